Context: an optimization exercise on an open-source flow, tuned for small area, a short achievable clock period and few clock cycles per item. The choices shown serve that exercise and are no tape-out recipe. At most, simulation tests tie the RTL to the original design; equivalence was not proved. Order is by start time. A run may have started before the one above it ended, and the first run may already hold edits. Not every run is shown, and edits may drop behaviour that the tests do not exercise. For runs 3, 4 and 7 to 19, only the layout was checked, not whether the RTL still works. Power figures rest on the tool's default switching activity, not on a simulated workload.

==> flow/design.v <==
`default_nettype none
package div_pkg;
  localparam int DATA_W  = 32;
  localparam int STAGES  = DATA_W / 2;    
  localparam int LATENCY = STAGES + 2;    
  localparam logic [DATA_W-1:0] INT_MIN = {1'b1, {(DATA_W-1){1'b0}}};
  localparam logic [1:0] OP_DIV  = 2'd0;
  localparam logic [1:0] OP_DIVU = 2'd1;
  localparam logic [1:0] OP_REM  = 2'd2;
  localparam logic [1:0] OP_REMU = 2'd3;
  localparam int OP_REM_BIT   = 1;
  localparam int OP_UNSGN_BIT = 0;
  localparam int CTL_W = 6;
  localparam int REM_W = DATA_W + 2;
  localparam int STG_W = REM_W + DATA_W + DATA_W + REM_W;
endpackage
`default_nettype wire
`timescale 1ns/1ps
`default_nettype none
module div_radix4_stage (
  input  wire                           CLK,
  input  wire                           stall,
  input  wire  [div_pkg::REM_W-1:0]     in_rem,
  input  wire  [div_pkg::DATA_W-1:0]    in_quo,
  input  wire  [div_pkg::DATA_W-1:0]    in_dvs,
  input  wire  [div_pkg::REM_W-1:0]     in_dvs3,
  output logic [div_pkg::REM_W-1:0]     out_rem,
  output logic [div_pkg::DATA_W-1:0]    out_quo,
  output logic [div_pkg::DATA_W-1:0]    out_dvs,
  output logic [div_pkg::REM_W-1:0]     out_dvs3
);
  logic [div_pkg::DATA_W+2:0] sh;
  logic [div_pkg::DATA_W+2:0] d1;
  logic [div_pkg::DATA_W+2:0] d2;
  logic [div_pkg::DATA_W+2:0] d3;
  logic [1:0]                 digit;
  logic [div_pkg::REM_W-1:0]  nxt_rem;
  logic [div_pkg::DATA_W-1:0] nxt_quo;
  assign sh = {1'b0, in_rem[div_pkg::DATA_W-1:0], in_quo[div_pkg::DATA_W-1 -: 2]};
  assign d1 = sh - {3'b000, in_dvs};
  assign d2 = sh - {2'b00, in_dvs, 1'b0};
  assign d3 = sh - {1'b0, in_dvs3};
  always_comb begin
    if (!d3[div_pkg::DATA_W+2]) begin
      nxt_rem = d3[div_pkg::DATA_W+1:0];
      digit   = 2'd3;
    end else if (!d2[div_pkg::DATA_W+2]) begin
      nxt_rem = d2[div_pkg::DATA_W+1:0];
      digit   = 2'd2;
    end else if (!d1[div_pkg::DATA_W+2]) begin
      nxt_rem = d1[div_pkg::DATA_W+1:0];
      digit   = 2'd1;
    end else begin
      nxt_rem = sh[div_pkg::DATA_W+1:0];
      digit   = 2'd0;
    end
    nxt_quo = {in_quo[div_pkg::DATA_W-3:0], digit};
  end
  always_ff @(posedge CLK) begin
    if (!stall) begin
      out_rem  <= nxt_rem;
      out_quo  <= nxt_quo;
      out_dvs  <= in_dvs;
      out_dvs3 <= in_dvs3;
    end
  end
endmodule
`default_nettype wire
`timescale 1ns/1ps
`default_nettype none
module div_stage_array (
  input  wire                         CLK,
  input  wire                         RST_N,
  input  wire                         stall,
  input  wire  [div_pkg::STG_W-1:0]   data_in,
  input  wire  [div_pkg::CTL_W-1:0]   ctl_in,
  input  wire                         valid_in,
  output logic [div_pkg::STG_W-1:0]   data_out,
  output logic [div_pkg::CTL_W-1:0]   ctl_out,
  output logic                        valid_out
);
  localparam int RW = div_pkg::REM_W;
  localparam int DW = div_pkg::DATA_W;
  logic [div_pkg::STAGES:0][div_pkg::STG_W-1:0]   stage_d;
  logic [div_pkg::STAGES-1:0][div_pkg::CTL_W-1:0] ctl_q;
  logic [div_pkg::STAGES-1:0]                     valid_q;
  assign stage_d[0] = data_in;
  for (genvar g = 0; g < div_pkg::STAGES; g++) begin : g_stage
    div_radix4_stage u_stage (
      .CLK      (CLK),
      .stall    (stall),
      .in_rem   (stage_d[g][RW+DW+DW +: RW]),
      .in_quo   (stage_d[g][RW+DW +: DW]),
      .in_dvs   (stage_d[g][RW +: DW]),
      .in_dvs3  (stage_d[g][0 +: RW]),
      .out_rem  (stage_d[g+1][RW+DW+DW +: RW]),
      .out_quo  (stage_d[g+1][RW+DW +: DW]),
      .out_dvs  (stage_d[g+1][RW +: DW]),
      .out_dvs3 (stage_d[g+1][0 +: RW])
    );
  end
  assign data_out = stage_d[div_pkg::STAGES];
  always_ff @(posedge CLK) begin
    if (!stall) begin
      ctl_q <= {ctl_q[div_pkg::STAGES-2:0], ctl_in};
    end
  end
  always_ff @(posedge CLK) begin
    if (!RST_N) begin
      valid_q <= '0;
    end else if (!stall) begin
      valid_q <= {valid_q[div_pkg::STAGES-2:0], valid_in};
    end
  end
  assign ctl_out   = ctl_q[div_pkg::STAGES-1];
  assign valid_out = valid_q[div_pkg::STAGES-1];
endmodule
`default_nettype wire
`timescale 1ns/1ps
`default_nettype none
module div_operand_prep (
  input  wire                         CLK,
  input  wire                         RST_N,
  input  wire  [div_pkg::DATA_W-1:0]  req_a,
  input  wire  [div_pkg::DATA_W-1:0]  req_b,
  input  wire  [1:0]                  req_op,
  input  wire                         req_valid,
  input  wire                         stall,
  input  wire                         req_ready,
  output logic [div_pkg::STG_W-1:0]   data,
  output logic [div_pkg::CTL_W-1:0]   ctl,
  output logic                        valid
);
  logic                       accept;
  logic                       sgn;
  logic                       a_neg;
  logic                       b_neg;
  logic [div_pkg::DATA_W-1:0] a_mag;
  logic [div_pkg::DATA_W-1:0] b_mag;
  assign accept = req_valid & req_ready;
  assign sgn   = ~req_op[div_pkg::OP_UNSGN_BIT];
  assign a_neg = sgn & req_a[div_pkg::DATA_W-1];
  assign b_neg = sgn & req_b[div_pkg::DATA_W-1];
  assign a_mag = a_neg ? -req_a : req_a;   
  assign b_mag = b_neg ? -req_b : req_b;
  always_ff @(posedge CLK) begin
    if (!RST_N) begin
      valid <= 1'b0;
    end else if (!stall) begin
      valid <= accept;
    end
  end
  always_ff @(posedge CLK) begin
    if (accept) begin
      data <= {{div_pkg::REM_W{1'b0}},
               a_mag,
               b_mag,
               {2'b00, b_mag} + {1'b0, b_mag, 1'b0}};
      ctl  <= {req_op,
               a_neg,
               a_neg ^ b_neg,
               (req_b == '0),
               sgn && (req_a == div_pkg::INT_MIN) && (req_b == '1)};
    end
  end
endmodule
`default_nettype wire
`timescale 1ns/1ps
`default_nettype none
module div_result_fix (
  input  wire                         CLK,
  input  wire                         RST_N,
  input  wire  [div_pkg::STG_W-1:0]   data,
  input  wire  [div_pkg::CTL_W-1:0]   ctl,
  input  wire                         valid,
  input  wire                         res_ready,
  output logic [div_pkg::DATA_W-1:0]  res,
  output logic                        res_valid,
  output logic                        stall
);
  localparam int RW = div_pkg::REM_W;
  localparam int DW = div_pkg::DATA_W;
  logic [div_pkg::DATA_W-1:0] q_mag;
  logic [div_pkg::DATA_W-1:0] r_mag;
  logic [div_pkg::DATA_W-1:0] res_d;
  logic                       op_rem;
  logic                       a_neg;
  logic                       q_neg;
  logic                       div_zero;
  logic                       overflow;
  assign q_mag = data[RW+DW +: DW];
  assign r_mag = data[RW+DW+DW +: DW];
  assign op_rem   = ctl[4 + div_pkg::OP_REM_BIT];
  assign a_neg    = ctl[3];
  assign q_neg    = ctl[2];
  assign div_zero = ctl[1];
  assign overflow = ctl[0];
  always_comb begin
    if (overflow) begin
      res_d = op_rem ? '0 : div_pkg::INT_MIN;
    end else if (div_zero && !op_rem) begin
      res_d = '1;
    end else if (op_rem) begin
      res_d = a_neg ? -r_mag : r_mag;
    end else begin
      res_d = q_neg ? -q_mag : q_mag;
    end
  end
  assign stall = ~RST_N | (res_valid & ~res_ready);   
  always_ff @(posedge CLK) begin
    if (!RST_N) begin
      res_valid <= 1'b0;
    end else if (!stall) begin
      res_valid <= valid;
    end
  end
  always_ff @(posedge CLK) begin
    if (!stall) begin
      res <= res_d;
    end
  end
endmodule
`default_nettype wire
`timescale 1ns/1ps
`default_nettype none
module div_top (
  input  wire                         CLK,
  input  wire                         RST_N,
  input  wire  [div_pkg::DATA_W-1:0]  req_a,
  input  wire  [div_pkg::DATA_W-1:0]  req_b,
  input  wire  [1:0]                  req_op,
  input  wire                         req_valid,
  output logic                        req_ready,
  output logic [div_pkg::DATA_W-1:0]  res,
  output logic                        res_valid,
  input  wire                         res_ready
);
  logic [div_pkg::STG_W-1:0] prep_data;
  logic [div_pkg::CTL_W-1:0] prep_ctl;
  logic                      prep_valid;
  logic [div_pkg::STG_W-1:0] arr_data;
  logic [div_pkg::CTL_W-1:0] arr_ctl;
  logic                      arr_valid;
  logic                      stall;
  assign req_ready = ~stall;   
  div_operand_prep u_prep (
    .CLK       (CLK),
    .RST_N     (RST_N),
    .req_a     (req_a),
    .req_b     (req_b),
    .req_op    (req_op),
    .req_valid (req_valid),
    .stall     (stall),
    .req_ready (req_ready),
    .data      (prep_data),
    .ctl       (prep_ctl),
    .valid     (prep_valid)
  );
  div_stage_array u_array (
    .CLK       (CLK),
    .RST_N     (RST_N),
    .stall     (stall),
    .data_in   (prep_data),
    .ctl_in    (prep_ctl),
    .valid_in  (prep_valid),
    .data_out  (arr_data),
    .ctl_out   (arr_ctl),
    .valid_out (arr_valid)
  );
  div_result_fix u_fix (
    .CLK       (CLK),
    .RST_N     (RST_N),
    .data      (arr_data),
    .ctl       (arr_ctl),
    .valid     (arr_valid),
    .res_ready (res_ready),
    .res       (res),
    .res_valid (res_valid),
    .stall     (stall)
  );
endmodule
`default_nettype wire
==> flow/run.sh <==
#!/bin/bash
# synth_recipe.tcl (not shown) runs the flow's synth.tcl, then flattens the netlist and writes it again
# the make line also repeats each setting of config.mk as NAME=value (left out here)
make -C /OpenROAD-flow-scripts/flow DESIGN_CONFIG=/design/flow/config.mk WORK_HOME=/design/flow/orfs CLKGATE_MAP_FILE= SYNTH_SCRIPT=/design/flow/synth_recipe.tcl finish
==> flow/config.mk <==
export PLATFORM = sky130hd
export DESIGN_NAME = div_top
export DESIGN_NICKNAME = div_top
export VERILOG_FILES = /design/flow/design.v
export SDC_FILE = /design/flow/constraint.sdc
export NUM_CORES = 4
export LEC_CHECK = 0
export CAP_MARGIN = 20
export CORE_MARGIN = 2
export CORE_UTILIZATION = 40
export SLEW_MARGIN = 20
==> flow/constraint.sdc <==
create_clock -name core_clock -period 5.5 [get_ports {CLK}]
set_input_delay 1.1000 -clock core_clock [delete_from_list [all_inputs] [get_ports {CLK}]]
set_output_delay 1.1000 -clock core_clock [all_outputs]
set_load 0.01 [all_outputs]
==> results of run 1 <==
==> per-stage QoR <==
step / total power (W) / hold slack [ns] / TNS [ns] / utilization
after CTS: 0.1021 / 0.3840 / 0 / 0.4493
final: 0.1017 / 0.3891 / 0 / 0.4495
after floorplan: 0.06868 / 0.4003 / -3254.68 / -
after global placement: 0.08354 / 0.4004 / -2.276 / 0.4268
after detailed placement: 0.08397 / 0.4045 / -1.618 / 0.4268
after global routing: 0.1097 / 0.3797 / 0 / 0.4495
==> Yosys cell counts, drive strengths merged (108+ instances only) <==
master,number,area (µm²)
xor2,525,4598
mux2i,173,1732
nor3,195,975.9
o21bai,130,975.9
nor2,1015,3810
nand3,255,1276
nand2b,294,1839
nand2,966,3626
o21ai,1061,5314
a211oi,306,2307
ha,1496,18720
o211ai,200,1501
a31oi,147,919.6
xnor2,784,6867
o21a,272,2042
edfxtp,2213,66450
a21oi,1454,7277
inv,1288,4835
a21o,667,5007
nor2b,180,1126
clkbuf,286,1074
or3,108,675.7
==> worst register-to-register path, cell delays in order (launching register included) <==
cell,delay [ns]
edfxtp_1,0.40
inv_1,0.06
ha_1,0.25
fa_1,0.43
and2b_1,0.26
o31ai_1,0.13
a211oi_2,0.37
o2111ai_1,0.33
o211ai_1,0.47
a2111oi_1,0.19
o31a_1,0.40
or4_1,0.58
a311oi_4,0.31
buf_12,0.29
a211oi_1,0.16
a31o_2,0.22
==> sequential cells by signal, indices dropped and copies added, names as in the netlist <==
name,flops
u_prep.data,97
u_array.valid_q,16
u_prep.ctl,5
u_array.g_stage.u_stage.out_dvs,478
u_array.g_stage.u_stage.out_rem,512
u_array.g_stage.u_stage.out_dvs3,497
u_array.ctl_q,80
u_fix.res_valid,1
u_fix.res,32
u_prep.valid,1
u_array.g_stage.u_stage.out_quo,512
==> worst min path at each step <==
stage                                           startpoint                                      to  slack [ns]
global placement                           u_prep.data[68]   u_array.g_stage[0].u_stage.out_quo[4]        0.40
CTS                  u_array.g_stage[3].u_stage.out_quo[5]   u_array.g_stage[4].u_stage.out_quo[7]        0.38
detailed placement                       u_array.ctl_q[14]                       u_array.ctl_q[20]        0.40
global route         u_array.g_stage[4].u_stage.out_quo[2]   u_array.g_stage[5].u_stage.out_quo[4]        0.38
floorplan                                    u_prep.ctl[0]                        u_array.ctl_q[0]        0.40
finish              u_array.g_stage[3].u_stage.out_quo[19]  u_array.g_stage[4].u_stage.out_quo[21]        0.39
==> cell type report <==
class                   instances  area (µm²)  share of cell area
clock inverters               154        1735             0.01000
inverters                    1289        4838             0.02788
diodes                         21       52.55           0.0003029
clock buffers                 324        6953             0.04007
repair buffers                428        4079             0.02351
well taps                    5175        6475             0.03732
multi-input cells           11600       82570              0.4758
flip-flops and latches       2231       66810              0.3851
==> cells by family (layout without fill, tap and decap cells) <==
family | count (synthesis) | after routing
AOI/OAI and AO/OA | 5016 | 5016
xor gates and xnor gates | 1309 | 1309
adders and majority gates | 1545 | 1545
buffers and inverters | 1628 | 2195
DFF | 2231 | 2231
muxes | 234 | 234
other | 0 | 21
and+or+nand+nor | 3498 | 3498
==> routing by layer <==
metal	global-route usage	up-vias	wire, µm
li1	-	58200	-
met2	0.4098	2038	225800
met3	0.01803	878	11200
met4	0.1067	0	23330
met1	0.2280	55410	163200
met5	0	-	0
==> power by group <==
part           switching, W  leakage [nW]  internal, W  total, W
clock               0.00742          4.20       0.0102    0.0176
combinational        0.0328          46.3       0.0244    0.0572
sequential          0.00344          21.8       0.0234    0.0269
total                0.0436          72.2       0.0581     0.102
==> impl_metrics.json, run 1 <==
{
  "setup_ws_ns": 0.4268,
  "dp_slack_ns": -0.3461,
  "grt_overflow": 0,
  "num_rows": 228,
  "power.density_nw_per_um2": 585.9,
  "hold_path_depth": 0,
  "syn_avg_cell_area_um2": 10.04,
  "drc": 0,
  "die_x_um": 626.8,
  "dpl.hpwl_um": 342200,
  "criticalPathCategory": "reg2reg",
  "ff2ff_path_depth": 15,
  "crit_arrival_ns": 5.73,
  "synth_cell_types": 94,
  "max_stage_delay_ns": 0.58,
  "maxCapViolations": 0,
  "final_common_cell": "edfxtp_1",
  "synth_simple_gate_area_frac": 0.1071,
  "yosys.area_share.xor_xnor": 0.07389,
  "r2r-end": "u_array.g_stage[1].u_stage.out_rem[8]",
  "synth_seq_cells": 2231,
  "cts_tree": "built",
  "clk_latency_ns": 0.93,
  "synth-edff-count": 2213,
  "rsz0062_at_grt": "no",
  "cp-end-kind": "register",
  "synthesis.area_um2": 155200,
  "drive_gt1_frac": 0.05784,
  "totalWireLength_um": 423500,
  "routabilityCongestion": 0.9037,
  "die_h_um": 626.8,
  "synthToLayoutAreaGrowth_pct": 11.83,
  "nets": 17430,
  "synth_comb_area_leader": "compound AO/OA/AOI/OAI gates",
  "fillCellCount": 36530,
  "die_area_um2": 392900,
  "cts_buffer_depth": 4,
  "stdcell_area_um2": 173500,
  "synthAdderAreaFrac": 0.1269,
  "ys.flop_type": "edfxtp_1",
  "setup_viol": 0,
  "finalClockSkew_ns": 0.05281,
  "p_leak_nw": 72.22,
  "post_cts_resized": 0,
  "final_cell_mix": "2213 x edfxtp_1, 1496 x ha_1, 1454 x a21oi_1",
  "routedWlPerCell_um": 19.96,
  "min_period_ns": 5.073,
  "worstSetupPathDepth": 15,
  "reg2reg_slack_ns": 0.43,
  "grt_pass1_vias": 116800,
  "drtPass1Iterations": 7,
  "worstSetupStartpointType": "register",
  "holdBufCountCts": 0,
  "cts_setup_buffers": 0,
  "finalHoldViolCount": 0,
  "cp_top_family": "compound AO/OA/AOI/OAI gates",
  "placed_area_um2": 164700,
  "stdcell_count": 21220,
  "coreArea_um2": 386000,
  "antenna_found_initial": 5,
  "yosys_warnings": 4,
  "r2r-start": "u_array.g_stage[0].u_stage.out_quo[30]",
  "cts_sinks": 2231,
  "outcome": "no timing/DRC/antenna violations",
  "yosysSeqAreaShare": 0.4306,
  "maxSlewViolCount": 0,
  "grt_pass1_wl_um": 655400,
  "crit_required_ns": 6.16,
  "cts_htree_levels": 5,
  "crit_fanout": 60,
  "place_inst": 20720,
  "cp_cell_sequence": "inv_1 -> ha_1 -> fa_1 -> and2b_1 -> o31ai_1 -> a211oi_2 -> o2111ai_1 -> o211ai_1 -> a2111oi_1 -> o31a_1 -> or4_1 -> a311oi_4 -> buf_12 -> a211oi_1 -> a31o_2",
  "hold_class": "reg2reg",
  "grt_max_degree": 166,
  "worst_ir_drop_vdd_mv": 0.3648,
  "grt_usage": 0.2118,
  "critPathCapture": "u_array.g_stage[1].u_stage.out_rem[8]",
  "numCtsBuffers": 266,
  "drtIter0Drc": 7150,
  "max_slew_margin": 0.3280,
  "crit_start": "u_array.g_stage[0].u_stage.out_quo[30]",
  "synthCells": 15460,
  "fin_crit_sh": 0.9224,
  "io_pins": 104,
  "ys_async_sr_fraction": 0,
  "synth_compound_area_frac": 0.2062,
  "io_buffers": 103,
  "path_buf_inv": 2,
  "clkSlewWorstSetupHoldPaths_ns": 0.06,
  "start_util": 0.4020,
  "tightest_slew_ns": 0.9826,
  "vias": 116500,
  "viasPerCell": 5.490,
  "max_freq_ghz": 0.1971,
  "ant_nets": 0,
  "cts_root_buffer": "clkbuf_16",
  "cp_slowest_cell": "or4_1",
  "synth.mux.area_fraction": 0.01559
}
Testbench counts, summed over its fixed seeds: cycles 16,144, items 16,000.
==> run 2: changes to the inputs <==
==> flow/design.v (replaced) <==
`default_nettype none
package div_pkg;
  localparam int DATA_W = 32;
  localparam int CNT_W  = 5;    
  localparam logic [DATA_W-1:0] INT_MIN = {1'b1, {(DATA_W-1){1'b0}}};
  localparam logic [1:0] OP_DIV  = 2'd0;
  localparam logic [1:0] OP_DIVU = 2'd1;
  localparam logic [1:0] OP_REM  = 2'd2;
  localparam logic [1:0] OP_REMU = 2'd3;
  localparam int OP_REM_BIT   = 1;
  localparam int OP_UNSGN_BIT = 0;
endpackage
`default_nettype wire
`timescale 1ns/1ps
`default_nettype none
module div_radix4_stage (
  input  wire                           en,
  input  wire  [div_pkg::DATA_W-1:0]    in_rem,
  input  wire  [div_pkg::DATA_W-1:0]    in_quo,
  input  wire  [div_pkg::DATA_W:0]      in_dvs,
  output logic [div_pkg::DATA_W-1:0]    out_rem,
  output logic [div_pkg::DATA_W-1:0]    out_quo,
  output logic [div_pkg::DATA_W:0]      out_dvs
);
  localparam int DW = div_pkg::DATA_W;
  logic [DW+1:0] d1;
  logic [DW:0]   d0;
  logic [DW-1:0] r1;
  logic          q1, q0;
  assign d1 = {2'b00, in_rem} - {1'b0, in_dvs};
  assign q1 = ~d1[DW+1];
  assign r1 = q1 ? d1[DW-1:0] : in_rem;
  assign d0 = {1'b0, r1} - {1'b0, in_dvs[DW:1]};
  assign q0 = ~d0[DW];
  always_comb begin
    if (en) begin
      out_rem = q0 ? d0[DW-1:0] : r1;
      out_quo = {in_quo[DW-3:0], q1, q0};
      out_dvs = {2'b00, in_dvs[DW:2]};
    end else begin
      out_rem = in_rem;
      out_quo = in_quo;
      out_dvs = in_dvs;
    end
  end
endmodule
`default_nettype wire
`timescale 1ns/1ps
`default_nettype none
module div_stage_array (
  input  wire                         CLK,
  input  wire                         RST_N,
  input  wire                         load,
  input  wire                         take,
  input  wire  [div_pkg::DATA_W-1:0]  in_rem,
  input  wire  [div_pkg::DATA_W:0]    in_dvs,
  input  wire  [div_pkg::CNT_W-1:0]   in_cnt,
  input  wire                         in_q_ones,
  input  wire                         in_neg,
  input  wire                         in_op_rem,
  output logic [div_pkg::DATA_W-1:0]  rem,
  output logic [div_pkg::DATA_W-1:0]  quo,
  output logic                        neg,
  output logic                        op_rem,
  output logic                        done,
  output logic                        valid
);
  localparam int DW = div_pkg::DATA_W;
  logic [DW:0]                dvs;
  logic [div_pkg::CNT_W-1:0]  cnt;
  logic [DW-1:0]              s_rem, s_quo;
  logic [DW:0]                s_dvs;
  logic [div_pkg::CNT_W-1:0]  s_cnt;
  logic [DW-1:0]              n_rem, n_quo;
  logic [DW:0]                n_dvs;
  assign s_rem = load ? in_rem : rem;
  assign s_quo = load ? {DW{in_q_ones}} : quo;
  assign s_dvs = load ? in_dvs : dvs;
  assign s_cnt = load ? in_cnt : cnt;
  div_radix4_stage u_step (
    .en      (s_cnt != '0),
    .in_rem  (s_rem),
    .in_quo  (s_quo),
    .in_dvs  (s_dvs),
    .out_rem (n_rem),
    .out_quo (n_quo),
    .out_dvs (n_dvs)
  );
  assign done = valid & (cnt == '0);
  always_ff @(posedge CLK) begin
    if (!RST_N) begin
      valid <= 1'b0;
    end else if (load) begin
      valid <= 1'b1;
    end else if (take) begin
      valid <= 1'b0;
    end
  end
  always_ff @(posedge CLK) begin
    rem <= n_rem;
    quo <= n_quo;
    dvs <= n_dvs;
    cnt <= (s_cnt != '0) ? s_cnt - 1'b1 : s_cnt;
    if (load) begin
      neg    <= in_neg;
      op_rem <= in_op_rem;
    end
  end
endmodule
`default_nettype wire
`timescale 1ns/1ps
`default_nettype none
module div_operand_prep (
  input  wire                         CLK,
  input  wire                         RST_N,
  input  wire  [div_pkg::DATA_W-1:0]  req_a,
  input  wire  [div_pkg::DATA_W-1:0]  req_b,
  input  wire  [1:0]                  req_op,
  input  wire                         accept,
  input  wire                         take,
  output logic [div_pkg::DATA_W-1:0]  rem,      
  output logic [div_pkg::DATA_W:0]    dvs,      
  output logic [div_pkg::CNT_W-1:0]   cnt,      
  output logic                        q_ones,   
  output logic                        neg,      
  output logic                        op_rem,
  output logic                        valid
);
  localparam int DW = div_pkg::DATA_W;
  logic          sgn, a_neg, b_neg, dz;
  logic [DW-1:0] a_mag, b_mag;
  logic [5:0]    la, lb;
  logic [6:0]    k;
  logic [DW:0]   sh;
  assign sgn   = ~req_op[div_pkg::OP_UNSGN_BIT];
  assign a_neg = sgn & req_a[DW-1];
  assign b_neg = sgn & req_b[DW-1];
  assign a_mag = a_neg ? -req_a : req_a;   
  assign b_mag = b_neg ? -req_b : req_b;
  assign dz    = (req_b == '0);
  always_comb begin
    la = 6'd32;
    lb = 6'd32;
    for (int i = 0; i < DW; i++) begin
      if (a_mag[i]) la = DW - 1 - i;
      if (b_mag[i]) lb = DW - 1 - i;
    end
  end
  assign k  = {1'b0, lb} - {1'b0, la};
  assign sh = {1'b0, b_mag} << {k[4:1], 1'b1};
  always_ff @(posedge CLK) begin
    if (!RST_N) begin
      valid <= 1'b0;
    end else if (accept) begin
      valid <= 1'b1;
    end else if (take) begin
      valid <= 1'b0;
    end
  end
  always_ff @(posedge CLK) begin
    if (accept) begin
      rem    <= a_mag;
      dvs    <= sh;
      cnt    <= (dz || k[6]) ? '0 : k[5:1] + 5'd1;
      q_ones <= dz & ~req_op[div_pkg::OP_REM_BIT];
      neg    <= req_op[div_pkg::OP_REM_BIT] ? a_neg : (a_neg ^ b_neg) & ~dz;
      op_rem <= req_op[div_pkg::OP_REM_BIT];
    end
  end
endmodule
`default_nettype wire
`timescale 1ns/1ps
`default_nettype none
module div_result_fix (
  input  wire  [div_pkg::DATA_W-1:0]  rem,
  input  wire  [div_pkg::DATA_W-1:0]  quo,
  input  wire                         neg,
  input  wire                         op_rem,
  output logic [div_pkg::DATA_W-1:0]  res
);
  logic [div_pkg::DATA_W-1:0] mag;
  assign mag = op_rem ? rem : quo;
  assign res = neg ? -mag : mag;
endmodule
`default_nettype wire
`timescale 1ns/1ps
`default_nettype none
module div_top (
  input  wire                         CLK,
  input  wire                         RST_N,
  input  wire  [div_pkg::DATA_W-1:0]  req_a,
  input  wire  [div_pkg::DATA_W-1:0]  req_b,
  input  wire  [1:0]                  req_op,
  input  wire                         req_valid,
  output logic                        req_ready,
  output logic [div_pkg::DATA_W-1:0]  res,
  output logic                        res_valid,
  input  wire                         res_ready
);
  localparam int DW = div_pkg::DATA_W;
  logic [DW-1:0]             p_rem;
  logic [DW:0]               p_dvs;
  logic [div_pkg::CNT_W-1:0] p_cnt;
  logic                      p_q_ones, p_neg, p_op_rem, p_valid;
  logic [DW-1:0]             c_rem, c_quo;
  logic                      c_neg, c_op_rem, c_done, c_valid;
  logic                      take, load, accept;
  assign take      = c_done & res_ready;
  assign load      = p_valid & (take | ~c_valid);
  assign req_ready = RST_N & (~p_valid | load);
  assign accept    = req_valid & req_ready;
  div_operand_prep u_prep (
    .CLK    (CLK),
    .RST_N  (RST_N),
    .req_a  (req_a),
    .req_b  (req_b),
    .req_op (req_op),
    .accept (accept),
    .take   (load),
    .rem    (p_rem),
    .dvs    (p_dvs),
    .cnt    (p_cnt),
    .q_ones (p_q_ones),
    .neg    (p_neg),
    .op_rem (p_op_rem),
    .valid  (p_valid)
  );
  div_stage_array u_core (
    .CLK       (CLK),
    .RST_N     (RST_N),
    .load      (load),
    .take      (take),
    .in_rem    (p_rem),
    .in_dvs    (p_dvs),
    .in_cnt    (p_cnt),
    .in_q_ones (p_q_ones),
    .in_neg    (p_neg),
    .in_op_rem (p_op_rem),
    .rem       (c_rem),
    .quo       (c_quo),
    .neg       (c_neg),
    .op_rem    (c_op_rem),
    .done      (c_done),
    .valid     (c_valid)
  );
  div_result_fix u_fix (
    .rem    (c_rem),
    .quo    (c_quo),
    .neg    (c_neg),
    .op_rem (c_op_rem),
    .res    (res)
  );
  assign res_valid = c_done;
endmodule
`default_nettype wire
==> impl_metrics.json, run 2 <==
{
  "die_area_um2": 40090,
  "synthesis.area_um2": 15400,
  "syn_avg_cell_area_um2": 7.960,
  "final_common_cell": "buf_4",
  "start_util": 0.4080,
  "maxCapViolations": 0,
  "io_buffers": 103,
  "holdBufCountCts": 0,
  "min_period_ns": 6.585,
  "stdcell_area_um2": 25210,
  "finalClockSkew_ns": 0.02410,
  "max_stage_delay_ns": 0.38,
  "n_antenna_cell": 0,
  "final_cell_mix": "606 x buf_4, 208 x nand2_1, 177 x nor2_1",
  "yosys_warnings": 3,
  "finalHoldViolCount": 0,
  "r2r-start": "u_core.cnt[1]",
  "totalWireLength_um": 61150,
  "cp-end-kind": "register",
  "viasPerCell": 5.633,
  "yosysSeqAreaShare": 0.2807,
  "cts_buffer_depth": 2,
  "synth_top_area_frac": 0.1482,
  "ant_nets": 0,
  "cp_top_family": "compound AO/OA/AOI/OAI gates",
  "ys.flop_type": "dfxtp_1",
  "outcome": "complete, but fails checks",
  "synth-edff-count": 76,
  "crit_fanout": 11,
  "cp_common_cell": "a21o_1",
  "drtIter0Drc": 1365,
  "cts_tree": "built",
  "yosysTopAreaCell": "edfxtp_1",
  "antenna_found_initial": 0,
  "reg2reg_slack_ns": -1.07,
  "drive_gt1_frac": 0.3998,
  "rsz0062_at_grt": "yes",
  "ys_top_cells_by_area": "edfxtp_1 15%, dfxtp_1 13%, mux2i_1 8.5%, ha_1 6.2%, nand2_1 5.5%",
  "cts_root_buffer": "clkbuf_16",
  "placed_area_um2": 21490,
  "tightest_slew_ns": 0.8729,
  "nets": 2792,
  "maxSlewViolCount": 0,
  "synthToLayoutAreaGrowth_pct": 63.69,
  "io_pins": 104,
  "crit_required_ns": 5.89,
  "synth_cell_types": 81,
  "setup_ws_ns": -1.085,
  "setup_viol": 56,
  "drtPass1Iterations": 6,
  "drc": 0,
  "die_h_um": 200.2,
  "cts_htree_levels": 4,
  "cp_slowest_cell": "a221o_1",
  "grt_pass1_wl_um": 88000,
  "synthCells": 1935,
  "worstSetupStartpointType": "primary input",
  "max_freq_ghz": 0.1519,
  "coreArea_um2": 37760,
  "so_faults": "setup timing",
  "crit_start": "res_ready",
  "hold_class": "reg2reg",
  "routabilityCongestion": 0.9468,
  "path_buf_inv": 8,
  "criticalPathCategory": "in2reg",
  "crit_arrival_ns": 6.98,
  "synth_seq_cells": 178,
  "largest_reg_flops": 33,
  "num_rows": 71,
  "ys_async_sr_fraction": 0,
  "grt_usage": 0.2735,
  "cts_sinks": 178,
  "vias": 17840,
  "grt_pass1_vias": 16750,
  "die_x_um": 200.2,
  "largest-register": "u_core.dvs",
  "dpl.hpwl_um": 43520,
  "numCtsBuffers": 17,
  "max_slew_margin": 0.4181,
  "fin_crit_sh": 1.197,
  "dp_slack_ns": -1.948,
  "clk_latency_ns": 0.46,
  "synth_commonest_cells": "224 x nand2_1, 207 x nor2_1, 167 x a21oi_1",
  "grt_max_degree": 73,
  "routedWlPerCell_um": 19.31,
  "hp-start": "u_prep.neg",
  "clkSlewWorstSetupHoldPaths_ns": 0.08,
  "grt_overflow": 0,
  "synth.most_common_cell": "nand2_1"
}
## run 2: cell types whose count changed after synthesis, sizes merged, moves of 808 or more
cell    previous run  this run
nor2            1015       207
inv             1288        66
edfxtp          2213        76
a21oi           1454       167
o21ai           1061       112
ha              1496        76
## run 2: per-layer routing
layer	vias up	wire length, µm	global-route usage
met5	-	0	0
met4	0	2938	0.1226
met3	182	3501	0.03612
met2	641	29830	0.4740
met1	8543	24880	0.3381
li1	8474	-	-
## run 2: cell type report
cell class / instances / area, µm²
Fill cell: 3010 / 12540
Multi-Input combinational cell: 1593 / 12420
Timing Repair inverter: 1 / 6.256
Timing Repair Buffer: 785 / 6942
Sequential cell: 178 / 4325
Tap cell: 511 / 639.4
Inverter: 67 / 274.0
Clock inverter: 13 / 163.9
Clock buffer: 19 / 442.9
## run 2: path summary, 6_finish.rpt
kind,to,cells after the start
hold reg to reg,u_core.neg,0
setup / recovery,u_core.rem[2],35
hold / removal,u_core.neg,0
setup reg to reg,u_core.rem[2],35
## run 2: cells by family (layout without fill, tap and decap cells)
logic type                 count (synthesis)  count (layout)  synth area share
muxes                                    165             165            0.1100
buffers and inverters                    164             885           0.04045
AOI/OAI and AO/OA                        527             527            0.2158
and+or+nand+nor                          672             672            0.2011
DFF                                      178             178            0.2807
xor gates and xnor gates                 150             150           0.08627
adders and majority gates                 79              79           0.06564
## run 2: per-stage QoR
step,setup TNS [ns],utilization,cells,hold slack (ns)
detailed placement,-85.38,0.5693,3014,0.4147
CTS,-32.71,0.6205,3121,0.4303
floorplan,-39.31,-,1935,0.4003
finish,-34.56,0.6678,3167,0.4255
global placement,-81.23,0.5693,3014,0.4147
global route,-46.92,0.6678,3167,0.4309
## run 2: repair_timing
item,4_1_cts,5_1_grt
pin swaps,81,131
hold endpoints to repair,0,0
endpoints found under the setup margin,75,76
gates cloned,10,14
setup buffers,66,41
gates resized for setup,163,297
Testbench counts for the RTL of run 2, summed over its fixed seeds: cycles 51,162, items 16,000.
Power of run 2 is not shown: the default activity estimate is doubtful for this run.
==> run 3: changes to the inputs <==
==> flow/design.v (replaced) <==
`default_nettype none
package div_pkg;
  localparam int DATA_W = 32;
  localparam int STEPS    = 1;
  localparam int PREP_REG = 1;
  localparam int QB     = 2 * STEPS;         
  localparam int QB_LG  = $clog2(QB);
  localparam int DVS_W  = DATA_W + QB;       
  localparam int CNT_W  = 6 - QB_LG;         
  localparam logic [DATA_W-1:0] INT_MIN = {1'b1, {(DATA_W-1){1'b0}}};
  localparam logic [1:0] OP_DIV  = 2'd0;
  localparam logic [1:0] OP_DIVU = 2'd1;
  localparam logic [1:0] OP_REM  = 2'd2;
  localparam logic [1:0] OP_REMU = 2'd3;
  localparam int OP_REM_BIT   = 1;
  localparam int OP_UNSGN_BIT = 0;
endpackage
`default_nettype wire
`timescale 1ns/1ps
`default_nettype none
module div_radix4_stage #(
  parameter int DVW = 34
) (
  input  wire  [div_pkg::DATA_W-1:0]    in_rem,
  input  wire  [DVW-1:0]                in_dvs,
  output logic [div_pkg::DATA_W-1:0]    out_rem,
  output logic [1:0]                    digit
);
  localparam int DW = div_pkg::DATA_W;
  localparam int XW = DVW + 2;   
  logic [XW-1:0] r, e, e2, ne, ne2, s3, c3;
  logic [XW-1:0] d1, d2, d3;
  logic          q1, q2, q3;
  assign r   = {{(XW-DW){1'b0}}, in_rem};
  assign e   = {3'b000, in_dvs[DVW-1:1]};
  assign e2  = {2'b00, in_dvs};
  assign ne  = ~e;
  assign ne2 = ~e2;
  assign s3 = r ^ ne ^ ne2;
  assign c3 = (r & ne) | (r & ne2) | (ne & ne2);
  assign d1 = r - e;
  assign d2 = r - e2;
  assign d3 = s3 + {c3[XW-2:0], 1'b1} + 1'b1;
  assign q1 = ~d1[XW-1];
  assign q2 = ~d2[XW-1];
  assign q3 = ~d3[XW-1];
  always_comb begin
    if (q3) begin
      out_rem = d3[DW-1:0];
      digit   = 2'd3;
    end else if (q2) begin
      out_rem = d2[DW-1:0];
      digit   = 2'd2;
    end else if (q1) begin
      out_rem = d1[DW-1:0];
      digit   = 2'd1;
    end else begin
      out_rem = in_rem;
      digit   = 2'd0;
    end
  end
endmodule
`default_nettype wire
`timescale 1ns/1ps
`default_nettype none
module div_stage_array (
  input  wire                          CLK,
  input  wire                          RST_N,
  input  wire                          sel,    
  input  wire                          load,   
  input  wire                          take,   
  input  wire  [div_pkg::DATA_W-1:0]   in_rem,
  input  wire  [div_pkg::DVS_W-1:0]    in_dvs,
  input  wire  [div_pkg::CNT_W-1:0]    in_cnt,
  input  wire                          in_q_ones,
  input  wire                          in_neg,
  input  wire                          in_op_rem,
  output logic [div_pkg::DATA_W-1:0]   rem,
  output logic [div_pkg::DATA_W-1:0]   quo,
  output logic                         neg,
  output logic                         op_rem,
  output logic                         done,
  output logic                         busy,
  output logic                         valid
);
  localparam int DW = div_pkg::DATA_W;
  localparam int VW = div_pkg::DVS_W;
  localparam int QB = div_pkg::QB;
  localparam int ST = div_pkg::STEPS;
  logic [VW-1:0]             dvs;
  logic [div_pkg::CNT_W-1:0] cnt;
  logic [DW-1:0]             s_rem, s_quo;
  logic [VW-1:0]             s_dvs;
  logic [div_pkg::CNT_W-1:0] s_cnt;
  logic [ST:0][DW-1:0]       t_rem;
  logic [ST-1:0][1:0]        t_dig;
  logic                      step;
  assign s_rem = sel ? in_rem : rem;
  assign s_quo = sel ? {DW{in_q_ones}} : quo;
  assign s_dvs = sel ? in_dvs : dvs;
  assign s_cnt = sel ? in_cnt : cnt;
  assign t_rem[0] = s_rem;
  for (genvar g = 0; g < ST; g++) begin : g_step
    div_radix4_stage #(.DVW(VW - 2*g)) u_step (
      .in_rem  (t_rem[g]),
      .in_dvs  (s_dvs[VW-1:2*g]),
      .out_rem (t_rem[g+1]),
      .digit   (t_dig[g])
    );
  end
  assign busy = valid & (cnt != '0);
  assign done = valid & (cnt == '0);
  assign step = load | busy;
  always_ff @(posedge CLK) begin
    if (!RST_N) begin
      valid <= 1'b0;
    end else if (load) begin
      valid <= 1'b1;
    end else if (take) begin
      valid <= 1'b0;
    end
  end
  always_ff @(posedge CLK) begin
    if (step) begin
      if (s_cnt != '0) begin
        rem <= t_rem[ST];
        quo <= {s_quo[DW-QB-1:0], t_dig};
        dvs <= {{QB{1'b0}}, s_dvs[VW-1:QB]};
        cnt <= s_cnt - 1'b1;
      end else begin
        rem <= s_rem;
        quo <= s_quo;
        dvs <= s_dvs;
        cnt <= s_cnt;
      end
    end
    if (load) begin
      neg    <= in_neg;
      op_rem <= in_op_rem;
    end
  end
endmodule
`default_nettype wire
`timescale 1ns/1ps
`default_nettype none
module div_operand_prep (
  input  wire                          CLK,
  input  wire                          RST_N,
  input  wire  [div_pkg::DATA_W-1:0]   req_a,
  input  wire  [div_pkg::DATA_W-1:0]   req_b,
  input  wire  [1:0]                   req_op,
  input  wire                          accept,   
  input  wire                          take,     
  output logic                         free,     
  output logic [div_pkg::DATA_W-1:0]   rem,      
  output logic [div_pkg::DVS_W-1:0]    dvs,      
  output logic [div_pkg::CNT_W-1:0]    cnt,      
  output logic                         q_ones,   
  output logic                         neg,      
  output logic                         op_rem,
  output logic                         valid
);
  localparam int DW = div_pkg::DATA_W;
  localparam int QB = div_pkg::QB;
  logic          sgn, a_neg, b_neg;
  logic [DW-1:0] a_mag, b_mag;
  logic [DW-1:0] m_a, m_b;
  logic          m_dz, m_a_neg, m_q_neg, m_rem, m_valid;
  assign sgn   = ~req_op[div_pkg::OP_UNSGN_BIT];
  assign a_neg = sgn & req_a[DW-1];
  assign b_neg = sgn & req_b[DW-1];
  assign a_mag = a_neg ? -req_a : req_a;   
  assign b_mag = b_neg ? -req_b : req_b;
  if (div_pkg::PREP_REG != 0) begin : g_mag_reg
    logic mv;
    always_ff @(posedge CLK) begin
      if (!RST_N) begin
        mv <= 1'b0;
      end else if (accept) begin
        mv <= 1'b1;
      end else if (take | ~valid) begin
        mv <= 1'b0;
      end
    end
    always_ff @(posedge CLK) begin
      if (accept) begin
        m_a     <= a_mag;
        m_b     <= b_mag;
        m_dz    <= (req_b == '0);
        m_a_neg <= a_neg;
        m_q_neg <= a_neg ^ b_neg;
        m_rem   <= req_op[div_pkg::OP_REM_BIT];
      end
    end
    assign m_valid = mv;
    assign free    = ~mv | ~valid;
  end else begin : g_mag_comb
    assign m_a     = a_mag;
    assign m_b     = b_mag;
    assign m_dz    = (req_b == '0);
    assign m_a_neg = a_neg;
    assign m_q_neg = a_neg ^ b_neg;
    assign m_rem   = req_op[div_pkg::OP_REM_BIT];
    assign m_valid = accept;
    assign free    = ~valid;
  end
  logic [5:0]           la, lb;
  logic [6:0]           k;
  logic [DW+QB-1:0]     sh;
  logic [div_pkg::CNT_W-1:0] n_cnt;
  always_comb begin
    la = 6'd32;
    lb = 6'd32;
    for (int i = 0; i < DW; i++) begin
      if (m_a[i]) la = DW - 1 - i;
      if (m_b[i]) lb = DW - 1 - i;
    end
  end
  assign k     = {1'b0, lb} - {1'b0, la};
  assign sh    = {{QB{1'b0}}, m_b} << (k[4:0] | 5'(QB - 1));
  assign n_cnt = (m_dz || k[6]) ? '0 : (k[5:0] >> div_pkg::QB_LG) + 1'b1;
  logic load_s;
  assign load_s = m_valid & (~valid | take);
  always_ff @(posedge CLK) begin
    if (!RST_N) begin
      valid <= 1'b0;
    end else if (load_s) begin
      valid <= 1'b1;
    end else if (take) begin
      valid <= 1'b0;
    end
  end
  always_ff @(posedge CLK) begin
    if (load_s) begin
      rem    <= m_a;
      dvs    <= sh;
      cnt    <= n_cnt;
      q_ones <= m_dz & ~m_rem;
      neg    <= m_rem ? m_a_neg : m_q_neg & ~m_dz;
      op_rem <= m_rem;
    end
  end
endmodule
`default_nettype wire
`timescale 1ns/1ps
`default_nettype none
module div_result_fix (
  input  wire                          CLK,
  input  wire                          RST_N,
  input  wire  [div_pkg::DATA_W-1:0]   rem,
  input  wire  [div_pkg::DATA_W-1:0]   quo,
  input  wire                          neg,
  input  wire                          op_rem,
  input  wire                          take,
  input  wire                          res_ready,
  output logic [div_pkg::DATA_W-1:0]   res,
  output logic                         res_valid
);
  logic [div_pkg::DATA_W-1:0] mag;
  assign mag = op_rem ? rem : quo;
  always_ff @(posedge CLK) begin
    if (!RST_N) begin
      res_valid <= 1'b0;
    end else if (take) begin
      res_valid <= 1'b1;
    end else if (res_ready) begin
      res_valid <= 1'b0;
    end
  end
  always_ff @(posedge CLK) begin
    if (take) begin
      res <= neg ? -mag : mag;
    end
  end
endmodule
`default_nettype wire
`timescale 1ns/1ps
`default_nettype none
module div_top (
  input  wire                         CLK,
  input  wire                         RST_N,
  input  wire  [div_pkg::DATA_W-1:0]  req_a,
  input  wire  [div_pkg::DATA_W-1:0]  req_b,
  input  wire  [1:0]                  req_op,
  input  wire                         req_valid,
  output logic                        req_ready,
  output logic [div_pkg::DATA_W-1:0]  res,
  output logic                        res_valid,
  input  wire                         res_ready
);
  localparam int DW = div_pkg::DATA_W;
  logic [DW-1:0]              p_rem;
  logic [div_pkg::DVS_W-1:0]  p_dvs;
  logic [div_pkg::CNT_W-1:0]  p_cnt;
  logic                       p_q_ones, p_neg, p_op_rem, p_valid, p_free;
  logic [DW-1:0]              c_rem, c_quo;
  logic                       c_neg, c_op_rem, c_done, c_busy, c_valid;
  logic                       take, sel, load, accept;
  assign take      = c_done & (~res_valid | res_ready);
  assign sel       = p_valid & ~c_busy;
  assign load      = p_valid & (~c_valid | take);
  assign req_ready = RST_N & (p_free | load);
  assign accept    = req_valid & req_ready;
  div_operand_prep u_prep (
    .CLK    (CLK),
    .RST_N  (RST_N),
    .req_a  (req_a),
    .req_b  (req_b),
    .req_op (req_op),
    .accept (accept),
    .take   (load),
    .free   (p_free),
    .rem    (p_rem),
    .dvs    (p_dvs),
    .cnt    (p_cnt),
    .q_ones (p_q_ones),
    .neg    (p_neg),
    .op_rem (p_op_rem),
    .valid  (p_valid)
  );
  div_stage_array u_core (
    .CLK       (CLK),
    .RST_N     (RST_N),
    .sel       (sel),
    .load      (load),
    .take      (take),
    .in_rem    (p_rem),
    .in_dvs    (p_dvs),
    .in_cnt    (p_cnt),
    .in_q_ones (p_q_ones),
    .in_neg    (p_neg),
    .in_op_rem (p_op_rem),
    .rem       (c_rem),
    .quo       (c_quo),
    .neg       (c_neg),
    .op_rem    (c_op_rem),
    .done      (c_done),
    .busy      (c_busy),
    .valid     (c_valid)
  );
  div_result_fix u_fix (
    .CLK       (CLK),
    .RST_N     (RST_N),
    .rem       (c_rem),
    .quo       (c_quo),
    .neg       (c_neg),
    .op_rem    (c_op_rem),
    .take      (take),
    .res_ready (res_ready),
    .res       (res),
    .res_valid (res_valid)
  );
endmodule
`default_nettype wire
==> impl_metrics.json, run 3 <==
{
  "crit_required_ns": 5.80,
  "coreArea_um2": 52870,
  "stdcell_count": 3163,
  "die_area_um2": 55580,
  "io_pins": 104,
  "synth.most_common_cell": "edfxtp_1",
  "cts_htree_levels": 2,
  "cts_root_buffer": "clkbuf_16",
  "clkSlewWorstSetupHoldPaths_ns": 0.06,
  "grt_max_degree": 74,
  "final_common_cell": "edfxtp_1",
  "synthCells": 2219,
  "worst_ir_drop_vdd_mv": 0.1986,
  "outcome": "no timing/DRC/antenna violations",
  "cp_cell_sequence": "or3_4 -> o31ai_4 -> nand2_4 -> clkbuf_4 -> buf_4 -> mux2i_1 -> buf_4 -> fa_1 -> ha_4 -> and3_1 -> a221o_1 -> a221o_1 -> o2bb2ai_2 -> buf_4 -> o41ai_4 -> buf_12 -> o21ai_2 -> a31oi_1 -> o21ai_1 -> a221o_1",
  "ant_nets": 0,
  "finalPower_w": 0.009545,
  "max_slew_margin": 0.3342,
  "routedWlPerCell_um": 21.51,
  "grt_overflow": 0,
  "worstSetupStartpointType": "register",
  "numCtsBuffers": 35,
  "grt_pass1_vias": 17710,
  "fin_crit_sh": 0.9786,
  "top_regs": "u_core.dvs (34), u_prep.dvs (33)",
  "final_util": 0.4892,
  "fillCellCount": 4992,
  "final_cell_mix": "278 x edfxtp_1, 256 x nand2_1, 169 x buf_4",
  "place_inst": 3088,
  "synth_cell_types": 89,
  "cp_slowest_cell": "fa_1",
  "p_leak_nw": 10.05,
  "routabilityCongestion": 1.039,
  "drc": 0,
  "vias": 18340,
  "dpl.hpwl_um": 53150,
  "tightest_slew_ns": 0.9949,
  "num_rows": 84,
  "synth-edff-count": 278,
  "cp_top_family": "compound AO/OA/AOI/OAI gates",
  "crit_arrival_ns": 5.68,
  "clk_latency_ns": 0.55,
  "start_util": 0.4064,
  "synthToLayoutAreaGrowth_pct": 20.37,
  "drive_gt1_frac": 0.1285,
  "criticalPathCategory": "reg2reg",
  "grt_usage": 0.2419,
  "cts_buffer_depth": 3,
  "viasPerCell": 5.798,
  "antenna_found_initial": 0,
  "setup_viol": 0,
  "cts_sinks": 282,
  "path_buf_inv": 5,
  "drtIter0Drc": 1551,
  "placed_area_um2": 24410,
  "maxSlewViolCount": 0,
  "ys_top_cells_by_area": "edfxtp_1 39%, mux2i_1 6.8%, ha_1 6.3%, nand2_1 4.5%, xnor2_1 4.1%",
  "yosys_warnings": 4,
  "largest_reg_flops": 34,
  "yosysSeqAreaShare": 0.3923,
  "stdcell_area_um2": 25860,
  "power.density_nw_per_um2": 369.1,
  "syn_avg_cell_area_um2": 9.682,
  "max_stage_delay_ns": 0.47,
  "synth_seq_cells": 282,
  "crit_fanout": 14,
  "grt_pass1_wl_um": 104300,
  "largest-register": "u_core.dvs",
  "finalHoldViolCount": 0,
  "synthesis.area_um2": 21480,
  "die_x_um": 235.8,
  "ys.flop_type": "edfxtp_1",
  "die_h_um": 235.8,
  "maxCapViolations": 0,
  "ys_async_sr_fraction": 0,
  "nets": 2668,
  "cts_tree": "built",
  "n_antenna_cell": 0,
  "hold_class": "reg2reg",
  "max_freq_ghz": 0.1858,
  "synth_commonest_cells": "278 x edfxtp_1, 260 x nand2_1, 165 x nor2_1",
  "min_period_ns": 5.382,
  "yosysTopAreaCell": "edfxtp_1",
  "totalWireLength_um": 68040,
  "finalClockSkew_ns": 0.02752,
  "rsz0062_at_grt": "yes",
  "io_buffers": 103,
  "cp-end-kind": "register",
  "drtPass1Iterations": 5,
  "synth_top_area_frac": 0.3886
}
run 3: area by class of cell:
type / instances / area, µm² / area share
clock buffer: 42 / 923.4 / 0.03571
clock inverter: 16 / 187.7 / 0.007258
inverter: 59 / 221.5 / 0.008564
multi-input combinational: 1791 / 12720 / 0.4920
sequential: 282 / 8428 / 0.3259
tap: 688 / 860.8 / 0.03329
timing repair buffer: 285 / 2516 / 0.09730
run 3: path summary, 6_finish.rpt:
kind,cells after the start,end,slack [ns],startpoint
min reg2reg,0,u_core.op_rem,0.43,u_prep.op_rem
max,20,u_core.rem[19],0.12,u_core.cnt[2]
max reg2reg,20,u_core.rem[19],0.12,u_core.cnt[2]
min,0,u_core.op_rem,0.43,u_prep.op_rem
run 3: timing repair:
action,4_1_cts,5_1_grt
setup buffers,1,16
gates resized for setup,2,36
pin swaps,1,7
setup endpoints to repair,5,30
hold buffers,0,0
run 3: cells by family (layout without fill, tap and decap cells):
family	after synthesis	count (layout)	share of synthesized area
xor+xnor	172	172	0.07047
fa+ha+maj	144	144	0.09644
buf+inv	146	402	0.02726
mux	157	157	0.07594
flops	282	282	0.3923
compound gates	582	582	0.1766
simple gates	736	736	0.1610
run 3: per-stage QoR:
stage | setup TNS, ns | hold WS [ns] | setup slack [ns]
2_1_floorplan | 0 | 0.4003 | 0.002378
3_3_place_gp | 0 | 0.4027 | 0.06049
3_5_place_dp | -0.2176 | 0.4147 | -0.05973
4_1_cts | 0 | 0.4284 | 0.00005462
5_1_grt | -0.09591 | 0.4384 | -0.08373
6_report | 0 | 0.4271 | 0.1175
run 3: layer usage:
layer,wire length [µm],global-route usage,vias up
met5,0,0,-
li1,-,-,8758
met4,2668,0.09400,0
met2,31610,0.3975,610
met1,29690,0.3244,8845
met3,4070,0.03189,125
run 3: power breakdown:
part           switching [W]  internal (W)  total (W)
clock network       0.000937       0.00135    0.00228
registers           0.000190       0.00267    0.00286
logic                0.00251       0.00189    0.00441
==> run 4: changes to the inputs <==
--- a/flow/config.mk
+++ b/flow/config.mk
@@ -5,7 +5,9 @@
 export SDC_FILE = /design/flow/constraint.sdc
 export NUM_CORES = 4
 export LEC_CHECK = 0
+export ABC_CLOCK_PERIOD_IN_PS = 2500
 export CAP_MARGIN = 20
 export CORE_MARGIN = 2
 export CORE_UTILIZATION = 40
+export SETUP_SLACK_MARGIN = 2.6
 export SLEW_MARGIN = 20
==> impl_metrics.json, run 4 <==
{
  "clk_latency_ns": 0.56,
  "yosys_warnings": 4,
  "yosysTopAreaCell": "edfxtp_1",
  "die_h_um": 235.8,
  "drive_gt1_frac": 0.2874,
  "p_leak_nw": 11.35,
  "synth_comb_area_leader": "compound AO/OA/AOI/OAI gates",
  "start_util": 0.4064,
  "cts_htree_levels": 2,
  "crit_arrival_ns": 5.62,
  "power.density_nw_per_um2": 358.2,
  "numCtsBuffers": 34,
  "dpl.hpwl_um": 51320,
  "syn_avg_cell_area_um2": 9.682,
  "fillCellCount": 4491,
  "cts_buffer_depth": 3,
  "crit_required_ns": 5.81,
  "synth_top_area_frac": 0.3886,
  "ant_nets": 0,
  "yosys.area_share.xor_xnor": 0.07047,
  "hold_class": "reg2reg",
  "synthCells": 2219,
  "die_area_um2": 55580,
  "dp_slack_ns": 0.1875,
  "placed_area_um2": 24330,
  "synth_simple_gate_area_frac": 0.1610,
  "grt_overflow": 0,
  "vias": 19690,
  "cts_root_buffer": "clkbuf_16",
  "antenna_found_initial": 0,
  "ys.flop_type": "edfxtp_1",
  "io_buffers": 103,
  "setup_ws_ns": 0.1925,
  "routabilityCongestion": 0.9324,
  "synth.most_common_cell": "edfxtp_1",
  "drtPass1Iterations": 6,
  "max_freq_ghz": 0.1884,
  "final_cell_mix": "278 x edfxtp_1, 225 x nand2_1, 198 x buf_4",
  "ys_top_cells_by_area": "edfxtp_1 39%, mux2i_1 6.8%, ha_1 6.3%, nand2_1 4.5%, xnor2_1 4.1%",
  "viasPerCell": 5.966,
  "synthAdderAreaFrac": 0.09644,
  "synth_cell_types": 89,
  "fin_crit_sh": 0.9650,
  "synth-edff-count": 278,
  "tightest_slew_ns": 1.152,
  "synthToLayoutAreaGrowth_pct": 39.30,
  "clkSlewWorstSetupHoldPaths_ns": 0.07,
  "top_regs": "u_core.dvs (34), u_prep.dvs (33)",
  "grt_pass1_vias": 18990,
  "synthesis.area_um2": 21480,
  "largest_reg_flops": 34,
  "final_common_cell": "edfxtp_1",
  "largest-register": "u_core.dvs",
  "outcome": "no timing/DRC/antenna violations",
  "setup_viol": 0,
  "cts_sinks": 282,
  "ys_async_sr_fraction": 0,
  "die_x_um": 235.8,
  "min_period_ns": 5.308,
  "finalClockSkew_ns": 0.03902,
  "maxCapViolations": 0,
  "grt_max_degree": 74,
  "grt_pass1_wl_um": 111000,
  "cts_tree": "built",
  "io_pins": 104,
  "synth.mux.area_fraction": 0.07594,
  "drtIter0Drc": 1533,
  "worstSetupStartpointType": "register",
  "rsz0062_at_grt": "yes",
  "synth_compound_area_frac": 0.1766,
  "synth_seq_cells": 282,
  "stdcell_area_um2": 29930,
  "nets": 2805,
  "criticalPathCategory": "reg2reg",
  "num_rows": 84,
  "n_antenna_cell": 0,
  "cp-end-kind": "register",
  "drc": 0,
  "synth_commonest_cells": "278 x edfxtp_1, 260 x nand2_1, 165 x nor2_1",
  "crit_fanout": 6,
  "finalHoldViolCount": 0,
  "coreArea_um2": 52870,
  "totalWireLength_um": 76600,
  "maxSlewViolCount": 0,
  "worst_ir_drop_vdd_mv": 0.1948,
  "fin_tns_setup_ns": 0,
  "max_slew_margin": 0.2321,
  "grt_usage": 0.2587,
  "yosysSeqAreaShare": 0.3923,
  "routedWlPerCell_um": 23.20
}
run 4: changes by cell type in the layout (fill, tap and decap cells not counted), sizes merged, moves of 2 or more:
cell | previous run | this run
dlymetal6s2s | 0 | 8
inv | 63 | 59
nand2b | 24 | 26
clkinv | 7 | 12
o21ai | 123 | 125
o21a | 25 | 27
buf | 181 | 307
xnor2 | 101 | 103
clkdlybuf4s50 | 103 | 88
bufinv | 3 | 7
bufbuf | 0 | 4
run 4: final cells by class:
class                      instances  area, µm²  share of cell area
multi-input combinational       1800      14870              0.4969
inverter                          59      237.7            0.007943
clock inverter                    21      279.0            0.009323
clock buffer                      37      883.3             0.02952
sequential                       282       8428              0.2816
tap                              688      860.8             0.02876
timing repair buffer             414       4368              0.1459
run 4: repair_timing:
action	4_1_cts	5_1_grt
pin swaps	98	101
gates cloned	23	6
endpoints found under the setup margin	295	254
setup buffers	123	56
hold buffers	0	0
resized for setup	353	217
hold endpoints to repair	0	0
run 4: worst max-delay path: stages (launching register included):
cell and delay (ns):
edfxtp_1 0.40, or3_4 0.43, o31ai_4 0.35, and2_4 0.31, buf_12 0.14, mux2i_4 0.22, inv_2 0.08, fa_1 0.52
ha_4 0.23, a21o_1 0.17, a221o_1 0.38, a221o_1 0.40, o2bb2ai_4 0.18, o41a_4 0.42, nor2_4 0.21, nand2_4 0.13
buf_4 0.16, nor3_1 0.16, or3_1 0.13, a21oi_1 0.04
run 4: per-layer routing:
metal | vias up | GRT usage | part of all wire
li1 | 9083 | - | -
met4 | 0 | 0.1172 | 0.048
met1 | 9628 | 0.3272 | 0.41
met5 | - | 0 | 0
met2 | 769 | 0.4381 | 0.48
met3 | 213 | 0.03811 | 0.058
run 4: logic make-up after synthesis:
family | after synthesis
mux | 157
compound gates | 582
flops | 282
xor+xnor | 172
fa+ha+maj | 144
buf+inv | 146
simple gates | 736
run 4: path summary, 6_finish.rpt:
kind / start / to / slack [ns] / depth (start not counted)
min reg2reg: u_prep.op_rem / u_core.op_rem / 0.42 / 0
min: u_prep.op_rem / u_core.op_rem / 0.42 / 0
max: u_core.cnt[3] / u_core.rem[20] / 0.19 / 19
max reg2reg: u_core.cnt[3] / u_core.rem[20] / 0.19 / 19
run 4: per-stage QoR:
step | hold slack (ns) | power [W] | instances | util
2_1_floorplan | 0.4003 | 0.005770 | 2219 | -
3_3_place_gp | 0.4108 | 0.006994 | 3035 | 0.4601
3_5_place_dp | 0.4222 | 0.007036 | 3035 | 0.4601
4_1_cts | 0.4309 | 0.01012 | 3239 | 0.5374
5_1_grt | 0.4344 | 0.01121 | 3301 | 0.5661
6_report | 0.4241 | 0.01072 | 3301 | 0.5661
run 4: report_power, final:
group | total (W) | switching (W) | internal [W]
sequential | 0.00288 | 0.000215 | 0.00267
combinational | 0.00543 | 0.00295 | 0.00247
clock | 0.00241 | 0.000930 | 0.00148
total | 0.0107 | 0.00410 | 0.00662
==> run 5: changes to the inputs <==
--- a/flow/design.v
+++ b/flow/design.v
@@ -4,7 +4,7 @@
   localparam int STEPS    = 1;
   localparam int PREP_REG = 1;
   localparam int QB     = 2 * STEPS;         
-  localparam int QB_LG  = $clog2(QB);
+  localparam int QB_LG  = (QB <= 1) ? 0 : (QB <= 2) ? 1 : (QB <= 4) ? 2 : 3;
   localparam int DVS_W  = DATA_W + QB;       
   localparam int CNT_W  = 6 - QB_LG;         
   localparam logic [DATA_W-1:0] INT_MIN = {1'b1, {(DATA_W-1){1'b0}}};
@@ -18,6 +18,34 @@
 `default_nettype wire
 `timescale 1ns/1ps
 `default_nettype none
+module div_add #(
+  parameter int W = 32
+) (
+  input  wire  [W-1:0] a,
+  input  wire  [W-1:0] b,
+  input  wire          cin,
+  output logic [W-1:0] sum,
+  output logic         cout
+);
+  localparam int LV = (W < 32) ? 5 : (W < 64) ? 6 : 7;   
+  logic [LV:0][W:0] g;
+  logic [LV:0][W:0] p;
+  assign g[0] = {a & b, cin};
+  assign p[0] = {a ^ b, 1'b0};
+  for (genvar l = 0; l < LV; l++) begin : g_lvl
+    for (genvar i = 0; i <= W; i++) begin : g_bit
+      if (i >= (1 << l)) begin : g_op
+        assign g[l+1][i] = g[l][i] | (p[l][i] & g[l][i - (1 << l)]);
+        assign p[l+1][i] = p[l][i] & p[l][i - (1 << l)];
+      end else begin : g_pass
+        assign g[l+1][i] = g[l][i];
+        assign p[l+1][i] = p[l][i];
+      end
+    end
+  end
+  assign sum  = p[0][W:1] ^ g[LV][W-1:0];
+  assign cout = g[LV][W];
+endmodule
 module div_radix4_stage #(
   parameter int DVW = 34
 ) (
@@ -28,21 +56,17 @@
 );
   localparam int DW = div_pkg::DATA_W;
   localparam int XW = DVW + 2;   
-  logic [XW-1:0] r, e, e2, ne, ne2, s3, c3;
+  logic [XW-1:0] r, ne, ne2, s3, c3;
   logic [XW-1:0] d1, d2, d3;
   logic          q1, q2, q3;
   assign r   = {{(XW-DW){1'b0}}, in_rem};
-  assign e   = {3'b000, in_dvs[DVW-1:1]};
-  assign e2  = {2'b00, in_dvs};
-  assign ne  = ~e;
-  assign ne2 = ~e2;
+  assign ne  = ~{3'b000, in_dvs[DVW-1:1]};
+  assign ne2 = ~{2'b00, in_dvs};
   assign s3 = r ^ ne ^ ne2;
   assign c3 = (r & ne) | (r & ne2) | (ne & ne2);
-  assign d1 = r - e;
-  assign d2 = r - e2;
-  assign d3 = s3 + {c3[XW-2:0], 1'b1} + 1'b1;
-  assign q1 = ~d1[XW-1];
-  assign q2 = ~d2[XW-1];
+  div_add #(.W(XW)) u_d1 (.a(r),  .b(ne),                  .cin(1'b1), .sum(d1), .cout(q1));
+  div_add #(.W(XW)) u_d2 (.a(r),  .b(ne2),                 .cin(1'b1), .sum(d2), .cout(q2));
+  div_add #(.W(XW)) u_d3 (.a(s3), .b({c3[XW-2:0], 1'b1}),  .cin(1'b1), .sum(d3), .cout());
   assign q3 = ~d3[XW-1];
   always_comb begin
     if (q3) begin
@@ -72,13 +96,14 @@
   input  wire  [div_pkg::DATA_W-1:0]   in_rem,
   input  wire  [div_pkg::DVS_W-1:0]    in_dvs,
   input  wire  [div_pkg::CNT_W-1:0]    in_cnt,
-  input  wire                          in_q_ones,
   input  wire                          in_neg,
   input  wire                          in_op_rem,
   output logic [div_pkg::DATA_W-1:0]   rem,
   output logic [div_pkg::DATA_W-1:0]   quo,
   output logic                         neg,
   output logic                         op_rem,
+  input  wire                          in_q_ones,
+  output logic                         q_ones,
   output logic                         done,
   output logic                         busy,
   output logic                         valid
@@ -96,7 +121,7 @@
   logic [ST-1:0][1:0]        t_dig;
   logic                      step;
   assign s_rem = sel ? in_rem : rem;
-  assign s_quo = sel ? {DW{in_q_ones}} : quo;
+  assign s_quo = sel ? '0 : quo;
   assign s_dvs = sel ? in_dvs : dvs;
   assign s_cnt = sel ? in_cnt : cnt;
   assign t_rem[0] = s_rem;
@@ -108,8 +133,14 @@
       .digit   (t_dig[g])
     );
   end
-  assign busy = valid & (cnt != '0);
-  assign done = valid & (cnt == '0);
+  always_ff @(posedge CLK) begin
+    if (!RST_N) begin
+      busy <= 1'b0;
+    end else begin
+      busy <= step & (s_cnt > 1);
+    end
+  end
+  assign done = valid & ~busy;
   assign step = load | busy;
   always_ff @(posedge CLK) begin
     if (!RST_N) begin
@@ -122,21 +153,15 @@
   end
   always_ff @(posedge CLK) begin
     if (step) begin
-      if (s_cnt != '0) begin
-        rem <= t_rem[ST];
-        quo <= {s_quo[DW-QB-1:0], t_dig};
-        dvs <= {{QB{1'b0}}, s_dvs[VW-1:QB]};
-        cnt <= s_cnt - 1'b1;
-      end else begin
-        rem <= s_rem;
-        quo <= s_quo;
-        dvs <= s_dvs;
-        cnt <= s_cnt;
-      end
+      rem <= t_rem[ST];
+      quo <= {s_quo[DW-QB-1:0], t_dig};
+      dvs <= {{QB{1'b0}}, s_dvs[VW-1:QB]};
+      cnt <= (s_cnt != '0) ? s_cnt - 1'b1 : s_cnt;
     end
     if (load) begin
       neg    <= in_neg;
       op_rem <= in_op_rem;
+      q_ones <= in_q_ones;
     end
   end
 endmodule
@@ -169,8 +194,8 @@
   assign sgn   = ~req_op[div_pkg::OP_UNSGN_BIT];
   assign a_neg = sgn & req_a[DW-1];
   assign b_neg = sgn & req_b[DW-1];
-  assign a_mag = a_neg ? -req_a : req_a;   
-  assign b_mag = b_neg ? -req_b : req_b;
+  div_cneg #(.W(DW)) u_nega (.x(req_a), .neg(a_neg), .y(a_mag));
+  div_cneg #(.W(DW)) u_negb (.x(req_b), .neg(b_neg), .y(b_mag));
   if (div_pkg::PREP_REG != 0) begin : g_mag_reg
     logic mv;
     always_ff @(posedge CLK) begin
@@ -208,14 +233,8 @@
   logic [6:0]           k;
   logic [DW+QB-1:0]     sh;
   logic [div_pkg::CNT_W-1:0] n_cnt;
-  always_comb begin
-    la = 6'd32;
-    lb = 6'd32;
-    for (int i = 0; i < DW; i++) begin
-      if (m_a[i]) la = DW - 1 - i;
-      if (m_b[i]) lb = DW - 1 - i;
-    end
-  end
+  div_lzc u_lza (.x(m_a), .n(la));
+  div_lzc u_lzb (.x(m_b), .n(lb));
   assign k     = {1'b0, lb} - {1'b0, la};
   assign sh    = {{QB{1'b0}}, m_b} << (k[4:0] | 5'(QB - 1));
   assign n_cnt = (m_dz || k[6]) ? '0 : (k[5:0] >> div_pkg::QB_LG) + 1'b1;
@@ -233,7 +252,7 @@
   always_ff @(posedge CLK) begin
     if (load_s) begin
       rem    <= m_a;
-      dvs    <= sh;
+      dvs    <= (n_cnt == '0) ? '1 : sh;
       cnt    <= n_cnt;
       q_ones <= m_dz & ~m_rem;
       neg    <= m_rem ? m_a_neg : m_q_neg & ~m_dz;
@@ -242,6 +261,63 @@
   end
 endmodule
 `default_nettype wire
+`default_nettype none
+module div_lzc (
+  input  wire  [31:0] x,
+  output logic [5:0]  n
+);
+  logic [15:0]      v0;
+  logic [15:0][0:0] c0;
+  logic [7:0]       v1;
+  logic [7:0][1:0]  c1;
+  logic [3:0]       v2;
+  logic [3:0][2:0]  c2;
+  logic [1:0]       v3;
+  logic [1:0][3:0]  c3;
+  logic             v4;
+  logic [4:0]       c4;
+  for (genvar i = 0; i < 16; i++) begin : g_l0
+    assign v0[i] = x[2*i+1] | x[2*i];
+    assign c0[i] = ~x[2*i+1];
+  end
+  for (genvar i = 0; i < 8; i++) begin : g_l1
+    assign v1[i] = v0[2*i+1] | v0[2*i];
+    assign c1[i] = v0[2*i+1] ? {1'b0, c0[2*i+1]} : {1'b1, c0[2*i]};
+  end
+  for (genvar i = 0; i < 4; i++) begin : g_l2
+    assign v2[i] = v1[2*i+1] | v1[2*i];
+    assign c2[i] = v1[2*i+1] ? {1'b0, c1[2*i+1]} : {1'b1, c1[2*i]};
+  end
+  for (genvar i = 0; i < 2; i++) begin : g_l3
+    assign v3[i] = v2[2*i+1] | v2[2*i];
+    assign c3[i] = v2[2*i+1] ? {1'b0, c2[2*i+1]} : {1'b1, c2[2*i]};
+  end
+  assign v4 = v3[1] | v3[0];
+  assign c4 = v3[1] ? {1'b0, c3[1]} : {1'b1, c3[0]};
+  assign n = v4 ? {1'b0, c4} : 6'd32;
+endmodule
+module div_cneg #(
+  parameter int W = 32
+) (
+  input  wire  [W-1:0] x,
+  input  wire          neg,
+  output logic [W-1:0] y
+);
+  localparam int LV = (W <= 32) ? 5 : 6;   
+  logic [LV:0][W-1:0] o;
+  assign o[0] = {x[W-2:0], 1'b0};
+  for (genvar l = 0; l < LV; l++) begin : g_lvl
+    for (genvar i = 0; i < W; i++) begin : g_bit
+      if (i >= (1 << l)) begin : g_op
+        assign o[l+1][i] = o[l][i] | o[l][i - (1 << l)];
+      end else begin : g_pass
+        assign o[l+1][i] = o[l][i];
+      end
+    end
+  end
+  assign y = x ^ ({W{neg}} & o[LV]);
+endmodule
+`default_nettype wire
 `timescale 1ns/1ps
 `default_nettype none
 module div_result_fix (
@@ -251,13 +327,15 @@
   input  wire  [div_pkg::DATA_W-1:0]   quo,
   input  wire                          neg,
   input  wire                          op_rem,
+  input  wire                          q_ones,
   input  wire                          take,
   input  wire                          res_ready,
   output logic [div_pkg::DATA_W-1:0]   res,
   output logic                         res_valid
 );
-  logic [div_pkg::DATA_W-1:0] mag;
+  logic [div_pkg::DATA_W-1:0] mag, sgn_mag;
   assign mag = op_rem ? rem : quo;
+  div_cneg #(.W(div_pkg::DATA_W)) u_neg (.x(mag), .neg(neg), .y(sgn_mag));
   always_ff @(posedge CLK) begin
     if (!RST_N) begin
       res_valid <= 1'b0;
@@ -269,7 +347,7 @@
   end
   always_ff @(posedge CLK) begin
     if (take) begin
-      res <= neg ? -mag : mag;
+      res <= q_ones ? '1 : sgn_mag;
     end
   end
 endmodule
@@ -294,7 +372,7 @@
   logic [div_pkg::CNT_W-1:0]  p_cnt;
   logic                       p_q_ones, p_neg, p_op_rem, p_valid, p_free;
   logic [DW-1:0]              c_rem, c_quo;
-  logic                       c_neg, c_op_rem, c_done, c_busy, c_valid;
+  logic                       c_neg, c_op_rem, c_q_ones, c_done, c_busy, c_valid;
   logic                       take, sel, load, accept;
   assign take      = c_done & (~res_valid | res_ready);
   assign sel       = p_valid & ~c_busy;
@@ -327,13 +405,14 @@
     .in_rem    (p_rem),
     .in_dvs    (p_dvs),
     .in_cnt    (p_cnt),
-    .in_q_ones (p_q_ones),
     .in_neg    (p_neg),
     .in_op_rem (p_op_rem),
     .rem       (c_rem),
     .quo       (c_quo),
     .neg       (c_neg),
     .op_rem    (c_op_rem),
+    .in_q_ones (p_q_ones),
+    .q_ones    (c_q_ones),
     .done      (c_done),
     .busy      (c_busy),
     .valid     (c_valid)
@@ -345,6 +424,7 @@
     .quo       (c_quo),
     .neg       (c_neg),
     .op_rem    (c_op_rem),
+    .q_ones    (c_q_ones),
     .take      (take),
     .res_ready (res_ready),
     .res       (res),
==> flow/config.mk (replaced) <==
export PLATFORM = sky130hd
export DESIGN_NAME = div_top
export DESIGN_NICKNAME = div_top
export VERILOG_FILES = /design/flow/design.v
export SDC_FILE = /design/flow/constraint.sdc
export NUM_CORES = 4
export LEC_CHECK = 0
export CAP_MARGIN = 20
export CORE_MARGIN = 2
export CORE_UTILIZATION = 40
export SLEW_MARGIN = 20
==> impl_metrics.json, run 5 <==
{
  "max_freq_ghz": 0.1955,
  "synth_commonest_cells": "278 x edfxtp_1, 200 x nand2_1, 170 x xnor2_1",
  "synthCells": 2230,
  "cts_buffer_depth": 3,
  "clk_latency_ns": 0.56,
  "coreArea_um2": 52760,
  "tightest_slew_ns": 0.9980,
  "start_util": 0.4061,
  "finalHoldViolCount": 0,
  "dpl.hpwl_um": 46910,
  "outcome": "no timing/DRC/antenna violations",
  "io_buffers": 103,
  "rsz0062_at_grt": "no",
  "synth-edff-count": 278,
  "synth_cell_types": 82,
  "cp_top_family": "compound AO/OA/AOI/OAI gates",
  "synth_seq_cells": 283,
  "drc": 0,
  "reg2reg_slack_ns": 0.38,
  "worstSetupStartpointType": "register",
  "totalWireLength_um": 58550,
  "largest_reg_flops": 34,
  "crit_required_ns": 5.79,
  "max_slew_margin": 0.3346,
  "crit_fanout": 24,
  "power.density_nw_per_um2": 399.6,
  "maxCapViolations": 0,
  "path_buf_inv": 3,
  "synthesis.area_um2": 21430,
  "syn_avg_cell_area_um2": 9.609,
  "grt_overflow": 0,
  "crit_arrival_ns": 5.41,
  "setup_viol": 0,
  "p_leak_nw": 9.730,
  "ff2ff_path_depth": 19,
  "cts_tree": "built",
  "numCtsBuffers": 34,
  "routedWlPerCell_um": 18.92,
  "yosys_warnings": 4,
  "drive_gt1_frac": 0.08683,
  "ant_nets": 0,
  "ys.flop_type": "edfxtp_1",
  "drtPass1Iterations": 7,
  "cts_sinks": 283,
  "place_inst": 3031,
  "grt_pass1_vias": 16630,
  "timing.hold.ws_ns": 0.4201,
  "criticalPathCategory": "reg2reg",
  "finalClockSkew_ns": 0.02565,
  "worstSetupPathDepth": 19,
  "grt_max_degree": 74,
  "synthToLayoutAreaGrowth_pct": 16.61,
  "cp_cell_sequence": "nor2b_4 -> buf_12 -> nor2_1 -> a21oi_1 -> ha_1 -> nand2b_1 -> ha_1 -> nand2_1 -> nor2_1 -> a221o_1 -> a21oi_1 -> o21ai_1 -> a211oi_2 -> o21a_1 -> buf_4 -> o21ba_2 -> buf_12 -> nor2_1 -> a221o_1",
  "synth_top_area_frac": 0.3896,
  "die_area_um2": 55440,
  "cp-end-kind": "register",
  "stdcell_count": 3095,
  "grt_pass1_wl_um": 91180,
  "num_rows": 84,
  "largest-register": "u_prep.dvs",
  "cts_root_buffer": "clkbuf_16",
  "final_common_cell": "edfxtp_1",
  "io_pins": 104,
  "fin_crit_sh": 0.9301,
  "critPathCapture": "u_core.rem[16]",
  "final_cell_mix": "278 x edfxtp_1, 200 x nand2_1, 170 x xnor2_1",
  "ys_top_cells_by_area": "edfxtp_1 39%, mux2i_1 7.1%, xnor2_1 6.9%, ha_1 5.5%, a21oi_1 3.6%",
  "nets": 2565,
  "cts_htree_levels": 2,
  "crit_start": "u_core.busy",
  "routabilityCongestion": 0.9197,
  "cp_common_cell": "nor2_1",
  "yosysTopAreaCell": "edfxtp_1",
  "antenna_found_initial": 0,
  "worst_ir_drop_vdd_mv": 0.1945,
  "die_h_um": 235.5,
  "viasPerCell": 5.493,
  "yosysSeqAreaShare": 0.3943,
  "r2r-end": "u_core.rem[16]",
  "synth.most_common_cell": "edfxtp_1",
  "holdBufCountCts": 0,
  "hold_class": "reg2reg",
  "max_stage_delay_ns": 0.45,
  "clkSlewWorstSetupHoldPaths_ns": 0.06,
  "cp_slowest_cell": "a21oi_1",
  "drtIter0Drc": 1187,
  "min_period_ns": 5.115,
  "r2r-start": "u_core.busy",
  "ys_async_sr_fraction": 0,
  "die_x_um": 235.5,
  "n_antenna_cell": 0,
  "maxSlewViolCount": 0,
  "vias": 17000,
  "grt_usage": 0.2072
}
-- run 5: changes by cell type in the layout (fill, tap and decap cells not counted), moves of 28 or more --
cell | before | now
mux2i_4 | 44 | 0
and2_1 | 9 | 42
inv_1 | 47 | 149
mux2i_1 | 81 | 148
xnor2_1 | 98 | 170
a31oi_1 | 40 | 9
buf_4 | 198 | 83
nand2b_1 | 22 | 70
a21oi_1 | 118 | 156
o21ai_0 | 77 | 135
buf_6 | 66 | 0
a21oi_2 | 28 | 0
-- run 5: cell families (layout without fill, tap and decap cells) --
logic type	Yosys count	in the layout	share of synthesized area
AO/OA/AOI/OAI	533	533	0.1569
XOR/XNOR	224	224	0.09191
adder cells (fa/ha/maj)	129	129	0.07871
buffers and inverters	226	403	0.04035
flip-flops	283	283	0.3943
multiplexers	170	170	0.08210
AND/OR/NAND/NOR	665	665	0.1558
-- run 5: repair_timing --
item / 4_1_cts / 5_1_grt
setup endpoints to repair: 0 / 41
gates resized for setup: 0 / 4
hold endpoints to repair: 0 / 0
setup buffers: 0 / 6
-- run 5: area by class of cell --
type                    instances  area, µm²
clock buffers                  41      877.1
clock inverters                17      190.2
multi-input cells            1721      12230
fillers                      4955      27770
well taps                     688      860.8
repair buffers                194       1814
inverters                     151      568.0
flip-flops and latches        283       8448
-- run 5: metal layers --
metal  vias to the layer above  share of wire  global-route usage
met2                       502           0.45              0.3338
met1                      7981           0.46              0.2853
met3                        97          0.062             0.03447
met5                         -              0                   0
met4                         0          0.027             0.06369
li1                       8421              -                   -
-- run 5: power by group --
group,internal (W),switching (W),leakage (nW),total (W)
Combinational,0.00208,0.00282,6.66,0.00491
Clock,0.00125,0.000918,0.512,0.00216
Sequential,0.00271,0.000208,2.56,0.00291
Total,0.00604,0.00395,9.73,0.00999
-- run 5: worst min-delay path by stage --
| stage | startpoint | end | cells past startpoint |
|---|---|---|---|
| final | u_prep.q_ones | u_core.q_ones | 0 |
| after global routing | u_prep.op_rem | u_core.op_rem | 0 |
| after CTS | u_prep.q_ones | u_core.q_ones | 0 |
| after detailed placement | u_prep.q_ones | u_core.q_ones | 0 |
| after global placement | u_prep.q_ones | u_core.q_ones | 0 |
| after floorplan | u_prep.neg | u_core.neg | 0 |
-- run 5: through the flow --
stage / setup TNS [ns] / util / area (µm²) / worst slack [ns] / total power, W
final: 0 / 0.4736 / 24990 / 0.3845 / 0.009985
after global routing: 0 / 0.4736 / 24990 / 0.01970 / 0.01064
after CTS: 0 / 0.4726 / 24930 / 0.2061 / 0.009974
after detailed placement: 0 / 0.4523 / 23870 / 0.07466 / 0.007758
after global placement: 0 / 0.4523 / 23870 / 0.1216 / 0.007712
after floorplan: -0.3034 / - / 21480 / -0.004100 / 0.006269
Testbench counts for the RTL of run 5, summed over its fixed seeds: cycles 51,178, items 16,000.
==> run 6: changes to the inputs <==
--- a/flow/config.mk
+++ b/flow/config.mk
@@ -8,4 +8,6 @@
 export CAP_MARGIN = 20
 export CORE_MARGIN = 2
 export CORE_UTILIZATION = 40
+export SETUP_SLACK_MARGIN = 2.0
 export SLEW_MARGIN = 20
+export SYNTH_HIERARCHICAL = 1
==> impl_metrics.json, run 6 <==
{
  "num_rows": 87,
  "worstSetupStartpointType": "register",
  "cts_tree": "built",
  "die_x_um": 243.8,
  "finalClockSkew_ns": 0.03158,
  "cts_htree_levels": 2,
  "io_pins": 104,
  "maxCapViolations": 0,
  "drc": 0,
  "grt_max_degree": 75,
  "start_util": 0.4065,
  "holdBufCountCts": 0,
  "worst_ir_drop_vdd_mv": 0.1984,
  "numCtsBuffers": 34,
  "drtIter0Drc": 1196,
  "drive_gt1_frac": 0.2598,
  "nets": 2594,
  "synthesis.area_um2": 23010,
  "stdcell_count": 3150,
  "drtPass1Iterations": 5,
  "n_antenna_cell": 0,
  "ant_nets": 0,
  "cp-end-kind": "register",
  "synthToLayoutAreaGrowth_pct": 23.21,
  "min_period_ns": 4.870,
  "outcome": "no timing/DRC/antenna violations",
  "power.density_nw_per_um2": 379.6,
  "viasPerCell": 5.643,
  "largest_reg_flops": 34,
  "max_slew_margin": 0.3370,
  "cp_cell_sequence": "nor2b_4 -> buf_12 -> buf_16 -> buf_4 -> mux2_4 -> fa_1 -> ha_4 -> nand4_4 -> or3_4 -> a211oi_4 -> o211ai_4 -> nor2_4 -> o22ai_4 -> o211ai_2 -> xor2_2 -> buf_6 -> buf_12 -> nor2b_4 -> clkbuf_16 -> a221o_1",
  "grt_usage": 0.2153,
  "die_h_um": 243.8,
  "cp_slowest_cell": "fa_1",
  "io_buffers": 103,
  "fillCellCount": 5066,
  "cts_sinks": 283,
  "final_common_cell": "edfxtp_1",
  "max_stage_delay_ns": 0.52,
  "coreArea_um2": 56600,
  "clk_latency_ns": 0.56,
  "syn_avg_cell_area_um2": 10.80,
  "fin_tns_setup_ns": 0,
  "final_cell_mix": "278 x edfxtp_1, 158 x xnor2_1, 135 x a21oi_1",
  "yosys_warnings": 10,
  "routedWlPerCell_um": 20.55,
  "finalHoldViolCount": 0,
  "cts_root_buffer": "clkbuf_16",
  "tightest_slew_ns": 0.9945,
  "hold_class": "reg2reg",
  "grt_overflow": 0,
  "largest-register": "u_prep.dvs",
  "crit_arrival_ns": 5.15,
  "crit_fanout": 8,
  "clkSlewWorstSetupHoldPaths_ns": 0.05,
  "antenna_found_initial": 1,
  "crit_required_ns": 5.78,
  "totalWireLength_um": 64750,
  "cts_buffer_depth": 3,
  "setup_viol": 0,
  "synthCells": 2131,
  "routabilityCongestion": 0.9319,
  "p_leak_nw": 10.59,
  "max_freq_ghz": 0.2053,
  "die_area_um2": 59450,
  "rsz0062_at_grt": "yes",
  "dpl.hpwl_um": 47930,
  "fin_crit_sh": 0.8855,
  "vias": 17770,
  "grt_pass1_vias": 17780,
  "criticalPathCategory": "reg2reg",
  "maxSlewViolCount": 0,
  "place_inst": 2947,
  "grt_pass1_wl_um": 100900
}
==> run 6: layout make-up <==
class	instances	area, µm²	share of cell area
Tap cell	756	945.9	0.03337
Inverter	90	372.9	0.01315
Sequential cell	283	8449	0.2981
Multi-Input combinational cell	1689	14520	0.5123
Timing Repair Buffer	272	3018	0.1065
Clock inverter	19	162.7	0.005738
Clock buffer	41	877.1	0.03094
==> run 6: worst paths after layout <==
check                           slack (ns)  cells past startpoint             end     startpoint
worst max-delay path                  0.63                     20  u_core.rem[16]   u_prep.valid
worst min-delay path                  0.43                      0   u_core.q_ones  u_prep.q_ones
worst max register to register        0.63                     20  u_core.rem[16]   u_prep.valid
worst min register to register        0.43                      0   u_core.q_ones  u_prep.q_ones
==> run 6: report_power, final <==
part | switching (W) | total [W] | internal (W) | leakage [nW]
Clock | 0.000886 | 0.00212 | 0.00124 | 0.501
Combinational | 0.00305 | 0.00581 | 0.00276 | 7.49
Sequential | 0.000154 | 0.00282 | 0.00267 | 2.60
Total | 0.00409 | 0.0108 | 0.00667 | 10.6
==> run 6: timing repair <==
action / in CTS / in global routing
setup buffers: 99 / 24
gates cloned: 17 / 3
setup endpoints to repair: 82 / 202
endpoints found under the hold margin: 0 / 0
pin swaps: 45 / 48
gates resized for setup: 132 / 68
==> run 6: per-stage QoR <==
stage          hold WS [ns]  power [W]  utilization  instance area [µm²]  worst slack, ns
6_report             0.4251    0.01076       0.5008                28350           0.6298
5_1_grt              0.4408    0.01135       0.5008                28350           0.5133
4_1_cts              0.4310    0.01052       0.4918                27840           0.6688
3_5_place_dp         0.4143   0.007757       0.4417                25000           0.2968
3_3_place_gp         0.4097   0.007744       0.4414                24990           0.4479
2_1_floorplan        0.4003   0.006613            -                23470            1.032
==> run 6: layer usage <==
layer  vias up  wire (µm)  track usage
met2       535      31320       0.3730
li1       8420          -            -
met3       125       2992      0.02534
met4         0       2409      0.07514
met1      8694      28030       0.2769
met5         -          0            0
==> run 6: critical path: cells and delay by family (launching register included) <==
| kind | cells | cell delay [ns] |
|---|---|---|
| adders and majority gates | 2 | 0.83 |
| DFF | 1 | 0.33 |
| muxes | 1 | 0.31 |
| xor gates and xnor gates | 1 | 0.10 |
| buffers and inverters | 6 | 0.89 |
| and+or+nand+nor | 5 | 0.97 |
| AOI/OAI and AO/OA | 5 | 1.13 |
==> run 7: changes to the inputs <==
--- a/flow/design.v
+++ b/flow/design.v
@@ -1,8 +1,7 @@
 `default_nettype none
 package div_pkg;
   localparam int DATA_W = 32;
-  localparam int STEPS    = 1;
-  localparam int PREP_REG = 1;
+  localparam int STEPS = 1;
   localparam int QB     = 2 * STEPS;         
   localparam int QB_LG  = (QB <= 1) ? 0 : (QB <= 2) ? 1 : (QB <= 4) ? 2 : 3;
   localparam int DVS_W  = DATA_W + QB;       
@@ -176,7 +175,6 @@
   input  wire  [1:0]                   req_op,
   input  wire                          accept,   
   input  wire                          take,     
-  output logic                         free,     
   output logic [div_pkg::DATA_W-1:0]   rem,      
   output logic [div_pkg::DVS_W-1:0]    dvs,      
   output logic [div_pkg::CNT_W-1:0]    cnt,      
@@ -187,76 +185,49 @@
 );
   localparam int DW = div_pkg::DATA_W;
   localparam int QB = div_pkg::QB;
-  logic          sgn, a_neg, b_neg;
-  logic [DW-1:0] a_mag, b_mag;
-  logic [DW-1:0] m_a, m_b;
-  logic          m_dz, m_a_neg, m_q_neg, m_rem, m_valid;
+  logic                      sgn, a_neg, b_neg, dz, op_r, a_p2, b_p2;
+  logic [DW-1:0]             a_mag, b_mag;
+  logic [5:0]                la, lb;
+  logic [6:0]                k;
+  logic [DW+QB-1:0]          sh;
+  logic [div_pkg::CNT_W-1:0] n_cnt;
   assign sgn   = ~req_op[div_pkg::OP_UNSGN_BIT];
+  assign op_r  = req_op[div_pkg::OP_REM_BIT];
   assign a_neg = sgn & req_a[DW-1];
   assign b_neg = sgn & req_b[DW-1];
+  assign dz    = (req_b == '0);
   div_cneg #(.W(DW)) u_nega (.x(req_a), .neg(a_neg), .y(a_mag));
   div_cneg #(.W(DW)) u_negb (.x(req_b), .neg(b_neg), .y(b_mag));
-  if (div_pkg::PREP_REG != 0) begin : g_mag_reg
-    logic mv;
-    always_ff @(posedge CLK) begin
-      if (!RST_N) begin
-        mv <= 1'b0;
-      end else if (accept) begin
-        mv <= 1'b1;
-      end else if (take | ~valid) begin
-        mv <= 1'b0;
-      end
-    end
-    always_ff @(posedge CLK) begin
-      if (accept) begin
-        m_a     <= a_mag;
-        m_b     <= b_mag;
-        m_dz    <= (req_b == '0);
-        m_a_neg <= a_neg;
-        m_q_neg <= a_neg ^ b_neg;
-        m_rem   <= req_op[div_pkg::OP_REM_BIT];
-      end
+  div_lzc u_lza (.x(req_a ^ {DW{a_neg}}), .n(la));
+  div_lzc u_lzb (.x(req_b ^ {DW{b_neg}}), .n(lb));
+  always_comb begin
+    a_p2 = a_neg;
+    b_p2 = b_neg;
+    for (int i = 0; i < DW-1; i++) begin
+      a_p2 = a_p2 & (req_a[i+1] | ~req_a[i]);
+      b_p2 = b_p2 & (req_b[i+1] | ~req_b[i]);
     end
-    assign m_valid = mv;
-    assign free    = ~mv | ~valid;
-  end else begin : g_mag_comb
-    assign m_a     = a_mag;
-    assign m_b     = b_mag;
-    assign m_dz    = (req_b == '0);
-    assign m_a_neg = a_neg;
-    assign m_q_neg = a_neg ^ b_neg;
-    assign m_rem   = req_op[div_pkg::OP_REM_BIT];
-    assign m_valid = accept;
-    assign free    = ~valid;
-  end
-  logic [5:0]           la, lb;
-  logic [6:0]           k;
-  logic [DW+QB-1:0]     sh;
-  logic [div_pkg::CNT_W-1:0] n_cnt;
-  div_lzc u_lza (.x(m_a), .n(la));
-  div_lzc u_lzb (.x(m_b), .n(lb));
-  assign k     = {1'b0, lb} - {1'b0, la};
-  assign sh    = {{QB{1'b0}}, m_b} << (k[4:0] | 5'(QB - 1));
-  assign n_cnt = (m_dz || k[6]) ? '0 : (k[5:0] >> div_pkg::QB_LG) + 1'b1;
-  logic load_s;
-  assign load_s = m_valid & (~valid | take);
+  end
+  assign k     = {1'b0, lb} - {1'b0, la} + {6'd0, a_p2} - {6'd0, b_p2};
+  assign sh    = {{QB{1'b0}}, b_mag} << (k[4:0] | 5'd1);
+  assign n_cnt = (dz || k[6]) ? '0 : (k[5:0] >> div_pkg::QB_LG) + 1'b1;
   always_ff @(posedge CLK) begin
     if (!RST_N) begin
       valid <= 1'b0;
-    end else if (load_s) begin
+    end else if (accept) begin
       valid <= 1'b1;
     end else if (take) begin
       valid <= 1'b0;
     end
   end
   always_ff @(posedge CLK) begin
-    if (load_s) begin
-      rem    <= m_a;
+    if (accept) begin
+      rem    <= a_mag;
       dvs    <= (n_cnt == '0) ? '1 : sh;
       cnt    <= n_cnt;
-      q_ones <= m_dz & ~m_rem;
-      neg    <= m_rem ? m_a_neg : m_q_neg & ~m_dz;
-      op_rem <= m_rem;
+      q_ones <= dz & ~op_r;
+      neg    <= op_r ? a_neg : (a_neg ^ b_neg) & ~dz;
+      op_rem <= op_r;
     end
   end
 endmodule
@@ -321,35 +292,17 @@
 `timescale 1ns/1ps
 `default_nettype none
 module div_result_fix (
-  input  wire                          CLK,
-  input  wire                          RST_N,
   input  wire  [div_pkg::DATA_W-1:0]   rem,
   input  wire  [div_pkg::DATA_W-1:0]   quo,
   input  wire                          neg,
   input  wire                          op_rem,
   input  wire                          q_ones,
-  input  wire                          take,
-  input  wire                          res_ready,
-  output logic [div_pkg::DATA_W-1:0]   res,
-  output logic                         res_valid
+  output logic [div_pkg::DATA_W-1:0]   res
 );
   logic [div_pkg::DATA_W-1:0] mag, sgn_mag;
   assign mag = op_rem ? rem : quo;
   div_cneg #(.W(div_pkg::DATA_W)) u_neg (.x(mag), .neg(neg), .y(sgn_mag));
-  always_ff @(posedge CLK) begin
-    if (!RST_N) begin
-      res_valid <= 1'b0;
-    end else if (take) begin
-      res_valid <= 1'b1;
-    end else if (res_ready) begin
-      res_valid <= 1'b0;
-    end
-  end
-  always_ff @(posedge CLK) begin
-    if (take) begin
-      res <= q_ones ? '1 : sgn_mag;
-    end
-  end
+  assign res = q_ones ? '1 : sgn_mag;
 endmodule
 `default_nettype wire
 `timescale 1ns/1ps
@@ -370,14 +323,14 @@
   logic [DW-1:0]              p_rem;
   logic [div_pkg::DVS_W-1:0]  p_dvs;
   logic [div_pkg::CNT_W-1:0]  p_cnt;
-  logic                       p_q_ones, p_neg, p_op_rem, p_valid, p_free;
+  logic                       p_q_ones, p_neg, p_op_rem, p_valid;
   logic [DW-1:0]              c_rem, c_quo;
   logic                       c_neg, c_op_rem, c_q_ones, c_done, c_busy, c_valid;
   logic                       take, sel, load, accept;
-  assign take      = c_done & (~res_valid | res_ready);
+  assign take      = c_done & res_ready;
   assign sel       = p_valid & ~c_busy;
   assign load      = p_valid & (~c_valid | take);
-  assign req_ready = RST_N & (p_free | load);
+  assign req_ready = RST_N & (~p_valid | load);
   assign accept    = req_valid & req_ready;
   div_operand_prep u_prep (
     .CLK    (CLK),
@@ -387,7 +340,6 @@
     .req_op (req_op),
     .accept (accept),
     .take   (load),
-    .free   (p_free),
     .rem    (p_rem),
     .dvs    (p_dvs),
     .cnt    (p_cnt),
@@ -418,17 +370,13 @@
     .valid     (c_valid)
   );
   div_result_fix u_fix (
-    .CLK       (CLK),
-    .RST_N     (RST_N),
     .rem       (c_rem),
     .quo       (c_quo),
     .neg       (c_neg),
     .op_rem    (c_op_rem),
     .q_ones    (c_q_ones),
-    .take      (take),
-    .res_ready (res_ready),
-    .res       (res),
-    .res_valid (res_valid)
+    .res       (res)
   );
+  assign res_valid = c_done;
 endmodule
 `default_nettype wire
--- a/flow/config.mk
+++ b/flow/config.mk
@@ -8,6 +8,4 @@
 export CAP_MARGIN = 20
 export CORE_MARGIN = 2
 export CORE_UTILIZATION = 40
-export SETUP_SLACK_MARGIN = 2.0
 export SLEW_MARGIN = 20
-export SYNTH_HIERARCHICAL = 1
==> impl_metrics.json, run 7 <==
{
  "cts_sinks": 181,
  "totalWireLength_um": 66890,
  "dp_slack_ns": -1.188,
  "coreArea_um2": 49050,
  "final_common_cell": "buf_4",
  "largest_reg_flops": 34,
  "die_area_um2": 51690,
  "die_x_um": 227.4,
  "routedWlPerCell_um": 20.17,
  "dpl.hpwl_um": 53470,
  "max_slew_margin": 0.3123,
  "crit_required_ns": 5.71,
  "grt_max_degree": 75,
  "outcome": "complete, but fails checks",
  "cts_buffer_depth": 2,
  "vias": 19010,
  "stdcell_area_um2": 25240,
  "crit_arrival_ns": 5.81,
  "grt_pass1_vias": 18510,
  "finalClockSkew_ns": 0.01795,
  "worst_ir_drop_vdd_mv": 0.3119,
  "synthCells": 2318,
  "worstSetupStartpointType": "primary input",
  "setup_viol": 22,
  "io_buffers": 103,
  "drtPass1Iterations": 5,
  "synthesis.area_um2": 19950,
  "cts_htree_levels": 4,
  "setup_ws_ns": -0.1022,
  "yosysTopAreaCell": "edfxtp_1",
  "synth.most_common_cell": "edfxtp_1",
  "synth_seq_cells": 181,
  "criticalPathCategory": "in2reg",
  "drive_gt1_frac": 0.2216,
  "power.density_nw_per_um2": 492.1,
  "finalPower_w": 0.01242,
  "min_period_ns": 5.602,
  "largest-register": "u_prep.dvs",
  "drc": 0,
  "rsz0062_at_grt": "yes",
  "max_freq_ghz": 0.1785,
  "maxCapViolations": 0,
  "numCtsBuffers": 17,
  "ys.flop_type": "edfxtp_1",
  "drtIter0Drc": 1553,
  "p_leak_nw": 10.43,
  "synth_commonest_cells": "178 x edfxtp_1, 175 x nand2_1, 164 x a21oi_1",
  "routabilityCongestion": 0.9459,
  "tightest_slew_ns": 1.032,
  "ant_nets": 0,
  "syn_avg_cell_area_um2": 8.608,
  "die_h_um": 227.4,
  "io_pins": 104,
  "so_faults": "setup timing",
  "placed_area_um2": 23830,
  "antenna_found_initial": 0,
  "synthToLayoutAreaGrowth_pct": 26.51,
  "grt_usage": 0.2580,
  "cts_tree": "built",
  "hold_path_depth": 0,
  "num_rows": 81,
  "n_antenna_cell": 0,
  "grt_pass1_wl_um": 104400,
  "synth_cell_types": 93,
  "holdBufCountCts": 0,
  "final_cell_mix": "324 x buf_4, 178 x edfxtp_1, 169 x nand2_1",
  "grt_overflow": 0,
  "viasPerCell": 5.732,
  "hold_class": "reg2reg",
  "synth-edff-count": 178,
  "reg2reg_slack_ns": 0.49,
  "ys_top_cells_by_area": "edfxtp_1 27%, ha_1 7.4%, mux2i_1 5.7%, xnor2_1 4.7%, a21oi_1 4.1%",
  "ff2ff_path_depth": 14,
  "yosysSeqAreaShare": 0.2709,
  "clk_latency_ns": 0.45,
  "finalHoldViolCount": 0,
  "fin_crit_sh": 1.019,
  "clkSlewWorstSetupHoldPaths_ns": 0.08,
  "cp-end-kind": "register",
  "crit_fanout": 5,
  "cts_root_buffer": "clkbuf_16",
  "synth_top_area_frac": 0.2679,
  "nets": 2863,
  "start_util": 0.4068,
  "ys_async_sr_fraction": 0,
  "yosys_warnings": 3,
  "maxSlewViolCount": 0
}
==> run 7: cell families (layout without fill, tap and decap cells) <==
group	after synthesis	in the layout	synth area share
XOR/XNOR	167	167	0.07368
buffers and inverters	260	595	0.05198
flip-flops	181	181	0.2709
AND/OR/NAND/NOR	704	704	0.1773
AO/OA/AOI/OAI	683	683	0.2281
multiplexers	170	170	0.08904
adder cells (fa/ha/maj)	153	153	0.1091
==> run 7: area by class of cell <==
type                            instances  area [µm²]
Fill cell                            4671       23810
Multi-Input combinational cell       1877       14060
Sequential cell                       181        5405
Timing Repair Buffer                  455        3928
Tap cell                              664       830.8
Clock buffer                           17       425.4
Inverter                              108       422.9
Clock inverter                         15       173.9
==> run 7: path summary, 6_finish.rpt <==
kind | from | to
setup / recovery | req_a[11] | u_prep.dvs[33]
hold reg to reg | u_prep.q_ones | u_core.q_ones
setup reg to reg | u_prep.valid | u_core.rem[11]
hold / removal | u_prep.q_ones | u_core.q_ones
==> run 7: worst max-delay path, cell delays in order <==
cell and delay, ns:
buf_6 0.09, or4_4 0.56, o22ai_4 0.22, a31oi_4 0.12
o21ai_1 0.14, nand3_1 0.11, o21ai_2 0.09, buf_6 0.13
a21oi_4 0.05, fa_2 0.56, o21ai_1 0.06, nor3_1 0.18
nand3_1 0.11, nor3_2 0.12, ha_2 0.21, inv_2 0.04
fa_2 0.56, inv_4 0.05, ha_4 0.18, nand3_2 0.07
o21ai_2 0.05, nand2_1 0.07, a211oi_2 0.08, a211oi_4 0.34
inv_2 0.08, a2111o_1 0.31, o221a_2 0.13
==> run 7: metal layers <==
layer,vias to the layer above,global-route usage,share of wire
met1,9118,0.3425,0.44
met3,91,0.03098,0.051
met5,-,0,0
met4,0,0.08455,0.031
li1,9230,-,-
met2,574,0.4361,0.47
==> run 7: through the flow <==
stage               instances    util  hold slack [ns]  TNS (ns)
detailed placement       3250  0.4857           0.4319    -38.07
CTS                      3308  0.5066           0.4510    -1.736
global placement         3250  0.4857           0.4300    -32.46
floorplan                2318       -           0.4003    -11.19
finish                   3317  0.5146           0.4527   -0.8173
global route             3317  0.5146           0.4783    -5.993
==> run 7: what timing repair did <==
action                     in CTS  in global routing
resized for setup             111                 79
setup buffers                  25                  8
pin swaps                      40                 40
setup endpoints to repair      37                 38
gates cloned                    2                  0
==> run 7: where the power goes <==
| group | leakage, nW | internal (W) | switching [W] |
|---|---|---|---|
| Sequential | 1.71 | 0.00201 | 0.000244 |
| Clock | 0.286 | 0.000616 | 0.000662 |
| Combinational | 8.43 | 0.00391 | 0.00499 |
==> run 8: changes to the inputs <==
--- a/flow/design.v
+++ b/flow/design.v
@@ -94,7 +94,7 @@
   input  wire                          take,   
   input  wire  [div_pkg::DATA_W-1:0]   in_rem,
   input  wire  [div_pkg::DVS_W-1:0]    in_dvs,
-  input  wire  [div_pkg::CNT_W-1:0]    in_cnt,
+  input  wire  [div_pkg::CNT_W-1:0]    in_cnt,   
   input  wire                          in_neg,
   input  wire                          in_op_rem,
   output logic [div_pkg::DATA_W-1:0]   rem,
@@ -122,7 +122,7 @@
   assign s_rem = sel ? in_rem : rem;
   assign s_quo = sel ? '0 : quo;
   assign s_dvs = sel ? in_dvs : dvs;
-  assign s_cnt = sel ? in_cnt : cnt;
+  assign s_cnt = sel ? in_cnt : cnt - 1'b1;
   assign t_rem[0] = s_rem;
   for (genvar g = 0; g < ST; g++) begin : g_step
     div_radix4_stage #(.DVW(VW - 2*g)) u_step (
@@ -136,7 +136,7 @@
     if (!RST_N) begin
       busy <= 1'b0;
     end else begin
-      busy <= step & (s_cnt > 1);
+      busy <= step & (s_cnt != '0);
     end
   end
   assign done = valid & ~busy;
@@ -155,7 +155,7 @@
       rem <= t_rem[ST];
       quo <= {s_quo[DW-QB-1:0], t_dig};
       dvs <= {{QB{1'b0}}, s_dvs[VW-1:QB]};
-      cnt <= (s_cnt != '0) ? s_cnt - 1'b1 : s_cnt;
+      cnt <= s_cnt;
     end
     if (load) begin
       neg    <= in_neg;
@@ -188,7 +188,8 @@
   logic                      sgn, a_neg, b_neg, dz, op_r, a_p2, b_p2;
   logic [DW-1:0]             a_mag, b_mag;
   logic [5:0]                la, lb;
-  logic [6:0]                k;
+  logic [6:0]                t, k;
+  logic                      none;
   logic [DW+QB-1:0]          sh;
   logic [div_pkg::CNT_W-1:0] n_cnt;
   assign sgn   = ~req_op[div_pkg::OP_UNSGN_BIT];
@@ -208,9 +209,11 @@
       b_p2 = b_p2 & (req_b[i+1] | ~req_b[i]);
     end
   end
-  assign k     = {1'b0, lb} - {1'b0, la} + {6'd0, a_p2} - {6'd0, b_p2};
+  div_add #(.W(7)) u_t (.a({1'b0, lb}), .b(~{1'b0, la}), .cin(a_p2),  .sum(t), .cout());
+  div_add #(.W(7)) u_k (.a(t),          .b(7'd0),        .cin(~b_p2), .sum(k), .cout());
+  assign none  = dz | k[6];
   assign sh    = {{QB{1'b0}}, b_mag} << (k[4:0] | 5'd1);
-  assign n_cnt = (dz || k[6]) ? '0 : (k[5:0] >> div_pkg::QB_LG) + 1'b1;
+  assign n_cnt = none ? '0 : k[5:1];
   always_ff @(posedge CLK) begin
     if (!RST_N) begin
       valid <= 1'b0;
@@ -223,7 +226,7 @@
   always_ff @(posedge CLK) begin
     if (accept) begin
       rem    <= a_mag;
-      dvs    <= (n_cnt == '0) ? '1 : sh;
+      dvs    <= sh | {(DW+QB){none}};
       cnt    <= n_cnt;
       q_ones <= dz & ~op_r;
       neg    <= op_r ? a_neg : (a_neg ^ b_neg) & ~dz;
--- a/flow/config.mk
+++ b/flow/config.mk
@@ -8,4 +8,5 @@
 export CAP_MARGIN = 20
 export CORE_MARGIN = 2
 export CORE_UTILIZATION = 40
+export SETUP_SLACK_MARGIN = 0.8
 export SLEW_MARGIN = 20
==> impl_metrics.json, run 8 <==
{
  "io_buffers": 103,
  "drc": 0,
  "coreArea_um2": 47650,
  "cp-end-kind": "register",
  "ff2ff_path_depth": 20,
  "routedWlPerCell_um": 20.03,
  "grt_pass1_wl_um": 101000,
  "finalClockSkew_ns": 0.02395,
  "synth_top_area_frac": 0.2768,
  "grt_usage": 0.2554,
  "largest_reg_flops": 34,
  "drtIter0Drc": 1531,
  "finalPower_w": 0.01389,
  "totalWireLength_um": 66730,
  "fillCellCount": 4217,
  "dpl.hpwl_um": 49920,
  "tightest_slew_ns": 0.9495,
  "worst_ir_drop_vdd_mv": 0.3001,
  "p_int_w": 0.007637,
  "power_frac_clock": 0.091,
  "final_common_cell": "buf_4",
  "power.density_nw_per_um2": 516.6,
  "synth-edff-count": 178,
  "combPwrFrac": 0.750,
  "ys_top_cells_by_area": "edfxtp_1 28%, ha_1 7.1%, mux2i_1 6.0%, nand2_1 5.3%, xnor2_1 5.3%",
  "grt_overflow": 0,
  "ant_nets": 0,
  "grt_pass1_vias": 18420,
  "io_pins": 104,
  "crit_arrival_ns": 5.33,
  "pwr-share-seq": 0.159,
  "seq_area_um2": 5410,
  "die_area_um2": 50040,
  "synthToLayoutAreaGrowth_pct": 39.23,
  "synth_commonest_cells": "273 x nand2_1, 178 x edfxtp_1, 163 x a21oi_1",
  "outcome": "no timing/DRC/antenna violations",
  "nets": 2915,
  "syn_avg_cell_area_um2": 8.479,
  "switchingPower_w": 0.006249,
  "synth_cell_types": 93,
  "vias": 19190,
  "cts_htree_levels": 4,
  "max_freq_ghz": 0.1950,
  "p_leak_nw": 10.94,
  "synthesis.area_um2": 19310,
  "synth_seq_cells": 181,
  "synthCells": 2277,
  "min_period_ns": 5.128,
  "final_util": 0.5642,
  "hold_path_depth": 0,
  "clkSlewWorstSetupHoldPaths_ns": 0.08,
  "criticalPathCategory": "in2reg",
  "n_antenna_cell": 0,
  "cts_root_buffer": "clkbuf_16",
  "maxSlewViolCount": 0,
  "num_rows": 80,
  "grt_max_degree": 75,
  "hold_class": "reg2reg",
  "multi_input_area_um2": 14660,
  "holdBufCountCts": 0,
  "crit_fanout": 5,
  "finalHoldViolCount": 0,
  "synth.most_common_cell": "nand2_1",
  "reg2reg_slack_ns": 0.83,
  "antenna_found_initial": 0,
  "maxCapViolations": 0,
  "fin_crit_sh": 0.9324,
  "ys_async_sr_fraction": 0,
  "cts_buffer_depth": 2,
  "setup_viol": 0,
  "cts_tree": "built",
  "drtPass1Iterations": 6,
  "yosysTopAreaCell": "edfxtp_1",
  "placed_area_um2": 23540,
  "worstSetupStartpointType": "primary input",
  "clk_latency_ns": 0.47,
  "drive_gt1_frac": 0.2868,
  "die_h_um": 223.7,
  "p_sw_frac": 0.4500,
  "crit_required_ns": 5.71,
  "largest-register": "u_prep.dvs",
  "yosys_warnings": 3,
  "ys.flop_type": "edfxtp_1",
  "stdcell_area_um2": 26880,
  "cts_sinks": 181,
  "viasPerCell": 5.762,
  "numCtsBuffers": 17,
  "start_util": 0.4052,
  "routabilityCongestion": 1.004,
  "yosysSeqAreaShare": 0.2800,
  "rsz0062_at_grt": "yes",
  "final_cell_mix": "350 x buf_4, 254 x nand2_1, 178 x edfxtp_1",
  "max_slew_margin": 0.3670,
  "die_x_um": 223.7
}
run 8: cell count changes after synthesis, moves of 11 or more:
cell and delta:
nand2b_1 +28, nand3_1 -14, mux2_2 -35, a21o_1 -31
nand2_1 +98, clkbuf_1 -16, a31oi_1 -11, nor3_1 -17
inv_1 -15, and2_1 +12, o21ai_0 -17, nor2_1 -18
nor2b_1 +18
run 8: power groups by stage:
| stage | sequential [W] | combinational, W | clock, W |
|---|---|---|---|
| after detailed placement | 0.00223 | 0.00844 | 0 |
| after floorplan | 0.00212 | 0.00580 | 0 |
| after global routing | 0.00224 | 0.0113 | 0.00134 |
| after CTS | 0.00221 | 0.00929 | 0.00129 |
| after global placement | 0.00222 | 0.00831 | 0 |
| final | 0.00221 | 0.0104 | 0.00126 |
run 8: final timing paths:
check                startpoint        endpoint
setup / recovery      req_op[0]  u_prep.dvs[30]
hold / removal    u_prep.q_ones   u_core.q_ones
setup reg to reg   u_prep.valid   u_core.rem[9]
hold reg to reg   u_prep.q_ones   u_core.q_ones
run 8: final cells by class:
type,count,share of cell area
clock buffers,18,0.01597
inverters,93,0.01327
clock inverters,14,0.006749
well taps,615,0.02863
multi-input cells,1871,0.5453
flip-flops and latches,181,0.2013
repair buffers,539,0.1888
run 8: logic make-up (layout without fill, tap and decap cells):
kind of cell	after synthesis	after routing	synth area share
AO/OA/AOI/OAI	593	594	0.1982
adder cells (fa/ha/maj)	142	142	0.1049
XOR/XNOR	179	179	0.08237
buffers and inverters	226	664	0.04672
multiplexers	142	142	0.07744
flip-flops	181	181	0.2800
AND/OR/NAND/NOR	814	814	0.2104
run 8: per-layer routing:
metal  vias to the layer above  GRT usage  share of wire
met5                         -          0              0
met4                         0    0.06043          0.027
met2                       637     0.4452           0.48
met1                      9268     0.3382           0.44
li1                       9175          -              -
met3                       113    0.03017          0.052
run 8: worst max-delay path, stage by stage:
cell      delay [ns]
buf_6           0.10
nand2b_4        0.17
inv_6           0.09
nand2_4         0.06
a311oi_2        0.30
o21ai_2         0.10
a21oi_2         0.16
a21oi_2         0.05
o22ai_1         0.13
a22oi_1         0.11
a211o_1         0.29
a211oi_2        0.25
ha_1            0.32
buf_6           0.14
nor2b_1         0.12
o21ai_1         0.12
nand2b_1        0.12
a21o_1          0.21
a21oi_2         0.17
xnor2_2         0.14
o211ai_1        0.15
mux2i_1         0.19
a21oi_4         0.29
buf_12          0.18
buf_12          0.11
buf_16          0.10
nand2_1         0.05
run 8: what timing repair did:
| action | in CTS | in global routing |
|---|---|---|
| setup endpoints to repair | 90 | 84 |
| endpoints found under the hold margin | 0 | 0 |
| resized for setup | 243 | 189 |
| cloned | 13 | 9 |
| pin swaps | 74 | 95 |
| setup buffers | 53 | 33 |
run 8: through the flow:
step | hold slack, ns | worst slack, ns | setup TNS, ns | instances
2_1_floorplan | 0.4003 | 0.3100 | 0 | 2277
3_5_place_dp | 0.4147 | -0.5354 | -17.57 | 3191
6_report | 0.4374 | 0.3721 | 0 | 3331
4_1_cts | 0.4388 | 0.5169 | 0 | 3289
5_1_grt | 0.4497 | 0.2021 | 0 | 3331
3_3_place_gp | 0.4101 | -0.4652 | -14.07 | 3191
==> run 9: changes to the inputs <==
--- a/flow/design.v
+++ b/flow/design.v
@@ -175,6 +175,7 @@
   input  wire  [1:0]                   req_op,
   input  wire                          accept,   
   input  wire                          take,     
+  output logic                         free,     
   output logic [div_pkg::DATA_W-1:0]   rem,      
   output logic [div_pkg::DVS_W-1:0]    dvs,      
   output logic [div_pkg::CNT_W-1:0]    cnt,      
@@ -186,27 +187,48 @@
   localparam int DW = div_pkg::DATA_W;
   localparam int QB = div_pkg::QB;
   logic                      sgn, a_neg, b_neg, dz, op_r, a_p2, b_p2;
+  logic [DW-1:0]             in_a, in_b;
+  logic [1:0]                in_op;
+  logic                      in_valid, move;
   logic [DW-1:0]             a_mag, b_mag;
   logic [5:0]                la, lb;
   logic [6:0]                t, k;
   logic                      none;
   logic [DW+QB-1:0]          sh;
   logic [div_pkg::CNT_W-1:0] n_cnt;
-  assign sgn   = ~req_op[div_pkg::OP_UNSGN_BIT];
-  assign op_r  = req_op[div_pkg::OP_REM_BIT];
-  assign a_neg = sgn & req_a[DW-1];
-  assign b_neg = sgn & req_b[DW-1];
-  assign dz    = (req_b == '0);
-  div_cneg #(.W(DW)) u_nega (.x(req_a), .neg(a_neg), .y(a_mag));
-  div_cneg #(.W(DW)) u_negb (.x(req_b), .neg(b_neg), .y(b_mag));
-  div_lzc u_lza (.x(req_a ^ {DW{a_neg}}), .n(la));
-  div_lzc u_lzb (.x(req_b ^ {DW{b_neg}}), .n(lb));
+  assign move = in_valid & (~valid | take);
+  assign free = ~in_valid | move;
+  always_ff @(posedge CLK) begin
+    if (!RST_N) begin
+      in_valid <= 1'b0;
+    end else if (accept) begin
+      in_valid <= 1'b1;
+    end else if (move) begin
+      in_valid <= 1'b0;
+    end
+  end
+  always_ff @(posedge CLK) begin
+    if (accept) begin
+      in_a  <= req_a;
+      in_b  <= req_b;
+      in_op <= req_op;
+    end
+  end
+  assign sgn   = ~in_op[div_pkg::OP_UNSGN_BIT];
+  assign op_r  = in_op[div_pkg::OP_REM_BIT];
+  assign a_neg = sgn & in_a[DW-1];
+  assign b_neg = sgn & in_b[DW-1];
+  assign dz    = (in_b == '0);
+  div_cneg #(.W(DW)) u_nega (.x(in_a), .neg(a_neg), .y(a_mag));
+  div_cneg #(.W(DW)) u_negb (.x(in_b), .neg(b_neg), .y(b_mag));
+  div_lzc u_lza (.x(in_a ^ {DW{a_neg}}), .n(la));
+  div_lzc u_lzb (.x(in_b ^ {DW{b_neg}}), .n(lb));
   always_comb begin
     a_p2 = a_neg;
     b_p2 = b_neg;
     for (int i = 0; i < DW-1; i++) begin
-      a_p2 = a_p2 & (req_a[i+1] | ~req_a[i]);
-      b_p2 = b_p2 & (req_b[i+1] | ~req_b[i]);
+      a_p2 = a_p2 & (in_a[i+1] | ~in_a[i]);
+      b_p2 = b_p2 & (in_b[i+1] | ~in_b[i]);
     end
   end
   div_add #(.W(7)) u_t (.a({1'b0, lb}), .b(~{1'b0, la}), .cin(a_p2),  .sum(t), .cout());
@@ -217,14 +239,14 @@
   always_ff @(posedge CLK) begin
     if (!RST_N) begin
       valid <= 1'b0;
-    end else if (accept) begin
+    end else if (move) begin
       valid <= 1'b1;
     end else if (take) begin
       valid <= 1'b0;
     end
   end
   always_ff @(posedge CLK) begin
-    if (accept) begin
+    if (move) begin
       rem    <= a_mag;
       dvs    <= sh | {(DW+QB){none}};
       cnt    <= n_cnt;
@@ -326,14 +348,14 @@
   logic [DW-1:0]              p_rem;
   logic [div_pkg::DVS_W-1:0]  p_dvs;
   logic [div_pkg::CNT_W-1:0]  p_cnt;
-  logic                       p_q_ones, p_neg, p_op_rem, p_valid;
+  logic                       p_q_ones, p_neg, p_op_rem, p_valid, p_free;
   logic [DW-1:0]              c_rem, c_quo;
   logic                       c_neg, c_op_rem, c_q_ones, c_done, c_busy, c_valid;
   logic                       take, sel, load, accept;
   assign take      = c_done & res_ready;
   assign sel       = p_valid & ~c_busy;
   assign load      = p_valid & (~c_valid | take);
-  assign req_ready = RST_N & (~p_valid | load);
+  assign req_ready = RST_N & (p_free | load);
   assign accept    = req_valid & req_ready;
   div_operand_prep u_prep (
     .CLK    (CLK),
@@ -343,6 +365,7 @@
     .req_op (req_op),
     .accept (accept),
     .take   (load),
+    .free   (p_free),
     .rem    (p_rem),
     .dvs    (p_dvs),
     .cnt    (p_cnt),
==> impl_metrics.json, run 9 <==
{
  "ys_top_cells_by_area": "edfxtp_1 34%, ha_1 6.4%, xnor2_1 4.9%, nand2_1 4.5%, mux2i_1 4.2%",
  "synthesis.area_um2": 21460,
  "num_rows": 84,
  "clkSlewWorstSetupHoldPaths_ns": 0.06,
  "io_pins": 104,
  "drtIter0Drc": 1459,
  "drc": 0,
  "synthToLayoutAreaGrowth_pct": 26.92,
  "die_x_um": 235.6,
  "syn_avg_cell_area_um2": 9.080,
  "finalClockSkew_ns": 0.01367,
  "cts_buffer_depth": 3,
  "p_leak_nw": 10.36,
  "grt_pass1_vias": 18520,
  "numCtsBuffers": 29,
  "viasPerCell": 5.829,
  "synth_cell_types": 93,
  "fin_tns_setup_ns": 0,
  "n_antenna_cell": 0,
  "largest_reg_flops": 34,
  "cts_sinks": 248,
  "ys.flop_type": "edfxtp_1",
  "finalHoldViolCount": 0,
  "min_period_ns": 4.804,
  "grt_max_degree": 67,
  "stdcell_count": 3321,
  "final_common_cell": "edfxtp_1",
  "holdBufCountCts": 0,
  "max_slew_margin": 0.3586,
  "io_buffers": 103,
  "totalWireLength_um": 67760,
  "setup_viol": 0,
  "ys_async_sr_fraction": 0,
  "routabilityCongestion": 1.009,
  "cp-end-kind": "output pin",
  "crit_required_ns": 4.40,
  "stdcell_area_um2": 27230,
  "hold_class": "reg2reg",
  "power.density_nw_per_um2": 448.3,
  "fin_crit_sh": 0.8735,
  "grt_pass1_wl_um": 104100,
  "synthCells": 2363,
  "rsz0062_at_grt": "yes",
  "maxCapViolations": 0,
  "placed_area_um2": 24210,
  "drive_gt1_frac": 0.2085,
  "cts_tree": "built",
  "outcome": "no timing/DRC/antenna violations",
  "maxSlewViolCount": 0,
  "synth_seq_cells": 248,
  "synth_commonest_cells": "255 x nand2_1, 244 x edfxtp_1, 171 x a21oi_1",
  "worst_ir_drop_vdd_mv": 0.2667,
  "max_freq_ghz": 0.2082,
  "dpl.hpwl_um": 51930,
  "synth_top_area_frac": 0.3415,
  "drtPass1Iterations": 6,
  "yosys_warnings": 3,
  "die_h_um": 235.6,
  "die_area_um2": 55510,
  "clk_latency_ns": 0.60,
  "cts_root_buffer": "clkbuf_16",
  "yosysTopAreaCell": "edfxtp_1",
  "ant_nets": 0,
  "routedWlPerCell_um": 20.40,
  "nets": 2822,
  "grt_overflow": 0,
  "synth-edff-count": 244,
  "coreArea_um2": 52760,
  "crit_fanout": 7,
  "tightest_slew_ns": 0.9553,
  "grt_usage": 0.2338,
  "largest-register": "u_prep.dvs",
  "antenna_found_initial": 0,
  "yosysSeqAreaShare": 0.3452,
  "place_inst": 3165,
  "crit_arrival_ns": 3.70,
  "start_util": 0.4067,
  "synth.most_common_cell": "nand2_1",
  "vias": 19360,
  "criticalPathCategory": "reg2out",
  "cts_htree_levels": 1,
  "timing.hold.ws_ns": 0.5103,
  "worstSetupStartpointType": "register",
  "final_cell_mix": "244 x edfxtp_1, 241 x nand2_1, 190 x buf_4"
}
run 9: changes by cell type after synthesis, sizes merged, moves of 10 or more:
cell    previous run  this run
nand3             44        68
nand2            273       255
mux2i            116        89
nand2b            79        48
mux2              23        44
edfxtp           178       244
o311ai            12         2
o21ai            140       178
run 9: cell families (layout without fill, tap and decap cells):
logic type	Yosys count	in the layout	share of synthesized area
buf+inv	219	487	0.04041
mux	134	134	0.06566
fa+ha+maj	142	142	0.09435
compound gates	670	671	0.2001
simple gates	772	773	0.1792
flops	248	248	0.3452
xor+xnor	178	178	0.07511
run 9: power by group:
part / internal [W] / switching [W]
clock network: 0.00108 / 0.000819
logic: 0.00340 / 0.00422
registers: 0.00249 / 0.000210
run 9: final timing paths:
| check | slack [ns] | cells past startpoint | end | start |
|---|---|---|---|---|
| max | 0.70 | 12 | res[25] | u_core.op_rem |
| max reg2reg | 0.75 | 23 | u_prep.dvs[29] | u_prep.in_op[0] |
| min reg2reg | 0.51 | 0 | u_core.q_ones | u_prep.q_ones |
| min | 0.51 | 0 | u_core.q_ones | u_prep.q_ones |
run 9: per-stage QoR:
| stage | setup slack (ns) | util | total power (W) |
|---|---|---|---|
| finish | 0.6960 | 0.5162 | 0.01221 |
| CTS | 0.4917 | 0.4921 | 0.01144 |
| detailed placement | 0.03265 | 0.4588 | 0.009245 |
| global route | 0.5263 | 0.5162 | 0.01299 |
| floorplan | 0.8021 | - | 0.007366 |
| global placement | 0.1396 | 0.4588 | 0.009211 |
run 9: critical path, stage by stage (launching register included):
cell	delay, ns
edfxtp_1	0.41
buf_12	0.16
mux2_4	0.30
or3_4	0.42
nor4_4	0.20
nand4_1	0.18
buf_4	0.18
or3_4	0.38
or3_4	0.38
o21ai_2	0.15
xnor2_1	0.12
nand2b_1	0.06
buf_2	0.14
run 9: routing by layer:
metal / up-vias / GRT usage / wire (µm)
li1: 9231 / - / -
met1: 9299 / 0.3221 / 30440
met2: 688 / 0.3856 / 31390
met3: 141 / 0.02720 / 3809
met4: 0 / 0.06987 / 2129
met5: - / 0 / 0
run 9: what timing repair did:
item                                    in CTS  in global routing
setup buffers                               49                 46
gates resized for setup                    135                170
endpoints found under the setup margin      93                 91
pin swaps                                   46                 52
gates cloned                                 1                  4
run 9: area by class of cell:
type	instances	area (µm²)
clock buffer	37	755.7
sequential	248	7412
tap	688	860.8
inverter	92	350.3
timing repair buffer	341	3211
multi-input combinational	1898	14470
clock inverter	17	171.4
fill	4857	25530
==> run 10: changes to the inputs <==
--- a/flow/design.v
+++ b/flow/design.v
@@ -89,78 +89,64 @@
 module div_stage_array (
   input  wire                          CLK,
   input  wire                          RST_N,
-  input  wire                          sel,    
-  input  wire                          load,   
-  input  wire                          take,   
+  input  wire                          load,    
+  input  wire                          take,    
   input  wire  [div_pkg::DATA_W-1:0]   in_rem,
   input  wire  [div_pkg::DVS_W-1:0]    in_dvs,
-  input  wire  [div_pkg::CNT_W-1:0]    in_cnt,   
+  input  wire                          in_run,
+  input  wire  [div_pkg::CNT_W-1:0]    in_cnt,
   input  wire                          in_neg,
   input  wire                          in_op_rem,
+  input  wire                          in_q_ones,
   output logic [div_pkg::DATA_W-1:0]   rem,
   output logic [div_pkg::DATA_W-1:0]   quo,
   output logic                         neg,
   output logic                         op_rem,
-  input  wire                          in_q_ones,
   output logic                         q_ones,
   output logic                         done,
-  output logic                         busy,
   output logic                         valid
 );
   localparam int DW = div_pkg::DATA_W;
   localparam int VW = div_pkg::DVS_W;
   localparam int QB = div_pkg::QB;
-  localparam int ST = div_pkg::STEPS;
   logic [VW-1:0]             dvs;
-  logic [div_pkg::CNT_W-1:0] cnt;
-  logic [DW-1:0]             s_rem, s_quo;
-  logic [VW-1:0]             s_dvs;
-  logic [div_pkg::CNT_W-1:0] s_cnt;
-  logic [ST:0][DW-1:0]       t_rem;
-  logic [ST-1:0][1:0]        t_dig;
-  logic                      step;
-  assign s_rem = sel ? in_rem : rem;
-  assign s_quo = sel ? '0 : quo;
-  assign s_dvs = sel ? in_dvs : dvs;
-  assign s_cnt = sel ? in_cnt : cnt - 1'b1;
-  assign t_rem[0] = s_rem;
-  for (genvar g = 0; g < ST; g++) begin : g_step
-    div_radix4_stage #(.DVW(VW - 2*g)) u_step (
-      .in_rem  (t_rem[g]),
-      .in_dvs  (s_dvs[VW-1:2*g]),
-      .out_rem (t_rem[g+1]),
-      .digit   (t_dig[g])
-    );
-  end
-  always_ff @(posedge CLK) begin
-    if (!RST_N) begin
-      busy <= 1'b0;
-    end else begin
-      busy <= step & (s_cnt != '0);
-    end
-  end
+  logic [div_pkg::CNT_W-1:0] cnt;    
+  logic                      busy;   
+  logic [DW-1:0]             t_rem;
+  logic [1:0]                t_dig;
+  div_radix4_stage #(.DVW(VW)) u_step (
+    .in_rem  (rem),
+    .in_dvs  (dvs),
+    .out_rem (t_rem),
+    .digit   (t_dig)
+  );
   assign done = valid & ~busy;
-  assign step = load | busy;
   always_ff @(posedge CLK) begin
     if (!RST_N) begin
       valid <= 1'b0;
+      busy  <= 1'b0;
     end else if (load) begin
       valid <= 1'b1;
-    end else if (take) begin
-      valid <= 1'b0;
+      busy  <= in_run;
+    end else begin
+      if (take) valid <= 1'b0;
+      if (busy) busy <= (cnt != '0);
     end
   end
   always_ff @(posedge CLK) begin
-    if (step) begin
-      rem <= t_rem[ST];
-      quo <= {s_quo[DW-QB-1:0], t_dig};
-      dvs <= {{QB{1'b0}}, s_dvs[VW-1:QB]};
-      cnt <= s_cnt;
-    end
     if (load) begin
+      rem    <= in_rem;
+      quo    <= '0;
+      dvs    <= in_dvs;
+      cnt    <= in_cnt;
       neg    <= in_neg;
       op_rem <= in_op_rem;
       q_ones <= in_q_ones;
+    end else if (busy) begin
+      rem    <= t_rem;
+      quo    <= {quo[DW-QB-1:0], t_dig};
+      dvs    <= {{QB{1'b0}}, dvs[VW-1:QB]};
+      cnt    <= cnt - 1'b1;
     end
   end
 endmodule
@@ -175,9 +161,9 @@
   input  wire  [1:0]                   req_op,
   input  wire                          accept,   
   input  wire                          take,     
-  output logic                         free,     
   output logic [div_pkg::DATA_W-1:0]   rem,      
   output logic [div_pkg::DVS_W-1:0]    dvs,      
+  output logic                         run,      
   output logic [div_pkg::CNT_W-1:0]    cnt,      
   output logic                         q_ones,   
   output logic                         neg,      
@@ -186,25 +172,20 @@
 );
   localparam int DW = div_pkg::DATA_W;
   localparam int QB = div_pkg::QB;
-  logic                      sgn, a_neg, b_neg, dz, op_r, a_p2, b_p2;
   logic [DW-1:0]             in_a, in_b;
   logic [1:0]                in_op;
-  logic                      in_valid, move;
+  logic                      sgn, a_neg, b_neg, dz, op_r, a_p2, b_p2;
   logic [DW-1:0]             a_mag, b_mag;
   logic [5:0]                la, lb;
   logic [6:0]                t, k;
   logic                      none;
-  logic [DW+QB-1:0]          sh;
-  logic [div_pkg::CNT_W-1:0] n_cnt;
-  assign move = in_valid & (~valid | take);
-  assign free = ~in_valid | move;
   always_ff @(posedge CLK) begin
     if (!RST_N) begin
-      in_valid <= 1'b0;
+      valid <= 1'b0;
     end else if (accept) begin
-      in_valid <= 1'b1;
-    end else if (move) begin
-      in_valid <= 1'b0;
+      valid <= 1'b1;
+    end else if (take) begin
+      valid <= 1'b0;
     end
   end
   always_ff @(posedge CLK) begin
@@ -233,28 +214,14 @@
   end
   div_add #(.W(7)) u_t (.a({1'b0, lb}), .b(~{1'b0, la}), .cin(a_p2),  .sum(t), .cout());
   div_add #(.W(7)) u_k (.a(t),          .b(7'd0),        .cin(~b_p2), .sum(k), .cout());
-  assign none  = dz | k[6];
-  assign sh    = {{QB{1'b0}}, b_mag} << (k[4:0] | 5'd1);
-  assign n_cnt = none ? '0 : k[5:1];
-  always_ff @(posedge CLK) begin
-    if (!RST_N) begin
-      valid <= 1'b0;
-    end else if (move) begin
-      valid <= 1'b1;
-    end else if (take) begin
-      valid <= 1'b0;
-    end
-  end
-  always_ff @(posedge CLK) begin
-    if (move) begin
-      rem    <= a_mag;
-      dvs    <= sh | {(DW+QB){none}};
-      cnt    <= n_cnt;
-      q_ones <= dz & ~op_r;
-      neg    <= op_r ? a_neg : (a_neg ^ b_neg) & ~dz;
-      op_rem <= op_r;
-    end
-  end
+  assign none   = dz | k[6];
+  assign rem    = a_mag;
+  assign dvs    = {{QB{1'b0}}, b_mag} << (k[4:0] | 5'd1);
+  assign run    = ~none;
+  assign cnt    = k[5:1];
+  assign q_ones = dz & ~op_r;
+  assign neg    = op_r ? a_neg : (a_neg ^ b_neg) & ~dz;
+  assign op_rem = op_r;
 endmodule
 `default_nettype wire
 `default_nettype none
@@ -348,14 +315,13 @@
   logic [DW-1:0]              p_rem;
   logic [div_pkg::DVS_W-1:0]  p_dvs;
   logic [div_pkg::CNT_W-1:0]  p_cnt;
-  logic                       p_q_ones, p_neg, p_op_rem, p_valid, p_free;
+  logic                       p_run, p_q_ones, p_neg, p_op_rem, p_valid;
   logic [DW-1:0]              c_rem, c_quo;
-  logic                       c_neg, c_op_rem, c_q_ones, c_done, c_busy, c_valid;
-  logic                       take, sel, load, accept;
+  logic                       c_neg, c_op_rem, c_q_ones, c_done, c_valid;
+  logic                       take, load, accept;
   assign take      = c_done & res_ready;
-  assign sel       = p_valid & ~c_busy;
   assign load      = p_valid & (~c_valid | take);
-  assign req_ready = RST_N & (p_free | load);
+  assign req_ready = RST_N & (~p_valid | load);
   assign accept    = req_valid & req_ready;
   div_operand_prep u_prep (
     .CLK    (CLK),
@@ -365,9 +331,9 @@
     .req_op (req_op),
     .accept (accept),
     .take   (load),
-    .free   (p_free),
     .rem    (p_rem),
     .dvs    (p_dvs),
+    .run    (p_run),
     .cnt    (p_cnt),
     .q_ones (p_q_ones),
     .neg    (p_neg),
@@ -377,22 +343,21 @@
   div_stage_array u_core (
     .CLK       (CLK),
     .RST_N     (RST_N),
-    .sel       (sel),
     .load      (load),
     .take      (take),
     .in_rem    (p_rem),
     .in_dvs    (p_dvs),
+    .in_run    (p_run),
     .in_cnt    (p_cnt),
     .in_neg    (p_neg),
     .in_op_rem (p_op_rem),
+    .in_q_ones (p_q_ones),
     .rem       (c_rem),
     .quo       (c_quo),
     .neg       (c_neg),
     .op_rem    (c_op_rem),
-    .in_q_ones (p_q_ones),
     .q_ones    (c_q_ones),
     .done      (c_done),
-    .busy      (c_busy),
     .valid     (c_valid)
   );
   div_result_fix u_fix (
--- a/flow/config.mk
+++ b/flow/config.mk
@@ -8,5 +8,4 @@
 export CAP_MARGIN = 20
 export CORE_MARGIN = 2
 export CORE_UTILIZATION = 40
-export SETUP_SLACK_MARGIN = 0.8
 export SLEW_MARGIN = 20
==> impl_metrics.json, run 10 <==
{
  "outcome": "no timing/DRC/antenna violations",
  "yosysTopAreaCell": "edfxtp_1",
  "ys_async_sr_fraction": 0,
  "crit_start": "u_prep.in_op[0]",
  "viasPerCell": 5.956,
  "ys.flop_type": "edfxtp_1",
  "cp_slowest_cell": "fa_1",
  "maxSlewViolCount": 0,
  "r2r-start": "u_prep.in_op[0]",
  "yosys_warnings": 3,
  "hold_class": "reg2reg",
  "nets": 2515,
  "synthesis.area_um2": 18650,
  "grt_pass1_vias": 16320,
  "synth_top_area_frac": 0.2255,
  "cp_common_cell": "nand2b_1",
  "synth.most_common_cell": "a21oi_1",
  "grt_usage": 0.2430,
  "maxCapViolations": 0,
  "setup_viol": 0,
  "yosysSeqAreaShare": 0.2630,
  "start_util": 0.4031,
  "cp_cell_sequence": "nand2b_1 -> buf_4 -> nand2b_1 -> o32ai_2 -> nand2_1 -> nor2b_1 -> a211oi_1 -> a21oi_1 -> a211oi_2 -> fa_1 -> xnor2_1 -> and4_1 -> a31o_2 -> nor2_4 -> buf_6 -> mux2_2 -> a311o_1 -> o221ai_1 -> a32oi_1 -> o21ai_1",
  "p_leak_nw": 8.151,
  "synth_commonest_cells": "186 x a21oi_1, 183 x nor2_1, 174 x nand2_1",
  "dpl.hpwl_um": 46620,
  "ant_nets": 0,
  "routabilityCongestion": 0.9878,
  "io_pins": 104,
  "stdcell_area_um2": 21220,
  "synth_cell_types": 94,
  "final_common_cell": "a21oi_1",
  "synth_seq_cells": 175,
  "finalHoldViolCount": 0,
  "drtPass1Iterations": 6,
  "worst_ir_drop_vdd_mv": 0.2693,
  "crit_fanout": 26,
  "largest_reg_flops": 34,
  "finalClockSkew_ns": 0.01208,
  "syn_avg_cell_area_um2": 8.362,
  "drc": 0,
  "worstSetupStartpointType": "register",
  "max_freq_ghz": 0.1890,
  "tightest_slew_ns": 1.032,
  "cts_root_buffer": "clkbuf_16",
  "cts_sinks": 175,
  "clk_latency_ns": 0.47,
  "path_buf_inv": 2,
  "antenna_found_initial": 2,
  "timing.hold.ws_ns": 0.5112,
  "rsz0062_at_grt": "yes",
  "totalWireLength_um": 58920,
  "grt_overflow": 0,
  "power.density_nw_per_um2": 345.9,
  "placed_area_um2": 20480,
  "crit_arrival_ns": 5.61,
  "final_util": 0.4588,
  "synthToLayoutAreaGrowth_pct": 13.81,
  "drive_gt1_frac": 0.08247,
  "ys_top_cells_by_area": "edfxtp_1 23%, ha_1 7.3%, mux2i_1 5.3%, xnor2_1 5.1%, a21oi_1 5.0%",
  "die_h_um": 219.9,
  "criticalPathCategory": "reg2reg",
  "largest-register": "u_core.dvs",
  "crit_required_ns": 5.82,
  "die_area_um2": 48360,
  "cp_top_family": "compound AO/OA/AOI/OAI gates",
  "die_x_um": 219.9,
  "synthCells": 2230,
  "max_slew_margin": 0.3121,
  "cp-end-kind": "register",
  "clkSlewWorstSetupHoldPaths_ns": 0.08,
  "io_buffers": 103,
  "grt_pass1_wl_um": 91630,
  "coreArea_um2": 46260,
  "final_cell_mix": "185 x a21oi_1, 182 x nor2_1, 173 x nand2_1",
  "max_stage_delay_ns": 0.53,
  "routedWlPerCell_um": 20.16,
  "grt_max_degree": 72,
  "cts_buffer_depth": 2,
  "vias": 17410,
  "numCtsBuffers": 17,
  "num_rows": 79,
  "n_antenna_cell": 0,
  "hp-start": "u_core.quo[30]",
  "fin_crit_sh": 0.9620,
  "fin_tns_setup_ns": 0,
  "drtIter0Drc": 1640,
  "synth-edff-count": 140,
  "cts_tree": "built",
  "holdBufCountCts": 0,
  "cts_htree_levels": 4,
  "min_period_ns": 5.291
}
[run 10: final cells by class]
class | count | area [µm²]
clock buffers | 17 | 425.4
clock inverters | 15 | 191.4
fillers | 4555 | 25040
inverters | 84 | 315.3
multi-input cells | 1840 | 12920
flip-flops and latches | 175 | 4906
well taps | 607 | 759.5
repair buffers | 185 | 1704
[run 10: repair_timing]
action	CTS	global route
setup endpoints to repair	0	30
setup buffers	0	4
resized for setup	0	14
[run 10: report_power, final]
part / internal (W) / total, W / switching (W) / leakage [nW]
Clock: 0.000694 / 0.00133 / 0.000634 / 0.303
Sequential: 0.00162 / 0.00181 / 0.000185 / 1.60
Combinational: 0.00177 / 0.00420 / 0.00243 / 6.25
Total: 0.00409 / 0.00734 / 0.00325 / 8.15
[run 10: metal layers]
layer | GRT usage | up-vias | routed length [µm]
met5 | 0 | - | 13
met4 | 0.1011 | 2 | 2200
met3 | 0.03506 | 91 | 3652
met2 | 0.3776 | 667 | 25920
met1 | 0.3370 | 8269 | 27140
li1 | - | 8380 | -
[run 10: cells by family (layout without fill, tap and decap cells)]
family / count (synthesis) / after routing / synth area share
adder cells (fa/ha/maj): 143 / 143 / 0.1091
XOR/XNOR: 180 / 182 / 0.08877
flip-flops: 175 / 175 / 0.2630
AO/OA/AOI/OAI: 682 / 682 / 0.2376
multiplexers: 109 / 109 / 0.05938
AND/OR/NAND/NOR: 724 / 724 / 0.1926
buffers and inverters: 217 / 301 / 0.04952
[run 10: stage by stage]
stage                     worst slack, ns  cells  total power (W)
after CTS                         0.06971   2917         0.007257
after global placement             0.1450   2885         0.005859
after detailed placement           0.1090   2885         0.005910
after floorplan                   0.02486   2230         0.004817
final                              0.2090   2923         0.007341
after global routing             -0.04055   2923         0.007845
[run 10: worst min-delay path: stages (launching register included)]
cell	delay [ns]
dfxtp_1	0.33
mux2i_1	0.07
nor2_1	0.08
[run 10: final timing paths]
kind	to	slack, ns	depth (start not counted)
worst min-delay path	u_core.quo[30]	0.51	2
worst min register to register	u_core.quo[30]	0.51	2
worst max register to register	u_core.dvs[31]	0.21	20
worst max-delay path	u_core.dvs[31]	0.21	20
==> run 11: changes to the inputs <==
--- a/flow/design.v
+++ b/flow/design.v
@@ -172,8 +172,8 @@
 );
   localparam int DW = div_pkg::DATA_W;
   localparam int QB = div_pkg::QB;
-  logic [DW-1:0]             in_a, in_b;
-  logic [1:0]                in_op;
+  logic [DW-1:0]             in_a, in_b;     
+  logic                      in_a_neg, in_b_neg, in_dz, in_rem;
   logic                      sgn, a_neg, b_neg, dz, op_r, a_p2, b_p2;
   logic [DW-1:0]             a_mag, b_mag;
   logic [5:0]                la, lb;
@@ -188,28 +188,31 @@
       valid <= 1'b0;
     end
   end
+  assign sgn   = ~req_op[div_pkg::OP_UNSGN_BIT];
+  assign a_neg = sgn & req_a[DW-1];
+  assign b_neg = sgn & req_b[DW-1];
   always_ff @(posedge CLK) begin
     if (accept) begin
-      in_a  <= req_a;
-      in_b  <= req_b;
-      in_op <= req_op;
+      in_a     <= req_a ^ {DW{a_neg}};
+      in_b     <= req_b ^ {DW{b_neg}};
+      in_a_neg <= a_neg;
+      in_b_neg <= b_neg;
+      in_dz    <= (req_b == '0);
+      in_rem   <= req_op[div_pkg::OP_REM_BIT];
     end
   end
-  assign sgn   = ~in_op[div_pkg::OP_UNSGN_BIT];
-  assign op_r  = in_op[div_pkg::OP_REM_BIT];
-  assign a_neg = sgn & in_a[DW-1];
-  assign b_neg = sgn & in_b[DW-1];
-  assign dz    = (in_b == '0);
-  div_cneg #(.W(DW)) u_nega (.x(in_a), .neg(a_neg), .y(a_mag));
-  div_cneg #(.W(DW)) u_negb (.x(in_b), .neg(b_neg), .y(b_mag));
-  div_lzc u_lza (.x(in_a ^ {DW{a_neg}}), .n(la));
-  div_lzc u_lzb (.x(in_b ^ {DW{b_neg}}), .n(lb));
+  assign op_r = in_rem;
+  assign dz   = in_dz;
+  div_cinc #(.W(DW)) u_inca (.x(in_a), .inc(in_a_neg), .y(a_mag));
+  div_cinc #(.W(DW)) u_incb (.x(in_b), .inc(in_b_neg), .y(b_mag));
+  div_lzc u_lza (.x(in_a), .n(la));
+  div_lzc u_lzb (.x(in_b), .n(lb));
   always_comb begin
-    a_p2 = a_neg;
-    b_p2 = b_neg;
+    a_p2 = in_a_neg;
+    b_p2 = in_b_neg;
     for (int i = 0; i < DW-1; i++) begin
-      a_p2 = a_p2 & (in_a[i+1] | ~in_a[i]);
-      b_p2 = b_p2 & (in_b[i+1] | ~in_b[i]);
+      a_p2 = a_p2 & (in_a[i] | ~in_a[i+1]);
+      b_p2 = b_p2 & (in_b[i] | ~in_b[i+1]);
     end
   end
   div_add #(.W(7)) u_t (.a({1'b0, lb}), .b(~{1'b0, la}), .cin(a_p2),  .sum(t), .cout());
@@ -220,7 +223,7 @@
   assign run    = ~none;
   assign cnt    = k[5:1];
   assign q_ones = dz & ~op_r;
-  assign neg    = op_r ? a_neg : (a_neg ^ b_neg) & ~dz;
+  assign neg    = op_r ? in_a_neg : (in_a_neg ^ in_b_neg) & ~dz;
   assign op_rem = op_r;
 endmodule
 `default_nettype wire
@@ -259,6 +262,27 @@
   assign c4 = v3[1] ? {1'b0, c3[1]} : {1'b1, c3[0]};
   assign n = v4 ? {1'b0, c4} : 6'd32;
 endmodule
+module div_cinc #(
+  parameter int W = 32
+) (
+  input  wire  [W-1:0] x,
+  input  wire          inc,
+  output logic [W-1:0] y
+);
+  localparam int LV = (W <= 32) ? 5 : 6;   
+  logic [LV:0][W-1:0] a;
+  assign a[0] = {x[W-2:0], 1'b1};
+  for (genvar l = 0; l < LV; l++) begin : g_lvl
+    for (genvar i = 0; i < W; i++) begin : g_bit
+      if (i >= (1 << l)) begin : g_op
+        assign a[l+1][i] = a[l][i] & a[l][i - (1 << l)];
+      end else begin : g_pass
+        assign a[l+1][i] = a[l][i];
+      end
+    end
+  end
+  assign y = x ^ ({W{inc}} & a[LV]);
+endmodule
 module div_cneg #(
   parameter int W = 32
 ) (
@@ -284,17 +308,35 @@
 `timescale 1ns/1ps
 `default_nettype none
 module div_result_fix (
+  input  wire                          CLK,
+  input  wire                          RST_N,
   input  wire  [div_pkg::DATA_W-1:0]   rem,
   input  wire  [div_pkg::DATA_W-1:0]   quo,
   input  wire                          neg,
   input  wire                          op_rem,
   input  wire                          q_ones,
-  output logic [div_pkg::DATA_W-1:0]   res
+  input  wire                          take,
+  input  wire                          res_ready,
+  output logic [div_pkg::DATA_W-1:0]   res,
+  output logic                         res_valid
 );
   logic [div_pkg::DATA_W-1:0] mag, sgn_mag;
   assign mag = op_rem ? rem : quo;
   div_cneg #(.W(div_pkg::DATA_W)) u_neg (.x(mag), .neg(neg), .y(sgn_mag));
-  assign res = q_ones ? '1 : sgn_mag;
+  always_ff @(posedge CLK) begin
+    if (!RST_N) begin
+      res_valid <= 1'b0;
+    end else if (take) begin
+      res_valid <= 1'b1;
+    end else if (res_ready) begin
+      res_valid <= 1'b0;
+    end
+  end
+  always_ff @(posedge CLK) begin
+    if (take) begin
+      res <= q_ones ? '1 : sgn_mag;
+    end
+  end
 endmodule
 `default_nettype wire
 `timescale 1ns/1ps
@@ -319,7 +361,7 @@
   logic [DW-1:0]              c_rem, c_quo;
   logic                       c_neg, c_op_rem, c_q_ones, c_done, c_valid;
   logic                       take, load, accept;
-  assign take      = c_done & res_ready;
+  assign take      = c_done & (~res_valid | res_ready);
   assign load      = p_valid & (~c_valid | take);
   assign req_ready = RST_N & (~p_valid | load);
   assign accept    = req_valid & req_ready;
@@ -361,13 +403,17 @@
     .valid     (c_valid)
   );
   div_result_fix u_fix (
+    .CLK       (CLK),
+    .RST_N     (RST_N),
     .rem       (c_rem),
     .quo       (c_quo),
     .neg       (c_neg),
     .op_rem    (c_op_rem),
     .q_ones    (c_q_ones),
-    .res       (res)
+    .take      (take),
+    .res_ready (res_ready),
+    .res       (res),
+    .res_valid (res_valid)
   );
-  assign res_valid = c_done;
 endmodule
 `default_nettype wire
==> impl_metrics.json, run 11 <==
{
  "crit_required_ns": 5.83,
  "cts_htree_levels": 1,
  "ant_nets": 0,
  "drive_gt1_frac": 0.08613,
  "coreArea_um2": 49050,
  "hold_class": "reg2reg",
  "synth-edff-count": 174,
  "crit_fanout": 14,
  "nets": 2571,
  "antenna_found_initial": 0,
  "grt_max_degree": 79,
  "reg2reg_slack_ns": 0.36,
  "n_antenna_cell": 0,
  "finalPower_w": 0.007572,
  "io_pins": 104,
  "largest_reg_flops": 34,
  "syn_avg_cell_area_um2": 8.852,
  "cts_tree": "built",
  "ys_async_sr_fraction": 0,
  "cts_setup_buffers": 0,
  "outcome": "no timing/DRC/antenna violations",
  "drtPass1Iterations": 5,
  "clkSlewWorstSetupHoldPaths_ns": 0.06,
  "post_cts_resized": 0,
  "maxCapViolations": 0,
  "timing.hold.ws_ns": 0.5098,
  "grt_pass1_wl_um": 98030,
  "drc": 0,
  "cts_buffer_depth": 3,
  "max_stage_delay_ns": 0.50,
  "totalWireLength_um": 62670,
  "finalClockSkew_ns": 0.02159,
  "cp_cell_sequence": "nor4_1 -> nand2_1 -> o21ai_0 -> a311oi_1 -> o2111ai_1 -> o21ai_0 -> a21oi_1 -> fa_1 -> xor2_1 -> buf_4 -> o211a_1 -> nand2_2 -> xor2_2 -> buf_4 -> mux2i_1 -> a211oi_1 -> o31ai_1",
  "cp-end-kind": "register",
  "ys.flop_type": "edfxtp_1",
  "yosysSeqAreaShare": 0.2981,
  "multi_input_area_um2": 13230,
  "synthesis.area_um2": 19940,
  "cp_slowest_cell": "nor4_1",
  "synth.most_common_cell": "nor2_1",
  "p_leak_nw": 8.783,
  "num_rows": 81,
  "finalHoldViolCount": 0,
  "fillCellCount": 4848,
  "viasPerCell": 5.860,
  "rsz0062_at_grt": "no",
  "power.density_nw_per_um2": 329.3,
  "cts_sinks": 210,
  "holdBufCountCts": 0,
  "tightest_slew_ns": 1.086,
  "start_util": 0.4066,
  "setup_viol": 0,
  "fin_tns_setup_ns": 0,
  "cts_root_buffer": "clkbuf_16",
  "synth_cell_types": 93,
  "ys_top_cells_by_area": "edfxtp_1 26%, xnor2_1 6.9%, ha_1 6.8%, mux2i_1 4.6%, a21oi_1 4.0%",
  "grt_usage": 0.2435,
  "routabilityCongestion": 0.9790,
  "synthCells": 2253,
  "max_slew_margin": 0.2759,
  "seq_area_um2": 5947,
  "worstSetupStartpointType": "register",
  "synth_seq_cells": 210,
  "criticalPathCategory": "reg2reg",
  "numCtsBuffers": 27,
  "synth_commonest_cells": "206 x nor2_1, 174 x edfxtp_1, 163 x nand2_1",
  "yosysTopAreaCell": "edfxtp_1",
  "final_common_cell": "nor2_1",
  "grt_overflow": 0,
  "min_period_ns": 5.145,
  "cp_top_family": "compound AO/OA/AOI/OAI gates",
  "dpl.hpwl_um": 50170,
  "grt_pass1_vias": 17360,
  "clk_latency_ns": 0.58,
  "vias": 17840,
  "synthToLayoutAreaGrowth_pct": 15.32,
  "path_buf_inv": 2,
  "routedWlPerCell_um": 20.59,
  "crit_arrival_ns": 5.47,
  "fin_crit_sh": 0.9354,
  "die_area_um2": 51660,
  "yosys_warnings": 4,
  "die_x_um": 227.3,
  "final_cell_mix": "206 x nor2_1, 174 x edfxtp_1, 163 x nand2_1",
  "drtIter0Drc": 1476,
  "maxSlewViolCount": 0,
  "io_buffers": 103,
  "die_h_um": 227.3,
  "final_util": 0.4689,
  "max_freq_ghz": 0.1944,
  "synth_top_area_frac": 0.2620,
  "largest-register": "u_core.dvs",
  "worst_ir_drop_vdd_mv": 0.2584
}
run 11: changes by cell type in the layout (fill, tap and decap cells not counted), moves of 17 or more:
cell | previous run | this run
a21oi_1 | 185 | 159
and2_1 | 19 | 36
edfxtp_1 | 140 | 174
nand3_1 | 64 | 35
nand4_1 | 15 | 32
nor2_1 | 182 | 206
o211ai_1 | 22 | 40
o21ai_0 | 139 | 93
xnor2_1 | 109 | 156
run 11: final timing paths:
| path | from | endpoint | cells past startpoint |
|---|---|---|---|
| max reg2reg | u_prep.in_a[7] | u_core.dvs[25] | 17 |
| min | u_core.quo[31] | u_core.quo[31] | 2 |
| max | u_prep.in_a[7] | u_core.dvs[25] | 17 |
| min reg2reg | u_core.quo[31] | u_core.quo[31] | 2 |
run 11: report_power, final:
| group | total [W] | internal, W | switching (W) |
|---|---|---|---|
| registers | 0.00209 | 0.00193 | 0.000160 |
| logic | 0.00369 | 0.00159 | 0.00210 |
| clock network | 0.00180 | 0.00107 | 0.000725 |
| total | 0.00757 | 0.00458 | 0.00299 |
run 11: final cells by class:
type / instances / area share
tap: 664 / 0.03612
timing repair buffer: 194 / 0.07725
clock inverter: 15 / 0.007073
multi-input combinational: 1840 / 0.5754
sequential: 210 / 0.2586
clock buffer: 35 / 0.03155
inverter: 86 / 0.01404
run 11: cell families after synthesis:
family	after synthesis	share of synthesized area
mux	109	0.05810
flops	210	0.2981
buf+inv	204	0.04329
fa+ha+maj	142	0.1015
xor+xnor	222	0.1018
compound gates	631	0.2124
simple gates	735	0.1847
run 11: per-layer routing:
layer	wire length [µm]	global-route usage	up-vias	share of wire
li1	-	-	8592	-
met1	28000	0.3275	8490	0.45
met2	29160	0.4100	634	0.47
met3	3509	0.02607	123	0.056
met4	2003	0.07780	0	0.032
met5	0	0	-	0
run 11: worst reg2reg max path: stages (launching register included):
cell	delay, ns
edfxtp_1	0.49
nor4_1	0.50
nand2_1	0.26
o21ai_0	0.14
a311oi_1	0.09
o2111ai_1	0.22
o21ai_0	0.13
a21oi_1	0.32
fa_1	0.31
xor2_1	0.42
buf_4	0.27
o211a_1	0.28
nand2_2	0.19
xor2_2	0.38
buf_4	0.27
mux2i_1	0.13
a211oi_1	0.42
o31ai_1	0.10
run 11: stage by stage:
stage          std cells  cell area, µm²  worst slack (ns)
6_report            3044           23000            0.3552
5_1_grt             3044           23000           0.04728
4_1_cts             3043           22960            0.2192
3_5_place_dp        2993           22070            0.2481
3_3_place_gp        2993           22070            0.2951
2_1_floorplan       2253           19950            0.3176
==> run 12: changes to the inputs <==
==> flow/design.v: back to that of run 10 <==
--- a/flow/config.mk
+++ b/flow/config.mk
@@ -8,4 +8,5 @@
 export CAP_MARGIN = 20
 export CORE_MARGIN = 2
 export CORE_UTILIZATION = 40
+export SETUP_SLACK_MARGIN = 1.0
 export SLEW_MARGIN = 20
==> impl_metrics.json, run 12 <==
{
  "maxSlewViolCount": 0,
  "routabilityCongestion": 0.9374,
  "cts_buffer_depth": 2,
  "ys_top_cells_by_area": "edfxtp_1 23%, ha_1 7.3%, mux2i_1 5.3%, xnor2_1 5.1%, a21oi_1 5.0%",
  "rsz0062_at_grt": "yes",
  "stdcell_area_um2": 23310,
  "numCtsBuffers": 17,
  "max_stage_delay_ns": 0.42,
  "num_rows": 79,
  "grt_pass1_wl_um": 96650,
  "grt_usage": 0.2556,
  "syn_avg_cell_area_um2": 8.362,
  "outcome": "no timing/DRC/antenna violations",
  "drc": 0,
  "cp_top_family": "simple AND/OR/NAND/NOR gates",
  "criticalPathCategory": "reg2reg",
  "coreArea_um2": 46260,
  "crit_required_ns": 5.70,
  "setup_viol": 0,
  "n_antenna_cell": 0,
  "drive_gt1_frac": 0.1734,
  "io_buffers": 103,
  "cts_root_buffer": "clkbuf_16",
  "largest-register": "u_core.dvs",
  "crit_fanout": 7,
  "path_buf_inv": 5,
  "cp_cell_sequence": "nand2b_4 -> inv_6 -> buf_12 -> and3_1 -> a21oi_1 -> nor3_2 -> nor2b_4 -> or3_4 -> a221oi_4 -> ha_4 -> xor2_4 -> and2_4 -> o31a_1 -> nor2_4 -> buf_6 -> buf_12 -> nor4_4 -> a311oi_1 -> buf_4 -> mux2_4 -> o211ai_1 -> a22oi_1",
  "die_area_um2": 48360,
  "nets": 2615,
  "yosysTopAreaCell": "edfxtp_1",
  "grt_overflow": 0,
  "clkSlewWorstSetupHoldPaths_ns": 0.07,
  "cts_sinks": 175,
  "synthCells": 2230,
  "cp_common_cell": "buf_12",
  "synth_commonest_cells": "186 x a21oi_1, 183 x nor2_1, 174 x nand2_1",
  "maxCapViolations": 0,
  "dpl.hpwl_um": 46440,
  "placed_area_um2": 20540,
  "start_util": 0.4031,
  "p_leak_nw": 8.926,
  "finalHoldViolCount": 0,
  "clk_latency_ns": 0.48,
  "synthesis.area_um2": 18650,
  "viasPerCell": 5.986,
  "worstSetupStartpointType": "register",
  "tightest_slew_ns": 1.021,
  "synth_top_area_frac": 0.2255,
  "synth_seq_cells": 175,
  "reg2reg_slack_ns": 0.66,
  "worst_ir_drop_vdd_mv": 0.2297,
  "cts_htree_levels": 4,
  "cts_tree": "built",
  "yosys_warnings": 3,
  "power.density_nw_per_um2": 337.7,
  "final_cell_mix": "177 x nor2_1, 176 x a21oi_1, 168 x nand2_1",
  "fin_crit_sh": 0.8798,
  "antenna_found_initial": 1,
  "place_inst": 2877,
  "fin_tns_setup_ns": 0,
  "min_period_ns": 4.839,
  "synth-edff-count": 140,
  "drtIter0Drc": 1805,
  "io_pins": 104,
  "grt_max_degree": 82,
  "largest_reg_flops": 34,
  "die_x_um": 219.9,
  "stdcell_count": 3023,
  "synth.most_common_cell": "a21oi_1",
  "grt_pass1_vias": 17180,
  "synthToLayoutAreaGrowth_pct": 25.02,
  "cp-end-kind": "register",
  "vias": 18100,
  "crit_arrival_ns": 5.04,
  "ys.flop_type": "edfxtp_1",
  "max_slew_margin": 0.3191,
  "die_h_um": 219.9,
  "ant_nets": 0,
  "drtPass1Iterations": 6,
  "cp_slowest_cell": "edfxtp_1",
  "totalWireLength_um": 62150,
  "hold_class": "reg2reg",
  "routedWlPerCell_um": 20.56,
  "ys_async_sr_fraction": 0,
  "yosysSeqAreaShare": 0.2630,
  "synth_cell_types": 94,
  "final_common_cell": "nor2_1",
  "max_freq_ghz": 0.2067,
  "finalClockSkew_ns": 0.01694
}
## run 12: cell types whose count changed after synthesis, sizes merged, moves of 18 or more
cell    previous run  this run
a21oi            160       186
and2              39        20
clkbuf            66        89
edfxtp           174       140
nand3             36        64
nor2             207       185
o211ai            41        23
o21ai             98       144
xnor2            162       115
## run 12: routing by layer
metal / routed length [µm] / up-vias / GRT usage
li1: - / 8578 / -
met1: 28010 / 8685 / 0.3503
met2: 27870 / 704 / 0.4053
met3: 3583 / 128 / 0.02926
met4: 2684 / 0 / 0.1121
met5: 0 / - / 0
## run 12: cells by family (layout without fill, tap and decap cells)
| group | after synthesis | in the layout | share of synthesized area |
|---|---|---|---|
| compound gates | 682 | 682 | 0.2376 |
| simple gates | 724 | 727 | 0.1926 |
| mux | 109 | 109 | 0.05938 |
| fa+ha+maj | 143 | 143 | 0.1091 |
| xor+xnor | 180 | 184 | 0.08877 |
| flops | 175 | 175 | 0.2630 |
| buf+inv | 217 | 396 | 0.04952 |
## run 12: path summary, 6_finish.rpt
check,startpoint,end,cells after the start
worst min register to register,u_core.quo[31],u_core.quo[31],2
worst max register to register,u_prep.in_op[0],u_core.dvs[17],22
worst min-delay path,u_core.quo[31],u_core.quo[31],2
worst max-delay path,u_prep.in_op[0],u_core.dvs[17],22
## run 12: worst register-to-register path, stage by stage, from the launching register on
cell      delay, ns
edfxtp_1       0.42
nand2b_4       0.23
inv_6          0.07
buf_12         0.15
and3_1         0.19
a21oi_1        0.25
nor3_2         0.10
nor2b_4        0.15
or3_4          0.39
a221oi_4       0.33
ha_4           0.32
xor2_4         0.24
and2_4         0.19
o31a_1         0.26
nor2_4         0.07
buf_6          0.14
buf_12         0.12
nor4_4         0.12
a311oi_1       0.08
buf_4          0.16
mux2_4         0.30
o211ai_1       0.19
a22oi_1        0.09
## run 12: final cells by class
class,count,area (µm²)
clock buffer,17,425.4
clock inverter,15,175.2
fill,4379,22950
inverter,84,332.8
multi-input combinational,1845,13990
sequential,175,4906
tap,607,759.5
timing repair buffer,279,2716
timing repair inverter,1,8.758
## run 12: report_power, final
part	internal [W]	switching (W)
clock network	0.000688	0.000629
logic	0.00212	0.00262
registers	0.00162	0.000194
## run 12: metrics by stage
step | worst slack (ns) | hold slack [ns] | utilization | total power (W)
floorplan | 0.8018 | 0.4561 | - | 0.004844
global placement | 0.04587 | 0.4722 | 0.4440 | 0.005873
detailed placement | 0.04188 | 0.4883 | 0.4440 | 0.005923
CTS | 0.7648 | 0.5040 | 0.4888 | 0.007649
global route | 0.4765 | 0.5516 | 0.5039 | 0.008407
finish | 0.6611 | 0.5000 | 0.5039 | 0.007873
## run 12: repair_timing
item,in CTS,in global routing
pin swaps,47,62
hold buffers,0,0
setup buffers,76,23
cloned,11,4
endpoints found under the hold margin,0,0
gates resized for setup,170,98
endpoints found under the setup margin,113,101
==> run 13: changes to the inputs <==
==> flow/design.v: back to that of run 11 <==
==> impl_metrics.json, run 13 <==
{
  "outcome": "no timing/DRC/antenna violations",
  "dpl.hpwl_um": 49130,
  "rsz0062_at_grt": "yes",
  "synth_seq_cells": 210,
  "io_pins": 104,
  "clk_latency_ns": 0.58,
  "coreArea_um2": 49050,
  "synthToLayoutAreaGrowth_pct": 19.99,
  "die_area_um2": 51660,
  "cts_tree": "built",
  "n_antenna_cell": 0,
  "io_buffers": 103,
  "cp-end-kind": "register",
  "yosysTopAreaCell": "edfxtp_1",
  "fin_crit_sh": 0.8158,
  "cts_root_buffer": "clkbuf_16",
  "ys.flop_type": "edfxtp_1",
  "numCtsBuffers": 26,
  "synth_top_area_frac": 0.2620,
  "finalHoldViolCount": 0,
  "nets": 2626,
  "grt_max_degree": 69,
  "p_leak_nw": 9.166,
  "yosysSeqAreaShare": 0.2981,
  "synth_cell_types": 93,
  "worst_ir_drop_vdd_mv": 0.2965,
  "viasPerCell": 5.816,
  "maxCapViolations": 0,
  "grt_overflow": 0,
  "cts_htree_levels": 1,
  "reg2reg_slack_ns": 1.01,
  "synth-edff-count": 174,
  "syn_avg_cell_area_um2": 8.852,
  "worstSetupStartpointType": "register",
  "cts_buffer_depth": 3,
  "drtIter0Drc": 1368,
  "start_util": 0.4066,
  "antenna_found_initial": 1,
  "fin_tns_setup_ns": 0,
  "routabilityCongestion": 0.9449,
  "final_common_cell": "nor2_1",
  "max_freq_ghz": 0.2229,
  "drc": 0,
  "grt_pass1_vias": 17430,
  "grt_pass1_wl_um": 96690,
  "criticalPathCategory": "reg2reg",
  "max_slew_margin": 0.3035,
  "crit_arrival_ns": 4.81,
  "die_h_um": 227.3,
  "synthCells": 2253,
  "die_x_um": 227.3,
  "power.density_nw_per_um2": 334.1,
  "clkSlewWorstSetupHoldPaths_ns": 0.06,
  "final_util": 0.4878,
  "totalWireLength_um": 63080,
  "min_period_ns": 4.487,
  "largest-register": "u_core.dvs",
  "place_inst": 2993,
  "finalPower_w": 0.007995,
  "num_rows": 81,
  "crit_required_ns": 5.82,
  "crit_fanout": 12,
  "synth_commonest_cells": "206 x nor2_1, 174 x edfxtp_1, 163 x nand2_1",
  "tightest_slew_ns": 1.035,
  "ys_top_cells_by_area": "edfxtp_1 26%, xnor2_1 6.9%, ha_1 6.8%, mux2i_1 4.6%, a21oi_1 4.0%",
  "synthesis.area_um2": 19940,
  "setup_viol": 0,
  "hold_class": "reg2reg",
  "stdcell_count": 3098,
  "routedWlPerCell_um": 20.36,
  "yosys_warnings": 4,
  "vias": 18020,
  "final_cell_mix": "204 x nor2_1, 174 x edfxtp_1, 162 x nand2_1",
  "cts_sinks": 210,
  "finalClockSkew_ns": 0.02100,
  "synth.most_common_cell": "nor2_1",
  "drive_gt1_frac": 0.1282,
  "drtPass1Iterations": 5,
  "largest_reg_flops": 34,
  "ant_nets": 0,
  "maxSlewViolCount": 0,
  "grt_usage": 0.2387,
  "ys_async_sr_fraction": 0
}
[run 13: worst paths after layout]
| path | startpoint | to | cells past startpoint |
|---|---|---|---|
| hold reg to reg | u_core.quo[31] | u_core.quo[31] | 2 |
| setup reg to reg | u_prep.in_b[12] | u_core.dvs[29] | 16 |
| setup / recovery | u_prep.in_b[12] | u_core.dvs[29] | 16 |
| hold / removal | u_core.quo[31] | u_core.quo[31] | 2 |
[run 13: routing by layer]
metal	global-route usage	part of all wire
met4	0.08244	0.031
met3	0.02904	0.055
met2	0.4007	0.47
met1	0.3176	0.44
met5	0	0
[run 13: repair_timing]
action	CTS	global route
pin swaps	5	23
setup buffers	9	45
setup endpoints to repair	74	95
gates resized for setup	31	49
gates cloned	1	2
hold buffers	0	0
[run 13: kinds of logic (layout without fill, tap and decap cells)]
kind of cell | after synthesis | in the layout | share of synthesized area
flops | 210 | 210 | 0.2981
simple gates | 735 | 736 | 0.1847
xor+xnor | 222 | 223 | 0.1018
mux | 109 | 109 | 0.05810
buf+inv | 204 | 382 | 0.04329
compound gates | 631 | 632 | 0.2124
fa+ha+maj | 142 | 142 | 0.1015
[run 13: metrics by stage]
step / setup WS, ns / area [µm²] / hold WS (ns)
floorplan: 1.006 / 19980 / 0.4596
global placement: 0.3978 / 22050 / 0.4803
detailed placement: 0.3338 / 22050 / 0.5012
CTS: 0.9783 / 23330 / 0.5187
global route: 0.8508 / 23930 / 0.5417
finish: 1.013 / 23930 / 0.5040
[run 13: final cells by class]
cell class / instances / area (µm²)
Clock buffer: 30 / 675.6
Clock inverter: 18 / 341.6
Fill cell: 4725 / 25120
Inverter: 86 / 322.8
Multi-Input combinational cell: 1842 / 13620
Sequential cell: 210 / 5947
Tap cell: 664 / 830.8
Timing Repair Buffer: 248 / 2196
[run 13: where the power goes]
part	internal, W	total (W)	switching [W]
Clock	0.00130	0.00205	0.000744
Combinational	0.00168	0.00387	0.00219
Sequential	0.00193	0.00207	0.000149
[run 13: worst max-delay path: stages, from the launching register on]
cell and delay, ns:
edfxtp_1 0.38, or3_4 0.42, or3_4 0.39, o21ai_2 0.13, nor3_2 0.05, nor2_2 0.16, nor4_4 0.08, fa_2 0.50
xor2_4 0.23, o211ai_4 0.10, buf_6 0.22, nand3_4 0.17, a2111oi_4 0.35, a31oi_1 0.12, mux4_2 0.50, and2_1 0.18
a221o_1 0.25
==> run 14: changes to the inputs <==
--- a/flow/config.mk
+++ b/flow/config.mk
@@ -8,5 +8,5 @@
 export CAP_MARGIN = 20
 export CORE_MARGIN = 2
 export CORE_UTILIZATION = 40
-export SETUP_SLACK_MARGIN = 1.0
+export SETUP_SLACK_MARGIN = 1.8
 export SLEW_MARGIN = 20
==> impl_metrics.json, run 14 <==
{
  "outcome": "no timing/DRC/antenna violations",
  "grt_usage": 0.2585,
  "max_freq_ghz": 0.2282,
  "nets": 2724,
  "crit_required_ns": 5.83,
  "fin_tns_setup_ns": 0,
  "max_slew_margin": 0.2998,
  "finalHoldViolCount": 0,
  "dpl.hpwl_um": 49820,
  "totalWireLength_um": 67860,
  "final_util": 0.5313,
  "start_util": 0.4066,
  "worstSetupStartpointType": "register",
  "synth_top_area_frac": 0.2620,
  "antenna_found_initial": 0,
  "cp_top_family": "compound AO/OA/AOI/OAI gates",
  "setup_viol": 0,
  "n_antenna_cell": 0,
  "timing.hold.ws_ns": 0.4977,
  "synth.mux.area_fraction": 0.05810,
  "synth_commonest_cells": "206 x nor2_1, 174 x edfxtp_1, 163 x nand2_1",
  "dp_slack_ns": 0.5210,
  "finalPower_w": 0.008649,
  "yosys_warnings": 4,
  "grt_pass1_wl_um": 103900,
  "p_int_w": 0.005184,
  "yosys.area_share.xor_xnor": 0.1018,
  "routedWlPerCell_um": 21.22,
  "drive_gt1_frac": 0.2178,
  "holdBufCountCts": 0,
  "met2_wirelength_um": 32290,
  "synthToLayoutAreaGrowth_pct": 30.68,
  "yosysSeqAreaShare": 0.2981,
  "cts_buffer_depth": 3,
  "ys_async_sr_fraction": 0,
  "drtPass1Iterations": 5,
  "die_area_um2": 51660,
  "drtIter0Drc": 1525,
  "pwr-share-seq": 0.239,
  "num_rows": 81,
  "syn_avg_cell_area_um2": 8.852,
  "coreArea_um2": 49050,
  "path_buf_inv": 4,
  "p_sw_frac": 0.4006,
  "routabilityCongestion": 0.9913,
  "setup_ws_ns": 1.119,
  "cp_cell_sequence": "buf_4 -> inv_1 -> a21oi_1 -> o21ai_2 -> a311oi_2 -> o2111ai_1 -> o21ai_1 -> a21oi_2 -> fa_2 -> xnor2_4 -> nand3_4 -> buf_6 -> buf_12 -> nand3_4 -> a2111oi_4 -> a31oi_1 -> mux4_2 -> and2_4 -> a221o_1",
  "cp_common_cell": "nand3_4",
  "synth_seq_cells": 210,
  "synthCells": 2253,
  "grt_pass1_vias": 18170,
  "synth.most_common_cell": "nor2_1",
  "top_layer": "met4",
  "final_common_cell": "nor2_1",
  "grt_overflow": 0,
  "vias": 18870,
  "maxCapViolations": 0,
  "die_h_um": 227.3,
  "cts_root_buffer": "clkbuf_16",
  "combPwrFrac": 0.539,
  "switchingPower_w": 0.003465,
  "synth_comb_area_leader": "compound AO/OA/AOI/OAI gates",
  "drc": 0,
  "cp-end-kind": "register",
  "power.density_nw_per_um2": 331.9,
  "grt_max_degree": 69,
  "fillCellCount": 4475,
  "largest-register": "u_core.dvs",
  "cts_tree": "built",
  "synthAdderAreaFrac": 0.1015,
  "ant_nets": 0,
  "criticalPathCategory": "reg2reg",
  "io_pins": 104,
  "tightest_slew_ns": 1.039,
  "fin_crit_sh": 0.7966,
  "viasPerCell": 5.900,
  "synth-edff-count": 174,
  "synth_simple_gate_area_frac": 0.1847,
  "synth_cell_types": 93,
  "clk_latency_ns": 0.61,
  "p_leak_nw": 9.956,
  "min_period_ns": 4.381,
  "power_frac_clock": 0.222,
  "yosysTopAreaCell": "edfxtp_1",
  "ys.flop_type": "edfxtp_1",
  "cts_sinks": 210,
  "maxSlewViolCount": 0,
  "largest_reg_flops": 34,
  "numCtsBuffers": 28,
  "cp_slowest_cell": "mux4_2",
  "finalClockSkew_ns": 0.04228,
  "die_x_um": 227.3,
  "worst_ir_drop_vdd_mv": 0.2593,
  "crit_fanout": 5,
  "cts_htree_levels": 1,
  "met1_length_um": 28760,
  "synth_compound_area_frac": 0.2124,
  "crit_arrival_ns": 4.71,
  "synthesis.area_um2": 19940,
  "final_cell_mix": "195 x nor2_1, 180 x buf_4, 174 x edfxtp_1",
  "io_buffers": 103,
  "ys_top_cells_by_area": "edfxtp_1 26%, xnor2_1 6.9%, ha_1 6.8%, mux2i_1 4.6%, a21oi_1 4.0%",
  "clkSlewWorstSetupHoldPaths_ns": 0.06,
  "max_stage_delay_ns": 0.50,
  "hold_class": "reg2reg",
  "rsz0062_at_grt": "yes",
  "wl_met3_um": 3872
}
==> run 14: cell count changes in the layout (fill, tap and decap cells not counted), sizes merged, moves of 2 or more <==
cell,delta
buf,+93
bufinv,-5
clkinv,+4
clkbuf,+3
and3,+2
clkinvlp,+2
==> run 14: path summary, 6_finish.rpt <==
check	start	end	slack, ns	cells past startpoint
worst max-delay path	u_prep.in_a[4]	u_core.dvs[29]	1.12	19
worst max register to register	u_prep.in_a[4]	u_core.dvs[29]	1.12	19
worst min-delay path	u_core.quo[31]	u_core.quo[31]	0.50	2
worst min register to register	u_core.quo[31]	u_core.quo[31]	0.50	2
==> run 14: layout make-up <==
type	count	area [µm²]	area share
flip-flops and latches	210	5947	0.2282
clock buffers	32	715.7	0.02746
multi-input cells	1843	14630	0.5612
inverters	86	334.1	0.01282
clock inverters	20	241.5	0.009266
repair buffers	343	3366	0.1291
well taps	664	830.8	0.03188
==> run 14: metrics by stage <==
step                instances  area (µm²)
floorplan                2253       20220
global placement         2979       22150
detailed placement       2979       22150
CTS                      3151       25170
global route             3198       26060
finish                   3198       26060
==> run 14: what timing repair did <==
item / CTS / global route
resized for setup: 214 / 112
setup buffers: 107 / 45
cloned: 13 / 0
setup endpoints to repair: 117 / 108
pin swaps: 77 / 73
==> run 14: routing by layer <==
| layer | global-route usage | up-vias |
|---|---|---|
| met4 | 0.1065 | 0 |
| met3 | 0.02646 | 179 |
| met2 | 0.4382 | 701 |
| li1 | - | 8901 |
| met5 | 0 | - |
| met1 | 0.3367 | 9087 |
==> run 14: logic make-up after synthesis <==
logic type,Yosys count
AOI/OAI and AO/OA,631
xor gates and xnor gates,222
adders and majority gates,142
buffers and inverters,204
DFF,210
muxes,109
and+or+nand+nor,735
==> run 14: power by group through the flow <==
stage	Combinational (W)	Sequential, W	Clock (W)
2_1_floorplan	0.00273	0.00205	0
3_3_place_gp	0.00359	0.00211	0
3_5_place_dp	0.00362	0.00212	0
4_1_cts	0.00428	0.00207	0.00195
5_1_grt	0.00503	0.00208	0.00202
6_report	0.00466	0.00207	0.00192
==> run 14: worst reg2reg max path, stage by stage, from the launching register on <==
cell	delay, ns
edfxtp_1	0.42
buf_4	0.13
inv_1	0.05
a21oi_1	0.25
o21ai_2	0.08
a311oi_2	0.21
o2111ai_1	0.16
o21ai_1	0.13
a21oi_2	0.12
fa_2	0.47
xnor2_4	0.22
nand3_4	0.13
buf_6	0.13
buf_12	0.10
nand3_4	0.11
a2111oi_4	0.39
a31oi_1	0.10
mux4_2	0.50
and2_4	0.15
a221o_1	0.25
==> run 15: changes to the inputs <==
--- a/flow/design.v
+++ b/flow/design.v
@@ -173,12 +173,29 @@
   localparam int DW = div_pkg::DATA_W;
   localparam int QB = div_pkg::QB;
   logic [DW-1:0]             in_a, in_b;     
+  logic [6:0]                in_k;           
   logic                      in_a_neg, in_b_neg, in_dz, in_rem;
-  logic                      sgn, a_neg, b_neg, dz, op_r, a_p2, b_p2;
-  logic [DW-1:0]             a_mag, b_mag;
+  logic                      sgn, a_neg, b_neg, a_p2, b_p2;
+  logic [DW-1:0]             ya, yb, a_mag, b_mag;
   logic [5:0]                la, lb;
   logic [6:0]                t, k;
-  logic                      none;
+  assign sgn   = ~req_op[div_pkg::OP_UNSGN_BIT];
+  assign a_neg = sgn & req_a[DW-1];
+  assign b_neg = sgn & req_b[DW-1];
+  assign ya    = req_a ^ {DW{a_neg}};
+  assign yb    = req_b ^ {DW{b_neg}};
+  div_lzc u_lza (.x(ya), .n(la));
+  div_lzc u_lzb (.x(yb), .n(lb));
+  always_comb begin
+    a_p2 = a_neg;
+    b_p2 = b_neg;
+    for (int i = 0; i < DW-1; i++) begin
+      a_p2 = a_p2 & (ya[i] | ~ya[i+1]);
+      b_p2 = b_p2 & (yb[i] | ~yb[i+1]);
+    end
+  end
+  div_add #(.W(7)) u_t (.a({1'b0, lb}), .b(~{1'b0, la}), .cin(a_p2),  .sum(t), .cout());
+  div_add #(.W(7)) u_k (.a(t),          .b(7'd0),        .cin(~b_p2), .sum(k), .cout());
   always_ff @(posedge CLK) begin
     if (!RST_N) begin
       valid <= 1'b0;
@@ -188,43 +205,26 @@
       valid <= 1'b0;
     end
   end
-  assign sgn   = ~req_op[div_pkg::OP_UNSGN_BIT];
-  assign a_neg = sgn & req_a[DW-1];
-  assign b_neg = sgn & req_b[DW-1];
   always_ff @(posedge CLK) begin
     if (accept) begin
-      in_a     <= req_a ^ {DW{a_neg}};
-      in_b     <= req_b ^ {DW{b_neg}};
+      in_a     <= ya;
+      in_b     <= yb;
+      in_k     <= k;
       in_a_neg <= a_neg;
       in_b_neg <= b_neg;
       in_dz    <= (req_b == '0);
       in_rem   <= req_op[div_pkg::OP_REM_BIT];
     end
   end
-  assign op_r = in_rem;
-  assign dz   = in_dz;
   div_cinc #(.W(DW)) u_inca (.x(in_a), .inc(in_a_neg), .y(a_mag));
   div_cinc #(.W(DW)) u_incb (.x(in_b), .inc(in_b_neg), .y(b_mag));
-  div_lzc u_lza (.x(in_a), .n(la));
-  div_lzc u_lzb (.x(in_b), .n(lb));
-  always_comb begin
-    a_p2 = in_a_neg;
-    b_p2 = in_b_neg;
-    for (int i = 0; i < DW-1; i++) begin
-      a_p2 = a_p2 & (in_a[i] | ~in_a[i+1]);
-      b_p2 = b_p2 & (in_b[i] | ~in_b[i+1]);
-    end
-  end
-  div_add #(.W(7)) u_t (.a({1'b0, lb}), .b(~{1'b0, la}), .cin(a_p2),  .sum(t), .cout());
-  div_add #(.W(7)) u_k (.a(t),          .b(7'd0),        .cin(~b_p2), .sum(k), .cout());
-  assign none   = dz | k[6];
   assign rem    = a_mag;
-  assign dvs    = {{QB{1'b0}}, b_mag} << (k[4:0] | 5'd1);
-  assign run    = ~none;
-  assign cnt    = k[5:1];
-  assign q_ones = dz & ~op_r;
-  assign neg    = op_r ? in_a_neg : (in_a_neg ^ in_b_neg) & ~dz;
-  assign op_rem = op_r;
+  assign dvs    = {{QB{1'b0}}, b_mag} << (in_k[4:0] | 5'd1);
+  assign run    = ~(in_dz | in_k[6]);
+  assign cnt    = in_k[5:1];
+  assign q_ones = in_dz & ~in_rem;
+  assign neg    = in_rem ? in_a_neg : (in_a_neg ^ in_b_neg) & ~in_dz;
+  assign op_rem = in_rem;
 endmodule
 `default_nettype wire
 `default_nettype none
--- a/flow/config.mk
+++ b/flow/config.mk
@@ -8,5 +8,5 @@
 export CAP_MARGIN = 20
 export CORE_MARGIN = 2
 export CORE_UTILIZATION = 40
-export SETUP_SLACK_MARGIN = 1.8
+export SETUP_SLACK_MARGIN = 1.0
 export SLEW_MARGIN = 20
==> impl_metrics.json, run 15 <==
{
  "crit_fanout": 4,
  "ant_nets": 0,
  "tightest_slew_ns": 1.013,
  "ys_top_cells_by_area": "edfxtp_1 27%, xnor2_1 7.3%, ha_1 6.9%, a21oi_1 4.5%, mux2i_1 4.0%",
  "cp_slowest_cell": "clkdlybuf4s50_1",
  "cp_top_family": "simple AND/OR/NAND/NOR gates",
  "grt_usage": 0.2290,
  "drive_gt1_frac": 0.1383,
  "clk_latency_ns": 0.57,
  "max_stage_delay_ns": 0.59,
  "maxCapViolations": 0,
  "worst_ir_drop_vdd_mv": 0.2275,
  "hp-start": "u_core.quo[31]",
  "hold_end": "u_core.quo[31]",
  "fillCellCount": 4548,
  "worstSetupStartpointType": "primary input",
  "synthesis.area_um2": 19840,
  "die_x_um": 226.7,
  "yosysSeqAreaShare": 0.3088,
  "synth-edff-count": 180,
  "antenna_found_initial": 0,
  "synth_commonest_cells": "188 x nor2_1, 182 x nand2_1, 180 x a21oi_1, 180 x edfxtp_1, 165 x xnor2_1",
  "synth_comb_area_leader": "compound AO/OA/AOI/OAI gates",
  "drtPass1Iterations": 5,
  "final_cell_mix": "182 x nand2_1, 181 x nor2_1, 180 x edfxtp_1",
  "holdBufCountCts": 0,
  "finalClockSkew_ns": 0.01711,
  "grt_pass1_wl_um": 93270,
  "syn_avg_cell_area_um2": 8.744,
  "synth_simple_gate_area_frac": 0.1852,
  "synthCells": 2269,
  "r2r-end": "u_core.rem[3]",
  "start_util": 0.4053,
  "use_met1": 0.3140,
  "hold_class": "reg2reg",
  "yosysTopAreaCell": "edfxtp_1",
  "synthToLayoutAreaGrowth_pct": 21.18,
  "synthAdderAreaFrac": 0.1020,
  "reg2reg_slack_ns": 1.12,
  "met2_usage": 0.3643,
  "coreArea_um2": 48950,
  "cts_htree_levels": 1,
  "outcome": "no timing/DRC/antenna violations",
  "max_freq_ghz": 0.2243,
  "ys.flop_type": "edfxtp_1",
  "clkSlewWorstSetupHoldPaths_ns": 0.06,
  "die_area_um2": 51400,
  "cp_cell_sequence": "clkdlybuf4s50_1 -> xnor2_2 -> nand2b_1 -> nor3b_1 -> nor4_2 -> nand2_1 -> nand3_1 -> a31oi_1 -> o31a_1 -> nor3_2 -> ha_1 -> a21o_1 -> a21oi_2 -> o21bai_1 -> a21oi_2 -> xnor2_1 -> inv_1 -> or3_4 -> xnor2_1",
  "cts_tree": "built",
  "die_h_um": 226.7,
  "io_buffers": 103,
  "min_period_ns": 4.458,
  "p_leak_nw": 9.355,
  "synth_compound_area_frac": 0.2129,
  "setup_viol": 0,
  "top_usage_layer": "met2",
  "cts_buffer_depth": 3,
  "dpl.hpwl_um": 45400,
  "finalHoldViolCount": 0,
  "crit_arrival_ns": 4.77,
  "synth_seq_cells": 216,
  "synth_top_area_frac": 0.2725,
  "criticalPathCategory": "in2reg",
  "totalWireLength_um": 59260,
  "grt_max_degree": 64,
  "use_met3": 0.03382,
  "numCtsBuffers": 27,
  "cts_root_buffer": "clkbuf_16",
  "drc": 0,
  "routedWlPerCell_um": 18.93,
  "path_buf_inv": 2,
  "power.density_nw_per_um2": 320.0,
  "fin_crit_sh": 0.8106,
  "hold_path_depth": 2,
  "yosys_warnings": 4,
  "ff2ff_path_depth": 15,
  "maxSlewViolCount": 0,
  "largest_reg_flops": 34,
  "num_rows": 81,
  "timing.hold.ws_ns": 0.4916,
  "grt_pass1_vias": 16990,
  "crit_required_ns": 5.81,
  "n_antenna_cell": 0,
  "yosys.area_share.xor_xnor": 0.09448,
  "synth.mux.area_fraction": 0.05342,
  "fin_tns_setup_ns": 0,
  "synth.most_common_cell": "nor2_1",
  "vias": 17810,
  "drtIter0Drc": 1385,
  "final_common_cell": "nand2_1",
  "largest-register": "u_core.dvs",
  "io_pins": 104,
  "cp-end-kind": "register",
  "grt_overflow": 0,
  "viasPerCell": 5.689,
  "synth_cell_types": 96,
  "r2r-start": "u_core.dvs[1]",
  "routabilityCongestion": 0.9252,
  "cts_sinks": 216,
  "max_slew_margin": 0.3185,
  "nets": 2658,
  "rsz0062_at_grt": "yes",
  "ys_async_sr_fraction": 0
}
-- run 15: cell count changes in the layout (fill, tap and decap cells not counted), moves of 19 or more --
cell	before	now
nand2_1	149	182
a21o_1	58	33
nand3_1	31	51
clkdlybuf4s50_1	102	83
inv_1	67	100
o21ai_0	64	127
a21oi_1	139	171
buf_4	180	119
-- run 15: worst max-delay path by stage --
stage                endpoint  cells past startpoint       from
6_report       u_prep.in_k[6]                     19   req_b[3]
5_1_grt        u_prep.in_k[6]                     20  req_op[0]
4_1_cts        u_prep.in_k[6]                     19   req_b[8]
3_5_place_dp   u_prep.in_k[6]                     20  req_op[0]
3_3_place_gp   u_prep.in_k[6]                     21  req_op[0]
2_1_floorplan  u_prep.in_k[6]                     16  req_op[0]
-- run 15: metal layers --
| metal | wire, µm | part of all wire |
|---|---|---|
| met1 | 26650 | 0.45 |
| met2 | 26590 | 0.45 |
| met3 | 3669 | 0.062 |
| met4 | 2347 | 0.040 |
| met5 | 0 | 0 |
-- run 15: power by group --
group          internal, W  total (W)  switching (W)
Sequential         0.00198    0.00213       0.000147
Clock              0.00117    0.00190       0.000730
Combinational      0.00159    0.00366        0.00207
Total              0.00475    0.00769        0.00294
-- run 15: area by class of cell --
cell class	count	area, µm²	area share
inverter	117	470.5	0.01957
clock buffer	45	878.3	0.03654
clock inverter	4	72.57	0.003019
multi-input combinational	1839	13330	0.5545
timing repair buffer	245	2331	0.09696
tap	664	830.8	0.03456
sequential	216	6127	0.2549
-- run 15: metrics by stage --
step,std cells,worst slack (ns),total power [W],cell area (µm²),utilization
final,3130,1.042,0.007694,24040,0.4911
after CTS,3095,0.9951,0.007540,23440,0.4789
after global placement,3005,0.05037,0.005495,21960,0.4487
after detailed placement,3005,-0.08346,0.005529,21960,0.4487
after floorplan,2269,0.8728,0.004625,19980,-
after global routing,3130,0.9210,0.008189,24040,0.4911
-- run 15: cell families after synthesis --
logic type / count (synthesis)
AND/OR/NAND/NOR: 736
AO/OA/AOI/OAI: 645
flip-flops: 216
XOR/XNOR: 214
buffers and inverters: 214
adder cells (fa/ha/maj): 142
multiplexers: 102
-- run 15: tightest hold or removal path: stages (launching register included) --
cell and delay (ns):
dfxtp_1 0.32, mux2i_1 0.06, nor2_1 0.07
-- run 15: repair_timing --
item	4_1_cts	5_1_grt
setup buffers	41	33
resized for setup	63	79
endpoints found under the setup margin	66	60
cloned	0	1
pin swaps	26	39
==> run 16: changes to the inputs <==
==> flow/design.v: back to that of run 11 <==
--- a/flow/config.mk
+++ b/flow/config.mk
@@ -7,6 +7,6 @@
 export LEC_CHECK = 0
 export CAP_MARGIN = 20
 export CORE_MARGIN = 2
-export CORE_UTILIZATION = 40
+export CORE_UTILIZATION = 65
 export SETUP_SLACK_MARGIN = 1.0
 export SLEW_MARGIN = 20
==> impl_metrics.json, run 16 <==
{
  "antenna_found_initial": 2,
  "worstSetupStartpointType": "register",
  "synthesis.area_um2": 19940,
  "cp-end-kind": "register",
  "setup_viol": 0,
  "crit_required_ns": 5.80,
  "syn_avg_cell_area_um2": 8.852,
  "r2r-start": "u_prep.in_b[31]",
  "drive_gt1_frac": 0.1291,
  "grt_pass1_vias": 17590,
  "n_antenna_cell": 0,
  "hold_path_depth": 2,
  "grt_pass1_wl_um": 94500,
  "holdBufCountCts": 0,
  "p_leak_nw": 9.020,
  "final_common_cell": "nor2_1",
  "io_pins": 104,
  "finalHoldViolCount": 0,
  "cts_buffer_depth": 3,
  "crit_arrival_ns": 4.84,
  "place_inst": 2697,
  "dpl.hpwl_um": 46120,
  "io_buffers": 103,
  "crit_fanout": 13,
  "reg2reg_slack_ns": 0.96,
  "synthCells": 2253,
  "finalClockSkew_ns": 0.02118,
  "hold_end": "u_core.quo[31]",
  "largest_reg_flops": 34,
  "tightest_slew_ns": 1.234,
  "synthToLayoutAreaGrowth_pct": 17.23,
  "die_h_um": 179.2,
  "synth_commonest_cells": "206 x nor2_1, 174 x edfxtp_1, 163 x nand2_1",
  "ant_nets": 0,
  "min_period_ns": 4.544,
  "vias": 19100,
  "worst_ir_drop_vdd_mv": 0.2777,
  "hp-start": "u_core.quo[31]",
  "max_freq_ghz": 0.2201,
  "yosysTopAreaCell": "edfxtp_1",
  "yosysSeqAreaShare": 0.2981,
  "num_rows": 64,
  "criticalPathCategory": "reg2reg",
  "outcome": "no timing/DRC/antenna violations",
  "ys.flop_type": "edfxtp_1",
  "grt_overflow": 0,
  "path_buf_inv": 2,
  "fin_tns_setup_ns": 0,
  "nets": 2617,
  "viasPerCell": 6.774,
  "die_x_um": 179.2,
  "routabilityCongestion": 1.042,
  "coreArea_um2": 30430,
  "max_stage_delay_ns": 0.61,
  "routedWlPerCell_um": 22.11,
  "synth_cell_types": 93,
  "largest-register": "u_core.dvs",
  "yosys_warnings": 4,
  "synth.most_common_cell": "nor2_1",
  "cts_root_buffer": "clkbuf_16",
  "final_cell_mix": "203 x nor2_1, 174 x edfxtp_1, 161 x nand2_1",
  "cp_common_cell": "buf_4",
  "stdcell_count": 2820,
  "drtIter0Drc": 2153,
  "cp_top_family": "compound AO/OA/AOI/OAI gates",
  "ys_async_sr_fraction": 0,
  "cp_cell_sequence": "nor4_4 -> nand2_1 -> o211ai_1 -> o41ai_4 -> ha_4 -> buf_4 -> a41oi_2 -> xnor2_4 -> nand2_2 -> xor2_2 -> buf_4 -> mux4_2 -> and2_1 -> a221o_1",
  "grt_max_degree": 69,
  "max_slew_margin": 0.1703,
  "r2r-end": "u_core.dvs[29]",
  "start_util": 0.6554,
  "die_area_um2": 32100,
  "synth_seq_cells": 210,
  "grt_usage": 0.3752,
  "hold_class": "reg2reg",
  "maxSlewViolCount": 0,
  "synth_top_area_frac": 0.2620,
  "clk_latency_ns": 0.56,
  "cts_tree": "built",
  "maxCapViolations": 0,
  "synth-edff-count": 174,
  "numCtsBuffers": 25,
  "ff2ff_path_depth": 14,
  "power.density_nw_per_um2": 324.7,
  "cp_slowest_cell": "edfxtp_1",
  "cts_sinks": 210,
  "ys_top_cells_by_area": "edfxtp_1 26%, xnor2_1 6.9%, ha_1 6.8%, mux2i_1 4.6%, a21oi_1 4.0%",
  "cts_htree_levels": 1,
  "fin_crit_sh": 0.8261,
  "rsz0062_at_grt": "yes",
  "drtPass1Iterations": 9,
  "totalWireLength_um": 62350,
  "fillCellCount": 2163,
  "clkSlewWorstSetupHoldPaths_ns": 0.07,
  "drc": 0
}
## run 16: worst min-delay path: cells and delay by family (launching register included)
family,cells,cell delay (ns)
DFF,1,0.33
muxes,1,0.07
and+or+nand+nor,1,0.08
## run 16: repair_timing
| action | in CTS | in global routing |
|---|---|---|
| gates cloned | 2 | 2 |
| resized for setup | 30 | 68 |
| endpoints found under the hold margin | 0 | 0 |
| pin swaps | 4 | 26 |
| endpoints found under the setup margin | 86 | 92 |
| setup buffers | 16 | 57 |
## run 16: worst max path at each step
stage,to,slack [ns],depth (start not counted),startpoint
floorplan,u_core.dvs[29],1.01,19,u_prep.in_b[12]
global placement,u_core.dvs[27],0.30,12,u_prep.in_b[28]
detailed placement,u_core.dvs[31],0.21,13,u_prep.in_b[29]
CTS,u_core.dvs[31],0.97,16,u_prep.in_b[14]
global route,u_core.dvs[29],0.84,19,u_prep.in_a[3]
finish,u_core.dvs[29],0.96,14,u_prep.in_b[31]
## run 16: cell families (layout without fill, tap and decap cells)
family	count (synthesis)	count (layout)	share of synthesized area
simple gates	735	735	0.1847
buf+inv	204	372	0.04329
flops	210	210	0.2981
mux	109	109	0.05810
compound gates	631	632	0.2124
xor+xnor	222	224	0.1018
fa+ha+maj	142	142	0.1015
## run 16: metal layers
metal  track usage  part of all wire
met5             0           0.00045
met4        0.1808             0.059
met3       0.05640             0.088
met2        0.6276              0.47
met1        0.4756              0.38
## run 16: cell type report
class                           instances  area, µm²  share of cell area
Sequential cell                       210       5947              0.2544
Timing Repair Buffer                  240       2173             0.09296
Tap cell                              396      495.5             0.02119
Inverter                               86      326.6             0.01397
Clock inverter                         16      111.4            0.004763
Multi-Input combinational cell       1842      13670              0.5847
Clock buffer                           30      654.4             0.02799
## run 16: through the flow
stage / hold slack, ns / setup slack [ns] / util / area (µm²) / total power, W
after CTS: 0.5278 / 0.9731 / 0.7426 / 22600 / 0.007297
final: 0.5171 / 0.9564 / 0.7683 / 23380 / 0.007590
after floorplan: 0.4596 / 1.006 / - / 19980 / 0.004713
after detailed placement: 0.5122 / 0.2096 / 0.7068 / 21510 / 0.005637
after global placement: 0.4790 / 0.3046 / 0.7068 / 21510 / 0.005520
after global routing: 0.5494 / 0.8402 / 0.7683 / 23380 / 0.007957
## run 16: power breakdown
part | internal, W | leakage (nW) | switching (W)
clock | 0.000864 | 0.381 | 0.000740
sequential | 0.00193 | 1.91 | 0.000154
combinational | 0.00167 | 6.73 | 0.00224
total | 0.00446 | 9.02 | 0.00313
==> run 17: changes to the inputs <==
--- a/flow/design.v
+++ b/flow/design.v
@@ -135,18 +135,23 @@
   end
   always_ff @(posedge CLK) begin
     if (load) begin
-      rem    <= in_rem;
+      rem <= in_rem;
+      dvs <= in_dvs;
+      cnt <= in_cnt;
+    end else begin
+      rem <= t_rem;
+      dvs <= {{QB{~busy | (cnt == '0)}}, dvs[VW-1:QB]};
+      cnt <= cnt - 1'b1;
+    end
+  end
+  always_ff @(posedge CLK) begin
+    if (load) begin
       quo    <= '0;
-      dvs    <= in_dvs;
-      cnt    <= in_cnt;
       neg    <= in_neg;
       op_rem <= in_op_rem;
       q_ones <= in_q_ones;
     end else if (busy) begin
-      rem    <= t_rem;
       quo    <= {quo[DW-QB-1:0], t_dig};
-      dvs    <= {{QB{1'b0}}, dvs[VW-1:QB]};
-      cnt    <= cnt - 1'b1;
     end
   end
 endmodule
@@ -219,7 +224,7 @@
   div_add #(.W(7)) u_k (.a(t),          .b(7'd0),        .cin(~b_p2), .sum(k), .cout());
   assign none   = dz | k[6];
   assign rem    = a_mag;
-  assign dvs    = {{QB{1'b0}}, b_mag} << (k[4:0] | 5'd1);
+  assign dvs    = ({{QB{1'b0}}, b_mag} << (k[4:0] | 5'd1)) | {(DW+QB){none}};
   assign run    = ~none;
   assign cnt    = k[5:1];
   assign q_ones = dz & ~op_r;
--- a/flow/config.mk
+++ b/flow/config.mk
@@ -7,6 +7,6 @@
 export LEC_CHECK = 0
 export CAP_MARGIN = 20
 export CORE_MARGIN = 2
-export CORE_UTILIZATION = 65
+export CORE_UTILIZATION = 40
 export SETUP_SLACK_MARGIN = 1.0
 export SLEW_MARGIN = 20
==> impl_metrics.json, run 17 <==
{
  "syn_avg_cell_area_um2": 8.528,
  "viasPerCell": 5.980,
  "antenna_found_initial": 1,
  "maxSlewViolCount": 0,
  "min_period_ns": 4.446,
  "synthesis.area_um2": 19830,
  "place_inst": 3012,
  "setup_ws_ns": 1.054,
  "die_x_um": 226.6,
  "die_h_um": 226.6,
  "die_area_um2": 51360,
  "numCtsBuffers": 26,
  "io_buffers": 103,
  "synth_seq_cells": 210,
  "crit_fanout": 6,
  "ys.flop_type": "edfxtp_1",
  "holdBufCountCts": 0,
  "dpl.hpwl_um": 48490,
  "ant_nets": 0,
  "start_util": 0.4050,
  "stdcell_area_um2": 23470,
  "cts_buffer_depth": 3,
  "vias": 18750,
  "power_frac_clock": 0.202,
  "grt_overflow": 0,
  "crit_required_ns": 5.91,
  "worst_ir_drop_vdd_mv": 0.2219,
  "drtIter0Drc": 1737,
  "placed_area_um2": 21540,
  "drive_gt1_frac": 0.1206,
  "power.density_nw_per_um2": 345.5,
  "clkSlewWorstSetupHoldPaths_ns": 0.06,
  "dp_slack_ns": 0.4682,
  "synth_commonest_cells": "219 x nor2_1, 186 x a21oi_1, 169 x nand2_1",
  "cts_root_buffer": "clkbuf_16",
  "cp-end-kind": "register",
  "switchingPower_w": 0.003394,
  "largest_reg_flops": 34,
  "yosysSeqAreaShare": 0.2802,
  "yosysTopAreaCell": "edfxtp_1",
  "p_sw_frac": 0.4186,
  "cts_tree": "built",
  "num_rows": 81,
  "rsz0062_at_grt": "yes",
  "synthToLayoutAreaGrowth_pct": 18.37,
  "hold_class": "reg2reg",
  "routedWlPerCell_um": 20.13,
  "grt_pass1_wl_um": 97340,
  "synth_cell_types": 107,
  "p_leak_nw": 9.240,
  "synth-edff-count": 135,
  "cts_sinks": 210,
  "finalClockSkew_ns": 0.01512,
  "grt_usage": 0.2407,
  "grt_pass1_vias": 17540,
  "grt_max_degree": 69,
  "clk_latency_ns": 0.56,
  "drc": 0,
  "drtPass1Iterations": 8,
  "timing.hold.ws_ns": 0.4777,
  "combPwrFrac": 0.541,
  "synth.most_common_cell": "nor2_1",
  "multi_input_area_um2": 13860,
  "setup_viol": 0,
  "fillCellCount": 4691,
  "synthCells": 2325,
  "final_common_cell": "nor2_1",
  "io_pins": 104,
  "outcome": "no timing/DRC/antenna violations",
  "criticalPathCategory": "reg2reg",
  "maxCapViolations": 0,
  "seq_area_um2": 5557,
  "final_cell_mix": "211 x nor2_1, 184 x a21oi_1, 169 x nand2_1",
  "cts_htree_levels": 1,
  "ys_async_sr_fraction": 0,
  "reg2reg_slack_ns": 1.05,
  "fin_crit_sh": 0.8083,
  "stdcell_count": 3135,
  "nets": 2662,
  "pwr-share-seq": 0.257,
  "crit_arrival_ns": 4.85,
  "max_slew_margin": 0.3164,
  "fin_tns_setup_ns": 0,
  "max_freq_ghz": 0.2249,
  "worstSetupStartpointType": "register",
  "routabilityCongestion": 0.9771,
  "finalHoldViolCount": 0,
  "tightest_slew_ns": 1.017,
  "coreArea_um2": 48950,
  "ys_top_cells_by_area": "edfxtp_1 20%, dfxtp_1 7.6%, xnor2_1 7.2%, ha_1 6.9%, a21oi_1 4.7%",
  "largest-register": "u_core.dvs",
  "yosys_warnings": 4,
  "synth_top_area_frac": 0.2045,
  "totalWireLength_um": 63110,
  "p_int_w": 0.004715
}
==> run 17: cell count changes after synthesis, moves of 11 or more <==
| cell | change |
|---|---|
| dfxtp_1 | +39 |
| o31ai_1 | -13 |
| nand3_1 | +26 |
| a22oi_1 | +14 |
| mux2i_1 | -18 |
| buf_2 | +11 |
| a21oi_1 | +27 |
| nor2_1 | +13 |
| o21ai_0 | +22 |
| nor2b_1 | -13 |
| edfxtp_1 | -39 |
==> run 17: logic make-up after synthesis <==
| kind of cell | Yosys count | synth area share |
|---|---|---|
| adders and majority gates | 143 | 0.1026 |
| and+or+nand+nor | 769 | 0.1951 |
| xor gates and xnor gates | 226 | 0.1017 |
| buffers and inverters | 210 | 0.04575 |
| muxes | 93 | 0.04847 |
| AOI/OAI and AO/OA | 674 | 0.2262 |
| DFF | 210 | 0.2802 |
==> run 17: worst paths after layout <==
| check | startpoint | to | cells after the start |
|---|---|---|---|
| worst min-delay path | u_core.cnt[0] | u_core.cnt[0] | 1 |
| worst min register to register | u_core.cnt[0] | u_core.cnt[0] | 1 |
| worst max register to register | u_prep.in_b[13] | u_core.dvs[27] | 15 |
| worst max-delay path | u_prep.in_b[13] | u_core.dvs[27] | 15 |
==> run 17: per-stage QoR <==
stage          utilization  total power, W
2_1_floorplan            -        0.005118
3_3_place_gp        0.4401        0.006066
3_5_place_dp        0.4401        0.006139
4_1_cts             0.4646        0.007916
5_1_grt             0.4794        0.008652
6_report            0.4794        0.008109
==> run 17: timing repair <==
action | in CTS | in global routing
endpoints found under the setup margin | 71 | 78
resized for setup | 32 | 70
setup buffers | 22 | 47
cloned | 2 | 3
pin swaps | 5 | 26
==> run 17: power by group through the flow <==
stage / Combinational (W) / Clock [W] / Sequential (W)
after global placement: 0.00395 / 0 / 0.00212
after CTS: 0.00415 / 0.00168 / 0.00208
final: 0.00439 / 0.00164 / 0.00208
after global routing: 0.00481 / 0.00174 / 0.00210
after floorplan: 0.00309 / 0 / 0.00203
after detailed placement: 0.00402 / 0 / 0.00212
==> run 17: layout make-up <==
cell class                      count  area share
Antenna cell                        1   0.0001066
Clock buffer                       39     0.03247
Clock inverter                      9    0.002133
Inverter                           80     0.01280
Multi-Input combinational cell   1909      0.5906
Sequential cell                   210      0.2368
Tap cell                          664     0.03540
Timing Repair Buffer              223     0.08973
==> run 17: per-layer routing <==
layer,GRT usage,routed length (µm),up-vias
met5,0,0,-
met4,0.08977,2799,0
met3,0.02656,4245,164
met2,0.3930,28590,825
met1,0.3273,27480,8902
li1,-,-,8856
==> run 17: critical path, stage by stage, from the launching register on <==
cell and delay (ns):
edfxtp_1 0.39, or4_4 0.59, or2_4 0.29, nor2_4 0.12
nor2_2 0.07, o2111ai_1 0.09, o211ai_1 0.21, fa_2 0.62
a21boi_4 0.25, buf_6 0.13, nand3_2 0.09, a21oi_4 0.25
a31oi_4 0.18, or4_4 0.60, a2111oi_2 0.31, a211oi_1 0.09
==> run 18: changes to the inputs <==
--- a/flow/design.v
+++ b/flow/design.v
@@ -89,29 +89,28 @@
 module div_stage_array (
   input  wire                          CLK,
   input  wire                          RST_N,
-  input  wire                          load,    
-  input  wire                          take,    
+  input  wire                          load,      
+  input  wire                          out_free,  
   input  wire  [div_pkg::DATA_W-1:0]   in_rem,
   input  wire  [div_pkg::DVS_W-1:0]    in_dvs,
-  input  wire                          in_run,
   input  wire  [div_pkg::CNT_W-1:0]    in_cnt,
   input  wire                          in_neg,
   input  wire                          in_op_rem,
   input  wire                          in_q_ones,
-  output logic [div_pkg::DATA_W-1:0]   rem,
-  output logic [div_pkg::DATA_W-1:0]   quo,
+  output logic [div_pkg::DATA_W-1:0]   out_mag,   
   output logic                         neg,
-  output logic                         op_rem,
   output logic                         q_ones,
-  output logic                         done,
-  output logic                         valid
+  output logic                         last,      
+  output logic                         busy
 );
   localparam int DW = div_pkg::DATA_W;
   localparam int VW = div_pkg::DVS_W;
   localparam int QB = div_pkg::QB;
+  logic [DW-1:0]             rem, quo;
   logic [VW-1:0]             dvs;
   logic [div_pkg::CNT_W-1:0] cnt;    
-  logic                      busy;   
+  logic                      op_rem;
+  logic                      adv;
   logic [DW-1:0]             t_rem;
   logic [1:0]                t_dig;
   div_radix4_stage #(.DVW(VW)) u_step (
@@ -120,38 +119,32 @@
     .out_rem (t_rem),
     .digit   (t_dig)
   );
-  assign done = valid & ~busy;
+  assign last    = busy & (cnt == '0);
+  assign adv     = busy & (~last | out_free);
+  assign out_mag = op_rem ? t_rem : {quo[DW-QB-1:0], t_dig};
   always_ff @(posedge CLK) begin
     if (!RST_N) begin
-      valid <= 1'b0;
-      busy  <= 1'b0;
+      busy <= 1'b0;
     end else if (load) begin
-      valid <= 1'b1;
-      busy  <= in_run;
-    end else begin
-      if (take) valid <= 1'b0;
-      if (busy) busy <= (cnt != '0);
-    end
-  end
-  always_ff @(posedge CLK) begin
-    if (load) begin
-      rem <= in_rem;
-      dvs <= in_dvs;
-      cnt <= in_cnt;
-    end else begin
-      rem <= t_rem;
-      dvs <= {{QB{~busy | (cnt == '0)}}, dvs[VW-1:QB]};
-      cnt <= cnt - 1'b1;
+      busy <= 1'b1;
+    end else if (last & out_free) begin
+      busy <= 1'b0;
     end
   end
   always_ff @(posedge CLK) begin
     if (load) begin
+      rem    <= in_rem;
       quo    <= '0;
+      dvs    <= in_dvs;
+      cnt    <= in_cnt;
       neg    <= in_neg;
       op_rem <= in_op_rem;
       q_ones <= in_q_ones;
-    end else if (busy) begin
+    end else if (adv) begin
+      rem    <= t_rem;
       quo    <= {quo[DW-QB-1:0], t_dig};
+      dvs    <= {{QB{1'b0}}, dvs[VW-1:QB]};
+      cnt    <= cnt - 1'b1;
     end
   end
 endmodule
@@ -168,7 +161,6 @@
   input  wire                          take,     
   output logic [div_pkg::DATA_W-1:0]   rem,      
   output logic [div_pkg::DVS_W-1:0]    dvs,      
-  output logic                         run,      
   output logic [div_pkg::CNT_W-1:0]    cnt,      
   output logic                         q_ones,   
   output logic                         neg,      
@@ -225,8 +217,7 @@
   assign none   = dz | k[6];
   assign rem    = a_mag;
   assign dvs    = ({{QB{1'b0}}, b_mag} << (k[4:0] | 5'd1)) | {(DW+QB){none}};
-  assign run    = ~none;
-  assign cnt    = k[5:1];
+  assign cnt    = none ? '0 : k[5:1];
   assign q_ones = dz & ~op_r;
   assign neg    = op_r ? in_a_neg : (in_a_neg ^ in_b_neg) & ~dz;
   assign op_rem = op_r;
@@ -315,31 +306,48 @@
 module div_result_fix (
   input  wire                          CLK,
   input  wire                          RST_N,
-  input  wire  [div_pkg::DATA_W-1:0]   rem,
-  input  wire  [div_pkg::DATA_W-1:0]   quo,
+  input  wire  [div_pkg::DATA_W-1:0]   mag,
   input  wire                          neg,
-  input  wire                          op_rem,
   input  wire                          q_ones,
-  input  wire                          take,
+  input  wire                          put,        
   input  wire                          res_ready,
+  output logic                         free,       
   output logic [div_pkg::DATA_W-1:0]   res,
   output logic                         res_valid
 );
-  logic [div_pkg::DATA_W-1:0] mag, sgn_mag;
-  assign mag = op_rem ? rem : quo;
-  div_cneg #(.W(div_pkg::DATA_W)) u_neg (.x(mag), .neg(neg), .y(sgn_mag));
+  logic [div_pkg::DATA_W-1:0] r_mag, sgn_mag;
+  logic                       r_neg, r_q_ones, r_valid, move;
+  assign move = r_valid & (~res_valid | res_ready);
+  assign free = ~r_valid | ~res_valid | res_ready;
+  always_ff @(posedge CLK) begin
+    if (!RST_N) begin
+      r_valid <= 1'b0;
+    end else if (put) begin
+      r_valid <= 1'b1;
+    end else if (move) begin
+      r_valid <= 1'b0;
+    end
+  end
+  always_ff @(posedge CLK) begin
+    if (put) begin
+      r_mag    <= mag;
+      r_neg    <= neg;
+      r_q_ones <= q_ones;
+    end
+  end
+  div_cneg #(.W(div_pkg::DATA_W)) u_neg (.x(r_mag), .neg(r_neg), .y(sgn_mag));
   always_ff @(posedge CLK) begin
     if (!RST_N) begin
       res_valid <= 1'b0;
-    end else if (take) begin
+    end else if (move) begin
       res_valid <= 1'b1;
     end else if (res_ready) begin
       res_valid <= 1'b0;
     end
   end
   always_ff @(posedge CLK) begin
-    if (take) begin
-      res <= q_ones ? '1 : sgn_mag;
+    if (move) begin
+      res <= r_q_ones ? '1 : sgn_mag;
     end
   end
 endmodule
@@ -362,12 +370,12 @@
   logic [DW-1:0]              p_rem;
   logic [div_pkg::DVS_W-1:0]  p_dvs;
   logic [div_pkg::CNT_W-1:0]  p_cnt;
-  logic                       p_run, p_q_ones, p_neg, p_op_rem, p_valid;
-  logic [DW-1:0]              c_rem, c_quo;
-  logic                       c_neg, c_op_rem, c_q_ones, c_done, c_valid;
-  logic                       take, load, accept;
-  assign take      = c_done & (~res_valid | res_ready);
-  assign load      = p_valid & (~c_valid | take);
+  logic                       p_q_ones, p_neg, p_op_rem, p_valid;
+  logic [DW-1:0]              c_mag;
+  logic                       c_neg, c_q_ones, c_last, c_busy;
+  logic                       r_free, put, load, accept;
+  assign put       = c_last & r_free;
+  assign load      = p_valid & (~c_busy | put);
   assign req_ready = RST_N & (~p_valid | load);
   assign accept    = req_valid & req_ready;
   div_operand_prep u_prep (
@@ -380,7 +388,6 @@
     .take   (load),
     .rem    (p_rem),
     .dvs    (p_dvs),
-    .run    (p_run),
     .cnt    (p_cnt),
     .q_ones (p_q_ones),
     .neg    (p_neg),
@@ -391,32 +398,28 @@
     .CLK       (CLK),
     .RST_N     (RST_N),
     .load      (load),
-    .take      (take),
+    .out_free  (r_free),
     .in_rem    (p_rem),
     .in_dvs    (p_dvs),
-    .in_run    (p_run),
     .in_cnt    (p_cnt),
     .in_neg    (p_neg),
     .in_op_rem (p_op_rem),
     .in_q_ones (p_q_ones),
-    .rem       (c_rem),
-    .quo       (c_quo),
+    .out_mag   (c_mag),
     .neg       (c_neg),
-    .op_rem    (c_op_rem),
     .q_ones    (c_q_ones),
-    .done      (c_done),
-    .valid     (c_valid)
+    .last      (c_last),
+    .busy      (c_busy)
   );
   div_result_fix u_fix (
     .CLK       (CLK),
     .RST_N     (RST_N),
-    .rem       (c_rem),
-    .quo       (c_quo),
+    .mag       (c_mag),
     .neg       (c_neg),
-    .op_rem    (c_op_rem),
     .q_ones    (c_q_ones),
-    .take      (take),
+    .put       (put),
     .res_ready (res_ready),
+    .free      (r_free),
     .res       (res),
     .res_valid (res_valid)
   );
--- a/flow/config.mk
+++ b/flow/config.mk
@@ -7,6 +7,6 @@
 export LEC_CHECK = 0
 export CAP_MARGIN = 20
 export CORE_MARGIN = 2
-export CORE_UTILIZATION = 40
+export CORE_UTILIZATION = 65
 export SETUP_SLACK_MARGIN = 1.0
 export SLEW_MARGIN = 20
==> impl_metrics.json, run 18 <==
{
  "outcome": "no timing/DRC/antenna violations",
  "coreArea_um2": 31390,
  "routabilityCongestion": 1.017,
  "multi_input_area_um2": 13850,
  "worstSetupPathDepth": 18,
  "fillCellCount": 2006,
  "synth.mux.area_fraction": 0.03079,
  "die_area_um2": 33200,
  "final_cell_mix": "241 x a21oi_1, 227 x nand2_1, 211 x nor2_1",
  "largest_reg_flops": 34,
  "dpl.hpwl_um": 51680,
  "hold_path_depth": 0,
  "cts_htree_levels": 1,
  "r2r-start": "u_prep.in_a[10]",
  "syn_avg_cell_area_um2": 8.642,
  "yosysSeqAreaShare": 0.3355,
  "setup_ws_ns": 0.6712,
  "cts_root_buffer": "clkbuf_16",
  "fin_tns_setup_ns": 0,
  "cp_top_family": "compound AO/OA/AOI/OAI gates",
  "min_period_ns": 4.829,
  "synth_comb_area_leader": "compound AO/OA/AOI/OAI gates",
  "cp-end-kind": "register",
  "crit_required_ns": 5.78,
  "hold_class": "reg2reg",
  "synth_top_area_frac": 0.3025,
  "crit_start": "u_prep.in_a[10]",
  "cp_slowest_cell": "edfxtp_1",
  "nets": 2752,
  "p_leak_nw": 9.587,
  "ys_top_cells_by_area": "edfxtp_1 30%, ha_1 6.6%, a21oi_1 6.2%, xnor2_1 5.9%, nand2_1 4.2%",
  "synth_compound_area_frac": 0.2249,
  "viasPerCell": 6.918,
  "max_stage_delay_ns": 0.51,
  "synthesis.area_um2": 20650,
  "synthToLayoutAreaGrowth_pct": 20.39,
  "synth_seq_cells": 242,
  "clkSlewWorstSetupHoldPaths_ns": 0.06,
  "vias": 20510,
  "finalHoldViolCount": 0,
  "io_pins": 104,
  "io_buffers": 103,
  "ys_async_sr_fraction": 0,
  "drive_gt1_frac": 0.1410,
  "max_slew_margin": 0.3014,
  "fin_crit_sh": 0.8780,
  "holdBufCountCts": 0,
  "grt_max_degree": 63,
  "antenna_found_initial": 4,
  "cts_buffer_depth": 3,
  "grt_overflow": 0,
  "routedWlPerCell_um": 23.93,
  "setup_viol": 0,
  "synth-edff-count": 208,
  "synthAdderAreaFrac": 0.09805,
  "cp_cell_sequence": "nor4_2 -> nor2b_4 -> a2111oi_2 -> o31a_1 -> o31ai_2 -> a21boi_1 -> o311ai_2 -> ha_4 -> xor2_4 -> buf_6 -> o311ai_4 -> buf_4 -> buf_4 -> xnor2_4 -> mux2_4 -> mux4_2 -> o21ai_1 -> o21ai_1",
  "numCtsBuffers": 27,
  "criticalPathCategory": "reg2reg",
  "drtPass1Iterations": 6,
  "totalWireLength_um": 70960,
  "clk_latency_ns": 0.57,
  "num_rows": 65,
  "tightest_slew_ns": 1.045,
  "max_freq_ghz": 0.2071,
  "die_x_um": 182.2,
  "maxCapViolations": 0,
  "maxSlewViolCount": 0,
  "grt_pass1_wl_um": 106200,
  "final_common_cell": "a21oi_1",
  "drtIter0Drc": 2660,
  "start_util": 0.6577,
  "yosysTopAreaCell": "edfxtp_1",
  "crit_arrival_ns": 5.11,
  "synth_cell_types": 83,
  "grt_usage": 0.4106,
  "yosys_warnings": 4,
  "synthCells": 2389,
  "crit_fanout": 7,
  "worst_ir_drop_vdd_mv": 0.3224,
  "yosys.area_share.xor_xnor": 0.09121,
  "hp-start": "u_core.neg",
  "synth_simple_gate_area_frac": 0.1796,
  "finalClockSkew_ns": 0.01942,
  "power.density_nw_per_um2": 444.8,
  "drc": 0,
  "die_h_um": 182.2,
  "synth_commonest_cells": "257 x a21oi_1, 230 x nand2_1, 220 x nor2_1",
  "ant_nets": 0,
  "rsz0062_at_grt": "yes",
  "largest-register": "u_core.dvs",
  "cts_sinks": 242,
  "ys.flop_type": "edfxtp_1",
  "ff2ff_path_depth": 18,
  "dp_slack_ns": 0.08466,
  "grt_pass1_vias": 19570,
  "worstSetupStartpointType": "register",
  "seq_area_um2": 6927,
  "cts_tree": "built",
  "path_buf_inv": 3,
  "synth.most_common_cell": "a21oi_1"
}
-- run 18: per-layer routing --
layer	vias up	global-route usage	routed length (µm)
met3	445	0.08900	6815
li1	9068	-	-
met4	4	0.3016	6493
met1	9567	0.4762	25090
met2	1429	0.6736	32530
met5	-	0	25
-- run 18: cell families after synthesis --
logic type               count (synthesis)
buffers and inverters                  220
adder cells (fa/ha/maj)                142
AND/OR/NAND/NOR                        776
AO/OA/AOI/OAI                          734
flip-flops                             242
multiplexers                            60
XOR/XNOR                               215
-- run 18: power breakdown --
part	internal, W	switching, W	leakage [nW]	total (W)
Sequential	0.00229	0.000262	2.21	0.00255
Combinational	0.00271	0.00399	6.95	0.00670
Clock	0.000983	0.000823	0.429	0.00181
-- run 18: area by class of cell --
class | count | share of cell area
Timing Repair Buffer | 247 | 0.09469
Multi-Input combinational cell | 1929 | 0.5573
Clock inverter | 20 | 0.006796
Antenna cell | 2 | 0.0002014
Tap cell | 402 | 0.02024
Inverter | 93 | 0.01404
Clock buffer | 30 | 0.02804
Sequential cell | 242 | 0.2787
-- run 18: final timing paths --
path | end | slack, ns
setup / recovery | u_core.dvs[29] | 0.67
hold / removal | u_fix.r_neg | 0.42
setup reg to reg | u_core.dvs[29] | 0.67
hold reg to reg | u_fix.r_neg | 0.42
-- run 18: worst reg2reg max path, cell delays in order, from the launching register on --
cell       delay [ns]
edfxtp_1         0.51
nor4_2           0.36
nor2b_4          0.24
a2111oi_2        0.07
o31a_1           0.26
o31ai_2          0.18
a21boi_1         0.12
o311ai_2         0.30
ha_4             0.28
xor2_4           0.26
buf_6            0.15
o311ai_4         0.11
buf_4            0.18
buf_4            0.16
xnor2_4          0.31
mux2_4           0.35
mux4_2           0.45
o21ai_1          0.17
o21ai_1          0.09
-- run 18: what timing repair did --
item | CTS | global route
setup buffers | 46 | 19
pin swaps | 54 | 34
gates cloned | 4 | 1
setup endpoints to repair | 104 | 91
resized for setup | 115 | 72
-- run 18: metrics by stage --
stage | total power (W) | utilization | std cells | instance area [µm²] | hold slack, ns
2_1_floorplan | 0.006681 | - | 2389 | 20860 | 0.4003
3_3_place_gp | 0.008337 | 0.7172 | 2842 | 22510 | 0.4014
3_5_place_dp | 0.008476 | 0.7174 | 2842 | 22520 | 0.4045
4_1_cts | 0.01056 | 0.7735 | 2942 | 24280 | 0.4195
5_1_grt | 0.01152 | 0.7916 | 2963 | 24850 | 0.4218
6_report | 0.01106 | 0.7918 | 2965 | 24860 | 0.4201
==> run 19: changes to the inputs <==
--- a/flow/design.v
+++ b/flow/design.v
@@ -33,9 +33,9 @@
   assign p[0] = {a ^ b, 1'b0};
   for (genvar l = 0; l < LV; l++) begin : g_lvl
     for (genvar i = 0; i <= W; i++) begin : g_bit
-      if (i >= (1 << l)) begin : g_op
-        assign g[l+1][i] = g[l][i] | (p[l][i] & g[l][i - (1 << l)]);
-        assign p[l+1][i] = p[l][i] & p[l][i - (1 << l)];
+      if ((i >> l) % 2 == 1) begin : g_op
+        assign g[l+1][i] = g[l][i] | (p[l][i] & g[l][((i >> l) << l) - 1]);
+        assign p[l+1][i] = p[l][i] & p[l][((i >> l) << l) - 1];
       end else begin : g_pass
         assign g[l+1][i] = g[l][i];
         assign p[l+1][i] = p[l][i];
==> impl_metrics.json, run 19 <==
{
  "outcome": "no timing/DRC/antenna violations",
  "cp_slowest_cell": "edfxtp_1",
  "max_slew_margin": 0.3570,
  "routabilityCongestion": 0.9557,
  "cts_sinks": 242,
  "cp_cell_sequence": "nor4_4 -> and3_4 -> inv_1 -> o21ai_2 -> nand4b_1 -> o211ai_1 -> fa_2 -> inv_2 -> fa_2 -> ha_4 -> clkinvlp_4 -> buf_4 -> nor2_1 -> o21bai_1 -> o21ai_0 -> mux2_2 -> nand2_1 -> a32oi_1",
  "die_h_um": 177.8,
  "fillCellCount": 1987,
  "max_stage_delay_ns": 0.48,
  "io_pins": 104,
  "worst_ir_drop_vdd_mv": 0.2805,
  "cts_buffer_depth": 3,
  "maxCapViolations": 0,
  "cp_common_cell": "fa_2",
  "drtPass1Iterations": 6,
  "max_freq_ghz": 0.2178,
  "hp-start": "u_core.q_ones",
  "worstSetupStartpointType": "register",
  "synth_seq_cells": 242,
  "cts_root_buffer": "clkbuf_16",
  "synth_cell_types": 81,
  "vias": 18390,
  "viasPerCell": 6.715,
  "drtIter0Drc": 2480,
  "totalWireLength_um": 62350,
  "finalClockSkew_ns": 0.01187,
  "maxSlewViolCount": 0,
  "synth.most_common_cell": "nand2_1",
  "syn_avg_cell_area_um2": 9.057,
  "coreArea_um2": 29720,
  "grt_pass1_vias": 17330,
  "io_buffers": 103,
  "rsz0062_at_grt": "yes",
  "fin_tns_setup_ns": 0,
  "num_rows": 63,
  "timing.hold.ws_ns": 0.4327,
  "grt_max_degree": 78,
  "crit_start": "u_prep.in_a[13]",
  "ys_async_sr_fraction": 0,
  "numCtsBuffers": 27,
  "crit_required_ns": 5.88,
  "min_period_ns": 4.592,
  "crit_fanout": 7,
  "multi_input_area_um2": 12610,
  "ys.flop_type": "edfxtp_1",
  "routedWlPerCell_um": 22.76,
  "synth_top_area_frac": 0.3182,
  "die_x_um": 177.8,
  "final_util": 0.7933,
  "synth_commonest_cells": "212 x nand2_1, 208 x edfxtp_1, 183 x nor2_1",
  "die_area_um2": 31600,
  "hold_class": "reg2reg",
  "synth-edff-count": 208,
  "setup_viol": 0,
  "largest_reg_flops": 34,
  "hold_path_depth": 0,
  "largest-register": "u_core.dvs",
  "nets": 2554,
  "p_leak_nw": 8.830,
  "start_util": 0.6604,
  "grt_usage": 0.3832,
  "dpl.hpwl_um": 44390,
  "antenna_found_initial": 1,
  "cts_tree": "built",
  "ant_nets": 0,
  "yosysSeqAreaShare": 0.3529,
  "seq_area_um2": 6927,
  "grt_overflow": 0,
  "synthesis.area_um2": 19630,
  "synthToLayoutAreaGrowth_pct": 20.11,
  "cts_htree_levels": 1,
  "finalHoldViolCount": 0,
  "ff2ff_path_depth": 18,
  "yosysTopAreaCell": "edfxtp_1",
  "synthCells": 2167,
  "crit_arrival_ns": 4.97,
  "power.density_nw_per_um2": 429.8,
  "fin_crit_sh": 0.8348,
  "clkSlewWorstSetupHoldPaths_ns": 0.06,
  "grt_pass1_wl_um": 94180,
  "clk_latency_ns": 0.55,
  "yosys_warnings": 4,
  "cp-end-kind": "register",
  "holdBufCountCts": 0,
  "drc": 0,
  "final_cell_mix": "208 x nand2_1, 208 x edfxtp_1, 175 x nor2_1",
  "r2r-start": "u_prep.in_a[13]",
  "tightest_slew_ns": 0.9556,
  "drive_gt1_frac": 0.1576,
  "ys_top_cells_by_area": "edfxtp_1 32%, ha_1 7.1%, xnor2_1 6.2%, fa_1 4.7%, a21oi_1 4.1%",
  "criticalPathCategory": "reg2reg"
}
## run 19: cell types whose count changed in the layout (fill, tap and decap cells not counted), sizes merged, moves of 13 or more
cell	before	now
a21oi	257	162
fa	33	46
a21o	60	27
mux2i	41	24
a31oi	36	19
xor2	76	63
nor3	37	53
inv	101	85
nor2	221	183
nand2	231	212
## run 19: cell families after synthesis
group           Yosys count  synth area share
xor+xnor                202           0.09014
flops                   242            0.3529
simple gates            730            0.1821
mux                      43           0.02314
compound gates          587            0.1946
buf+inv                 206           0.03940
fa+ha+maj               157            0.1177
## run 19: critical path: cells and delay by family, from the launching register on
family | cells | cell delay (ns)
simple gates | 5 | 0.92
mux | 1 | 0.26
compound gates | 5 | 0.99
flops | 1 | 0.48
fa+ha+maj | 3 | 1.24
buf+inv | 4 | 0.52
## run 19: metal layers
metal	GRT usage	up-vias	routed length, µm
met2	0.6182	1127	28640
li1	-	8277	-
met5	0	-	0
met3	0.07605	287	6080
met4	0.2353	0	4565
met1	0.4736	8701	23060
## run 19: area by class of cell
cell class | count | area share
clock inverters | 19 | 0.006210
flip-flops and latches | 242 | 0.2938
clock buffers | 30 | 0.03004
diodes | 2 | 0.0002123
well taps | 390 | 0.02070
inverters | 89 | 0.01497
repair buffers | 247 | 0.09893
multi-input cells | 1720 | 0.5351
## run 19: through the flow
step | instances | worst slack (ns) | total power (W) | cell area, µm²
after CTS | 2684 | 0.9565 | 0.009508 | 22720
after global placement | 2595 | 0.4456 | 0.007404 | 21240
after floorplan | 2167 | 1.002 | 0.005989 | 19710
after global routing | 2737 | 0.7303 | 0.01058 | 23570
after detailed placement | 2595 | 0.2707 | 0.007559 | 21240
final | 2739 | 0.9084 | 0.01013 | 23570
## run 19: power by group
group	total (W)	internal, W	switching [W]
Sequential	0.00255	0.00228	0.000263
Combinational	0.00584	0.00245	0.00338
Clock	0.00175	0.000981	0.000769
## run 19: final timing paths
path                            slack [ns]        endpoint
worst max-delay path                  0.91  u_core.dvs[27]
worst max register to register        0.91  u_core.dvs[27]
worst min register to register        0.43  u_fix.r_q_ones
worst min-delay path                  0.43  u_fix.r_q_ones
## run 19: timing repair
item	4_1_cts	5_1_grt
resized for setup	58	106
setup buffers	36	49
pin swaps	15	32
cloned	4	3
setup endpoints to repair	97	98
==> run 20: changes to the inputs <==
--- a/flow/design.v
+++ b/flow/design.v
@@ -33,9 +33,9 @@
   assign p[0] = {a ^ b, 1'b0};
   for (genvar l = 0; l < LV; l++) begin : g_lvl
     for (genvar i = 0; i <= W; i++) begin : g_bit
-      if ((i >> l) % 2 == 1) begin : g_op
-        assign g[l+1][i] = g[l][i] | (p[l][i] & g[l][((i >> l) << l) - 1]);
-        assign p[l+1][i] = p[l][i] & p[l][((i >> l) << l) - 1];
+      if (i >= (1 << l)) begin : g_op
+        assign g[l+1][i] = g[l][i] | (p[l][i] & g[l][i - (1 << l)]);
+        assign p[l+1][i] = p[l][i] & p[l][i - (1 << l)];
       end else begin : g_pass
         assign g[l+1][i] = g[l][i];
         assign p[l+1][i] = p[l][i];
@@ -170,12 +170,30 @@
   localparam int DW = div_pkg::DATA_W;
   localparam int QB = div_pkg::QB;
   logic [DW-1:0]             in_a, in_b;     
+  logic [6:0]                in_k;           
   logic                      in_a_neg, in_b_neg, in_dz, in_rem;
-  logic                      sgn, a_neg, b_neg, dz, op_r, a_p2, b_p2;
-  logic [DW-1:0]             a_mag, b_mag;
+  logic                      sgn, a_neg, b_neg, a_p2, b_p2;
+  logic [DW-1:0]             ya, yb, a_mag, b_mag;
   logic [5:0]                la, lb;
   logic [6:0]                t, k;
   logic                      none;
+  assign sgn   = ~req_op[div_pkg::OP_UNSGN_BIT];
+  assign a_neg = sgn & req_a[DW-1];
+  assign b_neg = sgn & req_b[DW-1];
+  assign ya    = req_a ^ {DW{a_neg}};
+  assign yb    = req_b ^ {DW{b_neg}};
+  div_lzc u_lza (.x(ya), .n(la));
+  div_lzc u_lzb (.x(yb), .n(lb));
+  always_comb begin
+    a_p2 = a_neg;
+    b_p2 = b_neg;
+    for (int i = 0; i < DW-1; i++) begin
+      a_p2 = a_p2 & (ya[i] | ~ya[i+1]);
+      b_p2 = b_p2 & (yb[i] | ~yb[i+1]);
+    end
+  end
+  div_add #(.W(7)) u_t (.a({1'b0, lb}), .b(~{1'b0, la}), .cin(a_p2),  .sum(t), .cout());
+  div_add #(.W(7)) u_k (.a(t),          .b(7'd0),        .cin(~b_p2), .sum(k), .cout());
   always_ff @(posedge CLK) begin
     if (!RST_N) begin
       valid <= 1'b0;
@@ -185,42 +203,26 @@
       valid <= 1'b0;
     end
   end
-  assign sgn   = ~req_op[div_pkg::OP_UNSGN_BIT];
-  assign a_neg = sgn & req_a[DW-1];
-  assign b_neg = sgn & req_b[DW-1];
   always_ff @(posedge CLK) begin
     if (accept) begin
-      in_a     <= req_a ^ {DW{a_neg}};
-      in_b     <= req_b ^ {DW{b_neg}};
+      in_a     <= ya;
+      in_b     <= yb;
+      in_k     <= k;
       in_a_neg <= a_neg;
       in_b_neg <= b_neg;
       in_dz    <= (req_b == '0);
       in_rem   <= req_op[div_pkg::OP_REM_BIT];
     end
   end
-  assign op_r = in_rem;
-  assign dz   = in_dz;
   div_cinc #(.W(DW)) u_inca (.x(in_a), .inc(in_a_neg), .y(a_mag));
   div_cinc #(.W(DW)) u_incb (.x(in_b), .inc(in_b_neg), .y(b_mag));
-  div_lzc u_lza (.x(in_a), .n(la));
-  div_lzc u_lzb (.x(in_b), .n(lb));
-  always_comb begin
-    a_p2 = in_a_neg;
-    b_p2 = in_b_neg;
-    for (int i = 0; i < DW-1; i++) begin
-      a_p2 = a_p2 & (in_a[i] | ~in_a[i+1]);
-      b_p2 = b_p2 & (in_b[i] | ~in_b[i+1]);
-    end
-  end
-  div_add #(.W(7)) u_t (.a({1'b0, lb}), .b(~{1'b0, la}), .cin(a_p2),  .sum(t), .cout());
-  div_add #(.W(7)) u_k (.a(t),          .b(7'd0),        .cin(~b_p2), .sum(k), .cout());
-  assign none   = dz | k[6];
   assign rem    = a_mag;
-  assign dvs    = ({{QB{1'b0}}, b_mag} << (k[4:0] | 5'd1)) | {(DW+QB){none}};
-  assign cnt    = none ? '0 : k[5:1];
-  assign q_ones = dz & ~op_r;
-  assign neg    = op_r ? in_a_neg : (in_a_neg ^ in_b_neg) & ~dz;
-  assign op_rem = op_r;
+  assign none   = in_dz | in_k[6];
+  assign dvs    = ({{QB{1'b0}}, b_mag} << (in_k[4:0] | 5'd1)) | {(DW+QB){none}};
+  assign cnt    = none ? '0 : in_k[5:1];
+  assign q_ones = in_dz & ~in_rem;
+  assign neg    = in_rem ? in_a_neg : (in_a_neg ^ in_b_neg) & ~in_dz;
+  assign op_rem = in_rem;
 endmodule
 `default_nettype wire
 `default_nettype none
==> impl_metrics.json, run 20 <==
{
  "grt_pass1_wl_um": 99380,
  "drive_gt1_frac": 0.09174,
  "crit_required_ns": 5.80,
  "final_common_cell": "nand2_1",
  "synthToLayoutAreaGrowth_pct": 16.43,
  "final_cell_mix": "257 x nand2_1, 253 x a21oi_1, 214 x edfxtp_1",
  "antenna_found_initial": 1,
  "drc": 0,
  "largest-register": "u_core.dvs",
  "drtIter0Drc": 2090,
  "ys.flop_type": "edfxtp_1",
  "synthesis.area_um2": 20640,
  "synth-edff-count": 214,
  "stdcell_count": 2921,
  "timing.hold.ws_ns": 0.4383,
  "synth_cell_types": 78,
  "cts_htree_levels": 1,
  "vias": 19760,
  "max_stage_delay_ns": 0.48,
  "viasPerCell": 6.764,
  "cts_root_buffer": "clkbuf_16",
  "numCtsBuffers": 26,
  "die_x_um": 182.2,
  "setup_viol": 0,
  "io_pins": 104,
  "outcome": "no timing/DRC/antenna violations",
  "largest_reg_flops": 34,
  "cp_cell_sequence": "clkdlybuf4s50_1 -> xnor2_1 -> nand2b_1 -> nor3_2 -> and4_1 -> and2_4 -> a21boi_4 -> nor2b_4 -> o21ai_4 -> o31ai_4 -> ha_1 -> nand2_2 -> a2111oi_4 -> o21ai_2 -> buf_4 -> nand4_1 -> a31oi_2 -> nand2_1 -> xor2_1",
  "die_area_um2": 33200,
  "nets": 2710,
  "yosysTopAreaCell": "edfxtp_1",
  "cp_slowest_cell": "clkdlybuf4s50_1",
  "synth_seq_cells": 248,
  "crit_arrival_ns": 4.85,
  "maxSlewViolCount": 0,
  "cp-end-kind": "register",
  "max_slew_margin": 0.2490,
  "tightest_slew_ns": 1.124,
  "maxCapViolations": 0,
  "num_rows": 65,
  "coreArea_um2": 31390,
  "fillCellCount": 2192,
  "place_inst": 2823,
  "totalWireLength_um": 65650,
  "clkSlewWorstSetupHoldPaths_ns": 0.06,
  "grt_max_degree": 75,
  "max_freq_ghz": 0.2194,
  "io_buffers": 103,
  "syn_avg_cell_area_um2": 8.648,
  "cts_sinks": 248,
  "die_h_um": 182.2,
  "yosysSeqAreaShare": 0.3443,
  "synth.most_common_cell": "nand2_1",
  "start_util": 0.6576,
  "hold_class": "reg2reg",
  "worstSetupStartpointType": "primary input",
  "worst_ir_drop_vdd_mv": 0.2881,
  "drtPass1Iterations": 6,
  "power.density_nw_per_um2": 420.2,
  "synth_top_area_frac": 0.3113,
  "grt_usage": 0.3772,
  "routedWlPerCell_um": 22.48,
  "criticalPathCategory": "in2reg",
  "grt_pass1_vias": 18560,
  "dpl.hpwl_um": 47810,
  "crit_fanout": 4,
  "cts_tree": "built",
  "fin_crit_sh": 0.8286,
  "dp_slack_ns": -0.07314,
  "cts_buffer_depth": 3,
  "synthCells": 2387,
  "setup_ws_ns": 0.9428,
  "rsz0062_at_grt": "no",
  "min_period_ns": 4.557,
  "finalClockSkew_ns": 0.02202,
  "grt_overflow": 0,
  "ys_top_cells_by_area": "edfxtp_1 31%, ha_1 6.6%, a21oi_1 6.3%, xnor2_1 5.1%, nand2_1 4.7%",
  "routabilityCongestion": 0.9901,
  "ant_nets": 0,
  "yosys_warnings": 4,
  "ys_async_sr_fraction": 0,
  "finalHoldViolCount": 0,
  "finalPower_w": 0.01010,
  "clk_latency_ns": 0.56,
  "synth_commonest_cells": "259 x nand2_1, 258 x a21oi_1, 214 x edfxtp_1",
  "p_leak_nw": 9.096,
  "holdBufCountCts": 0
}
run 20: cell types whose count changed in the layout (fill, tap and decap cells not counted), moves of 19 or more:
| cell | delta |
|---|---|
| o21ai_0 | +34 |
| buf_4 | -60 |
| xor2_1 | +38 |
| o21bai_1 | +19 |
| inv_1 | +40 |
| nand2_1 | +49 |
| nor2_1 | +21 |
| xnor2_1 | -25 |
| a21oi_1 | +99 |
run 20: worst paths after layout:
path | start | end | slack (ns) | cells past startpoint
worst max register to register | u_fix.r_mag[2] | u_fix.res[28] | 1.10 | 10
worst max-delay path | req_b[20] | u_prep.in_k[6] | 0.94 | 19
worst min register to register | u_core.q_ones | u_fix.r_q_ones | 0.44 | 0
worst min-delay path | u_core.q_ones | u_fix.r_q_ones | 0.44 | 0
run 20: through the flow:
step | util | instance area, µm² | TNS (ns)
detailed placement | 0.7080 | 22230 | -0.07314
floorplan | - | 20770 | 0
global placement | 0.7080 | 22230 | 0
CTS | 0.7508 | 23570 | 0
finish | 0.7656 | 24030 | 0
global route | 0.7655 | 24030 | 0
run 20: metal layers:
layer	wire, µm	global-route usage	vias to the layer above
li1	-	-	8999
met1	24460	0.4507	9318
met2	31510	0.6505	1138
met3	5206	0.05348	303
met4	4476	0.2235	0
met5	0	0	-
run 20: critical path: cells and delay by family:
family | cells | cell delay (ns)
and+or+nand+nor | 8 | 1.39
AOI/OAI and AO/OA | 6 | 0.86
buffers and inverters | 2 | 0.65
xor gates and xnor gates | 2 | 0.51
adders and majority gates | 1 | 0.32
run 20: report_power, final:
group	total [W]	internal [W]	switching [W]
Clock	0.00178	0.00102	0.000757
Combinational	0.00574	0.00228	0.00346
Sequential	0.00258	0.00233	0.000248
Total	0.0101	0.00563	0.00447
run 20: what timing repair did:
item,4_1_cts,5_1_grt
endpoints found under the setup margin,67,66
pin swaps,19,31
cloned,3,3
setup buffers,22,20
gates resized for setup,45,55
run 20: kinds of logic after synthesis:
family | share of synthesized area
mux | 0.02079
fa+ha+maj | 0.09807
flops | 0.3443
buf+inv | 0.03958
simple gates | 0.1727
xor+xnor | 0.09589
compound gates | 0.2286
run 20: cell type report:
type,instances,area (µm²),area share
timing repair buffer,183,1833,0.07627
clock buffer,34,680.7,0.02832
multi-input combinational,1923,13300,0.5532
tap,402,503.0,0.02093
inverter,116,441.7,0.01838
antenna,1,2.502,0.0001041
clock inverter,14,170.2,0.007080
sequential,248,7107,0.2957
Testbench counts for the RTL of run 20, summed over its fixed seeds: cycles 51,178, items 16,000.
==> run 21: changes to the inputs <==
--- a/flow/design.v
+++ b/flow/design.v
@@ -33,9 +33,9 @@
   assign p[0] = {a ^ b, 1'b0};
   for (genvar l = 0; l < LV; l++) begin : g_lvl
     for (genvar i = 0; i <= W; i++) begin : g_bit
-      if (i >= (1 << l)) begin : g_op
-        assign g[l+1][i] = g[l][i] | (p[l][i] & g[l][i - (1 << l)]);
-        assign p[l+1][i] = p[l][i] & p[l][i - (1 << l)];
+      if ((i >> l) % 2 == 1) begin : g_op
+        assign g[l+1][i] = g[l][i] | (p[l][i] & g[l][((i >> l) << l) - 1]);
+        assign p[l+1][i] = p[l][i] & p[l][((i >> l) << l) - 1];
       end else begin : g_pass
         assign g[l+1][i] = g[l][i];
         assign p[l+1][i] = p[l][i];
==> impl_metrics.json, run 21 <==
{
  "final_cell_mix": "219 x nand2_1, 214 x edfxtp_1, 196 x nor2_1",
  "maxSlewViolCount": 0,
  "start_util": 0.6623,
  "grt_pass1_wl_um": 108800,
  "synthToLayoutAreaGrowth_pct": 17.35,
  "die_x_um": 183.8,
  "maxCapViolations": 0,
  "antenna_found_initial": 1,
  "ff2ff_path_depth": 14,
  "synthCells": 2344,
  "setup_viol": 0,
  "fin_tns_setup_ns": 0,
  "vias": 20750,
  "ys.flop_type": "edfxtp_1",
  "combPwrFrac": 0.559,
  "yosysTopAreaCell": "edfxtp_1",
  "crit_fanout": 8,
  "num_rows": 65,
  "grt_pass1_vias": 19700,
  "final_common_cell": "nand2_1",
  "p_sw_frac": 0.4492,
  "max_freq_ghz": 0.2097,
  "power.density_nw_per_um2": 428.6,
  "ys_async_sr_fraction": 0,
  "synthesis.area_um2": 21010,
  "io_buffers": 103,
  "drtPass1Iterations": 6,
  "cts_root_buffer": "clkbuf_16",
  "syn_avg_cell_area_um2": 8.962,
  "criticalPathCategory": "in2reg",
  "die_area_um2": 33770,
  "synth_commonest_cells": "225 x nand2_1, 214 x edfxtp_1, 200 x nor2_1",
  "p_leak_nw": 9.394,
  "clk_latency_ns": 0.57,
  "hold_class": "reg2reg",
  "routedWlPerCell_um": 24.52,
  "crit_required_ns": 5.82,
  "dpl.hpwl_um": 52740,
  "cts_buffer_depth": 3,
  "stdcell_area_um2": 24650,
  "fin_crit_sh": 0.8669,
  "drive_gt1_frac": 0.1203,
  "synth-edff-count": 214,
  "synth_seq_cells": 248,
  "rsz0062_at_grt": "yes",
  "cts_sinks": 248,
  "power_frac_clock": 0.195,
  "stdcell_count": 2929,
  "nets": 2732,
  "grt_max_degree": 75,
  "largest_reg_flops": 34,
  "pwr-share-seq": 0.246,
  "synth_top_area_frac": 0.3059,
  "timing.hold.ws_ns": 0.4265,
  "fillCellCount": 2044,
  "drc": 0,
  "grt_usage": 0.4179,
  "p_int_w": 0.005821,
  "clkSlewWorstSetupHoldPaths_ns": 0.06,
  "top_usage_layer": "met2",
  "crit_start": "req_op[0]",
  "cp-end-kind": "register",
  "cts_htree_levels": 1,
  "seq_area_um2": 7107,
  "placed_area_um2": 23010,
  "critPathCapture": "u_prep.in_k[6]",
  "coreArea_um2": 31720,
  "hp-start": "u_core.neg",
  "max_slew_margin": 0.3000,
  "tightest_slew_ns": 1.050,
  "viasPerCell": 7.084,
  "routabilityCongestion": 1.014,
  "synth.most_common_cell": "nand2_1",
  "reg2reg_slack_ns": 1.07,
  "finalPower_w": 0.01057,
  "yosysSeqAreaShare": 0.3383,
  "totalWireLength_um": 71830,
  "largest-register": "u_core.dvs",
  "cts_tree": "built",
  "ant_nets": 0,
  "finalHoldViolCount": 0,
  "drtIter0Drc": 2707,
  "r2r-end": "u_fix.r_mag[28]",
  "use_met3": 0.09251,
  "multi_input_area_um2": 13400,
  "numCtsBuffers": 27,
  "r2r-start": "u_core.dvs[9]",
  "grt_overflow": 0,
  "place_inst": 2847,
  "min_period_ns": 4.768,
  "worstSetupStartpointType": "primary input",
  "die_h_um": 183.8,
  "finalClockSkew_ns": 0.01008,
  "worst_ir_drop_vdd_mv": 0.3131,
  "use_met1": 0.4903,
  "yosys_warnings": 4,
  "outcome": "no timing/DRC/antenna violations",
  "switchingPower_w": 0.004746,
  "io_pins": 104,
  "crit_arrival_ns": 5.09,
  "met2_usage": 0.6802,
  "ys_top_cells_by_area": "edfxtp_1 31%, ha_1 6.6%, fa_1 4.4%, a21oi_1 4.4%, xor2_1 4.3%",
  "hold_path_depth": 0,
  "synth_cell_types": 102
}
[run 21: changes by cell type after synthesis, sizes merged, moves of 12 or more]
cell,previous run,this run
a21o,36,17
a21oi,258,184
and2,17,29
fa,33,46
nand2,259,225
nand3,42,58
nor3,50,63
nor4,17,31
o21a,23,36
o21ai,152,109
o21bai,33,16
o31ai,15,27
xnor2,121,91
[run 21: cell type report]
cell class,count,area share
clock buffer,38,0.03157
clock inverter,12,0.008679
timing repair buffer,242,0.08943
sequential,248,0.2883
antenna,1,0.0001015
tap,402,0.02040
multi-input combinational,1870,0.5434
inverter,116,0.01817
[run 21: power groups by stage]
stage / clock network [W] / registers [W] / logic [W]
2_1_floorplan: 0 / 0.00251 / 0.00379
3_3_place_gp: 0 / 0.00262 / 0.00523
3_5_place_dp: 0 / 0.00262 / 0.00537
4_1_cts: 0.00205 / 0.00258 / 0.00548
5_1_grt: 0.00212 / 0.00260 / 0.00628
6_report: 0.00207 / 0.00260 / 0.00590
[run 21: metal layers]
metal,wire [µm],up-vias,part of all wire
met2,32920,1527,0.46
met3,7391,446,0.10
met1,24940,9738,0.35
li1,-,9037,-
met4,6574,0,0.092
met5,0,-,0
[run 21: worst min-delay path by stage]
stage	to
floorplan	u_fix.r_neg
detailed placement	u_fix.r_neg
global route	u_fix.r_q_ones
global placement	u_fix.r_q_ones
CTS	u_fix.r_neg
finish	u_fix.r_neg
[run 21: what timing repair did]
| action | 4_1_cts | 5_1_grt |
|---|---|---|
| setup buffers | 18 | 10 |
| hold buffers | 0 | 0 |
| gates resized for setup | 41 | 44 |
| pin swaps | 18 | 28 |
| endpoints found under the setup margin | 23 | 43 |
| gates cloned | 1 | 0 |
[run 21: metrics by stage]
| stage | setup WS, ns | utilization |
|---|---|---|
| after floorplan | 0.6719 | - |
| after global placement | -0.03781 | 0.7256 |
| after detailed placement | -0.1589 | 0.7256 |
| after CTS | 0.6177 | 0.7673 |
| after global routing | 0.5657 | 0.7772 |
| final | 0.7321 | 0.7772 |
[run 21: critical path, cell delays in order]
cell and delay, ns:
buf_2 0.13, nor2b_4 0.15, buf_6 0.12, buf_12 0.10
buf_16 0.13, buf_4 0.14, xor2_1 0.26, o21bai_1 0.17
a21oi_1 0.10, o21ai_1 0.17, a211oi_2 0.11, o41a_1 0.40
fa_2 0.35, a21o_1 0.17, a21o_1 0.18, fa_2 0.36
xor2_2 0.18, nand2_1 0.08, a2111o_1 0.31, nor2_1 0.13
xor2_1 0.18, nor2_1 0.06
[run 21: kinds of logic after synthesis]
logic type	count (synthesis)	synth area share
AND/OR/NAND/NOR	796	0.1875
AO/OA/AOI/OAI	679	0.2179
flip-flops	248	0.3383
buffers and inverters	226	0.04264
XOR/XNOR	195	0.08130
adder cells (fa/ha/maj)	157	0.1099
multiplexers	43	0.02239
Testbench counts for the RTL of run 21, summed over its fixed seeds: cycles 51,178, items 16,000.
==> run 22: changes to the inputs <==
--- a/flow/design.v
+++ b/flow/design.v
@@ -272,8 +272,8 @@
   assign a[0] = {x[W-2:0], 1'b1};
   for (genvar l = 0; l < LV; l++) begin : g_lvl
     for (genvar i = 0; i < W; i++) begin : g_bit
-      if (i >= (1 << l)) begin : g_op
-        assign a[l+1][i] = a[l][i] & a[l][i - (1 << l)];
+      if ((i >> l) % 2 == 1) begin : g_op
+        assign a[l+1][i] = a[l][i] & a[l][((i >> l) << l) - 1];
       end else begin : g_pass
         assign a[l+1][i] = a[l][i];
       end
@@ -293,8 +293,8 @@
   assign o[0] = {x[W-2:0], 1'b0};
   for (genvar l = 0; l < LV; l++) begin : g_lvl
     for (genvar i = 0; i < W; i++) begin : g_bit
-      if (i >= (1 << l)) begin : g_op
-        assign o[l+1][i] = o[l][i] | o[l][i - (1 << l)];
+      if ((i >> l) % 2 == 1) begin : g_op
+        assign o[l+1][i] = o[l][i] | o[l][((i >> l) << l) - 1];
       end else begin : g_pass
         assign o[l+1][i] = o[l][i];
       end
==> impl_metrics.json, run 22 <==
{
  "outcome": "no timing/DRC/antenna violations",
  "yosysTopAreaCell": "edfxtp_1",
  "fillCellCount": 2047,
  "hp-start": "u_core.neg",
  "setup_viol": 0,
  "stdcell_area_um2": 23710,
  "synth_top_area_frac": 0.3189,
  "grt_max_degree": 75,
  "num_rows": 64,
  "totalWireLength_um": 60580,
  "yosys_warnings": 4,
  "drtIter0Drc": 2077,
  "dpl.hpwl_um": 44390,
  "rsz0062_at_grt": "yes",
  "hold_class": "reg2reg",
  "grt_pass1_vias": 17540,
  "p_leak_nw": 9.200,
  "ys.flop_type": "edfxtp_1",
  "die_x_um": 180.1,
  "placed_area_um2": 22120,
  "synthCells": 2258,
  "syn_avg_cell_area_um2": 8.924,
  "crit_required_ns": 5.81,
  "viasPerCell": 6.596,
  "coreArea_um2": 30590,
  "io_pins": 104,
  "die_h_um": 180.1,
  "cts_root_buffer": "clkbuf_16",
  "cts_buffer_depth": 3,
  "maxSlewViolCount": 0,
  "synth_cell_types": 75,
  "grt_usage": 0.3575,
  "cts_htree_levels": 1,
  "multi_input_area_um2": 12670,
  "io_buffers": 103,
  "seq_area_um2": 7107,
  "ant_nets": 0,
  "antenna_found_initial": 0,
  "worst_ir_drop_vdd_mv": 0.2879,
  "r2r-start": "u_fix.r_mag[1]",
  "cts_tree": "built",
  "holdBufCountCts": 0,
  "cts_sinks": 248,
  "synthesis.area_um2": 20150,
  "ys_top_cells_by_area": "edfxtp_1 32%, ha_1 6.9%, a21oi_1 5.4%, fa_1 4.6%, xnor2_1 4.2%",
  "worstSetupStartpointType": "primary input",
  "grt_pass1_wl_um": 93120,
  "finalClockSkew_ns": 0.02458,
  "crit_fanout": 5,
  "dp_slack_ns": -0.1403,
  "power.density_nw_per_um2": 406.1,
  "maxCapViolations": 0,
  "synth_commonest_cells": "222 x nand2_1, 219 x a21oi_1, 214 x edfxtp_1",
  "tightest_slew_ns": 1.000,
  "place_inst": 2734,
  "synth-edff-count": 214,
  "routabilityCongestion": 0.9737,
  "grt_overflow": 0,
  "crit_arrival_ns": 4.96,
  "stdcell_count": 2814,
  "crit_start": "req_a[31]",
  "final_cell_mix": "218 x nand2_1, 215 x a21oi_1, 214 x edfxtp_1",
  "criticalPathCategory": "in2reg",
  "start_util": 0.6587,
  "synth_seq_cells": 248,
  "min_period_ns": 4.647,
  "synthToLayoutAreaGrowth_pct": 17.66,
  "setup_ws_ns": 0.8527,
  "max_slew_margin": 0.3271,
  "ys_async_sr_fraction": 0,
  "drtPass1Iterations": 5,
  "cp-end-kind": "register",
  "clkSlewWorstSetupHoldPaths_ns": 0.06,
  "max_freq_ghz": 0.2152,
  "fin_crit_sh": 0.8450,
  "synth.most_common_cell": "nand2_1",
  "drc": 0,
  "routedWlPerCell_um": 21.53,
  "nets": 2624,
  "final_util": 0.7751,
  "drive_gt1_frac": 0.1199,
  "finalHoldViolCount": 0,
  "die_area_um2": 32430,
  "numCtsBuffers": 27,
  "final_common_cell": "nand2_1",
  "n_antenna_cell": 0,
  "largest-register": "u_core.dvs",
  "timing.hold.ws_ns": 0.4266,
  "yosysSeqAreaShare": 0.3527,
  "vias": 18560,
  "largest_reg_flops": 34,
  "clk_latency_ns": 0.56
}
==> run 22: layer usage <==
metal | part of all wire | global-route usage
met3 | 0.083 | 0.04810
met2 | 0.47 | 0.5940
met4 | 0.056 | 0.1742
met1 | 0.39 | 0.4642
met5 | 0 | 0
==> run 22: timing repair <==
action | 4_1_cts | 5_1_grt
setup buffers | 8 | 19
pin swaps | 21 | 25
gates resized for setup | 64 | 57
setup endpoints to repair | 33 | 49
cloned | 1 | 1
==> run 22: path summary, 6_finish.rpt <==
kind / to / slack (ns) / cells after the start
max: u_prep.in_k[6] / 0.85 / 21
min: u_fix.r_neg / 0.43 / 0
max reg2reg: u_fix.res[31] / 1.10 / 10
min reg2reg: u_fix.r_neg / 0.43 / 0
==> run 22: cells by family (layout without fill, tap and decap cells) <==
family | count (synthesis) | count (layout) | share of synthesized area
adder cells (fa/ha/maj) | 157 | 157 | 0.1146
AO/OA/AOI/OAI | 664 | 664 | 0.2122
flip-flops | 248 | 248 | 0.3527
AND/OR/NAND/NOR | 726 | 726 | 0.1727
XOR/XNOR | 191 | 191 | 0.08302
buffers and inverters | 230 | 390 | 0.04284
multiplexers | 42 | 42 | 0.02186
==> run 22: final cells by class <==
cell class,instances,share of cell area
multi-input combinational,1780,0.5342
sequential,248,0.2998
clock inverter,21,0.008233
inverter,122,0.01995
tap,396,0.02090
clock buffer,29,0.02924
timing repair buffer,218,0.08771
==> run 22: critical path, cell delays in order <==
cell and delay, ns:
buf_6 0.10, nor2b_4 0.13, buf_12 0.15, xnor2_4 0.27, nand2_2 0.10, or3_4 0.43, nor3_4 0.21, nand2_2 0.09
nor2_2 0.15, inv_1 0.08, o32a_1 0.39, fa_2 0.37, inv_2 0.07, fa_2 0.43, inv_2 0.09, nand2b_4 0.06
a311oi_4 0.25, nand3_2 0.14, nor2_2 0.12, xor2_1 0.16, nor2_1 0.07
==> run 22: report_power, final <==
group          switching (W)  internal (W)
clock               0.000785       0.00102
combinational        0.00305       0.00219
sequential          0.000232       0.00235
total                0.00407       0.00556
==> run 22: stage by stage <==
step | setup TNS [ns] | power [W]
2_1_floorplan | 0 | 0.006001
3_3_place_gp | -0.03229 | 0.007356
3_5_place_dp | -0.2278 | 0.007529
4_1_cts | 0 | 0.009398
5_1_grt | 0 | 0.01020
6_report | 0 | 0.009628
Testbench counts for the RTL of run 22, summed over its fixed seeds: cycles 51,178, items 16,000.
==> run 23: changes to the inputs <==
--- a/flow/design.v
+++ b/flow/design.v
@@ -170,7 +170,8 @@
   localparam int DW = div_pkg::DATA_W;
   localparam int QB = div_pkg::QB;
   logic [DW-1:0]             in_a, in_b;     
-  logic [6:0]                in_k;           
+  logic [6:0]                in_t;           
+  logic                      in_b_p2;
   logic                      in_a_neg, in_b_neg, in_dz, in_rem;
   logic                      sgn, a_neg, b_neg, a_p2, b_p2;
   logic [DW-1:0]             ya, yb, a_mag, b_mag;
@@ -193,7 +194,7 @@
     end
   end
   div_add #(.W(7)) u_t (.a({1'b0, lb}), .b(~{1'b0, la}), .cin(a_p2),  .sum(t), .cout());
-  div_add #(.W(7)) u_k (.a(t),          .b(7'd0),        .cin(~b_p2), .sum(k), .cout());
+  div_add #(.W(7)) u_k (.a(in_t),       .b(7'd0),        .cin(~in_b_p2), .sum(k), .cout());
   always_ff @(posedge CLK) begin
     if (!RST_N) begin
       valid <= 1'b0;
@@ -207,7 +208,8 @@
     if (accept) begin
       in_a     <= ya;
       in_b     <= yb;
-      in_k     <= k;
+      in_t     <= t;
+      in_b_p2  <= b_p2;
       in_a_neg <= a_neg;
       in_b_neg <= b_neg;
       in_dz    <= (req_b == '0);
@@ -217,9 +219,9 @@
   div_cinc #(.W(DW)) u_inca (.x(in_a), .inc(in_a_neg), .y(a_mag));
   div_cinc #(.W(DW)) u_incb (.x(in_b), .inc(in_b_neg), .y(b_mag));
   assign rem    = a_mag;
-  assign none   = in_dz | in_k[6];
-  assign dvs    = ({{QB{1'b0}}, b_mag} << (in_k[4:0] | 5'd1)) | {(DW+QB){none}};
-  assign cnt    = none ? '0 : in_k[5:1];
+  assign none   = in_dz | k[6];
+  assign dvs    = ({{QB{1'b0}}, b_mag} << (k[4:0] | 5'd1)) | {(DW+QB){none}};
+  assign cnt    = none ? '0 : k[5:1];
   assign q_ones = in_dz & ~in_rem;
   assign neg    = in_rem ? in_a_neg : (in_a_neg ^ in_b_neg) & ~in_dz;
   assign op_rem = in_rem;
--- a/flow/config.mk
+++ b/flow/config.mk
@@ -5,6 +5,7 @@
 export SDC_FILE = /design/flow/constraint.sdc
 export NUM_CORES = 4
 export LEC_CHECK = 0
+export ABC_AREA = 1
 export CAP_MARGIN = 20
 export CORE_MARGIN = 2
 export CORE_UTILIZATION = 65
==> impl_metrics.json, run 23 <==
{
  "max_freq_ghz": 0.2345,
  "cp-end-kind": "register",
  "use_met1": 0.4374,
  "finalPower_w": 0.01015,
  "use_met3": 0.03280,
  "criticalPathCategory": "in2reg",
  "cts_root_buffer": "clkbuf_16",
  "ant_nets": 0,
  "cts_sinks": 250,
  "cts_htree_levels": 1,
  "cp_slowest_cell": "clkdlybuf4s50_1",
  "synth_top_area_frac": 0.3054,
  "cts_buffer_depth": 3,
  "grt_max_degree": 77,
  "p_leak_nw": 10.81,
  "synth.most_common_cell": "nand2_1",
  "synth_commonest_cells": "736 x nand2_1, 412 x nand3_1, 336 x inv_1",
  "maxSlewViolCount": 0,
  "crit_arrival_ns": 4.70,
  "drtIter0Drc": 1933,
  "stdcell_area_um2": 23630,
  "coreArea_um2": 32370,
  "io_buffers": 103,
  "holdBufCountCts": 0,
  "drtPass1Iterations": 6,
  "num_rows": 66,
  "grt_pass1_wl_um": 90100,
  "met2_usage": 0.5565,
  "yosysSeqAreaShare": 0.3375,
  "ys_async_sr_fraction": 0,
  "tightest_slew_ns": 1.125,
  "rsz0062_at_grt": "no",
  "max_stage_delay_ns": 0.51,
  "grt_usage": 0.3276,
  "place_inst": 3284,
  "worstSetupStartpointType": "primary input",
  "max_slew_margin": 0.2482,
  "crit_fanout": 22,
  "finalHoldViolCount": 0,
  "numCtsBuffers": 29,
  "syn_avg_cell_area_um2": 7.549,
  "synthCells": 2813,
  "yosys_warnings": 4,
  "nets": 3101,
  "drc": 0,
  "antenna_found_initial": 0,
  "grt_pass1_vias": 18200,
  "fin_crit_sh": 0.7753,
  "maxCapViolations": 0,
  "synthToLayoutAreaGrowth_pct": 11.28,
  "synth_cell_types": 62,
  "ys.flop_type": "edfxtp_1",
  "final_common_cell": "nand2_1",
  "yosysTopAreaCell": "edfxtp_1",
  "min_period_ns": 4.264,
  "finalClockSkew_ns": 0.01788,
  "totalWireLength_um": 55630,
  "routedWlPerCell_um": 16.66,
  "viasPerCell": 5.878,
  "worst_ir_drop_vdd_mv": 0.2915,
  "vias": 19630,
  "largest_reg_flops": 34,
  "dpl.hpwl_um": 42500,
  "drive_gt1_frac": 0.06386,
  "start_util": 0.6560,
  "final_cell_mix": "734 x nand2_1, 412 x nand3_1, 336 x inv_1",
  "synth_seq_cells": 250,
  "io_pins": 104,
  "placed_area_um2": 22510,
  "die_h_um": 184.7,
  "crit_required_ns": 5.93,
  "outcome": "no timing/DRC/antenna violations",
  "routabilityCongestion": 0.9438,
  "synthesis.area_um2": 21240,
  "clk_latency_ns": 0.57,
  "top_usage_layer": "met2",
  "hold_class": "reg2reg",
  "grt_overflow": 0,
  "clkSlewWorstSetupHoldPaths_ns": 0.06,
  "cp_common_cell": "inv_1",
  "fin_tns_setup_ns": 0,
  "cts_tree": "built",
  "setup_viol": 0,
  "die_area_um2": 34130,
  "cp_cell_sequence": "clkdlybuf4s50_1 -> inv_2 -> nand2_8 -> buf_4 -> xor2_2 -> inv_1 -> nor2_1 -> nand3_1 -> o21ai_0 -> a211oi_1 -> a31oi_2 -> ha_1 -> a21o_1 -> a21oi_1 -> fa_1 -> inv_1",
  "stdcell_count": 3339,
  "die_x_um": 184.7,
  "ys_top_cells_by_area": "edfxtp_1 31%, nand2_1 13%, nand3_1 9.7%, ha_1 6.5%, inv_1 5.9%",
  "power.density_nw_per_um2": 429.5,
  "n_antenna_cell": 0,
  "synth-edff-count": 216,
  "largest-register": "u_core.dvs"
}
==> run 23: changes by cell type in the layout (fill, tap and decap cells not counted), sizes merged, moves of 41 or more <==
cell	delta
nand2	+531
xnor2	-41
a21oi	-81
nand3	+358
inv	+236
buf	-94
==> run 23: repair_timing <==
item                                    4_1_cts  5_1_grt
setup buffers                                 0        0
endpoints found under the setup margin        0        4
gates resized for setup                       0       10
==> run 23: layout make-up <==
type,count,area (µm²)
multi-input combinational,2114,12340
fill,2609,8740
sequential,250,7167
inverter,354,1329
timing repair buffer,125,1199
clock buffer,34,774.5
tap,442,553.0
clock inverter,20,272.8
==> run 23: where the power goes <==
part / total (W) / switching [W] / leakage (nW) / internal, W
sequential: 0.00261 / 0.000218 / 2.29 / 0.00239
clock: 0.00210 / 0.000835 / 0.523 / 0.00126
combinational: 0.00544 / 0.00351 / 8.00 / 0.00193
==> run 23: kinds of logic after synthesis <==
group / share of synthesized area
adders and majority gates: 0.1088
xor gates and xnor gates: 0.06275
DFF: 0.3375
and+or+nand+nor: 0.3059
AOI/OAI and AO/OA: 0.09846
buffers and inverters: 0.08661
==> run 23: stage by stage <==
step | setup WS [ns] | utilization | hold WS, ns
after detailed placement | 0.5235 | 0.6953 | 0.4697
after floorplan | 1.545 | - | 0.4003
after global routing | 1.019 | 0.7300 | 0.5059
after CTS | 1.102 | 0.7276 | 0.4791
final | 1.236 | 0.7300 | 0.4787
after global placement | 0.6097 | 0.6953 | 0.4608
==> run 23: final timing paths <==
check / startpoint / to / slack [ns] / cells past startpoint
hold / removal: u_prep.valid / u_core.busy / 0.48 / 2
hold reg to reg: u_prep.valid / u_core.busy / 0.48 / 2
setup reg to reg: u_core.dvs[3] / u_core.rem[30] / 1.38 / 18
setup / recovery: req_op[0] / u_prep.in_t[3] / 1.24 / 16
==> run 23: critical path, delay by kind of cell <==
family,cells,cell delay [ns]
adders and majority gates,2,0.74
buffers and inverters,5,1.13
xor gates and xnor gates,1,0.21
AOI/OAI and AO/OA,5,0.97
and+or+nand+nor,3,0.54
==> run 23: routing by layer <==
layer  up-vias  share of wire
li1       9558              -
met2       896           0.47
met3       148          0.078
met5         -              0
met1      9025           0.42
met4         0          0.034
Testbench counts for the RTL of run 23, summed over its fixed seeds: cycles 51,178, items 16,000.
==> run 24: changes to the inputs <==
--- a/flow/config.mk
+++ b/flow/config.mk
@@ -5,7 +5,6 @@
 export SDC_FILE = /design/flow/constraint.sdc
 export NUM_CORES = 4
 export LEC_CHECK = 0
-export ABC_AREA = 1
 export CAP_MARGIN = 20
 export CORE_MARGIN = 2
 export CORE_UTILIZATION = 65
==> impl_metrics.json, run 24 <==
{
  "outcome": "no timing/DRC/antenna violations",
  "reg2reg_slack_ns": 1.08,
  "ff2ff_path_depth": 13,
  "cts_buffer_depth": 3,
  "coreArea_um2": 30590,
  "die_area_um2": 32570,
  "hold_class": "reg2reg",
  "stdcell_area_um2": 22900,
  "criticalPathCategory": "reg2reg",
  "yosysSeqAreaShare": 0.3541,
  "max_slew_margin": 0.2679,
  "io_pins": 104,
  "r2r-start": "u_core.dvs[2]",
  "synth_top_area_frac": 0.3205,
  "largest-register": "u_core.dvs",
  "grt_max_degree": 77,
  "yosysTopAreaCell": "edfxtp_1",
  "tightest_slew_ns": 1.096,
  "final_util": 0.7486,
  "multi_input_area_um2": 12520,
  "syn_avg_cell_area_um2": 8.944,
  "routedWlPerCell_um": 21.37,
  "routabilityCongestion": 0.9617,
  "crit_fanout": 21,
  "cts_htree_levels": 1,
  "clkSlewWorstSetupHoldPaths_ns": 0.06,
  "crit_arrival_ns": 4.71,
  "synth_commonest_cells": "216 x edfxtp_1, 212 x nand2_1, 209 x a21oi_1",
  "cts_tree": "built",
  "drtIter0Drc": 1858,
  "worst_ir_drop_vdd_mv": 0.3023,
  "drc": 0,
  "max_freq_ghz": 0.2260,
  "final_common_cell": "edfxtp_1",
  "maxSlewViolCount": 0,
  "die_x_um": 180.5,
  "antenna_found_initial": 1,
  "p_leak_nw": 8.529,
  "synthCells": 2263,
  "clk_latency_ns": 0.56,
  "finalHoldViolCount": 0,
  "ys_async_sr_fraction": 0,
  "fin_tns_setup_ns": 0,
  "maxCapViolations": 0,
  "drive_gt1_frac": 0.07040,
  "placed_area_um2": 21820,
  "dpl.hpwl_um": 44650,
  "fillCellCount": 2197,
  "numCtsBuffers": 28,
  "cts_root_buffer": "clkbuf_16",
  "fin_crit_sh": 0.8044,
  "worstSetupStartpointType": "register",
  "viasPerCell": 6.684,
  "totalWireLength_um": 58850,
  "seq_area_um2": 7167,
  "synthesis.area_um2": 20240,
  "n_antenna_cell": 0,
  "min_period_ns": 4.424,
  "synth_cell_types": 83,
  "hold_path_depth": 0,
  "finalClockSkew_ns": 0.02260,
  "hold_end": "u_fix.r_neg",
  "synth-edff-count": 216,
  "ys.flop_type": "edfxtp_1",
  "finalPower_w": 0.008987,
  "synth_seq_cells": 250,
  "ys_top_cells_by_area": "edfxtp_1 32%, ha_1 6.9%, xnor2_1 5.6%, a21oi_1 5.2%, fa_1 4.5%",
  "grt_usage": 0.3524,
  "cp-end-kind": "register",
  "largest_reg_flops": 34,
  "grt_pass1_vias": 17690,
  "setup_viol": 0,
  "crit_required_ns": 5.78,
  "grt_pass1_wl_um": 92380,
  "nets": 2566,
  "r2r-end": "u_fix.r_mag[13]",
  "cts_sinks": 250,
  "final_cell_mix": "216 x edfxtp_1, 211 x nand2_1, 206 x a21oi_1",
  "timing.hold.ws_ns": 0.4210,
  "hp-start": "u_core.neg",
  "power.density_nw_per_um2": 392.5,
  "io_buffers": 103,
  "die_h_um": 180.5,
  "synthToLayoutAreaGrowth_pct": 13.14,
  "yosys_warnings": 4,
  "vias": 18410,
  "synth.most_common_cell": "edfxtp_1",
  "rsz0062_at_grt": "yes",
  "grt_overflow": 0,
  "ant_nets": 0,
  "num_rows": 64,
  "drtPass1Iterations": 6,
  "start_util": 0.6616
}
run 24: metrics by stage:
stage	setup slack (ns)	cells
5_1_grt	0.9603	2754
4_1_cts	0.9985	2753
3_3_place_gp	0.2557	2703
2_1_floorplan	1.031	2263
3_5_place_dp	0.01813	2703
6_report	1.076	2754
run 24: layout make-up:
cell class,instances,share of cell area
clock buffer,40,0.03524
clock inverter,9,0.003115
inverter,112,0.01847
multi-input combinational,1799,0.5467
sequential,250,0.3130
tap,396,0.02164
timing repair buffer,148,0.06185
run 24: cells by family after synthesis:
| group | count (synthesis) | share of synthesized area |
|---|---|---|
| adders and majority gates | 157 | 0.1141 |
| buffers and inverters | 214 | 0.03987 |
| muxes | 26 | 0.01341 |
| xor gates and xnor gates | 202 | 0.08741 |
| DFF | 250 | 0.3541 |
| AOI/OAI and AO/OA | 669 | 0.2117 |
| and+or+nand+nor | 745 | 0.1794 |
run 24: worst max path at each step:
stage	cells past startpoint	end	from
after floorplan	16	u_prep.in_t[3]	req_op[0]
after detailed placement	17	u_prep.in_t[5]	req_op[0]
after CTS	19	u_prep.in_t[6]	req_op[0]
after global placement	18	u_prep.in_t[6]	req_op[0]
final	13	u_fix.r_mag[13]	u_core.dvs[2]
after global routing	13	u_fix.r_mag[13]	u_core.dvs[25]
run 24: timing repair:
action,in CTS,in global routing
resized for setup,16,21
setup buffers,1,1
pin swaps,1,4
hold buffers,0,0
endpoints found under the setup margin,45,64
endpoints found under the hold margin,0,0
run 24: critical path: stages, from the launching register on:
cell       delay (ns)
edfxtp_1         0.42
inv_1            0.23
fa_1             0.48
ha_1             0.34
o21ai_0          0.39
a22oi_2          0.19
a31oi_2          0.37
nor2_2           0.14
o211a_1          0.27
nand3_1          0.14
a31o_4           0.40
o21ai_0          0.15
a311oi_1         0.44
o2bb2ai_1        0.19
run 24: report_power, final:
part | total (W) | switching (W) | leakage, nW | internal (W)
clock | 0.00179 | 0.000771 | 0.431 | 0.00102
sequential | 0.00252 | 0.000188 | 2.28 | 0.00233
combinational | 0.00467 | 0.00284 | 5.81 | 0.00184
total | 0.00899 | 0.00380 | 8.53 | 0.00519
run 24: metal layers:
| metal | wire length [µm] | GRT usage |
|---|---|---|
| met1 | 22450 | 0.4348 |
| met2 | 28400 | 0.6034 |
| met3 | 4669 | 0.04264 |
| met4 | 3339 | 0.1929 |
| met5 | 0 | 0 |
==> run 25: changes to the inputs <==
--- a/flow/config.mk
+++ b/flow/config.mk
@@ -5,8 +5,9 @@
 export SDC_FILE = /design/flow/constraint.sdc
 export NUM_CORES = 4
 export LEC_CHECK = 0
+export ABC_AREA = 1
 export CAP_MARGIN = 20
 export CORE_MARGIN = 2
 export CORE_UTILIZATION = 65
-export SETUP_SLACK_MARGIN = 1.0
+export SETUP_SLACK_MARGIN = 1.5
 export SLEW_MARGIN = 20
==> impl_metrics.json, run 25 <==
{
  "synthesis.area_um2": 21240,
  "clk_latency_ns": 0.57,
  "n_antenna_cell": 0,
  "hold_class": "reg2reg",
  "power_frac_clock": 0.205,
  "yosysSeqAreaShare": 0.3375,
  "use_met3": 0.03240,
  "synth_commonest_cells": "736 x nand2_1, 412 x nand3_1, 336 x inv_1",
  "routabilityCongestion": 0.9438,
  "top_usage_layer": "met2",
  "vias": 19820,
  "synthToLayoutAreaGrowth_pct": 12.31,
  "die_h_um": 184.7,
  "max_freq_ghz": 0.2585,
  "drtIter0Drc": 2048,
  "setup_viol": 0,
  "crit_fanout": 33,
  "grt_usage": 0.3297,
  "rsz0062_at_grt": "yes",
  "met2_usage": 0.5608,
  "cp_common_cell": "nand2_1",
  "dpl.hpwl_um": 42500,
  "ant_nets": 0,
  "ys.flop_type": "edfxtp_1",
  "fin_tns_setup_ns": 0,
  "synth_top_area_frac": 0.3054,
  "grt_pass1_vias": 18260,
  "worstSetupStartpointType": "register",
  "cts_tree": "built",
  "max_stage_delay_ns": 0.43,
  "combPwrFrac": 0.540,
  "power.density_nw_per_um2": 429.0,
  "antenna_found_initial": 0,
  "holdBufCountCts": 0,
  "tightest_slew_ns": 1.047,
  "num_rows": 66,
  "cp_slowest_cell": "edfxtp_1",
  "coreArea_um2": 32370,
  "start_util": 0.6560,
  "pwr-share-seq": 0.255,
  "min_period_ns": 3.869,
  "cts_htree_levels": 1,
  "synth-edff-count": 216,
  "cp_top_family": "simple AND/OR/NAND/NOR gates",
  "max_slew_margin": 0.3009,
  "switchingPower_w": 0.004626,
  "clkSlewWorstSetupHoldPaths_ns": 0.06,
  "maxSlewViolCount": 0,
  "final_cell_mix": "734 x nand2_1, 412 x nand3_1, 336 x inv_1",
  "outcome": "no timing/DRC/antenna violations",
  "drtPass1Iterations": 6,
  "synth.most_common_cell": "nand2_1",
  "cp_cell_sequence": "inv_1 -> ha_1 -> a21oi_1 -> nand2_1 -> nand2_1 -> nand2_2 -> nand2_1 -> nand2_2 -> nand2_1 -> nand2_2 -> nand2_8 -> nand2_8 -> nand2_1 -> nand3_1 -> nand3_1 -> nand2_1 -> nand2_1 -> nand2_1",
  "cp-end-kind": "register",
  "cts_root_buffer": "clkbuf_16",
  "totalWireLength_um": 56880,
  "largest-register": "u_core.dvs",
  "p_sw_frac": 0.4521,
  "viasPerCell": 5.918,
  "cts_sinks": 250,
  "final_common_cell": "nand2_1",
  "drive_gt1_frac": 0.07192,
  "ys_top_cells_by_area": "edfxtp_1 31%, nand2_1 13%, nand3_1 9.7%, ha_1 6.5%, inv_1 5.9%",
  "largest_reg_flops": 34,
  "p_int_w": 0.005606,
  "yosys_warnings": 4,
  "syn_avg_cell_area_um2": 7.549,
  "grt_pass1_wl_um": 90560,
  "worst_ir_drop_vdd_mv": 0.2921,
  "criticalPathCategory": "reg2reg",
  "path_buf_inv": 1,
  "numCtsBuffers": 29,
  "fin_crit_sh": 0.7034,
  "yosysTopAreaCell": "edfxtp_1",
  "synth_cell_types": 62,
  "finalHoldViolCount": 0,
  "final_util": 0.7367,
  "die_x_um": 184.7,
  "finalClockSkew_ns": 0.02114,
  "grt_overflow": 0,
  "grt_max_degree": 77,
  "use_met1": 0.4378,
  "p_leak_nw": 10.90,
  "nets": 3110,
  "crit_required_ns": 5.79,
  "die_area_um2": 34130,
  "routedWlPerCell_um": 16.99,
  "io_pins": 104,
  "maxCapViolations": 0,
  "synthCells": 2813,
  "cts_buffer_depth": 3,
  "io_buffers": 103,
  "ys_async_sr_fraction": 0,
  "crit_arrival_ns": 4.16,
  "synth_seq_cells": 250,
  "drc": 0
}
## run 25: cell count changes after synthesis, moves of 42 or more
cell      delta
a21oi_1     -76
clkbuf_1    -42
inv_1      +226
nand2_1    +524
nand2b_1    -43
nand3_1    +357
xnor2_1     -77
## run 25: cells by family after synthesis
| group | Yosys count | synth area share |
|---|---|---|
| AO/OA/AOI/OAI | 353 | 0.09846 |
| XOR/XNOR | 135 | 0.06275 |
| adder cells (fa/ha/maj) | 157 | 0.1088 |
| buffers and inverters | 450 | 0.08661 |
| flip-flops | 250 | 0.3375 |
| AND/OR/NAND/NOR | 1468 | 0.3059 |
## run 25: path summary, 6_finish.rpt
| check | slack, ns | start | cells after the start | endpoint |
|---|---|---|---|---|
| worst max register to register | 1.63 | u_core.dvs[3] | 18 | u_core.rem[30] |
| worst max-delay path | 1.63 | u_core.dvs[3] | 18 | u_core.rem[30] |
| worst min-delay path | 0.50 | u_core.quo[20] | 2 | u_core.quo[22] |
| worst min register to register | 0.50 | u_core.quo[20] | 2 | u_core.quo[22] |
## run 25: tightest hold or removal path, stage by stage (launching register included)
cell	delay, ns
dfxtp_1	0.35
a22oi_1	0.07
inv_1	0.05
## run 25: area by class of cell
| class | count | area (µm²) |
|---|---|---|
| Clock inverter | 20 | 272.8 |
| Fill cell | 2582 | 8522 |
| Timing Repair Buffer | 131 | 1256 |
| Clock buffer | 34 | 774.5 |
| Multi-Input combinational cell | 2117 | 12490 |
| Inverter | 354 | 1336 |
| Sequential cell | 250 | 7167 |
| Tap cell | 442 | 553.0 |
## run 25: per-stage QoR
| stage | setup WS [ns] | total power [W] | cells | hold slack, ns | cell area (µm²) |
|---|---|---|---|---|---|
| 2_1_floorplan | 1.545 | 0.006655 | 2813 | 0.4003 | 21250 |
| 3_3_place_gp | 0.6097 | 0.007723 | 3284 | 0.4608 | 22510 |
| 3_5_place_dp | 0.5235 | 0.007921 | 3284 | 0.4697 | 22510 |
| 4_1_cts | 1.423 | 0.01005 | 3341 | 0.4791 | 23700 |
| 5_1_grt | 1.442 | 0.01100 | 3348 | 0.5143 | 23850 |
| 6_report | 1.631 | 0.01023 | 3348 | 0.4954 | 23850 |
## run 25: layer usage
layer | share of wire | vias up
li1 | - | 9597
met1 | 0.41 | 9122
met2 | 0.47 | 934
met3 | 0.080 | 162
met4 | 0.038 | 0
met5 | 0 | -
## run 25: power by group through the flow
| stage | clock network (W) | registers (W) | logic (W) |
|---|---|---|---|
| floorplan | 0 | 0.00256 | 0.00409 |
| global placement | 0 | 0.00263 | 0.00509 |
| detailed placement | 0 | 0.00264 | 0.00528 |
| CTS | 0.00211 | 0.00260 | 0.00535 |
| global route | 0.00218 | 0.00263 | 0.00618 |
| finish | 0.00210 | 0.00261 | 0.00552 |
## run 25: what timing repair did
item / CTS / global route
pin swaps: 2 / 2
gates cloned: 2 / 2
endpoints found under the hold margin: 0 / 0
gates resized for setup: 21 / 23
setup endpoints to repair: 8 / 45
setup buffers: 1 / 5
==> run 26: changes to the inputs <==
--- a/flow/config.mk
+++ b/flow/config.mk
@@ -9,5 +9,5 @@
 export CAP_MARGIN = 20
 export CORE_MARGIN = 2
 export CORE_UTILIZATION = 65
-export SETUP_SLACK_MARGIN = 1.5
+export SETUP_SLACK_MARGIN = 2.0
 export SLEW_MARGIN = 20
==> impl_metrics.json, run 26 <==
{
  "p_int_w": 0.005647,
  "worstSetupStartpointType": "primary input",
  "stdcell_area_um2": 25190,
  "yosys_warnings": 4,
  "cts_root_buffer": "clkbuf_16",
  "totalWireLength_um": 61190,
  "yosysTopAreaCell": "edfxtp_1",
  "ys_top_cells_by_area": "edfxtp_1 31%, nand2_1 13%, nand3_1 9.7%, ha_1 6.5%, inv_1 5.9%",
  "synth_commonest_cells": "736 x nand2_1, 412 x nand3_1, 336 x inv_1",
  "grt_max_degree": 77,
  "die_area_um2": 34130,
  "io_pins": 104,
  "drtPass1Iterations": 6,
  "synth_cell_types": 62,
  "drive_gt1_frac": 0.1280,
  "drc": 0,
  "criticalPathCategory": "in2reg",
  "grt_pass1_vias": 18630,
  "place_inst": 3281,
  "start_util": 0.6560,
  "setup_viol": 0,
  "grt_pass1_wl_um": 91780,
  "vias": 20510,
  "ant_nets": 0,
  "drtIter0Drc": 2159,
  "finalClockSkew_ns": 0.009060,
  "min_period_ns": 3.619,
  "clk_latency_ns": 0.57,
  "clkSlewWorstSetupHoldPaths_ns": 0.06,
  "pwr-share-seq": 0.251,
  "grt_overflow": 0,
  "synth_top_area_frac": 0.3054,
  "coreArea_um2": 32370,
  "crit_required_ns": 5.94,
  "nets": 3167,
  "ys_async_sr_fraction": 0,
  "crit_arrival_ns": 4.06,
  "met1_length_um": 23470,
  "max_freq_ghz": 0.2763,
  "power_frac_clock": 0.186,
  "fin_crit_sh": 0.6580,
  "synth.most_common_cell": "nand2_1",
  "cts_buffer_depth": 3,
  "synthToLayoutAreaGrowth_pct": 18.64,
  "top_layer": "met4",
  "synthCells": 2813,
  "fin_tns_setup_ns": 0,
  "final_cell_mix": "720 x nand2_1, 402 x nand3_1, 300 x inv_1",
  "grt_usage": 0.3357,
  "combPwrFrac": 0.562,
  "num_rows": 66,
  "largest-register": "u_core.dvs",
  "power.density_nw_per_um2": 415.0,
  "maxCapViolations": 0,
  "p_leak_nw": 11.41,
  "outcome": "no timing/DRC/antenna violations",
  "syn_avg_cell_area_um2": 7.549,
  "largest_reg_flops": 34,
  "die_x_um": 184.7,
  "viasPerCell": 6.025,
  "stdcell_count": 3404,
  "routabilityCongestion": 0.9585,
  "cts_htree_levels": 1,
  "numCtsBuffers": 28,
  "placed_area_um2": 22760,
  "switchingPower_w": 0.004808,
  "worst_ir_drop_vdd_mv": 0.3117,
  "rsz0062_at_grt": "yes",
  "yosysSeqAreaShare": 0.3375,
  "cts_sinks": 250,
  "io_buffers": 103,
  "dpl.hpwl_um": 42870,
  "synth_seq_cells": 250,
  "met2_wirelength_um": 28950,
  "max_slew_margin": 0.2976,
  "p_sw_frac": 0.4599,
  "tightest_slew_ns": 1.052,
  "final_common_cell": "nand2_1",
  "wl_met3_um": 5854,
  "finalPower_w": 0.01045,
  "synthesis.area_um2": 21240,
  "antenna_found_initial": 0,
  "crit_fanout": 3,
  "final_util": 0.7783,
  "synth-edff-count": 216,
  "routedWlPerCell_um": 17.98,
  "die_h_um": 184.7,
  "maxSlewViolCount": 0,
  "cts_tree": "built",
  "cp-end-kind": "register",
  "hold_class": "reg2reg",
  "finalHoldViolCount": 0,
  "ys.flop_type": "edfxtp_1"
}
[run 26: cells by family after synthesis]
kind of cell | Yosys count | synth area share
flip-flops | 250 | 0.3375
adder cells (fa/ha/maj) | 157 | 0.1088
buffers and inverters | 450 | 0.08661
XOR/XNOR | 135 | 0.06275
AO/OA/AOI/OAI | 353 | 0.09846
AND/OR/NAND/NOR | 1468 | 0.3059
[run 26: stage by stage]
stage	setup WS [ns]	hold WS, ns
after floorplan	1.647	0.4003
after global placement	0.6649	0.4616
after detailed placement	0.4550	0.4732
after CTS	1.990	0.4887
after global routing	1.784	0.5218
final	1.881	0.4864
[run 26: worst max-delay path, cell delays in order]
cell	delay, ns
clkdlybuf4s50_1	0.57
xor2_2	0.29
nand2_1	0.18
nor2_2	0.21
nand3_4	0.15
inv_2	0.10
nand2_2	0.07
inv_2	0.07
nand3_2	0.08
o21ai_4	0.11
ha_4	0.24
a21o_1	0.20
a21oi_4	0.19
fa_2	0.44
inv_1	0.06
[run 26: cell type report]
type	count	area, µm²
Multi-Input combinational cell	2119	13320
Fill cell	2305	7178
Sequential cell	250	7167
Timing Repair Buffer	187	1810
Inverter	354	1373
Clock buffer	33	780.7
Tap cell	442	553.0
Clock inverter	18	188.9
Antenna cell	1	2.502
[run 26: path summary, 6_finish.rpt]
kind	start	to	slack (ns)	depth (start not counted)
max	req_b[18]	u_prep.in_t[3]	1.88	15
min	u_core.quo[11]	u_core.quo[13]	0.49	2
max reg2reg	u_core.dvs[15]	u_fix.r_mag[27]	2.09	15
min reg2reg	u_core.quo[11]	u_core.quo[13]	0.49	2
[run 26: layer usage]
metal | global-route usage | vias up
li1 | - | 9693
met1 | 0.4273 | 9476
met2 | 0.5674 | 1115
met3 | 0.05137 | 224
met4 | 0.1492 | 0
met5 | 0 | -
[run 26: timing repair]
item / 4_1_cts / 5_1_grt
setup endpoints to repair: 74 / 70
gates cloned: 4 / 2
resized for setup: 61 / 139
setup buffers: 28 / 37
pin swaps: 15 / 42
hold buffers: 0 / 0
[run 26: power by group through the flow]
stage,Combinational [W],Clock [W],Sequential (W)
detailed placement,0.00528,0,0.00264
CTS,0.00549,0.00196,0.00260
global placement,0.00510,0,0.00263
finish,0.00588,0.00195,0.00263
global route,0.00651,0.00202,0.00264
floorplan,0.00411,0,0.00256
==> run 27: changes to the inputs <==
--- a/flow/design.v
+++ b/flow/design.v
@@ -170,8 +170,8 @@
   localparam int DW = div_pkg::DATA_W;
   localparam int QB = div_pkg::QB;
   logic [DW-1:0]             in_a, in_b;     
-  logic [6:0]                in_t;           
-  logic                      in_b_p2;
+  logic [5:0]                in_la, in_lb;   
+  logic                      in_a_p2, in_b_p2;
   logic                      in_a_neg, in_b_neg, in_dz, in_rem;
   logic                      sgn, a_neg, b_neg, a_p2, b_p2;
   logic [DW-1:0]             ya, yb, a_mag, b_mag;
@@ -193,8 +193,6 @@
       b_p2 = b_p2 & (yb[i] | ~yb[i+1]);
     end
   end
-  div_add #(.W(7)) u_t (.a({1'b0, lb}), .b(~{1'b0, la}), .cin(a_p2),  .sum(t), .cout());
-  div_add #(.W(7)) u_k (.a(in_t),       .b(7'd0),        .cin(~in_b_p2), .sum(k), .cout());
   always_ff @(posedge CLK) begin
     if (!RST_N) begin
       valid <= 1'b0;
@@ -208,7 +206,9 @@
     if (accept) begin
       in_a     <= ya;
       in_b     <= yb;
-      in_t     <= t;
+      in_la    <= la;
+      in_lb    <= lb;
+      in_a_p2  <= a_p2;
       in_b_p2  <= b_p2;
       in_a_neg <= a_neg;
       in_b_neg <= b_neg;
@@ -218,6 +218,8 @@
   end
   div_cinc #(.W(DW)) u_inca (.x(in_a), .inc(in_a_neg), .y(a_mag));
   div_cinc #(.W(DW)) u_incb (.x(in_b), .inc(in_b_neg), .y(b_mag));
+  div_add #(.W(7)) u_t (.a({1'b0, in_lb}), .b(~{1'b0, in_la}), .cin(in_a_p2), .sum(t), .cout());
+  div_add #(.W(7)) u_k (.a(t),             .b(7'd0),            .cin(~in_b_p2), .sum(k), .cout());
   assign rem    = a_mag;
   assign none   = in_dz | k[6];
   assign dvs    = ({{QB{1'b0}}, b_mag} << (k[4:0] | 5'd1)) | {(DW+QB){none}};
@@ -316,13 +318,15 @@
   input  wire                          put,        
   input  wire                          res_ready,
   output logic                         free,       
+  output logic                         free_held,  
   output logic [div_pkg::DATA_W-1:0]   res,
   output logic                         res_valid
 );
   logic [div_pkg::DATA_W-1:0] r_mag, sgn_mag;
   logic                       r_neg, r_q_ones, r_valid, move;
   assign move = r_valid & (~res_valid | res_ready);
-  assign free = ~r_valid | ~res_valid | res_ready;
+  assign free_held = ~r_valid | ~res_valid;
+  assign free      = free_held | res_ready;
   always_ff @(posedge CLK) begin
     if (!RST_N) begin
       r_valid <= 1'b0;
@@ -377,11 +381,12 @@
   logic                       p_q_ones, p_neg, p_op_rem, p_valid;
   logic [DW-1:0]              c_mag;
   logic                       c_neg, c_q_ones, c_last, c_busy;
-  logic                       r_free, put, load, accept;
+  logic                       r_free, r_free_held, rr_any, put, load, accept;
   assign put       = c_last & r_free;
   assign load      = p_valid & (~c_busy | put);
-  assign req_ready = RST_N & (~p_valid | load);
   assign accept    = req_valid & req_ready;
+  assign rr_any    = ~p_valid | ~c_busy | (c_last & r_free_held);
+  assign req_ready = RST_N & (rr_any | (c_last & res_ready));
   div_operand_prep u_prep (
     .CLK    (CLK),
     .RST_N  (RST_N),
@@ -424,6 +429,7 @@
     .put       (put),
     .res_ready (res_ready),
     .free      (r_free),
+    .free_held (r_free_held),
     .res       (res),
     .res_valid (res_valid)
   );
==> impl_metrics.json, run 27 <==
{
  "cts_root_buffer": "clkbuf_16",
  "drive_gt1_frac": 0.1125,
  "die_area_um2": 35130,
  "fillCellCount": 2507,
  "ys.flop_type": "edfxtp_1",
  "max_slew_margin": 0.2753,
  "min_period_ns": 3.463,
  "hold_path_depth": 0,
  "fin_crit_sh": 0.6297,
  "tightest_slew_ns": 1.079,
  "ys_top_cells_by_area": "edfxtp_1 30%, nand2_1 13%, nand3_1 8.8%, ha_1 6.4%, inv_1 6.2%",
  "io_buffers": 103,
  "synthToLayoutAreaGrowth_pct": 14.25,
  "totalWireLength_um": 62820,
  "combPwrFrac": 0.563,
  "critPathCapture": "u_core.rem[3]",
  "cp_cell_sequence": "inv_2 -> buf_4 -> fa_1 -> ha_1 -> nand2_1 -> inv_1 -> nand4_1 -> nand3_2 -> nand2_2 -> nand2_4 -> nand2_1 -> nand2_4 -> a21oi_4 -> buf_12 -> buf_2 -> or2_2 -> nand3_1 -> nand2_1",
  "routabilityCongestion": 1.015,
  "drtIter0Drc": 2165,
  "ys_async_sr_fraction": 0,
  "dp_slack_ns": 1.429,
  "cp_slowest_cell": "fa_1",
  "power_frac_clock": 0.191,
  "num_rows": 67,
  "switchingPower_w": 0.004950,
  "grt_max_degree": 83,
  "synth_seq_cells": 256,
  "drc": 0,
  "grt_pass1_wl_um": 97970,
  "drtPass1Iterations": 6,
  "p_sw_frac": 0.4587,
  "fin_tns_setup_ns": 0,
  "antenna_found_initial": 0,
  "p_leak_nw": 11.30,
  "synth-edff-count": 222,
  "r2r-end": "u_core.rem[3]",
  "pwr-share-seq": 0.246,
  "max_stage_delay_ns": 0.54,
  "hold_class": "reg2reg",
  "worst_ir_drop_vdd_mv": 0.3220,
  "routedWlPerCell_um": 18.24,
  "syn_avg_cell_area_um2": 7.622,
  "cts_buffer_depth": 3,
  "cts_htree_levels": 1,
  "ff2ff_path_depth": 18,
  "viasPerCell": 6.005,
  "max_freq_ghz": 0.2888,
  "largest_reg_flops": 34,
  "maxCapViolations": 0,
  "crit_arrival_ns": 3.79,
  "synth_top_area_frac": 0.3048,
  "setup_ws_ns": 2.037,
  "dpl.hpwl_um": 45650,
  "cts_sinks": 256,
  "synthCells": 2869,
  "n_antenna_cell": 0,
  "synth_commonest_cells": "757 x nand2_1, 383 x nand3_1, 360 x inv_1",
  "yosysTopAreaCell": "edfxtp_1",
  "grt_usage": 0.3444,
  "ant_nets": 0,
  "power.density_nw_per_um2": 431.9,
  "criticalPathCategory": "reg2reg",
  "setup_viol": 0,
  "synth.most_common_cell": "nand2_1",
  "nets": 3201,
  "coreArea_um2": 33360,
  "finalHoldViolCount": 0,
  "outcome": "no timing/DRC/antenna violations",
  "worstSetupStartpointType": "register",
  "cp_common_cell": "nand2_1",
  "die_h_um": 187.4,
  "grt_overflow": 0,
  "yosys_warnings": 4,
  "final_cell_mix": "748 x nand2_1, 381 x nand3_1, 328 x inv_1",
  "synthesis.area_um2": 21870,
  "clk_latency_ns": 0.57,
  "yosysSeqAreaShare": 0.3360,
  "cts_tree": "built",
  "largest-register": "u_core.dvs",
  "finalClockSkew_ns": 0.02495,
  "reg2reg_slack_ns": 2.04,
  "io_pins": 104,
  "cp-end-kind": "register",
  "crit_fanout": 5,
  "r2r-start": "u_core.dvs[3]",
  "synth_cell_types": 70,
  "final_common_cell": "nand2_1",
  "die_x_um": 187.4,
  "vias": 20680,
  "rsz0062_at_grt": "yes",
  "clkSlewWorstSetupHoldPaths_ns": 0.07,
  "start_util": 0.6554,
  "p_int_w": 0.005841,
  "maxSlewViolCount": 0,
  "crit_start": "u_core.dvs[3]",
  "grt_pass1_vias": 19380,
  "crit_required_ns": 5.83,
  "numCtsBuffers": 28
}
==> run 27: through the flow <==
stage                     power, W  utilization  area (µm²)  hold WS [ns]  std cells
final                      0.01079       0.7489       24990        0.4381       3444
after global routing       0.01148       0.7489       24990        0.4462       3444
after CTS                  0.01028       0.7328       24450        0.4398       3415
after detailed placement  0.008036       0.6937       23140        0.4258       3343
after global placement    0.007827       0.6937       23140        0.4049       3343
after floorplan           0.006725            -       21940        0.4003       2869
==> run 27: repair_timing <==
item / CTS / global route
hold endpoints to repair: 0 / 0
endpoints found under the setup margin: 102 / 113
hold buffers: 0 / 0
pin swaps: 3 / 6
setup buffers: 16 / 25
resized for setup: 44 / 72
gates cloned: 4 / 4
==> run 27: worst min-delay path by stage <==
stage	end	start	slack (ns)
4_1_cts	u_fix.r_q_ones	u_core.q_ones	0.44
2_1_floorplan	u_fix.r_neg	u_core.neg	0.40
3_3_place_gp	u_fix.r_neg	u_core.neg	0.40
6_report	u_fix.r_q_ones	u_core.q_ones	0.44
5_1_grt	u_fix.r_q_ones	u_core.q_ones	0.45
3_5_place_dp	u_fix.r_q_ones	u_core.q_ones	0.43
==> run 27: kinds of logic (layout without fill, tap and decap cells) <==
group	Yosys count	in the layout	share of synthesized area
AND/OR/NAND/NOR	1497	1499	0.3088
buffers and inverters	478	602	0.09040
AO/OA/AOI/OAI	358	359	0.09910
flip-flops	256	256	0.3360
adder cells (fa/ha/maj)	157	157	0.1056
XOR/XNOR	122	122	0.05967
multiplexers	1	1	0.0004577
==> run 27: worst max-delay path, delay by kind of cell (launching register included) <==
family / cells / cell delay (ns)
DFF: 1 / 0.40
and+or+nand+nor: 10 / 1.25
adders and majority gates: 2 / 0.86
AOI/OAI and AO/OA: 1 / 0.09
buffers and inverters: 5 / 0.63
==> run 27: area by class of cell <==
type / instances / area, µm² / share of cell area
Sequential cell: 256 / 7347 / 0.2941
Multi-Input combinational cell: 2138 / 12930 / 0.5174
Timing Repair Buffer: 163 / 1597 / 0.06390
Clock inverter: 24 / 316.6 / 0.01267
Clock buffer: 28 / 700.7 / 0.02804
Inverter: 385 / 1523 / 0.06094
Timing Repair inverter: 2 / 15.01 / 0.0006009
Tap cell: 448 / 560.5 / 0.02243
==> run 27: metal layers <==
metal,global-route usage,share of wire
met4,0.1675,0.052
met3,0.04953,0.091
met2,0.5721,0.47
met1,0.4449,0.39
met5,0,0
==> run 27: power by group through the flow <==
stage	logic, W	registers [W]	clock network (W)
floorplan	0.00413	0.00259	0
global placement	0.00515	0.00267	0
detailed placement	0.00536	0.00268	0
CTS	0.00558	0.00264	0.00206
global route	0.00667	0.00267	0.00214
finish	0.00607	0.00266	0.00206
Testbench counts for the RTL of run 27, summed over its fixed seeds: cycles 51,178, items 16,000.
==> run 28: changes to the inputs <==
--- a/flow/config.mk
+++ b/flow/config.mk
@@ -9,5 +9,5 @@
 export CAP_MARGIN = 20
 export CORE_MARGIN = 2
 export CORE_UTILIZATION = 65
-export SETUP_SLACK_MARGIN = 2.0
+export SETUP_SLACK_MARGIN = 2.5
 export SLEW_MARGIN = 20
==> impl_metrics.json, run 28 <==
{
  "hold_path_depth": 0,
  "min_period_ns": 3.675,
  "drtPass1Iterations": 15,
  "reg2reg_slack_ns": 1.83,
  "maxSlewViolCount": 0,
  "cts_root_buffer": "clkbuf_16",
  "drive_gt1_frac": 0.2412,
  "stdcell_area_um2": 28270,
  "synth_seq_cells": 256,
  "ff2ff_path_depth": 17,
  "ys_top_cells_by_area": "edfxtp_1 30%, nand2_1 13%, nand3_1 8.8%, ha_1 6.4%, inv_1 6.2%",
  "crit_arrival_ns": 4.03,
  "synth.most_common_cell": "nand2_1",
  "die_x_um": 187.4,
  "cts_tree": "built",
  "synth_top_area_frac": 0.3048,
  "drtIter0Drc": 3822,
  "synthCells": 2869,
  "synthToLayoutAreaGrowth_pct": 29.28,
  "crit_fanout": 10,
  "r2r-start": "u_core.dvs[11]",
  "synth-edff-count": 222,
  "numCtsBuffers": 29,
  "cts_htree_levels": 1,
  "holdBufCountCts": 0,
  "grt_pass1_wl_um": 107700,
  "tightest_slew_ns": 1.084,
  "cp-end-kind": "register",
  "placed_area_um2": 23170,
  "die_area_um2": 35130,
  "yosysSeqAreaShare": 0.3360,
  "switchingPower_w": 0.006362,
  "dpl.hpwl_um": 45860,
  "nets": 3346,
  "crit_required_ns": 5.85,
  "grt_max_degree": 83,
  "p_int_w": 0.006844,
  "finalHoldViolCount": 0,
  "setup_viol": 0,
  "largest_reg_flops": 34,
  "syn_avg_cell_area_um2": 7.622,
  "criticalPathCategory": "reg2reg",
  "hp-start": "u_core.q_ones",
  "coreArea_um2": 33360,
  "viasPerCell": 6.506,
  "ys_async_sr_fraction": 0,
  "grt_overflow": 0,
  "ys.flop_type": "edfxtp_1",
  "fin_tns_setup_ns": 0,
  "p_leak_nw": 12.62,
  "num_rows": 67,
  "routabilityCongestion": 0.9818,
  "max_freq_ghz": 0.2721,
  "worstSetupStartpointType": "register",
  "maxCapViolations": 0,
  "drc": 0,
  "max_slew_margin": 0.2754,
  "hold_end": "u_fix.r_q_ones",
  "synthesis.area_um2": 21870,
  "routedWlPerCell_um": 21.93,
  "cts_sinks": 256,
  "cts_buffer_depth": 3,
  "worst_ir_drop_vdd_mv": 0.3479,
  "rsz0062_at_grt": "yes",
  "fin_crit_sh": 0.6682,
  "power_frac_clock": 0.152,
  "hold_class": "reg2reg",
  "start_util": 0.6554,
  "clk_latency_ns": 0.62,
  "grt_pass1_vias": 20830,
  "io_buffers": 103,
  "synth_cell_types": 70,
  "power.density_nw_per_um2": 467.1,
  "finalClockSkew_ns": 0.01778,
  "ant_nets": 0,
  "yosysTopAreaCell": "edfxtp_1",
  "die_h_um": 187.4,
  "outcome": "no timing/DRC/antenna violations",
  "p_sw_frac": 0.4818,
  "r2r-end": "u_core.rem[8]",
  "clkSlewWorstSetupHoldPaths_ns": 0.07,
  "grt_usage": 0.3843,
  "vias": 23360,
  "largest-register": "u_core.dvs",
  "final_cell_mix": "655 x nand2_1, 314 x inv_1, 303 x nand3_1",
  "yosys_warnings": 4,
  "final_common_cell": "nand2_1",
  "pwr-share-seq": 0.201,
  "antenna_found_initial": 1,
  "synth_commonest_cells": "757 x nand2_1, 383 x nand3_1, 360 x inv_1",
  "combPwrFrac": 0.647,
  "totalWireLength_um": 78740,
  "io_pins": 104
}
-- run 28: cell counts after synthesis --
No cell type changed its count.
-- run 28: critical path, cell delays in order, from the launching register on --
cell      delay, ns
edfxtp_1       0.50
inv_4          0.11
ha_1           0.38
a21oi_1        0.23
nand2_2        0.18
a21oi_4        0.27
nand2_4        0.12
nand2_1        0.16
nand2_2        0.12
nand2_8        0.11
nand2_8        0.13
buf_12         0.22
inv_12         0.09
nand2_1        0.06
nand3_1        0.31
nand3_1        0.19
nand3_1        0.12
nand2_1        0.07
-- run 28: timing repair --
item | 4_1_cts | 5_1_grt
gates cloned | 17 | 7
gates resized for setup | 291 | 302
setup buffers | 104 | 62
pin swaps | 76 | 127
setup endpoints to repair | 240 | 119
-- run 28: cell families after synthesis --
group	Yosys count	synth area share
flip-flops	256	0.3360
XOR/XNOR	122	0.05967
buffers and inverters	478	0.09040
AO/OA/AOI/OAI	358	0.09910
multiplexers	1	0.0004577
adder cells (fa/ha/maj)	157	0.1056
AND/OR/NAND/NOR	1497	0.3088
-- run 28: layout make-up --
cell class                      instances  area [µm²]
Fill cell                            1878        5092
Timing Repair Buffer                  299        3099
Inverter                              385        1572
Timing Repair inverter                  4       32.53
Sequential cell                       256        7347
Clock inverter                         20       168.9
Tap cell                              448       560.5
Clock buffer                           34       807.0
Antenna cell                            1       2.502
Multi-Input combinational cell       2144       14680
-- run 28: how the worst max path moves through the flow --
stage / from / endpoint / cells after the start / slack [ns]
after floorplan: res_ready / u_prep.in_a[0] / 8 / 0.26
after global placement: res_ready / req_ready / 10 / 1.52
after detailed placement: u_prep.in_a_p2 / u_core.dvs[23] / 13 / 1.42
after CTS: u_core.dvs[12] / u_fix.r_mag[16] / 17 / 2.41
after global routing: u_core.dvs[8] / u_core.rem[23] / 13 / 1.82
final: u_core.dvs[11] / u_core.rem[8] / 17 / 1.83
-- run 28: power groups by stage --
stage / Combinational [W] / Sequential, W / Clock (W)
after floorplan: 0.00414 / 0.00259 / 0
after global placement: 0.00515 / 0.00267 / 0
after detailed placement: 0.00535 / 0.00268 / 0
after CTS: 0.00669 / 0.00263 / 0.00197
after global routing: 0.00903 / 0.00266 / 0.00207
final: 0.00854 / 0.00266 / 0.00200
-- run 28: metal layers --
metal | up-vias | global-route usage | part of all wire | wire length, µm
li1 | 10100 | - | - | -
met1 | 10720 | 0.4717 | 0.33 | 26240
met2 | 1927 | 0.6335 | 0.45 | 35160
met3 | 619 | 0.06698 | 0.13 | 10250
met4 | 0 | 0.2383 | 0.090 | 7088
met5 | - | 0 | 0 | 0
-- run 28: stage by stage --
stage	utilization	hold slack, ns	setup WS, ns	total power [W]	std cells
after floorplan	-	0.4003	0.2565	0.006727	2869
after global placement	0.6944	0.4049	1.518	0.007823	3346
after detailed placement	0.6944	0.4098	1.425	0.008031	3346
after CTS	0.7900	0.4250	2.410	0.01129	3521
after global routing	0.8473	0.4274	1.820	0.01376	3590
final	0.8474	0.4235	1.825	0.01321	3591
==> run 29: changes to the inputs <==
--- a/flow/design.v
+++ b/flow/design.v
@@ -49,7 +49,7 @@
   parameter int DVW = 34
 ) (
   input  wire  [div_pkg::DATA_W-1:0]    in_rem,
-  input  wire  [DVW-1:0]                in_dvs,
+  input  wire  [DVW-1:0]                in_ndvs,   
   output logic [div_pkg::DATA_W-1:0]    out_rem,
   output logic [1:0]                    digit
 );
@@ -59,8 +59,8 @@
   logic [XW-1:0] d1, d2, d3;
   logic          q1, q2, q3;
   assign r   = {{(XW-DW){1'b0}}, in_rem};
-  assign ne  = ~{3'b000, in_dvs[DVW-1:1]};
-  assign ne2 = ~{2'b00, in_dvs};
+  assign ne  = {3'b111, in_ndvs[DVW-1:1]};
+  assign ne2 = {2'b11, in_ndvs};
   assign s3 = r ^ ne ^ ne2;
   assign c3 = (r & ne) | (r & ne2) | (ne & ne2);
   div_add #(.W(XW)) u_d1 (.a(r),  .b(ne),                  .cin(1'b1), .sum(d1), .cout(q1));
@@ -92,7 +92,7 @@
   input  wire                          load,      
   input  wire                          out_free,  
   input  wire  [div_pkg::DATA_W-1:0]   in_rem,
-  input  wire  [div_pkg::DVS_W-1:0]    in_dvs,
+  input  wire  [div_pkg::DVS_W-1:0]    in_ndvs,   
   input  wire  [div_pkg::CNT_W-1:0]    in_cnt,
   input  wire                          in_neg,
   input  wire                          in_op_rem,
@@ -107,7 +107,7 @@
   localparam int VW = div_pkg::DVS_W;
   localparam int QB = div_pkg::QB;
   logic [DW-1:0]             rem, quo;
-  logic [VW-1:0]             dvs;
+  logic [VW-1:0]             ndvs;   
   logic [div_pkg::CNT_W-1:0] cnt;    
   logic                      op_rem;
   logic                      adv;
@@ -115,7 +115,7 @@
   logic [1:0]                t_dig;
   div_radix4_stage #(.DVW(VW)) u_step (
     .in_rem  (rem),
-    .in_dvs  (dvs),
+    .in_ndvs (ndvs),
     .out_rem (t_rem),
     .digit   (t_dig)
   );
@@ -135,7 +135,7 @@
     if (load) begin
       rem    <= in_rem;
       quo    <= '0;
-      dvs    <= in_dvs;
+      ndvs   <= in_ndvs;
       cnt    <= in_cnt;
       neg    <= in_neg;
       op_rem <= in_op_rem;
@@ -143,7 +143,7 @@
     end else if (adv) begin
       rem    <= t_rem;
       quo    <= {quo[DW-QB-1:0], t_dig};
-      dvs    <= {{QB{1'b0}}, dvs[VW-1:QB]};
+      ndvs   <= {{QB{1'b1}}, ndvs[VW-1:QB]};
       cnt    <= cnt - 1'b1;
     end
   end
@@ -160,7 +160,7 @@
   input  wire                          accept,   
   input  wire                          take,     
   output logic [div_pkg::DATA_W-1:0]   rem,      
-  output logic [div_pkg::DVS_W-1:0]    dvs,      
+  output logic [div_pkg::DVS_W-1:0]    ndvs,     
   output logic [div_pkg::CNT_W-1:0]    cnt,      
   output logic                         q_ones,   
   output logic                         neg,      
@@ -222,7 +222,7 @@
   div_add #(.W(7)) u_k (.a(t),             .b(7'd0),            .cin(~in_b_p2), .sum(k), .cout());
   assign rem    = a_mag;
   assign none   = in_dz | k[6];
-  assign dvs    = ({{QB{1'b0}}, b_mag} << (k[4:0] | 5'd1)) | {(DW+QB){none}};
+  assign ndvs   = ~(({{QB{1'b0}}, b_mag} << (k[4:0] | 5'd1)) | {(DW+QB){none}});
   assign cnt    = none ? '0 : k[5:1];
   assign q_ones = in_dz & ~in_rem;
   assign neg    = in_rem ? in_a_neg : (in_a_neg ^ in_b_neg) & ~in_dz;
@@ -376,7 +376,7 @@
 );
   localparam int DW = div_pkg::DATA_W;
   logic [DW-1:0]              p_rem;
-  logic [div_pkg::DVS_W-1:0]  p_dvs;
+  logic [div_pkg::DVS_W-1:0]  p_ndvs;
   logic [div_pkg::CNT_W-1:0]  p_cnt;
   logic                       p_q_ones, p_neg, p_op_rem, p_valid;
   logic [DW-1:0]              c_mag;
@@ -396,7 +396,7 @@
     .accept (accept),
     .take   (load),
     .rem    (p_rem),
-    .dvs    (p_dvs),
+    .ndvs   (p_ndvs),
     .cnt    (p_cnt),
     .q_ones (p_q_ones),
     .neg    (p_neg),
@@ -409,7 +409,7 @@
     .load      (load),
     .out_free  (r_free),
     .in_rem    (p_rem),
-    .in_dvs    (p_dvs),
+    .in_ndvs   (p_ndvs),
     .in_cnt    (p_cnt),
     .in_neg    (p_neg),
     .in_op_rem (p_op_rem),
--- a/flow/config.mk
+++ b/flow/config.mk
@@ -9,5 +9,5 @@
 export CAP_MARGIN = 20
 export CORE_MARGIN = 2
 export CORE_UTILIZATION = 65
-export SETUP_SLACK_MARGIN = 2.5
+export SETUP_SLACK_MARGIN = 2.0
 export SLEW_MARGIN = 20
==> impl_metrics.json, run 29 <==
{
  "fin_crit_sh": 0.6277,
  "cts_root_buffer": "clkbuf_16",
  "cts_tree": "built",
  "die_h_um": 186.6,
  "synth-edff-count": 222,
  "fin_tns_setup_ns": 0,
  "outcome": "no timing/DRC/antenna violations",
  "final_cell_mix": "746 x nand2_1, 411 x nand3_1, 314 x inv_1",
  "cts_sinks": 256,
  "n_antenna_cell": 0,
  "dp_slack_ns": 1.466,
  "worst_ir_drop_vdd_mv": 0.2857,
  "start_util": 0.6629,
  "worstSetupStartpointType": "register",
  "grt_max_degree": 83,
  "synth.most_common_cell": "nand2_1",
  "io_buffers": 103,
  "crit_required_ns": 5.83,
  "routabilityCongestion": 0.9935,
  "clkSlewWorstSetupHoldPaths_ns": 0.07,
  "ant_nets": 0,
  "ys_top_cells_by_area": "edfxtp_1 31%, nand2_1 13%, nand3_1 9.5%, ha_1 6.3%, inv_1 5.5%",
  "setup_ws_ns": 2.048,
  "synth_cell_types": 67,
  "viasPerCell": 6.020,
  "syn_avg_cell_area_um2": 7.674,
  "synth_seq_cells": 256,
  "largest_reg_flops": 34,
  "ys.flop_type": "edfxtp_1",
  "power.density_nw_per_um2": 460.3,
  "totalWireLength_um": 63140,
  "finalHoldViolCount": 0,
  "finalClockSkew_ns": 0.03274,
  "maxSlewViolCount": 0,
  "crit_fanout": 16,
  "drc": 0,
  "grt_pass1_wl_um": 99970,
  "coreArea_um2": 32700,
  "crit_arrival_ns": 3.78,
  "cts_buffer_depth": 3,
  "drtIter0Drc": 2161,
  "tightest_slew_ns": 1.056,
  "synthesis.area_um2": 21680,
  "max_freq_ghz": 0.2897,
  "grt_pass1_vias": 19410,
  "setup_viol": 0,
  "drive_gt1_frac": 0.09926,
  "grt_usage": 0.3564,
  "synthToLayoutAreaGrowth_pct": 13.51,
  "dpl.hpwl_um": 45200,
  "clk_latency_ns": 0.58,
  "routedWlPerCell_um": 18.55,
  "p_leak_nw": 11.24,
  "max_slew_margin": 0.2959,
  "criticalPathCategory": "reg2reg",
  "numCtsBuffers": 28,
  "ys_async_sr_fraction": 0,
  "synth_top_area_frac": 0.3075,
  "min_period_ns": 3.452,
  "nets": 3165,
  "yosysTopAreaCell": "edfxtp_1",
  "largest-register": "u_core.ndvs",
  "grt_overflow": 0,
  "fillCellCount": 2484,
  "holdBufCountCts": 0,
  "synth_commonest_cells": "759 x nand2_1, 411 x nand3_1, 320 x inv_1",
  "cp-end-kind": "register",
  "yosysSeqAreaShare": 0.3389,
  "num_rows": 66,
  "drtPass1Iterations": 7,
  "die_x_um": 186.6,
  "final_util": 0.7525,
  "maxCapViolations": 0,
  "die_area_um2": 34830,
  "antenna_found_initial": 2,
  "rsz0062_at_grt": "yes",
  "yosys_warnings": 4,
  "io_pins": 104,
  "cts_htree_levels": 1,
  "final_common_cell": "nand2_1",
  "synthCells": 2825,
  "vias": 20490,
  "hold_class": "reg2reg"
}
==> run 29: cell types whose count changed after synthesis, sizes merged, moves of 3 or more <==
cell and change:
o22ai -3, o21bai -4, nor3 +4, o211ai -8
a22oi -6, a31o +3, a21o +4, nor2 -36
xnor2 +10, nand3 +32, inv -44, o221ai -9
nand4 +4, nand2 +8
==> run 29: final timing paths <==
check,from,end,slack [ns],cells after the start
setup / recovery,u_core.ndvs[2],u_fix.r_mag[31],2.05,18
hold / removal,u_core.neg,u_fix.r_neg,0.42,0
setup reg to reg,u_core.ndvs[2],u_fix.r_mag[31],2.05,18
hold reg to reg,u_core.neg,u_fix.r_neg,0.42,0
==> run 29: report_power, final <==
part | switching (W) | leakage (nW) | internal, W
Clock | 0.000814 | 0.456 | 0.00110
Sequential | 0.000300 | 2.36 | 0.00246
Combinational | 0.00424 | 8.42 | 0.00241
==> run 29: layout make-up <==
class / count / area [µm²] / area share
Multi-Input combinational cell: 2138 / 12800 / 0.5202
Sequential cell: 256 / 7347 / 0.2986
Timing Repair Buffer: 172 / 1640 / 0.06666
Inverter: 343 / 1315 / 0.05344
Clock buffer: 39 / 783.3 / 0.03183
Tap cell: 442 / 553.0 / 0.02247
Clock inverter: 13 / 160.2 / 0.006508
Timing Repair inverter: 1 / 7.507 / 0.0003051
==> run 29: cells by family (layout without fill, tap and decap cells) <==
family,count (synthesis),count (layout),share of synthesized area
simple gates,1511,1513,0.3197
xor+xnor,130,130,0.05824
buf+inv,436,568,0.08652
fa+ha+maj,155,155,0.1054
flops,256,256,0.3389
compound gates,337,340,0.09125
==> run 29: repair_timing <==
action                                  4_1_cts  5_1_grt
cloned                                        5        1
setup buffers                                24       29
resized for setup                            19       50
pin swaps                                     7       10
endpoints found under the setup margin       88       94
==> run 29: worst max-delay path, stage by stage, from the launching register on <==
cell	delay [ns]
edfxtp_1	0.46
buf_4	0.18
fa_1	0.55
ha_4	0.23
a21oi_2	0.15
nand2_2	0.09
nand4_1	0.15
nand3_4	0.12
nand2_4	0.11
nand2_8	0.11
nand2_2	0.11
nand2_4	0.11
nand2_4	0.14
o21ai_4	0.08
buf_12	0.19
nand2_1	0.09
nand2_1	0.09
nand2_1	0.15
nand2_1	0.07
==> run 29: metrics by stage <==
step                hold WS, ns  cell area [µm²]  total power, W  instances
detailed placement       0.4066            22860        0.008675       3293
CTS                      0.4233            24170         0.01085       3374
floorplan                0.4003            21730        0.007289       2825
finish                   0.4211            24610         0.01133       3404
global placement         0.4112            22860        0.008455       3293
global route             0.4253            24610         0.01214       3404
==> run 29: metal layers <==
layer  track usage  vias up  routed length, µm
li1              -     9724                  -
met5             0        -                 23
met2        0.5912     1080              29450
met4        0.1999        4               3824
met1        0.4488     9428              24190
met3       0.05134      255               5643
Testbench counts for the RTL of run 29, summed over its fixed seeds: cycles 51,178, items 16,000.
==> run 30: changes to the inputs <==
--- a/flow/config.mk
+++ b/flow/config.mk
@@ -9,5 +9,5 @@
 export CAP_MARGIN = 20
 export CORE_MARGIN = 2
 export CORE_UTILIZATION = 65
-export SETUP_SLACK_MARGIN = 2.0
+export SETUP_SLACK_MARGIN = 1.8
 export SLEW_MARGIN = 20
==> impl_metrics.json, run 30 <==
{
  "combPwrFrac": 0.573,
  "clk_latency_ns": 0.58,
  "setup_viol": 0,
  "criticalPathCategory": "reg2reg",
  "yosysTopAreaCell": "edfxtp_1",
  "synth_cell_types": 67,
  "fin_crit_sh": 0.6517,
  "max_stage_delay_ns": 0.54,
  "synth.most_common_cell": "nand2_1",
  "grt_pass1_wl_um": 98450,
  "holdBufCountCts": 0,
  "drtIter0Drc": 2323,
  "path_buf_inv": 2,
  "max_slew_margin": 0.2900,
  "ys.flop_type": "edfxtp_1",
  "drtPass1Iterations": 6,
  "synthToLayoutAreaGrowth_pct": 11.42,
  "min_period_ns": 3.584,
  "largest_reg_flops": 34,
  "p_leak_nw": 11.06,
  "cts_tree": "built",
  "vias": 20300,
  "setup_ws_ns": 1.916,
  "cts_sinks": 256,
  "cts_buffer_depth": 3,
  "ys_top_cells_by_area": "edfxtp_1 31%, nand2_1 13%, nand3_1 9.5%, ha_1 6.3%, inv_1 5.5%",
  "routedWlPerCell_um": 18.26,
  "synthCells": 2825,
  "finalPower_w": 0.01098,
  "syn_avg_cell_area_um2": 7.674,
  "synth_commonest_cells": "759 x nand2_1, 411 x nand3_1, 320 x inv_1",
  "maxSlewViolCount": 0,
  "cp-end-kind": "register",
  "io_buffers": 103,
  "power_frac_clock": 0.175,
  "fillCellCount": 2558,
  "cts_root_buffer": "clkbuf_16",
  "worstSetupStartpointType": "register",
  "totalWireLength_um": 61520,
  "max_freq_ghz": 0.2790,
  "cp_top_family": "simple AND/OR/NAND/NOR gates",
  "fin_tns_setup_ns": 0,
  "power.density_nw_per_um2": 454.6,
  "n_antenna_cell": 0,
  "coreArea_um2": 32700,
  "cts_htree_levels": 1,
  "multi_input_area_um2": 12620,
  "p_int_w": 0.005810,
  "final_common_cell": "nand2_1",
  "p_sw_frac": 0.4709,
  "drive_gt1_frac": 0.07992,
  "cp_cell_sequence": "fa_1 -> ha_1 -> nand2_1 -> nor4_1 -> nand2_2 -> nand2_4 -> nand2_2 -> nand2_4 -> a21oi_4 -> buf_4 -> buf_4 -> or2_2 -> nand3_1 -> nand2_1",
  "largest-register": "u_core.ndvs",
  "nets": 3131,
  "worst_ir_drop_vdd_mv": 0.3153,
  "crit_fanout": 16,
  "crit_arrival_ns": 3.91,
  "die_area_um2": 34830,
  "num_rows": 66,
  "crit_required_ns": 5.83,
  "outcome": "no timing/DRC/antenna violations",
  "seq_area_um2": 7347,
  "io_pins": 104,
  "finalClockSkew_ns": 0.03173,
  "ant_nets": 0,
  "grt_pass1_vias": 19200,
  "pwr-share-seq": 0.252,
  "final_cell_mix": "757 x nand2_1, 411 x nand3_1, 316 x inv_1",
  "die_h_um": 186.6,
  "synth_seq_cells": 256,
  "antenna_found_initial": 0,
  "switchingPower_w": 0.005171,
  "maxCapViolations": 0,
  "grt_usage": 0.3497,
  "cp_slowest_cell": "fa_1",
  "timing.hold.ws_ns": 0.4234,
  "dp_slack_ns": 1.466,
  "grt_overflow": 0,
  "yosys_warnings": 4,
  "rsz0062_at_grt": "yes",
  "synth-edff-count": 222,
  "tightest_slew_ns": 1.065,
  "clkSlewWorstSetupHoldPaths_ns": 0.07,
  "numCtsBuffers": 28,
  "hold_class": "reg2reg",
  "yosysSeqAreaShare": 0.3389,
  "dpl.hpwl_um": 45200,
  "synth_top_area_frac": 0.3075,
  "synthesis.area_um2": 21680,
  "finalHoldViolCount": 0,
  "ys_async_sr_fraction": 0,
  "routabilityCongestion": 0.9935,
  "start_util": 0.6629,
  "die_x_um": 186.6,
  "drc": 0,
  "viasPerCell": 6.023,
  "grt_max_degree": 83
}
run 30: metal layers:
metal	track usage	vias up	wire length (µm)
met5	0	-	0
met2	0.5896	1093	28820
met3	0.03818	204	5233
met1	0.4479	9347	24120
li1	-	9655	-
met4	0.1774	0	3349
run 30: final timing paths:
| check | startpoint | end | slack, ns | cells past startpoint |
|---|---|---|---|---|
| worst max-delay path | u_core.ndvs[11] | u_core.rem[7] | 1.92 | 14 |
| worst min-delay path | u_core.neg | u_fix.r_neg | 0.42 | 0 |
| worst max register to register | u_core.ndvs[11] | u_core.rem[7] | 1.92 | 14 |
| worst min register to register | u_core.neg | u_fix.r_neg | 0.42 | 0 |
run 30: final cells by class:
type                            instances  area share
Multi-Input combinational cell       2137      0.5226
Sequential cell                       256      0.3042
Clock buffer                           39     0.03243
Tap cell                              442     0.02290
Clock inverter                         13    0.006631
Inverter                              343     0.05444
Timing Repair Buffer                  140     0.05683
run 30: worst reg2reg max path, delay by kind of cell, from the launching register on:
family / cells / cell delay [ns]
adder cells (fa/ha/maj): 2 / 0.90
AND/OR/NAND/NOR: 9 / 1.48
flip-flops: 1 / 0.53
buffers and inverters: 2 / 0.36
AO/OA/AOI/OAI: 1 / 0.08
run 30: power groups by stage:
stage                     logic [W]  registers (W)  clock network [W]
after CTS                   0.00604        0.00275            0.00193
after global placement      0.00567        0.00279                  0
after detailed placement    0.00588        0.00279                  0
final                       0.00629        0.00277            0.00192
after floorplan             0.00461        0.00268                  0
after global routing        0.00700        0.00278            0.00201
run 30: repair_timing:
item | CTS | global route
setup endpoints to repair | 81 | 85
cloned | 3 | 1
setup buffers | 5 | 16
resized for setup | 8 | 11
pin swaps | 2 | 7
run 30: metrics by stage:
stage	instance area, µm²	cells	utilization
after floorplan	21730	2825	-
after global placement	22860	3293	0.6990
after detailed placement	22860	3293	0.6990
after CTS	23940	3353	0.7321
after global routing	24150	3370	0.7386
final	24150	3370	0.7386
run 30: kinds of logic (layout without fill, tap and decap cells):
family,after synthesis,after routing,share of synthesized area
buffers and inverters,436,535,0.08652
AOI/OAI and AO/OA,337,340,0.09125
and+or+nand+nor,1511,1512,0.3197
adders and majority gates,155,155,0.1054
xor gates and xnor gates,130,130,0.05824
DFF,256,256,0.3389
==> run 31: changes to the inputs <==
--- a/flow/config.mk
+++ b/flow/config.mk
@@ -9,5 +9,5 @@
 export CAP_MARGIN = 20
 export CORE_MARGIN = 2
 export CORE_UTILIZATION = 65
-export SETUP_SLACK_MARGIN = 1.8
+export SETUP_SLACK_MARGIN = 2.2
 export SLEW_MARGIN = 20
==> impl_metrics.json, run 31 <==
{
  "outcome": "complete, but fails checks",
  "so_faults": "capacitance limit, slew limit",
  "num_rows": 66,
  "grt_overflow": 0,
  "grt_usage": 0.3703,
  "power.density_nw_per_um2": 512.1,
  "grt_max_degree": 83,
  "grt_pass1_wl_um": 103800,
  "place_inst": 3294,
  "cts_htree_levels": 1,
  "r2r-start": "u_core.ndvs[31]",
  "largest-register": "u_core.ndvs",
  "synthCells": 2825,
  "crit_required_ns": 5.81,
  "hold_class": "reg2reg",
  "maxCapViolations": 1,
  "reg2reg_slack_ns": 1.71,
  "worstSetupStartpointType": "register",
  "die_x_um": 186.6,
  "synth-edff-count": 222,
  "synth_top_area_frac": 0.3075,
  "vias": 22070,
  "setup_viol": 0,
  "crit_arrival_ns": 4.10,
  "setup_ws_ns": 1.706,
  "viasPerCell": 6.307,
  "seq_area_um2": 7347,
  "nets": 3259,
  "cp-end-kind": "register",
  "routabilityCongestion": 0.9951,
  "fin_crit_sh": 0.6898,
  "syn_avg_cell_area_um2": 7.674,
  "numCtsBuffers": 29,
  "cts_tree": "built",
  "synth_seq_cells": 256,
  "io_buffers": 103,
  "final_common_cell": "nand2_1",
  "totalWireLength_um": 72590,
  "ff2ff_path_depth": 9,
  "finalClockSkew_ns": 0.01759,
  "cts_buffer_depth": 3,
  "yosys_warnings": 4,
  "synth_cell_types": 67,
  "tightest_slew_ns": 1.545,
  "max_slew_margin": -0.03354,
  "synthToLayoutAreaGrowth_pct": 22.35,
  "ys.flop_type": "edfxtp_1",
  "hold_end": "u_fix.r_neg",
  "synth.most_common_cell": "nand2_1",
  "ys_async_sr_fraction": 0,
  "yosysTopAreaCell": "edfxtp_1",
  "fin_tns_setup_ns": 0,
  "ys_top_cells_by_area": "edfxtp_1 31%, nand2_1 13%, nand3_1 9.5%, ha_1 6.3%, inv_1 5.5%",
  "dpl.hpwl_um": 45000,
  "final_cell_mix": "702 x nand2_1, 360 x nand3_1, 310 x inv_1",
  "r2r-end": "u_core.rem[15]",
  "stdcell_count": 3500,
  "holdBufCountCts": 0,
  "p_leak_nw": 12.01,
  "largest_reg_flops": 34,
  "coreArea_um2": 32700,
  "die_h_um": 186.6,
  "drive_gt1_frac": 0.1721,
  "yosysSeqAreaShare": 0.3389,
  "maxSlewViolCount": 4,
  "crit_fanout": 7,
  "synth_commonest_cells": "759 x nand2_1, 411 x nand3_1, 320 x inv_1",
  "routedWlPerCell_um": 20.74,
  "multi_input_area_um2": 13840,
  "drtIter0Drc": 2761,
  "hp-start": "u_core.neg",
  "dp_slack_ns": 1.495,
  "cts_sinks": 256,
  "drtPass1Iterations": 8,
  "cts_root_buffer": "clkbuf_16",
  "io_pins": 104,
  "rsz0062_at_grt": "yes",
  "antenna_found_initial": 1,
  "clk_latency_ns": 0.58,
  "max_freq_ghz": 0.2636,
  "fillCellCount": 2070,
  "start_util": 0.6629,
  "worst_ir_drop_vdd_mv": 0.3477,
  "grt_pass1_vias": 20090,
  "ant_nets": 0,
  "min_period_ns": 3.794,
  "clkSlewWorstSetupHoldPaths_ns": 0.06,
  "synthesis.area_um2": 21680,
  "criticalPathCategory": "reg2reg",
  "finalHoldViolCount": 0,
  "die_area_um2": 34830,
  "drc": 0,
  "hold_path_depth": 0
}
-- run 31: critical path: stages, from the launching register on --
cell      delay (ns)
edfxtp_1        0.51
fa_1            0.53
ha_1            0.33
nand2_1         0.06
nor2_1          1.14
nand2_8         0.20
o21ai_2         0.32
nand2_1         0.21
nand3_2         0.13
nand2_2         0.09
-- run 31: layout make-up --
class                           instances  area share
Multi-Input combinational cell       2141      0.5218
Timing Repair Buffer                  262     0.09543
Clock buffer                           38     0.02981
Inverter                              343     0.05014
Sequential cell                       256      0.2770
Timing Repair inverter                  1   0.0002830
Clock inverter                         16    0.004576
Tap cell                              442     0.02085
Antenna cell                            1  0.00009434
-- run 31: cell families after synthesis --
| group | Yosys count | share of synthesized area |
|---|---|---|
| compound gates | 337 | 0.09125 |
| flops | 256 | 0.3389 |
| xor+xnor | 130 | 0.05824 |
| buf+inv | 436 | 0.08652 |
| fa+ha+maj | 155 | 0.1054 |
| simple gates | 1511 | 0.3197 |
-- run 31: worst max-delay path by stage --
stage / cells after the start / endpoint / from / slack [ns]
floorplan: 8 / u_prep.in_a[0] / res_ready / 0.35
global placement: 10 / req_ready / res_ready / 1.54
detailed placement: 13 / u_core.quo[23] / res_ready / 1.49
CTS: 10 / req_ready / res_ready / 2.14
global route: 18 / u_fix.r_mag[11] / u_core.ndvs[12] / 1.41
finish: 9 / u_core.rem[15] / u_core.ndvs[31] / 1.71
-- run 31: what timing repair did --
action                     in CTS  in global routing
setup endpoints to repair     135                132
cloned                          8                  5
setup buffers                  71                 66
pin swaps                      29                 80
gates resized for setup        74                219
-- run 31: per-layer routing --
| metal | global-route usage | up-vias | wire length [µm] |
|---|---|---|---|
| li1 | - | 9942 | - |
| met1 | 0.4633 | 10130 | 25500 |
| met2 | 0.6111 | 1552 | 32430 |
| met3 | 0.06376 | 450 | 8757 |
| met4 | 0.2048 | 4 | 5803 |
| met5 | 0 | - | 105 |
-- run 31: per-stage QoR --
stage          utilization  hold WS, ns  area [µm²]  power [W]
2_1_floorplan            -       0.4003       21760   0.007293
3_3_place_gp        0.6998       0.4083       22880   0.008493
3_5_place_dp        0.6998       0.4105       22880   0.008721
4_1_cts             0.7603       0.4251       24860    0.01130
5_1_grt             0.8110       0.4461       26520    0.01423
6_report            0.8111       0.4304       26520    0.01358
-- run 31: power breakdown --
part	total, W	switching, W	internal, W
combinational	0.00896	0.00558	0.00339
sequential	0.00274	0.000279	0.00246
clock	0.00188	0.000851	0.00103
total	0.0136	0.00671	0.00688
==> run 32: changes to the inputs <==
--- a/flow/config.mk
+++ b/flow/config.mk
@@ -8,6 +8,6 @@
 export ABC_AREA = 1
 export CAP_MARGIN = 20
 export CORE_MARGIN = 2
-export CORE_UTILIZATION = 65
-export SETUP_SLACK_MARGIN = 2.2
+export CORE_UTILIZATION = 40
+export SETUP_SLACK_MARGIN = 2.0
 export SLEW_MARGIN = 20
==> impl_metrics.json, run 32 <==
{
  "outcome": "no timing/DRC/antenna violations",
  "synth-edff-count": 222,
  "crit_arrival_ns": 3.73,
  "nets": 3177,
  "drtIter0Drc": 1818,
  "start_util": 0.4036,
  "synthToLayoutAreaGrowth_pct": 15.92,
  "cts_htree_levels": 1,
  "drc": 0,
  "hp-start": "u_core.neg",
  "num_rows": 85,
  "r2r-end": "u_core.ndvs[19]",
  "grt_pass1_wl_um": 101700,
  "clk_latency_ns": 0.60,
  "tightest_slew_ns": 1.033,
  "yosysSeqAreaShare": 0.3389,
  "ys.flop_type": "edfxtp_1",
  "fin_tns_setup_ns": 0,
  "cts_root_buffer": "clkbuf_16",
  "finalClockSkew_ns": 0.04058,
  "min_period_ns": 3.421,
  "finalHoldViolCount": 0,
  "setup_viol": 0,
  "synthesis.area_um2": 21680,
  "syn_avg_cell_area_um2": 7.674,
  "grt_pass1_vias": 18980,
  "fillCellCount": 5286,
  "synth_seq_cells": 256,
  "seq_area_um2": 7347,
  "largest_reg_flops": 34,
  "io_buffers": 103,
  "placed_area_um2": 23260,
  "die_h_um": 236.8,
  "yosysTopAreaCell": "edfxtp_1",
  "synth_top_area_frac": 0.3075,
  "max_freq_ghz": 0.2923,
  "ys_async_sr_fraction": 0,
  "worstSetupStartpointType": "register",
  "ys_top_cells_by_area": "edfxtp_1 31%, nand2_1 13%, nand3_1 9.5%, ha_1 6.3%, inv_1 5.5%",
  "io_pins": 104,
  "antenna_found_initial": 0,
  "largest-register": "u_core.ndvs",
  "synthCells": 2825,
  "cts_sinks": 256,
  "cts_tree": "built",
  "hold_end": "u_fix.r_neg",
  "fin_crit_sh": 0.6219,
  "cp-end-kind": "register",
  "rsz0062_at_grt": "yes",
  "die_area_um2": 56070,
  "final_common_cell": "nand2_1",
  "synth.most_common_cell": "nand2_1",
  "routedWlPerCell_um": 17.90,
  "ff2ff_path_depth": 16,
  "power.density_nw_per_um2": 455.9,
  "r2r-start": "u_prep.in_la[0]",
  "grt_overflow": 0,
  "maxSlewViolCount": 0,
  "numCtsBuffers": 30,
  "crit_fanout": 8,
  "totalWireLength_um": 65700,
  "drtPass1Iterations": 7,
  "p_leak_nw": 11.31,
  "synth_cell_types": 67,
  "dpl.hpwl_um": 48810,
  "stdcell_area_um2": 25130,
  "reg2reg_slack_ns": 2.08,
  "ant_nets": 0,
  "max_slew_margin": 0.3097,
  "coreArea_um2": 53710,
  "crit_required_ns": 5.81,
  "clkSlewWorstSetupHoldPaths_ns": 0.06,
  "yosys_warnings": 4,
  "synth_commonest_cells": "759 x nand2_1, 411 x nand3_1, 320 x inv_1",
  "hold_class": "reg2reg",
  "maxCapViolations": 0,
  "hold_path_depth": 0,
  "vias": 19950,
  "drive_gt1_frac": 0.1019,
  "routabilityCongestion": 0.9255,
  "viasPerCell": 5.435,
  "final_cell_mix": "754 x nand2_1, 411 x nand3_1, 314 x inv_1",
  "criticalPathCategory": "reg2reg",
  "die_x_um": 236.8,
  "grt_usage": 0.2269,
  "multi_input_area_um2": 12890,
  "n_antenna_cell": 0,
  "cts_buffer_depth": 3,
  "worst_ir_drop_vdd_mv": 0.3046,
  "grt_max_degree": 60
}
run 32: cell count changes in the layout (fill, tap and decap cells not counted), sizes merged, moves of 2 or more:
cell      delta
clkinv       -2
clkbuf       -3
buf         -80
bufinv       +3
clkinvlp     +2
inv          -5
run 32: repair_timing:
action,4_1_cts,5_1_grt
resized for setup,21,49
pin swaps,5,13
setup buffers,21,30
cloned,4,5
endpoints found under the setup margin,89,90
hold buffers,0,0
run 32: per-stage QoR:
step | std cells | hold slack [ns] | power (W) | setup slack, ns | util
detailed placement | 3556 | 0.4134 | 0.008719 | 1.501 | 0.4330
global route | 3670 | 0.4319 | 0.01235 | 1.906 | 0.4679
finish | 3670 | 0.4231 | 0.01146 | 2.079 | 0.4679
global placement | 3556 | 0.4139 | 0.008580 | 1.536 | 0.4330
floorplan | 2825 | 0.4003 | 0.007289 | 0.3544 | -
CTS | 3635 | 0.4284 | 0.01100 | 1.858 | 0.4580
run 32: layer usage:
metal / wire length, µm / part of all wire / global-route usage
met4: 3093 / 0.047 / 0.09513
met3: 4140 / 0.063 / 0.02390
met1: 28420 / 0.43 / 0.3059
met5: 0 / 0 / 0
met2: 30040 / 0.46 / 0.3720
run 32: cells by family (layout without fill, tap and decap cells):
logic type,Yosys count,count (layout),share of synthesized area
compound gates,337,340,0.09125
xor+xnor,130,130,0.05824
simple gates,1511,1516,0.3197
buf+inv,436,577,0.08652
fa+ha+maj,155,155,0.1054
flops,256,256,0.3389
run 32: how the worst max path moves through the flow:
stage,from,endpoint,slack [ns],cells past startpoint
floorplan,res_ready,u_prep.in_a[0],0.35,8
global placement,res_ready,req_ready,1.54,10
detailed placement,res_ready,req_ready,1.50,10
CTS,u_core.cnt[0],req_ready,1.86,9
global route,u_prep.in_la[0],u_core.ndvs[19],1.91,12
finish,u_prep.in_la[0],u_core.ndvs[19],2.08,16
run 32: critical path, cell delays in order, from the launching register on:
cell	delay (ns)
edfxtp_1	0.42
fa_1	0.38
inv_1	0.10
nand3_1	0.08
nand3_1	0.10
inv_1	0.07
fa_1	0.47
xor2_2	0.39
nor3_4	0.07
nand3_1	0.09
nand3b_1	0.09
nand2_2	0.17
nor2_8	0.10
o21ai_1	0.25
nand2_1	0.09
o21ai_1	0.17
nand2_1	0.09
run 32: where the power goes:
group	internal (W)	switching, W
Sequential	0.00246	0.000286
Combinational	0.00244	0.00424
Clock	0.00120	0.000829
run 32: final cells by class:
class / instances / area share
Inverter: 343 / 0.05253
Tap cell: 696 / 0.03465
Timing Repair Buffer: 179 / 0.06692
Clock inverter: 14 / 0.007219
Multi-Input combinational cell: 2141 / 0.5130
Clock buffer: 40 / 0.03306
Timing Repair inverter: 1 / 0.0002987
Sequential cell: 256 / 0.2924

static timing again, ports no longer ideal:
The results above use ideal ports. As a check the final layouts listed here were re-extracted and re-timed, cells and wires unchanged.
Step 1: set_driving_cell puts a clkbuf_16 on CLK and a buf_2 on each other input, an assumption about the parent block.
Step 2 adds t to the input delays and takes it off the output delays; t is the mean of the earliest and latest rising clock arrival at the registers after step 1. Input paths then give back, and output paths get back, about the clock's delay inside the block.
Three values: no drivers, after step 1, after step 2; two values: the first two.
| run | shift t [ns] | setup WS [ns] | clock arrival spread, ns | worst slew at a driven data input, ns |
|---|---|---|---|---|
| run 1 | 1.002 | 0.427 / 0.427 / -0.331 | 0.063 / 0.063 | 0.06 |
| run 2 | 0.498 | -1.085 / -1.066 / -1.564 | 0.024 / 0.024 | 0.05 |
| run 3 | 0.600 | 0.118 / 0.118 / 0.118 | 0.028 / 0.028 | 0.04 |
| run 4 | 0.595 | 0.192 / 0.192 / 0.192 | 0.039 / 0.039 | 0.05 |
| run 5 | 0.598 | 0.385 / 0.385 / 0.067 | 0.026 / 0.026 | 0.07 |
| run 6 | 0.605 | 0.630 / 0.630 / 0.630 | 0.032 / 0.032 | 0.04 |
| run 7 | 0.499 | -0.102 / -0.079 / -0.578 | 0.019 / 0.018 | 0.06 |
| run 8 | 0.510 | 0.372 / 0.398 / -0.113 | 0.024 / 0.025 | 0.05 |
| run 9 | 0.652 | 0.696 / 0.638 / 0.754 | 0.015 / 0.014 | 0.04 |
| run 10 | 0.521 | 0.209 / 0.209 / 0.209 | 0.012 / 0.012 | 0.05 |
| run 11 | 0.632 | 0.355 / 0.355 / 0.355 | 0.023 / 0.024 | 0.04 |
| run 12 | 0.527 | 0.661 / 0.661 / 0.661 | 0.020 / 0.020 | 0.05 |
| run 13 | 0.639 | 1.013 / 1.013 / 1.013 | 0.021 / 0.021 | 0.04 |
| run 14 | 0.649 | 1.119 / 1.119 / 1.119 | 0.044 / 0.044 | 0.04 |
| run 15 | 0.617 | 1.042 / 1.067 / 0.450 | 0.017 / 0.018 | 0.06 |
| run 16 | 0.603 | 0.956 / 0.956 / 0.956 | 0.023 / 0.023 | 0.05 |
| run 17 | 0.607 | 1.054 / 1.054 / 1.054 | 0.016 / 0.016 | 0.05 |
| run 18 | 0.613 | 0.671 / 0.671 / 0.671 | 0.019 / 0.019 | 0.04 |
| run 19 | 0.602 | 0.908 / 0.908 / 0.908 | 0.012 / 0.012 | 0.05 |
| run 20 | 0.605 | 0.943 / 0.980 / 0.375 | 0.025 / 0.026 | 0.04 |
| run 21 | 0.623 | 0.732 / 0.767 / 0.143 | 0.011 / 0.011 | 0.06 |
| run 22 | 0.601 | 0.853 / 0.868 / 0.267 | 0.025 / 0.025 | 0.07 |
| run 23 | 0.613 | 1.236 / 1.267 / 0.654 | 0.018 / 0.018 | 0.04 |
| run 24 | 0.603 | 1.076 / 1.076 / 0.563 | 0.028 / 0.028 | 0.04 |
| run 25 | 0.613 | 1.631 / 1.618 / 1.074 | 0.021 / 0.021 | 0.04 |
| run 26 | 0.617 | 1.881 / 1.911 / 1.293 | 0.009 / 0.009 | 0.05 |
| run 27 | 0.617 | 2.037 / 2.037 / 1.572 | 0.025 / 0.025 | 0.04 |
| run 28 | 0.659 | 1.825 / 1.825 / 1.697 | 0.020 / 0.021 | 0.04 |
| run 29 | 0.614 | 2.048 / 2.048 / 1.678 | 0.034 / 0.034 | 0.04 |
| run 30 | 0.614 | 1.916 / 1.916 / 1.557 | 0.032 / 0.032 | 0.04 |
| run 31 | 0.631 | 1.706 / 1.706 / 1.684 | 0.018 / 0.018 | 0.04 |
| run 32 | 0.639 | 2.079 / 2.079 / 1.696 | 0.041 / 0.040 | 0.04 |
With both steps, setup timing fails in run 1 and run 8, where it was met with ideal ports. For run 1, which loses most, drivers alone change the setup slack by 0.000 ns; drivers and shift together by -0.758 ns.
